This is an optimization exercise on Yosys and OpenROAD, whose aim is small area, a short achievable clock period and few clock cycles per item, not a production implementation. RTL that was checked went through simulation tests only; none was proved equivalent to the original. Runs are listed by start time; runs that overlapped did not see each other's results, and the first one shown may already differ from the original design. Not every run is shown, and edits may drop behaviour that the tests do not exercise. The RTL of runs 3, 4, 6, 7, 9 to 13 and 37 was laid out without a check of its function. Power figures rest on the tool's default switching activity, not on a simulated workload.

==> design/flow/design.v <==
module mac_lane #(
  parameter int DATA_WIDTH = 8,
  parameter int ACC_WIDTH  = 32
) (
  input  logic                  clk,
  input  logic                  rst_n,
  input  logic                  i_load,    
  input  logic                  i_beat,    
  input  logic                  i_pvld,    
  input  logic                  i_sat,
  input  logic                  i_cap,     
  input  logic [DATA_WIDTH-1:0] i_a,
  input  logic [DATA_WIDTH-1:0] i_b,
  input  logic [ACC_WIDTH-1:0]  i_bias,
  output logic [ACC_WIDTH-1:0]  o_data,
  output logic                  o_ovf
);
  localparam logic [ACC_WIDTH-1:0] ACC_MAX = {1'b0, {(ACC_WIDTH-1){1'b1}}};
  localparam logic [ACC_WIDTH-1:0] ACC_MIN = {1'b1, {(ACC_WIDTH-1){1'b0}}};
  logic signed [2*DATA_WIDTH-1:0] w_prod;
  logic signed [ACC_WIDTH-1:0]    r_prod;
  logic        [ACC_WIDTH-1:0]    r_acc;
  logic        [ACC_WIDTH:0]      w_sum;
  logic                           w_ovf;
  logic        [ACC_WIDTH-1:0]    w_acc_nxt;
  logic        [ACC_WIDTH-1:0]    r_out;
  logic                           r_ovf;
  assign w_prod = $signed(i_a) * $signed(i_b);
  assign w_sum = {r_acc[ACC_WIDTH-1], r_acc} + {r_prod[ACC_WIDTH-1], r_prod};
  assign w_ovf = w_sum[ACC_WIDTH] ^ w_sum[ACC_WIDTH-1];
  always_comb begin
    w_acc_nxt = r_acc;
    if (i_pvld) begin
      if (w_ovf && i_sat) w_acc_nxt = w_sum[ACC_WIDTH] ? ACC_MIN : ACC_MAX;
      else                w_acc_nxt = w_sum[ACC_WIDTH-1:0];
    end
  end
  always_ff @(posedge clk or negedge rst_n) begin
    if (!rst_n) begin
      r_prod <= '0;
      r_acc  <= '0;
      r_ovf  <= 1'b0;
      r_out  <= '0;
    end else begin
      if (i_beat) r_prod <= ACC_WIDTH'(w_prod);    
      if (i_load) begin
        r_acc <= i_bias;
        r_ovf <= 1'b0;
      end else begin
        r_acc <= w_acc_nxt;
        if (i_pvld && w_ovf) r_ovf <= 1'b1;
      end
      if (i_cap) r_out <= i_load ? i_bias : w_acc_nxt;
    end
  end
  assign o_data = r_out;
  assign o_ovf  = r_ovf;
endmodule
module mac_array_acc #(
  parameter int DATA_WIDTH = 8,
  parameter int ACC_WIDTH  = 32,    
  parameter int LANES      = 4,
  parameter int LEN_W      = 16
) (
  input  logic                        clk,
  input  logic                        rst_n,
  input  logic                        start,
  input  logic [LEN_W-1:0]            vec_len,
  input  logic [LANES*ACC_WIDTH-1:0]  bias,
  input  logic                        sat_en,
  input  logic                        in_valid,
  output logic                        in_ready,
  input  logic [LANES*DATA_WIDTH-1:0] operand_a,
  input  logic [LANES*DATA_WIDTH-1:0] operand_b,
  output logic                        out_valid,
  input  logic                        out_ready,
  output logic [LANES*ACC_WIDTH-1:0]  out_data,
  output logic [LANES-1:0]            overflow,
  output logic                        busy
);
  typedef enum logic [1:0] {S_IDLE, S_ACCUM, S_DRAIN, S_DONE} state_t;
  state_t           r_state;
  logic [LEN_W-1:0] r_len;
  logic [LEN_W-1:0] r_cnt;
  logic             r_sat;
  logic             r_in_ready;
  logic             r_out_valid;
  logic             r_busy;
  logic             r_pvld;
  logic             w_accept;
  logic [LEN_W-1:0] w_cnt_inc;
  logic             w_last;
  logic             w_load;
  logic             w_cap;
  assign w_accept  = in_valid && r_in_ready;
  assign w_cnt_inc = r_cnt + 1'b1;
  assign w_last    = w_accept && (w_cnt_inc == r_len);
  assign w_load    = (r_state == S_IDLE) && start;
  assign w_cap     = (r_state == S_DRAIN) || (w_load && (vec_len == '0));
  always_ff @(posedge clk or negedge rst_n) begin
    if (!rst_n) begin
      r_state     <= S_IDLE;
      r_len       <= '0;
      r_cnt       <= '0;
      r_sat       <= 1'b0;
      r_in_ready  <= 1'b0;
      r_out_valid <= 1'b0;
      r_busy      <= 1'b0;
      r_pvld      <= 1'b0;
    end else begin
      r_pvld <= w_accept;
      case (r_state)
        S_IDLE: begin
          if (start) begin
            r_len  <= vec_len;
            r_sat  <= sat_en;
            r_cnt  <= '0;
            r_busy <= 1'b1;
            if (vec_len == '0) begin
              r_state     <= S_DONE;
              r_out_valid <= 1'b1;
            end else begin
              r_state    <= S_ACCUM;
              r_in_ready <= 1'b1;
            end
          end
        end
        S_ACCUM: begin
          if (w_accept) begin
            r_cnt <= w_cnt_inc;
            if (w_last) begin
              r_state    <= S_DRAIN;
              r_in_ready <= 1'b0;
            end
          end
        end
        S_DRAIN: begin
          r_state     <= S_DONE;
          r_out_valid <= 1'b1;
        end
        S_DONE: begin
          if (out_ready) begin
            r_state     <= S_IDLE;
            r_out_valid <= 1'b0;
            r_busy      <= 1'b0;
          end
        end
        default: r_state <= S_IDLE;
      endcase
    end
  end
  for (genvar g = 0; g < LANES; g++) begin : g_lane
    mac_lane #(.DATA_WIDTH(DATA_WIDTH), .ACC_WIDTH(ACC_WIDTH)) u_lane (
      .clk    (clk),
      .rst_n  (rst_n),
      .i_load (w_load),
      .i_beat (w_accept),
      .i_pvld (r_pvld),
      .i_sat  (r_sat),
      .i_cap  (w_cap),
      .i_a    (operand_a[g*DATA_WIDTH +: DATA_WIDTH]),
      .i_b    (operand_b[g*DATA_WIDTH +: DATA_WIDTH]),
      .i_bias (bias[g*ACC_WIDTH +: ACC_WIDTH]),
      .o_data (out_data[g*ACC_WIDTH +: ACC_WIDTH]),
      .o_ovf  (overflow[g])
    );
  end
  assign in_ready  = r_in_ready;
  assign out_valid = r_out_valid;
  assign busy      = r_busy;
endmodule
==> design/flow/run.sh <==
#!/bin/bash
# synth_recipe.tcl (not shown) runs the flow's synth.tcl, then flattens the netlist and writes it again
# the make line also repeats each setting of config.mk as NAME=value (left out here)
make -C /OpenROAD-flow-scripts/flow DESIGN_CONFIG=/design/flow/config.mk WORK_HOME=/design/flow/orfs CLKGATE_MAP_FILE= SYNTH_SCRIPT=/design/flow/synth_recipe.tcl finish
==> design/flow/config.mk <==
export PLATFORM = sky130hd
export DESIGN_NAME = mac_array_acc
export DESIGN_NICKNAME = mac_array_acc
export VERILOG_FILES = /design/flow/design.v
export SDC_FILE = /design/flow/constraint.sdc
export NUM_CORES = 4
export LEC_CHECK = 0
export CAP_MARGIN = 20
export CORE_MARGIN = 2
export CORE_UTILIZATION = 40
export SLEW_MARGIN = 20
==> design/flow/constraint.sdc <==
create_clock -name core_clock -period 5.5 [get_ports {clk}]
set_input_delay 1.1000 -clock core_clock [delete_from_list [all_inputs] [get_ports {clk}]]
set_output_delay 1.1000 -clock core_clock [all_outputs]
set_load 0.01 [all_outputs]
==> notes.md, run 1 <==
Status
The flow ran to the end and the layout has no timing, DRC or antenna violations.

Setup path
On the worst path, the slowest cell contributes a delay of 0.53 ns. Together, buffers and inverters on the worst path number 5. The cell with the largest stage delay on the worst path is fa_1. The critical path launch point type is a primary input. Across all register-to-register paths, the minimum setup slack is 0.98 ns. The worst setup path is of the primary input to flip-flop kind. In this run the critical register-to-register path is launched from g_lane[2].u_lane.r_prod[15]. STA classifies the critical path endpoint as a flip-flop.

The worst reg-to-reg path cell count is 11. The maximum fanout along the worst path is 4. For the worst setup path, the data arrival time is 5.66 ns. The critical path goes through clkdlybuf4s50_1 -> and2_1 -> fa_1 -> inv_1 -> fa_1 -> inv_1 -> fa_1 -> inv_1 -> fa_1 -> inv_1 -> ha_1 -> o21ai_0 -> a21boi_0 -> o21ai_0 -> nand2b_1 -> a21o_1 -> a21o_1 -> a21oi_1 -> nor4b_1 -> a211o_1. The cell class contributing the biggest share of worst-path delay is adder cells. For the worst setup path, the data required time is 5.95 ns.

In this run the critical register-to-register path is captured at g_lane[2].u_lane.r_out[5].

GRT
In the global route stage, overall resource usage came out at 22.3%. The initial antenna violation count is 5. Entering global routing, the biggest net connects 189 pins. After global routing the overflow that remains totals 0. The number of global-route vias before repair came to 27,100.

The first global-routing pass estimated 149,000 um of wire.

Clock tree
The quantity of hold-fixing buffers added after cts is 0. The insertion delay of the later-clocked pin in the worst-skew pair is 0.59 ns. Post-CTS repair changed the size of 0 cells. The maximum count of clock buffers along a single path is 3. The cell sitting at the root of the clock tree is a clkbuf_16. Clock-pin slew was measured on the worst setup and hold paths at 0.06 ns. Clock tree synthesis inserted a total of 45 buffers.

The total number of clock tree sinks is 363. The depth of the CTS H-tree is 2. The number of post-CTS setup repair buffers is 0. The clock tree from TritonCTS is done.

Timing
Setup repair after global routing left no endpoint under its margin. The worst setup skew after layout is 0.0304 ns. The top achievable clock speed is 192 MHz.

The remaining max-slew budget at the tightest pin is 38.2%. The final critical path takes up 94.8% of the cycle. Counting I/O delays and the setup requirement, the final critical path takes 5.21 ns. The number of setup violations in the final report is 0. For the pin with the worst max-slew slack, the measured transition is 0.927 ns. The final number of hold-violating endpoints is 0. The total count of max-transition violations in the final report is 0.

Detailed routing
The detailed router finished its first iteration with 1,601 violations. The detailed-routing iteration count for the pre-antenna-repair pass is 5. For this block, the via count after detailed routing is 27,600. For this run, design rule violations remaining after detail routing come to 0. The post-detailed-route via-to-cell ratio is 5.28. After detailed routing, the average wire length per cell comes to 18.0 um. The total wirelength of the detailed-routed design is 94,100 um. The remaining antenna violation count after routing is 0.

Die
In this run the count of I/O pins placed on the die edge is 349. The area enclosed by the die boundary is 0.0836 mm2. The region available for standard cell placement spans 0.0805 mm2. The row count is 104. The die is 289 um wide. The initial utilization of the core area, before any placement, comes to 40.4%. The overall die height is 289 um.

Job
The count of max-cap constraint violations is 0.

Placement
The cell total after placement is 5,142. Once placement finished, the instance area stood at 0.0384 mm2. Once detailed placement completed, the half-perimeter wirelength came to 72,400 um. In this run the tool buffered the top-level ports with 348 buffer cells. The final weighted congestion in routability-driven placement is 0.882.

Logic synthesis
In the post-synthesis netlist, the biggest area contributors are dfrtp_1, fa_1, ha_1. In the synthesized netlist the async set-or-reset flop fraction comes to 100%. The cell area that synthesis handed to floorplanning was 0.0325 mm2. Counting flops with a built-in enable in the synthesized netlist gives 0.

The number of different library cells used by synthesis comes to 82. The total of warnings raised by yosys is 2. The top flip-flop cell by instance count after synthesis is dfrtp_1. The flip-flop and latch count after synthesis is 363. Summed over its instances, the top area cell type makes up 27.9% of the synthesized netlist area.

The number of nets handed over by synthesis was 4,373. The average instance area after synthesis is 8.83 um2. The sequential fraction of the synthesis area is 27.9%. Of all cell types, the one taking the most synthesized area is dfrtp_1. After technology mapping, the gate count stands at 3,686.

Cells and area
Leaving out fill and tap cells, the most frequent cell in the layout is nand2_1. The final non-filler cell total is 5,228. For this run, the post-layout net count is 4,816. Once layout is complete, the utilization of the core stands at 49.6%.

In the layout the commonest cells are nand2_1, inv_1, dfrtp_1. The area growth from synthesis to layout is 22.7%. Of the cells placed in the final design, the portion with a size suffix greater than 1 is 9.46%.

After routing the design area is 0.0399 mm2.

Min path
The min-delay analysis places its worst path in the category flip-flop to flip-flop. Along the worst hold path, the cell count comes to 2. The launch instance of the worst min-delay path is g_lane[2].u_lane.r_prod[6]. The endpoint with the worst hold slack is g_lane[2].u_lane.r_prod[6].
per-layer routing:
layer | routed length [um] | part of all wire [%] | global-route usage, %
met1 | 44800 | 48 | 32.5
met2 | 41700 | 44 | 34.7
met3 | 5580 | 5.9 | 3.58
met4 | 2070 | 2.2 | 5.49
met5 | 8 | 0.0085 | 0
synthesized netlist by cell type, drive strengths merged (31+ instances only):
cell	number
a21o	98
a21oi	276
clkbuf	126
nor3	56
nor2	181
dfrtp	363
nand3	40
and2	185
xor2	63
fa	224
ha	249
a31oi	49
xnor2	137
inv	368
a211oi	35
mux2	77
o21ai	327
nor2b	32
o221ai	31
nand2	409
final cells by class:
cell class,count,area [um2]
Sequential cell,363,9090
Inverter,369,1390
Tap cell,1060,1330
Clock inverter,24,216
Timing Repair Buffer,549,5080
Fill cell,7632,40600
Antenna cell,4,10.0
Multi-Input combinational cell,2801,21500
Clock buffer,58,1290
worst max-delay path by stage:
stage                        startpoint                          end  slack (ns)  cells after the start
after CTS                 operand_b[17]  g_lane[2].u_lane.r_prod[14]        0.30                     20
after global placement    operand_b[18]  g_lane[2].u_lane.r_prod[14]       -0.22                     20
final                     operand_b[17]  g_lane[2].u_lane.r_prod[14]        0.29                     20
after global routing      operand_b[18]  g_lane[2].u_lane.r_prod[14]       0.006                     20
after floorplan           operand_b[18]  g_lane[2].u_lane.r_prod[14]        0.40                     19
after detailed placement  operand_b[17]  g_lane[2].u_lane.r_prod[14]       -0.30                     20
flip-flops by register name (all words and copies together), names as in the netlist:
| signal | cells |
|---|---|
| r_state | 2 |
| g_lane.u_lane.r_out | 128 |
| g_lane.u_lane.r_prod | 64 |
| r_sat | 1 |
| r_cnt | 16 |
| r_len | 16 |
| r_pvld | 1 |
| r_busy | 1 |
| g_lane.u_lane.r_ovf | 4 |
| r_in_ready | 1 |
| r_out_valid | 1 |
| g_lane.u_lane.r_acc | 128 |
per-stage QoR:
| stage | TNS, ns | setup WS (ns) | hold WS [ns] |
|---|---|---|---|
| 3_3_place_gp | -1.96 | -0.221 | 0.468 |
| 3_5_place_dp | -2.75 | -0.302 | 0.478 |
| 5_1_grt | 0 | 0.00637 | 0.513 |
| 2_1_floorplan | 0 | 0.399 | 0.453 |
| 6_report | 0 | 0.288 | 0.486 |
| 4_1_cts | 0 | 0.303 | 0.490 |
worst register-to-register path: stages (launching register included):
cell	delay, ns
dfrtp_1	0.85
ha_1	0.47
and4_1	0.25
and3_1	0.23
and4_1	0.19
a32o_1	0.24
or2_1	0.30
o311ai_4	0.83
buf_4	0.36
a21oi_1	0.07
o21ai_0	0.42
mux2_2	0.25
logic make-up (layout without fill, tap and decap cells):
kind of cell	Yosys count	in the layout	share of synthesized area, %
muxes	91	91	3.10
AOI/OAI and AO/OA	1011	1011	19.1
xor gates and xnor gates	200	200	5.41
and+or+nand+nor	1026	1026	15.0
buffers and inverters	522	1000	6.12
adders and majority gates	473	473	23.4
other	0	4	0
DFF	363	363	27.9
Testbench counts, summed over its fixed seeds: cycles 6,152, jobs 320.
Power of run 1 is not shown: the default activity estimate is doubtful for this run.
==> inputs of run 2 (changes only) <==
==> design/flow/design.v (replaced) <==
module mac_array_acc #(
  parameter int DATA_WIDTH = 8,
  parameter int ACC_WIDTH  = 32,
  parameter int LANES      = 4,
  parameter int LEN_W      = 16
) (
  input  logic                        clk,
  input  logic                        rst_n,
  input  logic                        start,
  input  logic [LEN_W-1:0]            vec_len,
  input  logic [LANES*ACC_WIDTH-1:0]  bias,
  input  logic                        sat_en,
  input  logic                        in_valid,
  output logic                        in_ready,
  input  logic [LANES*DATA_WIDTH-1:0] operand_a,
  input  logic [LANES*DATA_WIDTH-1:0] operand_b,
  output logic                        out_valid,
  input  logic                        out_ready,
  output logic [LANES*ACC_WIDTH-1:0]  out_data,
  output logic [LANES-1:0]            overflow,
  output logic                        busy
);
  logic             r_in_ready;
  logic             r_out_valid;
  logic [LEN_W-1:0] r_cnt;
  logic             r_sat;
  logic             w_beat, w_load, w_last, w_empty;
  assign busy    = r_in_ready | (r_out_valid & ~out_ready);
  assign w_load  = start & ~busy;
  assign w_beat  = in_valid & r_in_ready;
  assign w_last  = (r_cnt == LEN_W'(1));
  assign w_empty = (vec_len == '0);
  always_ff @(posedge clk or negedge rst_n) begin
    if (!rst_n) begin
      r_in_ready  <= 1'b0;
      r_out_valid <= 1'b0;
    end else begin
      if (w_load) begin
        r_in_ready  <= ~w_empty;
        r_out_valid <= w_empty;
      end else if (w_beat && w_last) begin
        r_in_ready  <= 1'b0;
        r_out_valid <= 1'b1;
      end else if (out_ready) begin
        r_out_valid <= 1'b0;
      end
    end
  end
  always_ff @(posedge clk) begin
    if (w_load) begin
      r_cnt <= vec_len;
      r_sat <= sat_en;
    end else if (w_beat) begin
      r_cnt <= r_cnt - 1'b1;
    end
  end
  for (genvar g = 0; g < LANES; g++) begin : g_lane
    logic [DATA_WIDTH-1:0] a_g;
    logic [17:0]           t;
    logic [ACC_WIDTH-1:0]  r_acc;
    logic                  r_ovf;
    logic [15:0]           hi, hi_nxt, lo_nxt;
    logic [15:0]           ones_below, zeros_below;
    logic [15:0]           hi_up, hi_dn;
    logic                  up, dn, v, is_max, is_min, sat_max, sat_min;
    assign a_g = operand_a[g*DATA_WIDTH +: DATA_WIDTH] & {DATA_WIDTH{w_beat}};
    mac_lane_tree u_tree (
      .a   (a_g),
      .b   (operand_b[g*DATA_WIDTH +: DATA_WIDTH]),
      .acc (r_acc[15:0]),
      .t   (t)
    );
    assign hi = r_acc[31:16];
    always_comb begin
      ones_below[0]  = 1'b1;
      zeros_below[0] = 1'b1;
      for (int i = 1; i < 16; i++) begin
        ones_below[i]  = ones_below[i-1] & hi[i-1];
        zeros_below[i] = zeros_below[i-1] & ~hi[i-1];
      end
    end
    assign is_max  = ones_below[15] & ~hi[15];
    assign is_min  = zeros_below[15] & hi[15];
    assign sat_max = r_sat & is_max;
    assign sat_min = r_sat & is_min;
    assign hi_up   = hi ^ (ones_below & {16{~sat_max}});
    assign hi_dn   = hi ^ (zeros_below & {16{~sat_min}});
    assign up = ~t[17] & t[16];
    assign dn = t[17];
    assign v  = (up & is_max) | (dn & is_min);
    assign hi_nxt = dn ? hi_dn : (up ? hi_up : hi);
    assign lo_nxt = (t[15:0] | {16{up & sat_max}}) & ~{16{dn & sat_min}};
    always_ff @(posedge clk) begin
      if (w_load) begin
        r_acc <= bias[g*ACC_WIDTH +: ACC_WIDTH];
        r_ovf <= 1'b0;
      end else begin
        r_acc <= {hi_nxt, lo_nxt};
        r_ovf <= r_ovf | v;
      end
    end
    assign out_data[g*ACC_WIDTH +: ACC_WIDTH] = r_acc;
    assign overflow[g] = r_ovf;
  end
  assign in_ready  = r_in_ready;
  assign out_valid = r_out_valid;
endmodule
module mac_lane_tree (
  input  logic [7:0]  a,
  input  logic [7:0]  b,
  input  logic [15:0] acc,
  output logic [17:0] t
);
  wire p1 = (a[0] & b[0]);
  wire p2 = (a[0] & b[1]);
  wire p3 = (a[0] & b[2]);
  wire p4 = (a[0] & b[3]);
  wire p5 = (a[0] & b[4]);
  wire p6 = (a[0] & b[5]);
  wire p7 = (a[0] & b[6]);
  wire p8 = ~(a[0] & b[7]);
  wire p9 = (a[1] & b[0]);
  wire p10 = (a[1] & b[1]);
  wire p11 = (a[1] & b[2]);
  wire p12 = (a[1] & b[3]);
  wire p13 = (a[1] & b[4]);
  wire p14 = (a[1] & b[5]);
  wire p15 = (a[1] & b[6]);
  wire p16 = ~(a[1] & b[7]);
  wire p17 = (a[2] & b[0]);
  wire p18 = (a[2] & b[1]);
  wire p19 = (a[2] & b[2]);
  wire p20 = (a[2] & b[3]);
  wire p21 = (a[2] & b[4]);
  wire p22 = (a[2] & b[5]);
  wire p23 = (a[2] & b[6]);
  wire p24 = ~(a[2] & b[7]);
  wire p25 = (a[3] & b[0]);
  wire p26 = (a[3] & b[1]);
  wire p27 = (a[3] & b[2]);
  wire p28 = (a[3] & b[3]);
  wire p29 = (a[3] & b[4]);
  wire p30 = (a[3] & b[5]);
  wire p31 = (a[3] & b[6]);
  wire p32 = ~(a[3] & b[7]);
  wire p33 = (a[4] & b[0]);
  wire p34 = (a[4] & b[1]);
  wire p35 = (a[4] & b[2]);
  wire p36 = (a[4] & b[3]);
  wire p37 = (a[4] & b[4]);
  wire p38 = (a[4] & b[5]);
  wire p39 = (a[4] & b[6]);
  wire p40 = ~(a[4] & b[7]);
  wire p41 = (a[5] & b[0]);
  wire p42 = (a[5] & b[1]);
  wire p43 = (a[5] & b[2]);
  wire p44 = (a[5] & b[3]);
  wire p45 = (a[5] & b[4]);
  wire p46 = (a[5] & b[5]);
  wire p47 = (a[5] & b[6]);
  wire p48 = ~(a[5] & b[7]);
  wire p49 = (a[6] & b[0]);
  wire p50 = (a[6] & b[1]);
  wire p51 = (a[6] & b[2]);
  wire p52 = (a[6] & b[3]);
  wire p53 = (a[6] & b[4]);
  wire p54 = (a[6] & b[5]);
  wire p55 = (a[6] & b[6]);
  wire p56 = ~(a[6] & b[7]);
  wire p57 = ~(a[7] & b[0]);
  wire p58 = ~(a[7] & b[1]);
  wire p59 = ~(a[7] & b[2]);
  wire p60 = ~(a[7] & b[3]);
  wire p61 = ~(a[7] & b[4]);
  wire p62 = ~(a[7] & b[5]);
  wire p63 = ~(a[7] & b[6]);
  wire p64 = (a[7] & b[7]);
  wire s65 = acc[5] ^ p6;
  wire c66 = acc[5] & p6;
  wire s67 = acc[6] ^ p7 ^ p14;
  wire c68 = (acc[6] & p7) | (acc[6] & p14) | (p7 & p14);
  wire s69 = p21 ^ p28;
  wire c70 = p21 & p28;
  wire s71 = acc[7] ^ p8 ^ p15;
  wire c72 = (acc[7] & p8) | (acc[7] & p15) | (p8 & p15);
  wire s73 = p22 ^ p29 ^ p36;
  wire c74 = (p22 & p29) | (p22 & p36) | (p29 & p36);
  wire s75 = p43 ^ p50;
  wire c76 = p43 & p50;
  wire s77 = 1'b1 ^ acc[8] ^ p16;
  wire c78 = (1'b1 & acc[8]) | (1'b1 & p16) | (acc[8] & p16);
  wire s79 = p23 ^ p30 ^ p37;
  wire c80 = (p23 & p30) | (p23 & p37) | (p30 & p37);
  wire s81 = p44 ^ p51 ^ p58;
  wire c82 = (p44 & p51) | (p44 & p58) | (p51 & p58);
  wire s83 = acc[9] ^ p24 ^ p31;
  wire c84 = (acc[9] & p24) | (acc[9] & p31) | (p24 & p31);
  wire s85 = p38 ^ p45 ^ p52;
  wire c86 = (p38 & p45) | (p38 & p52) | (p45 & p52);
  wire s87 = acc[10] ^ p32 ^ p39;
  wire c88 = (acc[10] & p32) | (acc[10] & p39) | (p32 & p39);
  wire s89 = acc[3] ^ p4;
  wire c90 = acc[3] & p4;
  wire s91 = acc[4] ^ p5 ^ p12;
  wire c92 = (acc[4] & p5) | (acc[4] & p12) | (p5 & p12);
  wire s93 = p19 ^ p26;
  wire c94 = p19 & p26;
  wire s95 = p13 ^ p20 ^ p27;
  wire c96 = (p13 & p20) | (p13 & p27) | (p20 & p27);
  wire s97 = p34 ^ p41 ^ s65;
  wire c98 = (p34 & p41) | (p34 & s65) | (p41 & s65);
  wire s99 = p35 ^ p42 ^ p49;
  wire c100 = (p35 & p42) | (p35 & p49) | (p42 & p49);
  wire s101 = c66 ^ s69 ^ s67;
  wire c102 = (c66 & s69) | (c66 & s67) | (s69 & s67);
  wire s103 = p57 ^ c70 ^ s75;
  wire c104 = (p57 & c70) | (p57 & s75) | (c70 & s75);
  wire s105 = c68 ^ s71 ^ s73;
  wire c106 = (c68 & s71) | (c68 & s73) | (s71 & s73);
  wire s107 = c76 ^ c72 ^ c74;
  wire c108 = (c76 & c72) | (c76 & c74) | (c72 & c74);
  wire s109 = s77 ^ s79 ^ s81;
  wire c110 = (s77 & s79) | (s77 & s81) | (s79 & s81);
  wire s111 = p59 ^ c78 ^ c80;
  wire c112 = (p59 & c78) | (p59 & c80) | (c78 & c80);
  wire s113 = c82 ^ s83 ^ s85;
  wire c114 = (c82 & s83) | (c82 & s85) | (s83 & s85);
  wire s115 = p46 ^ p53 ^ p60;
  wire c116 = (p46 & p53) | (p46 & p60) | (p53 & p60);
  wire s117 = c84 ^ c86 ^ s87;
  wire c118 = (c84 & c86) | (c84 & s87) | (c86 & s87);
  wire s119 = acc[11] ^ p40 ^ p47;
  wire c120 = (acc[11] & p40) | (acc[11] & p47) | (p40 & p47);
  wire s121 = p54 ^ p61 ^ c88;
  wire c122 = (p54 & p61) | (p54 & c88) | (p61 & c88);
  wire s123 = acc[12] ^ p48 ^ p55;
  wire c124 = (acc[12] & p48) | (acc[12] & p55) | (p48 & p55);
  wire s125 = acc[2] ^ p3;
  wire c126 = acc[2] & p3;
  wire s127 = p11 ^ p18 ^ p25;
  wire c128 = (p11 & p18) | (p11 & p25) | (p18 & p25);
  wire s129 = p33 ^ c90 ^ s93;
  wire c130 = (p33 & c90) | (p33 & s93) | (c90 & s93);
  wire s131 = c94 ^ c92 ^ s95;
  wire c132 = (c94 & c92) | (c94 & s95) | (c92 & s95);
  wire s133 = c96 ^ s99 ^ c98;
  wire c134 = (c96 & s99) | (c96 & c98) | (s99 & c98);
  wire s135 = c100 ^ s103 ^ c102;
  wire c136 = (c100 & s103) | (c100 & c102) | (s103 & c102);
  wire s137 = c104 ^ c106 ^ s107;
  wire c138 = (c104 & c106) | (c104 & s107) | (c106 & s107);
  wire s139 = c108 ^ c110 ^ s111;
  wire c140 = (c108 & c110) | (c108 & s111) | (c110 & s111);
  wire s141 = s115 ^ c112 ^ c114;
  wire c142 = (s115 & c112) | (s115 & c114) | (c112 & c114);
  wire s143 = c116 ^ s119 ^ c118;
  wire c144 = (c116 & s119) | (c116 & c118) | (s119 & c118);
  wire s145 = p62 ^ c120 ^ s123;
  wire c146 = (p62 & c120) | (p62 & s123) | (c120 & s123);
  wire s147 = acc[13] ^ p56 ^ p63;
  wire c148 = (acc[13] & p56) | (acc[13] & p63) | (p56 & p63);
  wire s149 = acc[1] ^ p2;
  wire c150 = acc[1] & p2;
  wire s151 = p10 ^ p17 ^ s125;
  wire c152 = (p10 & p17) | (p10 & s125) | (p17 & s125);
  wire s153 = c126 ^ s89 ^ s127;
  wire c154 = (c126 & s89) | (c126 & s127) | (s89 & s127);
  wire s155 = c128 ^ s91 ^ s129;
  wire c156 = (c128 & s91) | (c128 & s129) | (s91 & s129);
  wire s157 = c130 ^ s97 ^ s131;
  wire c158 = (c130 & s97) | (c130 & s131) | (s97 & s131);
  wire s159 = c132 ^ s101 ^ s133;
  wire c160 = (c132 & s101) | (c132 & s133) | (s101 & s133);
  wire s161 = s105 ^ c134 ^ s135;
  wire c162 = (s105 & c134) | (s105 & s135) | (c134 & s135);
  wire s163 = s109 ^ c136 ^ s137;
  wire c164 = (s109 & c136) | (s109 & s137) | (c136 & s137);
  wire s165 = s113 ^ c138 ^ s139;
  wire c166 = (s113 & c138) | (s113 & s139) | (c138 & s139);
  wire s167 = s117 ^ c140 ^ s141;
  wire c168 = (s117 & c140) | (s117 & s141) | (c140 & s141);
  wire s169 = s121 ^ c142 ^ s143;
  wire c170 = (s121 & c142) | (s121 & s143) | (c142 & s143);
  wire s171 = c122 ^ s145 ^ c144;
  wire c172 = (c122 & s145) | (c122 & c144) | (s145 & c144);
  wire s173 = c124 ^ s147 ^ c146;
  wire c174 = (c124 & s147) | (c124 & c146) | (s147 & c146);
  wire s175 = acc[14] ^ p64 ^ c148;
  wire c176 = (acc[14] & p64) | (acc[14] & c148) | (p64 & c148);
  wire s177 = 1'b1 ^ acc[15];
  wire c178 = 1'b1 & acc[15];
  wire g179 = acc[0] & p1;
  wire g180 = p9 & s149;
  wire g181 = c150 & s151;
  wire g182 = c152 & s153;
  wire g183 = c154 & s155;
  wire g184 = c156 & s157;
  wire g185 = c158 & s159;
  wire g186 = c160 & s161;
  wire g187 = c162 & s163;
  wire g188 = c164 & s165;
  wire g189 = c166 & s167;
  wire g190 = c168 & s169;
  wire g191 = s171 & c170;
  wire g192 = s173 & c172;
  wire g193 = s175 & c174;
  wire g194 = s177 & c176;
  wire g195 = 1'b1 & c178;
  wire g196 = 1'b1 & 1'b0;
  wire pr197 = acc[0] ^ p1;
  wire pr198 = p9 ^ s149;
  wire pr199 = c150 ^ s151;
  wire pr200 = c152 ^ s153;
  wire pr201 = c154 ^ s155;
  wire pr202 = c156 ^ s157;
  wire pr203 = c158 ^ s159;
  wire pr204 = c160 ^ s161;
  wire pr205 = c162 ^ s163;
  wire pr206 = c164 ^ s165;
  wire pr207 = c166 ^ s167;
  wire pr208 = c168 ^ s169;
  wire pr209 = s171 ^ c170;
  wire pr210 = s173 ^ c172;
  wire pr211 = s175 ^ c174;
  wire pr212 = s177 ^ c176;
  wire pr213 = 1'b1 ^ c178;
  wire pr214 = 1'b1 ^ 1'b0;
  wire G215 = g180 | (pr198 & g179);
  wire P216 = pr198 & pr197;
  wire G217 = g182 | (pr200 & g181);
  wire P218 = pr200 & pr199;
  wire G219 = g184 | (pr202 & g183);
  wire P220 = pr202 & pr201;
  wire G221 = g186 | (pr204 & g185);
  wire P222 = pr204 & pr203;
  wire G223 = g188 | (pr206 & g187);
  wire P224 = pr206 & pr205;
  wire G225 = g190 | (pr208 & g189);
  wire P226 = pr208 & pr207;
  wire G227 = g192 | (pr210 & g191);
  wire P228 = pr210 & pr209;
  wire G229 = g194 | (pr212 & g193);
  wire P230 = pr212 & pr211;
  wire G231 = g196 | (pr214 & g195);
  wire P232 = pr214 & pr213;
  wire G233 = g181 | (pr199 & G215);
  wire P234 = pr199 & P216;
  wire G235 = G217 | (P218 & G215);
  wire P236 = P218 & P216;
  wire G237 = g185 | (pr203 & G219);
  wire P238 = pr203 & P220;
  wire G239 = G221 | (P222 & G219);
  wire P240 = P222 & P220;
  wire G241 = g189 | (pr207 & G223);
  wire P242 = pr207 & P224;
  wire G243 = G225 | (P226 & G223);
  wire P244 = P226 & P224;
  wire G245 = g193 | (pr211 & G227);
  wire P246 = pr211 & P228;
  wire G247 = G229 | (P230 & G227);
  wire P248 = P230 & P228;
  wire G249 = g183 | (pr201 & G235);
  wire P250 = pr201 & P236;
  wire G251 = G219 | (P220 & G235);
  wire P252 = P220 & P236;
  wire G253 = G237 | (P238 & G235);
  wire P254 = P238 & P236;
  wire G255 = G239 | (P240 & G235);
  wire P256 = P240 & P236;
  wire G257 = g191 | (pr209 & G243);
  wire P258 = pr209 & P244;
  wire G259 = G227 | (P228 & G243);
  wire P260 = P228 & P244;
  wire G261 = G245 | (P246 & G243);
  wire P262 = P246 & P244;
  wire G263 = G247 | (P248 & G243);
  wire P264 = P248 & P244;
  wire G265 = g187 | (pr205 & G255);
  wire P266 = pr205 & P256;
  wire G267 = G223 | (P224 & G255);
  wire P268 = P224 & P256;
  wire G269 = G241 | (P242 & G255);
  wire P270 = P242 & P256;
  wire G271 = G243 | (P244 & G255);
  wire P272 = P244 & P256;
  wire G273 = G257 | (P258 & G255);
  wire P274 = P258 & P256;
  wire G275 = G259 | (P260 & G255);
  wire P276 = P260 & P256;
  wire G277 = G261 | (P262 & G255);
  wire P278 = P262 & P256;
  wire G279 = G263 | (P264 & G255);
  wire P280 = P264 & P256;
  wire G281 = g195 | (pr213 & G279);
  wire P282 = pr213 & P280;
  wire G283 = G231 | (P232 & G279);
  wire P284 = P232 & P280;
  wire S285 = pr198 ^ g179;
  wire S286 = pr199 ^ G215;
  wire S287 = pr200 ^ G233;
  wire S288 = pr201 ^ G235;
  wire S289 = pr202 ^ G249;
  wire S290 = pr203 ^ G251;
  wire S291 = pr204 ^ G253;
  wire S292 = pr205 ^ G255;
  wire S293 = pr206 ^ G265;
  wire S294 = pr207 ^ G267;
  wire S295 = pr208 ^ G269;
  wire S296 = pr209 ^ G271;
  wire S297 = pr210 ^ G273;
  wire S298 = pr211 ^ G275;
  wire S299 = pr212 ^ G277;
  wire S300 = pr213 ^ G279;
  wire S301 = pr214 ^ G281;
  assign t = {S301,S300,S299,S298,S297,S296,S295,S294,S293,S292,S291,S290,S289,S288,S287,S286,S285,pr197};
endmodule
==> notes.md, run 2 <==
Status
The flow ran to the end, but the layout failed its checks. The layout checks failed on setup timing.

Job
The count of max-cap constraint violations is 0 (unchanged).

Die
The overall die height came to 212 um (-27%). The x dimension of the die came to 212 um (-27%). The initial cell density of the core was 40.4% (about the same).

The number of placed I/O pins was 349 (unchanged). The row count came to 76 (-27%). The core region area is 0.0430 mm2 (-47%).

The area enclosed by the die boundary is 0.0451 mm2 (-46%).

Clock tree
The clock tree from TritonCTS is done. The insertion delay of the later-clocked pin in the worst-skew pair is 0.50 ns (-0.09 ns). The maximum count of clock buffers along a single path is 2 (-1). The depth of the CTS H-tree came to 4 (+2). The quantity of hold-fixing buffers added after cts is 0 (unchanged).

The total number of clock tree sinks is 151 (-58%). Clock tree synthesis selected as its root buffer the cell clkbuf_16. The CTS clock-pin slew for the worst setup and hold paths came to 0.07 ns (about the same).

The CTS buffer count came to 17 (-62%).

Detailed routing
The detailed-route DRC error count is 0 (unchanged). The total wirelength of the detailed-routed design is 57,400 um (-39%). The post-detailed-route via-to-cell ratio is 5.24 (-0.77%). The mean routed wirelength per cell was 18.0 um (about the same). The remaining antenna violation count after routing is 0 (unchanged). The iteration-0 DRC count of the detailed router is 1,113 (-30%). The count of vias placed by the detailed router is 16,700 (-39%). The detailed-routing iteration count for the pre-antenna-repair pass is 5 (unchanged).

Placement
The final weighted congestion in routability-driven placement came to 0.905 (+2.6%). The half-perimeter wire length after placement is 45,300 um (-38%). The port buffer count was 348 (unchanged).

GRT
The initial antenna violation count is 3 (-2). The largest net degree at the start of global routing is 102 (-46%). The overall overflow remaining after global route came to 0 (unchanged). The overall fraction of global-route tracks in use is 25.7% (+3.4 points). The number of global-route vias before repair is 16,900 (-38%). The wire length of the first global-routing pass was 89,900 um (-40%).

Cells and area
The final net count came to 3,105 (-36%). The register with the most flip-flops is g_lane.r_acc. Leaving out fill and tap cells, the most frequent cell in the layout is clkdlybuf4s50_1. The flip-flop count of the largest register after layout is 128.

The fraction of final layout cells sized beyond drive strength 1 is 21.1% (+12 points). The area growth from synthesis to layout is 47.0%. Leaving out fill and tap cells, the most frequent cells in the layout are clkdlybuf4s50_1, buf_4, nand2_1. The largest registers in the layout are g_lane.r_acc (128), r_cnt (16), g_lane.r_ovf (4). The fraction of the core area covered by cells at the end of the flow is 59.4% (+9.9 points).

Logic synthesis
The net count of the mapped netlist is 2,531 (-42%). The number of enable-type register cells in the synthesized netlist is 81 (+81). The flip-flop and latch count after synthesis is 151 (-58%). For this run, the leading register cell type out of synthesis is edfxtp_1.

The total of warnings raised by yosys is 1 (-1). The number of instances in the synthesized netlist came to 2,015 (-45%). The distinct cell type count of the synthesized netlist is 71 (-13%).

The average instance area after synthesis is 8.62 um2 (-2.3%). The largest area contributor in the synthesized netlist is fa_1. After synthesis, the most frequently instantiated cells are nand2_1, inv_1, fa_1, and3_1, o21ai_0.

By instance count, the leading cell after synthesis is nand2_1. In the post-synthesis netlist, the biggest area contributors are fa_1, edfxtp_1, dfxtp_1. The sequential fraction of the synthesis area was 22.1% (-5.8 points). The synthesized cell area was 0.0174 mm2 (-47%).

The fraction of registers with async set/reset came to 1.32% (-99 points). The area share of the largest cell type after synthesis is 24.0% (-4.0 points).

Setup path
The critical path is of the primary input to flip-flop type. The required time reported for the critical path endpoint is 5.73 ns (-0.22 ns). The maximum fanout along the worst path is 6 (+2). The worst reg-to-reg path cell count is 19 (+8). STA classifies the critical path endpoint as a flip-flop. The critical path data arrival time is 5.84 ns (+0.18 ns). The critical path ends at g_lane[2].r_acc[26]. The worst setup path is launched from a primary input. The critical path launch point is operand_b[21]. The launch instance of the worst register-to-register path is r_in_ready. The flop-to-flop setup slack came to -0.01 ns (-0.99 ns). The worst flop-to-flop path endpoint is g_lane[2].r_acc[26].

Timing
The smallest setup slack after layout is -0.110 ns (-0.399 ns). The worst-margin pin slew is 0.910 ns (-0.0165 ns). The top achievable clock speed is 178 MHz (-7.1%). The fraction of the cycle the final worst path needs was 102% (+7.2 points). The remaining max-slew budget at the tightest pin came to 38.9% (+0.63 points). The worst setup skew after layout is 0.0169 ns (-0.0135 ns).

The minimum clock period after layout is 5.61 ns (+0.399 ns). The final number of hold-violating endpoints is 0 (unchanged). The total count of max-transition violations in the final report came to 0 (unchanged). The number of setup violations in the final report came to 16 (+16).

Setup repair after global routing could not meet its margin everywhere.

Min path
The class of the worst hold path is flip-flop to flip-flop.
==> run 2: changes by cell type after synthesis, moves of 86 or more <==
cell	change
a21o_1	-86
a21oi_1	-220
and2_1	-153
and3_1	+122
dfrtp_1	-361
ha_1	-155
inv_1	-103
nand2_1	-141
o21ai_0	-149
==> run 2: area by class of cell <==
class / count / area (um2)
sequential: 151 / 3840
tap: 585 / 732
timing repair buffer: 639 / 5870
antenna: 4 / 10.0
multi-input combinational: 1515 / 13500
clock buffer: 20 / 468
clock inverter: 12 / 161
inverter: 265 / 1000
fill: 3824 / 17400
==> run 2: critical path, cell delays in order <==
cell	delay (ns)
dlygate4sd2_1	0.28
buf_4	0.19
nand3_2	0.08
fa_2	0.58
inv_2	0.04
fa_2	0.38
fa_1	0.49
fa_1	0.53
ha_4	0.30
and3_4	0.19
o2111ai_4	0.12
a2111oi_4	0.58
buf_4	0.22
buf_6	0.10
o211ai_1	0.09
buf_4	0.21
o22ai_2	0.14
xnor2_1	0.13
o21ai_1	0.07
==> run 2: kinds of logic after synthesis <==
group,count (synthesis),share of synthesized area [%]
flip-flops,151,22.1
multiplexers,6,0.346
XOR/XNOR,99,4.99
AO/OA/AOI/OAI,341,12.0
adder cells (fa/ha/maj),302,30.7
AND/OR/NAND/NOR,763,22.0
buffers and inverters,353,7.88
==> run 2: worst min-delay path by stage <==
stage                    start         endpoint  slack, ns  cells past startpoint
6_report       g_lane[1].r_ovf  g_lane[1].r_ovf       0.47                      1
5_1_grt        g_lane[1].r_ovf  g_lane[1].r_ovf       0.49                      1
2_1_floorplan  g_lane[2].r_ovf  g_lane[2].r_ovf       0.44                      2
4_1_cts        g_lane[1].r_ovf  g_lane[1].r_ovf       0.48                      1
3_5_place_dp   g_lane[1].r_ovf  g_lane[1].r_ovf       0.46                      1
3_3_place_gp   g_lane[1].r_ovf  g_lane[1].r_ovf       0.45                      1
==> run 2: per-stage QoR <==
step	std cells	hold slack [ns]	instance area [um2]	setup TNS [ns]	worst slack (ns)
3_3_place_gp	3122	0.450	23900	-160.70	-1.02
4_1_cts	3166	0.480	24800	-0.0118	-0.00706
3_5_place_dp	3122	0.463	23900	-177.75	-1.09
2_1_floorplan	2015	0.441	18200	-18.19	-0.413
6_report	3191	0.472	25500	-0.965	-0.110
5_1_grt	3190	0.495	25500	-6.11	-0.269
==> run 2: layer usage <==
layer  GRT usage [%]  part of all wire, %
met3            6.10                  5.8
met5               0                    0
met2            40.9                   47
met4            8.03                  2.6
met1            34.6                   44
==> run 2: repair_timing <==
item,4_1_cts,5_1_grt
pin swaps,51,60
endpoints found under the setup margin,196,189
cloned,2,3
gates resized for setup,92,138
setup buffers,13,18
Testbench counts for the RTL of run 2, summed over its fixed seeds: cycles 5,520, jobs 320.
Power of run 2 is not shown: the default activity estimate is doubtful for this run.
==> inputs of run 3 (changes only) <==
--- a/design/flow/design.v
+++ b/design/flow/design.v
@@ -56,19 +56,24 @@
   end
   for (genvar g = 0; g < LANES; g++) begin : g_lane
     logic [DATA_WIDTH-1:0] a_g;
-    logic [17:0]           t;
+    logic [15:0]           s;
+    logic                  c;
+    logic [1:0]            t0, t1;
     logic [ACC_WIDTH-1:0]  r_acc;
     logic                  r_ovf;
     logic [15:0]           hi, hi_nxt, lo_nxt;
-    logic [15:0]           ones_below, zeros_below;
-    logic [15:0]           hi_up, hi_dn;
-    logic                  up, dn, v, is_max, is_min, sat_max, sat_min;
+    logic [15:0]           ones_below, zeros_below, m_up, m_dn, m0, m1;
+    logic                  up0, dn0, up1, dn1, up, dn, v0, v1, v;
+    logic                  is_max, is_min, sat_max, sat_min;
     assign a_g = operand_a[g*DATA_WIDTH +: DATA_WIDTH] & {DATA_WIDTH{w_beat}};
     mac_lane_tree u_tree (
       .a   (a_g),
       .b   (operand_b[g*DATA_WIDTH +: DATA_WIDTH]),
       .acc (r_acc[15:0]),
-      .t   (t)
+      .s   (s),
+      .c   (c),
+      .t0  (t0),
+      .t1  (t1)
     );
     assign hi = r_acc[31:16];
     always_comb begin
@@ -83,13 +88,21 @@
     assign is_min  = zeros_below[15] & hi[15];
     assign sat_max = r_sat & is_max;
     assign sat_min = r_sat & is_min;
-    assign hi_up   = hi ^ (ones_below & {16{~sat_max}});
-    assign hi_dn   = hi ^ (zeros_below & {16{~sat_min}});
-    assign up = ~t[17] & t[16];
-    assign dn = t[17];
-    assign v  = (up & is_max) | (dn & is_min);
-    assign hi_nxt = dn ? hi_dn : (up ? hi_up : hi);
-    assign lo_nxt = (t[15:0] | {16{up & sat_max}}) & ~{16{dn & sat_min}};
+    assign m_up    = ones_below & {16{~sat_max}};
+    assign m_dn    = zeros_below & {16{~sat_min}};
+    assign up0 = ~t0[1] & t0[0];
+    assign dn0 = t0[1];
+    assign up1 = ~t1[1] & t1[0];
+    assign dn1 = t1[1];
+    assign v0  = (up0 & is_max) | (dn0 & is_min);
+    assign v1  = (up1 & is_max) | (dn1 & is_min);
+    assign m0  = ({16{up0}} & m_up) | ({16{dn0}} & m_dn);
+    assign m1  = ({16{up1}} & m_up) | ({16{dn1}} & m_dn);
+    assign up  = c ? up1 : up0;
+    assign dn  = c ? dn1 : dn0;
+    assign v   = c ? v1 : v0;
+    assign hi_nxt = hi ^ (c ? m1 : m0);
+    assign lo_nxt = (s | {16{up & sat_max}}) & ~{16{dn & sat_min}};
     always_ff @(posedge clk) begin
       if (w_load) begin
         r_acc <= bias[g*ACC_WIDTH +: ACC_WIDTH];
@@ -109,7 +122,10 @@
   input  logic [7:0]  a,
   input  logic [7:0]  b,
   input  logic [15:0] acc,
-  output logic [17:0] t
+  output logic [15:0] s,
+  output logic        c,
+  output logic [1:0]  t0,
+  output logic [1:0]  t1
 );
   wire p1 = (a[0] & b[0]);
   wire p2 = (a[0] & b[1]);
@@ -305,112 +321,103 @@
   wire g192 = s173 & c172;
   wire g193 = s175 & c174;
   wire g194 = s177 & c176;
-  wire g195 = 1'b1 & c178;
-  wire g196 = 1'b1 & 1'b0;
-  wire pr197 = acc[0] ^ p1;
-  wire pr198 = p9 ^ s149;
-  wire pr199 = c150 ^ s151;
-  wire pr200 = c152 ^ s153;
-  wire pr201 = c154 ^ s155;
-  wire pr202 = c156 ^ s157;
-  wire pr203 = c158 ^ s159;
-  wire pr204 = c160 ^ s161;
-  wire pr205 = c162 ^ s163;
-  wire pr206 = c164 ^ s165;
-  wire pr207 = c166 ^ s167;
-  wire pr208 = c168 ^ s169;
-  wire pr209 = s171 ^ c170;
-  wire pr210 = s173 ^ c172;
-  wire pr211 = s175 ^ c174;
-  wire pr212 = s177 ^ c176;
-  wire pr213 = 1'b1 ^ c178;
-  wire pr214 = 1'b1 ^ 1'b0;
-  wire G215 = g180 | (pr198 & g179);
-  wire P216 = pr198 & pr197;
-  wire G217 = g182 | (pr200 & g181);
-  wire P218 = pr200 & pr199;
-  wire G219 = g184 | (pr202 & g183);
-  wire P220 = pr202 & pr201;
-  wire G221 = g186 | (pr204 & g185);
-  wire P222 = pr204 & pr203;
-  wire G223 = g188 | (pr206 & g187);
-  wire P224 = pr206 & pr205;
-  wire G225 = g190 | (pr208 & g189);
-  wire P226 = pr208 & pr207;
-  wire G227 = g192 | (pr210 & g191);
-  wire P228 = pr210 & pr209;
-  wire G229 = g194 | (pr212 & g193);
-  wire P230 = pr212 & pr211;
-  wire G231 = g196 | (pr214 & g195);
-  wire P232 = pr214 & pr213;
-  wire G233 = g181 | (pr199 & G215);
-  wire P234 = pr199 & P216;
-  wire G235 = G217 | (P218 & G215);
-  wire P236 = P218 & P216;
-  wire G237 = g185 | (pr203 & G219);
-  wire P238 = pr203 & P220;
-  wire G239 = G221 | (P222 & G219);
-  wire P240 = P222 & P220;
-  wire G241 = g189 | (pr207 & G223);
-  wire P242 = pr207 & P224;
-  wire G243 = G225 | (P226 & G223);
-  wire P244 = P226 & P224;
-  wire G245 = g193 | (pr211 & G227);
-  wire P246 = pr211 & P228;
-  wire G247 = G229 | (P230 & G227);
-  wire P248 = P230 & P228;
-  wire G249 = g183 | (pr201 & G235);
-  wire P250 = pr201 & P236;
-  wire G251 = G219 | (P220 & G235);
-  wire P252 = P220 & P236;
-  wire G253 = G237 | (P238 & G235);
-  wire P254 = P238 & P236;
-  wire G255 = G239 | (P240 & G235);
-  wire P256 = P240 & P236;
-  wire G257 = g191 | (pr209 & G243);
-  wire P258 = pr209 & P244;
-  wire G259 = G227 | (P228 & G243);
-  wire P260 = P228 & P244;
-  wire G261 = G245 | (P246 & G243);
-  wire P262 = P246 & P244;
-  wire G263 = G247 | (P248 & G243);
-  wire P264 = P248 & P244;
-  wire G265 = g187 | (pr205 & G255);
-  wire P266 = pr205 & P256;
-  wire G267 = G223 | (P224 & G255);
-  wire P268 = P224 & P256;
-  wire G269 = G241 | (P242 & G255);
-  wire P270 = P242 & P256;
-  wire G271 = G243 | (P244 & G255);
-  wire P272 = P244 & P256;
-  wire G273 = G257 | (P258 & G255);
-  wire P274 = P258 & P256;
-  wire G275 = G259 | (P260 & G255);
-  wire P276 = P260 & P256;
-  wire G277 = G261 | (P262 & G255);
-  wire P278 = P262 & P256;
-  wire G279 = G263 | (P264 & G255);
-  wire P280 = P264 & P256;
-  wire G281 = g195 | (pr213 & G279);
-  wire P282 = pr213 & P280;
-  wire G283 = G231 | (P232 & G279);
-  wire P284 = P232 & P280;
-  wire S285 = pr198 ^ g179;
-  wire S286 = pr199 ^ G215;
-  wire S287 = pr200 ^ G233;
-  wire S288 = pr201 ^ G235;
-  wire S289 = pr202 ^ G249;
-  wire S290 = pr203 ^ G251;
-  wire S291 = pr204 ^ G253;
-  wire S292 = pr205 ^ G255;
-  wire S293 = pr206 ^ G265;
-  wire S294 = pr207 ^ G267;
-  wire S295 = pr208 ^ G269;
-  wire S296 = pr209 ^ G271;
-  wire S297 = pr210 ^ G273;
-  wire S298 = pr211 ^ G275;
-  wire S299 = pr212 ^ G277;
-  wire S300 = pr213 ^ G279;
-  wire S301 = pr214 ^ G281;
-  assign t = {S301,S300,S299,S298,S297,S296,S295,S294,S293,S292,S291,S290,S289,S288,S287,S286,S285,pr197};
+  wire pr195 = acc[0] ^ p1;
+  wire pr196 = p9 ^ s149;
+  wire pr197 = c150 ^ s151;
+  wire pr198 = c152 ^ s153;
+  wire pr199 = c154 ^ s155;
+  wire pr200 = c156 ^ s157;
+  wire pr201 = c158 ^ s159;
+  wire pr202 = c160 ^ s161;
+  wire pr203 = c162 ^ s163;
+  wire pr204 = c164 ^ s165;
+  wire pr205 = c166 ^ s167;
+  wire pr206 = c168 ^ s169;
+  wire pr207 = s171 ^ c170;
+  wire pr208 = s173 ^ c172;
+  wire pr209 = s175 ^ c174;
+  wire pr210 = s177 ^ c176;
+  wire G211 = g180 | (pr196 & g179);
+  wire P212 = pr196 & pr195;
+  wire G213 = g182 | (pr198 & g181);
+  wire P214 = pr198 & pr197;
+  wire G215 = g184 | (pr200 & g183);
+  wire P216 = pr200 & pr199;
+  wire G217 = g186 | (pr202 & g185);
+  wire P218 = pr202 & pr201;
+  wire G219 = g188 | (pr204 & g187);
+  wire P220 = pr204 & pr203;
+  wire G221 = g190 | (pr206 & g189);
+  wire P222 = pr206 & pr205;
+  wire G223 = g192 | (pr208 & g191);
+  wire P224 = pr208 & pr207;
+  wire G225 = g194 | (pr210 & g193);
+  wire P226 = pr210 & pr209;
+  wire G227 = g181 | (pr197 & G211);
+  wire P228 = pr197 & P212;
+  wire G229 = G213 | (P214 & G211);
+  wire P230 = P214 & P212;
+  wire G231 = g185 | (pr201 & G215);
+  wire P232 = pr201 & P216;
+  wire G233 = G217 | (P218 & G215);
+  wire P234 = P218 & P216;
+  wire G235 = g189 | (pr205 & G219);
+  wire P236 = pr205 & P220;
+  wire G237 = G221 | (P222 & G219);
+  wire P238 = P222 & P220;
+  wire G239 = g193 | (pr209 & G223);
+  wire P240 = pr209 & P224;
+  wire G241 = G225 | (P226 & G223);
+  wire P242 = P226 & P224;
+  wire G243 = g183 | (pr199 & G229);
+  wire P244 = pr199 & P230;
+  wire G245 = G215 | (P216 & G229);
+  wire P246 = P216 & P230;
+  wire G247 = G231 | (P232 & G229);
+  wire P248 = P232 & P230;
+  wire G249 = G233 | (P234 & G229);
+  wire P250 = P234 & P230;
+  wire G251 = g191 | (pr207 & G237);
+  wire P252 = pr207 & P238;
+  wire G253 = G223 | (P224 & G237);
+  wire P254 = P224 & P238;
+  wire G255 = G239 | (P240 & G237);
+  wire P256 = P240 & P238;
+  wire G257 = G241 | (P242 & G237);
+  wire P258 = P242 & P238;
+  wire G259 = g187 | (pr203 & G249);
+  wire P260 = pr203 & P250;
+  wire G261 = G219 | (P220 & G249);
+  wire P262 = P220 & P250;
+  wire G263 = G235 | (P236 & G249);
+  wire P264 = P236 & P250;
+  wire G265 = G237 | (P238 & G249);
+  wire P266 = P238 & P250;
+  wire G267 = G251 | (P252 & G249);
+  wire P268 = P252 & P250;
+  wire G269 = G253 | (P254 & G249);
+  wire P270 = P254 & P250;
+  wire G271 = G255 | (P256 & G249);
+  wire P272 = P256 & P250;
+  wire G273 = G257 | (P258 & G249);
+  wire P274 = P258 & P250;
+  wire S275 = pr196 ^ g179;
+  wire S276 = pr197 ^ G211;
+  wire S277 = pr198 ^ G227;
+  wire S278 = pr199 ^ G229;
+  wire S279 = pr200 ^ G243;
+  wire S280 = pr201 ^ G245;
+  wire S281 = pr202 ^ G247;
+  wire S282 = pr203 ^ G249;
+  wire S283 = pr204 ^ G259;
+  wire S284 = pr205 ^ G261;
+  wire S285 = pr206 ^ G263;
+  wire S286 = pr207 ^ G265;
+  wire S287 = pr208 ^ G267;
+  wire S288 = pr209 ^ G269;
+  wire S289 = pr210 ^ G271;
+  assign s = {S289,S288,S287,S286,S285,S284,S283,S282,S281,S280,S279,S278,S277,S276,S275,pr195};
+  assign c = G273;
+  assign t0 = {1'b1 ^ 1'b0 ^ (1'b1 & c178), 1'b1 ^ c178};
+  assign t1 = {1'b1 ^ 1'b0 ^ (1'b1 | c178), ~(1'b1 ^ c178)};
 endmodule
--- a/design/flow/config.mk
+++ b/design/flow/config.mk
@@ -8,4 +8,5 @@
 export CAP_MARGIN = 20
 export CORE_MARGIN = 2
 export CORE_UTILIZATION = 40
+export SETUP_SLACK_MARGIN = 0.4
 export SLEW_MARGIN = 20
==> notes.md, run 3 <==
Die
The area enclosed by the die boundary is 0.0464 mm2 (+2.8%). The overall die height is 215 um (+1.4%). The x dimension of the die came to 215 um (+1.4%). The number of placed I/O pins is 349 (unchanged). The row count is 77 (+1.3%). The core region area was 0.0441 mm2 (+2.7%). The initial cell density of the core is 40.5% (+0.061 points).

Detailed routing
The post-detailed-route via-to-cell ratio is 5.42 (+3.5%). The remaining antenna violation count after routing is 0 (unchanged). The detailed-route DRC error count is 0 (unchanged). The count of vias placed by the detailed router was 18,200 (+8.8%). The total wirelength of the detailed-routed design was 63,600 um (+11%). The iteration-0 DRC count of the detailed router is 1,045 (-6.1%). The detailed-routing iteration count for the pre-antenna-repair pass came to 7 (+2). The mean routed wirelength per cell is 19.0 um (+5.3%).

Logic synthesis
The synthesized cell area is 0.0179 mm2 (+2.8%). The number of enable-type register cells in the synthesized netlist is 17 (-79%). The fraction of registers with async set/reset was 1.32% (unchanged). The sequential fraction of the synthesis area is 17.9% (-4.2 points).

Ranked by total cell area, the synthesized netlist is headed by fa_1, dfxtp_1, ha_1. The total of warnings raised by yosys was 1 (unchanged). Among all flip-flop cells after synthesis, the most frequent one is dfxtp_1. The largest area contributor in the synthesized netlist is fa_1. The average instance area after synthesis is 8.30 um2 (-3.8%).

The distinct cell type count of the synthesized netlist is 94 (+32%). By count the netlist is led by inv_1, nand2_1, fa_1, and3_1, nor2_1. The most common cell in the synthesized netlist is inv_1.

The number of instances in the synthesized netlist came to 2,153 (+6.8%). The area share of the largest cell type after synthesis is 23.3% (-0.66 points). The flip-flop and latch count after synthesis was 151 (unchanged). The net count of the mapped netlist was 2,669 (+5.5%).

Clock tree
The maximum count of clock buffers along a single path is 2 (unchanged). The total number of clock tree sinks was 151 (unchanged). The insertion delay of the later-clocked pin in the worst-skew pair is 0.50 ns (about the same). The quantity of hold-fixing buffers added after cts came to 0 (unchanged). The CTS buffer count is 17 (unchanged). The tree is rooted in a clkbuf_16.

The depth of the CTS H-tree is 4 (unchanged). The CTS clock-pin slew for the worst setup and hold paths is 0.07 ns (about the same). TritonCTS built the clock tree.

GRT
The initial antenna violation count is 6 (+3). The number of global-route vias before repair is 18,400 (+9.3%). The largest net degree at the start of global routing is 112 (+9.8%).

The wire length of the first global-routing pass is 98,300 um (+9.3%). The overall fraction of global-route tracks in use is 26.9% (+1.2 points). The overall overflow remaining after global route is 0 (unchanged).

Setup path
The critical path class is primary input to flip-flop. The worst setup path is captured at a flip-flop. The buffer and inverter count on the worst path is 8 (+2).

The flop-to-flop setup slack is 0.12 ns (+0.13 ns). The largest individual stage delay along the critical path comes from the cell fa_2. The signal on the critical path passes through buf_8 -> and2_4 -> buf_12 -> buf_16 -> and3_4 -> fa_2 -> inv_2 -> fa_2 -> inv_2 -> fa_1 -> fa_2 -> ha_4 -> a21o_1 -> a221o_1 -> a21o_1 -> buf_6 -> or3_4 -> buf_6 -> buf_6 -> nand4_1 -> and3_4 -> nor3_2. The launch instance of the worst register-to-register path is r_in_ready. The cell class contributing the biggest share of worst-path delay is adder cells. The worst register-to-register path ends at g_lane[1].r_acc[18]. The worst reg-to-reg path cell count was 21 (+2). The cell count along the critical path is 22 (+3). The most critical setup path has its startpoint at in_valid.

The critical path data arrival time is 5.95 ns (+0.11 ns). The maximum fanout along the worst path is 6 (unchanged). The critical path launch point type is a primary input. The largest stage delay on the critical path is 0.58 ns (about the same). The required time reported for the critical path endpoint is 5.89 ns (+0.16 ns). The critical path ends at g_lane[1].r_acc[18].

Status
The flow ran to the end, but the layout failed its checks. The layout checks failed on setup timing.

Cells and area
The flip-flop count of the largest register after layout was 128 (unchanged). Compared with the post-synthesis result, the final layout area differs by 52.1%. The total area of sequential cells is 0.00320 mm2 (-17%). The final net count came to 3,264 (+5.1%). The library cells used most frequently in the layout, excluding fill and tap cells, are clkdlybuf4s50_1, buf_4, inv_1. The register with the most flip-flops is g_lane.r_acc. The area of the multi-input gates is 0.0150 mm2 (+12%). Leaving out fill and tap cells, the most frequent cell in the layout is clkdlybuf4s50_1. The number of filler cells placed in the layout is 3,860 (+0.94%). The post-route cell area came to 0.0272 mm2 (+6.4%). In the final layout, the registers with the most flip-flops are g_lane.r_acc (128), r_cnt (16), g_lane.r_ovf (4). The fraction of final layout cells sized beyond drive strength 1 was 26.9% (+5.8 points).

Placement
The half-perimeter wire length after placement is 47,300 um (+4.4%). The final weighted congestion in routability-driven placement was 0.905 (about the same). The cell area reported after detailed placement is 0.0238 mm2 (-0.39%). The port buffer count is 348 (unchanged). The post-placement setup slack came to -0.994 ns (+0.0965 ns).

Job
The count of max-cap constraint violations came to 0 (unchanged).

Timing
The smallest setup slack after layout is -0.0570 ns (+0.0535 ns). The final number of hold-violating endpoints is 0 (unchanged). The total count of max-transition violations in the final report came to 0 (unchanged). The minimum clock period after layout is 5.56 ns (-0.0535 ns).

The setup total negative slack is -0.130 ns (+0.835 ns). The number of setup violations in the final report was 5 (-11). The fraction of the cycle the final worst path needs was 101% (-0.97 points). The top achievable clock speed is 180 MHz (+0.96%). Setup repair after global routing could not meet its margin everywhere.

The worst setup skew after layout is 0.00781 ns (-0.00905 ns). The remaining max-slew budget at the tightest pin is 26.8% (-12 points). The worst-margin pin slew is 1.10 ns (+0.186 ns).

Min path
The launch instance of the worst min-delay path is g_lane[2].r_ovf. The class of the worst hold path is flip-flop to flip-flop.
-- run 3: changes by cell type in the layout (fill, tap and decap cells not counted), moves of 27 or more --
cell      delta
and3_4      +37
nand2_1     -51
nor3_1      +27
dfxtp_1     +64
nor2_1      +35
edfxtp_1    -64
xnor2_1     -33
o21ai_0     -50
buf_6       +32
-- run 3: metrics by stage --
stage          std cells  util [%]  hold WS [ns]
2_1_floorplan       2153         -         0.443
3_3_place_gp        3234      54.0         0.467
3_5_place_dp        3234      54.0         0.488
4_1_cts             3324      58.5         0.510
5_1_grt             3355      61.6         0.548
6_report            3355      61.6         0.500
-- run 3: area by class of cell --
type	count	area share, %
Antenna cell	2	0.0184
Clock buffer	17	1.56
Clock inverter	15	0.594
Inverter	261	3.62
Multi-Input combinational cell	1637	55.2
Sequential cell	151	11.8
Tap cell	592	2.72
Timing Repair Buffer	680	24.5
-- run 3: worst min-delay path by stage --
stage | to | cells after the start
final | g_lane[2].r_ovf | 2
after floorplan | g_lane[3].r_ovf | 2
after global placement | g_lane[0].r_ovf | 1
after CTS | g_lane[2].r_ovf | 2
after detailed placement | g_lane[3].r_ovf | 2
after global routing | g_lane[0].r_ovf | 1
-- run 3: worst register-to-register path, cell delays in order (launching register included) --
cell	delay, ns
dfrtp_2	0.49
buf_12	0.19
and3_4	0.20
buf_4	0.14
and2_4	0.15
fa_2	0.54
inv_2	0.04
fa_2	0.32
inv_2	0.06
fa_1	0.42
fa_2	0.58
ha_4	0.21
a21o_1	0.18
a221o_1	0.36
a21o_1	0.21
buf_6	0.13
or3_4	0.42
buf_6	0.15
buf_6	0.12
nand4_1	0.14
and3_4	0.20
nor3_2	0.03
-- run 3: kinds of logic after synthesis --
group                      count (synthesis)  share of synthesized area, %
and+or+nand+nor                          918                          27.2
adders and majority gates                302                          29.9
buffers and inverters                    368                          8.38
AOI/OAI and AO/OA                        328                          12.1
muxes                                     30                          1.77
xor gates and xnor gates                  56                          2.74
DFF                                      151                          17.9
-- run 3: routing by layer --
metal  share of wire [%]  GRT usage, %  wire (um)  vias to the layer above
met1                  43          35.7      27600                     8901
met3                 7.8          8.00       4960                      101
met5               0.091             0         58                        -
met2                  46          42.2      29500                      606
met4                 2.5          8.21       1560                        8
li1                    -             -          -                     8584
-- run 3: what timing repair did --
| action | CTS | global route |
|---|---|---|
| setup endpoints to repair | 132 | 132 |
| pin swaps | 154 | 142 |
| gates resized for setup | 251 | 272 |
| setup buffers | 46 | 23 |
| gates cloned | 12 | 6 |
Power of run 3 is not shown: the default activity estimate is doubtful for this run.
==> inputs of run 4 (changes only) <==
--- a/design/flow/config.mk
+++ b/design/flow/config.mk
@@ -5,8 +5,8 @@
 export SDC_FILE = /design/flow/constraint.sdc
 export NUM_CORES = 4
 export LEC_CHECK = 0
+export ABC_AREA = 1
 export CAP_MARGIN = 20
 export CORE_MARGIN = 2
 export CORE_UTILIZATION = 40
-export SETUP_SLACK_MARGIN = 0.4
 export SLEW_MARGIN = 20
==> notes.md, run 4 <==
Status
The run finished with no timing, DRC or antenna violations.

Setup path
The worst reg-to-reg path cell count was 26 (+24%). The critical path data arrival time is 5.69 ns (-0.26 ns). The flop-to-flop setup slack came to 0.50 ns (+0.38 ns).

The worst flop-to-flop path endpoint is g_lane[1].r_acc[20]. The required time reported for the critical path endpoint is 5.89 ns (about the same). The critical path launch point type is a primary input.

The critical path class is primary input to flip-flop. The worst setup path is captured at a flip-flop. The worst register-to-register path begins at r_in_ready. The maximum fanout along the worst path is 6 (unchanged).

Cells and area
The fraction of the core area covered by cells at the end of the flow came to 58.6% (-3.0 points). The area of the multi-input gates came to 0.0128 mm2 (-15%). The final non-filler cell total is 3,712 (+11%).

The flip-flop count of the largest register after layout is 128 (unchanged). The post-route cell area is 0.0252 mm2 (-7.1%). The area growth from synthesis to layout is 44.6%.

The library cells used most frequently in the layout, excluding fill and tap cells, are nand2_1, inv_1, clkdlybuf4s50_1. The fraction of final layout cells sized beyond drive strength 1 is 17.0% (-9.9 points). The largest registers in the layout are g_lane.r_acc (128), r_cnt (16), g_lane.r_ovf (4). The register with the most flip-flops is g_lane.r_acc.

The final net count is 3,628 (+11%). The number of filler cells placed in the layout was 3,999 (+3.6%). The library cell used most frequently in the layout, excluding fill and tap cells, is nand2_1. The total area of sequential cells is 0.00320 mm2 (about the same).

Logic synthesis
The synthesized cell area is 0.0175 mm2 (-2.3%). Ranked by total cell area, the synthesized netlist is headed by fa_1, nand2_1, dfxtp_1. The most common cell in the synthesized netlist is nand2_1. The distinct cell type count of the synthesized netlist was 46 (-51%). The number of instances in the synthesized netlist was 2,509 (+17%). The total of warnings raised by yosys is 1 (unchanged). The commonest cells after synthesis are nand2_1, inv_1, nor2_1, fa_1, nand3_1. The sequential fraction of the synthesis area is 18.3% (+0.42 points). The average instance area after synthesis is 6.96 um2 (-16%).

Summed over all instances, the cell type with the most area after synthesis is fa_1. The top flip-flop cell by instance count after synthesis is dfxtp_1. The area share of the largest cell type after synthesis was 23.8% (+0.54 points). The number of enable-type register cells in the synthesized netlist came to 17 (unchanged). The fraction of registers with async set/reset came to 1.32% (unchanged). The flip-flop and latch count after synthesis came to 151 (unchanged). The net count of the mapped netlist is 3,025 (+13%).

Placement
The port buffer count is 348 (unchanged). The cell total after placement was 3,632 (+12%). The final weighted congestion in routability-driven placement is 0.928 (+2.6%). The post-placement setup slack was -0.784 ns (+0.211 ns).

The cell area reported after detailed placement was 0.0234 mm2 (-1.9%). The half-perimeter wire length after placement was 47,900 um (+1.4%).

GRT
The number of global-route vias before repair is 18,400 (-0.27%). The overall fraction of global-route tracks in use came to 27.6% (+0.73 points). The wire length of the first global-routing pass is 96,100 um (-2.2%). The largest net degree at the start of global routing is 90 (-20%). The overall overflow remaining after global route is 0 (unchanged). The initial antenna violation count is 1 (-5).

Die
The x dimension of the die is 213 um (-1.1%). The row count was 76 (-1.3%). The initial cell density of the core is 40.5% (about the same). The overall die height came to 213 um (-1.1%). The core region area is 0.0431 mm2 (-2.4%). The number of placed I/O pins is 349 (unchanged). The area enclosed by the die boundary is 0.0453 mm2 (-2.2%).

Timing
The worst-margin pin slew is 1.05 ns (-0.0413 ns). The remaining max-slew budget at the tightest pin is 29.7% (+2.9 points). The final number of hold-violating endpoints was 0 (unchanged). The top achievable clock speed is 189 MHz (+4.9%). The total count of max-transition violations in the final report came to 0 (unchanged).

The fraction of the cycle the final worst path needs is 96.3% (-4.7 points). The worst setup skew after layout came to 0.0144 ns (+0.00660 ns). The smallest setup slack after layout is 0.204 ns (+0.261 ns). The number of setup violations in the final report is 0 (-5). The minimum clock period after layout is 5.30 ns (-0.261 ns).

Detailed routing
The detailed-route DRC error count was 0 (unchanged). The detailed-routing iteration count for the pre-antenna-repair pass was 5 (-2). The iteration-0 DRC count of the detailed router is 898 (-14%). The count of vias placed by the detailed router is 18,000 (-0.91%). The mean routed wirelength per cell came to 16.4 um (-14%). The remaining antenna violation count after routing is 0 (unchanged). The total wirelength of the detailed-routed design came to 60,700 um (-4.6%). The post-detailed-route via-to-cell ratio is 4.86 (-10%).

Clock tree
The maximum count of clock buffers along a single path is 2 (unchanged). The insertion delay of the later-clocked pin in the worst-skew pair is 0.49 ns (about the same). The total number of clock tree sinks is 151 (unchanged). The depth of the CTS H-tree came to 4 (unchanged).

The CTS root buffer is clkbuf_16. The clock tree from TritonCTS is done. The quantity of hold-fixing buffers added after cts is 0 (unchanged).

The CTS clock-pin slew for the worst setup and hold paths was 0.07 ns (about the same). The CTS buffer count is 17 (unchanged).

Min path
The launch instance of the worst min-delay path is g_lane[3].r_ovf. The class of the worst hold path is flip-flop to flip-flop. The depth of the worst hold-timing path came to 2 (unchanged). The worst hold path terminates at g_lane[3].r_ovf.

Job
The count of max-cap constraint violations is 0 (unchanged).
## run 4: changes by cell type after synthesis, moves of 45 or more
cell     previous run  this run
and3_1            184         0
inv_1             261       475
nand2_1           215       742
nand3_1            87       183
nor2_1            140       238
nor3_1             66        17
o21ai_1             0        45
## run 4: worst max path at each step
| stage | start | endpoint | slack (ns) |
|---|---|---|---|
| 2_1_floorplan | in_valid | g_lane[0].r_acc[4] | -0.005 |
| 3_3_place_gp | in_valid | g_lane[2].r_acc[24] | -0.69 |
| 3_5_place_dp | in_valid | g_lane[0].r_acc[22] | -0.78 |
| 4_1_cts | in_valid | g_lane[2].r_acc[8] | -0.01 |
| 5_1_grt | in_valid | g_lane[0].r_acc[15] | -0.003 |
| 6_report | in_valid | g_lane[1].r_acc[20] | 0.20 |
## run 4: timing repair
item / CTS / global route
pin swaps: 65 / 49
gates resized for setup: 143 / 59
gates cloned: 9 / 5
setup buffers: 22 / 11
endpoints found under the setup margin: 116 / 132
## run 4: cells by family (layout without fill, tap and decap cells)
group	count (synthesis)	in the layout	share of synthesized area (%)
buf+inv	555	1166	12.6
xor+xnor	34	34	1.71
compound gates	177	177	5.44
other cells	0	2	0
fa+ha+maj	302	302	30.6
simple gates	1290	1295	31.4
flops	151	151	18.3
## run 4: layout make-up
class	count	share of cell area, %
clock inverters	15	0.580
multi-input cells	1808	50.7
inverters	490	7.34
clock buffers	17	1.69
well taps	585	2.90
repair buffers	644	24.1
diodes	2	0.0198
flip-flops and latches	151	12.7
## run 4: per-stage QoR
stage          hold WS [ns]  setup TNS [ns]
2_1_floorplan         0.443         -0.0321
3_3_place_gp          0.460          -75.09
3_5_place_dp          0.466          -82.41
4_1_cts               0.483         -0.0211
5_1_grt               0.492        -0.00281
6_report              0.481               0
## run 4: per-layer routing
metal	wire length, um	part of all wire [%]	up-vias	track usage (%)
met5	0	0	-	0
met1	26300	43	8458	35.7
met4	2100	3.5	0	10.2
met2	27700	46	554	44.1
li1	-	-	8922	-
met3	4620	7.6	101	7.52
## run 4: critical path, stage by stage
cell	delay, ns
dlymetal6s2s_1	0.15
nand2_2	0.10
inv_4	0.06
buf_12	0.13
buf_12	0.12
buf_16	0.14
nand2_2	0.10
buf_4	0.14
nor2_1	0.06
fa_1	0.54
inv_1	0.06
fa_2	0.38
inv_1	0.07
fa_1	0.43
fa_1	0.61
ha_4	0.22
nand2_2	0.09
nor2_2	0.05
buf_4	0.12
buf_4	0.13
a31oi_4	0.23
nand3_2	0.13
nand2_4	0.14
clkbuf_16	0.16
nand3_1	0.07
nand3_1	0.09
nand2_1	0.06
Power of run 4 is not shown: the default activity estimate is doubtful for this run.
==> inputs of run 5 (changes only) <==
--- a/design/flow/design.v
+++ b/design/flow/design.v
@@ -22,10 +22,11 @@
 );
   logic             r_in_ready;
   logic             r_out_valid;
+  logic             r_fin;
   logic [LEN_W-1:0] r_cnt;
   logic             r_sat;
   logic             w_beat, w_load, w_last, w_empty;
-  assign busy    = r_in_ready | (r_out_valid & ~out_ready);
+  assign busy    = r_in_ready | r_fin | (r_out_valid & ~out_ready);
   assign w_load  = start & ~busy;
   assign w_beat  = in_valid & r_in_ready;
   assign w_last  = (r_cnt == LEN_W'(1));
@@ -34,12 +35,15 @@
     if (!rst_n) begin
       r_in_ready  <= 1'b0;
       r_out_valid <= 1'b0;
+      r_fin       <= 1'b0;
     end else begin
+      r_fin <= w_beat & w_last;
       if (w_load) begin
         r_in_ready  <= ~w_empty;
         r_out_valid <= w_empty;
       end else if (w_beat && w_last) begin
         r_in_ready  <= 1'b0;
+      end else if (r_fin) begin
         r_out_valid <= 1'b1;
       end else if (out_ready) begin
         r_out_valid <= 1'b0;
@@ -55,7 +59,7 @@
     end
   end
   for (genvar g = 0; g < LANES; g++) begin : g_lane
-    logic [DATA_WIDTH-1:0] a_g;
+    logic [DATA_WIDTH-1:0] r_a, r_b;
     logic [15:0]           s;
     logic                  c;
     logic [1:0]            t0, t1;
@@ -65,10 +69,13 @@
     logic [15:0]           ones_below, zeros_below, m_up, m_dn, m0, m1;
     logic                  up0, dn0, up1, dn1, up, dn, v0, v1, v;
     logic                  is_max, is_min, sat_max, sat_min;
-    assign a_g = operand_a[g*DATA_WIDTH +: DATA_WIDTH] & {DATA_WIDTH{w_beat}};
+    always_ff @(posedge clk) begin
+      r_a <= operand_a[g*DATA_WIDTH +: DATA_WIDTH] & {DATA_WIDTH{w_beat}};
+      r_b <= operand_b[g*DATA_WIDTH +: DATA_WIDTH];
+    end
     mac_lane_tree u_tree (
-      .a   (a_g),
-      .b   (operand_b[g*DATA_WIDTH +: DATA_WIDTH]),
+      .a   (r_a),
+      .b   (r_b),
       .acc (r_acc[15:0]),
       .s   (s),
       .c   (c),
==> notes.md, run 5 <==
Placement
The port buffer count is 348 (unchanged). The half-perimeter wire length after placement is 45,500 um (-4.9%). The final weighted congestion in routability-driven placement is 0.930 (+0.15%). The cell area reported after detailed placement came to 0.0237 mm2 (+1.3%).

GRT
The overall fraction of global-route tracks in use is 22.6% (-5.0 points). The initial antenna violation count is 5 (+4). The number of global-route vias before repair came to 18,200 (-1.1%). The largest net degree at the start of global routing is 85 (-5.6%).

The wire length of the first global-routing pass came to 93,000 um (-3.2%). The overall overflow remaining after global route is 0 (unchanged).

Setup path
The maximum fanout along the worst path was 18 (+12). The most numerous cell type found on the critical path is fa_1. The critical path launch point is g_lane[3].r_b[4]. The signal on the critical path passes through nand2_1 -> fa_1 -> inv_1 -> fa_1 -> fa_1 -> fa_1 -> ha_1 -> a21oi_1 -> o21ai_0 -> a311oi_1 -> nand2_2 -> inv_2 -> nand4_1 -> nor2_1 -> nor2_4 -> o21ai_0 -> nand2_1. The buffer and inverter count on the worst path came to 2 (-9). STA classifies the critical path endpoint as a flip-flop. The critical path launch point type is a flip-flop. The flop-to-flop setup slack is 0.68 ns (+0.18 ns). The critical path data arrival time is 5.29 ns (-0.40 ns). The cell class contributing the biggest share of worst-path delay is adder cells. The startpoint identified for the worst register-to-register timing path is g_lane[3].r_b[4]. The cell with the largest stage delay on the worst path is fa_1. The largest stage delay on the critical path is 0.55 ns (-0.06 ns). The setup path with the least slack is of type flip-flop to flip-flop. The required time reported for the critical path endpoint is 5.97 ns (+0.08 ns).

Timing
The final hold slack is 0.488 ns (+0.00749 ns). The worst-margin pin slew is 0.998 ns (-0.0564 ns). The minimum clock period after layout is 4.82 ns (-0.475 ns). The setup total negative slack is 0 ns (unchanged).

The worst setup skew after layout came to 0.0135 ns (-0.000874 ns). The total count of max-transition violations in the final report is 0 (unchanged). The fraction of the cycle the final worst path needs was 87.7% (-8.6 points).

The final number of hold-violating endpoints is 0 (unchanged). Setup repair after global routing left no endpoint under its margin. The number of setup violations in the final report came to 0 (unchanged). The remaining max-slew budget at the tightest pin was 33.5% (+3.8 points).

The top achievable clock speed was 207 MHz (+9.8%).

Cells and area
The fraction of final layout cells sized beyond drive strength 1 is 6.02% (-11 points). The library cell used most frequently in the layout, excluding fill and tap cells, is nand2_1. In the final layout, the registers with the most flip-flops are g_lane.r_acc (128), g_lane.r_a (32), g_lane.r_b (32).

Leaving out fill and tap cells, the most frequent cells in the layout are nand2_1, inv_1, clkdlybuf4s50_1. The area growth from synthesis to layout is 23.8%. The fraction of the core area covered by cells at the end of the flow came to 50.3% (-8.3 points). The flip-flop count of the largest register after layout is 128 (unchanged). The final net count came to 3,568 (-1.7%). More flip-flops sit in one register than any other, and that register is g_lane.r_acc. The number of filler cells placed in the layout was 4,930 (+23%). The post-route cell area is 0.0247 mm2 (-2.2%).

Clock tree
In this run the clock root is driven by a clkbuf_16. The CTS buffer count is 29 (+12). The number of cells upsized or downsized after cts is 0 (-100%). The insertion delay of the later-clocked pin in the worst-skew pair is 0.58 ns (+0.09 ns). The depth of the CTS H-tree is 1 (-3). The number of post-CTS setup repair buffers is 0 (-100%). The clock tree from TritonCTS is done. The maximum count of clock buffers along a single path came to 3 (+1). The total number of clock tree sinks is 216 (+43%). The quantity of hold-fixing buffers added after cts is 0 (unchanged). The CTS clock-pin slew for the worst setup and hold paths is 0.06 ns (about the same).

Logic synthesis
The synthesized cell area came to 0.0199 mm2 (+14%). The number of enable-type register cells in the synthesized netlist is 17 (unchanged). The area share of the largest cell type after synthesis came to 20.9% (-3.0 points). The net count of the mapped netlist came to 3,308 (+9.4%). In the post-synthesis netlist, the biggest area contributors are fa_1, dfxtp_1, nand2_1. nand2_1 is the most common cell in the netlist. The number of instances in the synthesized netlist is 2,792 (+11%). The total of warnings raised by yosys is 1 (unchanged). The flip-flop and latch count after synthesis is 216 (+43%).

The largest area contributor in the synthesized netlist is fa_1. Sorting the synthesized cells by how often they occur yields nand2_1, inv_1, fa_1, dfxtp_1, nand3_1. The average instance area after synthesis was 7.14 um2 (+2.6%). The distinct cell type count of the synthesized netlist is 49 (+6.5%).

The fraction of registers with async set/reset is 1.39% (+0.064 points). The top flip-flop cell by instance count after synthesis is dfxtp_1. The sequential fraction of the synthesis area was 22.6% (+4.3 points).

Detailed routing
The iteration-0 DRC count of the detailed router is 752 (-16%). The total wirelength of the detailed-routed design was 57,400 um (-5.4%). The detailed-routing iteration count for the pre-antenna-repair pass is 5 (unchanged). The mean routed wirelength per cell is 15.4 um (-6.1%). The remaining antenna violation count after routing is 0 (unchanged). The count of vias placed by the detailed router is 17,800 (-1.1%). The detailed-route DRC error count was 0 (unchanged). The post-detailed-route via-to-cell ratio is 4.77 (-1.8%).

Min path
The min-delay analysis places its worst path in the category flip-flop to flip-flop. The launch instance of the worst min-delay path is g_lane[0].r_ovf.

Die
The overall die height came to 227 um (+6.7%). The row count is 81 (+6.6%). The x dimension of the die is 227 um (+6.7%). The number of placed I/O pins is 349 (unchanged).

The area enclosed by the die boundary is 0.0517 mm2 (+14%). The initial cell density of the core is 40.7% (+0.12 points). The core region area is 0.0491 mm2 (+14%).

Status
The flow ran to the end and the layout has no timing, DRC or antenna violations.

Job
The count of max-cap constraint violations is 0 (unchanged).
## run 5: changes by cell type after synthesis, moves of 18 or more
cell,change
clkbuf_1,+59
dfxtp_1,+64
inv_1,+135
nand2_1,+120
nor2_1,-122
o21ai_0,+18
o21ai_1,-30
o21ai_2,+18
## run 5: cells by family (layout without fill, tap and decap cells)
kind of cell             after synthesis  after routing  share of synthesized area [%]
AND/OR/NAND/NOR                     1305           1305                           28.8
AO/OA/AOI/OAI                        177            177                           5.23
flip-flops                           216            216                           22.6
buffers and inverters                761           1043                           15.2
XOR/XNOR                              30             30                           1.32
adder cells (fa/ha/maj)              302            302                           26.8
other                                  0              1                              0
multiplexers                           1              1                         0.0565
## run 5: worst paths after layout
| kind | depth (start not counted) | endpoint |
|---|---|---|
| setup / recovery | 17 | g_lane[3].r_acc[14] |
| hold / removal | 2 | g_lane[0].r_ovf |
| setup reg to reg | 17 | g_lane[3].r_acc[14] |
| hold reg to reg | 2 | g_lane[0].r_ovf |
| max in group asynchronous | 1 | r_out_valid |
| min in group asynchronous | 1 | r_in_ready |
## run 5: area by class of cell
cell class,instances,area (um2),share of cell area [%]
clock buffers,37,827,3.35
well taps,664,831,3.36
inverters,630,2370,9.59
diodes,1,2.50,0.0101
repair buffers,360,3570,14.5
multi-input cells,1815,12400,50.2
clock inverters,16,175,0.709
flip-flops and latches,216,4510,18.3
## run 5: tightest hold or removal path, stage by stage (launching register included)
cell,delay [ns]
dfxtp_1,0.33
o21ai_0,0.08
inv_1,0.05
## run 5: through the flow
stage / cells / worst slack (ns)
floorplan: 2792 / 1.06
global placement: 3685 / 0.704
detailed placement: 3685 / 0.661
CTS: 3738 / 0.657
global route: 3738 / 0.291
finish: 3739 / 0.678
## run 5: per-layer routing
layer	GRT usage [%]	vias up	part of all wire, %
met5	0	-	0.092
met4	6.89	8	3.1
met3	4.45	103	6.4
met2	39.2	458	48
met1	28.3	8412	42
li1	-	8862	-
Testbench counts for the RTL of run 5, summed over its fixed seeds: cycles 5,840, jobs 320.
Power of run 5 is not shown: the default activity estimate is doubtful for this run.
==> inputs of run 6 (changes only) <==
==> design/flow/design.v (replaced) <==
module mac_array_acc #(
  parameter int DATA_WIDTH = 8,
  parameter int ACC_WIDTH  = 32,
  parameter int LANES      = 4,
  parameter int LEN_W      = 16
) (
  input  logic                        clk,
  input  logic                        rst_n,
  input  logic                        start,
  input  logic [LEN_W-1:0]            vec_len,
  input  logic [LANES*ACC_WIDTH-1:0]  bias,
  input  logic                        sat_en,
  input  logic                        in_valid,
  output logic                        in_ready,
  input  logic [LANES*DATA_WIDTH-1:0] operand_a,
  input  logic [LANES*DATA_WIDTH-1:0] operand_b,
  output logic                        out_valid,
  input  logic                        out_ready,
  output logic [LANES*ACC_WIDTH-1:0]  out_data,
  output logic [LANES-1:0]            overflow,
  output logic                        busy
);
  logic             r_in_ready;
  logic             r_out_valid;
  logic             r_fin;
  logic [LEN_W-1:0] r_cnt;
  logic             r_sat;
  logic             w_beat, w_load, w_last, w_empty;
  assign busy    = r_in_ready | r_fin | (r_out_valid & ~out_ready);
  assign w_load  = start & ~busy;
  assign w_beat  = in_valid & r_in_ready;
  assign w_last  = (r_cnt == LEN_W'(1));
  assign w_empty = (vec_len == '0);
  always_ff @(posedge clk or negedge rst_n) begin
    if (!rst_n) begin
      r_in_ready  <= 1'b0;
      r_out_valid <= 1'b0;
      r_fin       <= 1'b0;
    end else begin
      r_fin <= w_beat & w_last;
      if (w_load) begin
        r_in_ready  <= ~w_empty;
        r_out_valid <= w_empty;
      end else if (w_beat && w_last) begin
        r_in_ready  <= 1'b0;
      end else if (r_fin) begin
        r_out_valid <= 1'b1;
      end else if (out_ready) begin
        r_out_valid <= 1'b0;
      end
    end
  end
  always_ff @(posedge clk) begin
    if (w_load) begin
      r_cnt <= vec_len;
      r_sat <= sat_en;
    end else if (w_beat) begin
      r_cnt <= r_cnt - 1'b1;
    end
  end
  for (genvar g = 0; g < LANES; g++) begin : g_lane
    logic [DATA_WIDTH-1:0] r_a;
    logic [11:0]           w_be, r_be;
    logic [15:0]           s;
    logic                  c;
    logic [1:0]            t0, t1;
    logic [ACC_WIDTH-1:0]  r_acc;
    logic                  r_ovf;
    logic [15:0]           hi, hi_nxt, lo_nxt;
    logic [15:0]           ones_below, zeros_below, m_up, m_dn, m0, m1;
    logic                  up0, dn0, up1, dn1, up, dn, v0, v1, v;
    logic                  is_max, is_min, sat_max, sat_min;
    mac_booth_enc u_enc (
      .b  (operand_b[g*DATA_WIDTH +: DATA_WIDTH]),
      .be (w_be)
    );
    always_ff @(posedge clk) begin
      r_a <= operand_a[g*DATA_WIDTH +: DATA_WIDTH] & {DATA_WIDTH{w_beat}};
      r_be <= w_be;
    end
    mac_lane_tree u_tree (
      .a   (r_a),
      .be  (r_be),
      .acc (r_acc[15:0]),
      .s   (s),
      .c   (c),
      .t0  (t0),
      .t1  (t1)
    );
    assign hi = r_acc[31:16];
    always_comb begin
      ones_below[0]  = 1'b1;
      zeros_below[0] = 1'b1;
      for (int i = 1; i < 16; i++) begin
        ones_below[i]  = ones_below[i-1] & hi[i-1];
        zeros_below[i] = zeros_below[i-1] & ~hi[i-1];
      end
    end
    assign is_max  = ones_below[15] & ~hi[15];
    assign is_min  = zeros_below[15] & hi[15];
    assign sat_max = r_sat & is_max;
    assign sat_min = r_sat & is_min;
    assign m_up    = ones_below & {16{~sat_max}};
    assign m_dn    = zeros_below & {16{~sat_min}};
    assign up0 = ~t0[1] & t0[0];
    assign dn0 = t0[1];
    assign up1 = ~t1[1] & t1[0];
    assign dn1 = t1[1];
    assign v0  = (up0 & is_max) | (dn0 & is_min);
    assign v1  = (up1 & is_max) | (dn1 & is_min);
    assign m0  = ({16{up0}} & m_up) | ({16{dn0}} & m_dn);
    assign m1  = ({16{up1}} & m_up) | ({16{dn1}} & m_dn);
    assign up  = c ? up1 : up0;
    assign dn  = c ? dn1 : dn0;
    assign v   = c ? v1 : v0;
    assign hi_nxt = hi ^ (c ? m1 : m0);
    assign lo_nxt = (s | {16{up & sat_max}}) & ~{16{dn & sat_min}};
    always_ff @(posedge clk) begin
      if (w_load) begin
        r_acc <= bias[g*ACC_WIDTH +: ACC_WIDTH];
        r_ovf <= 1'b0;
      end else begin
        r_acc <= {hi_nxt, lo_nxt};
        r_ovf <= r_ovf | v;
      end
    end
    assign out_data[g*ACC_WIDTH +: ACC_WIDTH] = r_acc;
    assign overflow[g] = r_ovf;
  end
  assign in_ready  = r_in_ready;
  assign out_valid = r_out_valid;
endmodule
module mac_lane_tree (
  input  logic [7:0]  a,
  input  logic [11:0]  be,
  input  logic [15:0] acc,
  output logic [15:0] s,
  output logic        c,
  output logic [1:0]  t0,
  output logic [1:0]  t1
);
  wire p1 = ((be[0] & a[0]) | (be[1] & 1'b0)) ^ be[2];
  wire p2 = ((be[0] & a[1]) | (be[1] & a[0])) ^ be[2];
  wire p3 = ((be[0] & a[2]) | (be[1] & a[1])) ^ be[2];
  wire p4 = ((be[0] & a[3]) | (be[1] & a[2])) ^ be[2];
  wire p5 = ((be[0] & a[4]) | (be[1] & a[3])) ^ be[2];
  wire p6 = ((be[0] & a[5]) | (be[1] & a[4])) ^ be[2];
  wire p7 = ((be[0] & a[6]) | (be[1] & a[5])) ^ be[2];
  wire p8 = ((be[0] & a[7]) | (be[1] & a[6])) ^ be[2];
  wire p9 = ~(((be[0] & a[7]) | (be[1] & a[7])) ^ be[2]);
  wire p10 = ((be[3] & a[0]) | (be[4] & 1'b0)) ^ be[5];
  wire p11 = ((be[3] & a[1]) | (be[4] & a[0])) ^ be[5];
  wire p12 = ((be[3] & a[2]) | (be[4] & a[1])) ^ be[5];
  wire p13 = ((be[3] & a[3]) | (be[4] & a[2])) ^ be[5];
  wire p14 = ((be[3] & a[4]) | (be[4] & a[3])) ^ be[5];
  wire p15 = ((be[3] & a[5]) | (be[4] & a[4])) ^ be[5];
  wire p16 = ((be[3] & a[6]) | (be[4] & a[5])) ^ be[5];
  wire p17 = ((be[3] & a[7]) | (be[4] & a[6])) ^ be[5];
  wire p18 = ~(((be[3] & a[7]) | (be[4] & a[7])) ^ be[5]);
  wire p19 = ((be[6] & a[0]) | (be[7] & 1'b0)) ^ be[8];
  wire p20 = ((be[6] & a[1]) | (be[7] & a[0])) ^ be[8];
  wire p21 = ((be[6] & a[2]) | (be[7] & a[1])) ^ be[8];
  wire p22 = ((be[6] & a[3]) | (be[7] & a[2])) ^ be[8];
  wire p23 = ((be[6] & a[4]) | (be[7] & a[3])) ^ be[8];
  wire p24 = ((be[6] & a[5]) | (be[7] & a[4])) ^ be[8];
  wire p25 = ((be[6] & a[6]) | (be[7] & a[5])) ^ be[8];
  wire p26 = ((be[6] & a[7]) | (be[7] & a[6])) ^ be[8];
  wire p27 = ~(((be[6] & a[7]) | (be[7] & a[7])) ^ be[8]);
  wire p28 = ((be[9] & a[0]) | (be[10] & 1'b0)) ^ be[11];
  wire p29 = ((be[9] & a[1]) | (be[10] & a[0])) ^ be[11];
  wire p30 = ((be[9] & a[2]) | (be[10] & a[1])) ^ be[11];
  wire p31 = ((be[9] & a[3]) | (be[10] & a[2])) ^ be[11];
  wire p32 = ((be[9] & a[4]) | (be[10] & a[3])) ^ be[11];
  wire p33 = ((be[9] & a[5]) | (be[10] & a[4])) ^ be[11];
  wire p34 = ((be[9] & a[6]) | (be[10] & a[5])) ^ be[11];
  wire p35 = ((be[9] & a[7]) | (be[10] & a[6])) ^ be[11];
  wire p36 = ~(((be[9] & a[7]) | (be[10] & a[7])) ^ be[11]);
  wire s37 = acc[4] ^ be[8];
  wire c38 = acc[4] & be[8];
  wire s39 = acc[5] ^ p6;
  wire c40 = acc[5] & p6;
  wire s41 = acc[6] ^ be[11] ^ p7;
  wire c42 = (acc[6] & be[11]) | (acc[6] & p7) | (be[11] & p7);
  wire s43 = p14 ^ p21;
  wire c44 = p14 & p21;
  wire s45 = acc[7] ^ p8 ^ p15;
  wire c46 = (acc[7] & p8) | (acc[7] & p15) | (p8 & p15);
  wire s47 = p22 ^ p29;
  wire c48 = p22 & p29;
  wire s49 = 1'b1 ^ acc[8] ^ p9;
  wire c50 = (1'b1 & acc[8]) | (1'b1 & p9) | (acc[8] & p9);
  wire s51 = p16 ^ p23 ^ p30;
  wire c52 = (p16 & p23) | (p16 & p30) | (p23 & p30);
  wire s53 = 1'b1 ^ acc[9] ^ p17;
  wire c54 = (1'b1 & acc[9]) | (1'b1 & p17) | (acc[9] & p17);
  wire s55 = p24 ^ p31;
  wire c56 = p24 & p31;
  wire s57 = acc[10] ^ p18 ^ p25;
  wire c58 = (acc[10] & p18) | (acc[10] & p25) | (p18 & p25);
  wire s59 = 1'b1 ^ acc[11];
  wire c60 = 1'b1 & acc[11];
  wire s61 = acc[2] ^ be[5];
  wire c62 = acc[2] & be[5];
  wire s63 = acc[3] ^ p4;
  wire c64 = acc[3] & p4;
  wire s65 = s37 ^ p5 ^ p12;
  wire c66 = (s37 & p5) | (s37 & p12) | (p5 & p12);
  wire s67 = c38 ^ p13 ^ p20;
  wire c68 = (c38 & p13) | (c38 & p20) | (p13 & p20);
  wire s69 = p28 ^ c40 ^ s43;
  wire c70 = (p28 & c40) | (p28 & s43) | (c40 & s43);
  wire s71 = c44 ^ s47 ^ c42;
  wire c72 = (c44 & s47) | (c44 & c42) | (s47 & c42);
  wire s73 = c48 ^ c46 ^ s49;
  wire c74 = (c48 & c46) | (c48 & s49) | (c46 & s49);
  wire s75 = s55 ^ c50 ^ c52;
  wire c76 = (s55 & c50) | (s55 & c52) | (c50 & c52);
  wire s77 = p32 ^ c56 ^ c54;
  wire c78 = (p32 & c56) | (p32 & c54) | (c56 & c54);
  wire s79 = s59 ^ p26 ^ p33;
  wire c80 = (s59 & p26) | (s59 & p33) | (p26 & p33);
  wire s81 = acc[12] ^ c60 ^ p27;
  wire c82 = (acc[12] & c60) | (acc[12] & p27) | (c60 & p27);
  wire s83 = 1'b1 ^ acc[13];
  wire c84 = 1'b1 & acc[13];
  wire s85 = acc[0] ^ be[2];
  wire c86 = acc[0] & be[2];
  wire s87 = acc[1] ^ p2;
  wire c88 = acc[1] & p2;
  wire s89 = s61 ^ p3 ^ p10;
  wire c90 = (s61 & p3) | (s61 & p10) | (p3 & p10);
  wire s91 = c62 ^ p11 ^ s63;
  wire c92 = (c62 & p11) | (c62 & s63) | (p11 & s63);
  wire s93 = p19 ^ c64 ^ s65;
  wire c94 = (p19 & c64) | (p19 & s65) | (c64 & s65);
  wire s95 = s39 ^ c66 ^ s67;
  wire c96 = (s39 & c66) | (s39 & s67) | (c66 & s67);
  wire s97 = c68 ^ s41 ^ s69;
  wire c98 = (c68 & s41) | (c68 & s69) | (s41 & s69);
  wire s99 = s45 ^ c70 ^ s71;
  wire c100 = (s45 & c70) | (s45 & s71) | (c70 & s71);
  wire s101 = s51 ^ c72 ^ s73;
  wire c102 = (s51 & c72) | (s51 & s73) | (c72 & s73);
  wire s103 = s53 ^ s75 ^ c74;
  wire c104 = (s53 & s75) | (s53 & c74) | (s75 & c74);
  wire s105 = s57 ^ c76 ^ s77;
  wire c106 = (s57 & c76) | (s57 & s77) | (c76 & s77);
  wire s107 = c58 ^ s79 ^ c78;
  wire c108 = (c58 & s79) | (c58 & c78) | (s79 & c78);
  wire s109 = p34 ^ c80 ^ s81;
  wire c110 = (p34 & c80) | (p34 & s81) | (c80 & s81);
  wire s111 = s83 ^ p35 ^ c82;
  wire c112 = (s83 & p35) | (s83 & c82) | (p35 & c82);
  wire s113 = acc[14] ^ c84 ^ p36;
  wire c114 = (acc[14] & c84) | (acc[14] & p36) | (c84 & p36);
  wire s115 = 1'b1 ^ acc[15];
  wire c116 = 1'b1 & acc[15];
  wire g117 = s85 & p1;
  wire g118 = c86 & s87;
  wire g119 = c88 & s89;
  wire g120 = c90 & s91;
  wire g121 = c92 & s93;
  wire g122 = c94 & s95;
  wire g123 = c96 & s97;
  wire g124 = c98 & s99;
  wire g125 = c100 & s101;
  wire g126 = s103 & c102;
  wire g127 = c104 & s105;
  wire g128 = s107 & c106;
  wire g129 = s109 & c108;
  wire g130 = s111 & c110;
  wire g131 = s113 & c112;
  wire g132 = s115 & c114;
  wire pr133 = s85 ^ p1;
  wire pr134 = c86 ^ s87;
  wire pr135 = c88 ^ s89;
  wire pr136 = c90 ^ s91;
  wire pr137 = c92 ^ s93;
  wire pr138 = c94 ^ s95;
  wire pr139 = c96 ^ s97;
  wire pr140 = c98 ^ s99;
  wire pr141 = c100 ^ s101;
  wire pr142 = s103 ^ c102;
  wire pr143 = c104 ^ s105;
  wire pr144 = s107 ^ c106;
  wire pr145 = s109 ^ c108;
  wire pr146 = s111 ^ c110;
  wire pr147 = s113 ^ c112;
  wire pr148 = s115 ^ c114;
  wire G149 = g118 | (pr134 & g117);
  wire P150 = pr134 & pr133;
  wire G151 = g120 | (pr136 & g119);
  wire P152 = pr136 & pr135;
  wire G153 = g122 | (pr138 & g121);
  wire P154 = pr138 & pr137;
  wire G155 = g124 | (pr140 & g123);
  wire P156 = pr140 & pr139;
  wire G157 = g126 | (pr142 & g125);
  wire P158 = pr142 & pr141;
  wire G159 = g128 | (pr144 & g127);
  wire P160 = pr144 & pr143;
  wire G161 = g130 | (pr146 & g129);
  wire P162 = pr146 & pr145;
  wire G163 = g132 | (pr148 & g131);
  wire P164 = pr148 & pr147;
  wire G165 = g119 | (pr135 & G149);
  wire P166 = pr135 & P150;
  wire G167 = G151 | (P152 & G149);
  wire P168 = P152 & P150;
  wire G169 = g123 | (pr139 & G153);
  wire P170 = pr139 & P154;
  wire G171 = G155 | (P156 & G153);
  wire P172 = P156 & P154;
  wire G173 = g127 | (pr143 & G157);
  wire P174 = pr143 & P158;
  wire G175 = G159 | (P160 & G157);
  wire P176 = P160 & P158;
  wire G177 = g131 | (pr147 & G161);
  wire P178 = pr147 & P162;
  wire G179 = G163 | (P164 & G161);
  wire P180 = P164 & P162;
  wire G181 = g121 | (pr137 & G167);
  wire P182 = pr137 & P168;
  wire G183 = G153 | (P154 & G167);
  wire P184 = P154 & P168;
  wire G185 = G169 | (P170 & G167);
  wire P186 = P170 & P168;
  wire G187 = G171 | (P172 & G167);
  wire P188 = P172 & P168;
  wire G189 = g129 | (pr145 & G175);
  wire P190 = pr145 & P176;
  wire G191 = G161 | (P162 & G175);
  wire P192 = P162 & P176;
  wire G193 = G177 | (P178 & G175);
  wire P194 = P178 & P176;
  wire G195 = G179 | (P180 & G175);
  wire P196 = P180 & P176;
  wire G197 = g125 | (pr141 & G187);
  wire P198 = pr141 & P188;
  wire G199 = G157 | (P158 & G187);
  wire P200 = P158 & P188;
  wire G201 = G173 | (P174 & G187);
  wire P202 = P174 & P188;
  wire G203 = G175 | (P176 & G187);
  wire P204 = P176 & P188;
  wire G205 = G189 | (P190 & G187);
  wire P206 = P190 & P188;
  wire G207 = G191 | (P192 & G187);
  wire P208 = P192 & P188;
  wire G209 = G193 | (P194 & G187);
  wire P210 = P194 & P188;
  wire G211 = G195 | (P196 & G187);
  wire P212 = P196 & P188;
  wire S213 = pr134 ^ g117;
  wire S214 = pr135 ^ G149;
  wire S215 = pr136 ^ G165;
  wire S216 = pr137 ^ G167;
  wire S217 = pr138 ^ G181;
  wire S218 = pr139 ^ G183;
  wire S219 = pr140 ^ G185;
  wire S220 = pr141 ^ G187;
  wire S221 = pr142 ^ G197;
  wire S222 = pr143 ^ G199;
  wire S223 = pr144 ^ G201;
  wire S224 = pr145 ^ G203;
  wire S225 = pr146 ^ G205;
  wire S226 = pr147 ^ G207;
  wire S227 = pr148 ^ G209;
  assign s = {S227,S226,S225,S224,S223,S222,S221,S220,S219,S218,S217,S216,S215,S214,S213,pr133};
  assign c = G211;
  assign t0 = {1'b1 ^ 1'b0 ^ (1'b1 & c116), 1'b1 ^ c116};
  assign t1 = {1'b1 ^ 1'b0 ^ (1'b1 | c116), ~(1'b1 ^ c116)};
endmodule
module mac_booth_enc (
  input  logic [7:0]  b,
  output logic [11:0] be
);
  for (genvar k = 0; k < 4; k++) begin : g_d
    logic b1, b0, bm;
    assign b1 = b[2*k+1];
    assign b0 = b[2*k];
    if (k == 0) begin : g_z
      assign bm = 1'b0;
    end else begin : g_n
      assign bm = b[2*k-1];
    end
    assign be[3*k]   = b0 ^ bm;
    assign be[3*k+1] = (b1 & ~b0 & ~bm) | (~b1 & b0 & bm);
    assign be[3*k+2] = b1;
  end
endmodule
==> notes.md, run 6 <==
Cells and area
Relative to the synthesized area, the layout overhead comes to 26.0%. Ranked by flip-flop count, first place goes to g_lane.r_acc. The flip-flop count of the largest register after layout was 128 (unchanged). In the final layout, the registers with the most flip-flops are g_lane.r_acc (128), g_lane.r_be (48), g_lane.r_a (32). The final net count is 3,362 (-5.8%). The fraction of final layout cells sized beyond drive strength 1 is 4.11% (-1.9 points). The library cell used most frequently in the layout, excluding fill and tap cells, is nand2_1. In the layout the commonest cells are nand2_1, inv_1, clkdlybuf4s50_1.

Detailed routing
The mean routed wirelength per cell is 16.1 um (+4.7%). The remaining antenna violation count after routing was 0 (unchanged). The iteration-0 DRC count of the detailed router is 1,057 (+41%). The detailed-route DRC error count is 0 (unchanged).

The post-detailed-route via-to-cell ratio was 5.01 (+5.0%). The total wirelength of the detailed-routed design is 57,200 um (-0.44%). The detailed-routing iteration count for the pre-antenna-repair pass is 6 (+1).

The count of vias placed by the detailed router is 17,800 (-0.14%).

Die
The overall die height was 222 um (-2.3%). The initial cell density of the core was 40.7% (about the same). The x dimension of the die was 222 um (-2.3%). The number of placed I/O pins is 349 (unchanged). The core region area came to 0.0468 mm2 (-4.7%). The area enclosed by the die boundary came to 0.0493 mm2 (-4.6%).

The row count is 79 (-2.5%).

Clock tree
The number of post-CTS setup repair buffers is 0 (unchanged). The quantity of hold-fixing buffers added after cts was 0 (unchanged). The insertion delay of the later-clocked pin in the worst-skew pair is 0.58 ns (about the same).

The number of cells upsized or downsized after cts was 0 (unchanged). The maximum count of clock buffers along a single path is 3 (unchanged). TritonCTS built the clock tree.

The CTS buffer count is 30 (+3.4%). The total number of clock tree sinks is 232 (+7.4%). The CTS clock-pin slew for the worst setup and hold paths is 0.06 ns (about the same). The depth of the CTS H-tree is 1 (unchanged). The CTS root buffer is clkbuf_16.

Logic synthesis
The total of warnings raised by yosys is 1 (unchanged). The flip-flop and latch count after synthesis is 232 (+7.4%). Ranked by total cell area, the synthesized netlist is headed by dfxtp_1, fa_1, nand2_1. The number of instances in the synthesized netlist is 2,616 (-6.3%). For this run, the leading register cell type out of synthesis is dfxtp_1.

The sequential fraction of the synthesis area is 25.4% (+2.8 points). Counting instances in the post-synthesis netlist gives the leading cell types as nand2_1, inv_1, dfxtp_1, nand3_1, xor2_1. The number of enable-type register cells in the synthesized netlist is 17 (unchanged). The distinct cell type count of the synthesized netlist is 41 (-16%).

The most common cell in the synthesized netlist is nand2_1. The synthesized cell area was 0.0190 mm2 (-4.6%). The net count of the mapped netlist is 3,056 (-7.6%). The fraction of registers with async set/reset is 1.29% (-0.096 points). The average instance area after synthesis is 7.27 um2 (+1.8%). The area share of the largest cell type after synthesis is 22.3% (+1.4 points). The largest area contributor in the synthesized netlist is dfxtp_1.

Setup path
The signal on the critical path passes through inv_1 -> xor2_1 -> fa_1 -> fa_1 -> inv_1 -> fa_1 -> ha_1 -> a21o_1 -> a31oi_1 -> nand2_1 -> nand3_1 -> nand2_1 -> inv_2 -> nand4_1 -> nor2_1 -> nor2_1 -> o21ai_0 -> nand2_1. The worst reg-to-reg path cell count is 18 (+1). The critical path data arrival time is 5.50 ns (+0.21 ns). On the critical path, the stage with the largest delay is an instance of nor2_1.

The critical path launch point type is a flip-flop. The cell count along the critical path is 18 (+1). The required time reported for the critical path endpoint was 6.03 ns (+0.06 ns). The largest stage delay on the critical path is 0.67 ns (+0.12 ns). The maximum fanout along the worst path is 18 (unchanged).

In this design, the largest share of critical-path delay is due to adder cells. The setup path with the least slack is of type flip-flop to flip-flop. The buffer and inverter count on the worst path is 3 (+1). The type of element capturing the critical path is a flip-flop.

Timing
The final number of hold-violating endpoints came to 0 (unchanged). The remaining max-slew budget at the tightest pin is 26.2% (-7.2 points). The worst setup skew after layout came to 0.0153 ns (+0.00180 ns). The setup total negative slack is 0 ns (unchanged). The total count of max-transition violations in the final report is 0 (unchanged). The number of setup violations in the final report is 0 (unchanged). The worst-margin pin slew came to 1.10 ns (+0.104 ns). Setup repair after global routing left no endpoint under its margin. The top achievable clock speed is 201 MHz (-3.1%). The minimum clock period after layout is 4.98 ns (+0.155 ns). The fraction of the cycle the final worst path needs is 90.5% (+2.8 points).

GRT
The number of global-route vias before repair is 17,300 (-4.6%). The initial antenna violation count is 7 (+2). The overall fraction of global-route tracks in use is 22.6% (about the same). The overall overflow remaining after global route is 0 (unchanged). The global routing met2 resource utilization is 38.5% (-0.66 points). The met1 usage in global routing is 28.8% (+0.45 points). The largest net degree at the start of global routing is 68 (-20%).

The layer carrying the most global-route usage is met2. The wire length of the first global-routing pass is 90,200 um (-3.1%). The global-route track usage on met3 is 4.62% (+0.17 points).

Placement
The final weighted congestion in routability-driven placement is 0.903 (-2.9%). The port buffer count was 348 (unchanged). The half-perimeter wire length after placement was 45,800 um (+0.49%).

Job
The count of max-cap constraint violations came to 0 (unchanged).

Min path
The depth of the worst hold-timing path is 2 (unchanged). The class of the worst hold path is flip-flop to flip-flop.

Status
The run finished with no timing, DRC or antenna violations.
run 6: cell count changes in the layout (fill, tap and decap cells not counted), sizes merged, moves of 16 or more:
cell | before | now
fa | 208 | 120
xor2 | 13 | 161
o22ai | 0 | 112
nand2 | 880 | 619
dfxtp | 196 | 212
nor2 | 143 | 171
inv | 624 | 498
run 6: final cells by class:
type | count | area, um2
sequential | 232 | 4830
inverter | 502 | 1890
clock inverter | 17 | 200
timing repair buffer | 362 | 3590
multi-input combinational | 1794 | 11800
fill | 4595 | 22800
antenna | 3 | 7.51
tap | 607 | 759
clock buffer | 38 | 842
run 6: tightest hold or removal path, stage by stage (launching register included):
cell and delay [ns]:
dfxtp_1 0.33, o21ai_0 0.08, inv_1 0.04
run 6: layer usage:
metal / vias up / share of wire, %
li1: 8875 / -
met1: 8328 / 43
met2: 513 / 48
met3: 94 / 6.1
met4: 8 / 2.8
met5: - / 0.098
run 6: logic make-up (layout without fill, tap and decap cells):
group | count (synthesis) | after routing | synth area share [%]
fa+ha+maj | 226 | 226 | 19.6
flops | 232 | 232 | 25.4
buf+inv | 590 | 919 | 12.4
simple gates | 1053 | 1053 | 23.9
xor+xnor | 183 | 183 | 8.43
other cells | 0 | 3 | 0
mux | 12 | 12 | 0.711
compound gates | 320 | 320 | 9.61
run 6: path summary, 6_finish.rpt:
check,slack [ns],to,from
worst min register to register,0.48,g_lane[1].r_ovf,g_lane[1].r_ovf
worst max-delay path,0.52,g_lane[0].r_acc[14],g_lane[0].r_be[2]
min in group asynchronous,0.75,r_in_ready,rst_n
worst max register to register,0.52,g_lane[0].r_acc[14],g_lane[0].r_be[2]
worst min-delay path,0.48,g_lane[1].r_ovf,g_lane[1].r_ovf
max in group asynchronous,4.55,r_out_valid,rst_n
run 6: through the flow:
| step | setup WS [ns] | instances | cell area (um2) | util [%] | hold WS [ns] |
|---|---|---|---|---|---|
| CTS | 0.513 | 3552 | 23900 | 51.2 | 0.481 |
| floorplan | 1.27 | 2616 | 19000 | - | 0.443 |
| finish | 0.523 | 3555 | 24000 | 51.2 | 0.479 |
| global route | 0.0548 | 3555 | 24000 | 51.2 | 0.489 |
| detailed placement | 0.541 | 3497 | 22900 | 49.0 | 0.466 |
| global placement | 0.502 | 3497 | 22900 | 49.0 | 0.454 |
Power of run 6 is not shown: the default activity estimate is doubtful for this run.
==> inputs of run 7 (changes only) <==
==> design/flow/flow/run.sh (new file) <==
#!/bin/bash
# The standard layout, with the smallest plain buffer on every port in
# place of the default port buffer cell.
set -euo pipefail
bash standard.sh 'BUFFER_PORTS_ARGS=-buffer_cell sky130_fd_sc_hd__buf_1' finish > standard.log 2>&1
==> design/flow/standard.sh (new file) <==
#!/bin/bash
# synth_recipe.tcl (not shown) runs the flow's synth.tcl, then flattens the netlist and writes it again
# the make line also repeats each setting of config.mk as NAME=value (left out here)
make -C /OpenROAD-flow-scripts/flow DESIGN_CONFIG=/design/flow/config.mk WORK_HOME=/design/flow/orfs CLKGATE_MAP_FILE= SYNTH_SCRIPT=/design/flow/synth_recipe.tcl "${@:-finish}"
removed: design/flow/run.sh
==> notes.md, run 7 <==
Status
The flow ran to the end and the layout has no timing, DRC or antenna violations.

Detailed routing
The detailed-route DRC error count is 0 (unchanged). The total wirelength of the detailed-routed design is 55,500 um (-2.9%). The count of vias placed by the detailed router is 17,900 (+0.38%).

The iteration-0 DRC count of the detailed router is 1,030 (-2.6%). The detailed-route wire length on metal 1 is 23,800 um (-3.7%). The met3 wire length was 3430 um (-2.5%). In this run the top signal layer used is met4. The mean routed wirelength per cell is 15.6 um (-3.0%). The routed length on met2 was 26,700 um (-1.9%).

The post-detailed-route via-to-cell ratio is 5.03 (+0.27%). The detailed-routing iteration count for the pre-antenna-repair pass is 6 (unchanged). The remaining antenna violation count after routing is 0 (unchanged).

Timing
The total count of max-transition violations in the final report is 0 (unchanged). The remaining max-slew budget at the tightest pin is 34.7% (+8.5 points). The final hold slack came to 0.310 ns (-0.169 ns).

The minimum clock period after layout is 5.10 ns (+0.120 ns). The worst setup skew after layout came to 0.0206 ns (+0.00520 ns). The final number of hold-violating endpoints was 0 (unchanged). The top achievable clock speed is 196 MHz (-2.3%).

The number of setup violations in the final report is 0 (unchanged). The fraction of the cycle the final worst path needs came to 92.7% (+2.2 points). Setup repair after global routing left no endpoint under its margin. The worst-margin pin slew is 0.976 ns (-0.127 ns). The smallest setup slack after layout was 0.403 ns (-0.120 ns). The setup total negative slack is 0 ns (unchanged).

Setup path
The critical path data arrival time came to 5.62 ns (+0.12 ns). The maximum fanout along the worst path was 18 (unchanged). In this design, the largest share of critical-path delay is due to adder cells. The cell count along the critical path is 18 (unchanged).

Walking the worst path, the cells encountered are inv_1 -> xor2_1 -> fa_1 -> fa_1 -> inv_1 -> fa_1 -> ha_1 -> a21o_1 -> a31oi_1 -> nand2_1 -> nand3_1 -> nand2_1 -> inv_2 -> nand4_1 -> nor2_1 -> nor2_1 -> o21ai_0 -> nand2_1. The critical path launch point type is a flip-flop. The buffer and inverter count on the worst path is 3 (unchanged).

The cell with the largest stage delay on the worst path is nor2_1. The critical path class is flip-flop to flip-flop. The required time reported for the critical path endpoint is 6.02 ns (about the same).

The largest stage delay on the critical path was 0.69 ns (+0.02 ns). The worst setup path is captured at a flip-flop. The worst reg-to-reg path cell count is 18 (unchanged).

Logic synthesis
The top flip-flop cell by instance count after synthesis is dfxtp_1. The number of enable-type register cells in the synthesized netlist was 17 (unchanged). The total of warnings raised by yosys was 1 (unchanged). The sequential fraction of the synthesis area is 25.4% (unchanged).

The synthesized cell area came to 0.0190 mm2 (unchanged). The most common cell in the synthesized netlist is nand2_1. The area share of the largest cell type after synthesis was 22.3% (unchanged).

The largest area contributor in the synthesized netlist is dfxtp_1. The distinct cell type count of the synthesized netlist was 41 (unchanged). The flip-flop and latch count after synthesis is 232 (unchanged). Ranked by total cell area, the synthesized netlist is headed by dfxtp_1, fa_1, nand2_1. The net count of the mapped netlist is 3,056 (unchanged). The average instance area after synthesis is 7.27 um2 (unchanged). By count the netlist is led by nand2_1, inv_1, dfxtp_1, nand3_1, xor2_1. The number of instances in the synthesized netlist is 2,616 (unchanged).

The fraction of registers with async set/reset was 1.29% (unchanged).

Clock tree
The clock tree from TritonCTS is done. The number of cells upsized or downsized after cts is 0 (unchanged). The quantity of hold-fixing buffers added after cts is 0 (unchanged). The insertion delay of the later-clocked pin in the worst-skew pair was 0.60 ns (+0.02 ns). The number of post-CTS setup repair buffers was 0 (unchanged).

The CTS clock-pin slew for the worst setup and hold paths is 0.06 ns (about the same). The depth of the CTS H-tree came to 1 (unchanged). The CTS buffer count is 31 (+3.3%).

The maximum count of clock buffers along a single path is 3 (unchanged). The tree is rooted in a clkbuf_16. The total number of clock tree sinks came to 232 (unchanged).

Job
The count of max-cap constraint violations was 0 (unchanged).

GRT
The wire length of the first global-routing pass is 88,500 um (-1.8%). The initial antenna violation count is 3 (-4). The overall overflow remaining after global route came to 0 (unchanged).

The number of global-route vias before repair is 17,300 (+0.035%). The overall fraction of global-route tracks in use is 22.0% (-0.58 points). The largest net degree at the start of global routing is 84 (+24%).

Die
The initial cell density of the core is 40.7% (unchanged). The row count is 79 (unchanged). The area enclosed by the die boundary is 0.0493 mm2 (unchanged). The x dimension of the die is 222 um (unchanged).

The overall die height is 222 um (unchanged). The core region area is 0.0468 mm2 (unchanged). The number of placed I/O pins is 349 (unchanged).

Cells and area
From synthesis to final layout, the design area changed by 15.1%. In the layout the commonest cells are nand2_1, inv_1, buf_1. The fraction of the core area covered by cells at the end of the flow is 46.8% (-4.4 points). The flip-flop count of the largest register after layout came to 128 (unchanged). The register with the most flip-flops is g_lane.r_acc. The largest registers in the layout are g_lane.r_acc (128), g_lane.r_be (48), g_lane.r_a (32).

The number of filler cells placed in the layout came to 4,828 (+5.1%). The library cell used most frequently in the layout, excluding fill and tap cells, is nand2_1. The fraction of final layout cells sized beyond drive strength 1 is 4.24% (+0.13 points). The final net count was 3,364 (+0.059%).

Placement
The port buffer count is 348 (unchanged). The final weighted congestion in routability-driven placement was 0.896 (-0.81%). The half-perimeter wire length after placement is 44,400 um (-2.9%).

The post-placement setup slack came to 0.529 ns (-0.0122 ns).

Min path
The class of the worst hold path is primary input to async pin.
-- run 7: cell counts after synthesis --
No cell type changed its count.
-- run 7: metal layers --
metal / track usage [%] / up-vias
met5: 0 / -
met4: 5.95 / 0
met3: 3.70 / 78
met2: 38.3 / 565
met1: 28.1 / 8360
li1: - / 8883
-- run 7: cell type report --
type | count | area (um2) | area share [%]
inverter | 502 | 1890 | 8.62
timing repair buffer | 363 | 1420 | 6.48
sequential | 232 | 4830 | 22.1
clock buffer | 40 | 893 | 4.08
multi-input combinational | 1794 | 11800 | 54.1
tap | 607 | 759 | 3.47
clock inverter | 18 | 251 | 1.15
antenna | 3 | 7.51 | 0.0343
-- run 7: kinds of logic after synthesis --
| logic type | count (synthesis) | share of synthesized area, % |
|---|---|---|
| DFF | 232 | 25.4 |
| buffers and inverters | 590 | 12.4 |
| muxes | 12 | 0.711 |
| and+or+nand+nor | 1053 | 23.9 |
| adders and majority gates | 226 | 19.6 |
| xor gates and xnor gates | 183 | 8.43 |
| AOI/OAI and AO/OA | 320 | 9.61 |
-- run 7: per-stage QoR --
stage          instances  cell area, um2
5_1_grt             3559           21900
2_1_floorplan       2616           19000
3_5_place_dp        3498           20700
6_report            3559           21900
4_1_cts             3556           21900
3_3_place_gp        3498           20700
-- run 7: final timing paths --
path,start,to,slack (ns)
setup / recovery,g_lane[0].r_be[2],g_lane[0].r_acc[14],0.40
hold / removal,rst_n,r_fin,0.31
setup reg to reg,g_lane[0].r_be[2],g_lane[0].r_acc[14],0.40
hold reg to reg,g_lane[2].r_ovf,g_lane[2].r_ovf,0.48
max in group asynchronous,rst_n,r_in_ready,5.02
min in group core_clock,g_lane[2].r_ovf,g_lane[2].r_ovf,0.48
Power of run 7 is not shown: the default activity estimate is doubtful for this run.
==> inputs of run 8 (changes only) <==
==> design/flow/design.v: back to that of run 5 <==
==> design/flow/run.sh (new file) <==
#!/bin/bash
# synth_recipe.tcl (not shown) runs the flow's synth.tcl, then flattens the netlist and writes it again
# the make line also repeats each setting of config.mk as NAME=value (left out here)
make -C /OpenROAD-flow-scripts/flow DESIGN_CONFIG=/design/flow/config.mk WORK_HOME=/design/flow/orfs CLKGATE_MAP_FILE= SYNTH_SCRIPT=/design/flow/synth_recipe.tcl finish
--- a/design/flow/config.mk
+++ b/design/flow/config.mk
@@ -8,5 +8,5 @@
 export ABC_AREA = 1
 export CAP_MARGIN = 20
 export CORE_MARGIN = 2
-export CORE_UTILIZATION = 40
+export CORE_UTILIZATION = 60
 export SLEW_MARGIN = 20
removed: design/flow/flow/run.sh
removed: design/flow/standard.sh
==> notes.md, run 8 <==
Detailed routing
The mean routed wirelength per cell is 15.6 um (+0.31%). The post-detailed-route via-to-cell ratio is 5.19 (+3.4%). The detailed-routing iteration count for the pre-antenna-repair pass came to 5 (-1). The remaining antenna violation count after routing came to 0 (unchanged).

The count of vias placed by the detailed router is 18,200 (+2.0%). The detailed-route DRC error count came to 0 (unchanged). The iteration-0 DRC count of the detailed router was 1,044 (+1.4%). The total wirelength of the detailed-routed design is 54,900 um (-0.99%).

Logic synthesis
The flip-flop and latch count after synthesis was 216 (-6.9%). The fraction of registers with async set/reset was 1.39% (+0.096 points). The total of warnings raised by yosys was 1 (unchanged). fa_1 takes more of the synthesized area than any other cell. Yosys attributes the largest share of cell area to fa_1, dfxtp_1, nand2_1. The area share of the largest cell type after synthesis is 20.9% (-1.4 points). The average instance area after synthesis is 7.14 um2 (-1.7%). The number of enable-type register cells in the synthesized netlist is 17 (unchanged). The number of instances in the synthesized netlist was 2,792 (+6.7%). The sequential fraction of the synthesis area is 22.6% (-2.8 points).

The synthesized cell area is 0.0199 mm2 (+4.9%). The distinct cell type count of the synthesized netlist is 49 (+20%). In the synthesized netlist the dominant register cell turns out to be dfxtp_1. Yosys instantiated no cell more often than nand2_1. The net count of the mapped netlist came to 3,308 (+8.2%).

Counting instances in the post-synthesis netlist gives the leading cell types as nand2_1, inv_1, fa_1, dfxtp_1, nand3_1.

Timing
The minimum clock period after layout is 5.02 ns (-0.0805 ns). The top achievable clock speed is 199 MHz (+1.6%). The remaining max-slew budget at the tightest pin is 29.4% (-5.3 points). The number of setup violations in the final report was 0 (unchanged). The worst setup skew after layout is 0.0182 ns (-0.00239 ns). The worst-margin pin slew is 1.06 ns (+0.0834 ns). The fraction of the cycle the final worst path needs is 91.2% (-1.5 points). The setup total negative slack is 0 ns (unchanged). The final number of hold-violating endpoints is 0 (unchanged). The total count of max-transition violations in the final report is 0 (unchanged).

Setup repair after global routing left no endpoint under its margin.

Clock tree
The clock tree from TritonCTS is done. The quantity of hold-fixing buffers added after cts is 0 (unchanged). The insertion delay of the later-clocked pin in the worst-skew pair is 0.56 ns (-0.04 ns). The tree is rooted in a clkbuf_16. The CTS buffer count was 26 (-16%). The maximum count of clock buffers along a single path was 3 (unchanged).

The total number of clock tree sinks is 216 (-6.9%). The depth of the CTS H-tree is 1 (unchanged). The number of post-CTS setup repair buffers was 0 (unchanged). The number of cells upsized or downsized after cts is 0 (unchanged). The CTS clock-pin slew for the worst setup and hold paths is 0.06 ns (about the same).

Die
The initial cell density of the core is 61.1% (+20 points). The core region area is 0.0326 mm2 (-30%). The x dimension of the die is 186 um (-16%). The overall die height came to 186 um (-16%).

The row count is 66 (-16%). The number of placed I/O pins is 349 (unchanged). The area enclosed by the die boundary is 0.0347 mm2 (-30%).

GRT
The initial antenna violation count is 6 (+3). The overall overflow remaining after global route is 0 (unchanged). The wire length of the first global-routing pass is 90,900 um (+2.7%). The largest net degree at the start of global routing is 96 (+14%). The overall fraction of global-route tracks in use is 31.9% (+9.9 points). The number of global-route vias before repair came to 18,400 (+6.3%).

Cells and area
The final net count is 3,565 (+6.0%). Leaving out fill and tap cells, the most frequent cells in the layout are nand2_1, inv_1, clkdlybuf4s50_1. The area growth from synthesis to layout is 21.9%.

Ranked by flip-flop count, first place goes to g_lane.r_acc. The flip-flop count of the largest register after layout came to 128 (unchanged). The library cell used most frequently in the layout, excluding fill and tap cells, is nand2_1. The fraction of final layout cells sized beyond drive strength 1 is 5.83% (+1.6 points). The number of filler cells placed in the layout was 2,561 (-47%). The largest registers in the layout are g_lane.r_acc (128), g_lane.r_a (32), g_lane.r_b (32).

Setup path
The worst setup path is captured at a flip-flop. The worst setup path is launched from a flip-flop. The maximum fanout along the worst path is 18 (unchanged). The critical path launch point is g_lane[3].r_a[1].

The launch instance of the worst register-to-register path is g_lane[3].r_a[1]. The critical path data arrival time was 5.45 ns (-0.17 ns). The required time reported for the critical path endpoint was 5.94 ns (-0.08 ns). The critical path class is flip-flop to flip-flop.

Placement
The port buffer count is 348 (unchanged). The final weighted congestion in routability-driven placement was 0.931 (+3.9%). The half-perimeter wire length after placement was 42,900 um (-3.6%).

Min path
The tightest min-delay check is of the flip-flop to flip-flop type. The launch instance of the worst min-delay path is g_lane[1].r_ovf.

Status
The flow ran to the end and the layout has no timing, DRC or antenna violations.

Job
The count of max-cap constraint violations was 0 (unchanged).
[run 8: cells by family (layout without fill, tap and decap cells)]
logic type	Yosys count	in the layout	share of synthesized area (%)
and+or+nand+nor	1305	1305	28.8
buffers and inverters	761	1037	15.2
adders and majority gates	302	302	26.8
DFF	216	216	22.6
AOI/OAI and AO/OA	177	177	5.23
xor gates and xnor gates	30	30	1.32
muxes	1	1	0.0565
other	0	3	0
[run 8: layer usage]
metal / part of all wire [%] / track usage (%)
met5: 0.071 / 0
met4: 3.5 / 11.3
met3: 8.6 / 7.67
met2: 47 / 54.3
met1: 41 / 39.6
[run 8: path summary, 6_finish.rpt]
kind | cells after the start | end | slack, ns
min in group asynchronous | 1 | r_out_valid | 0.72
min | 2 | g_lane[1].r_ovf | 0.48
max | 17 | g_lane[3].r_acc[13] | 0.48
max reg2reg | 17 | g_lane[3].r_acc[13] | 0.48
max in group asynchronous | 1 | r_fin | 4.64
min reg2reg | 2 | g_lane[1].r_ovf | 0.48
[run 8: worst max-delay path, stage by stage (launching register included)]
cell and delay (ns):
dfxtp_1 0.56, nand2_1 0.14, fa_1 0.43, fa_1 0.52, inv_1 0.06, fa_1 0.51, fa_1 0.45, ha_1 0.33
a21oi_1 0.27, o21ai_0 0.16, a311oi_1 0.28, nand2_2 0.29, inv_2 0.13, nand4_1 0.13, nor2_1 0.23, nor2_4 0.15
o21ai_0 0.18, nand2_1 0.07
[run 8: area by class of cell]
type	instances	area (um2)	area share, %
clock buffers	36	790	3.25
flip-flops and latches	216	4510	18.6
inverters	630	2370	9.74
clock inverters	11	100	0.412
diodes	3	7.51	0.0309
repair buffers	360	3570	14.7
multi-input cells	1815	12400	51.0
well taps	442	553	2.28
[run 8: stage by stage]
stage	cell area (um2)	util [%]	cells	hold WS, ns	setup slack [ns]
5_1_grt	24300	74.5	3512	0.514	0.171
3_5_place_dp	23400	71.8	3463	0.468	0.567
3_3_place_gp	23400	71.8	3463	0.456	0.681
6_report	24300	74.5	3513	0.478	0.484
4_1_cts	24300	74.5	3510	0.483	0.484
2_1_floorplan	19900	-	2792	0.443	1.06
Testbench counts for the RTL of run 8, summed over its fixed seeds: cycles 5,840, jobs 320.
Power of run 8 is not shown: the default activity estimate is doubtful for this run.
==> inputs of run 9 (changes only) <==
==> design/flow/design.v: back to that of run 6 <==
==> design/flow/flow/run.sh (new file) <==
#!/bin/bash
# The standard layout, with the smallest plain buffer on every port in
# place of the default port buffer cell, and a clock tree without dummy
# loads and with larger sink clusters.
set -euo pipefail
bash standard.sh \
  'BUFFER_PORTS_ARGS=-buffer_cell sky130_fd_sc_hd__buf_1' \
  'CTS_ARGS=-sink_clustering_enable -repair_clock_nets -dont_use_dummy_load -sink_clustering_size 30 -sink_clustering_max_diameter 80' \
  finish > standard.log 2>&1
==> design/flow/standard.sh (new file) <==
#!/bin/bash
# synth_recipe.tcl (not shown) runs the flow's synth.tcl, then flattens the netlist and writes it again
# the make line also repeats each setting of config.mk as NAME=value (left out here)
make -C /OpenROAD-flow-scripts/flow DESIGN_CONFIG=/design/flow/config.mk WORK_HOME=/design/flow/orfs CLKGATE_MAP_FILE= SYNTH_SCRIPT=/design/flow/synth_recipe.tcl "${@:-finish}"
--- a/design/flow/config.mk
+++ b/design/flow/config.mk
@@ -8,5 +8,5 @@
 export ABC_AREA = 1
 export CAP_MARGIN = 20
 export CORE_MARGIN = 2
-export CORE_UTILIZATION = 60
+export CORE_UTILIZATION = 40
 export SLEW_MARGIN = 20
removed: design/flow/run.sh
==> notes.md, run 9 <==
Status
The run finished with no timing, DRC or antenna violations.

Logic synthesis
The arithmetic-cell share of the synthesized area counting full adders, half adders and majority gates came to 19.6% (-7.2 points). The share of synthesized cell area in and, or, nand and nor gates is 23.9% (-4.9 points). The share of the synthesized area in compound gates (AO/OA/AOI/OAI) is 9.61% (+4.4 points). The distinct cell type count of the synthesized netlist was 41 (-16%). The synthesized cell area is 0.0190 mm2 (-4.6%).

The average instance area after synthesis is 7.27 um2 (+1.8%). The area share of the largest cell type after synthesis was 22.3% (+1.4 points). The flip-flop and latch count after synthesis is 232 (+7.4%). The net count of the mapped netlist is 3,056 (-7.6%).

The sequential fraction of the synthesis area is 25.4% (+2.8 points). The top flip-flop cell by instance count after synthesis is dfxtp_1. The fraction of registers with async set/reset is 1.29% (-0.096 points). The xor/xnor share of the synthesized area was 8.43% (+7.1 points). The number of enable-type register cells in the synthesized netlist was 17 (unchanged).

By area, the combinational part of the netlist is dominated by simple AND/OR/NAND/NOR gates. The number of instances in the synthesized netlist is 2,616 (-6.3%). Counting instances in the post-synthesis netlist gives the leading cell types as nand2_1, inv_1, dfxtp_1, nand3_1, xor2_1. The total of warnings raised by yosys is 1 (unchanged).

By area the synthesized netlist is led by dfxtp_1, fa_1, nand2_1. The share of synthesized area spent on multiplexers was 0.711% (+0.65 points). dfxtp_1 takes more of the synthesized area than any other cell.

Among all cell types in the netlist, the one instantiated most often is nand2_1.

Job
The count of max-cap constraint violations was 0 (unchanged).

Clock tree
The CTS clock-pin slew for the worst setup and hold paths is 0.09 ns (+0.03 ns). The tree is rooted in a clkbuf_16. The CTS buffer count was 21 (-19%). The maximum count of clock buffers along a single path is 3 (unchanged).

TritonCTS built the clock tree. The number of post-CTS setup repair buffers is 0 (unchanged). The insertion delay of the later-clocked pin in the worst-skew pair came to 0.55 ns (about the same).

The number of cells upsized or downsized after cts is 0 (unchanged). The quantity of hold-fixing buffers added after cts is 0 (unchanged). The total number of clock tree sinks is 232 (+7.4%). The depth of the CTS H-tree was 1 (unchanged).

Die
The initial cell density of the core is 40.7% (-20 points). The x dimension of the die is 222 um (+19%). The overall die height is 222 um (+19%).

The area enclosed by the die boundary is 0.0493 mm2 (+42%). The core region area is 0.0468 mm2 (+43%). The number of placed I/O pins came to 349 (unchanged). The row count is 79 (+20%).

Cells and area
The library cells used most frequently in the layout, excluding fill and tap cells, are nand2_1, inv_1, buf_1. The final net count is 3,354 (-5.9%). From synthesis to final layout, the design area changed by 11.9%. The flip-flop count of the largest register after layout came to 128 (unchanged). The leading cell type in the layout, fill and taps excluded is nand2_1.

The fraction of final layout cells sized beyond drive strength 1 is 3.16% (-2.7 points). The largest registers in the layout are g_lane.r_acc (128), g_lane.r_be (48), g_lane.r_a (32). The total area of sequential cells is 0.00483 mm2 (+7.1%). The area of the multi-input gates came to 0.0118 mm2 (-4.5%). The final non-filler cell total is 3,524 (+0.31%).

The register with the most flip-flops in the final layout is g_lane.r_acc. The number of filler cells placed in the layout is 4,874 (+90%).

Setup path
The critical path class is flip-flop to flip-flop. The type of element capturing the critical path is a flip-flop. The critical path launch point type is a flip-flop. The critical path data arrival time is 5.55 ns (+0.10 ns).

The maximum fanout along the worst path was 18 (unchanged). The required time reported for the critical path endpoint came to 5.97 ns (+0.03 ns).

Placement
The port buffer count is 348 (unchanged). The final weighted congestion in routability-driven placement is 0.896 (-3.8%). The cell total after placement is 3,498 (+1.0%). The half-perimeter wire length after placement is 44,400 um (+3.7%).

Timing
The remaining max-slew budget at the tightest pin is 35.2% (+5.8 points). The minimum clock period after layout is 5.09 ns (+0.0690 ns). The final number of hold-violating endpoints was 0 (unchanged). Setup repair after global routing left no endpoint under its margin. The top achievable clock speed is 197 MHz (-1.4%). The worst setup skew after layout came to 0.0473 ns (+0.0291 ns). The setup total negative slack is 0 ns (unchanged). The fraction of the cycle the final worst path needs was 92.5% (+1.3 points). The number of setup violations in the final report is 0 (unchanged).

The final hold slack is 0.355 ns (-0.123 ns). The worst-margin pin slew came to 0.969 ns (-0.0899 ns). The total count of max-transition violations in the final report was 0 (unchanged).

GRT
The wire length of the first global-routing pass came to 87,900 um (-3.3%). The overall fraction of global-route tracks in use came to 21.9% (-10 points). The largest net degree at the start of global routing came to 84 (-13%). The number of global-route vias before repair came to 17,200 (-6.5%). The overall overflow remaining after global route came to 0 (unchanged). The initial antenna violation count is 5 (-1).

Detailed routing
The mean routed wirelength per cell is 15.6 um (-0.13%). The count of vias placed by the detailed router is 17,800 (-2.5%). The post-detailed-route via-to-cell ratio was 5.05 (-2.8%).

The detailed-routing iteration count for the pre-antenna-repair pass is 7 (+2). The detailed-route DRC error count is 0 (unchanged). The remaining antenna violation count after routing is 0 (unchanged).

The total wirelength of the detailed-routed design is 55,000 um (+0.18%). The iteration-0 DRC count of the detailed router is 1,046 (+0.19%).

Min path
The class of the worst hold path is primary input to async pin.
[run 9: cell count changes after synthesis, moves of 16 or more]
cell,before,now
xor2_1,13,161
dfxtp_1,196,212
inv_1,610,496
nand2_1,862,613
o22ai_1,0,112
o21ai_2,22,0
fa_1,208,120
o21ai_0,83,131
clkbuf_1,87,46
nor2_1,116,154
[run 9: per-stage QoR]
step,worst slack [ns],area (um2),util [%]
after floorplan,1.27,19000,-
after global placement,0.548,20700,44.4
after detailed placement,0.529,20700,44.4
after CTS,0.437,21300,45.5
after global routing,0.0464,21300,45.5
final,0.415,21300,45.5
[run 9: cell families after synthesis]
kind of cell    count (synthesis)
compound gates                320
simple gates                 1053
flops                         232
xor+xnor                      183
mux                            12
buf+inv                       590
fa+ha+maj                     226
[run 9: area by class of cell]
class	count	share of cell area [%]
Timing Repair Buffer	363	6.67
Inverter	502	8.87
Clock buffer	21	2.47
Tap cell	607	3.57
Sequential cell	232	22.7
Multi-Input combinational cell	1794	55.7
Antenna cell	5	0.0588
[run 9: final timing paths]
| kind | start | endpoint | slack [ns] | depth (start not counted) |
|---|---|---|---|---|
| setup / recovery | g_lane[0].r_be[2] | g_lane[0].r_acc[14] | 0.41 | 18 |
| hold / removal | rst_n | r_in_ready | 0.35 | 1 |
| setup reg to reg | g_lane[0].r_be[2] | g_lane[0].r_acc[14] | 0.41 | 18 |
| hold reg to reg | g_lane[2].r_ovf | g_lane[2].r_ovf | 0.48 | 2 |
| max in group asynchronous | rst_n | r_out_valid | 4.98 | 1 |
| min in group core_clock | g_lane[2].r_ovf | g_lane[2].r_ovf | 0.48 | 2 |
[run 9: critical path: stages (launching register included)]
cell and delay [ns]:
dfxtp_1 0.61, inv_1 0.22, xor2_1 0.23, fa_1 0.42, fa_1 0.56, inv_1 0.07, fa_1 0.47, ha_1 0.37
a21o_1 0.13, a31oi_1 0.04, nand2_1 0.16, nand3_1 0.10, nand2_1 0.13, inv_2 0.14, nand4_1 0.19, nor2_1 0.06
nor2_1 0.70, o21ai_0 0.30, nand2_1 0.11
[run 9: per-layer routing]
layer / vias up / global-route usage [%] / wire length (um) / part of all wire [%]
met5: - / 0 / 0 / 0
met4: 0 / 7.35 / 1860 / 3.4
met3: 96 / 3.58 / 3380 / 6.1
met2: 580 / 37.4 / 26200 / 48
met1: 8264 / 28.0 / 23600 / 43
li1: 8846 / - / - / -
Power of run 9 is not shown: the default activity estimate is doubtful for this run.
## Run 10: large edit since run 9, in outline
design/flow/design.v: 391 -> 466 lines; modules unchanged: 1
  mac_array_acc: edited, 132 -> 126 lines
  mac_mul: new, 202 lines, shown in part
  mac_add16: new, 120 lines
  removed: mac_lane_tree
==> module mac_array_acc, changes in run 10 <==
@@ -59,33 +59,35 @@
     end
   end
   for (genvar g = 0; g < LANES; g++) begin : g_lane
-    logic [DATA_WIDTH-1:0] r_a;
-    logic [11:0]           w_be, r_be;
+    logic [DATA_WIDTH-1:0] a_g;
+    logic [11:0]           w_be;
+    logic [15:0]           w_p, r_p;
     logic [15:0]           s;
     logic                  c;
-    logic [1:0]            t0, t1;
     logic [ACC_WIDTH-1:0]  r_acc;
     logic                  r_ovf;
     logic [15:0]           hi, hi_nxt, lo_nxt;
-    logic [15:0]           ones_below, zeros_below, m_up, m_dn, m0, m1;
-    logic                  up0, dn0, up1, dn1, up, dn, v0, v1, v;
+    logic [15:0]           ones_below, zeros_below, m_up, m_dn;
+    logic                  up, dn, v;
     logic                  is_max, is_min, sat_max, sat_min;
+    assign a_g = operand_a[g*DATA_WIDTH +: DATA_WIDTH] & {DATA_WIDTH{w_beat}};
     mac_booth_enc u_enc (
       .b  (operand_b[g*DATA_WIDTH +: DATA_WIDTH]),
       .be (w_be)
     );
+    mac_mul u_mul (
+      .a  (a_g),
+      .be (w_be),
+      .p  (w_p)
+    );
     always_ff @(posedge clk) begin
-      r_a <= operand_a[g*DATA_WIDTH +: DATA_WIDTH] & {DATA_WIDTH{w_beat}};
-      r_be <= w_be;
+      r_p <= w_p;
     end
-    mac_lane_tree u_tree (
-      .a   (r_a),
-      .be  (r_be),
-      .acc (r_acc[15:0]),
-      .s   (s),
-      .c   (c),
-      .t0  (t0),
-      .t1  (t1)
+    mac_add16 u_add (
+      .x (r_acc[15:0]),
+      .y (r_p),
+      .s (s),
+      .c (c)
     );
     assign hi = r_acc[31:16];
     always_comb begin
@@ -102,18 +104,10 @@
     assign sat_min = r_sat & is_min;
     assign m_up    = ones_below & {16{~sat_max}};
     assign m_dn    = zeros_below & {16{~sat_min}};
-    assign up0 = ~t0[1] & t0[0];
-    assign dn0 = t0[1];
-    assign up1 = ~t1[1] & t1[0];
-    assign dn1 = t1[1];
-    assign v0  = (up0 & is_max) | (dn0 & is_min);
-    assign v1  = (up1 & is_max) | (dn1 & is_min);
-    assign m0  = ({16{up0}} & m_up) | ({16{dn0}} & m_dn);
-    assign m1  = ({16{up1}} & m_up) | ({16{dn1}} & m_dn);
-    assign up  = c ? up1 : up0;
-    assign dn  = c ? dn1 : dn0;
-    assign v   = c ? v1 : v0;
-    assign hi_nxt = hi ^ (c ? m1 : m0);
+    assign up  = c & ~r_p[15];
+    assign dn  = ~c & r_p[15];
+    assign v   = (up & is_max) | (dn & is_min);
+    assign hi_nxt = hi ^ (({16{up}} & m_up) | ({16{dn}} & m_dn));
     assign lo_nxt = (s | {16{up & sat_max}}) & ~{16{dn & sat_min}};
     always_ff @(posedge clk) begin
       if (w_load) begin
==> module mac_mul as of run 10, first 35 of 202 lines <==
module mac_mul (
  input  logic [7:0]  a,
  input  logic [11:0]  be,
  output logic [15:0] p
);
  wire p1 = ((be[0] & a[0]) | (be[1] & 1'b0)) ^ be[2];
  wire p2 = ((be[0] & a[1]) | (be[1] & a[0])) ^ be[2];
  wire p3 = ((be[0] & a[2]) | (be[1] & a[1])) ^ be[2];
  wire p4 = ((be[0] & a[3]) | (be[1] & a[2])) ^ be[2];
  wire p5 = ((be[0] & a[4]) | (be[1] & a[3])) ^ be[2];
  wire p6 = ((be[0] & a[5]) | (be[1] & a[4])) ^ be[2];
  wire p7 = ((be[0] & a[6]) | (be[1] & a[5])) ^ be[2];
  wire p8 = ((be[0] & a[7]) | (be[1] & a[6])) ^ be[2];
  wire p9 = ~(((be[0] & a[7]) | (be[1] & a[7])) ^ be[2]);
  wire p10 = ((be[3] & a[0]) | (be[4] & 1'b0)) ^ be[5];
  wire p11 = ((be[3] & a[1]) | (be[4] & a[0])) ^ be[5];
  wire p12 = ((be[3] & a[2]) | (be[4] & a[1])) ^ be[5];
  wire p13 = ((be[3] & a[3]) | (be[4] & a[2])) ^ be[5];
  wire p14 = ((be[3] & a[4]) | (be[4] & a[3])) ^ be[5];
  wire p15 = ((be[3] & a[5]) | (be[4] & a[4])) ^ be[5];
  wire p16 = ((be[3] & a[6]) | (be[4] & a[5])) ^ be[5];
  wire p17 = ((be[3] & a[7]) | (be[4] & a[6])) ^ be[5];
  wire p18 = ~(((be[3] & a[7]) | (be[4] & a[7])) ^ be[5]);
  wire p19 = ((be[6] & a[0]) | (be[7] & 1'b0)) ^ be[8];
  wire p20 = ((be[6] & a[1]) | (be[7] & a[0])) ^ be[8];
  wire p21 = ((be[6] & a[2]) | (be[7] & a[1])) ^ be[8];
  wire p22 = ((be[6] & a[3]) | (be[7] & a[2])) ^ be[8];
  wire p23 = ((be[6] & a[4]) | (be[7] & a[3])) ^ be[8];
  wire p24 = ((be[6] & a[5]) | (be[7] & a[4])) ^ be[8];
  wire p25 = ((be[6] & a[6]) | (be[7] & a[5])) ^ be[8];
  wire p26 = ((be[6] & a[7]) | (be[7] & a[6])) ^ be[8];
  wire p27 = ~(((be[6] & a[7]) | (be[7] & a[7])) ^ be[8]);
  wire p28 = ((be[9] & a[0]) | (be[10] & 1'b0)) ^ be[11];
  wire p29 = ((be[9] & a[1]) | (be[10] & a[0])) ^ be[11];
  wire p30 = ((be[9] & a[2]) | (be[10] & a[1])) ^ be[11];
==> module mac_add16 as of run 10 <==
module mac_add16 (
  input  logic [15:0] x,
  input  logic [15:0] y,
  output logic [15:0] s,
  output logic        c
);
  wire g196 = x[0] & y[0];
  wire g197 = x[1] & y[1];
  wire g198 = x[2] & y[2];
  wire g199 = x[3] & y[3];
  wire g200 = x[4] & y[4];
  wire g201 = x[5] & y[5];
  wire g202 = x[6] & y[6];
  wire g203 = x[7] & y[7];
  wire g204 = x[8] & y[8];
  wire g205 = x[9] & y[9];
  wire g206 = x[10] & y[10];
  wire g207 = x[11] & y[11];
  wire g208 = x[12] & y[12];
  wire g209 = x[13] & y[13];
  wire g210 = x[14] & y[14];
  wire g211 = x[15] & y[15];
  wire pr212 = x[0] ^ y[0];
  wire pr213 = x[1] ^ y[1];
  wire pr214 = x[2] ^ y[2];
  wire pr215 = x[3] ^ y[3];
  wire pr216 = x[4] ^ y[4];
  wire pr217 = x[5] ^ y[5];
  wire pr218 = x[6] ^ y[6];
  wire pr219 = x[7] ^ y[7];
  wire pr220 = x[8] ^ y[8];
  wire pr221 = x[9] ^ y[9];
  wire pr222 = x[10] ^ y[10];
  wire pr223 = x[11] ^ y[11];
  wire pr224 = x[12] ^ y[12];
  wire pr225 = x[13] ^ y[13];
  wire pr226 = x[14] ^ y[14];
  wire pr227 = x[15] ^ y[15];
  wire G228 = g197 | (pr213 & g196);
  wire P229 = pr213 & pr212;
  wire G230 = g199 | (pr215 & g198);
  wire P231 = pr215 & pr214;
  wire G232 = g201 | (pr217 & g200);
  wire P233 = pr217 & pr216;
  wire G234 = g203 | (pr219 & g202);
  wire P235 = pr219 & pr218;
  wire G236 = g205 | (pr221 & g204);
  wire P237 = pr221 & pr220;
  wire G238 = g207 | (pr223 & g206);
  wire P239 = pr223 & pr222;
  wire G240 = g209 | (pr225 & g208);
  wire P241 = pr225 & pr224;
  wire G242 = g211 | (pr227 & g210);
  wire P243 = pr227 & pr226;
  wire G244 = g198 | (pr214 & G228);
  wire P245 = pr214 & P229;
  wire G246 = G230 | (P231 & G228);
  wire P247 = P231 & P229;
  wire G248 = g202 | (pr218 & G232);
  wire P249 = pr218 & P233;
  wire G250 = G234 | (P235 & G232);
  wire P251 = P235 & P233;
  wire G252 = g206 | (pr222 & G236);
  wire P253 = pr222 & P237;
  wire G254 = G238 | (P239 & G236);
  wire P255 = P239 & P237;
  wire G256 = g210 | (pr226 & G240);
  wire P257 = pr226 & P241;
  wire G258 = G242 | (P243 & G240);
  wire P259 = P243 & P241;
  wire G260 = g200 | (pr216 & G246);
  wire P261 = pr216 & P247;
  wire G262 = G232 | (P233 & G246);
  wire P263 = P233 & P247;
  wire G264 = G248 | (P249 & G246);
  wire P265 = P249 & P247;
  wire G266 = G250 | (P251 & G246);
  wire P267 = P251 & P247;
  wire G268 = g208 | (pr224 & G254);
  wire P269 = pr224 & P255;
  wire G270 = G240 | (P241 & G254);
  wire P271 = P241 & P255;
  wire G272 = G256 | (P257 & G254);
  wire P273 = P257 & P255;
  wire G274 = G258 | (P259 & G254);
  wire P275 = P259 & P255;
  wire G276 = g204 | (pr220 & G266);
  wire P277 = pr220 & P267;
  wire G278 = G236 | (P237 & G266);
  wire P279 = P237 & P267;
  wire G280 = G252 | (P253 & G266);
  wire P281 = P253 & P267;
  wire G282 = G254 | (P255 & G266);
  wire P283 = P255 & P267;
  wire G284 = G268 | (P269 & G266);
  wire P285 = P269 & P267;
  wire G286 = G270 | (P271 & G266);
  wire P287 = P271 & P267;
  wire G288 = G272 | (P273 & G266);
  wire P289 = P273 & P267;
  wire G290 = G274 | (P275 & G266);
  wire P291 = P275 & P267;
  wire S292 = pr213 ^ g196;
  wire S293 = pr214 ^ G228;
  wire S294 = pr215 ^ G244;
  wire S295 = pr216 ^ G246;
  wire S296 = pr217 ^ G260;
  wire S297 = pr218 ^ G262;
  wire S298 = pr219 ^ G264;
  wire S299 = pr220 ^ G266;
  wire S300 = pr221 ^ G276;
  wire S301 = pr222 ^ G278;
  wire S302 = pr223 ^ G280;
  wire S303 = pr224 ^ G282;
  wire S304 = pr225 ^ G284;
  wire S305 = pr226 ^ G286;
  wire S306 = pr227 ^ G288;
  assign s = {S306,S305,S304,S303,S302,S301,S300,S299,S298,S297,S296,S295,S294,S293,S292,pr212};
  assign c = G290;
endmodule
removed: design/flow/flow/run.sh
removed: design/flow/standard.sh
==> design/flow/run.sh (new file) <==
#!/bin/bash
# synth_recipe.tcl (not shown) runs the flow's synth.tcl, then flattens the netlist and writes it again
# the make line also repeats each setting of config.mk as NAME=value (left out here)
make -C /OpenROAD-flow-scripts/flow DESIGN_CONFIG=/design/flow/config.mk WORK_HOME=/design/flow/orfs CLKGATE_MAP_FILE= SYNTH_SCRIPT=/design/flow/synth_recipe.tcl finish
--- a/design/flow/config.mk
+++ b/design/flow/config.mk
@@ -8,5 +8,5 @@
 export ABC_AREA = 1
 export CAP_MARGIN = 20
 export CORE_MARGIN = 2
-export CORE_UTILIZATION = 40
+export CORE_UTILIZATION = 45
 export SLEW_MARGIN = 20
==> notes.md, run 10 <==
Cells and area
In the final layout, the registers with the most flip-flops are g_lane.r_acc (128), g_lane.r_p (64), r_cnt (16). The flip-flop count of the largest register after layout came to 128 (unchanged). The final net count was 3,421 (+2.0%). The final non-filler cell total was 3,535 (+0.31%). Leaving out fill and tap cells, the most frequent cells in the layout are nand2_1, inv_1, clkdlybuf4s50_1. The area of the multi-input gates is 0.0127 mm2 (+7.2%). The number of filler cells placed in the layout is 3,880 (-20%).

More flip-flops sit in one register than any other, and that register is g_lane.r_acc. The total area of sequential cells came to 0.00451 mm2 (-6.6%). The fraction of the core area covered by cells at the end of the flow is 57.8% (+12 points). The fraction of final layout cells sized beyond drive strength 1 is 6.48% (+3.3 points). The area growth from synthesis to layout is 27.2%. The leading cell type in the layout, fill and taps excluded is nand2_1.

Die
The row count is 75 (-5.1%). The overall die height came to 209 um (-5.7%). The area enclosed by the die boundary is 0.0438 mm2 (-11%). The initial cell density of the core is 45.4% (+4.7 points). The x dimension of the die is 209 um (-5.7%). The number of placed I/O pins came to 349 (unchanged).

The core region area is 0.0418 mm2 (-11%).

Logic synthesis
In the synthesized netlist the dominant register cell turns out to be dfxtp_1. After synthesis, the cell types taking the most area are dfxtp_1, nand2_1, ha_1. The area share of the largest cell type after synthesis is 20.7% (-1.6 points). The average instance area after synthesis came to 7.24 um2 (-0.45%). The total of warnings raised by yosys is 1 (unchanged). The fraction of registers with async set/reset is 1.39% (+0.096 points). The synthesized cell area is 0.0190 mm2 (-0.26%). In the post-synthesis netlist, the cell with the most instances is nand2_1.

The biggest area contributor in the post-synthesis netlist is dfxtp_1. The distinct cell type count of the synthesized netlist is 46 (+12%). The number of enable-type register cells in the synthesized netlist is 17 (unchanged).

The sequential fraction of the synthesis area is 23.8% (-1.6 points). The number of instances in the synthesized netlist is 2,621 (+0.19%). The flip-flop and latch count after synthesis is 216 (-6.9%).

Counting instances in the post-synthesis netlist gives the leading cell types as nand2_1, inv_1, nand3_1, dfxtp_1, xor2_1. The net count of the mapped netlist was 3,069 (+0.43%).

Setup path
STA classifies the critical path startpoint as a primary input. The maximum fanout along the worst path is 35 (+17). The critical path data arrival time is 5.26 ns (-0.29 ns).

The critical path class is primary input to flip-flop. STA classifies the critical path endpoint as a flip-flop. The flop-to-flop setup slack came to 1.27 ns (+0.86 ns). In this run the critical register-to-register path is captured at g_lane[2].r_p[14]. The required time reported for the critical path endpoint is 5.93 ns (-0.04 ns). The worst reg-to-reg path cell count came to 18 (unchanged). In this run the critical register-to-register path is launched from r_in_ready.

Timing
The remaining max-slew budget at the tightest pin is 29.3% (-5.8 points). The worst-margin pin slew came to 1.06 ns (+0.0869 ns). Setup repair after global routing left no endpoint under its margin.

The total count of max-transition violations in the final report is 0 (unchanged). The setup total negative slack came to 0 ns (unchanged). The fraction of the cycle the final worst path needs is 87.9% (-4.6 points). The number of setup violations in the final report is 0 (unchanged).

The final hold slack is 0.488 ns (+0.133 ns). The top achievable clock speed is 207 MHz (+5.2%). The minimum clock period after layout was 4.83 ns (-0.252 ns). The worst setup skew after layout was 0.0204 ns (-0.0269 ns).

The final number of hold-violating endpoints is 0 (unchanged).

Placement
The half-perimeter wire length after placement is 45,400 um (+2.2%). The cell total after placement is 3,481 (-0.49%). The port buffer count is 348 (unchanged). The final weighted congestion in routability-driven placement came to 0.943 (+5.3%).

Min path
The depth of the worst hold-timing path is 2. The endpoint with the worst hold slack is g_lane[0].r_ovf. The path class of the tightest hold or removal check is flip-flop to flip-flop.

In this run the most critical hold path is launched from g_lane[0].r_ovf.

Status
The flow ran to the end and the layout has no timing, DRC or antenna violations.

Clock tree
The number of cells upsized or downsized after cts is 0 (unchanged). The quantity of hold-fixing buffers added after cts was 0 (unchanged). The clock tree from TritonCTS is done. The CTS clock-pin slew for the worst setup and hold paths is 0.06 ns (-0.03 ns).

The number of post-CTS setup repair buffers came to 0 (unchanged). The total number of clock tree sinks is 216 (-6.9%). The insertion delay of the later-clocked pin in the worst-skew pair is 0.57 ns (+0.02 ns). The maximum count of clock buffers along a single path is 3 (unchanged).

The tree is rooted in a clkbuf_16. The CTS buffer count came to 29 (+38%). The depth of the CTS H-tree is 1 (unchanged).

Pwr
The worst voltage drop across the vdd grid is 481 uV. The total power divided by cell area is 615 mW/mm2. The static leakage power is 12.1 nW.

Detailed routing
The detailed-routing iteration count for the pre-antenna-repair pass is 5 (-2). The detailed-route DRC error count was 0 (unchanged). The mean routed wirelength per cell is 16.2 um (+3.8%).

The remaining antenna violation count after routing came to 0 (unchanged). The iteration-0 DRC count of the detailed router came to 1,070 (+2.3%). The total wirelength of the detailed-routed design came to 57,300 um (+4.1%). The count of vias placed by the detailed router was 18,300 (+3.1%). The post-detailed-route via-to-cell ratio was 5.19 (+2.8%).

GRT
The largest net degree at the start of global routing came to 88 (+4.8%). The initial antenna violation count is 5 (unchanged). The wire length of the first global-routing pass is 91,700 um (+4.3%). The overall fraction of global-route tracks in use came to 25.6% (+3.7 points).

The number of global-route vias before repair came to 18,000 (+4.7%). The overall overflow remaining after global route is 0 (unchanged).

Job
The count of max-cap constraint violations is 0 (unchanged).
-- run 10: cell count changes in the layout (fill, tap and decap cells not counted), sizes merged, moves of 23 or more --
cell           before  now
clkdlybuf4s50       0  348
buf               363   47
inv               498  365
nand3             176  287
a21oi              40   87
ha                106  150
fa                120   84
nand2             619  651
clkbuf             21   44
-- run 10: worst max-delay path, stage by stage --
cell and delay [ns]:
clkdlybuf4s50_1 0.46, nand2_1 0.16, clkinv_1 0.12, buf_12 0.21, nand2_1 0.21, o22ai_1 0.22, xor2_1 0.23, inv_1 0.08
fa_1 0.47, fa_1 0.55, inv_1 0.05, ha_1 0.33, a21oi_1 0.20, nor2_1 0.06, a211oi_1 0.25, nor2_1 0.08
a211oi_1 0.17, o21ai_0 0.16, xor2_1 0.16
-- run 10: metrics by stage --
stage          area, um2  power (W)  setup WS (ns)
6_report           24100     0.0148          0.667
5_1_grt            24100     0.0164          0.388
4_1_cts            24100     0.0150          0.737
3_5_place_dp       23100     0.0129          0.148
3_3_place_gp       23100     0.0127         0.0866
2_1_floorplan      19000    0.00990          0.674
-- run 10: layout make-up --
| class | count | share of cell area [%] |
|---|---|---|
| multi-input cells | 1958 | 52.6 |
| flip-flops and latches | 216 | 18.7 |
| repair buffers | 395 | 15.9 |
| inverters | 373 | 5.81 |
| clock buffers | 44 | 3.75 |
| well taps | 539 | 2.79 |
| clock inverters | 8 | 0.389 |
| diodes | 2 | 0.0207 |
-- run 10: worst max-delay path by stage --
| stage | start | to | cells past startpoint |
|---|---|---|---|
| after floorplan | operand_b[5] | g_lane[0].r_p[9] | 14 |
| after detailed placement | in_valid | g_lane[2].r_p[14] | 19 |
| after CTS | in_valid | g_lane[2].r_p[14] | 19 |
| after global placement | operand_b[29] | g_lane[3].r_p[9] | 14 |
| after global routing | operand_b[29] | g_lane[3].r_p[14] | 16 |
| final | in_valid | g_lane[2].r_p[14] | 19 |
-- run 10: power breakdown --
part	switching (W)	internal, W
combinational	0.00541	0.00417
sequential	0.000741	0.00255
clock	0.000757	0.00122
-- run 10: cell families after synthesis --
| logic type | Yosys count | share of synthesized area [%] |
|---|---|---|
| compound gates | 362 | 11.2 |
| xor+xnor | 203 | 9.38 |
| fa+ha+maj | 234 | 18.8 |
| buf+inv | 447 | 9.38 |
| flops | 216 | 23.8 |
| mux | 1 | 0.0594 |
| simple gates | 1158 | 27.4 |
-- run 10: metal layers --
metal | GRT usage, % | vias to the layer above | routed length (um)
met3 | 5.25 | 114 | 3770
met5 | 0 | - | 57
met1 | 32.5 | 8371 | 24800
met4 | 8.84 | 8 | 2120
met2 | 43.4 | 568 | 26500
li1 | - | 9283 | -
==> inputs of run 11 (changes only) <==
--- a/design/flow/design.v
+++ b/design/flow/design.v
@@ -23,6 +23,7 @@
   logic             r_in_ready;
   logic             r_out_valid;
   logic             r_fin;
+  logic             r_pvld;
   logic [LEN_W-1:0] r_cnt;
   logic             r_sat;
   logic             w_beat, w_load, w_last, w_empty;
@@ -36,8 +37,10 @@
       r_in_ready  <= 1'b0;
       r_out_valid <= 1'b0;
       r_fin       <= 1'b0;
+      r_pvld      <= 1'b0;
     end else begin
       r_fin <= w_beat & w_last;
+      r_pvld <= w_beat;
       if (w_load) begin
         r_in_ready  <= ~w_empty;
         r_out_valid <= w_empty;
@@ -59,9 +62,8 @@
     end
   end
   for (genvar g = 0; g < LANES; g++) begin : g_lane
-    logic [DATA_WIDTH-1:0] a_g;
     logic [11:0]           w_be;
-    logic [15:0]           w_p, r_p;
+    logic [15:0]           w_p, r_p, p_g;
     logic [15:0]           s;
     logic                  c;
     logic [ACC_WIDTH-1:0]  r_acc;
@@ -70,22 +72,22 @@
     logic [15:0]           ones_below, zeros_below, m_up, m_dn;
     logic                  up, dn, v;
     logic                  is_max, is_min, sat_max, sat_min;
-    assign a_g = operand_a[g*DATA_WIDTH +: DATA_WIDTH] & {DATA_WIDTH{w_beat}};
     mac_booth_enc u_enc (
       .b  (operand_b[g*DATA_WIDTH +: DATA_WIDTH]),
       .be (w_be)
     );
     mac_mul u_mul (
-      .a  (a_g),
+      .a  (operand_a[g*DATA_WIDTH +: DATA_WIDTH]),
       .be (w_be),
       .p  (w_p)
     );
     always_ff @(posedge clk) begin
       r_p <= w_p;
     end
+    assign p_g = r_p & {16{r_pvld}};
     mac_add16 u_add (
       .x (r_acc[15:0]),
-      .y (r_p),
+      .y (p_g),
       .s (s),
       .c (c)
     );
@@ -104,8 +106,8 @@
     assign sat_min = r_sat & is_min;
     assign m_up    = ones_below & {16{~sat_max}};
     assign m_dn    = zeros_below & {16{~sat_min}};
-    assign up  = c & ~r_p[15];
-    assign dn  = ~c & r_p[15];
+    assign up  = c & ~p_g[15];
+    assign dn  = ~c & p_g[15];
     assign v   = (up & is_max) | (dn & is_min);
     assign hi_nxt = hi ^ (({16{up}} & m_up) | ({16{dn}} & m_dn));
     assign lo_nxt = (s | {16{up & sat_max}}) & ~{16{dn & sat_min}};
==> design/flow/flow/run.sh (new file) <==
#!/bin/bash
# The standard layout, with the smallest plain buffer on every port in
# place of the default port buffer cell, and a clock tree without dummy
# loads and with larger sink clusters.
set -euo pipefail
bash standard.sh \
  'BUFFER_PORTS_ARGS=-buffer_cell sky130_fd_sc_hd__buf_1' \
  'CTS_ARGS=-sink_clustering_enable -repair_clock_nets -dont_use_dummy_load -sink_clustering_size 30 -sink_clustering_max_diameter 80' \
  finish > standard.log 2>&1
==> design/flow/standard.sh (new file) <==
#!/bin/bash
# synth_recipe.tcl (not shown) runs the flow's synth.tcl, then flattens the netlist and writes it again
# the make line also repeats each setting of config.mk as NAME=value (left out here)
make -C /OpenROAD-flow-scripts/flow DESIGN_CONFIG=/design/flow/config.mk WORK_HOME=/design/flow/orfs CLKGATE_MAP_FILE= SYNTH_SCRIPT=/design/flow/synth_recipe.tcl "${@:-finish}"
--- a/design/flow/config.mk
+++ b/design/flow/config.mk
@@ -8,5 +8,5 @@
 export ABC_AREA = 1
 export CAP_MARGIN = 20
 export CORE_MARGIN = 2
-export CORE_UTILIZATION = 45
+export CORE_UTILIZATION = 40
 export SLEW_MARGIN = 20
removed: design/flow/run.sh
==> notes.md, run 11 <==
Setup path
The worst setup path is launched from a primary input. The critical path data arrival time came to 5.08 ns (-0.18 ns). The critical path is of the primary input to flip-flop type. The flop-to-flop setup slack came to 1.38 ns (+0.11 ns). The worst setup path is captured at a flip-flop. The required time reported for the critical path endpoint came to 5.93 ns (about the same). The maximum fanout along the worst path is 18 (-49%).

Clock tree
The maximum count of clock buffers along a single path is 3 (unchanged). The number of post-CTS setup repair buffers is 0 (unchanged). The number of cells upsized or downsized after cts was 0 (unchanged). The clock tree from TritonCTS is done. The quantity of hold-fixing buffers added after cts was 0 (unchanged). The depth of the CTS H-tree is 1 (unchanged). The CTS buffer count is 19 (-34%).

The total number of clock tree sinks was 217 (+0.46%). The CTS clock-pin slew for the worst setup and hold paths is 0.09 ns (+0.03 ns). The insertion delay of the later-clocked pin in the worst-skew pair is 0.53 ns (-0.04 ns). The root buffer cell chosen for the clock tree is clkbuf_16.

Placement
The half-perimeter wire length after placement is 43,900 um (-3.4%). The port buffer count is 348 (unchanged). The cell area reported after detailed placement is 0.0209 mm2 (-9.7%). The final weighted congestion in routability-driven placement is 0.911 (-3.5%).

Logic synthesis
The synthesized cell area is 0.0191 mm2 (+0.47%). The number of instances in the synthesized netlist is 2,696 (+2.9%). The biggest area contributor in the post-synthesis netlist is dfxtp_1. The total of warnings raised by yosys is 1 (unchanged). The area share of the largest cell type after synthesis was 20.6% (-0.096 points). The average instance area after synthesis is 7.07 um2 (-2.3%). By count the netlist is led by nand2_1, inv_1, nand3_1, dfxtp_1, xor2_1. For this run, the leading register cell type out of synthesis is dfxtp_1. The number of enable-type register cells in the synthesized netlist is 17 (unchanged).

Sorting the synthesized cells by area gives the leading types as dfxtp_1, nand2_1, ha_1. The flip-flop and latch count after synthesis was 217 (+0.46%). The sequential fraction of the synthesis area is 23.8% (about the same). The net count of the mapped netlist is 3,144 (+2.4%). The distinct cell type count of the synthesized netlist is 50 (+8.7%).

The fraction of registers with async set/reset is 1.84% (+0.45 points). nand2_1 is the most common cell in the netlist.

Pwr
The worst voltage drop across the vdd grid is 282 uV (-41%). The static leakage power is 11.2 nW (-7.2%). The total power divided by cell area is 464 mW/mm2 (-25%).

Cells and area
The flip-flop count of the largest register after layout is 128 (unchanged). In the final layout, the registers with the most flip-flops are g_lane.r_acc (128), g_lane.r_p (64), r_cnt (16). The fraction of final layout cells sized beyond drive strength 1 is 4.06% (-2.4 points).

In the layout the commonest cells are nand2_1, inv_1, buf_1. The leading cell type in the layout, fill and taps excluded is nand2_1. The area growth from synthesis to layout is 12.2%. The number of filler cells placed in the layout is 4,889 (+26%).

The final net count is 3,454 (+0.96%). The register with the most flip-flops is g_lane.r_acc. The post-route cell area is 0.0214 mm2 (-11%).

Detailed routing
The count of vias placed by the detailed router is 18,300 (-0.049%). The iteration-0 DRC count of the detailed router is 1,056 (-1.3%). The detailed-route DRC error count is 0 (unchanged). The total wirelength of the detailed-routed design is 54,700 um (-4.6%). The remaining antenna violation count after routing is 0 (unchanged). The post-detailed-route via-to-cell ratio is 5.07 (-2.2%).

The mean routed wirelength per cell came to 15.1 um (-6.6%). The detailed-routing iteration count for the pre-antenna-repair pass came to 5 (unchanged).

Job
The count of max-cap constraint violations is 0 (unchanged).

GRT
The largest net degree at the start of global routing is 87 (-1.1%). The overall fraction of global-route tracks in use is 21.7% (-4.0 points). The overall overflow remaining after global route was 0 (unchanged). The number of global-route vias before repair was 17,700 (-2.1%). The initial antenna violation count is 4 (-1).

The wire length of the first global-routing pass is 88,700 um (-3.3%).

Timing
The fraction of the cycle the final worst path needs is 84.5% (-3.3 points). The total count of max-transition violations in the final report is 0 (unchanged). The setup total negative slack is 0 ns (unchanged). The number of setup violations in the final report is 0 (unchanged).

The top achievable clock speed was 215 MHz (+3.9%). Setup repair after global routing left no endpoint under its margin. The remaining max-slew budget at the tightest pin was 34.1% (+4.7 points).

The minimum clock period after layout is 4.65 ns (-0.183 ns). The worst setup skew after layout came to 0.0454 ns (+0.0250 ns). The worst-margin pin slew is 0.989 ns (-0.0667 ns).

The final number of hold-violating endpoints is 0 (unchanged).

Die
The core region area is 0.0468 mm2 (+12%). The overall die height is 222 um (+6.2%). The initial cell density of the core is 40.8% (-4.7 points). The number of placed I/O pins is 349 (unchanged). The row count is 79 (+5.3%).

The area enclosed by the die boundary was 0.0494 mm2 (+13%). The x dimension of the die is 222 um (+6.2%).

Status
The flow ran to the end and the layout has no timing, DRC or antenna violations.

Min path
The path class of the tightest hold or removal check is primary input to async pin.
==> run 11: cell types whose count changed after synthesis, sizes merged, moves of 4 or more <==
cell | previous run | this run
o22ai | 103 | 84
a21boi | 0 | 4
nand3 | 287 | 281
nor2 | 160 | 149
clkbuf | 35 | 50
buf | 39 | 35
nand2 | 651 | 681
o21ai | 116 | 129
xnor2 | 32 | 23
xor2 | 171 | 161
o211ai | 4 | 25
inv | 365 | 421
==> run 11: worst paths after layout <==
path,start,endpoint,cells past startpoint
min in group core_clock,g_lane[1].r_ovf,g_lane[1].r_ovf,2
min,rst_n,r_in_ready,1
max in group asynchronous,rst_n,r_pvld,1
max,operand_b[25],g_lane[3].r_p[14],17
max reg2reg,r_pvld,g_lane[0].r_acc[6],17
min reg2reg,g_lane[1].r_ovf,g_lane[1].r_ovf,2
==> run 11: cell families after synthesis <==
family	Yosys count	synth area share, %
and+or+nand+nor	1169	26.7
buffers and inverters	514	10.8
AOI/OAI and AO/OA	377	11.6
adders and majority gates	234	18.7
DFF	217	23.8
xor gates and xnor gates	184	8.46
muxes	1	0.0591
==> run 11: metal layers <==
metal	track usage [%]	vias up	wire length [um]
li1	-	9330	-
met1	29.4	8404	25500
met2	35.7	528	24500
met3	3.37	69	3310
met4	5.82	4	1350
met5	0	-	22
==> run 11: area by class of cell <==
| type | count | area (um2) | share of cell area [%] |
|---|---|---|---|
| Antenna cell | 3 | 7.51 | 0.0351 |
| Clock buffer | 19 | 475 | 2.22 |
| Inverter | 429 | 1620 | 7.56 |
| Multi-Input combinational cell | 1965 | 12500 | 58.4 |
| Sequential cell | 217 | 4540 | 21.2 |
| Tap cell | 607 | 759 | 3.55 |
| Timing Repair Buffer | 374 | 1500 | 7.02 |
==> run 11: worst max-delay path, cell delays in order <==
cell and delay (ns):
buf_1 0.47, nor2_1 0.15, o21ai_1 0.40, o22ai_1 0.14, xor2_1 0.25, inv_1 0.09
fa_1 0.47, fa_1 0.54, inv_1 0.04, ha_1 0.32, a21oi_1 0.20, nor2_1 0.06
a211oi_1 0.17, nand2_1 0.12, a21o_1 0.19, a21oi_1 0.19, xor2_1 0.18
==> run 11: power breakdown <==
part | internal, W | switching [W]
clock | 0.000609 | 0.000592
sequential | 0.00239 | 0.000590
combinational | 0.00224 | 0.00350
==> run 11: per-stage QoR <==
step / util (%) / power [W] / instances / hold WS [ns] / worst slack [ns]
after floorplan: - / 0.00713 / 2696 / 0.443 / 0.651
after global placement: 44.7 / 0.00856 / 3592 / 0.461 / 0.497
after detailed placement: 44.7 / 0.00875 / 3592 / 0.460 / 0.341
after CTS: 45.7 / 0.0100 / 3611 / 0.371 / 0.882
after global routing: 45.7 / 0.0110 / 3613 / 0.388 / 0.419
final: 45.7 / 0.00992 / 3614 / 0.396 / 0.850
==> inputs of run 12 (changes only) <==
--- a/design/flow/design.v
+++ b/design/flow/design.v
@@ -22,12 +22,11 @@
 );
   logic             r_in_ready;
   logic             r_out_valid;
-  logic             r_fin;
   logic             r_pvld;
   logic [LEN_W-1:0] r_cnt;
   logic             r_sat;
   logic             w_beat, w_load, w_last, w_empty;
-  assign busy    = r_in_ready | r_fin | (r_out_valid & ~out_ready);
+  assign busy    = r_in_ready | (r_out_valid & ~out_ready);
   assign w_load  = start & ~busy;
   assign w_beat  = in_valid & r_in_ready;
   assign w_last  = (r_cnt == LEN_W'(1));
@@ -36,17 +35,14 @@
     if (!rst_n) begin
       r_in_ready  <= 1'b0;
       r_out_valid <= 1'b0;
-      r_fin       <= 1'b0;
       r_pvld      <= 1'b0;
     end else begin
-      r_fin <= w_beat & w_last;
       r_pvld <= w_beat;
       if (w_load) begin
         r_in_ready  <= ~w_empty;
         r_out_valid <= w_empty;
       end else if (w_beat && w_last) begin
         r_in_ready  <= 1'b0;
-      end else if (r_fin) begin
         r_out_valid <= 1'b1;
       end else if (out_ready) begin
         r_out_valid <= 1'b0;
@@ -120,8 +116,8 @@
         r_ovf <= r_ovf | v;
       end
     end
-    assign out_data[g*ACC_WIDTH +: ACC_WIDTH] = r_acc;
-    assign overflow[g] = r_ovf;
+    assign out_data[g*ACC_WIDTH +: ACC_WIDTH] = {hi_nxt, lo_nxt};
+    assign overflow[g] = r_ovf | v;
   end
   assign in_ready  = r_in_ready;
   assign out_valid = r_out_valid;
==> notes.md, run 12 <==
GRT
The number of global-route vias before repair is 17,800 (+0.71%). The overall fraction of global-route tracks in use is 21.2% (-0.42 points). The overall overflow remaining after global route is 0 (unchanged).

The wire length of the first global-routing pass is 89,800 um (+1.2%). The initial antenna violation count is 3 (-1). The largest net degree at the start of global routing came to 81 (-6.9%).

Pwr
The static leakage power was 11.7 nW (+4.4%). The total power divided by cell area is 524 mW/mm2 (+13%). The final total power is 0.0117 W (+18%). The worst voltage drop across the vdd grid is 242 uV (-14%).

Setup path
The flop-to-flop setup slack came to 1.89 ns (+0.51 ns). The worst flop-to-flop path endpoint is g_lane[1].r_acc[10]. STA classifies the critical path startpoint as a flip-flop. The type of element capturing the critical path is a primary output. The worst setup path is of the flip-flop to primary output kind. In this run the critical register-to-register path is launched from r_pvld. The critical path launch point is r_pvld. The worst reg-to-reg path cell count is 20 (+3). The maximum fanout along the worst path is 33 (+15). The largest stage delay on the critical path is 0.65 ns (+0.11 ns).

The required time reported for the critical path endpoint is 4.40 ns (-1.53 ns). On the critical path, the stage with the largest delay is an instance of dfrtp_4. The critical path data arrival time is 4.03 ns (-1.05 ns). Walking the worst path, the cells encountered are buf_4 -> nand2_1 -> inv_1 -> ha_1 -> inv_1 -> fa_1 -> inv_1 -> nand3_1 -> nand2_1 -> nand4_1 -> nand2_1 -> nand4_1 -> a21oi_2 -> nand4_4 -> a21oi_1 -> buf_1.

Timing
The setup total negative slack is 0 ns (unchanged). The worst setup skew after layout is 0.0482 ns (+0.00274 ns). The top achievable clock speed is 195 MHz (-9.4%).

The number of setup violations in the final report is 0 (unchanged). The remaining max-slew budget at the tightest pin is 40.0% (+5.9 points). The final number of hold-violating endpoints is 0 (unchanged). The minimum clock period after layout is 5.13 ns (+0.485 ns).

The fraction of the cycle the final worst path needs came to 93.4% (+8.8 points). The total count of max-transition violations in the final report is 0 (unchanged). Setup repair after global routing left no endpoint under its margin. The worst-margin pin slew is 0.900 ns (-0.0890 ns).

Logic synthesis
The number of instances in the synthesized netlist is 2,836 (+5.2%). The total of warnings raised by yosys was 1 (unchanged). The most common cell in the synthesized netlist is nand2_1. The synthesized cell area came to 0.0199 mm2 (+4.4%). The net count of the mapped netlist is 3,284 (+4.5%). The sequential fraction of the synthesis area was 22.7% (-1.1 points). The top flip-flop cell by instance count after synthesis is dfxtp_1.

In the post-synthesis netlist, the biggest area contributors are dfxtp_1, nand2_1, ha_1. The flip-flop and latch count after synthesis came to 216 (-0.46%). The area share of the largest cell type after synthesis is 19.7% (-0.86 points).

The distinct cell type count of the synthesized netlist is 44 (-12%). The average instance area after synthesis is 7.01 um2 (-0.77%). The number of enable-type register cells in the synthesized netlist is 17 (unchanged). The fraction of registers with async set/reset is 1.39% (-0.45 points). The synthesized design spends more area on one cell type than any other, namely dfxtp_1. After synthesis, the most frequently instantiated cells are nand2_1, inv_1, nand3_1, dfxtp_1, xor2_1.

Cells and area
The largest registers in the layout are g_lane.r_acc (128), g_lane.r_p (64), r_cnt (16). The library cell used most frequently in the layout, excluding fill and tap cells, is nand2_1. The fraction of the core area covered by cells at the end of the flow is 45.4% (-0.28 points). Counting flops per register, the top entry is g_lane.r_acc. The final net count was 3,593 (+4.0%). Leaving out fill and tap cells, the most frequent cells in the layout are nand2_1, inv_1, buf_1.

The fraction of final layout cells sized beyond drive strength 1 came to 4.71% (+0.65 points). The final non-filler cell total came to 3,810 (+5.4%). The area growth from synthesis to layout is 12.1% (about the same).

The flip-flop count of the largest register after layout was 128 (unchanged). The post-route cell area is 0.0223 mm2 (+4.3%).

Clock tree
The CTS clock-pin slew for the worst setup and hold paths is 0.07 ns (-0.02 ns). The CTS root buffer is clkbuf_16. The quantity of hold-fixing buffers added after cts is 0 (unchanged). The insertion delay of the later-clocked pin in the worst-skew pair was 0.51 ns (-0.02 ns). The depth of the CTS H-tree came to 1 (unchanged). TritonCTS built the clock tree.

The maximum count of clock buffers along a single path is 3 (unchanged). The CTS buffer count is 17 (-2). The total number of clock tree sinks came to 216 (-0.46%).

Detailed routing
The detailed-route DRC error count is 0 (unchanged). The total wirelength of the detailed-routed design is 56,300 um (+3.0%). The remaining antenna violation count after routing is 0 (unchanged). The count of vias placed by the detailed router was 19,000 (+3.5%). The mean routed wirelength per cell is 14.8 um (-2.3%). The detailed-routing iteration count for the pre-antenna-repair pass came to 5 (unchanged). The post-detailed-route via-to-cell ratio came to 4.98 (-1.8%). The iteration-0 DRC count of the detailed router came to 1,060 (+0.38%).

Min path
The min-delay analysis places its worst path in the category primary input to async pin.

Die
The number of placed I/O pins is 349 (unchanged). The overall die height is 227 um (+2.1%). The area enclosed by the die boundary came to 0.0515 mm2 (+4.3%). The core region area came to 0.0491 mm2 (+4.9%). The x dimension of the die is 227 um (+2.1%). The initial cell density of the core came to 40.5% (-0.21 points). The row count is 81 (+2.5%).

Placement
The cell total after placement was 3,790 (+5.5%). The cell area reported after detailed placement was 0.0219 mm2 (+4.6%). The final weighted congestion in routability-driven placement was 0.924 (+1.5%). The port buffer count was 348 (unchanged).

The half-perimeter wire length after placement is 45,300 um (+3.3%).

Job
The count of max-cap constraint violations is 0 (unchanged).

Status
The flow ran to the end and the layout has no timing, DRC or antenna violations.
-- run 12: cell types whose count changed after synthesis, moves of 9 or more --
cell,change
a21oi_2,+27
clkbuf_1,+10
a21oi_1,+24
and2_1,+58
inv_1,+19
nand2_1,+63
nor2_1,-15
nand3_1,+14
o21ai_0,-44
nand3_2,-10
nand4_2,+9
-- run 12: how the worst max path moves through the flow --
stage                        end  cells after the start
2_1_floorplan  g_lane[2].r_p[14]                     17
3_3_place_gp   g_lane[1].r_p[14]                     16
3_5_place_dp   g_lane[1].r_p[15]                     17
4_1_cts              out_data[4]                     17
5_1_grt             out_data[98]                     16
6_report           out_data[100]                     16
-- run 12: critical path: cells and delay by family (launching register included) --
family          cells  cell delay [ns]
simple gates        7             1.03
buf+inv             5             0.68
compound gates      2             0.66
flops               1             0.65
fa+ha+maj           2             0.52
-- run 12: layout make-up --
type	instances	area, um2
well taps	664	831
diodes	3	7.51
flip-flops and latches	216	4510
fillers	5141	26800
repair buffers	378	1540
inverters	448	1680
clock buffers	17	425
multi-input cells	2084	13300
-- run 12: logic make-up (layout without fill, tap and decap cells) --
| logic type | Yosys count | count (layout) | share of synthesized area (%) |
|---|---|---|---|
| AND/OR/NAND/NOR | 1284 | 1284 | 29.1 |
| buffers and inverters | 536 | 843 | 10.6 |
| AO/OA/AOI/OAI | 379 | 379 | 11.5 |
| adder cells (fa/ha/maj) | 234 | 234 | 17.9 |
| flip-flops | 216 | 216 | 22.7 |
| XOR/XNOR | 187 | 187 | 8.24 |
| other | 0 | 3 | 0 |
-- run 12: what timing repair did --
item / in CTS / in global routing
gates resized for setup: 1 / 1
setup endpoints to repair: 5 / 61
setup buffers: 0 / 0
-- run 12: metrics by stage --
step                      setup WS [ns]  hold slack (ns)
final                             0.365            0.472
after global routing             0.0288            0.460
after CTS                        0.0308            0.445
after detailed placement          0.443            0.502
after global placement            0.429            0.494
after floorplan                   0.651            0.481
-- run 12: per-layer routing --
| layer | global-route usage [%] | up-vias | wire length [um] |
|---|---|---|---|
| met3 | 2.41 | 78 | 3020 |
| met5 | 0 | - | 0 |
| met2 | 33.6 | 498 | 24500 |
| met1 | 30.6 | 8675 | 27300 |
| met4 | 5.90 | 0 | 1480 |
| li1 | - | 9731 | - |
-- run 12: where the power goes --
part | total [W] | switching (W) | internal, W
clock network | 0.00112 | 0.000573 | 0.000549
logic | 0.00771 | 0.00482 | 0.00289
registers | 0.00286 | 0.000472 | 0.00238
total | 0.0117 | 0.00586 | 0.00582
==> inputs of run 13 (changes only) <==
--- a/design/flow/config.mk
+++ b/design/flow/config.mk
@@ -9,4 +9,5 @@
 export CAP_MARGIN = 20
 export CORE_MARGIN = 2
 export CORE_UTILIZATION = 40
+export SETUP_SLACK_MARGIN = 0.8
 export SLEW_MARGIN = 20
==> notes.md, run 13 <==
Status
The flow ran to the end and the layout has no timing, DRC or antenna violations.

Timing
The worst setup skew after layout was 0.0420 ns (-0.00614 ns). The worst-margin pin slew was 0.777 ns (-0.123 ns). The total count of max-transition violations in the final report is 0 (unchanged). The fraction of the cycle the final worst path needs was 82.8% (-11 points). The top achievable clock speed is 220 MHz (+13%). The final hold slack came to 0.501 ns (+0.0293 ns). The final number of hold-violating endpoints came to 0 (unchanged).

The number of setup violations in the final report is 0 (unchanged). The remaining max-slew budget at the tightest pin is 48.1% (+8.1 points). The smallest setup slack after layout is 0.944 ns (+0.579 ns). The minimum clock period after layout is 4.56 ns (-0.579 ns). The setup total negative slack is 0 ns (unchanged). Setup repair after global routing could not meet its margin everywhere.

Detailed routing
The remaining antenna violation count after routing came to 0 (unchanged). The detailed-routing iteration count for the pre-antenna-repair pass is 6 (+1). The detailed-route DRC error count is 0 (unchanged). The count of vias placed by the detailed router is 19,300 (+1.9%). The total wirelength of the detailed-routed design is 58,600 um (+4.0%). The post-detailed-route via-to-cell ratio is 5.03 (+0.96%). The mean routed wirelength per cell came to 15.2 um (+3.1%). The iteration-0 DRC count of the detailed router is 1,120 (+5.7%).

Die
The area enclosed by the die boundary is 0.0515 mm2 (unchanged). The initial cell density of the core is 40.5% (unchanged). The overall die height was 227 um (unchanged). The core region area was 0.0491 mm2 (unchanged). The number of placed I/O pins was 349 (unchanged). The x dimension of the die is 227 um (unchanged). The row count was 81 (unchanged).

Setup path
The worst setup path is of the flip-flop to primary output kind. STA classifies the critical path startpoint as a flip-flop. The library cell appearing most often on the critical path is nand3_1. The cell with the largest stage delay on the worst path is dfrtp_2. The largest stage delay on the critical path came to 0.42 ns (-0.23 ns). The critical path goes through buf_12 -> nand2_1 -> inv_1 -> ha_1 -> inv_1 -> fa_2 -> inv_2 -> nand3_1 -> nand2_2 -> nand4_1 -> nand2_2 -> nand4_1 -> a21oi_4 -> clkbuf_16 -> nand3_1 -> nand3_1 -> and2_1 -> buf_1. The required time reported for the critical path endpoint is 4.40 ns (about the same). The type of element capturing the critical path is a primary output. The maximum fanout along the worst path is 8 (-76%). The launch instance of the worst register-to-register path is r_pvld.

The critical path data arrival time is 3.46 ns (-0.57 ns). The critical path launch point is r_pvld.

GRT
The wire length of the first global-routing pass came to 90,300 um (+0.55%). The overall fraction of global-route tracks in use is 21.5% (+0.30 points). The largest net degree at the start of global routing is 73 (-9.9%). The overall overflow remaining after global route was 0 (unchanged). The initial antenna violation count is 1 (-2). The number of global-route vias before repair is 18,000 (+1.1%).

Clock tree
The CTS buffer count is 16 (-1). The cell sitting at the root of the clock tree is a clkbuf_16. The insertion delay of the later-clocked pin in the worst-skew pair is 0.52 ns (about the same). The maximum count of clock buffers along a single path came to 3 (unchanged). The CTS clock-pin slew for the worst setup and hold paths was 0.08 ns (about the same). The depth of the CTS H-tree is 1 (unchanged). The total number of clock tree sinks is 216 (unchanged).

TritonCTS built the clock tree.

Logic synthesis
The net count of the mapped netlist is 3,284 (unchanged). The number of instances in the synthesized netlist was 2,836 (unchanged). The sequential fraction of the synthesis area is 22.7% (unchanged).

Yosys instantiated no cell more often than nand2_1. The synthesized cell area came to 0.0199 mm2 (unchanged). Summed over all instances, the cell type with the most area after synthesis is dfxtp_1. Ranked by total cell area, the synthesized netlist is headed by dfxtp_1, nand2_1, ha_1. The average instance area after synthesis is 7.01 um2 (unchanged).

In the synthesized netlist the dominant register cell turns out to be dfxtp_1. The distinct cell type count of the synthesized netlist came to 44 (unchanged). The total of warnings raised by yosys is 1 (unchanged). The area share of the largest cell type after synthesis was 19.7% (unchanged). By count the netlist is led by nand2_1, inv_1, nand3_1, dfxtp_1, xor2_1. The fraction of registers with async set/reset is 1.39% (unchanged). The flip-flop and latch count after synthesis was 216 (unchanged).

The number of enable-type register cells in the synthesized netlist is 17 (unchanged).

Pwr
The part of the total power dissipated in the clock network came to 8.8% (-0.8 points). The switching power share of the total was 49.2% (-0.95 points). The total power divided by cell area is 529 mW/mm2 (+0.87%).

The switching power of the nets is 0.00604 W (+3.0%). The final total power is 0.0123 W (+5.0%). The worst voltage drop across the vdd grid was 297 uV (+23%). The relative contribution of sequential cells to total power is 23.2% (-1.3 points).

The internal power of the cells is 0.00623 W (+7.0%). The static leakage power is 12.2 nW (+3.8%). The portion of total power attributed to combinational logic came to 68.0% (+2.0 points).

Cells and area
The area of the multi-input gates is 0.0136 mm2 (+2.2%). Relative to the synthesized area, the layout overhead comes to 16.7%. The final net count is 3,629 (+1.0%). The fraction of final layout cells sized beyond drive strength 1 is 9.12% (+4.4 points). The post-route cell area came to 0.0232 mm2 (+4.1%). The largest registers in the layout are g_lane.r_acc (128), g_lane.r_p (64), r_cnt (16).

g_lane.r_acc holds more flip-flops than any other register. The library cells used most frequently in the layout, excluding fill and tap cells, are nand2_1, inv_1, buf_1. The flip-flop count of the largest register after layout came to 128 (unchanged). The number of filler cells placed in the layout is 5,098 (-0.84%). The library cell used most frequently in the layout, excluding fill and tap cells, is nand2_1. The total area of sequential cells is 0.00451 mm2 (about the same).

Placement
The final weighted congestion in routability-driven placement came to 0.927 (+0.29%). The half-perimeter wire length after placement is 45,600 um (+0.55%). The port buffer count came to 348 (unchanged).

The post-placement setup slack is 0.351 ns (-0.0918 ns). The cell area reported after detailed placement is 0.0219 mm2 (unchanged).

Job
The count of max-cap constraint violations is 0 (unchanged).

Min path
The path class of the tightest hold or removal check is primary input to async pin.
## run 13: changes by cell type in the layout (fill, tap and decap cells not counted), sizes merged
cell / before / now
diode: 3 / 2
clkbuf: 17 / 48
buf: 378 / 383
## run 13: timing repair
| action | 4_1_cts | 5_1_grt |
|---|---|---|
| hold buffers | 0 | 0 |
| cloned | 0 | 9 |
| setup buffers | 9 | 22 |
| setup endpoints to repair | 125 | 139 |
| resized for setup | 43 | 99 |
| pin swaps | 7 | 16 |
## run 13: power groups by stage
stage	clock network (W)	registers, W	logic, W
2_1_floorplan	0	0.00273	0.00554
3_3_place_gp	0	0.00286	0.00753
3_5_place_dp	0	0.00287	0.00770
4_1_cts	0.00114	0.00284	0.00790
5_1_grt	0.00118	0.00292	0.00941
6_report	0.00108	0.00284	0.00834
## run 13: path summary, 6_finish.rpt
| check | to | cells past startpoint | slack (ns) |
|---|---|---|---|
| max in group asynchronous | r_pvld | 1 | 4.64 |
| min in group core_clock | g_lane[2].r_acc[22] | 3 | 0.52 |
| max reg2reg | g_lane[1].r_acc[2] | 19 | 2.48 |
| min reg2reg | g_lane[2].r_acc[22] | 3 | 0.52 |
| max | out_data[116] | 18 | 0.94 |
| min | r_in_ready | 1 | 0.50 |
## run 13: per-stage QoR
stage               util (%)  instances
global placement        44.5       3786
finish                  47.3       3845
detailed placement      44.5       3787
CTS                     45.9       3812
floorplan                  -       2836
global route            47.3       3844
## run 13: final cells by class
cell class                      count  share of cell area, %
Antenna cell                        2                 0.0216
Clock buffer                       16                   1.73
Inverter                          448                   7.27
Multi-Input combinational cell   2084                   58.5
Sequential cell                   216                   19.4
Tap cell                          664                   3.58
Timing Repair Buffer              415                   9.44
## run 13: kinds of logic (layout without fill, tap and decap cells)
logic type	count (synthesis)	in the layout	synth area share [%]
adder cells (fa/ha/maj)	234	234	17.9
AND/OR/NAND/NOR	1284	1284	29.1
other	0	2	0
XOR/XNOR	187	187	8.24
buffers and inverters	536	879	10.6
AO/OA/AOI/OAI	379	379	11.5
flip-flops	216	216	22.7
## run 13: routing by layer
metal  track usage (%)  wire length [um]
met1              31.0             28200
met2              34.4             26200
met3              1.87              2810
met4              6.03              1400
met5                 0                 0
## run 13: worst max-delay path, delay by kind of cell (launching register included)
kind | cells | cell delay, ns
buffers and inverters | 6 | 0.71
flip-flops | 1 | 0.42
adder cells (fa/ha/maj) | 2 | 0.48
AO/OA/AOI/OAI | 1 | 0.35
AND/OR/NAND/NOR | 9 | 0.99
==> inputs of run 14 (changes only) <==
--- a/design/flow/design.v
+++ b/design/flow/design.v
@@ -22,7 +22,6 @@
 );
   logic             r_in_ready;
   logic             r_out_valid;
-  logic             r_pvld;
   logic [LEN_W-1:0] r_cnt;
   logic             r_sat;
   logic             w_beat, w_load, w_last, w_empty;
@@ -35,9 +34,7 @@
     if (!rst_n) begin
       r_in_ready  <= 1'b0;
       r_out_valid <= 1'b0;
-      r_pvld      <= 1'b0;
     end else begin
-      r_pvld <= w_beat;
       if (w_load) begin
         r_in_ready  <= ~w_empty;
         r_out_valid <= w_empty;
@@ -78,9 +75,9 @@
       .p  (w_p)
     );
     always_ff @(posedge clk) begin
-      r_p <= w_p;
+      r_p <= w_p & {16{w_beat}};
     end
-    assign p_g = r_p & {16{r_pvld}};
+    assign p_g = r_p;
     mac_add16 u_add (
       .x (r_acc[15:0]),
       .y (p_g),
--- a/design/flow/config.mk
+++ b/design/flow/config.mk
@@ -9,5 +9,4 @@
 export CAP_MARGIN = 20
 export CORE_MARGIN = 2
 export CORE_UTILIZATION = 40
-export SETUP_SLACK_MARGIN = 0.8
 export SLEW_MARGIN = 20
==> notes.md, run 14 <==
Status
The flow ran to the end and the layout has no timing, DRC or antenna violations.

Die
The overall die height was 228 um (+0.56%). The row count is 82 (+1.2%). The initial cell density of the core was 40.3% (-0.20 points). The x dimension of the die is 228 um (+0.56%).

The number of placed I/O pins is 349 (unchanged). The core region area was 0.0499 mm2 (+1.7%). The area enclosed by the die boundary is 0.0521 mm2 (+1.1%).

GRT
After global routing, the most crowded layer is met2. The overall overflow remaining after global route came to 0 (unchanged). The global routing met2 resource utilization came to 37.9% (+3.5 points).

The largest net degree at the start of global routing is 89 (+22%). The met1 usage in global routing was 29.1% (-1.9 points). The wire length of the first global-routing pass is 94,700 um (+4.9%). The overall fraction of global-route tracks in use is 22.0% (+0.48 points). The number of global-route vias before repair is 18,600 (+3.3%).

The initial antenna violation count is 3 (+2). The global-route track usage on met3 is 2.86% (+0.99 points).

Logic synthesis
The largest area contributor in the synthesized netlist is dfxtp_1. The distinct cell type count of the synthesized netlist was 48 (+9.1%). After synthesis, the most frequently instantiated cells are nand2_1, inv_1, nand3_1, dfxtp_1, xor2_1. The average instance area after synthesis is 7.19 um2 (+2.6%).

The total of warnings raised by yosys is 1 (unchanged). For this run, the leading register cell type out of synthesis is dfxtp_1. The sequential fraction of the synthesis area came to 22.3% (-0.38 points).

The net count of the mapped netlist is 3,245 (-1.2%). The most common cell in the synthesized netlist is nand2_1. The number of instances in the synthesized netlist is 2,797 (-1.4%). The number of enable-type register cells in the synthesized netlist is 17 (unchanged). By area the synthesized netlist is led by dfxtp_1, nand2_1, ha_1. The fraction of registers with async set/reset came to 0.930% (-0.46 points). The synthesized cell area came to 0.0201 mm2 (+1.1%). The area share of the largest cell type after synthesis is 19.5% (-0.22 points). The flip-flop and latch count after synthesis was 215 (-0.46%).

Detailed routing
The iteration-0 DRC count of the detailed router was 977 (-13%). The detailed-routing iteration count for the pre-antenna-repair pass is 5 (-1). The post-detailed-route via-to-cell ratio is 4.99 (-0.88%).

The total wirelength of the detailed-routed design is 58,500 um (about the same). The remaining antenna violation count after routing is 0 (unchanged). The detailed-route DRC error count was 0 (unchanged). The mean routed wirelength per cell was 15.4 um (+1.4%). The count of vias placed by the detailed router was 18,900 (-2.3%).

Setup path
The maximum fanout along the worst path was 18 (+10). The worst flop-to-flop path endpoint is g_lane[2].r_acc[8]. The flop-to-flop setup slack is 2.22 ns (-0.26 ns). The critical path is of the flip-flop to primary output type. The worst setup path is captured at a primary output.

The largest stage delay on the critical path came to 0.67 ns (+0.25 ns). The worst register-to-register path begins at g_lane[2].r_p[0]. The required time reported for the critical path endpoint is 4.40 ns (about the same). The critical path launch point type is a flip-flop. Tracing the worst setup path back leads to its startpoint at g_lane[0].r_p[0]. Walking the worst path, the cells encountered are ha_1 -> inv_1 -> fa_1 -> inv_1 -> nand3_1 -> nand2_1 -> nand4_1 -> nand2_1 -> nand4_1 -> and3_1 -> nand3_2 -> nor2_4 -> a21oi_1 -> buf_1.

The cell with the largest stage delay on the worst path is and3_1. The critical path capture point is out_data[0]. The worst reg-to-reg path cell count is 15 (-4). The critical path data arrival time is 3.72 ns (+0.26 ns).

Clock tree
The CTS buffer count is 22 (+6). The number of cells upsized or downsized after cts is 0 (-100%). The depth of the CTS H-tree came to 1 (unchanged). TritonCTS built the clock tree. The CTS root buffer is clkbuf_16.

The insertion delay of the later-clocked pin in the worst-skew pair is 0.55 ns (+0.03 ns). The maximum count of clock buffers along a single path is 3 (unchanged). The number of post-CTS setup repair buffers is 0 (-9). The quantity of hold-fixing buffers added after cts is 0 (unchanged). The CTS clock-pin slew for the worst setup and hold paths is 0.07 ns (about the same).

The total number of clock tree sinks is 215 (-0.46%).

Pwr
The worst voltage drop across the vdd grid is 288 uV (-3.3%). The total power divided by cell area was 569 mW/mm2 (+7.6%). The static leakage power is 11.5 nW (-5.7%). The final total power is 0.0129 W (+5.0%).

Cells and area
The final net count came to 3,566 (-1.7%). The final non-filler cell total is 3,790 (-1.4%). The library cell used most frequently in the layout, excluding fill and tap cells, is nand2_1. In the final layout, the registers with the most flip-flops are g_lane.r_acc (128), g_lane.r_p (64), r_cnt (16).

The flip-flop count of the largest register after layout was 128 (unchanged). The area growth from synthesis to layout is 12.5%. The fraction of final layout cells sized beyond drive strength 1 is 6.19% (-2.9 points). In the layout the commonest cells are nand2_1, inv_1, buf_1. The fraction of the core area covered by cells at the end of the flow is 45.4% (-1.9 points). The register with the most flip-flops is g_lane.r_acc.

Timing
The top achievable clock speed was 208 MHz (-5.4%). The setup total negative slack is 0 ns (unchanged). The remaining max-slew budget at the tightest pin is 47.4% (-0.70 points). The final hold slack is 0.329 ns (-0.172 ns). The worst-margin pin slew is 0.787 ns (+0.00943 ns).

Setup repair after global routing left no endpoint under its margin. The fraction of the cycle the final worst path needs came to 87.6% (+4.7 points). The minimum clock period after layout was 4.82 ns (+0.260 ns). The final number of hold-violating endpoints was 0 (unchanged). The number of setup violations in the final report came to 0 (unchanged). The total count of max-transition violations in the final report is 0 (unchanged). The worst setup skew after layout was 0.0660 ns (+0.0240 ns).

Job
The count of max-cap constraint violations is 0 (unchanged).

Placement
The cell total after placement is 3,766 (-0.55%). The port buffer count was 348 (unchanged). The final weighted congestion in routability-driven placement was 0.936 (+1.0%). The half-perimeter wire length after placement is 46,600 um (+2.4%).

Min path
In this run the worst hold path is classified as primary input to async pin.
[run 14: worst min-delay path by stage]
stage / startpoint / end / slack [ns] / depth (start not counted)
2_1_floorplan: g_lane[1].r_acc[22] / g_lane[1].r_acc[22] / 0.48 / 3
3_3_place_gp: g_lane[2].r_acc[26] / g_lane[2].r_acc[26] / 0.50 / 3
3_5_place_dp: g_lane[2].r_acc[18] / g_lane[2].r_acc[18] / 0.50 / 3
4_1_cts: rst_n / r_out_valid / 0.29 / 1
5_1_grt: rst_n / r_out_valid / 0.30 / 1
6_report: rst_n / r_out_valid / 0.33 / 1
[run 14: critical path, delay by kind of cell, from the launching register on]
| family | cells | cell delay (ns) |
|---|---|---|
| DFF | 1 | 0.33 |
| AOI/OAI and AO/OA | 1 | 0.14 |
| and+or+nand+nor | 8 | 2.02 |
| buffers and inverters | 3 | 0.30 |
| adders and majority gates | 2 | 0.36 |
[run 14: where the power goes]
group | leakage, nW | internal [W] | switching (W)
Clock | 0.271 | 0.000702 | 0.000635
Sequential | 1.83 | 0.00231 | 0.000480
Combinational | 9.38 | 0.00341 | 0.00534
Total | 11.5 | 0.00643 | 0.00646
[run 14: metrics by stage]
stage	setup slack, ns	area (um2)
final	0.684	22600
after global placement	0.603	22100
after global routing	0.411	22600
after detailed placement	0.494	22100
after CTS	0.667	22600
after floorplan	0.509	20100
[run 14: cell families (layout without fill, tap and decap cells)]
kind of cell	count (synthesis)	in the layout	synth area share [%]
AND/OR/NAND/NOR	1276	1276	29.3
other	0	2	0
flip-flops	215	215	22.3
AO/OA/AOI/OAI	386	386	12.8
adder cells (fa/ha/maj)	234	234	17.7
buffers and inverters	506	825	10.1
XOR/XNOR	180	180	7.84
[run 14: area by class of cell]
type / instances / area, um2
sequential: 215 / 4480
multi-input combinational: 2076 / 13600
timing repair buffer: 380 / 1550
antenna: 2 / 5.00
clock buffer: 22 / 551
fill: 5260 / 27200
tap: 672 / 841
inverter: 423 / 1590
[run 14: routing by layer]
metal	routed length (um)	share of wire, %	up-vias
met1	26900	46	8639
met5	13	0.022	-
met4	1350	2.3	2
li1	-	-	9684
met2	27300	47	502
met3	2960	5.1	68
Testbench counts for the RTL of run 14, summed over its fixed seeds: cycles 5,520, jobs 320.
==> inputs of run 15 (changes only) <==
--- a/design/flow/config.mk
+++ b/design/flow/config.mk
@@ -9,4 +9,5 @@
 export CAP_MARGIN = 20
 export CORE_MARGIN = 2
 export CORE_UTILIZATION = 40
+export SETUP_SLACK_MARGIN = 0.8
 export SLEW_MARGIN = 20
==> notes.md, run 15 <==
Logic synthesis
The sequential fraction of the synthesis area is 22.3% (unchanged). The area share of the largest cell type after synthesis is 19.5% (unchanged). Yosys instantiated no cell more often than nand2_1. The number of instances in the synthesized netlist is 2,797 (unchanged).

The largest area contributor in the synthesized netlist is dfxtp_1. The distinct cell type count of the synthesized netlist is 48 (unchanged). The number of enable-type register cells in the synthesized netlist was 17 (unchanged).

Ranked by total cell area, the synthesized netlist is headed by dfxtp_1, nand2_1, ha_1. The net count of the mapped netlist came to 3,245 (unchanged). By count the netlist is led by nand2_1, inv_1, nand3_1, dfxtp_1, xor2_1. The average instance area after synthesis is 7.19 um2 (unchanged). The flip-flop and latch count after synthesis is 215 (unchanged). The top flip-flop cell by instance count after synthesis is dfxtp_1. The fraction of registers with async set/reset came to 0.930% (unchanged). The synthesized cell area was 0.0201 mm2 (unchanged).

The total of warnings raised by yosys is 1 (unchanged).

Cells and area
The final non-filler cell total is 3,804 (+0.37%). Counting flops per register, the top entry is g_lane.r_acc. The leading cell type in the layout, fill and taps excluded is nand2_1. The number of filler cells placed in the layout is 5,234 (-0.49%).

The area growth from synthesis to layout is 14.0%. In the layout the commonest cells are nand2_1, inv_1, buf_1. The fraction of final layout cells sized beyond drive strength 1 came to 7.29% (+1.1 points). The flip-flop count of the largest register after layout came to 128 (unchanged). The largest registers in the layout are g_lane.r_acc (128), g_lane.r_p (64), r_cnt (16). The final net count was 3,579 (+0.36%).

Die
The row count came to 82 (unchanged). The initial cell density of the core is 40.3% (unchanged). The core region area is 0.0499 mm2 (unchanged). The number of placed I/O pins is 349 (unchanged). The overall die height is 228 um (unchanged). The x dimension of the die is 228 um (unchanged). The area enclosed by the die boundary is 0.0521 mm2 (unchanged).

GRT
The wire length of the first global-routing pass came to 94,100 um (-0.64%). The number of global-route vias before repair was 18,100 (-2.7%). The largest net degree at the start of global routing came to 78 (-12%). The initial antenna violation count came to 5 (+2). The overall fraction of global-route tracks in use is 22.1% (+0.047 points). The overall overflow remaining after global route was 0 (unchanged).

Setup path
The worst register-to-register path ends at g_lane[0].r_acc[0]. The critical path in this run is classified as flip-flop to primary output. The most critical setup path has its endpoint at out_data[72].

The maximum fanout along the worst path is 18 (unchanged). The type of element capturing the critical path is a primary output. The flop-to-flop setup slack was 2.61 ns (+0.39 ns).

The critical path data arrival time was 3.39 ns (-0.33 ns). The worst reg-to-reg path cell count is 16 (+1). The required time reported for the critical path endpoint is 4.40 ns (about the same). In this run the critical register-to-register path is launched from g_lane[0].r_p[0].

The critical path launch point type is a flip-flop. Tracing the worst setup path back leads to its startpoint at g_lane[2].r_p[0].

Placement
The half-perimeter wire length after placement is 46,800 um (+0.26%). The cell total after placement is 3,763 (-0.080%). The post-placement setup slack was 0.501 ns (+0.00761 ns). The port buffer count is 348 (unchanged). The final weighted congestion in routability-driven placement is 0.931 (-0.54%).

Clock tree
The tree is rooted in a clkbuf_16. The CTS clock-pin slew for the worst setup and hold paths is 0.08 ns (about the same). The clock tree from TritonCTS is done.

The insertion delay of the later-clocked pin in the worst-skew pair is 0.55 ns (about the same). The depth of the CTS H-tree came to 1 (unchanged). The total number of clock tree sinks was 215 (unchanged). The CTS buffer count is 21 (-4.5%). The maximum count of clock buffers along a single path was 3 (unchanged).

Detailed routing
The detailed-route DRC error count is 0 (unchanged). The detailed-routing iteration count for the pre-antenna-repair pass is 5 (unchanged). The routed length on met2 came to 26,800 um (-1.6%).

The mean routed wirelength per cell is 15.6 um (+0.80%). Routed signal wires occupy layers up through met5. The total wirelength of the detailed-routed design came to 59,200 um (+1.2%).

The met3 wire length is 3530 um (+19%). The remaining antenna violation count after routing was 0 (unchanged). The count of vias placed by the detailed router is 19,100 (+1.2%). The detailed-route wire length on metal 1 was 27,700 um (+2.8%). The iteration-0 DRC count of the detailed router is 1,121 (+15%). The post-detailed-route via-to-cell ratio is 5.03 (+0.83%).

Job
The count of max-cap constraint violations is 0 (unchanged).

Timing
The top achievable clock speed is 223 MHz (+7.2%). The remaining max-slew budget at the tightest pin is 35.0% (-12 points). The worst-margin pin slew is 0.975 ns (+0.188 ns). The number of setup violations in the final report is 0 (unchanged). The minimum clock period after layout is 4.49 ns (-0.323 ns). The final hold slack was 0.364 ns (+0.0357 ns).

The total count of max-transition violations in the final report is 0 (unchanged). The worst setup skew after layout is 0.0546 ns (-0.0115 ns). The final number of hold-violating endpoints is 0 (unchanged). Setup repair after global routing left no endpoint under its margin. The fraction of the cycle the final worst path needs was 81.7% (-5.9 points).

The smallest setup slack after layout was 1.01 ns (+0.323 ns). The setup total negative slack is 0 ns (unchanged).

Pwr
The worst voltage drop across the vdd grid was 246 uV (-15%). The total power divided by cell area came to 562 mW/mm2 (-1.3%). The final total power is 0.0129 W (about the same).

The static leakage power is 11.6 nW (+1.1%).

Min path
The path class of the tightest hold or removal check is primary input to async pin.

Status
The flow ran to the end and the layout has no timing, DRC or antenna violations.
run 15: cell types whose count changed in the layout (fill, tap and decap cells not counted), moves of 3 or more:
cell,before,now
buf_1,348,344
clkbuf_2,0,4
clkinv_2,1,5
o21ai_1,18,13
clkinv_1,14,9
o21ai_4,0,3
and3_1,7,4
buf_4,32,36
buf_12,0,9
run 15: worst min-delay path by stage:
stage                              from                  end  slack, ns  depth (start not counted)
floorplan           g_lane[1].r_acc[22]  g_lane[1].r_acc[22]       0.48                          3
global placement    g_lane[2].r_acc[18]  g_lane[2].r_acc[18]       0.49                          3
detailed placement  g_lane[3].r_acc[26]  g_lane[3].r_acc[26]       0.50                          3
CTS                               rst_n           r_in_ready       0.34                          1
global route                      rst_n          r_out_valid       0.34                          1
finish                            rst_n          r_out_valid       0.36                          1
run 15: area by class of cell:
cell class                      instances  area, um2  share of cell area (%)
Multi-Input combinational cell       2076      13700                    59.7
Sequential cell                       215       4480                    19.6
Timing Repair Buffer                  394       1770                    7.73
Inverter                              423       1610                    7.00
Tap cell                              672        841                    3.67
Clock buffer                           21        526                    2.29
Antenna cell                            3       7.51                  0.0327
run 15: timing repair:
item,4_1_cts,5_1_grt
cloned,0,0
pin swaps,5,3
resized for setup,2,21
setup buffers,7,10
hold buffers,0,0
setup endpoints to repair,62,83
run 15: cells by family (layout without fill, tap and decap cells):
| family | count (synthesis) | in the layout | share of synthesized area, % |
|---|---|---|---|
| buffers and inverters | 506 | 838 | 10.1 |
| XOR/XNOR | 180 | 180 | 7.84 |
| AO/OA/AOI/OAI | 386 | 386 | 12.8 |
| flip-flops | 215 | 215 | 22.3 |
| AND/OR/NAND/NOR | 1276 | 1276 | 29.3 |
| adder cells (fa/ha/maj) | 234 | 234 | 17.7 |
| other | 0 | 3 | 0 |
run 15: power breakdown:
group          switching, W  total, W  internal (W)
clock network      0.000623   0.00129      0.000671
logic               0.00538   0.00881       0.00344
registers          0.000468   0.00278       0.00231
run 15: worst max-delay path, cell delays in order, from the launching register on:
cell     delay (ns)
dfxtp_1        0.33
ha_1           0.13
inv_1          0.04
fa_1           0.35
inv_1          0.09
nand3_1        0.07
nand2_1        0.16
nand4_1        0.10
nand2_1        0.20
nand4_1        0.17
a21oi_2        0.14
buf_4          0.26
nand4_4        0.12
buf_12         0.18
a21oi_1        0.27
buf_1          0.21
run 15: layer usage:
metal | up-vias | global-route usage [%]
li1 | 9737 | -
met1 | 8798 | 30.4
met2 | 514 | 36.5
met3 | 70 | 3.13
met4 | 4 | 4.90
met5 | - | 0
run 15: per-stage QoR:
step / cell area, um2 / util, %
global route: 22900 / 46.0
CTS: 22700 / 45.6
finish: 22900 / 46.0
global placement: 22100 / 44.3
floorplan: 20100 / -
detailed placement: 22100 / 44.3
==> inputs of run 16 (changes only) <==
--- a/design/flow/config.mk
+++ b/design/flow/config.mk
@@ -9,5 +9,5 @@
 export CAP_MARGIN = 20
 export CORE_MARGIN = 2
 export CORE_UTILIZATION = 40
-export SETUP_SLACK_MARGIN = 0.8
+export SETUP_SLACK_MARGIN = 1.3
 export SLEW_MARGIN = 20
==> notes.md, run 16 <==
Status
The run finished with no timing, DRC or antenna violations.

Setup path
The critical path data arrival time came to 3.26 ns (-0.13 ns). The largest stage delay on the critical path is 0.35 ns (about the same). The critical path class is flip-flop to primary output. Traced cell by cell, the critical path runs through ha_4 -> inv_2 -> fa_2 -> inv_2 -> nand3_2 -> nand2_4 -> nand4_1 -> nand2_2 -> nand4_1 -> a21oi_4 -> buf_6 -> buf_6 -> clkbuf_16 -> nand3_1 -> nand2_1 -> nand2_1 -> and2_4 -> buf_2. The maximum fanout along the worst path is 4 (-14).

The required time reported for the critical path endpoint came to 4.40 ns (about the same). The cell with the largest stage delay on the worst path is dfxtp_2. The worst setup path is captured at a primary output. STA classifies the critical path startpoint as a flip-flop.

Timing
The setup total negative slack is 0 ns (unchanged). The total count of max-transition violations in the final report came to 0 (unchanged). The worst setup skew after layout came to 0.0575 ns (+0.00296 ns).

The fraction of the cycle the final worst path needs was 79.3% (-2.4 points). The worst-margin pin slew was 0.845 ns (-0.131 ns). The final number of hold-violating endpoints is 0 (unchanged). The top achievable clock speed is 229 MHz (+3.0%). The remaining max-slew budget at the tightest pin is 43.7% (+8.7 points). Setup repair after global routing could not meet its margin everywhere. The number of setup violations in the final report is 0 (unchanged). The final hold slack is 0.353 ns (-0.0111 ns). The minimum clock period after layout is 4.36 ns (-0.132 ns).

Detailed routing
The mean routed wirelength per cell is 16.3 um (+4.6%). The detailed-routing iteration count for the pre-antenna-repair pass is 5 (unchanged). The post-detailed-route via-to-cell ratio is 5.15 (+2.4%). The iteration-0 DRC count of the detailed router is 1,094 (-2.4%). The remaining antenna violation count after routing is 0 (unchanged). The count of vias placed by the detailed router is 20,200 (+5.4%).

The detailed-route DRC error count is 0 (unchanged). The total wirelength of the detailed-routed design is 63,700 um (+7.6%).

Logic synthesis
In the synthesized netlist, the cells that appear most often are nand2_1, inv_1, nand3_1, dfxtp_1, xor2_1. The total of warnings raised by yosys is 1 (unchanged). The net count of the mapped netlist is 3,245 (unchanged). The number of enable-type register cells in the synthesized netlist is 17 (unchanged).

The most used flip-flop cell after synthesis is dfxtp_1. The number of instances in the synthesized netlist came to 2,797 (unchanged). The synthesized cell area is 0.0201 mm2 (unchanged). The largest area contributor in the synthesized netlist is dfxtp_1.

The flip-flop and latch count after synthesis is 215 (unchanged). By area the synthesized netlist is led by dfxtp_1, nand2_1, ha_1. The fraction of registers with async set/reset is 0.930% (unchanged). The average instance area after synthesis is 7.19 um2 (unchanged). By instance count, the leading cell after synthesis is nand2_1. The distinct cell type count of the synthesized netlist is 48 (unchanged). The sequential fraction of the synthesis area came to 22.3% (unchanged). The area share of the largest cell type after synthesis is 19.5% (unchanged).

Die
The area enclosed by the die boundary is 0.0521 mm2 (unchanged). The core region area was 0.0499 mm2 (unchanged). The row count is 82 (unchanged). The overall die height is 228 um (unchanged). The number of placed I/O pins is 349 (unchanged). The initial cell density of the core came to 40.3% (unchanged).

The x dimension of the die is 228 um (unchanged).

Cells and area
The register with the most flip-flops is g_lane.r_acc. The flip-flop count of the largest register after layout is 128 (unchanged). The antenna diode count was 0 (-3). Compared with the post-synthesis result, the final layout area differs by 30.0%. The library cell used most frequently in the layout, excluding fill and tap cells, is nand2_1. The final non-filler cell total is 3,915 (+2.9%). The fraction of final layout cells sized beyond drive strength 1 is 22.1% (+15 points). In the final layout, the registers with the most flip-flops are g_lane.r_acc (128), g_lane.r_p (64), r_cnt (16). In the layout the commonest cells are nand2_1, inv_1, buf_1. The final net count is 3,693 (+3.2%).

GRT
The wire length of the first global-routing pass is 97,600 um (+3.7%). The number of global-route vias before repair is 19,000 (+5.2%). The largest net degree at the start of global routing is 76 (-2.6%). The overall overflow remaining after global route is 0 (unchanged).

The initial antenna violation count is 3 (-2). The overall fraction of global-route tracks in use came to 22.7% (+0.62 points).

Pwr
The worst voltage drop across the vdd grid was 434 uV (+77%). The static leakage power is 12.9 nW (+11%). The total power divided by cell area was 579 mW/mm2 (+3.1%).

Clock tree
The CTS clock-pin slew for the worst setup and hold paths is 0.08 ns (about the same). The root buffer cell chosen for the clock tree is clkbuf_16. The CTS buffer count is 22 (+4.8%). The clock tree from TritonCTS is done. The insertion delay of the later-clocked pin in the worst-skew pair was 0.57 ns (+0.02 ns). The maximum count of clock buffers along a single path came to 3 (unchanged). The depth of the CTS H-tree came to 1 (unchanged). The total number of clock tree sinks came to 215 (unchanged).

Placement
The cell total after placement is 3,761 (-0.053%). The final weighted congestion in routability-driven placement is 0.925 (-0.70%). The port buffer count is 348 (unchanged). The half-perimeter wire length after placement is 46,900 um (+0.34%).

Min path
The path class of the tightest hold or removal check is primary input to async pin.

Job
The count of max-cap constraint violations is 0 (unchanged).
-- run 16: cell count changes in the layout (fill, tap and decap cells not counted), sizes merged, moves of 2 or more --
| cell | previous run | this run |
|---|---|---|
| nand4 | 46 | 48 |
| buf | 390 | 469 |
| diode | 3 | 0 |
| clkbuf | 25 | 55 |
| nand3 | 275 | 277 |
-- run 16: logic make-up after synthesis --
group,count (synthesis),share of synthesized area [%]
AO/OA/AOI/OAI,386,12.8
buffers and inverters,506,10.1
flip-flops,215,22.3
AND/OR/NAND/NOR,1276,29.3
adder cells (fa/ha/maj),234,17.7
XOR/XNOR,180,7.84
-- run 16: routing by layer --
metal / vias to the layer above / GRT usage, % / part of all wire [%] / wire length [um]
met3: 97 / 2.39 / 5.6 / 3580
li1: 9988 / - / - / -
met4: 0 / 5.27 / 2.1 / 1320
met1: 9510 / 31.5 / 45 / 29000
met5: - / 0 / 0 / 0
met2: 565 / 37.7 / 47 / 29800
-- run 16: worst paths after layout --
check | start | to | slack (ns) | cells after the start
worst min register to register | g_lane[3].r_acc[26] | g_lane[3].r_acc[26] | 0.52 | 3
worst max-delay path | g_lane[2].r_acc[0] | out_data[83] | 1.14 | 18
min in group core_clock | g_lane[3].r_acc[26] | g_lane[3].r_acc[26] | 0.52 | 3
max in group asynchronous | rst_n | r_in_ready | 5.02 | 1
worst min-delay path | rst_n | r_out_valid | 0.35 | 1
worst max register to register | g_lane[2].r_acc[0] | g_lane[2].r_acc[2] | 2.73 | 17
-- run 16: report_power, final --
part	switching, W	leakage (nW)	internal [W]
sequential	0.000522	1.83	0.00232
clock	0.000642	0.271	0.000701
combinational	0.00598	10.8	0.00497
total	0.00715	12.9	0.00800
-- run 16: stage by stage --
| stage | instance area [um2] | setup WS (ns) | power [W] | util (%) |
|---|---|---|---|---|
| 6_report | 26100 | 1.14 | 0.0151 | 52.4 |
| 5_1_grt | 26100 | 1.02 | 0.0165 | 52.4 |
| 4_1_cts | 24100 | 1.13 | 0.0140 | 48.4 |
| 3_5_place_dp | 22500 | 0.566 | 0.0116 | 45.0 |
| 3_3_place_gp | 22500 | 0.596 | 0.0114 | 45.0 |
| 2_1_floorplan | 20600 | 1.29 | 0.00927 | - |
-- run 16: final cells by class --
cell class | instances | area, um2
fill | 4840 | 23700
multi-input combinational | 2081 | 15300
timing repair buffer | 502 | 3300
sequential | 215 | 4500
clock buffer | 22 | 551
inverter | 423 | 1670
tap | 672 | 841
-- run 16: worst max-delay path: cells and delay by family (launching register included) --
family | cells | cell delay [ns]
AO/OA/AOI/OAI | 1 | 0.28
AND/OR/NAND/NOR | 9 | 0.94
buffers and inverters | 6 | 0.62
flip-flops | 1 | 0.35
adder cells (fa/ha/maj) | 2 | 0.48
-- run 16: what timing repair did --
action | CTS | global route
resized for setup | 176 | 370
endpoints found under the hold margin | 0 | 0
gates cloned | 5 | 7
pin swaps | 34 | 102
setup buffers | 42 | 78
endpoints found under the setup margin | 140 | 158
hold buffers | 0 | 0
==> inputs of run 17 (changes only) <==
--- a/design/flow/design.v
+++ b/design/flow/design.v
@@ -55,6 +55,7 @@
     end
   end
   for (genvar g = 0; g < LANES; g++) begin : g_lane
+    logic [DATA_WIDTH-1:0] a_g;
     logic [11:0]           w_be;
     logic [15:0]           w_p, r_p, p_g;
     logic [15:0]           s;
@@ -62,20 +63,21 @@
     logic [ACC_WIDTH-1:0]  r_acc;
     logic                  r_ovf;
     logic [15:0]           hi, hi_nxt, lo_nxt;
-    logic [15:0]           ones_below, zeros_below, m_up, m_dn;
-    logic                  up, dn, v;
+    logic [15:0]           ones_below, zeros_below, m_up, m_dn, hi_c0, hi_c1;
+    logic                  p_neg, f1, f0, v;
     logic                  is_max, is_min, sat_max, sat_min;
+    assign a_g = operand_a[g*DATA_WIDTH +: DATA_WIDTH] & {DATA_WIDTH{w_beat}};
     mac_booth_enc u_enc (
       .b  (operand_b[g*DATA_WIDTH +: DATA_WIDTH]),
       .be (w_be)
     );
     mac_mul u_mul (
-      .a  (operand_a[g*DATA_WIDTH +: DATA_WIDTH]),
+      .a  (a_g),
       .be (w_be),
       .p  (w_p)
     );
     always_ff @(posedge clk) begin
-      r_p <= w_p & {16{w_beat}};
+      r_p <= w_p;
     end
     assign p_g = r_p;
     mac_add16 u_add (
@@ -99,11 +101,14 @@
     assign sat_min = r_sat & is_min;
     assign m_up    = ones_below & {16{~sat_max}};
     assign m_dn    = zeros_below & {16{~sat_min}};
-    assign up  = c & ~p_g[15];
-    assign dn  = ~c & p_g[15];
-    assign v   = (up & is_max) | (dn & is_min);
-    assign hi_nxt = hi ^ (({16{up}} & m_up) | ({16{dn}} & m_dn));
-    assign lo_nxt = (s | {16{up & sat_max}}) & ~{16{dn & sat_min}};
+    assign p_neg = p_g[15];
+    assign hi_c1 = p_neg ? hi : (hi ^ m_up);
+    assign hi_c0 = p_neg ? (hi ^ m_dn) : hi;
+    assign hi_nxt = c ? hi_c1 : hi_c0;
+    assign v  = c ? (~p_neg & is_max) : (p_neg & is_min);
+    assign f1 = c & ~p_neg & sat_max;
+    assign f0 = ~c & p_neg & sat_min;
+    assign lo_nxt = (s | {16{f1}}) & ~{16{f0}};
     always_ff @(posedge clk) begin
       if (w_load) begin
         r_acc <= bias[g*ACC_WIDTH +: ACC_WIDTH];
--- a/design/flow/config.mk
+++ b/design/flow/config.mk
@@ -9,5 +9,5 @@
 export CAP_MARGIN = 20
 export CORE_MARGIN = 2
 export CORE_UTILIZATION = 40
-export SETUP_SLACK_MARGIN = 1.3
+export SETUP_SLACK_MARGIN = 0.8
 export SLEW_MARGIN = 20
==> notes.md, run 17 <==
Setup path
The worst reg-to-reg path cell count is 20 (+3). On the critical path, the stage with the largest delay is an instance of dfxtp_1. The largest stage delay on the critical path is 0.74 ns (+0.39 ns).

The worst setup path is captured at a primary output. The worst flop-to-flop path endpoint is g_lane[1].r_p[15]. The flop-to-flop setup slack came to 1.44 ns (-1.29 ns). The worst register-to-register path begins at r_in_ready.

The critical path class is flip-flop to primary output. The required time reported for the critical path endpoint is 4.40 ns (about the same). The critical path data arrival time was 3.50 ns (+0.24 ns). The signal on the critical path passes through ha_1 -> inv_1 -> nor2_1 -> a211oi_2 -> nand2_8 -> nor3_2 -> buf_4 -> a21oi_1 -> buf_4.

By instance count, the cell type seen most on the critical path is buf_4. The critical path launch point type is a flip-flop. The maximum fanout along the worst path came to 17 (+13).

Logic synthesis
By area the synthesized netlist is led by dfxtp_1, nand2_1, ha_1. The xor/xnor share of the synthesized area is 9.97% (+2.1 points). The flip-flop and latch count after synthesis came to 215 (unchanged).

The area share of the largest cell type after synthesis is 20.3% (+0.79 points). The sequential fraction of the synthesis area is 23.2% (+0.90 points). The synthesized cell area was 0.0193 mm2 (-3.9%). The largest area contributor in the synthesized netlist is dfxtp_1. After synthesis, the most frequently instantiated cells are nand2_1, inv_1, dfxtp_1, xor2_1, nor2_1. The most common cell in the synthesized netlist is nand2_1. The distinct cell type count of the synthesized netlist is 49 (+2.1%). The average instance area after synthesis came to 7.01 um2 (-2.6%). The net count of the mapped netlist is 3,215 (-0.92%). The fraction of registers with async set/reset is 0.930% (unchanged). The total of warnings raised by yosys came to 1 (unchanged). The share of synthesized cell area in and, or, nand and nor gates is 24.5% (-4.8 points). The number of enable-type register cells in the synthesized netlist is 17 (unchanged). The share of synthesized area spent on multiplexers is 0% (unchanged). The share of the synthesized area in compound gates (AO/OA/AOI/OAI) came to 13.6% (+0.86 points). The number of instances in the synthesized netlist came to 2,759 (-1.4%). After synthesis, the largest family of logic cells by area is simple AND/OR/NAND/NOR gates.

The top flip-flop cell by instance count after synthesis is dfxtp_1. The arithmetic-cell share of the synthesized area counting full adders, half adders and majority gates came to 18.9% (+1.2 points).

Timing
The setup total negative slack was 0 ns (unchanged). The top achievable clock speed was 217 MHz (-5.2%). The worst-margin pin slew is 1.01 ns (+0.170 ns). The number of setup violations in the final report was 0 (unchanged).

The smallest setup slack after layout is 0.899 ns (-0.241 ns). The remaining max-slew budget at the tightest pin was 32.4% (-11 points). The worst setup skew after layout is 0.0504 ns (-0.00713 ns). The minimum clock period after layout came to 4.60 ns (+0.241 ns). Setup repair after global routing left no endpoint under its margin. The total count of max-transition violations in the final report is 0 (unchanged).

The final number of hold-violating endpoints came to 0 (unchanged). The fraction of the cycle the final worst path needs was 83.7% (+4.4 points).

Detailed routing
The total wirelength of the detailed-routed design is 59,000 um (-7.4%). The mean routed wirelength per cell is 15.9 um (-2.5%). The iteration-0 DRC count of the detailed router came to 1,291 (+18%). The post-detailed-route via-to-cell ratio is 5.09 (-1.1%). The count of vias placed by the detailed router was 18,900 (-6.1%). The detailed-routing iteration count for the pre-antenna-repair pass is 8 (+3). The remaining antenna violation count after routing is 0 (unchanged). The detailed-route DRC error count is 0 (unchanged).

Clock tree
The depth of the CTS H-tree was 1 (unchanged). The CTS buffer count is 20 (-9.1%). The quantity of hold-fixing buffers added after cts is 0 (unchanged). The insertion delay of the later-clocked pin in the worst-skew pair is 0.54 ns (-0.03 ns). The CTS clock-pin slew for the worst setup and hold paths is 0.08 ns (about the same).

The CTS root buffer is clkbuf_16. TritonCTS built the clock tree. The maximum count of clock buffers along a single path is 3 (unchanged). The total number of clock tree sinks is 215 (unchanged).

GRT
The number of global-route vias before repair is 18,000 (-5.4%). The wire length of the first global-routing pass is 92,800 um (-4.9%). The largest net degree at the start of global routing is 134 (+76%). The initial antenna violation count is 4 (+1). The overall overflow remaining after global route is 0 (unchanged). The overall fraction of global-route tracks in use came to 22.8% (+0.11 points).

Job
The count of max-cap constraint violations is 0 (unchanged).

Cells and area
The library cells used most frequently in the layout, excluding fill and tap cells, are nand2_1, inv_1, buf_1. More flip-flops sit in one register than any other, and that register is g_lane.r_acc. The final net count was 3,561 (-3.6%). The antenna diode count is 0 (unchanged). The flip-flop count of the largest register after layout is 128 (unchanged). The leading cell type in the layout, fill and taps excluded is nand2_1. The area of the multi-input gates is 0.0132 mm2 (-13%). The largest registers in the layout are g_lane.r_acc (128), g_lane.r_p (64), r_cnt (16). The fraction of final layout cells sized beyond drive strength 1 is 5.77% (-16 points). The number of filler cells placed in the layout is 4,983 (+3.0%). The total area of sequential cells came to 0.00449 mm2 (-0.39%). The area growth from synthesis to layout is 15.5%.

Die
The area enclosed by the die boundary came to 0.0501 mm2 (-3.8%). The initial cell density of the core was 40.5% (+0.15 points). The row count is 80 (-2.4%). The overall die height was 224 um (-1.9%). The x dimension of the die is 224 um (-1.9%). The number of placed I/O pins was 349 (unchanged).

The core region area came to 0.0477 mm2 (-4.2%).

Placement
The half-perimeter wire length after placement was 46,200 um (-1.5%). The post-placement setup slack was 0.514 ns (-0.0522 ns). The port buffer count was 348 (unchanged).

The final weighted congestion in routability-driven placement is 0.915 (-1.0%).

Status
The run finished with no timing, DRC or antenna violations.

Min path
The class of the worst hold path is primary input to async pin.
==> run 17: repair_timing <==
item / 4_1_cts / 5_1_grt
setup buffers: 9 / 21
cloned: 3 / 2
gates resized for setup: 27 / 60
pin swaps: 2 / 5
setup endpoints to repair: 89 / 89
==> run 17: per-layer routing <==
| metal | part of all wire [%] | GRT usage, % | vias to the layer above |
|---|---|---|---|
| met5 | 0.061 | 0 | - |
| met4 | 3.0 | 7.25 | 6 |
| met3 | 6.3 | 2.52 | 91 |
| met2 | 43 | 35.7 | 570 |
| met1 | 48 | 32.7 | 8656 |
| li1 | - | - | 9608 |
==> run 17: through the flow <==
stage | utilization (%) | area, um2 | hold slack, ns | cells
after global routing | 46.8 | 22300 | 0.371 | 3718
after detailed placement | 44.5 | 21300 | 0.520 | 3663
after CTS | 46.0 | 22000 | 0.355 | 3695
after floorplan | - | 19300 | 0.534 | 2759
final | 46.8 | 22300 | 0.379 | 3718
after global placement | 44.5 | 21300 | 0.519 | 3663
==> run 17: critical path: cells and delay by family (launching register included) <==
| kind | cells | cell delay, ns |
|---|---|---|
| fa+ha+maj | 1 | 0.35 |
| compound gates | 2 | 0.70 |
| simple gates | 3 | 0.51 |
| flops | 1 | 0.74 |
| buf+inv | 3 | 0.66 |
==> run 17: cell families (layout without fill, tap and decap cells) <==
kind of cell,after synthesis,count (layout)
flip-flops,215,215
adder cells (fa/ha/maj),242,242
buffers and inverters,485,825
AO/OA/AOI/OAI,463,463
AND/OR/NAND/NOR,1134,1138
XOR/XNOR,220,220
==> run 17: cell type report <==
| type | instances | share of cell area [%] |
|---|---|---|
| inverter | 401 | 6.83 |
| sequential | 215 | 20.1 |
| timing repair buffer | 404 | 8.07 |
| multi-input combinational | 2063 | 59.3 |
| tap | 615 | 3.45 |
| clock buffer | 20 | 2.24 |
==> run 17: worst max-delay path by stage <==
stage | start | to | slack (ns) | depth (start not counted)
after floorplan | operand_b[19] | g_lane[2].r_p[9] | 0.85 | 15
after global placement | operand_b[23] | g_lane[2].r_p[14] | 0.44 | 21
final | g_lane[0].r_p[15] | out_data[8] | 0.90 | 9
after global routing | g_lane[0].r_p[0] | out_data[8] | 0.77 | 19
after detailed placement | operand_b[23] | g_lane[2].r_p[14] | 0.51 | 21
after CTS | g_lane[0].r_p[0] | out_data[10] | 0.79 | 18
Testbench counts for the RTL of run 17, summed over its fixed seeds: cycles 5,520, jobs 320.
Power of run 17 is not shown: the default activity estimate is doubtful for this run.
==> inputs of run 18 (changes only) <==
--- a/design/flow/config.mk
+++ b/design/flow/config.mk
@@ -5,7 +5,7 @@
 export SDC_FILE = /design/flow/constraint.sdc
 export NUM_CORES = 4
 export LEC_CHECK = 0
-export ABC_AREA = 1
+export ABC_AREA = 0
 export CAP_MARGIN = 20
 export CORE_MARGIN = 2
 export CORE_UTILIZATION = 40
==> notes.md, run 18 <==
Setup path
The maximum fanout along the worst path is 5 (-12). The critical path launch point type is a flip-flop. For this design, the slowest cell found on the critical path is or4b_2. The critical path is of the flip-flop to primary output type. The critical path data arrival time came to 3.43 ns (-0.07 ns).

The critical path goes through ha_1 -> inv_1 -> fa_1 -> nor2b_2 -> o31a_1 -> o211ai_1 -> buf_4 -> nand3_4 -> a21oi_4 -> or4b_2 -> and2_4 -> xnor2_1 -> clkbuf_2. The largest stage delay on the critical path is 0.70 ns (-0.04 ns). The kind of cell with the highest combined delay along the critical path is simple AND/OR/NAND/NOR gates. The required time reported for the critical path endpoint is 4.40 ns (about the same). The buffer and inverter count on the worst path is 3 (unchanged). The worst setup path is captured at a primary output.

GRT
The overall overflow remaining after global route is 0 (unchanged). The initial antenna violation count was 19 (+15). The number of global-route vias before repair is 19,600 (+8.9%).

The largest net degree at the start of global routing is 61 (-54%). The wire length of the first global-routing pass is 105,000 um (+13%). The overall fraction of global-route tracks in use is 22.9% (+0.11 points).

Pwr
In this run the power spent charging and discharging nets is 0.00710 W. The switching power share of the total is 48.9%. The design draws 0.0145 W. Per report_power, the combinational group accounts for 70.9% of the total. The worst voltage drop across the vdd grid is 297 uV. The clock network is responsible for 7.4% of the overall power.

The total power divided by cell area is 591 mW/mm2. Sequential cells account for 21.6% of the total power. In this run the static leakage power is 9.87 nW. Internal power comes to 0.00740 W.

Logic synthesis
The number of instances in the synthesized netlist is 2,680 (-2.9%). The distinct cell type count of the synthesized netlist is 86 (+76%). The average instance area after synthesis is 8.00 um2 (+14%). By count the netlist is led by nor2_1, dfxtp_1, clkbuf_1, nand2_1, a21oi_1. The flip-flop and latch count after synthesis is 215 (unchanged).

The area share of the largest cell type after synthesis is 18.3% (-2.0 points). The fraction of registers with async set/reset is 0.930% (unchanged). The number of enable-type register cells in the synthesized netlist came to 17 (unchanged). The most common cell in the synthesized netlist is nor2_1.

The net count of the mapped netlist is 3,136 (-2.5%). Yosys attributes the largest share of cell area to dfxtp_1, ha_1, fa_1. In the synthesized netlist the dominant register cell turns out to be dfxtp_1.

The synthesized cell area is 0.0214 mm2 (+11%). The largest area contributor in the synthesized netlist is dfxtp_1. The sequential fraction of the synthesis area is 20.9% (-2.3 points).

The total of warnings raised by yosys is 1 (unchanged).

Clock tree
The depth of the CTS H-tree was 1 (unchanged). The maximum count of clock buffers along a single path is 3 (unchanged). The insertion delay of the later-clocked pin in the worst-skew pair is 0.52 ns (-0.02 ns). The CTS root buffer is clkbuf_16. The total number of clock tree sinks is 215 (unchanged). The quantity of hold-fixing buffers added after cts came to 0 (unchanged). The CTS clock-pin slew for the worst setup and hold paths came to 0.11 ns (+0.03 ns). The CTS buffer count came to 16 (-20%). TritonCTS built the clock tree.

Timing
The fraction of the cycle the final worst path needs is 82.4% (-1.2 points). The worst setup skew after layout is 0.0415 ns (-0.00884 ns). The minimum clock period after layout is 4.53 ns (-0.0672 ns). Setup repair after global routing could not meet its margin everywhere.

The setup total negative slack came to 0 ns (unchanged). The final number of hold-violating endpoints is 0 (unchanged). The worst-margin pin slew is 0.732 ns (-0.283 ns). The total count of max-transition violations in the final report came to 0 (unchanged). The number of setup violations in the final report is 0 (unchanged). The top achievable clock speed was 221 MHz (+1.5%). The remaining max-slew budget at the tightest pin is 51.2% (+19 points).

Cells and area
The number of filler cells placed in the layout was 5,274 (+5.8%). The leading cell type in the layout, fill and taps excluded is buf_1. The fraction of final layout cells sized beyond drive strength 1 is 12.5% (+6.8 points). The largest registers in the layout are g_lane.r_acc (128), g_lane.r_p (64), r_cnt (16). The top cell types in the final layout, fill and taps aside, are buf_1, nor2_1, dfxtp_1. The final net count came to 3,404 (-4.4%).

The flip-flop count of the largest register after layout is 128 (unchanged). The area growth from synthesis to layout is 14.3%. g_lane.r_acc holds more flip-flops than any other register.

Detailed routing
The detailed-routing iteration count for the pre-antenna-repair pass is 6 (-2). The iteration-0 DRC count of the detailed router is 1,530 (+19%). The mean routed wirelength per cell is 18.2 um (+15%). The remaining antenna violation count after routing is 0 (unchanged). The detailed-route DRC error count came to 0 (unchanged). The post-detailed-route via-to-cell ratio is 5.71 (+12%). The total wirelength of the detailed-routed design is 66,400 um (+13%).

The count of vias placed by the detailed router was 20,800 (+10%).

Die
The overall die height is 236 um (+5.2%). The row count is 84 (+5.0%). The area enclosed by the die boundary is 0.0555 mm2 (+11%).

The core region area was 0.0528 mm2 (+11%). The initial cell density of the core was 40.6% (+0.15 points). The x dimension of the die is 236 um (+5.2%).

The number of placed I/O pins was 349 (unchanged).

Min path
The class of the worst hold path is primary input to async pin.

Status
The flow ran to the end and the layout has no timing, DRC or antenna violations.

Placement
The half-perimeter wire length after placement is 51,800 um (+12%). The port buffer count was 348 (unchanged). The final weighted congestion in routability-driven placement is 0.915 (about the same).

Job
The count of max-cap constraint violations was 0 (unchanged).
run 18: cell types whose count changed after synthesis, sizes merged, moves of 52 or more:
cell and delta:
nand2 -556, xnor2 +52, xor2 -116, a22oi +57, mux2 +119, nand3 -55, clkbuf +136, nor3 +55
nor2 +76, inv -250, o21ai -52
run 18: metal layers:
layer	GRT usage, %	up-vias	routed length, um	part of all wire [%]
met2	36.3	721	29600	45
li1	-	10200	-	-
met1	32.5	9799	30900	46
met3	3.74	84	4710	7.1
met4	5.08	18	1150	1.7
met5	0	-	126	0.19
run 18: worst reg2reg max path, cell delays in order, from the launching register on:
cell,delay [ns]
dfrtp_2,0.54
nand2_8,0.23
buf_12,0.24
buf_4,0.20
nor3_1,0.21
o22ai_1,0.11
a21o_1,0.20
fa_1,0.50
fa_1,0.54
inv_1,0.04
ha_1,0.34
nand3_1,0.09
nand2_1,0.05
a41o_1,0.22
o21a_1,0.23
o211a_1,0.25
o21a_1,0.18
nor2_1,0.10
run 18: repair_timing:
item | in CTS | in global routing
setup buffers | 2 | 10
cloned | 0 | 1
setup endpoints to repair | 69 | 108
resized for setup | 17 | 92
pin swaps | 2 | 10
run 18: final timing paths:
check                                  from                 to  slack, ns  depth (start not counted)
setup / recovery           g_lane[3].r_p[0]      out_data[124]       0.97                         13
hold / removal                        rst_n        r_out_valid       0.38                          1
max in group asynchronous             rst_n         r_in_ready       4.98                          1
min in group core_clock     g_lane[2].r_ovf    g_lane[2].r_ovf       0.46                          1
hold reg to reg             g_lane[2].r_ovf    g_lane[2].r_ovf       0.46                          1
setup reg to reg                 r_in_ready  g_lane[2].r_p[14]       1.18                         17
run 18: logic make-up after synthesis:
kind of cell / count (synthesis) / share of synthesized area (%)
buffers and inverters: 357 / 6.33
XOR/XNOR: 156 / 6.37
adder cells (fa/ha/maj): 242 / 17.1
AND/OR/NAND/NOR: 800 / 17.9
flip-flops: 215 / 20.9
AO/OA/AOI/OAI: 764 / 23.9
multiplexers: 146 / 7.53
run 18: per-stage QoR:
stage	cell area (um2)	util [%]	hold slack [ns]	worst slack (ns)	std cells
floorplan	21500	-	0.433	0.741	2680
global placement	23600	44.8	0.441	0.307	3605
detailed placement	23600	44.8	0.445	0.233	3605
CTS	24100	45.7	0.354	0.832	3623
global route	24500	46.5	0.367	0.706	3640
finish	24500	46.5	0.377	0.966	3644
run 18: layout make-up:
type	instances	area (um2)	share of cell area (%)
multi-input cells	2109	16000	65.0
repair buffers	458	2240	9.15
well taps	688	861	3.51
diodes	10	25.0	0.102
inverters	148	556	2.27
flip-flops and latches	215	4490	18.3
clock buffers	16	400	1.63
run 18: power groups by stage:
stage | clock, W | sequential (W) | combinational, W
4_1_cts | 0.00113 | 0.00313 | 0.0100
3_5_place_dp | 0 | 0.00315 | 0.00984
5_1_grt | 0.00117 | 0.00325 | 0.0114
6_report | 0.00108 | 0.00314 | 0.0103
3_3_place_gp | 0 | 0.00314 | 0.00968
2_1_floorplan | 0 | 0.00284 | 0.00722
==> inputs of run 19 (changes only) <==
--- a/design/flow/config.mk
+++ b/design/flow/config.mk
@@ -5,9 +5,9 @@
 export SDC_FILE = /design/flow/constraint.sdc
 export NUM_CORES = 4
 export LEC_CHECK = 0
-export ABC_AREA = 0
+export ABC_AREA = 1
 export CAP_MARGIN = 20
 export CORE_MARGIN = 2
 export CORE_UTILIZATION = 40
-export SETUP_SLACK_MARGIN = 0.8
+export SETUP_SLACK_MARGIN = 1.0
 export SLEW_MARGIN = 20
==> notes.md, run 19 <==
GRT
The wire length of the first global-routing pass was 91,900 um (-12%). The overall overflow remaining after global route was 0 (unchanged). The global-route track usage on met3 is 2.32% (-1.4 points).

The overall fraction of global-route tracks in use came to 22.4% (-0.49 points). The number of global-route vias before repair is 17,800 (-9.2%). The global routing met2 resource utilization was 35.5% (-0.78 points). The initial antenna violation count came to 3 (-16).

The largest net degree at the start of global routing is 92 (+51%). The met1 usage in global routing is 32.7% (+0.17 points). In this run the most used layer during global routing was met2.

Clock tree
The CTS clock-pin slew for the worst setup and hold paths was 0.09 ns (-0.02 ns). The quantity of hold-fixing buffers added after cts is 0 (unchanged). The CTS root buffer is clkbuf_16. The clock tree from TritonCTS is done. The total number of clock tree sinks came to 215 (unchanged). The maximum count of clock buffers along a single path was 3 (unchanged). The CTS buffer count is 21 (+5). The depth of the CTS H-tree is 1 (unchanged). The insertion delay of the later-clocked pin in the worst-skew pair is 0.56 ns (+0.04 ns).

Setup path
The critical path data arrival time is 4.71 ns (+1.28 ns). The signal on the critical path passes through buf_1 -> nand2_1 -> inv_4 -> buf_12 -> nand2_1 -> o22ai_1 -> xor2_1 -> ha_1 -> inv_1 -> fa_1 -> inv_1 -> fa_1 -> ha_1 -> inv_1 -> o21bai_2 -> fa_1 -> xor2_1. The required time reported for the critical path endpoint is 5.88 ns (+1.48 ns). STA classifies the critical path startpoint as a primary input. The maximum fanout along the worst path was 16 (+11). The buffer and inverter count on the worst path is 6 (+3). The worst register-to-register path begins at r_in_ready. On the critical path the largest part of the delay comes from adder cells.

The largest stage delay on the critical path is 0.53 ns (-0.17 ns). The critical path is of the primary input to flip-flop type. The type of element capturing the critical path is a flip-flop.

The critical path starts at in_valid. The cell with the largest stage delay on the worst path is fa_1.

Detailed routing
The iteration-0 DRC count of the detailed router was 1,162 (-24%). The detailed-routing iteration count for the pre-antenna-repair pass is 5 (-1). The total wirelength of the detailed-routed design is 58,600 um (-12%).

The remaining antenna violation count after routing came to 0 (unchanged). The mean routed wirelength per cell came to 15.7 um (-14%). The count of vias placed by the detailed router is 19,000 (-8.8%).

The post-detailed-route via-to-cell ratio is 5.09 (-11%). The detailed-route DRC error count is 0 (unchanged).

Placement
The half-perimeter wire length after placement is 45,600 um (-12%). The cell area reported after detailed placement is 0.0212 mm2 (-10%). The final weighted congestion in routability-driven placement is 0.929 (+1.5%). The cell total after placement is 3,660 (+1.5%). The port buffer count came to 348 (unchanged).

Logic synthesis
The synthesized design spends more area on one cell type than any other, namely dfxtp_1. The synthesized cell area is 0.0193 mm2 (-9.8%). The most used flip-flop cell after synthesis is dfxtp_1. The fraction of registers with async set/reset was 0.930% (unchanged). Yosys attributes the largest share of cell area to dfxtp_1, nand2_1, ha_1. The total of warnings raised by yosys is 1 (unchanged). The sequential fraction of the synthesis area is 23.2% (+2.3 points). The distinct cell type count of the synthesized netlist is 49 (-43%). The number of enable-type register cells in the synthesized netlist is 17 (unchanged).

The flip-flop and latch count after synthesis was 215 (unchanged). The net count of the mapped netlist is 3,215 (+2.5%). The most common cell in the synthesized netlist is nand2_1. The number of instances in the synthesized netlist is 2,759 (+2.9%). The commonest cells after synthesis are nand2_1, inv_1, dfxtp_1, xor2_1, nor2_1. The average instance area after synthesis is 7.01 um2 (-12%). The area share of the largest cell type after synthesis is 20.3% (+2.0 points).

Cells and area
The flip-flop count of the largest register after layout is 128 (unchanged). The number of filler cells placed in the layout is 4,954 (-6.1%). The final net count is 3,569 (+4.8%). The final non-filler cell total is 3,728 (+2.3%).

The largest registers in the layout are g_lane.r_acc (128), g_lane.r_p (64), r_cnt (16). The post-route cell area is 0.0226 mm2 (-7.9%). The total area of sequential cells is 0.00449 mm2 (+0.17%). The fraction of final layout cells sized beyond drive strength 1 is 7.52% (-5.0 points).

The register with the most flip-flops is g_lane.r_acc. The library cell used most frequently in the layout, excluding fill and tap cells, is nand2_1. From synthesis to final layout, the design area changed by 16.8%. The area of the multi-input gates came to 0.0134 mm2 (-16%). Leaving out fill and tap cells, the most frequent cells in the layout are nand2_1, inv_1, buf_1.

Die
The x dimension of the die is 224 um (-5.0%). The initial cell density of the core is 40.5% (-0.15 points). The core region area is 0.0477 mm2 (-9.5%).

The number of placed I/O pins was 349 (unchanged). The area enclosed by the die boundary is 0.0501 mm2 (-9.7%). The row count came to 80 (-4.8%). The overall die height is 224 um (-5.0%).

Timing
The fraction of the cycle the final worst path needs is 78.8% (-3.7 points). The minimum clock period after layout came to 4.33 ns (-0.201 ns). The worst-margin pin slew came to 0.901 ns (+0.169 ns). The remaining max-slew budget at the tightest pin is 40.0% (-11 points).

Setup repair after global routing could not meet its margin everywhere. The top achievable clock speed is 231 MHz (+4.6%). The worst setup skew after layout was 0.0742 ns (+0.0326 ns). The setup total negative slack came to 0 ns (unchanged). The number of setup violations in the final report is 0 (unchanged). The final number of hold-violating endpoints was 0 (unchanged). The total count of max-transition violations in the final report came to 0 (unchanged).

Job
The count of max-cap constraint violations is 0 (unchanged).

Status
The run finished with no timing, DRC or antenna violations.

Min path
The class of the worst hold path is primary input to async pin.
-- run 19: cell count changes after synthesis, moves of 75 or more --
| cell | previous run | this run |
|---|---|---|
| mux2_2 | 118 | 0 |
| xor2_1 | 60 | 176 |
| nor2_1 | 246 | 171 |
| clkbuf_1 | 187 | 50 |
| inv_1 | 147 | 384 |
| nand2_1 | 170 | 720 |
-- run 19: cell type report --
cell class / count / area share (%)
Clock buffer: 21 / 2.33
Inverter: 401 / 6.79
Sequential cell: 215 / 19.9
Antenna cell: 2 / 0.0222
Timing Repair inverter: 1 / 0.0333
Tap cell: 615 / 3.41
Timing Repair Buffer: 409 / 8.14
Multi-Input combinational cell: 2064 / 59.4
-- run 19: cells by family (layout without fill, tap and decap cells) --
group	Yosys count	count (layout)	share of synthesized area (%)
other	0	2	0
adders and majority gates	242	242	18.9
and+or+nand+nor	1134	1139	24.5
buffers and inverters	485	832	9.75
AOI/OAI and AO/OA	463	463	13.6
xor gates and xnor gates	220	220	9.97
DFF	215	215	23.2
-- run 19: path summary, 6_finish.rpt --
kind	slack, ns	end	cells after the start
max	1.17	g_lane[1].r_p[9]	17
max in group asynchronous	5.05	r_in_ready	1
min in group core_clock	0.54	g_lane[2].r_ovf	4
max reg2reg	1.38	g_lane[1].r_p[9]	16
min	0.31	r_out_valid	1
min reg2reg	0.54	g_lane[2].r_ovf	4
-- run 19: per-stage QoR --
step / setup WS (ns) / utilization, % / hold slack [ns]
after floorplan: 0.997 / - / 0.534
after global placement: 0.487 / 44.5 / 0.532
after detailed placement: 0.470 / 44.5 / 0.534
after CTS: 0.988 / 46.1 / 0.286
after global routing: 0.908 / 47.3 / 0.291
final: 1.17 / 47.3 / 0.314
-- run 19: repair_timing --
| action | 4_1_cts | 5_1_grt |
|---|---|---|
| cloned | 3 | 4 |
| endpoints found under the setup margin | 113 | 137 |
| pin swaps | 6 | 19 |
| gates resized for setup | 28 | 109 |
| setup buffers | 14 | 24 |
-- run 19: routing by layer --
metal | up-vias | part of all wire, %
met5 | - | 0.039
met4 | 4 | 2.2
met3 | 65 | 4.8
met2 | 551 | 44
met1 | 8739 | 49
li1 | 9630 | -
-- run 19: worst register-to-register path: stages, from the launching register on --
cell      delay, ns
dfrtp_1        0.40
nand2_1        0.17
inv_4          0.16
buf_12         0.18
nand2_1        0.25
o22ai_1        0.23
xor2_1         0.19
ha_1           0.16
inv_1          0.05
fa_1           0.53
inv_1          0.05
fa_1           0.47
ha_1           0.29
inv_1          0.10
o21bai_2       0.12
fa_1           0.44
xor2_1         0.15
Power of run 19 is not shown: the default activity estimate is doubtful for this run.
==> inputs of run 20 (changes only) <==
--- a/design/flow/config.mk
+++ b/design/flow/config.mk
@@ -8,6 +8,6 @@
 export ABC_AREA = 1
 export CAP_MARGIN = 20
 export CORE_MARGIN = 2
-export CORE_UTILIZATION = 40
-export SETUP_SLACK_MARGIN = 1.0
+export CORE_UTILIZATION = 55
+export SETUP_SLACK_MARGIN = 0.8
 export SLEW_MARGIN = 20
==> notes.md, run 20 <==
Logic synthesis
The number of instances in the synthesized netlist is 2,759 (unchanged). The share of synthesized cell area in and, or, nand and nor gates is 24.5% (unchanged). The area share of the largest cell type after synthesis is 20.3% (unchanged). The flip-flop and latch count after synthesis is 215 (unchanged).

The net count of the mapped netlist is 3,215 (unchanged). The synthesized cell area is 0.0193 mm2 (unchanged). The arithmetic-cell share of the synthesized area counting full adders, half adders and majority gates came to 18.9% (unchanged).

Counting instances in the post-synthesis netlist gives the leading cell types as nand2_1, inv_1, dfxtp_1, xor2_1, nor2_1. The fraction of registers with async set/reset was 0.930% (unchanged). The share of the synthesized area in compound gates (AO/OA/AOI/OAI) came to 13.6% (unchanged). By instance count, the leading cell after synthesis is nand2_1.

The number of enable-type register cells in the synthesized netlist is 17 (unchanged). The distinct cell type count of the synthesized netlist is 49 (unchanged). After synthesis, the cell types taking the most area are dfxtp_1, nand2_1, ha_1.

The average instance area after synthesis was 7.01 um2 (unchanged). The synthesized design spends more area on one cell type than any other, namely dfxtp_1. The top flip-flop cell by instance count after synthesis is dfxtp_1.

The xor/xnor share of the synthesized area is 9.97% (unchanged). The sequential fraction of the synthesis area is 23.2% (unchanged). The share of synthesized area spent on multiplexers is 0% (unchanged). The total of warnings raised by yosys came to 1 (unchanged). After synthesis, the largest family of logic cells by area is simple AND/OR/NAND/NOR gates.

Detailed routing
The detailed-route DRC error count came to 0 (unchanged). The detailed-routing iteration count for the pre-antenna-repair pass is 5 (unchanged). The remaining antenna violation count after routing is 0 (unchanged). The post-detailed-route via-to-cell ratio is 5.38 (+5.5%). The total wirelength of the detailed-routed design came to 54,500 um (-7.1%). The mean routed wirelength per cell was 15.4 um (-2.3%). The count of vias placed by the detailed router is 19,100 (+0.38%). The iteration-0 DRC count of the detailed router is 1,144 (-1.5%).

Min path
The class of the worst hold path is primary input to async pin.

Status
The run finished with no timing, DRC or antenna violations.

Setup path
The required time reported for the critical path endpoint is 4.40 ns (-1.48 ns). STA classifies the critical path endpoint as a primary output. The critical path is of the flip-flop to primary output type. The maximum fanout along the worst path is 8 (-8). STA classifies the critical path startpoint as a flip-flop. The critical path data arrival time came to 3.40 ns (-1.31 ns).

GRT
The number of global-route vias before repair was 17,800 (+0.42%). The initial antenna violation count is 1 (-2). The global routing met2 resource utilization is 47.2% (+12 points). The overall fraction of global-route tracks in use was 29.2% (+6.8 points). The global-route track usage on met3 is 3.27% (+0.95 points). The largest net degree at the start of global routing is 82 (-11%). The layer carrying the most global-route usage is met2. The overall overflow remaining after global route is 0 (unchanged).

The wire length of the first global-routing pass is 87,300 um (-5.0%). The met1 usage in global routing is 40.5% (+7.8 points).

Timing
The final number of hold-violating endpoints was 0 (unchanged). The number of setup violations in the final report came to 0 (unchanged). The worst setup skew after layout is 0.0639 ns (-0.0102 ns). The top achievable clock speed is 222 MHz (-3.7%). The setup total negative slack is 0 ns (unchanged). The minimum clock period after layout is 4.50 ns (+0.169 ns).

The remaining max-slew budget at the tightest pin came to 49.5% (+9.6 points). The fraction of the cycle the final worst path needs was 81.9% (+3.1 points). The total count of max-transition violations in the final report came to 0 (unchanged).

The worst-margin pin slew is 0.757 ns (-0.143 ns). Setup repair after global routing left no endpoint under its margin. The smallest setup slack after layout is 0.998 ns (-0.169 ns).

Die
The x dimension of the die is 191 um (-14%). The core region area is 0.0345 mm2 (-28%). The row count is 68 (-15%). The area enclosed by the die boundary came to 0.0367 mm2 (-27%). The number of placed I/O pins is 349 (unchanged). The overall die height is 191 um (-14%).

The initial cell density of the core is 56.0% (+15 points).

Clock tree
The quantity of hold-fixing buffers added after cts is 0 (unchanged). The CTS clock-pin slew for the worst setup and hold paths came to 0.09 ns (about the same). The maximum count of clock buffers along a single path is 3 (unchanged). The clock tree from TritonCTS is done. The insertion delay of the later-clocked pin in the worst-skew pair is 0.54 ns (-0.02 ns).

The depth of the CTS H-tree came to 1 (unchanged). The root buffer cell chosen for the clock tree is clkbuf_16. The total number of clock tree sinks was 215 (unchanged). The CTS buffer count is 19 (-9.5%).

Cells and area
The area growth from synthesis to layout is 13.6%. g_lane.r_acc holds more flip-flops than any other register. The number of filler cells placed in the layout is 3,316 (-33%). The final net count is 3,548 (-0.59%). The leading cell type in the layout, fill and taps excluded is nand2_1. The fraction of final layout cells sized beyond drive strength 1 came to 4.92% (-2.6 points). The flip-flop count of the largest register after layout came to 128 (unchanged). In the layout the commonest cells are nand2_1, inv_1, buf_1. The largest registers in the layout are g_lane.r_acc (128), g_lane.r_p (64), r_cnt (16).

Job
The count of max-cap constraint violations is 0 (unchanged).

Placement
The final weighted congestion in routability-driven placement is 0.953 (+2.6%). The post-placement setup slack was 0.415 ns (-0.0552 ns). The half-perimeter wire length after placement is 42,400 um (-6.9%). The port buffer count is 348 (unchanged).
==> run 20: layout make-up <==
type,count,area (um2),share of cell area [%]
antenna,1,2.50,0.0114
clock buffer,19,475,2.17
sequential,215,4490,20.4
inverter,401,1520,6.92
multi-input combinational,2063,13200,60.2
tap,455,569,2.59
timing repair buffer,391,1680,7.64
timing repair inverter,1,7.51,0.0342
==> run 20: cell families (layout without fill, tap and decap cells) <==
kind of cell    count (synthesis)  after routing
compound gates                463            463
xor+xnor                      220            220
fa+ha+maj                     242            242
buf+inv                       485            812
flops                         215            215
other cells                     0              1
simple gates                 1134           1138
==> run 20: path summary, 6_finish.rpt <==
check | end | cells after the start | slack [ns] | start
worst max-delay path | out_data[49] | 18 | 1.0 | g_lane[1].r_p[0]
worst min-delay path | r_in_ready | 1 | 0.34 | rst_n
worst max register to register | g_lane[0].r_p[15] | 21 | 1.32 | r_in_ready
worst min register to register | g_lane[1].r_ovf | 3 | 0.55 | g_lane[1].r_ovf
max in group asynchronous | r_out_valid | 1 | 5.04 | rst_n
min in group core_clock | g_lane[1].r_ovf | 3 | 0.55 | g_lane[1].r_ovf
==> run 20: what timing repair did <==
action	4_1_cts	5_1_grt
setup buffers	6	17
resized for setup	17	46
setup endpoints to repair	68	103
pin swaps	0	5
cloned	3	2
==> run 20: per-stage QoR <==
stage	utilization (%)	hold slack (ns)	std cells	instance area [um2]
global placement	60.9	0.511	3498	21000
detailed placement	60.9	0.527	3498	21000
floorplan	-	0.534	2759	19300
CTS	62.7	0.320	3526	21700
finish	63.6	0.338	3546	22000
global route	63.6	0.326	3546	22000
==> run 20: worst max-delay path, cell delays in order (launching register included) <==
cell and delay, ns:
dfxtp_2 0.36, ha_1 0.15, inv_1 0.04, fa_1 0.36, inv_1 0.11, nand3_1 0.08
nand2_1 0.11, nand3_1 0.08, nand2_1 0.10, nand2_1 0.07, nand2_2 0.08, a21o_1 0.20
nand2_4 0.11, nand2_8 0.12, buf_4 0.12, nand3_1 0.05, o21ai_1 0.11, xor2_1 0.44
buf_1 0.20
==> run 20: metal layers <==
layer | up-vias | wire length [um]
li1 | 9580 | -
met1 | 8715 | 25000
met2 | 671 | 24100
met3 | 96 | 3830
met4 | 0 | 1620
met5 | - | 0
Power of run 20 is not shown: the default activity estimate is doubtful for this run.
==> inputs of run 21 (changes only) <==
--- a/design/flow/config.mk
+++ b/design/flow/config.mk
@@ -8,6 +8,6 @@
 export ABC_AREA = 1
 export CAP_MARGIN = 20
 export CORE_MARGIN = 2
-export CORE_UTILIZATION = 55
-export SETUP_SLACK_MARGIN = 0.8
+export CORE_UTILIZATION = 40
+export SETUP_SLACK_MARGIN = 1.15
 export SLEW_MARGIN = 20
==> notes.md, run 21 <==
Die
The core region area was 0.0477 mm2 (+38%). The overall die height was 224 um (+17%). The number of placed I/O pins came to 349 (unchanged). The x dimension of the die is 224 um (+17%).

The row count was 80 (+18%). The initial cell density of the core was 40.5% (-15 points). The area enclosed by the die boundary is 0.0501 mm2 (+37%).

Clock tree
The CTS buffer count is 23 (+4). The depth of the CTS H-tree is 1 (unchanged). The total number of clock tree sinks is 215 (unchanged). The quantity of hold-fixing buffers added after cts is 0 (unchanged).

The clock tree from TritonCTS is done. The insertion delay of the later-clocked pin in the worst-skew pair came to 0.55 ns (about the same). The CTS clock-pin slew for the worst setup and hold paths is 0.07 ns (-0.02 ns). The maximum count of clock buffers along a single path came to 3 (unchanged). The tree is rooted in a clkbuf_16.

Cells and area
The number of filler cells placed in the layout is 4,757 (+43%). The final non-filler cell total is 3,774 (+6.4%). The total area of sequential cells is 0.00450 mm2 (+0.25%).

In the final layout, the registers with the most flip-flops are g_lane.r_acc (128), g_lane.r_p (64), r_cnt (16). The area growth from synthesis to layout is 24.4%. The leading cell type in the layout, fill and taps excluded is nand2_1. The library cells used most frequently in the layout, excluding fill and tap cells, are nand2_1, inv_1, buf_1. The area of the multi-input gates is 0.0143 mm2 (+8.0%). The post-route cell area is 0.0241 mm2 (+9.6%).

The fraction of final layout cells sized beyond drive strength 1 is 14.7% (+9.7 points). Counting flops per register, the top entry is g_lane.r_acc. The final net count came to 3,616 (+1.9%).

The flip-flop count of the largest register after layout came to 128 (unchanged).

Timing
The remaining max-slew budget at the tightest pin came to 38.8% (-11 points). The number of setup violations in the final report was 0 (unchanged). The fraction of the cycle the final worst path needs came to 77.9% (-4.0 points). The top achievable clock speed is 233 MHz (+5.1%). The minimum clock period after layout came to 4.28 ns (-0.217 ns). The setup total negative slack is 0 ns (unchanged). Setup repair after global routing could not meet its margin everywhere. The worst setup skew after layout is 0.0477 ns (-0.0162 ns). The final hold slack is 0.344 ns (+0.00653 ns). The final number of hold-violating endpoints is 0 (unchanged). The total count of max-transition violations in the final report is 0 (unchanged). The worst-margin pin slew is 0.917 ns (+0.160 ns).

Detailed routing
The iteration-0 DRC count of the detailed router is 1,365 (+19%). The detailed-route DRC error count is 0 (unchanged). The remaining antenna violation count after routing was 0 (unchanged). The detailed-routing iteration count for the pre-antenna-repair pass is 5 (unchanged).

The post-detailed-route via-to-cell ratio is 5.15 (-4.2%). The total wirelength of the detailed-routed design is 61,100 um (+12%). The mean routed wirelength per cell is 16.2 um (+5.3%). The count of vias placed by the detailed router was 19,400 (+1.9%).

Setup path
The worst reg-to-reg path cell count is 16 (-24%). The required time reported for the critical path endpoint is 4.40 ns (about the same). The cell family contributing the most delay on the critical path is simple AND/OR/NAND/NOR gates.

The flop-to-flop setup slack came to 1.53 ns (+0.21 ns). The worst setup path is launched from a flip-flop. The signal on the critical path passes through ha_4 -> inv_2 -> fa_2 -> inv_2 -> nand3_2 -> nand2_2 -> nand3_2 -> nand2_2 -> nand2_2 -> nand2_2 -> a21o_1 -> nand2_4 -> nand2_8 -> clkinvlp_4 -> nand2_1 -> o21ai_1 -> or2_1 -> nand2_2 -> inv_2 -> buf_6. The setup path with the least slack is of type flip-flop to primary output.

The type of element capturing the critical path is a primary output. The worst flop-to-flop path endpoint is g_lane[0].r_p[9]. The maximum fanout along the worst path is 7 (-1). The critical path data arrival time was 3.18 ns (-0.22 ns).

The library cell appearing most often on the critical path is nand2_2. For this design, the slowest cell found on the critical path is fa_2. The largest stage delay on the critical path is 0.36 ns (-0.08 ns). The buffer and inverter count on the worst path is 5 (+1). The launch instance of the worst register-to-register path is r_in_ready.

Logic synthesis
The average instance area after synthesis is 7.01 um2 (unchanged). The distinct cell type count of the synthesized netlist is 49 (unchanged). The largest area contributor in the synthesized netlist is dfxtp_1. The total of warnings raised by yosys is 1 (unchanged). The synthesized cell area is 0.0193 mm2 (unchanged).

In the post-synthesis netlist, the biggest area contributors are dfxtp_1, nand2_1, ha_1. The number of enable-type register cells in the synthesized netlist came to 17 (unchanged). The flip-flop and latch count after synthesis is 215 (unchanged). The area share of the largest cell type after synthesis came to 20.3% (unchanged). The sequential fraction of the synthesis area is 23.2% (unchanged). The fraction of registers with async set/reset is 0.930% (unchanged). The most used flip-flop cell after synthesis is dfxtp_1.

The commonest cells after synthesis are nand2_1, inv_1, dfxtp_1, xor2_1, nor2_1. The most common cell in the synthesized netlist is nand2_1. The net count of the mapped netlist is 3,215 (unchanged). The number of instances in the synthesized netlist is 2,759 (unchanged).

Status
The flow ran to the end and the layout has no timing, DRC or antenna violations.

GRT
The largest net degree at the start of global routing is 121 (+48%). The initial antenna violation count is 4 (+3). The wire length of the first global-routing pass came to 93,500 um (+7.0%). The overall overflow remaining after global route came to 0 (unchanged). The number of global-route vias before repair is 18,600 (+4.4%). The overall fraction of global-route tracks in use is 22.7% (-6.5 points).

Placement
The port buffer count is 348 (unchanged). The cell total after placement is 3,666 (+4.8%). The final weighted congestion in routability-driven placement is 0.919 (-3.6%).

The half-perimeter wire length after placement is 44,600 um (+5.2%). The cell area reported after detailed placement is 0.0214 mm2 (+1.6%).

Job
The count of max-cap constraint violations is 0 (unchanged).

Min path
The class of the worst hold path is primary input to async pin.
-- run 21: cell families (layout without fill, tap and decap cells) --
family          Yosys count  after routing  synth area share [%]
xor+xnor                220            220                  9.97
flops                   215            215                  23.2
buf+inv                 485            874                  9.75
simple gates           1134           1144                  24.5
fa+ha+maj               242            242                  18.9
other cells               0              1                     0
compound gates          463            463                  13.6
-- run 21: cell type report --
type / instances / share of cell area (%)
flip-flops and latches: 215 / 18.7
diodes: 1 / 0.0104
inverters: 401 / 6.42
multi-input cells: 2069 / 59.4
clock buffers: 23 / 2.39
repair buffers: 449 / 9.90
well taps: 615 / 3.20
repair inverters: 1 / 0.0208
-- run 21: worst max path at each step --
stage	from	to	slack, ns	cells after the start
3_5_place_dp	in_valid	g_lane[3].r_p[15]	0.49	21
6_report	g_lane[1].r_acc[0]	out_data[59]	1.22	20
5_1_grt	g_lane[1].r_acc[0]	out_data[59]	1.02	20
3_3_place_gp	in_valid	g_lane[3].r_p[15]	0.57	21
2_1_floorplan	operand_b[21]	g_lane[2].r_p[9]	1.12	13
4_1_cts	in_valid	g_lane[2].r_p[14]	1.12	21
-- run 21: stage by stage --
step                      util [%]  worst slack (ns)
after floorplan                  -              1.12
after global placement        44.7             0.567
after detailed placement      44.7             0.492
after CTS                     47.1              1.12
after global routing          50.4              1.02
final                         50.4              1.22
-- run 21: repair_timing --
action	in CTS	in global routing
pin swaps	15	67
cloned	7	9
setup buffers	27	41
endpoints found under the setup margin	140	160
gates resized for setup	98	313
-- run 21: layer usage --
metal / track usage (%) / vias to the layer above / wire, um
met5: 0 / - / 41
met4: 6.58 / 6 / 1750
met3: 3.38 / 100 / 3510
met2: 38.4 / 609 / 28500
met1: 30.1 / 8987 / 27300
li1: - / 9730 / -
Power of run 21 is not shown: the default activity estimate is doubtful for this run.
==> inputs of run 22 (changes only) <==
==> design/flow/flow/run.sh (replaced) <==
#!/bin/bash
# The standard layout, with the smallest plain buffer on every port in
# place of the default port buffer cell, a clock tree without dummy loads
# and with larger sink clusters, and gates on paths with ample slack sized
# down after global routing.
set -euo pipefail
bash standard.sh \
  'BUFFER_PORTS_ARGS=-buffer_cell sky130_fd_sc_hd__buf_1' \
  'CTS_ARGS=-sink_clustering_enable -repair_clock_nets -dont_use_dummy_load -sink_clustering_size 30 -sink_clustering_max_diameter 80' \
  'RECOVER_POWER=40' \
  finish > standard.log 2>&1
--- a/design/flow/config.mk
+++ b/design/flow/config.mk
@@ -8,6 +8,6 @@
 export ABC_AREA = 1
 export CAP_MARGIN = 20
 export CORE_MARGIN = 2
-export CORE_UTILIZATION = 40
-export SETUP_SLACK_MARGIN = 1.15
+export CORE_UTILIZATION = 55
+export SETUP_SLACK_MARGIN = 1.0
 export SLEW_MARGIN = 20
==> notes.md, run 22 <==
Cells and area
Leaving out fill and tap cells, the most frequent cell in the layout is nand2_1. The register with the most flip-flops is g_lane.r_acc. The flip-flop count of the largest register after layout came to 128 (unchanged). The number of filler cells placed in the layout is 3,268 (-31%). The final net count is 3,566 (-1.4%). The fraction of final layout cells sized beyond drive strength 1 is 7.72% (-6.9 points). The area of the multi-input gates is 0.0134 mm2 (-6.3%). In the final layout, the registers with the most flip-flops are g_lane.r_acc (128), g_lane.r_p (64), r_cnt (16). The fraction of the core area covered by cells at the end of the flow came to 64.3% (+14 points). The area growth from synthesis to layout is 14.9%. Leaving out fill and tap cells, the most frequent cells in the layout are nand2_1, inv_1, buf_1. The total area of sequential cells is 0.00449 mm2 (-0.22%).

Clock tree
The maximum count of clock buffers along a single path was 3 (unchanged). The CTS buffer count is 17 (-26%). The total number of clock tree sinks came to 215 (unchanged).

The clock tree from TritonCTS is done. Clock tree synthesis selected as its root buffer the cell clkbuf_16. The insertion delay of the later-clocked pin in the worst-skew pair is 0.52 ns (-0.03 ns). The depth of the CTS H-tree is 1 (unchanged). The CTS clock-pin slew for the worst setup and hold paths was 0.08 ns (about the same).

Die
The x dimension of the die is 191 um (-14%). The core region area is 0.0345 mm2 (-28%). The overall die height is 191 um (-14%). The initial cell density of the core was 56.0% (+15 points). The area enclosed by the die boundary is 0.0367 mm2 (-27%). The number of placed I/O pins was 349 (unchanged). The row count is 68 (-15%).

Timing
The number of setup violations in the final report is 0 (unchanged). The total count of max-transition violations in the final report came to 214 (+214). The setup total negative slack is 0 ns (unchanged). The worst-margin pin slew was 2.21 ns (+1.30 ns).

The remaining max-slew budget at the tightest pin is -47.6% (-86 points). The top achievable clock speed came to 222 MHz (-4.7%). The minimum clock period after layout is 4.49 ns (+0.210 ns). Setup repair after global routing could not meet its margin everywhere. The worst setup skew after layout is 0.0648 ns (+0.0170 ns). The fraction of the cycle the final worst path needs is 81.7% (+3.8 points). The final number of hold-violating endpoints is 0 (unchanged).

Logic synthesis
The flip-flop and latch count after synthesis is 215 (unchanged). By area the synthesized netlist is led by dfxtp_1, nand2_1, ha_1. The area share of the largest cell type after synthesis is 20.3% (unchanged). The fraction of registers with async set/reset is 0.930% (unchanged).

The number of enable-type register cells in the synthesized netlist is 17 (unchanged). The top flip-flop cell by instance count after synthesis is dfxtp_1. The synthesized cell area is 0.0193 mm2 (unchanged). The most common cell in the synthesized netlist is nand2_1. The commonest cells after synthesis are nand2_1, inv_1, dfxtp_1, xor2_1, nor2_1. The total of warnings raised by yosys came to 1 (unchanged). The average instance area after synthesis was 7.01 um2 (unchanged). The number of instances in the synthesized netlist is 2,759 (unchanged). The net count of the mapped netlist was 3,215 (unchanged). The sequential fraction of the synthesis area is 23.2% (unchanged). The distinct cell type count of the synthesized netlist is 49 (unchanged).

The largest area contributor in the synthesized netlist is dfxtp_1.

Detailed routing
The iteration-0 DRC count of the detailed router is 1,297 (-5.0%). The remaining antenna violation count after routing is 0 (unchanged). The mean routed wirelength per cell is 15.7 um (-3.2%). The detailed-route DRC error count is 0 (unchanged). The post-detailed-route via-to-cell ratio is 5.42 (+5.2%). The count of vias placed by the detailed router came to 19,300 (-0.61%).

The detailed-routing iteration count for the pre-antenna-repair pass was 5 (unchanged). The total wirelength of the detailed-routed design came to 55,900 um (-8.6%).

Setup path
On the critical path the largest part of the delay comes from adder cells. The type of element capturing the critical path is a flip-flop. The setup path with the least slack is of type primary input to flip-flop. The maximum fanout along the worst path is 16 (+9). The largest stage delay on the critical path is 0.51 ns (+0.15 ns).

The largest individual stage delay along the critical path comes from the cell fa_1. The critical path data arrival time is 4.89 ns (+1.71 ns). The critical path launch point type is a primary input. The library cell appearing most often on the critical path is fa_1. The required time reported for the critical path endpoint came to 5.90 ns (+1.50 ns). The buffer and inverter count on the worst path was 5 (unchanged). Walking the worst path, the cells encountered are buf_1 -> nand2_1 -> inv_1 -> clkbuf_1 -> clkbuf_16 -> nand2_1 -> o22ai_1 -> xor2_1 -> fa_1 -> inv_1 -> fa_1 -> ha_1 -> a21oi_1 -> o21bai_2 -> fa_1 -> xor2_1.

Status
The run finished, with violations left. The checks that failed: capacitance limit, slew limit.

GRT
The overall overflow remaining after global route is 0 (unchanged). The wire length of the first global-routing pass is 88,600 um (-5.2%). The largest net degree at the start of global routing is 122 (+0.83%). The overall fraction of global-route tracks in use came to 29.6% (+6.9 points). The number of global-route vias before repair was 18,200 (-2.4%). The initial antenna violation count is 2 (-2).

Job
The count of max-cap constraint violations is 2 (+2).

Placement
The final weighted congestion in routability-driven placement is 0.931 (+1.4%). The half-perimeter wire length after placement is 42,900 um (-3.8%). The port buffer count was 348 (unchanged).

Min path
The class of the worst hold path is primary input to async pin.
run 22: cell counts after synthesis:
No cell type changed its count.
run 22: cells by family (layout without fill, tap and decap cells):
logic type	count (synthesis)	after routing	synth area share, %
AO/OA/AOI/OAI	463	463	13.6
XOR/XNOR	220	220	9.97
adder cells (fa/ha/maj)	242	242	18.9
buffers and inverters	485	827	9.75
flip-flops	215	215	23.2
other	0	2	0
AND/OR/NAND/NOR	1134	1141	24.5
run 22: final timing paths:
kind | from | depth (start not counted) | endpoint | slack, ns
max in group asynchronous | rst_n | 1 | r_in_ready | 5.01
hold reg to reg | r_in_ready | 2 | r_in_ready | 0.56
setup reg to reg | r_in_ready | 15 | g_lane[1].r_p[9] | 1.23
setup / recovery | in_valid | 16 | g_lane[1].r_p[9] | 1.01
hold / removal | rst_n | 1 | r_out_valid | 0.36
min in group core_clock | r_in_ready | 2 | r_in_ready | 0.56
run 22: final cells by class:
| type | count | area share [%] |
|---|---|---|
| diodes | 2 | 0.0225 |
| clock buffers | 17 | 1.91 |
| inverters | 401 | 6.91 |
| multi-input cells | 2066 | 60.2 |
| flip-flops and latches | 215 | 20.2 |
| well taps | 455 | 2.56 |
| repair buffers | 408 | 8.17 |
| repair inverters | 1 | 0.0338 |
run 22: routing by layer:
metal	vias to the layer above	global-route usage (%)	part of all wire (%)
li1	9629	-	-
met1	8892	41.4	45
met2	704	47.5	44
met3	89	4.35	8.1
met4	0	7.90	2.5
met5	-	0	0
run 22: repair_timing:
item / 4_1_cts / 5_1_grt
gates cloned: 4 / 5
setup buffers: 17 / 16
setup endpoints to repair: 104 / 134
pin swaps: 3 / 20
resized for setup: 19 / 129
hold buffers: 0 / 0
run 22: stage by stage:
step	area [um2]	hold WS, ns	setup WS [ns]	std cells
floorplan	19300	0.534	0.997	2759
global placement	21100	0.513	0.617	3504
detailed placement	21100	0.534	0.550	3504
CTS	21700	0.347	1.00	3542
global route	22200	0.353	0.787	3564
finish	22200	0.359	1.01	3565
Power of run 22 is not shown: the default activity estimate is doubtful for this run.
==> inputs of run 23 (changes only) <==
==> design/flow/flow/run.sh (replaced) <==
#!/bin/bash
# The standard layout, with the smallest plain buffer on every port in
# place of the default port buffer cell, and a clock tree without dummy
# loads and with larger sink clusters.
set -euo pipefail
bash standard.sh \
  'BUFFER_PORTS_ARGS=-buffer_cell sky130_fd_sc_hd__buf_1' \
  'CTS_ARGS=-sink_clustering_enable -repair_clock_nets -dont_use_dummy_load -sink_clustering_size 30 -sink_clustering_max_diameter 80' \
  finish > standard.log 2>&1
--- a/design/flow/config.mk
+++ b/design/flow/config.mk
@@ -8,6 +8,6 @@
 export ABC_AREA = 1
 export CAP_MARGIN = 20
 export CORE_MARGIN = 2
-export CORE_UTILIZATION = 55
+export CORE_UTILIZATION = 65
 export SETUP_SLACK_MARGIN = 1.0
 export SLEW_MARGIN = 20
==> notes.md, run 23 <==
Setup path
The worst reg-to-reg path cell count is 21 (+6). The critical path launch point type is a flip-flop. The worst setup path is of the flip-flop to primary output kind. The required time reported for the critical path endpoint is 4.40 ns (-1.50 ns).

The worst setup path is captured at a primary output. The critical path data arrival time is 3.31 ns (-1.58 ns). The maximum fanout along the worst path is 20 (+4).

Die
The core region area is 0.0295 mm2 (-15%). The x dimension of the die is 176 um (-7.8%). The area enclosed by the die boundary was 0.0311 mm2 (-15%). The overall die height is 176 um (-7.8%). The row count was 63 (-7.4%). The number of placed I/O pins is 349 (unchanged). The initial cell density of the core is 65.6% (+9.6 points).

Timing
The remaining max-slew budget at the tightest pin is 25.3% (+73 points). The number of setup violations in the final report is 0 (unchanged). The final number of hold-violating endpoints came to 0 (unchanged). The top achievable clock speed came to 227 MHz (+1.8%). The minimum clock period after layout is 4.41 ns (-0.0810 ns). Setup repair after global routing could not meet its margin everywhere.

The setup total negative slack is 0 ns (unchanged). The worst setup skew after layout is 0.0671 ns (+0.00233 ns). The total count of max-transition violations in the final report came to 0 (-100%). The fraction of the cycle the final worst path needs is 80.3% (-1.5 points). The worst-margin pin slew was 1.12 ns (-1.09 ns).

Clock tree
The tree is rooted in a clkbuf_16. The insertion delay of the later-clocked pin in the worst-skew pair is 0.52 ns (about the same). The maximum count of clock buffers along a single path is 3 (unchanged).

The CTS buffer count is 14 (-3). The quantity of hold-fixing buffers added after cts is 0 (unchanged). The total number of clock tree sinks is 215 (unchanged).

The CTS clock-pin slew for the worst setup and hold paths was 0.11 ns (+0.03 ns). The depth of the CTS H-tree came to 1 (unchanged). The clock tree from TritonCTS is done.

GRT
The initial antenna violation count is 2 (unchanged). The largest net degree at the start of global routing is 171 (+40%). The global-route track usage on met3 is 5.36% (+1.0 points).

The number of global-route vias before repair came to 18,200 (+0.39%). The global routing met2 resource utilization is 56.6% (+9.0 points). The overall fraction of global-route tracks in use is 33.8% (+4.2 points). The wire length of the first global-routing pass is 86,500 um (-2.4%). The overall overflow remaining after global route is 0 (unchanged). The met1 usage in global routing is 45.0% (+3.5 points). The layer carrying the most global-route usage is met2.

Detailed routing
The mean routed wirelength per cell is 15.8 um (+0.90%). The remaining antenna violation count after routing is 0 (unchanged). The iteration-0 DRC count of the detailed router is 1,667 (+29%). The count of vias placed by the detailed router is 19,600 (+1.7%).

The post-detailed-route via-to-cell ratio is 5.62 (+3.8%). The detailed-routing iteration count for the pre-antenna-repair pass is 6 (+1). The total wirelength of the detailed-routed design is 55,300 um (-1.1%).

The detailed-route DRC error count is 0 (unchanged).

Cells and area
The final net count was 3,559 (-0.20%). The number of filler cells placed in the layout came to 2,378 (-27%). Relative to the synthesized area, the layout overhead comes to 14.2%. More flip-flops sit in one register than any other, and that register is g_lane.r_acc. The fraction of final layout cells sized beyond drive strength 1 was 7.77% (+0.050 points).

The flip-flop count of the largest register after layout is 128 (unchanged). The largest registers in the layout are g_lane.r_acc (128), g_lane.r_p (64), r_cnt (16). In the layout the commonest cells are nand2_1, inv_1, buf_1.

The leading cell type in the layout, fill and taps excluded is nand2_1.

Logic synthesis
The area share of the largest cell type after synthesis was 20.3% (unchanged). The number of instances in the synthesized netlist is 2,759 (unchanged). The distinct cell type count of the synthesized netlist was 49 (unchanged).

Of all cell types, the one taking the most synthesized area is dfxtp_1. The fraction of registers with async set/reset is 0.930% (unchanged). The sequential fraction of the synthesis area is 23.2% (unchanged). The net count of the mapped netlist is 3,215 (unchanged).

The number of enable-type register cells in the synthesized netlist is 17 (unchanged). The flip-flop and latch count after synthesis is 215 (unchanged). By area the synthesized netlist is led by dfxtp_1, nand2_1, ha_1. The average instance area after synthesis is 7.01 um2 (unchanged). Among all flip-flop cells after synthesis, the most frequent one is dfxtp_1. The synthesized cell area is 0.0193 mm2 (unchanged). The total of warnings raised by yosys is 1 (unchanged). Sorting the synthesized cells by how often they occur yields nand2_1, inv_1, dfxtp_1, xor2_1, nor2_1. The most common cell in the synthesized netlist is nand2_1.

Status
The run finished with no timing, DRC or antenna violations.

Min path
In this run the worst hold path is classified as primary input to async pin.

Placement
The final weighted congestion in routability-driven placement came to 0.997 (+7.1%). The half-perimeter wire length after placement came to 41,600 um (-3.0%). The port buffer count is 348 (unchanged).

Job
The count of max-cap constraint violations came to 0 (-2).
## run 23: layer usage
metal  up-vias  routed length [um]
met3        95                5140
met4         0                1460
li1       9623                   -
met2       958               25400
met5         -                   0
met1      8969               23200
## run 23: worst paths after layout
| path | slack [ns] | start | to |
|---|---|---|---|
| setup reg to reg | 1.51 | r_in_ready | g_lane[2].r_p[14] |
| hold reg to reg | 0.55 | g_lane[1].r_ovf | g_lane[1].r_ovf |
| min in group core_clock | 0.55 | g_lane[1].r_ovf | g_lane[1].r_ovf |
| hold / removal | 0.37 | rst_n | r_out_valid |
| max in group asynchronous | 5.00 | rst_n | r_in_ready |
| setup / recovery | 1.09 | g_lane[0].r_acc[1] | out_data[12] |
## run 23: layout make-up
cell class              instances  area (um2)  area share (%)
flip-flops and latches        215        4490            20.3
well taps                     390         488            2.21
repair inverters                1        7.51          0.0340
multi-input cells            2067       13400            60.7
repair buffers                403        1800            8.17
clock buffers                  14         350            1.59
inverters                     401        1530            6.94
diodes                          4        10.0          0.0453
## run 23: what timing repair did
item	in CTS	in global routing
setup endpoints to repair	113	147
gates cloned	5	5
gates resized for setup	36	116
setup buffers	9	26
pin swaps	3	16
## run 23: kinds of logic after synthesis
family                     share of synthesized area (%)
adders and majority gates                           18.9
buffers and inverters                               9.75
DFF                                                 23.2
xor gates and xnor gates                            9.97
AOI/OAI and AO/OA                                   13.6
and+or+nand+nor                                     24.5
## run 23: metrics by stage
stage | cell area, um2 | instances | hold WS [ns] | utilization, % | setup slack (ns)
detailed placement | 20900 | 3432 | 0.520 | 70.9 | 0.381
global route | 22100 | 3493 | 0.366 | 74.9 | 0.970
global placement | 20900 | 3432 | 0.511 | 70.9 | 0.412
floorplan | 19300 | 2759 | 0.534 | - | 0.997
finish | 22100 | 3495 | 0.372 | 74.9 | 1.09
CTS | 21500 | 3460 | 0.365 | 72.9 | 1.00
## run 23: worst max-delay path, stage by stage (launching register included)
cell and delay (ns):
dfxtp_1 0.35, inv_1 0.10, fa_1 0.42, inv_2 0.08, nand3_1 0.07, nand2_2 0.09
nand3_1 0.07, nand2_1 0.10, nand2_1 0.07, nand2_1 0.09, nand2_1 0.10, nand2_4 0.10
nand3_4 0.11, nand2_4 0.14, buf_4 0.14, nand4_1 0.11, buf_6 0.21, a21oi_1 0.23
buf_2 0.19
Power of run 23 is not shown: the default activity estimate is doubtful for this run.
==> inputs of run 24 (changes only) <==
--- a/design/flow/config.mk
+++ b/design/flow/config.mk
@@ -6,8 +6,9 @@
 export NUM_CORES = 4
 export LEC_CHECK = 0
 export ABC_AREA = 1
+export ABC_CLOCK_PERIOD_IN_PS = 4400
 export CAP_MARGIN = 20
 export CORE_MARGIN = 2
-export CORE_UTILIZATION = 65
+export CORE_UTILIZATION = 55
 export SETUP_SLACK_MARGIN = 1.0
 export SLEW_MARGIN = 20
==> notes.md, run 24 <==
Status
The run finished with no timing, DRC or antenna violations.

Timing
The final number of hold-violating endpoints is 0 (unchanged). Setup repair after global routing could not meet its margin everywhere. The top achievable clock speed is 229 MHz (+1.1%). The worst setup skew after layout is 0.0649 ns (-0.00220 ns). The total count of max-transition violations in the final report is 0 (unchanged).

The final hold slack is 0.360 ns (-0.0120 ns). The minimum clock period after layout came to 4.37 ns (-0.0467 ns). The number of setup violations in the final report is 0 (unchanged). The remaining max-slew budget at the tightest pin was 23.6% (-1.7 points). The setup total negative slack is 0 ns (unchanged). The fraction of the cycle the final worst path needs is 79.4% (-0.85 points). The worst-margin pin slew was 1.15 ns (+0.0250 ns).

Die
The number of placed I/O pins is 349 (unchanged). The area enclosed by the die boundary is 0.0367 mm2 (+18%). The row count is 68 (+7.9%). The core region area is 0.0345 mm2 (+17%). The initial cell density of the core is 56.0% (-9.6 points). The overall die height is 191 um (+8.5%). The x dimension of the die is 191 um (+8.5%).

GRT
The initial antenna violation count is 2 (unchanged). The overall overflow remaining after global route came to 0 (unchanged). The overall fraction of global-route tracks in use is 29.6% (-4.2 points). In this run the most used layer during global routing was met2.

The met1 usage in global routing is 41.4% (-3.5 points). The wire length of the first global-routing pass is 88,600 um (+2.4%). The number of global-route vias before repair is 18,200 (-0.38%). The largest net degree at the start of global routing is 122 (-29%). The global routing met2 resource utilization came to 47.5% (-9.0 points).

The global-route track usage on met3 is 4.35% (-1.0 points).

Clock tree
The CTS clock-pin slew for the worst setup and hold paths is 0.10 ns (about the same). The depth of the CTS H-tree came to 1 (unchanged). The maximum count of clock buffers along a single path came to 3 (unchanged). The insertion delay of the later-clocked pin in the worst-skew pair was 0.52 ns (about the same). CTS placed an instance of clkbuf_16 at the clock tree root. The total number of clock tree sinks is 215 (unchanged). The clock tree from TritonCTS is done.

The CTS buffer count came to 17 (+3).

Setup path
The critical path class is flip-flop to primary output. The worst reg-to-reg path cell count is 15 (-29%). The worst setup path is captured at a primary output. The required time reported for the critical path endpoint was 4.40 ns (about the same). The largest stage delay on the critical path is 0.37 ns (-0.05 ns). The worst setup path is launched from a flip-flop. On the critical path the largest part of the delay comes from simple AND/OR/NAND/NOR gates. The buffer and inverter count on the worst path came to 3 (-2). The maximum fanout along the worst path was 8 (-60%).

The critical path data arrival time is 3.27 ns (-0.04 ns). The cell count along the critical path is 17 (-1). The signal on the critical path passes through ha_1 -> inv_1 -> fa_1 -> inv_1 -> nand3_1 -> nand2_1 -> nand3_1 -> nand2_1 -> nand2_1 -> nand2_2 -> a21o_4 -> nand2_2 -> nand2_4 -> nand2_2 -> or2_4 -> a21oi_2 -> clkbuf_2. The cell with the largest stage delay on the worst path is dfxtp_2.

Cells and area
The fraction of final layout cells sized beyond drive strength 1 was 7.92% (+0.14 points). The final non-filler cell total was 3,565 (+2.0%). The library cell used most frequently in the layout, excluding fill and tap cells, is nand2_1.

The number of filler cells placed in the layout is 3,260 (+37%). The area growth from synthesis to layout is 15.2%. The total area of sequential cells came to 0.00449 mm2 (unchanged). The register with the most flip-flops is g_lane.r_acc. In the final layout, the registers with the most flip-flops are g_lane.r_acc (128), g_lane.r_p (64), r_cnt (16).

The flip-flop count of the largest register after layout is 128 (unchanged). In the layout the commonest cells are nand2_1, inv_1, buf_1. The final net count is 3,566 (+0.20%). The fraction of the core area covered by cells at the end of the flow is 64.5% (-10 points). The area of the multi-input gates was 0.0134 mm2 (-0.12%).

Logic synthesis
The most common cell in the synthesized netlist is nand2_1. In the post-synthesis netlist, the biggest area contributors are dfxtp_1, nand2_1, ha_1. The distinct cell type count of the synthesized netlist is 49 (unchanged). The number of instances in the synthesized netlist is 2,759 (unchanged). In the synthesized netlist the dominant register cell turns out to be dfxtp_1. The area share of the largest cell type after synthesis is 20.3% (unchanged). The flip-flop and latch count after synthesis is 215 (unchanged). The average instance area after synthesis is 7.01 um2 (unchanged). The sequential fraction of the synthesis area came to 23.2% (unchanged). The commonest cells after synthesis are nand2_1, inv_1, dfxtp_1, xor2_1, nor2_1. The total of warnings raised by yosys was 1 (unchanged).

The fraction of registers with async set/reset is 0.930% (unchanged). The synthesized cell area is 0.0193 mm2 (unchanged). Of all cell types, the one taking the most synthesized area is dfxtp_1. The net count of the mapped netlist is 3,215 (unchanged). The number of enable-type register cells in the synthesized netlist is 17 (unchanged).

Placement
The port buffer count was 348 (unchanged). The cell total after placement is 3,504 (+2.1%). The final weighted congestion in routability-driven placement came to 0.931 (-6.6%). The half-perimeter wire length after placement was 42,900 um (+3.1%).

Detailed routing
The remaining antenna violation count after routing is 0 (unchanged). The total wirelength of the detailed-routed design is 55,800 um (+0.98%). The iteration-0 DRC count of the detailed router was 1,342 (-19%).

The count of vias placed by the detailed router came to 19,300 (-1.6%). The detailed-routing iteration count for the pre-antenna-repair pass is 5 (-1). The post-detailed-route via-to-cell ratio is 5.42 (-3.5%). The detailed-route DRC error count is 0 (unchanged).

The mean routed wirelength per cell is 15.7 um (-1.0%).

Min path
The class of the worst hold path is primary input to async pin.

Job
The count of max-cap constraint violations is 0 (unchanged).
## run 24: worst paths after layout
path	startpoint	slack (ns)	endpoint
worst max register to register	r_in_ready	1.42	g_lane[1].r_p[9]
min in group core_clock	r_in_ready	0.56	r_in_ready
worst min register to register	r_in_ready	0.56	r_in_ready
worst max-delay path	g_lane[3].r_p[0]	1.13	out_data[109]
max in group asynchronous	rst_n	5.01	r_out_valid
worst min-delay path	rst_n	0.36	r_in_ready
## run 24: worst reg2reg max path: cells and delay by family, from the launching register on
family,cells,cell delay [ns]
compound gates,3,0.57
fa+ha+maj,4,1.75
simple gates,2,0.46
flops,1,0.42
buf+inv,4,0.44
xor+xnor,2,0.33
## run 24: repair_timing
action	in CTS	in global routing
endpoints found under the setup margin	104	134
gates resized for setup	19	129
gates cloned	4	5
pin swaps	3	20
hold buffers	0	0
setup buffers	17	16
## run 24: per-layer routing
layer / up-vias / part of all wire, %
met4: 0 / 2.5
met3: 89 / 7.9
met5: - / 0
met1: 8896 / 45
li1: 9632 / -
met2: 712 / 44
## run 24: kinds of logic (layout without fill, tap and decap cells)
group	after synthesis	count (layout)	synth area share, %
xor+xnor	220	220	9.97
flops	215	215	23.2
fa+ha+maj	242	242	18.9
compound gates	463	463	13.6
buf+inv	485	827	9.75
simple gates	1134	1141	24.5
other cells	0	2	0
## run 24: area by class of cell
type	instances	area share (%)
timing repair inverter	1	0.0337
timing repair buffer	408	8.29
multi-input combinational	2066	60.1
inverter	401	6.91
antenna	2	0.0225
tap	455	2.56
clock buffer	17	1.91
sequential	215	20.2
## run 24: metrics by stage
stage | worst slack (ns) | cell area (um2)
after floorplan | 0.997 | 19300
after global placement | 0.617 | 21100
after detailed placement | 0.550 | 21100
after CTS | 1.00 | 21700
after global routing | 0.983 | 22300
final | 1.13 | 22300
Power of run 24 is not shown: the default activity estimate is doubtful for this run.
==> inputs of run 25 (changes only) <==
--- a/design/flow/config.mk
+++ b/design/flow/config.mk
@@ -6,7 +6,7 @@
 export NUM_CORES = 4
 export LEC_CHECK = 0
 export ABC_AREA = 1
-export ABC_CLOCK_PERIOD_IN_PS = 4400
+export ABC_CLOCK_PERIOD_IN_PS = 3500
 export CAP_MARGIN = 20
 export CORE_MARGIN = 2
 export CORE_UTILIZATION = 55
==> notes.md, run 25 <==
Detailed routing
The mean routed wirelength per cell was 15.7 um (unchanged). The post-detailed-route via-to-cell ratio is 5.42 (unchanged). The remaining antenna violation count after routing came to 0 (unchanged). The highest layer touched by signal routing is met4. The total wirelength of the detailed-routed design was 55,800 um (unchanged).

The iteration-0 DRC count of the detailed router is 1,342 (unchanged). The count of vias placed by the detailed router is 19,300 (unchanged). The routed length on met2 is 24,800 um (unchanged). The detailed-routing iteration count for the pre-antenna-repair pass came to 5 (unchanged). The met3 wire length is 4380 um (unchanged). The detailed-route wire length on metal 1 is 25,200 um (unchanged). The detailed-route DRC error count came to 0 (unchanged).

Cells and area
The area of the multi-input gates is 0.0134 mm2 (unchanged). Leaving out fill and tap cells, the most frequent cells in the layout are nand2_1, inv_1, buf_1. The total area of sequential cells came to 0.00449 mm2 (unchanged). The area growth from synthesis to layout is 15.2% (unchanged). The flip-flop count of the largest register after layout was 128 (unchanged). The fraction of final layout cells sized beyond drive strength 1 came to 7.92% (unchanged). The leading cell type in the layout, fill and taps excluded is nand2_1. The largest registers in the layout are g_lane.r_acc (128), g_lane.r_p (64), r_cnt (16). The final net count came to 3,566 (unchanged). The register with the most flip-flops is g_lane.r_acc. The number of filler cells placed in the layout was 3,260 (unchanged).

Timing
The worst setup skew after layout is 0.0649 ns (unchanged). The remaining max-slew budget at the tightest pin was 23.6% (unchanged). Setup repair after global routing could not meet its margin everywhere. The minimum clock period after layout is 4.37 ns (unchanged). The fraction of the cycle the final worst path needs came to 79.4% (unchanged). The top achievable clock speed is 229 MHz (unchanged). The worst-margin pin slew is 1.15 ns (unchanged). The final number of hold-violating endpoints is 0 (unchanged). The total count of max-transition violations in the final report is 0 (unchanged). The setup total negative slack came to 0 ns (unchanged). The number of setup violations in the final report was 0 (unchanged).

Logic synthesis
The number of enable-type register cells in the synthesized netlist is 17 (unchanged). The synthesized cell area is 0.0193 mm2 (unchanged). The distinct cell type count of the synthesized netlist is 49 (unchanged). The largest total area in the synthesized netlist belongs to dfxtp_1. The fraction of registers with async set/reset was 0.930% (unchanged). In the post-synthesis netlist, the cell with the most instances is nand2_1. The number of instances in the synthesized netlist came to 2,759 (unchanged). Sorting the synthesized cells by how often they occur yields nand2_1, inv_1, dfxtp_1, xor2_1, nor2_1.

The net count of the mapped netlist is 3,215 (unchanged). The area share of the largest cell type after synthesis is 20.3% (unchanged). The total of warnings raised by yosys came to 1 (unchanged). In the post-synthesis netlist, the biggest area contributors are dfxtp_1, nand2_1, ha_1. The top flip-flop cell by instance count after synthesis is dfxtp_1. The flip-flop and latch count after synthesis is 215 (unchanged). The average instance area after synthesis came to 7.01 um2 (unchanged). The sequential fraction of the synthesis area is 23.2% (unchanged).

Setup path
Walking the worst path, the cells encountered are ha_1 -> inv_1 -> fa_1 -> inv_1 -> nand3_1 -> nand2_1 -> nand3_1 -> nand2_1 -> nand2_1 -> nand2_2 -> a21o_4 -> nand2_2 -> nand2_4 -> nand2_2 -> or2_4 -> a21oi_2 -> clkbuf_2. The cell with the largest stage delay on the worst path is dfxtp_2. The critical path in this run is classified as flip-flop to primary output. The critical path data arrival time is 3.27 ns (about the same). The startpoint identified for the worst register-to-register timing path is r_in_ready. The maximum fanout along the worst path is 8 (unchanged). The type of element capturing the critical path is a primary output. The critical path launch point is g_lane[3].r_p[0]. The largest stage delay on the critical path is 0.37 ns (about the same). The critical path launch point type is a flip-flop. The required time reported for the critical path endpoint came to 4.40 ns (about the same). The flop-to-flop setup slack is 1.42 ns (about the same).

GRT
The overall fraction of global-route tracks in use is 29.6% (unchanged). The number of global-route vias before repair is 18,200 (unchanged). The wire length of the first global-routing pass is 88,600 um (unchanged). The overall overflow remaining after global route is 0 (unchanged). The largest net degree at the start of global routing was 122 (unchanged). The initial antenna violation count is 2 (unchanged).

Die
The number of placed I/O pins is 349 (unchanged). The core region area is 0.0345 mm2 (unchanged). The x dimension of the die was 191 um (unchanged). The area enclosed by the die boundary is 0.0367 mm2 (unchanged). The row count is 68 (unchanged). The initial cell density of the core came to 56.0% (unchanged).

The overall die height came to 191 um (unchanged).

Clock tree
The clock tree from TritonCTS is done. The depth of the CTS H-tree is 1 (unchanged). The total number of clock tree sinks is 215 (unchanged). The insertion delay of the later-clocked pin in the worst-skew pair came to 0.52 ns (about the same). The maximum count of clock buffers along a single path is 3 (unchanged).

The CTS clock-pin slew for the worst setup and hold paths came to 0.10 ns (about the same). The CTS root buffer is clkbuf_16. The CTS buffer count came to 17 (unchanged).

Status
The flow ran to the end and the layout has no timing, DRC or antenna violations.

Min path
The class of the worst hold path is primary input to async pin.

Job
The count of max-cap constraint violations is 0 (unchanged).

Placement
The final weighted congestion in routability-driven placement is 0.931 (unchanged). The half-perimeter wire length after placement is 42,900 um (unchanged). The port buffer count came to 348 (unchanged).
## run 25: cell counts after synthesis
Identical to the previous run, type by type.
## run 25: final timing paths
kind | endpoint | cells after the start
worst max-delay path | out_data[109] | 17
worst min-delay path | r_in_ready | 1
worst min register to register | r_in_ready | 2
worst max register to register | g_lane[1].r_p[9] | 15
max in group asynchronous | r_out_valid | 1
min in group core_clock | r_in_ready | 2
## run 25: area by class of cell
class	count	area share (%)
multi-input cells	2066	60.1
diodes	2	0.0225
repair buffers	408	8.29
inverters	401	6.91
well taps	455	2.56
clock buffers	17	1.91
repair inverters	1	0.0337
flip-flops and latches	215	20.2
## run 25: per-stage QoR
step,setup WS (ns),utilization [%],cells,instance area [um2],hold WS (ns)
6_report,1.13,64.5,3565,22300,0.360
5_1_grt,0.983,64.4,3564,22300,0.353
4_1_cts,1.00,62.9,3542,21700,0.347
3_5_place_dp,0.550,61.0,3504,21100,0.534
3_3_place_gp,0.617,61.0,3504,21100,0.513
2_1_floorplan,0.997,-,2759,19300,0.534
## run 25: cell families after synthesis
logic type,share of synthesized area (%)
xor gates and xnor gates,9.97
DFF,23.2
buffers and inverters,9.75
and+or+nand+nor,24.5
AOI/OAI and AO/OA,13.6
adders and majority gates,18.9
## run 25: timing repair
item	CTS	global route
cloned	4	5
endpoints found under the hold margin	0	0
pin swaps	3	20
resized for setup	19	129
setup endpoints to repair	104	134
setup buffers	17	16
hold buffers	0	0
## run 25: critical path, delay by kind of cell, from the launching register on
| kind | cells | cell delay [ns] |
|---|---|---|
| compound gates | 2 | 0.33 |
| fa+ha+maj | 2 | 0.51 |
| simple gates | 10 | 1.23 |
| flops | 1 | 0.37 |
| buf+inv | 3 | 0.31 |
## run 25: layer usage
layer	track usage [%]	up-vias
met5	0	-
met4	7.90	0
met3	4.35	89
met2	47.5	712
met1	41.4	8896
li1	-	9632
Power of run 25 is not shown: the default activity estimate is doubtful for this run.
==> inputs of run 26 (changes only) <==
--- a/design/flow/config.mk
+++ b/design/flow/config.mk
@@ -6,7 +6,6 @@
 export NUM_CORES = 4
 export LEC_CHECK = 0
 export ABC_AREA = 1
-export ABC_CLOCK_PERIOD_IN_PS = 3500
 export CAP_MARGIN = 20
 export CORE_MARGIN = 2
 export CORE_UTILIZATION = 55
==> notes.md, run 26 <==
Min path
The class of the worst hold path is primary input to async pin.

GRT
The initial antenna violation count came to 2 (unchanged). The overall overflow remaining after global route is 0 (unchanged). The wire length of the first global-routing pass came to 88,600 um (unchanged). The overall fraction of global-route tracks in use came to 29.6% (unchanged). The met1 usage in global routing is 41.4% (unchanged). The global routing met2 resource utilization is 47.5% (unchanged). The global-route track usage on met3 is 4.35% (unchanged). The number of global-route vias before repair is 18,200 (unchanged). In this run the most used layer during global routing was met2.

The largest net degree at the start of global routing is 122 (unchanged).

Logic synthesis
The sequential fraction of the synthesis area is 23.2% (unchanged). The arithmetic-cell share of the synthesized area counting full adders, half adders and majority gates is 18.9% (unchanged). The net count of the mapped netlist was 3,215 (unchanged). The most common cell in the synthesized netlist is nand2_1.

The flip-flop and latch count after synthesis came to 215 (unchanged). The synthesized design spends more area on one cell type than any other, namely dfxtp_1. After synthesis, the largest family of logic cells by area is simple AND/OR/NAND/NOR gates. The share of the synthesized area in compound gates (AO/OA/AOI/OAI) is 13.6% (unchanged). The share of synthesized area spent on multiplexers is 0% (unchanged). The synthesized cell area is 0.0193 mm2 (unchanged). The top flip-flop cell by instance count after synthesis is dfxtp_1. The number of instances in the synthesized netlist came to 2,759 (unchanged). The total of warnings raised by yosys is 1 (unchanged). The area share of the largest cell type after synthesis is 20.3% (unchanged). Ranked by instance count, the synthesized netlist is headed by nand2_1, inv_1, dfxtp_1, xor2_1, nor2_1. The share of synthesized cell area in and, or, nand and nor gates is 24.5% (unchanged). Ranked by total cell area, the synthesized netlist is headed by dfxtp_1, nand2_1, ha_1. The xor/xnor share of the synthesized area is 9.97% (unchanged). The distinct cell type count of the synthesized netlist came to 49 (unchanged). The fraction of registers with async set/reset came to 0.930% (unchanged). The number of enable-type register cells in the synthesized netlist is 17 (unchanged). The average instance area after synthesis is 7.01 um2 (unchanged).

Timing
The top achievable clock speed came to 229 MHz (unchanged). The total count of max-transition violations in the final report is 0 (unchanged). The number of setup violations in the final report is 0 (unchanged). The final number of hold-violating endpoints is 0 (unchanged). The worst setup skew after layout is 0.0649 ns (unchanged). The fraction of the cycle the final worst path needs is 79.4% (unchanged).

The worst-margin pin slew is 1.15 ns (unchanged). Setup repair after global routing could not meet its margin everywhere. The minimum clock period after layout was 4.37 ns (unchanged). The remaining max-slew budget at the tightest pin is 23.6% (unchanged).

The setup total negative slack is 0 ns (unchanged).

Detailed routing
The detailed-route DRC error count is 0 (unchanged). The total wirelength of the detailed-routed design is 55,800 um (unchanged). The remaining antenna violation count after routing is 0 (unchanged). The iteration-0 DRC count of the detailed router was 1,342 (unchanged). The mean routed wirelength per cell is 15.7 um (unchanged). The detailed-routing iteration count for the pre-antenna-repair pass is 5 (unchanged). The count of vias placed by the detailed router is 19,300 (unchanged). The post-detailed-route via-to-cell ratio is 5.42 (unchanged).

Cells and area
Leaving out fill and tap cells, the most frequent cells in the layout are nand2_1, inv_1, buf_1. Ranked by flip-flop count, first place goes to g_lane.r_acc. The fraction of final layout cells sized beyond drive strength 1 is 7.92% (unchanged). The area growth from synthesis to layout is 15.2% (unchanged). In the final layout, the registers with the most flip-flops are g_lane.r_acc (128), g_lane.r_p (64), r_cnt (16). Leaving out fill and tap cells, the most frequent cell in the layout is nand2_1. The final net count is 3,566 (unchanged). The flip-flop count of the largest register after layout is 128 (unchanged).

Die
The overall die height came to 191 um (unchanged). The x dimension of the die is 191 um (unchanged). The row count came to 68 (unchanged). The initial cell density of the core is 56.0% (unchanged). The number of placed I/O pins is 349 (unchanged). The core region area is 0.0345 mm2 (unchanged). The area enclosed by the die boundary is 0.0367 mm2 (unchanged).

Setup path
The critical path capture point is out_data[109]. The critical path launch point type is a flip-flop. The launch instance of the worst register-to-register path is r_in_ready. The cell with the largest stage delay on the worst path is dfxtp_2. The maximum fanout along the worst path is 8 (unchanged). The critical path data arrival time came to 3.27 ns (about the same).

In this run the critical register-to-register path is captured at g_lane[1].r_p[9]. The largest stage delay on the critical path is 0.37 ns (about the same). Tracing the worst setup path back leads to its startpoint at g_lane[3].r_p[0].

The flop-to-flop setup slack came to 1.42 ns (about the same). The worst reg-to-reg path cell count is 15 (unchanged). The required time reported for the critical path endpoint came to 4.40 ns (about the same). The buffer and inverter count on the worst path is 3 (unchanged). The critical path class is flip-flop to primary output.

Traced cell by cell, the critical path runs through ha_1 -> inv_1 -> fa_1 -> inv_1 -> nand3_1 -> nand2_1 -> nand3_1 -> nand2_1 -> nand2_1 -> nand2_2 -> a21o_4 -> nand2_2 -> nand2_4 -> nand2_2 -> or2_4 -> a21oi_2 -> clkbuf_2. In this design, the largest share of critical-path delay is due to simple AND/OR/NAND/NOR gates. The cell count along the critical path is 17 (unchanged). STA classifies the critical path endpoint as a primary output.

Clock tree
The total number of clock tree sinks was 215 (unchanged). The CTS clock-pin slew for the worst setup and hold paths is 0.10 ns (about the same). TritonCTS built the clock tree.

The insertion delay of the later-clocked pin in the worst-skew pair is 0.52 ns (about the same). The CTS buffer count is 17 (unchanged). The maximum count of clock buffers along a single path was 3 (unchanged).

The depth of the CTS H-tree came to 1 (unchanged). The cell sitting at the root of the clock tree is a clkbuf_16.

Placement
The final weighted congestion in routability-driven placement is 0.931 (unchanged). The half-perimeter wire length after placement is 42,900 um (unchanged). The port buffer count came to 348 (unchanged).

Job
The count of max-cap constraint violations is 0 (unchanged).

Status
The flow ran to the end and the layout has no timing, DRC or antenna violations.
==> run 26: cell type report <==
cell class | instances | area [um2]
multi-input cells | 2066 | 13400
fillers | 3260 | 12300
flip-flops and latches | 215 | 4490
repair buffers | 408 | 1850
inverters | 401 | 1540
well taps | 455 | 569
clock buffers | 17 | 425
repair inverters | 1 | 7.51
diodes | 2 | 5.00
==> run 26: worst register-to-register path: stages (launching register included) <==
cell and delay, ns:
dfrtp_1 0.42, nand2_1 0.16, inv_2 0.09, buf_12 0.13
clkbuf_16 0.17, nand2_1 0.30, o22ai_1 0.16, xor2_1 0.18
fa_1 0.51, inv_1 0.05, fa_1 0.47, ha_1 0.33
a21oi_1 0.28, o21bai_2 0.13, fa_1 0.44, xor2_1 0.15
==> run 26: timing repair <==
item / CTS / global route
setup buffers: 17 / 16
endpoints found under the setup margin: 104 / 134
endpoints found under the hold margin: 0 / 0
hold buffers: 0 / 0
pin swaps: 3 / 20
cloned: 4 / 5
gates resized for setup: 19 / 129
==> run 26: per-layer routing <==
metal	share of wire, %	vias up
met1	45	8896
met5	0	-
met2	44	712
li1	-	9632
met3	7.9	89
met4	2.5	0
==> run 26: cell families (layout without fill, tap and decap cells) <==
kind of cell             after synthesis  in the layout
AND/OR/NAND/NOR                     1134           1141
buffers and inverters                485            827
AO/OA/AOI/OAI                        463            463
adder cells (fa/ha/maj)              242            242
XOR/XNOR                             220            220
flip-flops                           215            215
other                                  0              2
==> run 26: stage by stage <==
step | cell area (um2) | setup slack, ns | utilization (%) | hold WS (ns) | cells
floorplan | 19300 | 0.997 | - | 0.534 | 2759
global placement | 21100 | 0.617 | 61.0 | 0.513 | 3504
detailed placement | 21100 | 0.550 | 61.0 | 0.534 | 3504
CTS | 21700 | 1.00 | 62.9 | 0.347 | 3542
global route | 22300 | 0.983 | 64.4 | 0.353 | 3564
finish | 22300 | 1.13 | 64.5 | 0.360 | 3565
==> run 26: how the worst min path moves through the flow <==
stage | start | end | slack [ns] | cells after the start
finish | rst_n | r_in_ready | 0.36 | 1
global route | rst_n | r_in_ready | 0.35 | 1
CTS | rst_n | r_out_valid | 0.35 | 1
detailed placement | g_lane[1].r_ovf | g_lane[1].r_ovf | 0.53 | 3
global placement | g_lane[1].r_ovf | g_lane[1].r_ovf | 0.51 | 3
floorplan | g_lane[1].r_acc[29] | g_lane[1].r_acc[29] | 0.53 | 3
Power of run 26 is not shown: the default activity estimate is doubtful for this run.
==> inputs of run 27 (changes only) <==
--- a/design/flow/config.mk
+++ b/design/flow/config.mk
@@ -9,5 +9,5 @@
 export CAP_MARGIN = 20
 export CORE_MARGIN = 2
 export CORE_UTILIZATION = 55
-export SETUP_SLACK_MARGIN = 1.0
+export SETUP_SLACK_MARGIN = 0.9
 export SLEW_MARGIN = 20
==> notes.md, run 27 <==
Setup path
The flop-to-flop setup slack is 1.40 ns (-0.02 ns). The required time reported for the critical path endpoint is 4.40 ns (about the same). The worst reg-to-reg path cell count is 20 (+5). The type of element capturing the critical path is a primary output. The launch instance of the worst register-to-register path is r_in_ready. The maximum fanout along the worst path came to 13 (+5).

The critical path data arrival time is 3.39 ns (+0.12 ns). The critical path launch point type is a flip-flop. The worst flop-to-flop path endpoint is g_lane[3].r_p[15].

The worst setup path is of the flip-flop to primary output kind.

Clock tree
The root buffer cell chosen for the clock tree is clkbuf_16. The maximum count of clock buffers along a single path came to 3 (unchanged). The CTS clock-pin slew for the worst setup and hold paths is 0.08 ns (-0.02 ns).

The total number of clock tree sinks came to 215 (unchanged). The CTS buffer count is 18 (+1). The clock tree from TritonCTS is done. The depth of the CTS H-tree was 1 (unchanged). The insertion delay of the later-clocked pin in the worst-skew pair is 0.50 ns (-0.02 ns).

Logic synthesis
The top flip-flop cell by instance count after synthesis is dfxtp_1. The most common cell in the synthesized netlist is nand2_1. The flip-flop and latch count after synthesis is 215 (unchanged). The area share of the largest cell type after synthesis is 20.3% (unchanged). The number of enable-type register cells in the synthesized netlist is 17 (unchanged). Ranked by total cell area, the synthesized netlist is headed by dfxtp_1, nand2_1, ha_1. The net count of the mapped netlist is 3,215 (unchanged). The largest area contributor in the synthesized netlist is dfxtp_1. By count the netlist is led by nand2_1, inv_1, dfxtp_1, xor2_1, nor2_1. The synthesized cell area was 0.0193 mm2 (unchanged). The total of warnings raised by yosys is 1 (unchanged). The sequential fraction of the synthesis area came to 23.2% (unchanged). The distinct cell type count of the synthesized netlist came to 49 (unchanged).

The fraction of registers with async set/reset is 0.930% (unchanged). The number of instances in the synthesized netlist was 2,759 (unchanged). The average instance area after synthesis is 7.01 um2 (unchanged).

Timing
The remaining max-slew budget at the tightest pin is 42.6% (+19 points). The setup total negative slack came to 0 ns (unchanged). The top achievable clock speed is 223 MHz (-2.7%). The final number of hold-violating endpoints is 0 (unchanged).

The total count of max-transition violations in the final report is 0 (unchanged). The number of setup violations in the final report came to 0 (unchanged). The minimum clock period after layout came to 4.49 ns (+0.123 ns).

Setup repair after global routing could not meet its margin everywhere. The worst-margin pin slew was 0.862 ns (-0.284 ns). The worst setup skew after layout is 0.0385 ns (-0.0264 ns). The fraction of the cycle the final worst path needs came to 81.6% (+2.2 points).

Placement
The port buffer count was 348 (unchanged). The final weighted congestion in routability-driven placement came to 1.01 (+8.1%). The half-perimeter wire length after placement is 42,200 um (-1.6%).

GRT
The overall fraction of global-route tracks in use came to 28.8% (-0.78 points). The wire length of the first global-routing pass is 86,300 um (-2.6%). The largest net degree at the start of global routing is 115 (-5.7%).

The overall overflow remaining after global route was 0 (unchanged). The number of global-route vias before repair is 18,000 (-0.79%). The initial antenna violation count came to 1 (-1).

Detailed routing
The iteration-0 DRC count of the detailed router is 1,021 (-24%). The mean routed wirelength per cell is 15.2 um (-2.7%). The post-detailed-route via-to-cell ratio is 5.34 (-1.5%). The detailed-routing iteration count for the pre-antenna-repair pass is 5 (unchanged). The count of vias placed by the detailed router is 19,000 (-1.7%). The total wirelength of the detailed-routed design is 54,100 um (-3.0%). The remaining antenna violation count after routing is 0 (unchanged). The detailed-route DRC error count was 0 (unchanged).

Die
The initial cell density of the core is 56.0% (unchanged). The area enclosed by the die boundary is 0.0367 mm2 (unchanged). The x dimension of the die is 191 um (unchanged). The row count is 68 (unchanged).

The overall die height came to 191 um (unchanged). The core region area is 0.0345 mm2 (unchanged). The number of placed I/O pins came to 349 (unchanged).

Cells and area
The number of filler cells placed in the layout is 3,254 (-0.18%). More flip-flops sit in one register than any other, and that register is g_lane.r_acc. The flip-flop count of the largest register after layout is 128 (unchanged).

The final net count is 3,558 (-0.22%). From synthesis to final layout, the design area changed by 13.9%. The fraction of final layout cells sized beyond drive strength 1 is 5.97% (-1.9 points). The library cells used most frequently in the layout, excluding fill and tap cells, are nand2_1, inv_1, buf_1. The largest registers in the layout are g_lane.r_acc (128), g_lane.r_p (64), r_cnt (16).

The antenna diode count came to 0 (-2). The leading cell type in the layout, fill and taps excluded is nand2_1.

Min path
The class of the worst hold path is primary input to async pin.

Status
The flow ran to the end and the layout has no timing, DRC or antenna violations.

Job
The count of max-cap constraint violations was 0 (unchanged).
## run 27: cell counts after synthesis
Identical to the previous run, type by type.
## run 27: cell type report
cell class / count / area, um2 / area share, %
multi-input cells: 2063 / 13200 / 60.1
flip-flops and latches: 215 / 4490 / 20.4
repair buffers: 402 / 1750 / 7.94
inverters: 401 / 1530 / 6.93
well taps: 455 / 569 / 2.59
clock buffers: 18 / 450 / 2.05
repair inverters: 1 / 7.51 / 0.0341
## run 27: metrics by stage
step	util, %	hold WS (ns)	cell area [um2]	setup WS [ns]	std cells
6_report	63.7	0.407	22000	1.01	3555
5_1_grt	63.7	0.415	22000	0.888	3555
4_1_cts	62.5	0.403	21600	0.905	3531
3_5_place_dp	60.9	0.527	21000	0.460	3501
3_3_place_gp	60.9	0.510	21000	0.539	3501
2_1_floorplan	-	0.534	19300	0.918	2759
## run 27: how the worst max path moves through the flow
stage / to / startpoint / slack [ns] / cells past startpoint
2_1_floorplan: g_lane[1].r_p[9] / operand_b[11] / 0.92 / 14
6_report: out_data[17] / g_lane[0].r_p[15] / 1.01 / 9
5_1_grt: g_lane[2].r_p[15] / in_valid / 0.89 / 20
3_5_place_dp: g_lane[2].r_p[15] / in_valid / 0.46 / 22
4_1_cts: out_data[21] / g_lane[0].r_p[0] / 0.91 / 21
3_3_place_gp: g_lane[1].r_p[9] / operand_b[13] / 0.54 / 13
## run 27: repair_timing
action	CTS	global route
gates cloned	3	2
resized for setup	9	71
setup endpoints to repair	49	123
hold buffers	0	0
setup buffers	9	22
pin swaps	1	7
## run 27: critical path, stage by stage (launching register included)
cell and delay [ns]:
dfxtp_2 0.52, ha_1 0.30, inv_1 0.10, nor2_1 0.10
a211oi_2 0.64, nand2_8 0.17, buf_4 0.20, o21ai_0 0.23
xor2_1 0.43, buf_1 0.20
## run 27: cells by family (layout without fill, tap and decap cells)
logic type	Yosys count	count (layout)	share of synthesized area (%)
adders and majority gates	242	242	18.9
buffers and inverters	485	822	9.75
xor gates and xnor gates	220	220	9.97
DFF	215	215	23.2
and+or+nand+nor	1134	1138	24.5
AOI/OAI and AO/OA	463	463	13.6
## run 27: per-layer routing
layer / share of wire (%) / GRT usage [%] / wire (um) / vias up
met1: 43 / 36.8 / 23500 / 8607
met5: 0.022 / 0 / 12 / -
met3: 6.5 / 3.98 / 3530 / 119
met2: 46 / 48.3 / 24700 / 670
li1: - / - / - / 9596
met4: 4.4 / 12.8 / 2380 / 2
Power of run 27 is not shown: the default activity estimate is doubtful for this run.
==> inputs of run 28 (changes only) <==
--- a/design/flow/config.mk
+++ b/design/flow/config.mk
@@ -9,5 +9,5 @@
 export CAP_MARGIN = 20
 export CORE_MARGIN = 2
 export CORE_UTILIZATION = 55
-export SETUP_SLACK_MARGIN = 0.9
+export SETUP_SLACK_MARGIN = 1.1
 export SLEW_MARGIN = 20
==> notes.md, run 28 <==
Status
The run finished with no timing, DRC or antenna violations.

Cells and area
The number of filler cells placed in the layout is 3,227 (-0.83%). From synthesis to final layout, the design area changed by 17.2%. The flip-flop count of the largest register after layout is 128 (unchanged). The leading cell type in the layout, fill and taps excluded is nand2_1. In the layout the commonest cells are nand2_1, inv_1, buf_1. The final non-filler cell total is 3,574 (+0.53%). The final net count is 3,577 (+0.53%). The fraction of the core area covered by cells at the end of the flow is 65.6% (+1.8 points). The largest registers in the layout are g_lane.r_acc (128), g_lane.r_p (64), r_cnt (16). The fraction of final layout cells sized beyond drive strength 1 came to 9.71% (+3.7 points). The register with the most flip-flops is g_lane.r_acc.

The antenna diode count is 0 (unchanged).

Logic synthesis
The net count of the mapped netlist was 3,215 (unchanged). The sequential fraction of the synthesis area was 23.2% (unchanged). The commonest cells after synthesis are nand2_1, inv_1, dfxtp_1, xor2_1, nor2_1.

nand2_1 is the most common cell in the netlist. The number of instances in the synthesized netlist is 2,759 (unchanged). The area share of the largest cell type after synthesis is 20.3% (unchanged).

After synthesis, the cell types taking the most area are dfxtp_1, nand2_1, ha_1. For this run, the leading register cell type out of synthesis is dfxtp_1. The fraction of registers with async set/reset is 0.930% (unchanged). The average instance area after synthesis is 7.01 um2 (unchanged).

The largest area contributor in the synthesized netlist is dfxtp_1. The synthesized cell area was 0.0193 mm2 (unchanged). The flip-flop and latch count after synthesis is 215 (unchanged). The distinct cell type count of the synthesized netlist is 49 (unchanged).

The total of warnings raised by yosys is 1 (unchanged). The number of enable-type register cells in the synthesized netlist came to 17 (unchanged).

Detailed routing
The iteration-0 DRC count of the detailed router came to 1,417 (+39%). The count of vias placed by the detailed router is 19,400 (+2.2%). The remaining antenna violation count after routing is 0 (unchanged). The post-detailed-route via-to-cell ratio came to 5.43 (+1.7%). The mean routed wirelength per cell is 15.9 um (+4.5%). The detailed-routing iteration count for the pre-antenna-repair pass came to 5 (unchanged). The detailed-route DRC error count came to 0 (unchanged).

The routed length on met2 is 25,700 um (+4.0%). The met3 wire length was 4350 um (+23%). The total wirelength of the detailed-routed design was 56,800 um (+5.0%). In this run the top signal layer used is met4.

The detailed-route wire length on metal 1 is 25,200 um (+7.0%).

Clock tree
The depth of the CTS H-tree is 1 (unchanged). The CTS clock-pin slew for the worst setup and hold paths is 0.08 ns (about the same). The total number of clock tree sinks is 215 (unchanged). The CTS buffer count came to 17 (-1). The insertion delay of the later-clocked pin in the worst-skew pair was 0.52 ns (+0.02 ns). TritonCTS built the clock tree. The maximum count of clock buffers along a single path is 3 (unchanged). The tree is rooted in a clkbuf_16.

The quantity of hold-fixing buffers added after cts is 0 (unchanged).

GRT
The initial antenna violation count was 0 (-1). The wire length of the first global-routing pass is 88,000 um (+2.1%). The overall overflow remaining after global route is 0 (unchanged). The largest net degree at the start of global routing is 101 (-12%). The overall fraction of global-route tracks in use is 29.4% (+0.57 points). The number of global-route vias before repair came to 17,800 (-1.1%).

Setup path
The critical path data arrival time is 3.15 ns (-0.24 ns). The cell count along the critical path is 20 (+11). The largest stage delay on the critical path was 0.34 ns (-0.30 ns).

Traced cell by cell, the critical path runs through ha_1 -> inv_1 -> fa_1 -> inv_1 -> nand3_1 -> nand2_1 -> nand3_1 -> nand2_1 -> nand2_1 -> nand2_2 -> a21o_4 -> nand2_2 -> nand2_4 -> buf_4 -> buf_4 -> nand2_1 -> o21ai_0 -> xor2_1 -> inv_1 -> buf_1. The critical path launch point is g_lane[3].r_p[0]. The maximum fanout along the worst path is 7 (-6).

The critical path capture point is out_data[115]. The flop-to-flop setup slack is 1.50 ns (+0.10 ns). The library cell appearing most often on the critical path is nand2_1. The critical path class is flip-flop to primary output. STA classifies the critical path startpoint as a flip-flop.

The buffer and inverter count on the worst path is 6 (+3). The required time reported for the critical path endpoint is 4.40 ns (about the same). The worst flop-to-flop path endpoint is g_lane[2].r_p[9]. Among all stages on the critical path, the largest delay is contributed by fa_1. The cell class contributing the biggest share of worst-path delay is simple AND/OR/NAND/NOR gates.

The launch instance of the worst register-to-register path is r_in_ready. The worst reg-to-reg path cell count is 15 (-25%). STA classifies the critical path endpoint as a primary output.

Timing
The worst setup skew after layout is 0.0661 ns (+0.0276 ns). The top achievable clock speed is 235 MHz (+5.6%). The fraction of the cycle the final worst path needs was 77.3% (-4.3 points). The total count of max-transition violations in the final report is 0 (unchanged). The final number of hold-violating endpoints is 0 (unchanged). Setup repair after global routing could not meet its margin everywhere. The setup total negative slack is 0 ns (unchanged). The remaining max-slew budget at the tightest pin is 33.3% (-9.3 points). The minimum clock period after layout is 4.25 ns (-0.237 ns). The number of setup violations in the final report came to 0 (unchanged). The worst-margin pin slew is 1.00 ns (+0.139 ns).

Job
The count of max-cap constraint violations is 0 (unchanged).

Die
The area enclosed by the die boundary is 0.0367 mm2 (unchanged). The number of placed I/O pins is 349 (unchanged). The core region area is 0.0345 mm2 (unchanged). The row count is 68 (unchanged).

The overall die height is 191 um (unchanged). The initial cell density of the core is 56.0% (unchanged). The x dimension of the die is 191 um (unchanged).

Placement
The cell total after placement is 3,497 (-0.11%). The port buffer count is 348 (unchanged). The final weighted congestion in routability-driven placement was 0.974 (-3.2%). The half-perimeter wire length after placement came to 42,800 um (+1.3%).

Min path
The class of the worst hold path is primary input to async pin.
==> run 28: cell types whose count changed in the layout (fill, tap and decap cells not counted), sizes merged <==
cell,before,now
buf,399,398
clkbuf,21,39
clkinv,3,2
clkinvlp,4,5
inv,395,396
nand3b,8,7
or2,10,12
==> run 28: cell families (layout without fill, tap and decap cells) <==
kind of cell / after synthesis / after routing / synth area share [%]
compound gates: 463 / 463 / 13.6
simple gates: 1134 / 1139 / 24.5
flops: 215 / 215 / 23.2
fa+ha+maj: 242 / 242 / 18.9
buf+inv: 485 / 840 / 9.75
xor+xnor: 220 / 220 / 9.97
==> run 28: cell type report <==
class	instances	area, um2	area share, %
timing repair inverter	2	12.5	0.0552
sequential	215	4490	19.8
timing repair buffer	420	2020	8.91
tap	455	569	2.51
inverter	401	1540	6.78
multi-input combinational	2064	13600	60.0
clock buffer	17	425	1.88
==> run 28: per-stage QoR <==
stage,hold WS (ns),setup slack [ns],instance area [um2]
final,0.365,1.25,22700
after global routing,0.351,1.03,22700
after CTS,0.357,1.08,21700
after detailed placement,0.514,0.427,21100
after global placement,0.511,0.534,21000
after floorplan,0.534,1.08,19400
==> run 28: timing repair <==
action                                  CTS  global route
endpoints found under the setup margin  113           148
setup buffers                            15            34
endpoints found under the hold margin     0             0
pin swaps                                 5            27
cloned                                    3             8
gates resized for setup                  36           174
==> run 28: worst min path at each step <==
stage | start | endpoint | slack [ns]
floorplan | g_lane[1].r_acc[29] | g_lane[1].r_acc[29] | 0.53
global placement | g_lane[1].r_ovf | g_lane[1].r_ovf | 0.51
detailed placement | g_lane[0].r_ovf | g_lane[0].r_ovf | 0.51
CTS | rst_n | r_in_ready | 0.36
global route | rst_n | r_out_valid | 0.35
finish | rst_n | r_out_valid | 0.36
==> run 28: per-layer routing <==
metal  GRT usage (%)  vias up
li1                -     9655
met4            7.34        0
met1            40.3     8949
met2            48.8      730
met5               0        -
met3            3.95       80
==> run 28: worst register-to-register path: stages (launching register included) <==
cell and delay, ns:
dfrtp_1 0.40, nand2_1 0.14, inv_4 0.16, buf_6 0.23, nand2_1 0.22, inv_1 0.17, nand2_1 0.09, xor2_1 0.17
fa_1 0.54, inv_1 0.05, fa_1 0.48, ha_1 0.34, a21oi_2 0.19, o21bai_2 0.11, fa_1 0.45, xor2_1 0.15
Power of run 28 is not shown: the default activity estimate is doubtful for this run.
==> inputs of run 29 (changes only) <==
--- a/design/flow/config.mk
+++ b/design/flow/config.mk
@@ -9,5 +9,5 @@
 export CAP_MARGIN = 20
 export CORE_MARGIN = 2
 export CORE_UTILIZATION = 55
-export SETUP_SLACK_MARGIN = 1.1
+export SETUP_SLACK_MARGIN = 1.2
 export SLEW_MARGIN = 20
==> notes.md, run 29 <==
Status
The flow ran to the end and the layout has no timing, DRC or antenna violations.

Timing
The total count of max-transition violations in the final report is 0 (unchanged). The worst setup skew after layout is 0.0528 ns (-0.0133 ns). The final number of hold-violating endpoints came to 0 (unchanged). The fraction of the cycle the final worst path needs is 78.3% (+1.0 points). The minimum clock period after layout was 4.31 ns (+0.0558 ns).

The remaining max-slew budget at the tightest pin was 30.9% (-2.4 points). The worst-margin pin slew is 1.04 ns (+0.0357 ns). The setup total negative slack was 0 ns (unchanged). The number of setup violations in the final report is 0 (unchanged). The top achievable clock speed is 232 MHz (-1.3%).

Setup repair after global routing could not meet its margin everywhere.

Logic synthesis
The fraction of registers with async set/reset is 0.930% (unchanged). The distinct cell type count of the synthesized netlist is 49 (unchanged). The area share of the largest cell type after synthesis is 20.3% (unchanged).

The largest area contributor in the synthesized netlist is dfxtp_1. The total of warnings raised by yosys is 1 (unchanged). Among all cell types in the netlist, the one instantiated most often is nand2_1. The number of enable-type register cells in the synthesized netlist is 17 (unchanged). The sequential fraction of the synthesis area is 23.2% (unchanged).

The net count of the mapped netlist is 3,215 (unchanged). Counting instances in the post-synthesis netlist gives the leading cell types as nand2_1, inv_1, dfxtp_1, xor2_1, nor2_1. The flip-flop and latch count after synthesis was 215 (unchanged). The synthesized cell area is 0.0193 mm2 (unchanged). The number of instances in the synthesized netlist is 2,759 (unchanged). The average instance area after synthesis is 7.01 um2 (unchanged). The top flip-flop cell by instance count after synthesis is dfxtp_1.

After synthesis, the cell types taking the most area are dfxtp_1, nand2_1, ha_1.

Detailed routing
The mean routed wirelength per cell is 16.0 um (+0.78%). The detailed-route DRC error count was 0 (unchanged). The post-detailed-route via-to-cell ratio is 5.46 (+0.45%). The detailed-routing iteration count for the pre-antenna-repair pass is 8 (+3). The count of vias placed by the detailed router is 19,600 (+1.2%). The remaining antenna violation count after routing is 0 (unchanged). The highest layer touched by signal routing is met4. The iteration-0 DRC count of the detailed router is 1,476 (+4.2%).

The detailed-route wire length on metal 1 came to 25,500 um (+1.3%). The met3 wire length is 4560 um (+5.0%). The routed length on met2 is 25,900 um (+0.80%).

The total wirelength of the detailed-routed design is 57,700 um (+1.5%).

Clock tree
The maximum count of clock buffers along a single path is 3 (unchanged). The insertion delay of the later-clocked pin in the worst-skew pair was 0.53 ns (about the same). The total number of clock tree sinks is 215 (unchanged).

The depth of the CTS H-tree came to 1 (unchanged). The CTS buffer count is 19 (+2). The CTS clock-pin slew for the worst setup and hold paths came to 0.08 ns (about the same).

TritonCTS built the clock tree. The quantity of hold-fixing buffers added after cts is 0 (unchanged). The CTS root buffer is clkbuf_16.

GRT
The wire length of the first global-routing pass was 88,000 um (about the same). The overall overflow remaining after global route is 0 (unchanged). The largest net degree at the start of global routing is 143 (+42%).

The overall fraction of global-route tracks in use is 29.5% (+0.13 points). The initial antenna violation count came to 0 (unchanged). The number of global-route vias before repair came to 18,000 (+1.2%).

Cells and area
Leaving out fill and tap cells, the most frequent cells in the layout are nand2_1, inv_1, buf_1. Leaving out fill and tap cells, the most frequent cell in the layout is nand2_1. The flip-flop count of the largest register after layout is 128 (unchanged). The antenna diode count was 0 (unchanged).

The final non-filler cell total is 3,600 (+0.73%). The fraction of final layout cells sized beyond drive strength 1 came to 13.4% (+3.7 points). In the final layout, the registers with the most flip-flops are g_lane.r_acc (128), g_lane.r_p (64), r_cnt (16). The final net count came to 3,603 (+0.73%). g_lane.r_acc holds more flip-flops than any other register. The area growth from synthesis to layout is 21.1%.

Setup path
The slowest stage of the critical path is the fa_2 cell. The critical path launch point type is a flip-flop. The buffer and inverter count on the worst path came to 6 (unchanged). The library cell appearing most often on the critical path is nand2_2. The maximum fanout along the worst path is 8 (+1). The critical path is of the flip-flop to primary output type.

The largest stage delay on the critical path is 0.38 ns (+0.04 ns). Traced cell by cell, the critical path runs through ha_4 -> inv_2 -> fa_2 -> inv_2 -> nand3_2 -> nand2_2 -> nand3_2 -> nand2_2 -> nand2_2 -> nand2_2 -> a21o_1 -> nand2_2 -> nand2_4 -> clkinvlp_4 -> buf_6 -> o211ai_1 -> nand2_2 -> inv_2 -> buf_6. The type of element capturing the critical path is a primary output.

The critical path data arrival time is 3.21 ns (+0.06 ns). The required time reported for the critical path endpoint came to 4.40 ns (about the same). The cell class contributing the biggest share of worst-path delay is simple AND/OR/NAND/NOR gates.

Placement
The cell total after placement is 3,496 (-0.029%). The final weighted congestion in routability-driven placement is 0.935 (-4.1%). The port buffer count is 348 (unchanged). The half-perimeter wire length after placement is 42,500 um (-0.52%).

Die
The row count was 68 (unchanged). The core region area is 0.0345 mm2 (unchanged). The number of placed I/O pins was 349 (unchanged). The initial cell density of the core was 56.0% (unchanged). The area enclosed by the die boundary is 0.0367 mm2 (unchanged). The overall die height is 191 um (unchanged). The x dimension of the die is 191 um (unchanged).

Min path
The class of the worst hold path is primary input to async pin.

Job
The count of max-cap constraint violations is 0 (unchanged).
run 29: cell count changes in the layout (fill, tap and decap cells not counted), sizes merged:
cell	delta
buf	+28
clkinvlp	-2
clkinv	+2
nand3b	+2
clkbuf	-3
nand2	+1
inv	-2
run 29: final timing paths:
path	start	endpoint	slack, ns	cells after the start
min in group core_clock	g_lane[1].r_ovf	g_lane[1].r_ovf	0.55	3
hold reg to reg	g_lane[1].r_ovf	g_lane[1].r_ovf	0.55	3
setup / recovery	g_lane[1].r_p[0]	out_data[55]	1.19	19
max in group asynchronous	rst_n	r_in_ready	5.03	1
setup reg to reg	r_in_ready	g_lane[0].r_p[9]	1.55	14
hold / removal	rst_n	r_out_valid	0.34	1
run 29: cells by family after synthesis:
kind of cell	share of synthesized area [%]
DFF	23.2
buffers and inverters	9.75
xor gates and xnor gates	9.97
adders and majority gates	18.9
and+or+nand+nor	24.5
AOI/OAI and AO/OA	13.6
run 29: per-stage QoR:
step,utilization (%),setup slack [ns],cell area [um2],hold WS (ns)
5_1_grt,67.8,1.01,23400,0.337
4_1_cts,64.2,1.19,22200,0.322
6_report,67.8,1.19,23400,0.339
3_3_place_gp,61.1,0.537,21100,0.506
2_1_floorplan,-,1.19,19500,0.534
3_5_place_dp,61.1,0.413,21100,0.530
run 29: worst register-to-register path, delay by kind of cell, from the launching register on:
family | cells | cell delay, ns
adders and majority gates | 4 | 1.78
AOI/OAI and AO/OA | 3 | 0.46
DFF | 1 | 0.42
buffers and inverters | 3 | 0.42
and+or+nand+nor | 2 | 0.39
xor gates and xnor gates | 2 | 0.34
run 29: cell type report:
type | instances | area [um2]
multi-input combinational | 2067 | 14100
fill | 3170 | 11100
sequential | 215 | 4500
timing repair buffer | 443 | 2260
inverter | 401 | 1540
tap | 455 | 569
clock buffer | 19 | 475
run 29: what timing repair did:
action,in CTS,in global routing
cloned,8,2
pin swaps,19,52
gates resized for setup,90,250
endpoints found under the setup margin,147,154
setup buffers,35,40
run 29: per-layer routing:
layer / global-route usage (%) / up-vias
met5: 0 / -
met4: 9.38 / 0
met3: 3.64 / 122
met2: 47.4 / 779
met1: 41.2 / 9037
li1: - / 9706
Power of run 29 is not shown: the default activity estimate is doubtful for this run.
==> inputs of run 30 (changes only) <==
==> design/flow/design.v (replaced) <==
module mac_array_acc #(
  parameter int DATA_WIDTH = 8,
  parameter int ACC_WIDTH  = 32,
  parameter int LANES      = 4,
  parameter int LEN_W      = 16
) (
  input  logic                        clk,
  input  logic                        rst_n,
  input  logic                        start,
  input  logic [LEN_W-1:0]            vec_len,
  input  logic [LANES*ACC_WIDTH-1:0]  bias,
  input  logic                        sat_en,
  input  logic                        in_valid,
  output logic                        in_ready,
  input  logic [LANES*DATA_WIDTH-1:0] operand_a,
  input  logic [LANES*DATA_WIDTH-1:0] operand_b,
  output logic                        out_valid,
  input  logic                        out_ready,
  output logic [LANES*ACC_WIDTH-1:0]  out_data,
  output logic [LANES-1:0]            overflow,
  output logic                        busy
);
  logic             r_in_ready;
  logic             r_out_valid;
  logic             r_fin;
  logic [LEN_W-1:0] r_cnt;
  logic             r_sat;
  logic             w_beat, w_load, w_last, w_empty;
  assign busy    = r_in_ready | r_fin | (r_out_valid & ~out_ready);
  assign w_load  = start & ~busy;
  assign w_beat  = in_valid & r_in_ready;
  assign w_last  = (r_cnt == LEN_W'(1));
  assign w_empty = (vec_len == '0);
  always_ff @(posedge clk or negedge rst_n) begin
    if (!rst_n) begin
      r_in_ready  <= 1'b0;
      r_out_valid <= 1'b0;
      r_fin       <= 1'b0;
    end else begin
      r_fin <= w_beat & w_last;
      if (w_load) begin
        r_in_ready  <= ~w_empty;
        r_out_valid <= w_empty;
      end else if (w_beat && w_last) begin
        r_in_ready  <= 1'b0;
      end else if (r_fin) begin
        r_out_valid <= 1'b1;
      end else if (out_ready) begin
        r_out_valid <= 1'b0;
      end
    end
  end
  always_ff @(posedge clk) begin
    if (w_load) begin
      r_cnt <= vec_len;
      r_sat <= sat_en;
    end else if (w_beat) begin
      r_cnt <= r_cnt - 1'b1;
    end
  end
  for (genvar g = 0; g < LANES; g++) begin : g_lane
    logic [DATA_WIDTH-1:0] a_g;
    logic [11:0]           w_be;
    logic [17:0]           w_ra, w_rb, r_ra, r_rb;
    logic [15:0]           s;
    logic                  c;
    logic [1:0]            t0, t1;
    logic [ACC_WIDTH-1:0]  r_acc;
    logic                  r_ovf;
    logic [15:0]           hi, hi_nxt, lo_nxt;
    logic [15:0]           ones_below, zeros_below, m_up, m_dn, m0, m1;
    logic                  up0, dn0, up1, dn1, up, dn, v0, v1, v;
    logic                  is_max, is_min, sat_max, sat_min;
    assign a_g = operand_a[g*DATA_WIDTH +: DATA_WIDTH] & {DATA_WIDTH{w_beat}};
    mac_booth_enc u_enc (
      .b  (operand_b[g*DATA_WIDTH +: DATA_WIDTH]),
      .be (w_be)
    );
    mac_mul_cs u_mul (
      .a  (a_g),
      .be (w_be),
      .ra (w_ra),
      .rb (w_rb)
    );
    always_ff @(posedge clk) begin
      r_ra <= w_ra;
      r_rb <= w_rb;
    end
    mac_acc_cs u_acc (
      .acc (r_acc[15:0]),
      .ra  (r_ra),
      .rb  (r_rb),
      .s   (s),
      .c   (c),
      .t0  (t0),
      .t1  (t1)
    );
    assign hi = r_acc[31:16];
    always_comb begin
      ones_below[0]  = 1'b1;
      zeros_below[0] = 1'b1;
      for (int i = 1; i < 16; i++) begin
        ones_below[i]  = ones_below[i-1] & hi[i-1];
        zeros_below[i] = zeros_below[i-1] & ~hi[i-1];
      end
    end
    assign is_max  = ones_below[15] & ~hi[15];
    assign is_min  = zeros_below[15] & hi[15];
    assign sat_max = r_sat & is_max;
    assign sat_min = r_sat & is_min;
    assign m_up    = ones_below & {16{~sat_max}};
    assign m_dn    = zeros_below & {16{~sat_min}};
    assign up0 = ~t0[1] & t0[0];
    assign dn0 = t0[1];
    assign up1 = ~t1[1] & t1[0];
    assign dn1 = t1[1];
    assign v0  = (up0 & is_max) | (dn0 & is_min);
    assign v1  = (up1 & is_max) | (dn1 & is_min);
    assign m0  = ({16{up0}} & m_up) | ({16{dn0}} & m_dn);
    assign m1  = ({16{up1}} & m_up) | ({16{dn1}} & m_dn);
    assign up  = c ? up1 : up0;
    assign dn  = c ? dn1 : dn0;
    assign v   = c ? v1 : v0;
    assign hi_nxt = hi ^ (c ? m1 : m0);
    assign lo_nxt = (s | {16{up & sat_max}}) & ~{16{dn & sat_min}};
    always_ff @(posedge clk) begin
      if (w_load) begin
        r_acc <= bias[g*ACC_WIDTH +: ACC_WIDTH];
        r_ovf <= 1'b0;
      end else begin
        r_acc <= {hi_nxt, lo_nxt};
        r_ovf <= r_ovf | v;
      end
    end
    assign out_data[g*ACC_WIDTH +: ACC_WIDTH] = r_acc;
    assign overflow[g] = r_ovf;
  end
  assign in_ready  = r_in_ready;
  assign out_valid = r_out_valid;
endmodule
module mac_mul_cs (
  input  logic [7:0]  a,
  input  logic [11:0] be,
  output logic [17:0] ra,
  output logic [17:0] rb
);
  wire p1 = ((be[0] & a[0]) | (be[1] & 1'b0)) ^ be[2];
  wire p2 = ((be[0] & a[1]) | (be[1] & a[0])) ^ be[2];
  wire p3 = ((be[0] & a[2]) | (be[1] & a[1])) ^ be[2];
  wire p4 = ((be[0] & a[3]) | (be[1] & a[2])) ^ be[2];
  wire p5 = ((be[0] & a[4]) | (be[1] & a[3])) ^ be[2];
  wire p6 = ((be[0] & a[5]) | (be[1] & a[4])) ^ be[2];
  wire p7 = ((be[0] & a[6]) | (be[1] & a[5])) ^ be[2];
  wire p8 = ((be[0] & a[7]) | (be[1] & a[6])) ^ be[2];
  wire p9 = ~(((be[0] & a[7]) | (be[1] & a[7])) ^ be[2]);
  wire p10 = ((be[3] & a[0]) | (be[4] & 1'b0)) ^ be[5];
  wire p11 = ((be[3] & a[1]) | (be[4] & a[0])) ^ be[5];
  wire p12 = ((be[3] & a[2]) | (be[4] & a[1])) ^ be[5];
  wire p13 = ((be[3] & a[3]) | (be[4] & a[2])) ^ be[5];
  wire p14 = ((be[3] & a[4]) | (be[4] & a[3])) ^ be[5];
  wire p15 = ((be[3] & a[5]) | (be[4] & a[4])) ^ be[5];
  wire p16 = ((be[3] & a[6]) | (be[4] & a[5])) ^ be[5];
  wire p17 = ((be[3] & a[7]) | (be[4] & a[6])) ^ be[5];
  wire p18 = ~(((be[3] & a[7]) | (be[4] & a[7])) ^ be[5]);
  wire p19 = ((be[6] & a[0]) | (be[7] & 1'b0)) ^ be[8];
  wire p20 = ((be[6] & a[1]) | (be[7] & a[0])) ^ be[8];
  wire p21 = ((be[6] & a[2]) | (be[7] & a[1])) ^ be[8];
  wire p22 = ((be[6] & a[3]) | (be[7] & a[2])) ^ be[8];
  wire p23 = ((be[6] & a[4]) | (be[7] & a[3])) ^ be[8];
  wire p24 = ((be[6] & a[5]) | (be[7] & a[4])) ^ be[8];
  wire p25 = ((be[6] & a[6]) | (be[7] & a[5])) ^ be[8];
  wire p26 = ((be[6] & a[7]) | (be[7] & a[6])) ^ be[8];
  wire p27 = ~(((be[6] & a[7]) | (be[7] & a[7])) ^ be[8]);
  wire p28 = ((be[9] & a[0]) | (be[10] & 1'b0)) ^ be[11];
  wire p29 = ((be[9] & a[1]) | (be[10] & a[0])) ^ be[11];
  wire p30 = ((be[9] & a[2]) | (be[10] & a[1])) ^ be[11];
  wire p31 = ((be[9] & a[3]) | (be[10] & a[2])) ^ be[11];
  wire p32 = ((be[9] & a[4]) | (be[10] & a[3])) ^ be[11];
  wire p33 = ((be[9] & a[5]) | (be[10] & a[4])) ^ be[11];
  wire p34 = ((be[9] & a[6]) | (be[10] & a[5])) ^ be[11];
  wire p35 = ((be[9] & a[7]) | (be[10] & a[6])) ^ be[11];
  wire p36 = ~(((be[9] & a[7]) | (be[10] & a[7])) ^ be[11]);
  wire s37 = be[11] ^ p7;
  wire c38 = be[11] & p7;
  wire s39 = p8 ^ p15;
  wire c40 = p8 & p15;
  wire s41 = 1'b1 ^ p9 ^ p16;
  wire c42 = (1'b1 & p9) | (1'b1 & p16) | (p9 & p16);
  wire s43 = 1'b1 ^ p17;
  wire c44 = 1'b1 & p17;
  wire s45 = be[8] ^ p5;
  wire c46 = be[8] & p5;
  wire s47 = p6 ^ p13;
  wire c48 = p6 & p13;
  wire s49 = p14 ^ p21 ^ p28;
  wire c50 = (p14 & p21) | (p14 & p28) | (p21 & p28);
  wire s51 = p22 ^ p29 ^ c38;
  wire c52 = (p22 & p29) | (p22 & c38) | (p29 & c38);
  wire s53 = p23 ^ p30 ^ c40;
  wire c54 = (p23 & p30) | (p23 & c40) | (p30 & c40);
  wire s55 = p24 ^ p31 ^ s43;
  wire c56 = (p24 & p31) | (p24 & s43) | (p31 & s43);
  wire s57 = p18 ^ p25 ^ p32;
  wire c58 = (p18 & p25) | (p18 & p32) | (p25 & p32);
  wire s59 = 1'b1 ^ p26;
  wire c60 = 1'b1 & p26;
  wire s61 = be[5] ^ p3;
  wire c62 = be[5] & p3;
  wire s63 = p4 ^ p11;
  wire c64 = p4 & p11;
  wire s65 = p12 ^ p19 ^ s45;
  wire c66 = (p12 & p19) | (p12 & s45) | (p19 & s45);
  wire s67 = p20 ^ c46 ^ s47;
  wire c68 = (p20 & c46) | (p20 & s47) | (c46 & s47);
  wire s69 = c48 ^ s37 ^ s49;
  wire c70 = (c48 & s37) | (c48 & s49) | (s37 & s49);
  wire s71 = s39 ^ c50 ^ s51;
  wire c72 = (s39 & c50) | (s39 & s51) | (c50 & s51);
  wire s73 = s41 ^ c52 ^ s53;
  wire c74 = (s41 & c52) | (s41 & s53) | (c52 & s53);
  wire s75 = c42 ^ c54 ^ s55;
  wire c76 = (c42 & c54) | (c42 & s55) | (c54 & s55);
  wire s77 = c44 ^ s57 ^ c56;
  wire c78 = (c44 & s57) | (c44 & c56) | (s57 & c56);
  wire s79 = p33 ^ s59 ^ c58;
  wire c80 = (p33 & s59) | (p33 & c58) | (s59 & c58);
  wire s81 = p27 ^ p34 ^ c60;
  wire c82 = (p27 & p34) | (p27 & c60) | (p34 & c60);
  wire s83 = 1'b1 ^ p35;
  wire c84 = 1'b1 & p35;
  assign ra = {1'b1,1'b1,1'b1,p36,s83,s81,s79,s77,s75,s73,s71,s69,s67,s65,s63,s61,p2,be[2]};
  assign rb = {1'b0,1'b0,1'b0,c84,c82,c80,c78,c76,c74,c72,c70,c68,c66,c64,c62,p10,1'b0,p1};
endmodule
module mac_acc_cs (
  input  logic [15:0] acc,
  input  logic [17:0] ra,
  input  logic [17:0] rb,
  output logic [15:0] s,
  output logic        c,
  output logic [1:0]  t0,
  output logic [1:0]  t1
);
  wire s85 = acc[0] ^ ra[0];
  wire c86 = acc[0] & ra[0];
  wire s87 = acc[1] ^ ra[1];
  wire c88 = acc[1] & ra[1];
  wire s89 = acc[2] ^ ra[2] ^ rb[2];
  wire c90 = (acc[2] & ra[2]) | (acc[2] & rb[2]) | (ra[2] & rb[2]);
  wire s91 = acc[3] ^ ra[3] ^ rb[3];
  wire c92 = (acc[3] & ra[3]) | (acc[3] & rb[3]) | (ra[3] & rb[3]);
  wire s93 = acc[4] ^ ra[4] ^ rb[4];
  wire c94 = (acc[4] & ra[4]) | (acc[4] & rb[4]) | (ra[4] & rb[4]);
  wire s95 = acc[5] ^ ra[5] ^ rb[5];
  wire c96 = (acc[5] & ra[5]) | (acc[5] & rb[5]) | (ra[5] & rb[5]);
  wire s97 = acc[6] ^ ra[6] ^ rb[6];
  wire c98 = (acc[6] & ra[6]) | (acc[6] & rb[6]) | (ra[6] & rb[6]);
  wire s99 = acc[7] ^ ra[7] ^ rb[7];
  wire c100 = (acc[7] & ra[7]) | (acc[7] & rb[7]) | (ra[7] & rb[7]);
  wire s101 = acc[8] ^ ra[8] ^ rb[8];
  wire c102 = (acc[8] & ra[8]) | (acc[8] & rb[8]) | (ra[8] & rb[8]);
  wire s103 = acc[9] ^ ra[9] ^ rb[9];
  wire c104 = (acc[9] & ra[9]) | (acc[9] & rb[9]) | (ra[9] & rb[9]);
  wire s105 = acc[10] ^ ra[10] ^ rb[10];
  wire c106 = (acc[10] & ra[10]) | (acc[10] & rb[10]) | (ra[10] & rb[10]);
  wire s107 = acc[11] ^ ra[11] ^ rb[11];
  wire c108 = (acc[11] & ra[11]) | (acc[11] & rb[11]) | (ra[11] & rb[11]);
  wire s109 = acc[12] ^ ra[12] ^ rb[12];
  wire c110 = (acc[12] & ra[12]) | (acc[12] & rb[12]) | (ra[12] & rb[12]);
  wire s111 = acc[13] ^ ra[13] ^ rb[13];
  wire c112 = (acc[13] & ra[13]) | (acc[13] & rb[13]) | (ra[13] & rb[13]);
  wire s113 = acc[14] ^ ra[14] ^ rb[14];
  wire c114 = (acc[14] & ra[14]) | (acc[14] & rb[14]) | (ra[14] & rb[14]);
  wire s115 = 1'b1 ^ acc[15];
  wire c116 = 1'b1 & acc[15];
  wire g117 = rb[0] & s85;
  wire g118 = c86 & s87;
  wire g119 = c88 & s89;
  wire g120 = c90 & s91;
  wire g121 = c92 & s93;
  wire g122 = c94 & s95;
  wire g123 = c96 & s97;
  wire g124 = c98 & s99;
  wire g125 = c100 & s101;
  wire g126 = c102 & s103;
  wire g127 = c104 & s105;
  wire g128 = c106 & s107;
  wire g129 = c108 & s109;
  wire g130 = c110 & s111;
  wire g131 = c112 & s113;
  wire g132 = s115 & c114;
  wire pr133 = rb[0] ^ s85;
  wire pr134 = c86 ^ s87;
  wire pr135 = c88 ^ s89;
  wire pr136 = c90 ^ s91;
  wire pr137 = c92 ^ s93;
  wire pr138 = c94 ^ s95;
  wire pr139 = c96 ^ s97;
  wire pr140 = c98 ^ s99;
  wire pr141 = c100 ^ s101;
  wire pr142 = c102 ^ s103;
  wire pr143 = c104 ^ s105;
  wire pr144 = c106 ^ s107;
  wire pr145 = c108 ^ s109;
  wire pr146 = c110 ^ s111;
  wire pr147 = c112 ^ s113;
  wire pr148 = s115 ^ c114;
  wire G149 = g118 | (pr134 & g117);
  wire P150 = pr134 & pr133;
  wire G151 = g120 | (pr136 & g119);
  wire P152 = pr136 & pr135;
  wire G153 = g122 | (pr138 & g121);
  wire P154 = pr138 & pr137;
  wire G155 = g124 | (pr140 & g123);
  wire P156 = pr140 & pr139;
  wire G157 = g126 | (pr142 & g125);
  wire P158 = pr142 & pr141;
  wire G159 = g128 | (pr144 & g127);
  wire P160 = pr144 & pr143;
  wire G161 = g130 | (pr146 & g129);
  wire P162 = pr146 & pr145;
  wire G163 = g132 | (pr148 & g131);
  wire P164 = pr148 & pr147;
  wire G165 = g119 | (pr135 & G149);
  wire P166 = pr135 & P150;
  wire G167 = G151 | (P152 & G149);
  wire P168 = P152 & P150;
  wire G169 = g123 | (pr139 & G153);
  wire P170 = pr139 & P154;
  wire G171 = G155 | (P156 & G153);
  wire P172 = P156 & P154;
  wire G173 = g127 | (pr143 & G157);
  wire P174 = pr143 & P158;
  wire G175 = G159 | (P160 & G157);
  wire P176 = P160 & P158;
  wire G177 = g131 | (pr147 & G161);
  wire P178 = pr147 & P162;
  wire G179 = G163 | (P164 & G161);
  wire P180 = P164 & P162;
  wire G181 = g121 | (pr137 & G167);
  wire P182 = pr137 & P168;
  wire G183 = G153 | (P154 & G167);
  wire P184 = P154 & P168;
  wire G185 = G169 | (P170 & G167);
  wire P186 = P170 & P168;
  wire G187 = G171 | (P172 & G167);
  wire P188 = P172 & P168;
  wire G189 = g129 | (pr145 & G175);
  wire P190 = pr145 & P176;
  wire G191 = G161 | (P162 & G175);
  wire P192 = P162 & P176;
  wire G193 = G177 | (P178 & G175);
  wire P194 = P178 & P176;
  wire G195 = G179 | (P180 & G175);
  wire P196 = P180 & P176;
  wire G197 = g125 | (pr141 & G187);
  wire P198 = pr141 & P188;
  wire G199 = G157 | (P158 & G187);
  wire P200 = P158 & P188;
  wire G201 = G173 | (P174 & G187);
  wire P202 = P174 & P188;
  wire G203 = G175 | (P176 & G187);
  wire P204 = P176 & P188;
  wire G205 = G189 | (P190 & G187);
  wire P206 = P190 & P188;
  wire G207 = G191 | (P192 & G187);
  wire P208 = P192 & P188;
  wire G209 = G193 | (P194 & G187);
  wire P210 = P194 & P188;
  wire G211 = G195 | (P196 & G187);
  wire P212 = P196 & P188;
  wire S213 = pr134 ^ g117;
  wire S214 = pr135 ^ G149;
  wire S215 = pr136 ^ G165;
  wire S216 = pr137 ^ G167;
  wire S217 = pr138 ^ G181;
  wire S218 = pr139 ^ G183;
  wire S219 = pr140 ^ G185;
  wire S220 = pr141 ^ G187;
  wire S221 = pr142 ^ G197;
  wire S222 = pr143 ^ G199;
  wire S223 = pr144 ^ G201;
  wire S224 = pr145 ^ G203;
  wire S225 = pr146 ^ G205;
  wire S226 = pr147 ^ G207;
  wire S227 = pr148 ^ G209;
  assign s = {S227,S226,S225,S224,S223,S222,S221,S220,S219,S218,S217,S216,S215,S214,S213,pr133};
  assign c = G211;
  assign t0 = {1'b1 ^ 1'b0 ^ (1'b1 & c116), 1'b1 ^ c116};
  assign t1 = {1'b1 ^ 1'b0 ^ (1'b1 | c116), ~(1'b1 ^ c116)};
endmodule
module mac_booth_enc (
  input  logic [7:0]  b,
  output logic [11:0] be
);
  for (genvar k = 0; k < 4; k++) begin : g_d
    logic b1, b0, bm;
    assign b1 = b[2*k+1];
    assign b0 = b[2*k];
    if (k == 0) begin : g_z
      assign bm = 1'b0;
    end else begin : g_n
      assign bm = b[2*k-1];
    end
    assign be[3*k]   = b0 ^ bm;
    assign be[3*k+1] = (b1 & ~b0 & ~bm) | (~b1 & b0 & bm);
    assign be[3*k+2] = b1;
  end
endmodule
--- a/design/flow/config.mk
+++ b/design/flow/config.mk
@@ -9,5 +9,5 @@
 export CAP_MARGIN = 20
 export CORE_MARGIN = 2
 export CORE_UTILIZATION = 55
-export SETUP_SLACK_MARGIN = 1.2
+export SETUP_SLACK_MARGIN = 1.0
 export SLEW_MARGIN = 20
==> notes.md, run 30 <==
Detailed routing
The post-detailed-route via-to-cell ratio came to 5.32 (-2.5%). The detailed-routing iteration count for the pre-antenna-repair pass is 5 (-3). The count of vias placed by the detailed router is 17,400 (-12%). The remaining antenna violation count after routing is 0 (unchanged).

The detailed-route DRC error count is 0 (unchanged). The iteration-0 DRC count of the detailed router is 1,069 (-28%). The total wirelength of the detailed-routed design came to 50,900 um (-12%). The mean routed wirelength per cell was 15.6 um (-2.7%).

Logic synthesis
Among all cell types in the netlist, the one instantiated most often is nand2_1. The total of warnings raised by yosys was 1 (unchanged). Sorting the synthesized cells by how often they occur yields nand2_1, inv_1, dfxtp_1, nand3_1, xor2_1.

The fraction of registers with async set/reset is 1.12% (+0.19 points). The area share of the largest cell type after synthesis came to 26.1% (+5.8 points). The sequential fraction of the synthesis area is 29.2% (+6.0 points). The distinct cell type count of the synthesized netlist is 44 (-10%). By area the synthesized netlist is led by dfxtp_1, nand2_1, fa_1.

The synthesized cell area is 0.0190 mm2 (-1.6%). The flip-flop and latch count after synthesis is 268 (+25%). The average instance area after synthesis is 7.57 um2 (+8.0%).

The top flip-flop cell by instance count after synthesis is dfxtp_1. The number of instances in the synthesized netlist came to 2,514 (-8.9%). Of all cell types, the one taking the most synthesized area is dfxtp_1. The number of enable-type register cells in the synthesized netlist is 17 (unchanged). The net count of the mapped netlist is 2,950 (-8.2%).

Clock tree
The depth of the CTS H-tree is 1 (unchanged). The total number of clock tree sinks is 268 (+25%). The insertion delay of the later-clocked pin in the worst-skew pair is 0.51 ns (-0.02 ns).

The number of post-CTS setup repair buffers came to 0 (-100%). TritonCTS built the clock tree. The maximum count of clock buffers along a single path came to 3 (unchanged). In this run the clock root is driven by a clkbuf_16. The quantity of hold-fixing buffers added after cts is 0 (unchanged). The CTS clock-pin slew for the worst setup and hold paths is 0.10 ns (+0.02 ns). The CTS buffer count is 18 (-1).

The number of cells upsized or downsized after cts is 0 (-100%).

Die
The initial cell density of the core is 55.5% (-0.47 points). The x dimension of the die is 190 um (-0.78%). The area enclosed by the die boundary is 0.0361 mm2 (-1.6%). The core region area is 0.0343 mm2 (-0.74%). The number of placed I/O pins came to 349 (unchanged). The row count is 68 (unchanged). The overall die height is 190 um (-0.78%).

Placement
The cell total after placement is 3,241 (-7.3%). The final weighted congestion in routability-driven placement came to 0.935 (about the same). The cell area reported after detailed placement came to 0.0206 mm2 (-2.6%). The port buffer count was 348 (unchanged). The half-perimeter wire length after placement is 39,700 um (-6.6%).

GRT
The overall overflow remaining after global route is 0 (unchanged). The largest net degree at the start of global routing was 92 (-36%). The initial antenna violation count is 2 (+2). The wire length of the first global-routing pass is 81,500 um (-7.3%). The overall fraction of global-route tracks in use was 27.7% (-1.8 points).

The number of global-route vias before repair is 16,400 (-9.1%).

Cells and area
Leaving out fill and tap cells, the most frequent cell in the layout is nand2_1. The number of filler cells placed in the layout was 3,269 (+3.1%). The register with the most flip-flops is g_lane.r_acc.

The area growth from synthesis to layout is 10.5%. The largest registers in the layout are g_lane.r_acc (128), g_lane.r_ra (60), g_lane.r_rb (56). In the layout the commonest cells are nand2_1, buf_1, inv_1. The final non-filler cell total is 3,262 (-9.4%). The final net count was 3,243 (-10%).

The flip-flop count of the largest register after layout was 128 (unchanged). The post-route cell area is 0.0210 mm2 (-10%). The fraction of final layout cells sized beyond drive strength 1 is 2.89% (-10 points).

Status
The flow ran to the end and the layout has no timing, DRC or antenna violations.

Timing
The worst setup skew after layout is 0.0396 ns (-0.0132 ns). The fraction of the cycle the final worst path needs is 73.3% (-5.1 points). The final number of hold-violating endpoints was 0 (unchanged). The minimum clock period after layout was 4.03 ns (-0.278 ns). The remaining max-slew budget at the tightest pin came to 32.3% (+1.4 points). The number of setup violations in the final report is 0 (unchanged).

The setup total negative slack is 0 ns (unchanged). Setup repair after global routing left no endpoint under its margin. The total count of max-transition violations in the final report was 0 (unchanged). The top achievable clock speed is 248 MHz (+6.9%).

The worst-margin pin slew is 1.02 ns (-0.0203 ns).

Setup path
The type of element capturing the critical path is a flip-flop. The flop-to-flop setup slack came to 1.47 ns (-0.08 ns). The maximum fanout along the worst path is 18 (+10).

The required time reported for the critical path endpoint was 5.96 ns (+1.56 ns). The critical path data arrival time is 4.49 ns (+1.28 ns). The critical path is of the flip-flop to flip-flop type. The critical path launch point type is a flip-flop.

Min path
The min-delay analysis places its worst path in the category primary input to async pin.

Job
The count of max-cap constraint violations is 0 (unchanged).
==> run 30: stage by stage <==
stage               utilization (%)  setup slack, ns  hold WS, ns
floorplan                         -             2.01        0.443
global placement               59.9             1.58        0.457
detailed placement             59.9             1.50        0.458
CTS                            61.3             1.47        0.376
global route                   61.3             1.06        0.387
finish                         61.3             1.47        0.391
==> run 30: final cells by class <==
class	instances	area, um2	area share, %
multi-input combinational	1855	11900	56.6
sequential	268	5550	26.4
timing repair buffer	356	1380	6.56
inverter	308	1160	5.51
tap	455	569	2.71
clock buffer	18	450	2.14
antenna	2	5.00	0.0238
==> run 30: path summary, 6_finish.rpt <==
kind,from,to,cells past startpoint
max,g_lane[3].r_acc[0],g_lane[3].r_acc[14],19
min,rst_n,r_fin,1
max reg2reg,g_lane[3].r_acc[0],g_lane[3].r_acc[14],19
min reg2reg,g_lane[1].r_ovf,g_lane[1].r_ovf,2
max in group asynchronous,rst_n,r_out_valid,1
min in group core_clock,g_lane[1].r_ovf,g_lane[1].r_ovf,2
==> run 30: cells by family (layout without fill, tap and decap cells) <==
family / count (synthesis) / after routing / share of synthesized area [%]
buffers and inverters: 391 / 682 / 8.33
and+or+nand+nor: 1150 / 1150 / 26.1
DFF: 268 / 268 / 29.2
AOI/OAI and AO/OA: 324 / 324 / 9.64
other: 0 / 2 / 0
xor gates and xnor gates: 159 / 159 / 7.32
adders and majority gates: 222 / 222 / 19.5
==> run 30: worst max-delay path: stages, from the launching register on <==
cell and delay (ns):
dfxtp_1 0.33, ha_1 0.28, ha_1 0.13, inv_1 0.05, fa_1 0.47, o21ai_1 0.28, nand3_1 0.12, nand2_1 0.11
nand2_1 0.06, nand2_1 0.08, nand2_1 0.07, nand2_2 0.11, nand3_1 0.13, nand2_4 0.25, inv_2 0.21, nand4_1 0.17
nor2_1 0.08, nor2_2 0.68, o21ai_0 0.24, nand2_1 0.11
==> run 30: metal layers <==
metal | vias up | track usage [%] | wire (um)
li1 | 8714 | - | -
met1 | 8038 | 38.6 | 22800
met2 | 528 | 44.8 | 22900
met3 | 80 | 4.00 | 3620
met4 | 0 | 8.20 | 1590
met5 | - | 0 | 0
Testbench counts for the RTL of run 30, summed over its fixed seeds: cycles 5,840, jobs 320.
Power of run 30 is not shown: the default activity estimate is doubtful for this run.
==> inputs of run 31 (changes only) <==
--- a/design/flow/config.mk
+++ b/design/flow/config.mk
@@ -9,5 +9,5 @@
 export CAP_MARGIN = 20
 export CORE_MARGIN = 2
 export CORE_UTILIZATION = 55
-export SETUP_SLACK_MARGIN = 1.0
+export SETUP_SLACK_MARGIN = 1.6
 export SLEW_MARGIN = 20
==> notes.md, run 31 <==
Setup path
The flop-to-flop setup slack was 1.96 ns (+0.49 ns). The largest stage delay on the critical path is 0.47 ns (-0.21 ns). The worst setup path is launched from a flip-flop. The critical path data arrival time is 4.00 ns (-0.49 ns). The signal on the critical path passes through ha_1 -> ha_1 -> inv_1 -> fa_1 -> o21ai_1 -> nand3_1 -> nand2_1 -> nand2_1 -> nand2_1 -> nand2_1 -> nand2_2 -> nand3_1 -> nand2_4 -> inv_2 -> nand4_1 -> nor2_1 -> nor2_4 -> buf_12 -> o21ai_0 -> nand2_1. The largest individual stage delay along the critical path comes from the cell fa_1. The required time reported for the critical path endpoint was 5.96 ns (about the same).

The library cell appearing most often on the critical path is nand2_1. The buffer and inverter count on the worst path was 3 (+1). In this design, the largest share of critical-path delay is due to simple AND/OR/NAND/NOR gates. The worst reg-to-reg path cell count is 20 (+1). The setup path with the least slack is of type flip-flop to flip-flop. The type of element capturing the critical path is a flip-flop. The cell count along the critical path is 20 (+1).

The maximum fanout along the worst path is 18 (unchanged).

Timing
The top achievable clock speed is 283 MHz (+14%). The final hold slack is 0.391 ns (+0.0000400 ns). The number of setup violations in the final report is 0 (unchanged). The final number of hold-violating endpoints was 0 (unchanged).

The worst setup skew after layout is 0.0397 ns (+0.0000589 ns). The fraction of the cycle the final worst path needs came to 64.3% (-9.0 points). The minimum clock period after layout is 3.54 ns (-0.494 ns).

The total count of max-transition violations in the final report is 0 (unchanged). Setup repair after global routing left no endpoint under its margin. The remaining max-slew budget at the tightest pin came to 32.8% (+0.57 points). The worst-margin pin slew is 1.01 ns (-0.00852 ns). The setup total negative slack was 0 ns (unchanged).

Detailed routing
The total wirelength of the detailed-routed design is 51,000 um (+0.15%). The post-detailed-route via-to-cell ratio came to 5.31 (-0.16%). The remaining antenna violation count after routing is 0 (unchanged). The detailed-routing iteration count for the pre-antenna-repair pass is 6 (+1). The mean routed wirelength per cell is 15.6 um (+0.15%).

The detailed-route DRC error count is 0 (unchanged). The count of vias placed by the detailed router is 17,300 (-0.16%). The iteration-0 DRC count of the detailed router was 985 (-7.9%).

Clock tree
The maximum count of clock buffers along a single path is 3 (unchanged). Clock tree synthesis selected as its root buffer the cell clkbuf_16. The clock tree from TritonCTS is done.

The CTS buffer count came to 18 (unchanged). The insertion delay of the later-clocked pin in the worst-skew pair was 0.51 ns (about the same). The total number of clock tree sinks is 268 (unchanged). The CTS clock-pin slew for the worst setup and hold paths is 0.10 ns (about the same). The depth of the CTS H-tree is 1 (unchanged).

Placement
The final weighted congestion in routability-driven placement is 0.935 (unchanged). The port buffer count came to 348 (unchanged). The half-perimeter wire length after placement is 39,700 um (unchanged).

Logic synthesis
The total of warnings raised by yosys is 1 (unchanged). The area share of the largest cell type after synthesis is 26.1% (unchanged). By count the netlist is led by nand2_1, inv_1, dfxtp_1, nand3_1, xor2_1. After synthesis, the cell types taking the most area are dfxtp_1, nand2_1, fa_1.

The share of the synthesized area in compound gates (AO/OA/AOI/OAI) came to 9.64% (unchanged). The top flip-flop cell by instance count after synthesis is dfxtp_1. The share of synthesized area spent on multiplexers was 0% (unchanged). The distinct cell type count of the synthesized netlist was 44 (unchanged). The arithmetic-cell share of the synthesized area counting full adders, half adders and majority gates is 19.5% (unchanged). The number of enable-type register cells in the synthesized netlist is 17 (unchanged).

The average instance area after synthesis is 7.57 um2 (unchanged). The fraction of registers with async set/reset is 1.12% (unchanged). The sequential fraction of the synthesis area is 29.2% (unchanged). By area, the combinational part of the netlist is dominated by simple AND/OR/NAND/NOR gates. The synthesized cell area was 0.0190 mm2 (unchanged).

The xor/xnor share of the synthesized area is 7.32% (unchanged). The share of synthesized cell area in and, or, nand and nor gates came to 26.1% (unchanged). The flip-flop and latch count after synthesis came to 268 (unchanged). By instance count, the leading cell after synthesis is nand2_1. The synthesized design spends more area on one cell type than any other, namely dfxtp_1.

The net count of the mapped netlist was 2,950 (unchanged). The number of instances in the synthesized netlist was 2,514 (unchanged).

Die
The initial cell density of the core is 55.5% (unchanged). The row count came to 68 (unchanged). The number of placed I/O pins is 349 (unchanged). The core region area is 0.0343 mm2 (unchanged). The overall die height is 190 um (unchanged).

The area enclosed by the die boundary is 0.0361 mm2 (unchanged). The x dimension of the die is 190 um (unchanged).

Cells and area
Leaving out fill and tap cells, the most frequent cell in the layout is nand2_1. The fraction of final layout cells sized beyond drive strength 1 came to 3.07% (+0.18 points). The largest registers in the layout are g_lane.r_acc (128), g_lane.r_ra (60), g_lane.r_rb (56).

The final net count was 3,243 (unchanged). The area of the multi-input gates is 0.0120 mm2 (+0.40%). g_lane.r_acc holds more flip-flops than any other register. The library cells used most frequently in the layout, excluding fill and tap cells, are nand2_1, buf_1, inv_1.

The flip-flop count of the largest register after layout is 128 (unchanged). The number of filler cells placed in the layout is 3,272 (+0.092%). The total area of sequential cells is 0.00555 mm2 (unchanged). The area growth from synthesis to layout is 10.8%.

GRT
The initial antenna violation count is 2 (unchanged). The largest net degree at the start of global routing is 92 (unchanged). The overall fraction of global-route tracks in use is 27.7% (about the same). The overall overflow remaining after global route came to 0 (unchanged). The number of global-route vias before repair came to 16,400 (-0.098%). The wire length of the first global-routing pass is 81,500 um (about the same).

Min path
The class of the worst hold path is primary input to async pin.

Job
The count of max-cap constraint violations is 0 (unchanged).

Status
The flow ran to the end and the layout has no timing, DRC or antenna violations.
run 31: changes by cell type in the layout (fill, tap and decap cells not counted), sizes merged:
| cell | change |
|---|---|
| clkinvlp | +1 |
| clkinv | -1 |
run 31: cell families (layout without fill, tap and decap cells):
logic type	Yosys count	after routing
xor+xnor	159	159
buf+inv	391	682
flops	268	268
compound gates	324	324
other cells	0	2
fa+ha+maj	222	222
simple gates	1150	1150
run 31: metrics by stage:
stage / cell area, um2 / setup WS [ns] / util [%] / instances
global placement: 20600 / 1.58 / 59.9 / 3241
CTS: 21000 / 1.79 / 61.3 / 3259
global route: 21100 / 1.65 / 61.5 / 3261
finish: 21100 / 1.96 / 61.5 / 3262
floorplan: 19000 / 2.01 / - / 2514
detailed placement: 20600 / 1.50 / 59.9 / 3241
run 31: worst paths after layout:
kind                                     from                  end
max in group asynchronous               rst_n          r_out_valid
max reg2reg                g_lane[3].r_acc[0]  g_lane[3].r_acc[14]
min reg2reg                   g_lane[1].r_ovf      g_lane[1].r_ovf
min in group core_clock       g_lane[1].r_ovf      g_lane[1].r_ovf
min                                     rst_n                r_fin
max                        g_lane[3].r_acc[0]  g_lane[3].r_acc[14]
run 31: cell type report:
type	instances	area share (%)
diodes	2	0.0237
multi-input cells	1855	56.7
clock buffers	18	2.14
inverters	308	5.51
flip-flops and latches	268	26.3
well taps	455	2.70
repair buffers	356	6.60
run 31: what timing repair did:
action / in CTS / in global routing
endpoints found under the setup margin: 15 / 74
setup buffers: 0 / 1
pin swaps: 0 / 1
gates cloned: 0 / 0
gates resized for setup: 4 / 8
hold buffers: 0 / 0
run 31: routing by layer:
layer	share of wire [%]	global-route usage, %	vias up
li1	-	-	8715
met1	45	38.6	8002
met2	45	44.8	537
met3	7.1	4.00	78
met4	3.1	8.20	0
met5	0	0	-
Power of run 31 is not shown: the default activity estimate is doubtful for this run.
==> inputs of run 32 (changes only) <==
--- a/design/flow/config.mk
+++ b/design/flow/config.mk
@@ -9,5 +9,5 @@
 export CAP_MARGIN = 20
 export CORE_MARGIN = 2
 export CORE_UTILIZATION = 55
-export SETUP_SLACK_MARGIN = 1.6
+export SETUP_SLACK_MARGIN = 2.0
 export SLEW_MARGIN = 20
==> notes.md, run 32 <==
Status
The flow ran to the end and the layout has no timing, DRC or antenna violations.

Placement
The half-perimeter wire length after placement is 39,700 um (unchanged). The post-placement setup slack is 1.50 ns (unchanged). The final weighted congestion in routability-driven placement is 0.935 (unchanged).

The port buffer count is 348 (unchanged). The cell total after placement is 3,241 (unchanged).

Setup path
The critical path data arrival time is 3.75 ns (-0.25 ns). The required time reported for the critical path endpoint is 5.89 ns (-0.07 ns). STA classifies the critical path endpoint as a flip-flop.

The critical path class is primary input to flip-flop. The worst setup path is launched from a primary input. The flop-to-flop setup slack is 2.15 ns (+0.19 ns). The maximum fanout along the worst path was 14 (-4).

Clock tree
The CTS clock-pin slew for the worst setup and hold paths is 0.08 ns (-0.02 ns). The maximum count of clock buffers along a single path was 3 (unchanged). The insertion delay of the later-clocked pin in the worst-skew pair is 0.51 ns (about the same). The clock tree from TritonCTS is done. Clock tree synthesis selected as its root buffer the cell clkbuf_16. The depth of the CTS H-tree was 1 (unchanged). The quantity of hold-fixing buffers added after cts was 0 (unchanged). The total number of clock tree sinks is 268 (unchanged). The CTS buffer count is 18 (unchanged).

Logic synthesis
The total of warnings raised by yosys came to 1 (unchanged). The sequential fraction of the synthesis area is 29.2% (unchanged). In the synthesized netlist, the cells that appear most often are nand2_1, inv_1, dfxtp_1, nand3_1, xor2_1. The distinct cell type count of the synthesized netlist is 44 (unchanged). The average instance area after synthesis is 7.57 um2 (unchanged). The number of instances in the synthesized netlist is 2,514 (unchanged). The synthesized design spends more area on one cell type than any other, namely dfxtp_1. For this run, the leading register cell type out of synthesis is dfxtp_1. The fraction of registers with async set/reset is 1.12% (unchanged). The synthesized cell area is 0.0190 mm2 (unchanged).

The area share of the largest cell type after synthesis came to 26.1% (unchanged). The number of enable-type register cells in the synthesized netlist is 17 (unchanged). The net count of the mapped netlist is 2,950 (unchanged).

The flip-flop and latch count after synthesis is 268 (unchanged). In the post-synthesis netlist, the cell with the most instances is nand2_1. After synthesis, the cell types taking the most area are dfxtp_1, nand2_1, fa_1.

Cells and area
The register with the most flip-flops is g_lane.r_acc. The final non-filler cell total is 3,279 (+0.52%). The largest registers in the layout are g_lane.r_acc (128), g_lane.r_ra (60), g_lane.r_rb (56). The flip-flop count of the largest register after layout is 128 (unchanged). The fraction of the core area covered by cells at the end of the flow is 62.3% (+0.81 points). The top cell types in the final layout, fill and taps aside, are nand2_1, buf_1, inv_1.

The final net count was 3,260 (+0.52%). The area growth from synthesis to layout is 12.3%. The leading cell type in the layout, fill and taps excluded is nand2_1.

The fraction of final layout cells sized beyond drive strength 1 is 4.18% (+1.1 points).

Timing
The top achievable clock speed is 298 MHz (+5.3%). The remaining max-slew budget at the tightest pin is 32.4% (-0.42 points). The worst setup skew after layout is 0.0393 ns (-0.000409 ns). The fraction of the cycle the final worst path needs was 61.0% (-3.3 points). The setup total negative slack came to 0 ns (unchanged). The total count of max-transition violations in the final report is 0 (unchanged). The minimum clock period after layout was 3.36 ns (-0.179 ns). The worst-margin pin slew is 1.01 ns (+0.00632 ns). The final number of hold-violating endpoints is 0 (unchanged).

The smallest setup slack after layout was 2.14 ns (+0.179 ns). The number of setup violations in the final report came to 0 (unchanged). Setup repair after global routing could not meet its margin everywhere.

Die
The row count was 68 (unchanged). The x dimension of the die is 190 um (unchanged). The number of placed I/O pins is 349 (unchanged). The area enclosed by the die boundary is 0.0361 mm2 (unchanged). The initial cell density of the core came to 55.5% (unchanged).

The core region area came to 0.0343 mm2 (unchanged). The overall die height is 190 um (unchanged).

Min path
The class of the worst hold path is primary input to async pin.

Detailed routing
The mean routed wirelength per cell is 15.8 um (+0.82%). The met3 wire length was 3510 um (-2.4%). The detailed-route DRC error count is 0 (unchanged). The post-detailed-route via-to-cell ratio is 5.33 (+0.24%).

The detailed-routing iteration count for the pre-antenna-repair pass is 6 (unchanged). The detailed-route wire length on metal 1 is 23,200 um (+1.3%). The iteration-0 DRC count of the detailed router was 1,061 (+7.7%). The count of vias placed by the detailed router was 17,500 (+0.76%). The total wirelength of the detailed-routed design came to 51,700 um (+1.3%). The remaining antenna violation count after routing was 0 (unchanged). The routed length on met2 is 23,500 um (+2.7%).

Routed signal wires occupy layers up through met4.

GRT
The overall overflow remaining after global route came to 0 (unchanged). The wire length of the first global-routing pass is 81,700 um (+0.31%). The initial antenna violation count is 2 (unchanged). The number of global-route vias before repair is 16,400 (+0.085%). The overall fraction of global-route tracks in use was 27.8% (+0.080 points). The largest net degree at the start of global routing is 92 (unchanged).

Job
The count of max-cap constraint violations came to 0 (unchanged).
## run 32: cell counts after synthesis
No cell type changed its count.
## run 32: cell type report
class / count / area (um2)
Fill cell: 3247 / 12900
Multi-Input combinational cell: 1857 / 12100
Sequential cell: 268 / 5550
Timing Repair Buffer: 371 / 1540
Inverter: 308 / 1160
Tap cell: 455 / 569
Clock buffer: 18 / 450
Antenna cell: 2 / 5.00
## run 32: critical path, cell delays in order
cell and delay [ns]:
buf_1 0.58, nor2_1 0.15, o21ai_1 0.41, o22ai_1 0.14, xor2_1 0.17, ha_1 0.24
fa_1 0.47, fa_1 0.48
## run 32: metal layers
| metal | vias to the layer above | global-route usage [%] |
|---|---|---|
| met4 | 0 | 7.81 |
| met3 | 73 | 3.97 |
| met1 | 8077 | 38.6 |
| met5 | - | 0 |
| li1 | 8757 | - |
| met2 | 557 | 45.3 |
## run 32: repair_timing
| action | 4_1_cts | 5_1_grt |
|---|---|---|
| setup buffers | 1 | 14 |
| setup endpoints to repair | 98 | 110 |
| hold endpoints to repair | 0 | 0 |
| gates resized for setup | 14 | 27 |
| cloned | 0 | 3 |
| pin swaps | 1 | 8 |
## run 32: path summary, 6_finish.rpt
path	end	from	cells after the start
max	g_lane[2].r_ra[8]	operand_b[17]	8
min	r_fin	rst_n	1
max reg2reg	g_lane[0].r_acc[28]	g_lane[0].r_acc[3]	17
min reg2reg	g_lane[1].r_ovf	g_lane[1].r_ovf	2
max in group asynchronous	r_out_valid	rst_n	1
min in group core_clock	g_lane[1].r_ovf	g_lane[1].r_ovf	2
## run 32: kinds of logic (layout without fill, tap and decap cells)
logic type / Yosys count / in the layout / share of synthesized area (%)
simple gates: 1150 / 1152 / 26.1
buf+inv: 391 / 697 / 8.33
compound gates: 324 / 324 / 9.64
flops: 268 / 268 / 29.2
fa+ha+maj: 222 / 222 / 19.5
xor+xnor: 159 / 159 / 7.32
other cells: 0 / 2 / 0
## run 32: per-stage QoR
stage	hold WS (ns)	area (um2)
after floorplan	0.443	19000
after global placement	0.457	20600
after detailed placement	0.458	20600
after CTS	0.376	21100
after global routing	0.387	21400
final	0.392	21400
Power of run 32 is not shown: the default activity estimate is doubtful for this run.
==> inputs of run 33 (changes only) <==
--- a/design/flow/config.mk
+++ b/design/flow/config.mk
@@ -9,5 +9,5 @@
 export CAP_MARGIN = 20
 export CORE_MARGIN = 2
 export CORE_UTILIZATION = 55
-export SETUP_SLACK_MARGIN = 2.0
+export SETUP_SLACK_MARGIN = 3.2
 export SLEW_MARGIN = 20
==> notes.md, run 33 <==
Status
The flow ran to the end and the layout has no timing, DRC or antenna violations.

Logic synthesis
The distinct cell type count of the synthesized netlist is 44 (unchanged). The net count of the mapped netlist is 2,950 (unchanged). The flip-flop and latch count after synthesis is 268 (unchanged). Among all cell types in the netlist, the one instantiated most often is nand2_1. The area share of the largest cell type after synthesis was 26.1% (unchanged). Yosys attributes the largest share of cell area to dfxtp_1, nand2_1, fa_1. The average instance area after synthesis is 7.57 um2 (unchanged).

The number of enable-type register cells in the synthesized netlist is 17 (unchanged). The total of warnings raised by yosys is 1 (unchanged). The largest area contributor in the synthesized netlist is dfxtp_1. For this run, the leading register cell type out of synthesis is dfxtp_1. The sequential fraction of the synthesis area was 29.2% (unchanged).

The number of instances in the synthesized netlist is 2,514 (unchanged). The synthesized cell area is 0.0190 mm2 (unchanged). The fraction of registers with async set/reset came to 1.12% (unchanged). After synthesis, the most frequently instantiated cells are nand2_1, inv_1, dfxtp_1, nand3_1, xor2_1.

Timing
The number of setup violations in the final report is 0 (unchanged). The minimum clock period after layout is 3.08 ns (-0.281 ns). The worst-margin pin slew is 0.901 ns (-0.113 ns). The final hold slack is 0.346 ns (-0.0458 ns). The remaining max-slew budget at the tightest pin is 39.9% (+7.5 points). Setup repair after global routing could not meet its margin everywhere. The final number of hold-violating endpoints is 0 (unchanged). The top achievable clock speed is 325 MHz (+9.2%). The setup total negative slack is 0 ns (unchanged). The fraction of the cycle the final worst path needs is 55.9% (-5.1 points).

The worst setup skew after layout came to 0.0568 ns (+0.0175 ns). The total count of max-transition violations in the final report was 0 (unchanged).

Detailed routing
The post-detailed-route via-to-cell ratio is 5.67 (+6.5%). The remaining antenna violation count after routing is 0 (unchanged). The total wirelength of the detailed-routed design is 66,500 um (+29%). The detailed-route DRC error count is 0 (unchanged).

The iteration-0 DRC count of the detailed router is 1,420 (+34%). The detailed-routing iteration count for the pre-antenna-repair pass is 7 (+1). The mean routed wirelength per cell came to 18.9 um (+20%). The count of vias placed by the detailed router is 19,900 (+14%).

Cells and area
In the layout the commonest cells are nand2_1, buf_1, inv_1. The fraction of final layout cells sized beyond drive strength 1 was 32.9% (+29 points). Leaving out fill and tap cells, the most frequent cell in the layout is nand2_1.

The register with the most flip-flops is g_lane.r_acc. The flip-flop count of the largest register after layout is 128 (unchanged). The final net count was 3,498 (+7.3%).

The fraction of the core area covered by cells at the end of the flow is 81.6% (+19 points). Relative to the synthesized area, the layout overhead comes to 47.0%. In the final layout, the registers with the most flip-flops are g_lane.r_acc (128), g_lane.r_ra (60), g_lane.r_rb (56). The number of filler cells placed in the layout is 2,139 (-34%).

Clock tree
The quantity of hold-fixing buffers added after cts was 0 (unchanged). The CTS clock-pin slew for the worst setup and hold paths is 0.10 ns (+0.02 ns). The insertion delay of the later-clocked pin in the worst-skew pair is 0.54 ns (+0.03 ns). The depth of the CTS H-tree is 1 (unchanged). The CTS buffer count is 19 (+1). The total number of clock tree sinks is 268 (unchanged). In this run the clock root is driven by a clkbuf_16. The maximum count of clock buffers along a single path was 3 (unchanged). The clock tree from TritonCTS is done.

GRT
The initial antenna violation count is 0 (-2). The largest net degree at the start of global routing came to 94 (+2.2%). The wire length of the first global-routing pass came to 95,900 um (+17%). The overall overflow remaining after global route is 0 (unchanged).

The number of global-route vias before repair is 18,700 (+14%). The overall fraction of global-route tracks in use is 33.0% (+5.3 points).

Die
The row count was 68 (unchanged). The overall die height is 190 um (unchanged). The x dimension of the die was 190 um (unchanged). The core region area came to 0.0343 mm2 (unchanged). The number of placed I/O pins came to 349 (unchanged). The area enclosed by the die boundary is 0.0361 mm2 (unchanged). The initial cell density of the core is 55.5% (unchanged).

Min path
The class of the worst hold path is primary input to async pin.

Setup path
The flop-to-flop setup slack was 2.42 ns (+0.27 ns). The worst setup path is launched from a flip-flop. The required time reported for the critical path endpoint is 5.99 ns (+0.10 ns). The critical path class is flip-flop to flip-flop. The type of element capturing the critical path is a flip-flop. The launch instance of the worst register-to-register path is g_lane[2].r_acc[3]. The maximum fanout along the worst path came to 5 (-9).

The critical path data arrival time is 3.56 ns (-0.19 ns). In this run the critical register-to-register path is captured at g_lane[2].r_acc[15]. The worst reg-to-reg path cell count is 18 (+1).

Placement
The port buffer count is 348 (unchanged). The final weighted congestion in routability-driven placement is 0.923 (-1.3%). The half-perimeter wire length after placement was 39,800 um (about the same).

Job
The count of max-cap constraint violations is 0 (unchanged).
==> run 33: timing repair <==
item / in CTS / in global routing
resized for setup: 479 / 308
setup endpoints to repair: 249 / 257
cloned: 20 / 1
pin swaps: 237 / 221
setup buffers: 146 / 90
==> run 33: final cells by class <==
| class | instances | area (um2) | share of cell area, % |
|---|---|---|---|
| Multi-Input combinational cell | 1867 | 15900 | 56.8 |
| Timing Repair Buffer | 594 | 4050 | 14.5 |
| Sequential cell | 268 | 5620 | 20.1 |
| Antenna cell | 1 | 2.50 | 0.00895 |
| Inverter | 308 | 1270 | 4.54 |
| Timing Repair inverter | 4 | 106 | 0.380 |
| Clock buffer | 19 | 475 | 1.70 |
| Tap cell | 455 | 569 | 2.04 |
==> run 33: critical path: stages, from the launching register on <==
cell	delay (ns)
dfxtp_4	0.37
fa_1	0.49
ha_4	0.33
nand2_4	0.05
o21ai_4	0.15
nand2_1	0.08
nand2_2	0.08
nand2_2	0.06
nand2_2	0.08
o21ai_4	0.08
o21ai_2	0.18
nand2_2	0.10
nand2_4	0.12
nand4_1	0.18
nor2_4	0.22
buf_12	0.15
buf_16	0.12
o21ai_1	0.08
nand2_1	0.07
==> run 33: stage by stage <==
step	setup WS, ns	std cells	cell area [um2]
floorplan	2.51	2514	20600
detailed placement	1.49	3239	21800
finish	2.42	3516	28000
global route	2.30	3515	28000
CTS	2.51	3424	25900
global placement	1.60	3239	21800
==> run 33: worst max path at each step <==
stage                                      to           startpoint  depth (start not counted)
after floorplan             g_lane[2].r_ra[8]             in_valid                         10
after global placement    g_lane[3].r_acc[13]  g_lane[3].r_acc[15]                         12
after detailed placement  g_lane[3].r_acc[13]  g_lane[3].r_acc[15]                         12
after CTS                 g_lane[3].r_acc[13]   g_lane[3].r_rb[13]                         14
after global routing      g_lane[1].r_acc[18]    g_lane[1].r_rb[2]                         18
final                     g_lane[2].r_acc[15]   g_lane[2].r_acc[3]                         18
==> run 33: cells by family after synthesis <==
group	after synthesis	share of synthesized area [%]
adder cells (fa/ha/maj)	222	19.5
flip-flops	268	29.2
AO/OA/AOI/OAI	324	9.64
buffers and inverters	391	8.33
AND/OR/NAND/NOR	1150	26.1
XOR/XNOR	159	7.32
==> run 33: metal layers <==
metal	global-route usage (%)	routed length [um]	up-vias
met5	0	0	-
met4	13.9	3280	0
met3	4.33	5280	202
met2	56.1	32300	949
met1	42.4	25600	9523
li1	-	-	9263
Power of run 33 is not shown: the default activity estimate is doubtful for this run.
==> inputs of run 34 (changes only) <==
--- a/design/flow/config.mk
+++ b/design/flow/config.mk
@@ -9,5 +9,5 @@
 export CAP_MARGIN = 20
 export CORE_MARGIN = 2
 export CORE_UTILIZATION = 55
-export SETUP_SLACK_MARGIN = 3.2
+export SETUP_SLACK_MARGIN = 2.8
 export SLEW_MARGIN = 20
==> notes.md, run 34 <==
Timing
The worst-margin pin slew is 1.02 ns (+0.121 ns). The number of setup violations in the final report is 0 (unchanged). The worst setup skew after layout came to 0.0595 ns (+0.00264 ns).

The remaining max-slew budget at the tightest pin is 31.8% (-8.1 points). The top achievable clock speed came to 335 MHz (+2.9%). The smallest setup slack after layout was 2.51 ns (+0.0871 ns). The total count of max-transition violations in the final report is 0 (unchanged). The final number of hold-violating endpoints is 0 (unchanged).

Setup repair after global routing could not meet its margin everywhere. The fraction of the cycle the final worst path needs is 54.3% (-1.6 points). The setup total negative slack is 0 ns (unchanged). The minimum clock period after layout is 2.99 ns (-0.0871 ns).

Die
The overall die height is 190 um (unchanged). The row count is 68 (unchanged). The initial cell density of the core is 55.5% (unchanged). The number of placed I/O pins is 349 (unchanged). The x dimension of the die is 190 um (unchanged). The core region area is 0.0343 mm2 (unchanged). The area enclosed by the die boundary was 0.0361 mm2 (unchanged).

Logic synthesis
The number of enable-type register cells in the synthesized netlist is 17 (unchanged). The area share of the largest cell type after synthesis was 26.1% (unchanged). The total of warnings raised by yosys is 1 (unchanged). In the post-synthesis netlist, the biggest area contributors are dfxtp_1, nand2_1, fa_1. The net count of the mapped netlist is 2,950 (unchanged). The sequential fraction of the synthesis area is 29.2% (unchanged).

Ranked by instance count, the synthesized netlist is headed by nand2_1, inv_1, dfxtp_1, nand3_1, xor2_1. The distinct cell type count of the synthesized netlist is 44 (unchanged). The number of instances in the synthesized netlist is 2,514 (unchanged).

The average instance area after synthesis is 7.57 um2 (unchanged). The most common cell in the synthesized netlist is nand2_1. The fraction of registers with async set/reset came to 1.12% (unchanged).

The synthesized cell area is 0.0190 mm2 (unchanged). The top flip-flop cell by instance count after synthesis is dfxtp_1. The flip-flop and latch count after synthesis is 268 (unchanged). Summed over all instances, the cell type with the most area after synthesis is dfxtp_1.

Clock tree
The quantity of hold-fixing buffers added after cts is 0 (unchanged). The CTS clock-pin slew for the worst setup and hold paths is 0.09 ns (about the same). The CTS buffer count is 21 (+2). The depth of the CTS H-tree came to 1 (unchanged). The root buffer cell chosen for the clock tree is clkbuf_16. The maximum count of clock buffers along a single path is 3 (unchanged). The total number of clock tree sinks is 268 (unchanged). The insertion delay of the later-clocked pin in the worst-skew pair is 0.56 ns (+0.02 ns).

TritonCTS built the clock tree.

Detailed routing
The detailed-route DRC error count was 0 (unchanged). The total wirelength of the detailed-routed design was 57,500 um (-14%). The remaining antenna violation count after routing is 0 (unchanged).

The count of vias placed by the detailed router is 18,500 (-7.0%). The post-detailed-route via-to-cell ratio is 5.43 (-4.3%). The iteration-0 DRC count of the detailed router was 1,064 (-25%). The mean routed wirelength per cell was 16.8 um (-11%). The detailed-routing iteration count for the pre-antenna-repair pass is 7 (unchanged).

Cells and area
The area growth from synthesis to layout is 32.9%. The area of the multi-input gates came to 0.0143 mm2 (-9.6%). The number of filler cells placed in the layout was 2,712 (+27%). Leaving out fill and tap cells, the most frequent cells in the layout are nand2_1, buf_1, inv_1. The total area of sequential cells is 0.00558 mm2 (-0.76%). The fraction of final layout cells sized beyond drive strength 1 came to 22.2% (-11 points). The final non-filler cell total is 3,418 (-2.8%).

The largest registers in the layout are g_lane.r_acc (128), g_lane.r_ra (60), g_lane.r_rb (56). The flip-flop count of the largest register after layout is 128 (unchanged). The post-route cell area is 0.0253 mm2 (-9.6%).

The register with the most flip-flops is g_lane.r_acc. The final net count is 3,400 (-2.8%). The leading cell type in the layout, fill and taps excluded is nand2_1.

Setup path
STA classifies the critical path endpoint as a flip-flop. The critical path data arrival time came to 3.44 ns (-0.12 ns). The critical path class is flip-flop to flip-flop.

The maximum fanout along the worst path is 6 (+1). The flop-to-flop setup slack is 2.51 ns (+0.09 ns). The critical path launch point type is a flip-flop.

The required time reported for the critical path endpoint is 5.95 ns (-0.04 ns).

Placement
The cell total after placement came to 3,242 (+0.093%). The final weighted congestion in routability-driven placement is 0.932 (+0.99%). The post-placement setup slack was 1.63 ns (+0.138 ns).

The cell area reported after detailed placement is 0.0214 mm2 (-2.0%). The port buffer count is 348 (unchanged). The half-perimeter wire length after placement is 39,400 um (-1.1%).

Min path
In this run the worst hold path is classified as primary input to async pin.

GRT
The overall fraction of global-route tracks in use is 30.2% (-2.8 points). The wire length of the first global-routing pass is 88,100 um (-8.2%). The largest net degree at the start of global routing is 91 (-3.2%). The number of global-route vias before repair is 17,500 (-6.6%).

The overall overflow remaining after global route is 0 (unchanged). The initial antenna violation count is 1 (+1).

Job
The count of max-cap constraint violations came to 0 (unchanged).

Status
The flow ran to the end and the layout has no timing, DRC or antenna violations.
[run 34: cell families (layout without fill, tap and decap cells)]
| kind of cell | count (synthesis) | after routing | synth area share (%) |
|---|---|---|---|
| adders and majority gates | 222 | 222 | 19.5 |
| AOI/OAI and AO/OA | 324 | 326 | 9.64 |
| buffers and inverters | 391 | 828 | 8.33 |
| other | 0 | 1 | 0 |
| and+or+nand+nor | 1150 | 1159 | 26.1 |
| xor gates and xnor gates | 159 | 159 | 7.32 |
| DFF | 268 | 268 | 29.2 |
[run 34: repair_timing]
| item | 4_1_cts | 5_1_grt |
|---|---|---|
| gates cloned | 17 | 7 |
| hold endpoints to repair | 0 | 0 |
| endpoints found under the setup margin | 203 | 167 |
| pin swaps | 82 | 174 |
| setup buffers | 81 | 49 |
| resized for setup | 220 | 286 |
[run 34: final cells by class]
cell class / instances / area share, %
repair inverters: 3 / 0.356
diodes: 1 / 0.00990
well taps: 455 / 2.25
flip-flops and latches: 268 / 22.1
inverters: 308 / 4.89
clock buffers: 21 / 2.08
multi-input cells: 1866 / 56.7
repair buffers: 496 / 11.6
[run 34: worst paths after layout]
kind / from / to / cells after the start
setup / recovery: g_lane[1].r_acc[3] / g_lane[1].r_acc[20] / 18
hold / removal: rst_n / r_out_valid / 1
setup reg to reg: g_lane[1].r_acc[3] / g_lane[1].r_acc[20] / 18
hold reg to reg: g_lane[1].r_ovf / g_lane[1].r_ovf / 2
max in group asynchronous: rst_n / r_fin / 1
min in group core_clock: g_lane[1].r_ovf / g_lane[1].r_ovf / 2
[run 34: critical path: stages, from the launching register on]
cell and delay [ns]:
dfxtp_2 0.34, fa_1 0.59, ha_4 0.24, a21oi_4 0.18, o21ai_4 0.08, nand2_2 0.07, nand2_2 0.06, nand2_2 0.08
nand2_2 0.07, o21ai_4 0.08, inv_2 0.08, a31oi_4 0.27, buf_6 0.14, nand3_4 0.19, nand2_4 0.18, nand2_1 0.07
nand2_1 0.06, nand3_1 0.07, nand2_1 0.09
[run 34: stage by stage]
step / util (%) / hold slack (ns)
finish: 73.8 / 0.395
global route: 73.7 / 0.384
CTS: 69.0 / 0.379
detailed placement: 62.5 / 0.457
global placement: 62.5 / 0.461
floorplan: - / 0.443
[run 34: per-layer routing]
metal  wire length [um]  track usage (%)
met5                 12                0
met3               4310             4.81
met2              27300             50.7
met1              23600             39.8
met4               2240             10.1
Power of run 34 is not shown: the default activity estimate is doubtful for this run.
==> inputs of run 35 (changes only) <==
--- a/design/flow/config.mk
+++ b/design/flow/config.mk
@@ -9,5 +9,5 @@
 export CAP_MARGIN = 20
 export CORE_MARGIN = 2
 export CORE_UTILIZATION = 55
-export SETUP_SLACK_MARGIN = 2.8
+export SETUP_SLACK_MARGIN = 2.4
 export SLEW_MARGIN = 20
==> notes.md, run 35 <==
Detailed routing
The post-detailed-route via-to-cell ratio is 5.33 (-1.7%). The remaining antenna violation count after routing is 0 (unchanged). The detailed-routing iteration count for the pre-antenna-repair pass came to 5 (-2). The iteration-0 DRC count of the detailed router is 1,003 (-5.7%). The total wirelength of the detailed-routed design is 53,100 um (-7.6%). The mean routed wirelength per cell was 16.0 um (-4.6%).

The count of vias placed by the detailed router came to 17,700 (-4.7%). The detailed-route DRC error count is 0 (unchanged).

Logic synthesis
The sequential fraction of the synthesis area was 29.2% (unchanged). The net count of the mapped netlist was 2,950 (unchanged). The most common cell in the synthesized netlist is nand2_1. The area share of the largest cell type after synthesis is 26.1% (unchanged). The fraction of registers with async set/reset is 1.12% (unchanged). The largest area contributor in the synthesized netlist is dfxtp_1. In the synthesized netlist, the cells that appear most often are nand2_1, inv_1, dfxtp_1, nand3_1, xor2_1. The average instance area after synthesis was 7.57 um2 (unchanged). The number of instances in the synthesized netlist was 2,514 (unchanged). The synthesized cell area is 0.0190 mm2 (unchanged).

The distinct cell type count of the synthesized netlist came to 44 (unchanged). The number of enable-type register cells in the synthesized netlist is 17 (unchanged). The flip-flop and latch count after synthesis came to 268 (unchanged). After synthesis, the cell types taking the most area are dfxtp_1, nand2_1, fa_1. The top flip-flop cell by instance count after synthesis is dfxtp_1. The total of warnings raised by yosys is 1 (unchanged).

Cells and area
The largest registers in the layout are g_lane.r_acc (128), g_lane.r_ra (60), g_lane.r_rb (56). The area growth from synthesis to layout is 16.8%. The number of filler cells placed in the layout is 3,092 (+14%). The flip-flop count of the largest register after layout is 128 (unchanged). The register with the most flip-flops in the final layout is g_lane.r_acc. The fraction of final layout cells sized beyond drive strength 1 came to 8.98% (-13 points).

The final non-filler cell total was 3,312 (-3.1%). In the layout the commonest cells are nand2_1, buf_1, inv_1. The final net count is 3,288 (-3.3%). Leaving out fill and tap cells, the most frequent cell in the layout is nand2_1. The area of the multi-input gates is 0.0126 mm2 (-12%). The total area of sequential cells came to 0.00556 mm2 (-0.36%).

GRT
The largest net degree at the start of global routing is 91 (unchanged). The number of global-route vias before repair was 16,800 (-4.0%). The overall fraction of global-route tracks in use came to 28.2% (-2.0 points). The initial antenna violation count is 7 (+6). The wire length of the first global-routing pass is 82,600 um (-6.2%). The overall overflow remaining after global route was 0 (unchanged).

Die
The overall die height came to 190 um (unchanged). The x dimension of the die came to 190 um (unchanged). The initial cell density of the core is 55.5% (unchanged). The core region area is 0.0343 mm2 (unchanged).

The row count is 68 (unchanged). The area enclosed by the die boundary is 0.0361 mm2 (unchanged). The number of placed I/O pins is 349 (unchanged).

Clock tree
The CTS clock-pin slew for the worst setup and hold paths is 0.11 ns (+0.02 ns). The cell sitting at the root of the clock tree is a clkbuf_16. The depth of the CTS H-tree is 1 (unchanged). The total number of clock tree sinks is 268 (unchanged).

The CTS buffer count is 19 (-9.5%). TritonCTS built the clock tree. The maximum count of clock buffers along a single path is 3 (unchanged).

The insertion delay of the later-clocked pin in the worst-skew pair is 0.54 ns (-0.02 ns).

Timing
The number of setup violations in the final report is 0 (unchanged). The worst setup skew after layout is 0.0614 ns (+0.00195 ns). The setup total negative slack is 0 ns (unchanged).

The top achievable clock speed is 332 MHz (-0.78%). Setup repair after global routing could not meet its margin everywhere. The minimum clock period after layout is 3.01 ns (+0.0234 ns). The worst-margin pin slew is 0.996 ns (-0.0268 ns). The remaining max-slew budget at the tightest pin is 33.6% (+1.8 points).

The fraction of the cycle the final worst path needs is 54.8% (+0.43 points). The final number of hold-violating endpoints is 0 (unchanged). The total count of max-transition violations in the final report is 0 (unchanged).

Setup path
STA classifies the critical path startpoint as a flip-flop. STA classifies the critical path endpoint as a flip-flop. The signal on the critical path passes through fa_1 -> ha_4 -> a21oi_4 -> nor2_1 -> nor2_1 -> nor2_1 -> nor2_2 -> nand2_2 -> a31oi_4 -> nand4_1 -> nor2_2 -> nor2_4 -> buf_12 -> nand2_2 -> nand2_1. The buffer and inverter count on the worst path is 1 (-1). The critical path class is flip-flop to flip-flop. The required time reported for the critical path endpoint is 5.89 ns (-0.06 ns).

The library cell appearing most often on the critical path is nor2_1. The cell with the largest stage delay on the worst path is fa_1. The maximum fanout along the worst path was 8 (+2).

The critical path data arrival time was 3.41 ns (-0.03 ns). The largest stage delay on the critical path is 0.58 ns (about the same). The cell family contributing the most delay on the critical path is simple AND/OR/NAND/NOR gates.

Status
The run finished with no timing, DRC or antenna violations.

Min path
The class of the worst hold path is primary input to async pin.

Placement
The cell total after placement is 3,242 (unchanged). The final weighted congestion in routability-driven placement is 0.888 (-4.7%). The port buffer count is 348 (unchanged). The half-perimeter wire length after placement was 40,200 um (+2.2%).

Job
The count of max-cap constraint violations is 0 (unchanged).
==> run 35: routing by layer <==
layer  vias to the layer above  GRT usage, %  share of wire (%)
li1                       8825             -                  -
met1                      8180          37.3                 44
met2                       567          47.1                 46
met3                        94          5.09                7.3
met4                         2          8.26                3.0
met5                         -             0              0.024
==> run 35: final cells by class <==
class,count,share of cell area [%]
diodes,7,0.0788
well taps,455,2.56
multi-input cells,1857,56.6
repair buffers,397,8.15
repair inverters,1,0.0394
inverters,308,5.43
clock buffers,19,2.14
flip-flops and latches,268,25.0
==> run 35: logic make-up after synthesis <==
group | share of synthesized area, %
AO/OA/AOI/OAI | 9.64
adder cells (fa/ha/maj) | 19.5
XOR/XNOR | 7.32
flip-flops | 29.2
AND/OR/NAND/NOR | 26.1
buffers and inverters | 8.33
==> run 35: stage by stage <==
step	area, um2	util (%)	hold slack [ns]	setup WS [ns]
global placement	20700	60.5	0.456	1.46
finish	22200	64.8	0.406	2.49
global route	22200	64.8	0.406	2.37
floorplan	19200	-	0.443	2.35
CTS	21700	63.2	0.393	2.40
detailed placement	20700	60.5	0.462	1.40
==> run 35: path summary, 6_finish.rpt <==
kind	slack (ns)	cells after the start	startpoint	endpoint
worst min-delay path	0.41	1	rst_n	r_in_ready
min in group core_clock	0.48	2	g_lane[2].r_ovf	g_lane[2].r_ovf
worst min register to register	0.48	2	g_lane[2].r_ovf	g_lane[2].r_ovf
worst max register to register	2.49	15	g_lane[1].r_ra[13]	g_lane[1].r_acc[6]
max in group asynchronous	4.93	1	rst_n	r_fin
worst max-delay path	2.49	15	g_lane[1].r_ra[13]	g_lane[1].r_acc[6]
==> run 35: timing repair <==
action,in CTS,in global routing
hold buffers,0,0
setup buffers,18,21
endpoints found under the setup margin,191,159
pin swaps,14,35
gates cloned,3,2
resized for setup,67,79
Power of run 35 is not shown: the default activity estimate is doubtful for this run.
==> inputs of run 36 (changes only) <==
--- a/design/flow/design.v
+++ b/design/flow/design.v
@@ -69,7 +69,7 @@
     logic                  r_ovf;
     logic [15:0]           hi, hi_nxt, lo_nxt;
     logic [15:0]           ones_below, zeros_below, m_up, m_dn, m0, m1;
-    logic                  up0, dn0, up1, dn1, up, dn, v0, v1, v;
+    logic                  up0, dn0, up1, dn1, f1, f0, v0, v1, v;
     logic                  is_max, is_min, sat_max, sat_min;
     assign a_g = operand_a[g*DATA_WIDTH +: DATA_WIDTH] & {DATA_WIDTH{w_beat}};
     mac_booth_enc u_enc (
@@ -118,11 +118,11 @@
     assign v1  = (up1 & is_max) | (dn1 & is_min);
     assign m0  = ({16{up0}} & m_up) | ({16{dn0}} & m_dn);
     assign m1  = ({16{up1}} & m_up) | ({16{dn1}} & m_dn);
-    assign up  = c ? up1 : up0;
-    assign dn  = c ? dn1 : dn0;
     assign v   = c ? v1 : v0;
-    assign hi_nxt = hi ^ (c ? m1 : m0);
-    assign lo_nxt = (s | {16{up & sat_max}}) & ~{16{dn & sat_min}};
+    assign hi_nxt = c ? (hi ^ m1) : (hi ^ m0);
+    assign f1  = c ? (up1 & sat_max) : (up0 & sat_max);
+    assign f0  = c ? (dn1 & sat_min) : (dn0 & sat_min);
+    assign lo_nxt = (s | {16{f1}}) & ~{16{f0}};
     always_ff @(posedge clk) begin
       if (w_load) begin
         r_acc <= bias[g*ACC_WIDTH +: ACC_WIDTH];
--- a/design/flow/config.mk
+++ b/design/flow/config.mk
@@ -9,5 +9,5 @@
 export CAP_MARGIN = 20
 export CORE_MARGIN = 2
 export CORE_UTILIZATION = 55
-export SETUP_SLACK_MARGIN = 2.4
+export SETUP_SLACK_MARGIN = 2.6
 export SLEW_MARGIN = 20
==> notes.md, run 36 <==
Logic synthesis
The number of enable-type register cells in the synthesized netlist was 17 (unchanged). The commonest cells after synthesis are nand2_1, inv_1, dfxtp_1, nand3_1, xor2_1. Of all cell types, the one taking the most synthesized area is dfxtp_1. The total of warnings raised by yosys is 1 (unchanged). The area share of the largest cell type after synthesis was 26.2% (+0.098 points).

The number of instances in the synthesized netlist came to 2,471 (-1.7%). After synthesis, the cell types taking the most area are dfxtp_1, fa_1, nand2_1. The sequential fraction of the synthesis area is 29.3% (+0.11 points).

The distinct cell type count of the synthesized netlist is 48 (+9.1%). The average instance area after synthesis is 7.67 um2 (+1.4%). In the post-synthesis netlist, the cell with the most instances is nand2_1. The flip-flop and latch count after synthesis is 268 (unchanged). The net count of the mapped netlist is 2,907 (-1.5%). The fraction of registers with async set/reset was 1.12% (unchanged). The synthesized cell area is 0.0190 mm2 (-0.37%). The top flip-flop cell by instance count after synthesis is dfxtp_1.

Setup path
The buffer and inverter count on the worst path was 2 (+1). Broken down by cell family, the worst path's largest delay share belongs to compound AO/OA/AOI/OAI gates. The required time reported for the critical path endpoint is 5.93 ns (+0.04 ns). Walking the worst path, the cells encountered are fa_1 -> ha_1 -> a21oi_2 -> o21ai_1 -> a211oi_4 -> nand2_8 -> inv_8 -> nand4_1 -> o21ai_4 -> clkinvlp_4 -> o21ai_1 -> nand2_1. The type of element capturing the critical path is a flip-flop. The critical path data arrival time was 3.49 ns (+0.08 ns).

The largest stage delay on the critical path is 0.53 ns (-0.05 ns). The maximum fanout along the worst path is 7 (-1). By startpoint and endpoint, the worst setup path is classified as flip-flop to flip-flop.

Among all stages on the critical path, the largest delay is contributed by fa_1. In this design, the critical path's most frequently occurring cell is o21ai_1. STA classifies the critical path startpoint as a flip-flop.

Placement
The final weighted congestion in routability-driven placement is 0.944 (+6.3%). The port buffer count was 348 (unchanged). The half-perimeter wire length after placement came to 40,100 um (-0.21%).

Timing
The top achievable clock speed was 327 MHz (-1.6%). The worst setup skew after layout is 0.0390 ns (-0.0224 ns). The total count of max-transition violations in the final report is 0 (unchanged). Setup repair after global routing could not meet its margin everywhere.

The remaining max-slew budget at the tightest pin is 49.5% (+16 points). The final number of hold-violating endpoints is 0 (unchanged). The worst-margin pin slew was 0.757 ns (-0.239 ns). The minimum clock period after layout is 3.06 ns (+0.0484 ns). The fraction of the cycle the final worst path needs is 55.6% (+0.88 points). The setup total negative slack came to 0 ns (unchanged). The number of setup violations in the final report was 0 (unchanged).

Clock tree
The insertion delay of the later-clocked pin in the worst-skew pair is 0.53 ns (about the same). The CTS buffer count was 17 (-2). The total number of clock tree sinks was 268 (unchanged). The depth of the CTS H-tree was 1 (unchanged). The clock tree from TritonCTS is done. The CTS clock-pin slew for the worst setup and hold paths was 0.11 ns (about the same). The CTS root buffer is clkbuf_16. The maximum count of clock buffers along a single path was 3 (unchanged).

GRT
The overall overflow remaining after global route was 0 (unchanged). The number of global-route vias before repair is 17,200 (+2.6%). The overall fraction of global-route tracks in use is 29.7% (+1.5 points).

The largest net degree at the start of global routing was 66 (-27%). The initial antenna violation count is 1 (-6). The wire length of the first global-routing pass was 86,400 um (+4.6%).

Cells and area
The number of filler cells placed in the layout was 2,761 (-11%). The final net count is 3,322 (+1.0%). The library cells used most frequently in the layout, excluding fill and tap cells, are nand2_1, buf_1, inv_1.

The fraction of final layout cells sized beyond drive strength 1 came to 19.7% (+11 points). The flip-flop count of the largest register after layout is 128 (unchanged). The library cell used most frequently in the layout, excluding fill and tap cells, is nand2_1. Relative to the synthesized area, the layout overhead comes to 26.4%. The register with the most flip-flops is g_lane.r_acc.

The largest registers in the layout are g_lane.r_acc (128), g_lane.r_ra (60), g_lane.r_rb (56).

Die
The core region area came to 0.0337 mm2 (-1.7%). The x dimension of the die is 190 um (-0.18%). The number of placed I/O pins was 349 (unchanged). The row count was 67 (-1.5%). The overall die height is 190 um (-0.18%). The area enclosed by the die boundary is 0.0360 mm2 (-0.36%).

The initial cell density of the core is 56.3% (+0.76 points).

Status
The flow ran to the end and the layout has no timing, DRC or antenna violations.

Detailed routing
The post-detailed-route via-to-cell ratio is 5.50 (+3.1%). The detailed-route DRC error count is 0 (unchanged). The detailed-routing iteration count for the pre-antenna-repair pass was 6 (+1). The count of vias placed by the detailed router is 18,400 (+3.9%). The remaining antenna violation count after routing came to 0 (unchanged). The iteration-0 DRC count of the detailed router came to 1,295 (+29%). The mean routed wirelength per cell was 16.9 um (+5.5%). The total wirelength of the detailed-routed design is 56,400 um (+6.2%).

Job
The count of max-cap constraint violations is 0 (unchanged).

Min path
The class of the worst hold path is primary input to async pin.
==> run 36: changes by cell type after synthesis, moves of 6 or more <==
cell	change
inv_1	-13
o21ai_1	-11
nor2_1	-10
nand2_1	-40
o21ai_0	+24
a21oi_1	-7
nand3_1	-8
inv_2	+6
==> run 36: repair_timing <==
action | 4_1_cts | 5_1_grt
hold buffers | 0 | 0
cloned | 8 | 6
pin swaps | 48 | 117
setup endpoints to repair | 181 | 150
setup buffers | 67 | 40
gates resized for setup | 150 | 244
==> run 36: layout make-up <==
| cell class | count | area [um2] | area share (%) |
|---|---|---|---|
| clock buffer | 17 | 425 | 1.78 |
| antenna | 3 | 7.51 | 0.0313 |
| tap | 448 | 561 | 2.34 |
| inverter | 302 | 1250 | 5.23 |
| multi-input combinational | 1828 | 13700 | 57.0 |
| sequential | 268 | 5580 | 23.3 |
| timing repair inverter | 3 | 31.3 | 0.131 |
| timing repair buffer | 466 | 2450 | 10.2 |
==> run 36: path summary, 6_finish.rpt <==
check / depth (start not counted) / end / start / slack, ns
hold reg to reg: 2 / g_lane[3].r_ovf / g_lane[3].r_ovf / 0.48
setup / recovery: 12 / g_lane[0].r_acc[5] / g_lane[0].r_acc[8] / 2.44
setup reg to reg: 12 / g_lane[0].r_acc[5] / g_lane[0].r_acc[8] / 2.44
min in group core_clock: 2 / g_lane[3].r_ovf / g_lane[3].r_ovf / 0.48
max in group asynchronous: 1 / r_fin / rst_n / 4.96
hold / removal: 1 / r_out_valid / rst_n / 0.37
==> run 36: routing by layer <==
layer  vias up  part of all wire [%]  track usage (%)  wire length [um]
li1       8887                     -                -                 -
met1      8576                    42             40.8             23500
met2       762                    47             49.0             26700
met3       126                   7.5             3.39              4250
met4         0                   3.6             9.69              2030
met5         -                     0                0                 0
==> run 36: stage by stage <==
stage               setup slack [ns]  cells  hold slack [ns]  cell area, um2  utilization (%)
floorplan                       2.50   2471            0.443           19800                -
global placement                1.76   3194            0.456           21200             62.8
detailed placement              1.65   3194            0.463           21200             62.8
CTS                             2.52   3286            0.360           22700             67.4
global route                    2.33   3333            0.358           24000             71.1
finish                          2.44   3335            0.375           24000             71.1
==> run 36: cells by family (layout without fill, tap and decap cells) <==
kind of cell	Yosys count	in the layout	share of synthesized area, %
other	0	3	0
and+or+nand+nor	1097	1105	25.3
buffers and inverters	383	788	8.22
xor gates and xnor gates	165	165	7.62
AOI/OAI and AO/OA	336	336	10.0
DFF	268	268	29.3
adders and majority gates	222	222	19.6
Testbench counts for the RTL of run 36, summed over its fixed seeds: cycles 5,840, jobs 320.
Power of run 36 is not shown: the default activity estimate is doubtful for this run.
==> inputs of run 37 (changes only) <==
--- a/design/flow/design.v
+++ b/design/flow/design.v
@@ -306,85 +306,119 @@
   wire pr148 = s115 ^ c114;
   wire G149 = g118 | (pr134 & g117);
   wire P150 = pr134 & pr133;
-  wire G151 = g120 | (pr136 & g119);
-  wire P152 = pr136 & pr135;
-  wire G153 = g122 | (pr138 & g121);
-  wire P154 = pr138 & pr137;
-  wire G155 = g124 | (pr140 & g123);
-  wire P156 = pr140 & pr139;
-  wire G157 = g126 | (pr142 & g125);
-  wire P158 = pr142 & pr141;
-  wire G159 = g128 | (pr144 & g127);
-  wire P160 = pr144 & pr143;
-  wire G161 = g130 | (pr146 & g129);
-  wire P162 = pr146 & pr145;
-  wire G163 = g132 | (pr148 & g131);
-  wire P164 = pr148 & pr147;
-  wire G165 = g119 | (pr135 & G149);
-  wire P166 = pr135 & P150;
-  wire G167 = G151 | (P152 & G149);
-  wire P168 = P152 & P150;
-  wire G169 = g123 | (pr139 & G153);
-  wire P170 = pr139 & P154;
-  wire G171 = G155 | (P156 & G153);
-  wire P172 = P156 & P154;
-  wire G173 = g127 | (pr143 & G157);
-  wire P174 = pr143 & P158;
-  wire G175 = G159 | (P160 & G157);
-  wire P176 = P160 & P158;
-  wire G177 = g131 | (pr147 & G161);
-  wire P178 = pr147 & P162;
-  wire G179 = G163 | (P164 & G161);
-  wire P180 = P164 & P162;
-  wire G181 = g121 | (pr137 & G167);
-  wire P182 = pr137 & P168;
-  wire G183 = G153 | (P154 & G167);
-  wire P184 = P154 & P168;
-  wire G185 = G169 | (P170 & G167);
-  wire P186 = P170 & P168;
-  wire G187 = G171 | (P172 & G167);
-  wire P188 = P172 & P168;
-  wire G189 = g129 | (pr145 & G175);
-  wire P190 = pr145 & P176;
-  wire G191 = G161 | (P162 & G175);
-  wire P192 = P162 & P176;
-  wire G193 = G177 | (P178 & G175);
-  wire P194 = P178 & P176;
-  wire G195 = G179 | (P180 & G175);
-  wire P196 = P180 & P176;
-  wire G197 = g125 | (pr141 & G187);
-  wire P198 = pr141 & P188;
-  wire G199 = G157 | (P158 & G187);
-  wire P200 = P158 & P188;
-  wire G201 = G173 | (P174 & G187);
-  wire P202 = P174 & P188;
-  wire G203 = G175 | (P176 & G187);
-  wire P204 = P176 & P188;
-  wire G205 = G189 | (P190 & G187);
-  wire P206 = P190 & P188;
-  wire G207 = G191 | (P192 & G187);
-  wire P208 = P192 & P188;
-  wire G209 = G193 | (P194 & G187);
-  wire P210 = P194 & P188;
-  wire G211 = G195 | (P196 & G187);
-  wire P212 = P196 & P188;
-  wire S213 = pr134 ^ g117;
-  wire S214 = pr135 ^ G149;
-  wire S215 = pr136 ^ G165;
-  wire S216 = pr137 ^ G167;
-  wire S217 = pr138 ^ G181;
-  wire S218 = pr139 ^ G183;
-  wire S219 = pr140 ^ G185;
-  wire S220 = pr141 ^ G187;
-  wire S221 = pr142 ^ G197;
-  wire S222 = pr143 ^ G199;
-  wire S223 = pr144 ^ G201;
-  wire S224 = pr145 ^ G203;
-  wire S225 = pr146 ^ G205;
-  wire S226 = pr147 ^ G207;
-  wire S227 = pr148 ^ G209;
-  assign s = {S227,S226,S225,S224,S223,S222,S221,S220,S219,S218,S217,S216,S215,S214,S213,pr133};
-  assign c = G211;
+  wire G151 = g119 | (pr135 & g118);
+  wire P152 = pr135 & pr134;
+  wire G153 = g120 | (pr136 & g119);
+  wire P154 = pr136 & pr135;
+  wire G155 = g121 | (pr137 & g120);
+  wire P156 = pr137 & pr136;
+  wire G157 = g122 | (pr138 & g121);
+  wire P158 = pr138 & pr137;
+  wire G159 = g123 | (pr139 & g122);
+  wire P160 = pr139 & pr138;
+  wire G161 = g124 | (pr140 & g123);
+  wire P162 = pr140 & pr139;
+  wire G163 = g125 | (pr141 & g124);
+  wire P164 = pr141 & pr140;
+  wire G165 = g126 | (pr142 & g125);
+  wire P166 = pr142 & pr141;
+  wire G167 = g127 | (pr143 & g126);
+  wire P168 = pr143 & pr142;
+  wire G169 = g128 | (pr144 & g127);
+  wire P170 = pr144 & pr143;
+  wire G171 = g129 | (pr145 & g128);
+  wire P172 = pr145 & pr144;
+  wire G173 = g130 | (pr146 & g129);
+  wire P174 = pr146 & pr145;
+  wire G175 = g131 | (pr147 & g130);
+  wire P176 = pr147 & pr146;
+  wire G177 = g132 | (pr148 & g131);
+  wire P178 = pr148 & pr147;
+  wire G179 = G151 | (P152 & g117);
+  wire P180 = P152 & pr133;
+  wire G181 = G153 | (P154 & G149);
+  wire P182 = P154 & P150;
+  wire G183 = G155 | (P156 & G151);
+  wire P184 = P156 & P152;
+  wire G185 = G157 | (P158 & G153);
+  wire P186 = P158 & P154;
+  wire G187 = G159 | (P160 & G155);
+  wire P188 = P160 & P156;
+  wire G189 = G161 | (P162 & G157);
+  wire P190 = P162 & P158;
+  wire G191 = G163 | (P164 & G159);
+  wire P192 = P164 & P160;
+  wire G193 = G165 | (P166 & G161);
+  wire P194 = P166 & P162;
+  wire G195 = G167 | (P168 & G163);
+  wire P196 = P168 & P164;
+  wire G197 = G169 | (P170 & G165);
+  wire P198 = P170 & P166;
+  wire G199 = G171 | (P172 & G167);
+  wire P200 = P172 & P168;
+  wire G201 = G173 | (P174 & G169);
+  wire P202 = P174 & P170;
+  wire G203 = G175 | (P176 & G171);
+  wire P204 = P176 & P172;
+  wire G205 = G177 | (P178 & G173);
+  wire P206 = P178 & P174;
+  wire G207 = G183 | (P184 & g117);
+  wire P208 = P184 & pr133;
+  wire G209 = G185 | (P186 & G149);
+  wire P210 = P186 & P150;
+  wire G211 = G187 | (P188 & G179);
+  wire P212 = P188 & P180;
+  wire G213 = G189 | (P190 & G181);
+  wire P214 = P190 & P182;
+  wire G215 = G191 | (P192 & G183);
+  wire P216 = P192 & P184;
+  wire G217 = G193 | (P194 & G185);
+  wire P218 = P194 & P186;
+  wire G219 = G195 | (P196 & G187);
+  wire P220 = P196 & P188;
+  wire G221 = G197 | (P198 & G189);
+  wire P222 = P198 & P190;
+  wire G223 = G199 | (P200 & G191);
+  wire P224 = P200 & P192;
+  wire G225 = G201 | (P202 & G193);
+  wire P226 = P202 & P194;
+  wire G227 = G203 | (P204 & G195);
+  wire P228 = P204 & P196;
+  wire G229 = G205 | (P206 & G197);
+  wire P230 = P206 & P198;
+  wire G231 = G215 | (P216 & g117);
+  wire P232 = P216 & pr133;
+  wire G233 = G217 | (P218 & G149);
+  wire P234 = P218 & P150;
+  wire G235 = G219 | (P220 & G179);
+  wire P236 = P220 & P180;
+  wire G237 = G221 | (P222 & G181);
+  wire P238 = P222 & P182;
+  wire G239 = G223 | (P224 & G207);
+  wire P240 = P224 & P208;
+  wire G241 = G225 | (P226 & G209);
+  wire P242 = P226 & P210;
+  wire G243 = G227 | (P228 & G211);
+  wire P244 = P228 & P212;
+  wire G245 = G229 | (P230 & G213);
+  wire P246 = P230 & P214;
+  wire S247 = pr134 ^ g117;
+  wire S248 = pr135 ^ G149;
+  wire S249 = pr136 ^ G179;
+  wire S250 = pr137 ^ G181;
+  wire S251 = pr138 ^ G207;
+  wire S252 = pr139 ^ G209;
+  wire S253 = pr140 ^ G211;
+  wire S254 = pr141 ^ G213;
+  wire S255 = pr142 ^ G231;
+  wire S256 = pr143 ^ G233;
+  wire S257 = pr144 ^ G235;
+  wire S258 = pr145 ^ G237;
+  wire S259 = pr146 ^ G239;
+  wire S260 = pr147 ^ G241;
+  wire S261 = pr148 ^ G243;
+  assign s = {S261,S260,S259,S258,S257,S256,S255,S254,S253,S252,S251,S250,S249,S248,S247,pr133};
+  assign c = G245;
   assign t0 = {1'b1 ^ 1'b0 ^ (1'b1 & c116), 1'b1 ^ c116};
   assign t1 = {1'b1 ^ 1'b0 ^ (1'b1 | c116), ~(1'b1 ^ c116)};
 endmodule
--- a/design/flow/config.mk
+++ b/design/flow/config.mk
@@ -9,5 +9,5 @@
 export CAP_MARGIN = 20
 export CORE_MARGIN = 2
 export CORE_UTILIZATION = 55
-export SETUP_SLACK_MARGIN = 2.6
+export SETUP_SLACK_MARGIN = 2.4
 export SLEW_MARGIN = 20
==> notes.md, run 37 <==
Clock tree
The total number of clock tree sinks is 268 (unchanged). The maximum count of clock buffers along a single path is 3 (unchanged). The CTS root buffer is clkbuf_16. The CTS buffer count was 19 (+2). The clock tree from TritonCTS is done. The insertion delay of the later-clocked pin in the worst-skew pair is 0.53 ns (about the same). The CTS clock-pin slew for the worst setup and hold paths is 0.08 ns (-0.03 ns).

The depth of the CTS H-tree came to 1 (unchanged).

Die
The x dimension of the die came to 192 um (+1.1%). The initial cell density of the core was 55.9% (-0.32 points). The area enclosed by the die boundary is 0.0367 mm2 (+2.1%). The row count was 68 (+1.5%). The core region area was 0.0346 mm2 (+2.8%).

The number of placed I/O pins came to 349 (unchanged). The overall die height came to 192 um (+1.1%).

Logic synthesis
The top flip-flop cell by instance count after synthesis is dfxtp_1. By area the synthesized netlist is led by dfxtp_1, nand2_1, fa_1. The flip-flop and latch count after synthesis was 268 (unchanged).

The area share of the largest cell type after synthesis is 25.6% (-0.56 points). The distinct cell type count of the synthesized netlist is 51 (+6.3%). The total of warnings raised by yosys is 1 (unchanged).

The number of enable-type register cells in the synthesized netlist is 17 (unchanged). The net count of the mapped netlist was 2,999 (+3.2%). The fraction of registers with async set/reset is 1.12% (unchanged). Ranked by instance count, the synthesized netlist is headed by nand2_1, inv_1, dfxtp_1, nand3_1, xor2_1. The most common cell in the synthesized netlist is nand2_1. The synthesized cell area was 0.0194 mm2 (+2.2%). The sequential fraction of the synthesis area is 28.7% (-0.62 points). The average instance area after synthesis is 7.53 um2 (-1.8%). The number of instances in the synthesized netlist is 2,571 (+4.0%). The largest area contributor in the synthesized netlist is dfxtp_1.

Detailed routing
The detailed-routing iteration count for the pre-antenna-repair pass is 5 (-1). The total wirelength of the detailed-routed design was 54,600 um (-3.3%). The routed length on met2 came to 25,800 um (-3.1%). The remaining antenna violation count after routing came to 0 (unchanged). The count of vias placed by the detailed router is 18,200 (-1.0%). In this run the top signal layer used is met5.

The mean routed wirelength per cell is 16.3 um (-3.9%). The detailed-route DRC error count was 0 (unchanged). The met3 wire length is 3990 um (-6.2%). The post-detailed-route via-to-cell ratio was 5.41 (-1.7%).

The iteration-0 DRC count of the detailed router is 888 (-31%). The detailed-route wire length on metal 1 is 23,200 um (-1.3%).

Timing
The worst-margin pin slew is 0.920 ns (+0.163 ns). The final number of hold-violating endpoints came to 0 (unchanged). The remaining max-slew budget at the tightest pin is 38.6% (-11 points). The worst setup skew after layout came to 0.0323 ns (-0.00673 ns). Setup repair after global routing could not meet its margin everywhere. The final hold slack came to 0.393 ns (+0.0182 ns). The fraction of the cycle the final worst path needs came to 54.8% (-0.82 points). The setup total negative slack came to 0 ns (unchanged). The number of setup violations in the final report was 0 (unchanged). The total count of max-transition violations in the final report came to 0 (unchanged). The top achievable clock speed is 332 MHz (+1.5%). The minimum clock period after layout is 3.02 ns (-0.0454 ns).

Placement
The cell total after placement came to 3,301 (+3.4%). The half-perimeter wire length after placement is 42,200 um (+5.1%). The port buffer count is 348 (unchanged).

The final weighted congestion in routability-driven placement was 0.925 (-2.0%).

Job
The count of max-cap constraint violations is 0 (unchanged).

Cells and area
In the final layout, the registers with the most flip-flops are g_lane.r_acc (128), g_lane.r_ra (60), g_lane.r_rb (56). The final net count is 3,328 (+0.18%). The number of filler cells placed in the layout is 3,179 (+15%).

The fraction of final layout cells sized beyond drive strength 1 is 8.97% (-11 points). The area growth from synthesis to layout is 14.6%. g_lane.r_acc holds more flip-flops than any other register.

The leading cell type in the layout, fill and taps excluded is nand2_1. The top cell types in the final layout, fill and taps aside, are nand2_1, buf_1, inv_1. The flip-flop count of the largest register after layout is 128 (unchanged). The final non-filler cell total is 3,356 (+0.63%).

The fraction of the core area covered by cells at the end of the flow is 64.1% (-7.0 points).

Setup path
The worst reg-to-reg path cell count is 15 (+3). The critical path launch point type is a primary input. The required time reported for the critical path endpoint is 5.90 ns (-0.03 ns). The type of element capturing the critical path is a flip-flop. The startpoint identified for the worst register-to-register timing path is g_lane[1].r_acc[2].

The maximum fanout along the worst path came to 33 (+26). The worst flop-to-flop path endpoint is g_lane[1].r_acc[7]. The critical path in this run is classified as primary input to flip-flop. The critical path data arrival time is 3.41 ns (-0.08 ns). The flop-to-flop setup slack is 2.51 ns (+0.07 ns).

GRT
The number of global-route vias before repair was 17,200 (+0.19%). The overall fraction of global-route tracks in use is 28.9% (-0.77 points). The overall overflow remaining after global route came to 0 (unchanged). The initial antenna violation count is 5 (+4). The wire length of the first global-routing pass is 85,700 um (-0.81%).

The largest net degree at the start of global routing came to 79 (+20%).

Status
The flow ran to the end and the layout has no timing, DRC or antenna violations.

Min path
The worst hold path belongs to the class primary input to async pin.
==> run 37: changes by cell type after synthesis, moves of 8 or more <==
| cell | before | now |
|---|---|---|
| o21ai_2 | 2 | 11 |
| inv_1 | 286 | 275 |
| nor2_2 | 20 | 28 |
| o21ai_0 | 121 | 132 |
| or2_2 | 2 | 15 |
| nand3_2 | 6 | 17 |
| nand2_1 | 658 | 709 |
| fa_1 | 124 | 112 |
| nand4_1 | 49 | 40 |
| a21oi_1 | 45 | 70 |
==> run 37: cell families (layout without fill, tap and decap cells) <==
group                    Yosys count  after routing  synth area share, %
adder cells (fa/ha/maj)          214            214                 18.2
XOR/XNOR                         153            153                 6.92
AO/OA/AOI/OAI                    387            387                 11.5
other                              0              3                    0
buffers and inverters            366            688                 7.74
AND/OR/NAND/NOR                 1183           1188                 27.0
flip-flops                       268            268                 28.7
==> run 37: layout make-up <==
cell class	count	area, um2	area share [%]
antenna	3	7.51	0.0338
tap	455	569	2.56
sequential	268	5550	25.0
inverter	288	1170	5.27
clock buffer	19	475	2.14
multi-input combinational	1942	12800	57.7
timing repair buffer	381	1610	7.26
==> run 37: stage by stage <==
step / area [um2] / setup slack, ns
3_3_place_gp: 21100 / 1.54
3_5_place_dp: 21100 / 1.49
5_1_grt: 22200 / 2.36
4_1_cts: 21900 / 2.34
2_1_floorplan: 19600 / 2.40
6_report: 22200 / 2.48
==> run 37: what timing repair did <==
action,4_1_cts,5_1_grt
hold buffers,0,0
setup buffers,18,10
cloned,2,3
gates resized for setup,47,56
endpoints found under the hold margin,0,0
setup endpoints to repair,167,171
pin swaps,12,17
==> run 37: worst max path at each step <==
stage,endpoint,slack [ns],cells after the start,start
global route,g_lane[1].r_acc[12],2.36,15,g_lane[1].r_acc[3]
detailed placement,g_lane[3].r_acc[1],1.49,15,g_lane[3].r_acc[2]
CTS,r_out_valid,2.34,9,out_ready
global placement,g_lane[1].r_ra[7],1.54,9,in_valid
floorplan,g_lane[3].r_ra[8],2.40,9,in_valid
finish,g_lane[3].r_ra[8],2.48,9,in_valid
==> run 37: worst max-delay path, stage by stage <==
cell and delay, ns:
buf_1 0.08, nand2_1 0.14, bufinv_16 0.34, nand2_1 0.23
o22ai_1 0.25, xor2_1 0.18, ha_1 0.21, fa_1 0.44
fa_1 0.43
==> run 37: layer usage <==
metal	GRT usage, %	vias to the layer above
li1	-	9066
met1	37.2	8463
met2	49.0	542
met3	5.59	86
met4	8.85	4
met5	0	-
Power of run 37 is not shown: the default activity estimate is doubtful for this run.
==> inputs of run 38 (changes only) <==
==> design/flow/design.v: back to that of run 36 <==
--- a/design/flow/config.mk
+++ b/design/flow/config.mk
@@ -9,5 +9,5 @@
 export CAP_MARGIN = 20
 export CORE_MARGIN = 2
 export CORE_UTILIZATION = 55
-export SETUP_SLACK_MARGIN = 2.4
+export SETUP_SLACK_MARGIN = 2.2
 export SLEW_MARGIN = 20
==> notes.md, run 38 <==
Timing
The worst setup skew after layout is 0.0394 ns (+0.00707 ns). The final number of hold-violating endpoints is 0 (unchanged). The minimum clock period after layout is 3.16 ns (+0.143 ns). The number of setup violations in the final report was 0 (unchanged). The remaining max-slew budget at the tightest pin is 43.5% (+4.9 points). The final hold slack was 0.370 ns (-0.0226 ns). Setup repair after global routing could not meet its margin everywhere. The top achievable clock speed is 317 MHz (-4.5%). The setup total negative slack is 0 ns (unchanged). The worst-margin pin slew came to 0.847 ns (-0.0725 ns).

The fraction of the cycle the final worst path needs came to 57.4% (+2.6 points). The total count of max-transition violations in the final report is 0 (unchanged).

Placement
The port buffer count is 348 (unchanged). The final weighted congestion in routability-driven placement is 0.905 (-2.1%). The half-perimeter wire length after placement is 40,200 um (-4.6%).

Die
The core region area is 0.0337 mm2 (-2.7%). The initial cell density of the core was 56.3% (+0.32 points). The x dimension of the die is 190 um (-1.0%). The number of placed I/O pins is 349 (unchanged). The row count came to 67 (-1.5%).

The area enclosed by the die boundary came to 0.0360 mm2 (-2.1%). The overall die height was 190 um (-1.0%).

Logic synthesis
The number of instances in the synthesized netlist is 2,471 (-3.9%). The number of enable-type register cells in the synthesized netlist came to 17 (unchanged). Of all cell types, the one taking the most synthesized area is dfxtp_1.

The distinct cell type count of the synthesized netlist is 48 (-5.9%). The total of warnings raised by yosys is 1 (unchanged). The area share of the largest cell type after synthesis was 26.2% (+0.56 points). The commonest cells after synthesis are nand2_1, inv_1, dfxtp_1, nand3_1, xor2_1. The flip-flop and latch count after synthesis is 268 (unchanged).

The most common cell in the synthesized netlist is nand2_1. The sequential fraction of the synthesis area was 29.3% (+0.62 points). The top flip-flop cell by instance count after synthesis is dfxtp_1. The synthesized cell area is 0.0190 mm2 (-2.1%). The net count of the mapped netlist is 2,907 (-3.1%). Yosys attributes the largest share of cell area to dfxtp_1, fa_1, nand2_1. The average instance area after synthesis is 7.67 um2 (+1.8%). The fraction of registers with async set/reset is 1.12% (unchanged).

Cells and area
The area growth from synthesis to layout is 13.7%. More flip-flops sit in one register than any other, and that register is g_lane.r_acc. The number of filler cells placed in the layout was 3,120 (-1.9%). Leaving out fill and tap cells, the most frequent cells in the layout are nand2_1, buf_1, inv_1. In the final layout, the registers with the most flip-flops are g_lane.r_acc (128), g_lane.r_ra (60), g_lane.r_rb (56). The fraction of the core area covered by cells at the end of the flow is 64.0% (-0.14 points).

The fraction of final layout cells sized beyond drive strength 1 was 6.39% (-2.6 points). The flip-flop count of the largest register after layout was 128 (unchanged). Leaving out fill and tap cells, the most frequent cell in the layout is nand2_1. The final net count is 3,240 (-2.6%).

Job
The count of max-cap constraint violations was 0 (unchanged).

Setup path
The worst setup path is captured at a flip-flop. STA classifies the critical path startpoint as a primary input. The critical path data arrival time is 3.57 ns (+0.16 ns). The maximum fanout along the worst path is 33 (unchanged). The critical path class is primary input to flip-flop. The required time reported for the critical path endpoint came to 5.91 ns (about the same).

Clock tree
The CTS buffer count is 18 (-1). The CTS clock-pin slew for the worst setup and hold paths is 0.10 ns (+0.02 ns). The depth of the CTS H-tree is 1 (unchanged). The total number of clock tree sinks is 268 (unchanged). The clock tree from TritonCTS is done.

The quantity of hold-fixing buffers added after cts was 0 (unchanged). The maximum count of clock buffers along a single path is 3 (unchanged). In this run the clock root is driven by a clkbuf_16.

The insertion delay of the later-clocked pin in the worst-skew pair came to 0.52 ns (about the same).

Detailed routing
The remaining antenna violation count after routing is 0 (unchanged). The detailed-route DRC error count came to 0 (unchanged). The count of vias placed by the detailed router is 17,600 (-3.3%).

The total wirelength of the detailed-routed design is 52,700 um (-3.4%). The iteration-0 DRC count of the detailed router is 1,010 (+14%). The post-detailed-route via-to-cell ratio is 5.39 (-0.39%). The mean routed wirelength per cell is 16.2 um (-0.49%). The detailed-routing iteration count for the pre-antenna-repair pass came to 5 (unchanged).

GRT
The overall fraction of global-route tracks in use is 28.0% (-0.88 points). The largest net degree at the start of global routing is 77 (-2.5%). The number of global-route vias before repair is 16,400 (-4.6%). The overall overflow remaining after global route is 0 (unchanged). The initial antenna violation count was 10 (+5).

The wire length of the first global-routing pass is 82,000 um (-4.4%).

Min path
In this run the worst hold path is classified as primary input to async pin.

Status
The flow ran to the end and the layout has no timing, DRC or antenna violations.
run 38: changes by cell type after synthesis, sizes merged, moves of 12 or more:
cell / before / now
nand2: 719 / 664
a21oi: 70 / 45
o21ai: 170 / 155
nor2: 164 / 150
or2: 16 / 2
inv: 284 / 297
fa: 112 / 124
nand3: 209 / 197
run 38: routing by layer:
layer  vias up  track usage [%]  share of wire [%]
li1       8702                -                  -
met1      8174             37.9                 43
met2       559             46.0                 46
met3       113             4.00                6.9
met4         8             9.87                3.5
met5         -                0               0.11
run 38: timing repair:
action	4_1_cts	5_1_grt
gates resized for setup	39	43
setup buffers	17	16
setup endpoints to repair	130	160
gates cloned	2	3
pin swaps	7	13
run 38: area by class of cell:
class	count	area (um2)	area share, %
Multi-Input combinational cell	1824	12100	56.3
Sequential cell	268	5550	25.7
Timing Repair Buffer	390	1670	7.74
Inverter	302	1180	5.48
Tap cell	448	561	2.60
Clock buffer	18	450	2.09
Antenna cell	7	17.5	0.0812
run 38: metrics by stage:
stage | std cells | cell area (um2) | setup slack, ns
after CTS | 3231 | 21300 | 2.20
after global placement | 3194 | 20500 | 1.31
after global routing | 3255 | 21600 | 2.16
final | 3257 | 21600 | 2.34
after detailed placement | 3194 | 20500 | 1.23
after floorplan | 2471 | 19000 | 2.19
run 38: cell families (layout without fill, tap and decap cells):
kind of cell | after synthesis | in the layout | synth area share (%)
xor+xnor | 165 | 165 | 7.62
simple gates | 1097 | 1101 | 25.3
flops | 268 | 268 | 29.3
other cells | 0 | 7 | 0
buf+inv | 383 | 710 | 8.22
compound gates | 336 | 336 | 10.0
fa+ha+maj | 222 | 222 | 19.6
run 38: final timing paths:
| check | startpoint | to | slack [ns] | cells past startpoint |
|---|---|---|---|---|
| setup / recovery | in_valid | g_lane[0].r_ra[8] | 2.34 | 10 |
| hold / removal | rst_n | r_in_ready | 0.37 | 1 |
| setup reg to reg | g_lane[3].r_acc[13] | g_lane[3].r_acc[13] | 2.35 | 14 |
| hold reg to reg | g_lane[2].r_ovf | g_lane[2].r_ovf | 0.49 | 2 |
| max in group asynchronous | rst_n | r_fin | 4.94 | 1 |
| min in group core_clock | g_lane[2].r_ovf | g_lane[2].r_ovf | 0.49 | 2 |
run 38: critical path, cell delays in order:
cell,delay (ns)
buf_1,0.07
nand2_1,0.10
inv_1,0.10
buf_6,0.29
nand2_1,0.31
o22ai_1,0.27
xor2_1,0.11
ha_1,0.23
fa_1,0.50
fa_1,0.48
Testbench counts for the RTL of run 38, summed over its fixed seeds: cycles 5,840, jobs 320.
Power of run 38 is not shown: the default activity estimate is doubtful for this run.
==> inputs of run 39 (changes only) <==
--- a/design/flow/config.mk
+++ b/design/flow/config.mk
@@ -9,5 +9,5 @@
 export CAP_MARGIN = 20
 export CORE_MARGIN = 2
 export CORE_UTILIZATION = 55
-export SETUP_SLACK_MARGIN = 2.2
+export SETUP_SLACK_MARGIN = 2.4
 export SLEW_MARGIN = 20
==> notes.md, run 39 <==
Status
The run finished with no timing, DRC or antenna violations.

Setup path
The flop-to-flop setup slack is 2.51 ns (+0.16 ns). The critical path data arrival time is 3.39 ns (-0.18 ns). The maximum fanout along the worst path is 14 (-58%). The required time reported for the critical path endpoint came to 5.87 ns (-0.04 ns). The worst setup path is captured at a flip-flop.

The critical path in this run is classified as primary input to flip-flop. The critical path launch point type is a primary input.

GRT
The initial antenna violation count came to 2 (-8). The wire length of the first global-routing pass is 83,500 um (+1.9%). The global routing stage identified its most utilized layer as met2. The global-route track usage on met3 is 4.46% (+0.46 points). The largest net degree at the start of global routing is 89 (+16%).

The overall overflow remaining after global route is 0 (unchanged). The number of global-route vias before repair was 16,700 (+1.8%). The overall fraction of global-route tracks in use is 28.6% (+0.56 points).

The global routing met2 resource utilization came to 47.3% (+1.3 points). The met1 usage in global routing is 38.5% (+0.52 points).

Placement
The half-perimeter wire length after placement is 40,000 um (-0.41%). The final weighted congestion in routability-driven placement came to 0.912 (+0.72%). The post-placement setup slack is 1.53 ns (+0.299 ns). The port buffer count is 348 (unchanged).

Clock tree
The CTS root buffer is clkbuf_16. The maximum count of clock buffers along a single path was 3 (unchanged). The depth of the CTS H-tree is 1 (unchanged). The insertion delay of the later-clocked pin in the worst-skew pair was 0.51 ns (about the same).

The quantity of hold-fixing buffers added after cts is 0 (unchanged). TritonCTS built the clock tree. The total number of clock tree sinks is 268 (unchanged).

The CTS buffer count is 16 (-2). The CTS clock-pin slew for the worst setup and hold paths is 0.10 ns (about the same).

Detailed routing
The detailed-routing iteration count for the pre-antenna-repair pass was 5 (unchanged). The count of vias placed by the detailed router is 17,700 (+0.76%). The post-detailed-route via-to-cell ratio is 5.41 (+0.45%).

The mean routed wirelength per cell came to 16.3 um (+0.76%). The iteration-0 DRC count of the detailed router is 937 (-7.2%). The total wirelength of the detailed-routed design is 53,300 um (+1.1%). The detailed-route DRC error count is 0 (unchanged). The remaining antenna violation count after routing is 0 (unchanged).

Die
The x dimension of the die is 190 um (unchanged). The row count is 67 (unchanged). The number of placed I/O pins is 349 (unchanged).

The area enclosed by the die boundary is 0.0360 mm2 (unchanged). The core region area came to 0.0337 mm2 (unchanged). The overall die height was 190 um (unchanged). The initial cell density of the core is 56.3% (unchanged).

Cells and area
Counting flops per register, the top entry is g_lane.r_acc. Leaving out fill and tap cells, the most frequent cells in the layout are nand2_1, buf_1, inv_1. The library cell used most frequently in the layout, excluding fill and tap cells, is nand2_1. The final net count is 3,256 (+0.49%). The number of filler cells placed in the layout is 3,061 (-1.9%). The flip-flop count of the largest register after layout is 128 (unchanged). The fraction of final layout cells sized beyond drive strength 1 is 9.90% (+3.5 points).

Relative to the synthesized area, the layout overhead comes to 16.5%. The largest registers in the layout are g_lane.r_acc (128), g_lane.r_ra (60), g_lane.r_rb (56).

Logic synthesis
The largest area contributor in the synthesized netlist is dfxtp_1. The number of enable-type register cells in the synthesized netlist came to 17 (unchanged). In the post-synthesis netlist, the biggest area contributors are dfxtp_1, fa_1, nand2_1.

Among all cell types in the netlist, the one instantiated most often is nand2_1. The synthesized cell area is 0.0190 mm2 (unchanged). The flip-flop and latch count after synthesis was 268 (unchanged).

The sequential fraction of the synthesis area is 29.3% (unchanged). The net count of the mapped netlist came to 2,907 (unchanged). The average instance area after synthesis came to 7.67 um2 (unchanged). The commonest cells after synthesis are nand2_1, inv_1, dfxtp_1, nand3_1, xor2_1. The top flip-flop cell by instance count after synthesis is dfxtp_1. The total of warnings raised by yosys is 1 (unchanged).

The fraction of registers with async set/reset is 1.12% (unchanged). The distinct cell type count of the synthesized netlist is 48 (unchanged). The area share of the largest cell type after synthesis is 26.2% (unchanged). The number of instances in the synthesized netlist came to 2,471 (unchanged).

Timing
The final number of hold-violating endpoints came to 0 (unchanged). The worst-margin pin slew is 0.988 ns (+0.140 ns). The number of setup violations in the final report was 0 (unchanged). The smallest setup slack after layout was 2.49 ns (+0.147 ns). The top achievable clock speed was 332 MHz (+4.9%). The minimum clock period after layout is 3.01 ns (-0.147 ns). The total count of max-transition violations in the final report is 0 (unchanged). Setup repair after global routing could not meet its margin everywhere.

The setup total negative slack is 0 ns (unchanged). The worst setup skew after layout is 0.0555 ns (+0.0161 ns). The remaining max-slew budget at the tightest pin was 34.2% (-9.4 points).

The fraction of the cycle the final worst path needs is 54.7% (-2.7 points).

Min path
The class of the worst hold path is primary input to async pin.

Job
The count of max-cap constraint violations came to 0 (unchanged).
[run 39: cell counts after synthesis]
No cell type changed its count.
[run 39: through the flow]
stage	std cells	util, %	area [um2]	hold WS [ns]
CTS	3239	63.9	21500	0.363
detailed placement	3193	61.3	20600	0.466
global placement	3193	61.3	20600	0.457
floorplan	2471	-	19200	0.443
global route	3267	65.5	22100	0.373
finish	3267	65.5	22100	0.380
[run 39: worst max-delay path, cell delays in order]
cell and delay (ns):
buf_1 0.07, buf_4 0.20, nor2_1 0.25, inv_1 0.09, nand2_1 0.26, o22ai_1 0.13
xor2_1 0.16, ha_1 0.22, fa_1 0.50, fa_1 0.40
[run 39: area by class of cell]
cell class | count | area (um2) | area share (%)
Antenna cell | 1 | 2.50 | 0.0113
Inverter | 302 | 1230 | 5.55
Tap cell | 448 | 561 | 2.54
Clock buffer | 16 | 400 | 1.81
Timing Repair Buffer | 407 | 1840 | 8.32
Multi-Input combinational cell | 1825 | 12500 | 56.6
Sequential cell | 268 | 5560 | 25.2
[run 39: kinds of logic after synthesis]
kind of cell / Yosys count / share of synthesized area (%)
AO/OA/AOI/OAI: 336 / 10.0
XOR/XNOR: 165 / 7.62
adder cells (fa/ha/maj): 222 / 19.6
buffers and inverters: 383 / 8.22
flip-flops: 268 / 29.3
AND/OR/NAND/NOR: 1097 / 25.3
[run 39: final timing paths]
check                                   from  cells after the start                 end
hold reg to reg              g_lane[0].r_ovf                      2     g_lane[0].r_ovf
setup / recovery               operand_b[17]                     10   g_lane[2].r_ra[8]
setup reg to reg           g_lane[3].r_rb[3]                     19  g_lane[3].r_acc[3]
min in group core_clock      g_lane[0].r_ovf                      2     g_lane[0].r_ovf
max in group asynchronous              rst_n                      1               r_fin
hold / removal                         rst_n                      1         r_out_valid
[run 39: metal layers]
layer  wire length, um  vias to the layer above
met2             24400                      637
met1             22800                     8230
met4              1870                        2
met5                13                        -
li1                  -                     8724
met3              4190                       97
[run 39: repair_timing]
action	CTS	global route
setup endpoints to repair	179	140
gates resized for setup	64	92
cloned	5	2
pin swaps	12	45
setup buffers	25	25
Power of run 39 is not shown: the default activity estimate is doubtful for this run.
==> inputs of run 40 (changes only) <==
--- a/design/flow/config.mk
+++ b/design/flow/config.mk
@@ -8,6 +8,6 @@
 export ABC_AREA = 1
 export CAP_MARGIN = 20
 export CORE_MARGIN = 2
-export CORE_UTILIZATION = 55
+export CORE_UTILIZATION = 62
 export SETUP_SLACK_MARGIN = 2.4
 export SLEW_MARGIN = 20
==> notes.md, run 40 <==
Die
The initial cell density of the core is 62.5% (+6.2 points). The core region area is 0.0303 mm2 (-9.9%). The overall die height is 179 um (-5.7%). The x dimension of the die was 179 um (-5.7%). The area enclosed by the die boundary came to 0.0320 mm2 (-11%). The row count was 64 (-4.5%).

The number of placed I/O pins is 349 (unchanged).

Setup path
The critical path launch point is g_lane[2].r_rb[13]. The maximum fanout along the worst path is 6 (-8). In this run the worst setup path terminates at g_lane[2].r_acc[12]. STA classifies the critical path startpoint as a flip-flop. The worst flop-to-flop path endpoint is g_lane[2].r_acc[12].

The flop-to-flop setup slack is 2.45 ns (-0.06 ns). The required time reported for the critical path endpoint was 5.89 ns (+0.02 ns). The type of element capturing the critical path is a flip-flop. The worst reg-to-reg path cell count was 14 (-5).

The critical path is of the flip-flop to flip-flop type. The worst register-to-register path begins at g_lane[2].r_rb[13]. The critical path data arrival time is 3.44 ns (+0.05 ns).

Timing
The top achievable clock speed came to 328 MHz (-1.3%). The minimum clock period after layout came to 3.05 ns (+0.0397 ns). The final number of hold-violating endpoints is 0 (unchanged). The worst setup skew after layout is 0.0714 ns (+0.0159 ns). The remaining max-slew budget at the tightest pin was 53.0% (+19 points). The setup total negative slack was 0 ns (unchanged).

The worst-margin pin slew is 0.703 ns (-0.284 ns). The number of setup violations in the final report is 0 (unchanged). Setup repair after global routing could not meet its margin everywhere. The smallest setup slack after layout is 2.45 ns (-0.0397 ns). The total count of max-transition violations in the final report is 0 (unchanged). The fraction of the cycle the final worst path needs is 55.5% (+0.72 points).

Logic synthesis
The fraction of registers with async set/reset was 1.12% (unchanged). The total of warnings raised by yosys is 1 (unchanged). The synthesized cell area is 0.0190 mm2 (unchanged). The number of instances in the synthesized netlist was 2,471 (unchanged).

The sequential fraction of the synthesis area is 29.3% (unchanged). In the synthesized netlist the dominant register cell turns out to be dfxtp_1. The flip-flop and latch count after synthesis is 268 (unchanged).

dfxtp_1 takes more of the synthesized area than any other cell. The most common cell in the synthesized netlist is nand2_1. Counting instances in the post-synthesis netlist gives the leading cell types as nand2_1, inv_1, dfxtp_1, nand3_1, xor2_1. By area the synthesized netlist is led by dfxtp_1, fa_1, nand2_1.

The area share of the largest cell type after synthesis was 26.2% (unchanged). The average instance area after synthesis was 7.67 um2 (unchanged). The number of enable-type register cells in the synthesized netlist came to 17 (unchanged). The distinct cell type count of the synthesized netlist is 48 (unchanged). The net count of the mapped netlist is 2,907 (unchanged).

Detailed routing
The count of vias placed by the detailed router is 18,000 (+1.7%). The mean routed wirelength per cell came to 16.4 um (+0.90%). The iteration-0 DRC count of the detailed router was 1,203 (+28%).

The detailed-routing iteration count for the pre-antenna-repair pass is 7 (+2). The detailed-route DRC error count is 0 (unchanged). The remaining antenna violation count after routing was 0 (unchanged). The post-detailed-route via-to-cell ratio is 5.62 (+3.8%). The total wirelength of the detailed-routed design was 52,700 um (-1.1%).

Cells and area
The flip-flop count of the largest register after layout is 128 (unchanged). In the final layout, the registers with the most flip-flops are g_lane.r_acc (128), g_lane.r_ra (60), g_lane.r_rb (56). The leading cell type in the layout, fill and taps excluded is nand2_1. The total area of sequential cells is 0.00556 mm2 (-0.11%). Ranked by flip-flop count, first place goes to g_lane.r_acc. The final net count was 3,243 (-0.40%). In the layout the commonest cells are nand2_1, buf_1, inv_1.

The number of filler cells placed in the layout came to 2,521 (-18%). The fraction of final layout cells sized beyond drive strength 1 was 9.55% (-0.35 points). The post-route cell area is 0.0220 mm2 (-0.49%). The area growth from synthesis to layout is 15.9%. The area of the multi-input gates is 0.0126 mm2 (+0.72%).

GRT
The initial antenna violation count is 2 (unchanged). The number of global-route vias before repair came to 16,700 (-0.32%). The overall overflow remaining after global route is 0 (unchanged). The overall fraction of global-route tracks in use is 31.5% (+2.9 points). The largest net degree at the start of global routing came to 80 (-10%). The wire length of the first global-routing pass came to 81,000 um (-3.0%).

Job
The count of max-cap constraint violations is 0 (unchanged).

Clock tree
The cell sitting at the root of the clock tree is a clkbuf_16. The quantity of hold-fixing buffers added after cts was 0 (unchanged). The depth of the CTS H-tree was 1 (unchanged). The insertion delay of the later-clocked pin in the worst-skew pair is 0.51 ns (about the same).

The clock tree from TritonCTS is done. The total number of clock tree sinks was 268 (unchanged). The CTS buffer count is 15 (-1). The CTS clock-pin slew for the worst setup and hold paths is 0.09 ns (about the same). The maximum count of clock buffers along a single path is 3 (unchanged).

Placement
The final weighted congestion in routability-driven placement came to 0.912 (about the same). The half-perimeter wire length after placement is 39,200 um (-2.2%). The port buffer count is 348 (unchanged). The cell area reported after detailed placement is 0.0206 mm2 (-0.33%). The post-placement setup slack was 1.28 ns (-0.257 ns).

Min path
The path class of the tightest hold or removal check is primary input to async pin.

Status
The run finished with no timing, DRC or antenna violations.
## run 40: cell families (layout without fill, tap and decap cells)
group / count (synthesis) / count (layout) / share of synthesized area, %
xor gates and xnor gates: 165 / 165 / 7.62
AOI/OAI and AO/OA: 336 / 336 / 10.0
DFF: 268 / 268 / 29.3
adders and majority gates: 222 / 222 / 19.6
and+or+nand+nor: 1097 / 1107 / 25.3
other: 0 / 2 / 0
buffers and inverters: 383 / 707 / 8.22
## run 40: repair_timing
action,in CTS,in global routing
pin swaps,12,34
gates resized for setup,61,112
setup endpoints to repair,180,165
setup buffers,24,12
gates cloned,5,6
## run 40: worst min path at each step
stage	to	cells after the start	start
2_1_floorplan	g_lane[1].r_ovf	2	g_lane[1].r_ovf
3_3_place_gp	g_lane[2].r_ovf	2	g_lane[2].r_ovf
3_5_place_dp	g_lane[0].r_ovf	2	g_lane[0].r_ovf
4_1_cts	r_out_valid	1	rst_n
5_1_grt	r_out_valid	1	rst_n
6_report	r_out_valid	1	rst_n
## run 40: layer usage
layer	global-route usage, %	share of wire (%)
met1	41.5	41
met2	52.4	47
met3	4.73	7.8
met4	11.9	4.2
met5	0	0
## run 40: critical path, cell delays in order (launching register included)
cell	delay [ns]
dfxtp_2	0.33
fa_1	0.58
ha_4	0.22
a21o_1	0.21
a21oi_2	0.17
nor2_1	0.07
a311oi_2	0.31
nand2_4	0.11
clkinv_4	0.07
nand4_1	0.15
o21ai_4	0.22
clkinvlp_4	0.18
clkbuf_16	0.19
o21ai_2	0.07
nand2_1	0.06
## run 40: final cells by class
cell class,instances,area share [%]
flip-flops and latches,268,25.3
clock buffers,15,1.71
inverters,302,5.60
multi-input cells,1830,57.3
repair buffers,390,7.86
diodes,2,0.0228
well taps,396,2.25
## run 40: stage by stage
| step | hold slack [ns] | std cells | utilization, % |
|---|---|---|---|
| finish | 0.415 | 3203 | 72.4 |
| global route | 0.406 | 3203 | 72.4 |
| CTS | 0.404 | 3183 | 70.5 |
| detailed placement | 0.462 | 3139 | 67.8 |
| global placement | 0.457 | 3139 | 67.8 |
| floorplan | 0.443 | 2471 | - |
Power of run 40 is not shown: the default activity estimate is doubtful for this run.
==> inputs of run 41 (changes only) <==
--- a/design/flow/config.mk
+++ b/design/flow/config.mk
@@ -8,6 +8,6 @@
 export ABC_AREA = 1
 export CAP_MARGIN = 20
 export CORE_MARGIN = 2
-export CORE_UTILIZATION = 62
+export CORE_UTILIZATION = 50
 export SETUP_SLACK_MARGIN = 2.4
 export SLEW_MARGIN = 20
==> notes.md, run 41 <==
Clock tree
TritonCTS built the clock tree. The CTS clock-pin slew for the worst setup and hold paths is 0.10 ns (about the same). In this run the clock root is driven by a clkbuf_16.

The insertion delay of the later-clocked pin in the worst-skew pair is 0.52 ns (about the same). The total number of clock tree sinks is 268 (unchanged). The depth of the CTS H-tree came to 1 (unchanged). The maximum count of clock buffers along a single path is 3 (unchanged).

The CTS buffer count is 18 (+3).

Die
The row count is 71 (+11%). The x dimension of the die came to 199 um (+11%). The initial cell density of the core came to 50.6% (-12 points). The core region area is 0.0375 mm2 (+24%).

The area enclosed by the die boundary is 0.0395 mm2 (+23%). The number of placed I/O pins is 349 (unchanged). The overall die height is 199 um (+11%).

Timing
The minimum clock period after layout came to 3.03 ns (-0.0197 ns). Setup repair after global routing could not meet its margin everywhere. The final hold slack is 0.381 ns (-0.0344 ns). The total count of max-transition violations in the final report is 0 (unchanged). The number of setup violations in the final report is 0 (unchanged). The smallest setup slack after layout is 2.47 ns (+0.0197 ns). The remaining max-slew budget at the tightest pin is 36.6% (-16 points). The worst setup skew after layout was 0.0572 ns (-0.0142 ns). The setup total negative slack came to 0 ns (unchanged). The fraction of the cycle the final worst path needs is 55.1% (-0.36 points). The final number of hold-violating endpoints was 0 (unchanged). The top achievable clock speed came to 330 MHz (+0.65%). The worst-margin pin slew is 0.950 ns (+0.247 ns).

Logic synthesis
The biggest area contributor in the post-synthesis netlist is dfxtp_1. The most common cell in the synthesized netlist is nand2_1. The total of warnings raised by yosys is 1 (unchanged). Ranked by total cell area, the synthesized netlist is headed by dfxtp_1, fa_1, nand2_1. For this run, the leading register cell type out of synthesis is dfxtp_1. The number of instances in the synthesized netlist is 2,471 (unchanged). The average instance area after synthesis is 7.67 um2 (unchanged). The sequential fraction of the synthesis area was 29.3% (unchanged). In the synthesized netlist, the cells that appear most often are nand2_1, inv_1, dfxtp_1, nand3_1, xor2_1. The distinct cell type count of the synthesized netlist was 48 (unchanged).

The area share of the largest cell type after synthesis is 26.2% (unchanged). The fraction of registers with async set/reset is 1.12% (unchanged). The synthesized cell area came to 0.0190 mm2 (unchanged).

The number of enable-type register cells in the synthesized netlist was 17 (unchanged). The net count of the mapped netlist is 2,907 (unchanged). The flip-flop and latch count after synthesis was 268 (unchanged).

Cells and area
The fraction of final layout cells sized beyond drive strength 1 is 10.5% (+0.92 points). The library cells used most frequently in the layout, excluding fill and tap cells, are nand2_1, buf_1, inv_1. The post-route cell area is 0.0223 mm2 (+1.7%). Leaving out fill and tap cells, the most frequent cell in the layout is nand2_1.

The flip-flop count of the largest register after layout is 128 (unchanged). The final net count is 3,264 (+0.65%). Relative to the synthesized area, the layout overhead comes to 17.9%.

In the final layout, the registers with the most flip-flops are g_lane.r_acc (128), g_lane.r_ra (60), g_lane.r_rb (56). Ranked by flip-flop count, first place goes to g_lane.r_acc.

Detailed routing
The count of vias placed by the detailed router is 17,700 (-1.5%). The mean routed wirelength per cell is 16.7 um (+1.8%). The detailed-route DRC error count is 0 (unchanged). The post-detailed-route via-to-cell ratio is 5.31 (-5.5%).

The total wirelength of the detailed-routed design is 55,900 um (+6.1%). The detailed-routing iteration count for the pre-antenna-repair pass was 5 (-2). The iteration-0 DRC count of the detailed router is 994 (-17%). The remaining antenna violation count after routing was 0 (unchanged).

Placement
The post-placement setup slack was 1.37 ns (+0.0915 ns). The half-perimeter wire length after placement is 41,300 um (+5.4%). The cell area reported after detailed placement is 0.0207 mm2 (+0.72%). The port buffer count is 348 (unchanged).

The final weighted congestion in routability-driven placement came to 0.921 (+0.92%).

Min path
The path class of the tightest hold or removal check is primary input to async pin.

GRT
The number of global-route vias before repair came to 16,600 (-0.40%). The overall fraction of global-route tracks in use is 27.0% (-4.5 points). The overall overflow remaining after global route is 0 (unchanged). The initial antenna violation count is 1 (-1). The wire length of the first global-routing pass came to 85,000 um (+4.9%). The largest net degree at the start of global routing came to 93 (+16%).

Setup path
The critical path is of the flip-flop to flip-flop type. The critical path launch point type is a flip-flop. The worst setup path is captured at a flip-flop.

The required time reported for the critical path endpoint is 5.86 ns (-0.03 ns). The critical path data arrival time is 3.39 ns (-0.05 ns). The maximum fanout along the worst path is 9 (+3).

The worst reg-to-reg path cell count is 14 (unchanged).

Status
The run finished with no timing, DRC or antenna violations.

Job
The count of max-cap constraint violations is 0 (unchanged).
run 41: cell counts after synthesis:
No cell type changed its count.
run 41: kinds of logic after synthesis:
family / Yosys count / share of synthesized area (%)
xor+xnor: 165 / 7.62
fa+ha+maj: 222 / 19.6
buf+inv: 383 / 8.22
simple gates: 1097 / 25.3
compound gates: 336 / 10.0
flops: 268 / 29.3
run 41: through the flow:
step	utilization (%)	cells
floorplan	-	2471
global placement	55.3	3256
detailed placement	55.3	3256
CTS	57.8	3305
global route	59.6	3337
finish	59.6	3338
run 41: timing repair:
| item | 4_1_cts | 5_1_grt |
|---|---|---|
| pin swaps | 16 | 43 |
| hold buffers | 0 | 0 |
| setup buffers | 29 | 23 |
| cloned | 2 | 9 |
| setup endpoints to repair | 188 | 156 |
| resized for setup | 65 | 104 |
run 41: path summary, 6_finish.rpt:
path                               startpoint                 end  slack [ns]
hold reg to reg               g_lane[2].r_ovf     g_lane[2].r_ovf        0.49
hold / removal                          rst_n         r_out_valid        0.38
max in group asynchronous               rst_n               r_fin        4.94
setup reg to reg           g_lane[2].r_rb[13]  g_lane[2].r_acc[6]        2.47
min in group core_clock       g_lane[2].r_ovf     g_lane[2].r_ovf        0.49
setup / recovery           g_lane[2].r_rb[13]  g_lane[2].r_acc[6]        2.47
run 41: worst max-delay path, stage by stage (launching register included):
cell,delay (ns)
dfxtp_2,0.34
fa_1,0.59
ha_4,0.23
a21o_1,0.19
a21oi_2,0.14
nor2_1,0.07
a311oi_2,0.31
nand2_4,0.12
inv_8,0.07
nand4_1,0.15
o21ai_4,0.24
clkinvlp_4,0.15
buf_6,0.15
o21ai_0,0.07
nand2_1,0.07
run 41: area by class of cell:
type	instances	area [um2]
antenna	1	2.50
clock buffer	18	450
fill	3596	15100
inverter	302	1220
multi-input combinational	1827	12600
sequential	268	5560
tap	511	639
timing repair buffer	408	1840
timing repair inverter	3	23.8
run 41: routing by layer:
layer  vias to the layer above  part of all wire [%]  wire (um)  GRT usage [%]
li1                       8751                     -          -              -
met1                      8261                    45      25100           37.7
met2                       606                    44      24700           42.5
met3                       101                   6.7       3760           4.09
met4                         0                   4.2       2330           9.59
met5                         -                     0          0              0
Power of run 41 is not shown: the default activity estimate is doubtful for this run.
==> inputs of run 42 (changes only) <==
==> design/flow/flow/run.sh (replaced) <==
#!/bin/bash
# The standard layout, with the smallest plain buffer on every port in
# place of the default port buffer cell, and a clock tree without dummy
# loads and with larger sink clusters.
set -euo pipefail
bash standard.sh \
  'BUFFER_PORTS_ARGS=-buffer_cell sky130_fd_sc_hd__buf_1' \
  'CTS_ARGS=-sink_clustering_enable -repair_clock_nets -dont_use_dummy_load -sink_clustering_size 20 -sink_clustering_max_diameter 60' \
  finish > standard.log 2>&1
--- a/design/flow/config.mk
+++ b/design/flow/config.mk
@@ -8,6 +8,6 @@
 export ABC_AREA = 1
 export CAP_MARGIN = 20
 export CORE_MARGIN = 2
-export CORE_UTILIZATION = 50
+export CORE_UTILIZATION = 55
 export SETUP_SLACK_MARGIN = 2.4
 export SLEW_MARGIN = 20
==> notes.md, run 42 <==
Die
The number of placed I/O pins is 349 (unchanged). The x dimension of the die is 190 um (-4.6%). The row count is 67 (-5.6%). The initial cell density of the core is 56.3% (+5.7 points). The area enclosed by the die boundary is 0.0360 mm2 (-8.9%). The core region area was 0.0337 mm2 (-10%). The overall die height came to 190 um (-4.6%).

Cells and area
The number of filler cells placed in the layout is 2,980 (-17%). Counting flops per register, the top entry is g_lane.r_acc. The leading cell type in the layout, fill and taps excluded is nand2_1. The total area of sequential cells is 0.00555 mm2 (-0.11%). The largest registers in the layout are g_lane.r_acc (128), g_lane.r_ra (60), g_lane.r_rb (56).

The area of the multi-input gates was 0.0126 mm2 (+0.34%). The fraction of final layout cells sized beyond drive strength 1 is 10.5% (+0.054 points). The area growth from synthesis to layout is 19.1%. The final net count is 3,278 (+0.43%). In the layout the commonest cells are nand2_1, buf_1, inv_1. The flip-flop count of the largest register after layout came to 128 (unchanged).

Setup path
The signal on the critical path passes through fa_1 -> ha_4 -> a21oi_2 -> o21ai_2 -> nand3_1 -> nand2_2 -> nand2_1 -> nand2_2 -> o21ai_4 -> inv_2 -> nand2_2 -> nand2_4 -> clkinv_4 -> nand4_1 -> o21ai_4 -> clkinvlp_4 -> clkbuf_16 -> o21ai_2 -> nand2_1. The flop-to-flop setup slack came to 2.43 ns (-0.04 ns). The largest stage delay on the critical path is 0.58 ns (about the same).

The slowest stage of the critical path is the fa_1 cell. The worst flop-to-flop path endpoint is g_lane[2].r_acc[3]. The critical path data arrival time was 3.51 ns (+0.12 ns).

In this run the critical register-to-register path is launched from g_lane[2].r_acc[3]. The worst reg-to-reg path cell count was 19 (+5). The critical path class is flip-flop to flip-flop.

The worst setup path is launched from a flip-flop. The maximum fanout along the worst path came to 6 (-3). The required time reported for the critical path endpoint was 5.93 ns (+0.07 ns).

In this design, the critical path's most frequently occurring cell is nand2_2. STA classifies the critical path endpoint as a flip-flop.

GRT
The global routing met2 resource utilization is 46.9% (+4.4 points). The number of global-route vias before repair is 16,800 (+1.2%). The overall overflow remaining after global route is 0 (unchanged).

The overall fraction of global-route tracks in use came to 28.6% (+1.6 points). The met1 usage in global routing is 38.2% (+0.45 points). The initial antenna violation count is 2 (+1). The wire length of the first global-routing pass is 83,600 um (-1.6%). The largest net degree at the start of global routing is 89 (-4.3%). The global-route track usage on met3 is 4.72% (+0.64 points).

The layer carrying the most global-route usage is met2.

Detailed routing
The detailed-routing iteration count for the pre-antenna-repair pass is 5 (unchanged). The count of vias placed by the detailed router is 17,900 (+0.85%). The detailed-route DRC error count is 0 (unchanged). The post-detailed-route via-to-cell ratio is 5.43 (+2.3%). The mean routed wirelength per cell is 16.5 um (-1.5%).

The remaining antenna violation count after routing came to 0 (unchanged). The total wirelength of the detailed-routed design is 54,300 um (-2.9%). The iteration-0 DRC count of the detailed router is 917 (-7.7%).

Logic synthesis
The distinct cell type count of the synthesized netlist is 48 (unchanged). The fraction of registers with async set/reset is 1.12% (unchanged). The net count of the mapped netlist is 2,907 (unchanged). The most common cell in the synthesized netlist is nand2_1.

The number of instances in the synthesized netlist is 2,471 (unchanged). The flip-flop and latch count after synthesis is 268 (unchanged). Sorting the synthesized cells by how often they occur yields nand2_1, inv_1, dfxtp_1, nand3_1, xor2_1.

The area share of the largest cell type after synthesis is 26.2% (unchanged). The sequential fraction of the synthesis area is 29.3% (unchanged). The synthesized cell area was 0.0190 mm2 (unchanged). In the post-synthesis netlist, the biggest area contributors are dfxtp_1, fa_1, nand2_1.

Among all flip-flop cells after synthesis, the most frequent one is dfxtp_1. The biggest area contributor in the post-synthesis netlist is dfxtp_1. The average instance area after synthesis was 7.67 um2 (unchanged). The number of enable-type register cells in the synthesized netlist was 17 (unchanged). The total of warnings raised by yosys is 1 (unchanged).

Timing
The total count of max-transition violations in the final report is 0 (unchanged). The number of setup violations in the final report is 0 (unchanged). Setup repair after global routing could not meet its margin everywhere.

The minimum clock period after layout is 3.07 ns (+0.0438 ns). The top achievable clock speed is 325 MHz (-1.4%). The setup total negative slack is 0 ns (unchanged). The final number of hold-violating endpoints is 0 (unchanged). The remaining max-slew budget at the tightest pin was 33.8% (-2.8 points). The worst-margin pin slew was 0.993 ns (+0.0425 ns).

The fraction of the cycle the final worst path needs is 55.9% (+0.80 points). The worst setup skew after layout is 0.0515 ns (-0.00574 ns).

Clock tree
The CTS root buffer is clkbuf_16. The depth of the CTS H-tree was 1 (unchanged). The total number of clock tree sinks is 268 (unchanged). The CTS buffer count is 28 (+10).

The maximum count of clock buffers along a single path is 3 (unchanged). The insertion delay of the later-clocked pin in the worst-skew pair is 0.56 ns (+0.04 ns). TritonCTS built the clock tree. The CTS clock-pin slew for the worst setup and hold paths is 0.08 ns (-0.02 ns).

Placement
The port buffer count is 348 (unchanged). The half-perimeter wire length after placement is 40,000 um (-3.0%). The final weighted congestion in routability-driven placement is 0.912 (-0.96%).

Job
The count of max-cap constraint violations is 0 (unchanged).

Min path
The class of the worst hold path is primary input to async pin.

Status
The run finished with no timing, DRC or antenna violations.
==> run 42: cell counts after synthesis <==
Identical to the previous run, type by type.
==> run 42: timing repair <==
action	CTS	global route
resized for setup	57	118
hold buffers	0	0
endpoints found under the setup margin	176	141
pin swaps	10	42
endpoints found under the hold margin	0	0
cloned	2	11
setup buffers	24	30
==> run 42: cells by family (layout without fill, tap and decap cells) <==
kind of cell	count (synthesis)	after routing	share of synthesized area, %
adders and majority gates	222	222	19.6
xor gates and xnor gates	165	165	7.62
and+or+nand+nor	1097	1108	25.3
other	0	2	0
DFF	268	268	29.3
AOI/OAI and AO/OA	336	336	10.0
buffers and inverters	383	741	8.22
==> run 42: critical path: cells and delay by family (launching register included) <==
kind	cells	cell delay (ns)
DFF	1	0.33
buffers and inverters	4	0.52
AOI/OAI and AO/OA	5	0.60
and+or+nand+nor	8	0.71
adders and majority gates	2	0.80
==> run 42: area by class of cell <==
type,instances,area share [%]
antenna,2,0.0222
multi-input combinational,1831,56.0
inverter,302,5.42
timing repair buffer,411,8.37
clock buffer,28,3.10
sequential,268,24.6
tap,448,2.48
==> run 42: metrics by stage <==
step	hold slack, ns	instances	util (%)	instance area, um2	setup WS [ns]
2_1_floorplan	0.443	2471	-	19200	2.38
3_3_place_gp	0.457	3193	61.3	20600	1.59
3_5_place_dp	0.466	3193	61.3	20600	1.53
4_1_cts	0.311	3247	64.6	21800	2.40
5_1_grt	0.332	3290	67.0	22600	2.29
6_report	0.327	3290	67.0	22600	2.43
==> run 42: worst max-delay path by stage <==
stage | startpoint | endpoint | depth (start not counted)
after floorplan | in_valid | g_lane[0].r_ra[8] | 9
after global placement | in_valid | g_lane[1].r_ra[7] | 9
after detailed placement | in_valid | g_lane[0].r_ra[10] | 10
after CTS | g_lane[2].r_acc[0] | g_lane[2].r_acc[18] | 20
after global routing | g_lane[2].r_acc[3] | g_lane[2].r_acc[3] | 19
final | g_lane[2].r_acc[3] | g_lane[2].r_acc[3] | 19
==> run 42: layer usage <==
layer / share of wire (%) / vias up
li1: - / 8784
met1: 42 / 8324
met2: 46 / 654
met3: 7.9 / 108
met4: 3.9 / 0
met5: 0 / -
Power of run 42 is not shown: the default activity estimate is doubtful for this run.
==> inputs of run 43 (changes only) <==
==> design/flow/flow/run.sh (replaced) <==
#!/bin/bash
# The standard layout, with the smallest plain buffer on every port in
# place of the default port buffer cell, and a clock tree without dummy
# loads and with larger sink clusters.
set -euo pipefail
bash standard.sh \
  'BUFFER_PORTS_ARGS=-buffer_cell sky130_fd_sc_hd__buf_1' \
  'CTS_ARGS=-sink_clustering_enable -repair_clock_nets -dont_use_dummy_load -sink_clustering_size 30 -sink_clustering_max_diameter 80' \
  finish > standard.log 2>&1
--- a/design/flow/config.mk
+++ b/design/flow/config.mk
@@ -5,7 +5,7 @@
 export SDC_FILE = /design/flow/constraint.sdc
 export NUM_CORES = 4
 export LEC_CHECK = 0
-export ABC_AREA = 1
+export ABC_AREA = 0
 export CAP_MARGIN = 20
 export CORE_MARGIN = 2
 export CORE_UTILIZATION = 55
==> notes.md, run 43 <==
Setup path
The type of element capturing the critical path is a flip-flop. The critical path data arrival time is 3.66 ns (+0.15 ns). The maximum fanout along the worst path came to 8 (+2). The worst setup path is launched from a flip-flop. The required time reported for the critical path endpoint came to 5.94 ns (about the same). The critical path class is flip-flop to flip-flop.

Cells and area
More flip-flops sit in one register than any other, and that register is g_lane.r_acc. The largest registers in the layout are g_lane.r_acc (128), g_lane.r_ra (60), g_lane.r_rb (56). The fraction of the core area covered by cells at the end of the flow is 66.0% (-1.0 points). The library cells used most frequently in the layout, excluding fill and tap cells, are buf_1, nand2_1, dfxtp_1. The fraction of final layout cells sized beyond drive strength 1 is 12.1% (+1.6 points). The flip-flop count of the largest register after layout is 128 (unchanged). The leading cell type in the layout, fill and taps excluded is buf_1. Relative to the synthesized area, the layout overhead comes to 18.7%. The final net count is 3,375 (+3.0%).

Clock tree
The insertion delay of the later-clocked pin in the worst-skew pair came to 0.58 ns (+0.02 ns). The CTS clock-pin slew for the worst setup and hold paths is 0.10 ns (+0.02 ns). The total number of clock tree sinks is 268 (unchanged).

The clock tree from TritonCTS is done. The maximum count of clock buffers along a single path is 3 (unchanged). The depth of the CTS H-tree was 1 (unchanged). The CTS root buffer is clkbuf_16. The CTS buffer count is 22 (-21%).

Logic synthesis
The net count of the mapped netlist came to 3,104 (+6.8%). The flip-flop and latch count after synthesis is 268 (unchanged). The largest area contributor in the synthesized netlist is dfxtp_1.

By count the netlist is led by nand2_1, dfxtp_1, clkbuf_1, a21oi_1, nor2_1. The total of warnings raised by yosys was 1 (unchanged). The synthesized cell area is 0.0214 mm2 (+13%). The number of enable-type register cells in the synthesized netlist was 17 (unchanged). The sequential fraction of the synthesis area was 25.9% (-3.4 points). By area the synthesized netlist is led by dfxtp_1, fa_1, ha_1. The average instance area after synthesis is 8.03 um2 (+4.7%). The fraction of registers with async set/reset came to 1.12% (unchanged). The number of instances in the synthesized netlist is 2,668 (+8.0%). The distinct cell type count of the synthesized netlist came to 73 (+52%). The most common cell in the synthesized netlist is nand2_1.

The area share of the largest cell type after synthesis is 23.2% (-3.0 points). The top flip-flop cell by instance count after synthesis is dfxtp_1.

Detailed routing
The count of vias placed by the detailed router was 21,300 (+19%). The remaining antenna violation count after routing is 0 (unchanged). The detailed-route DRC error count is 0 (unchanged).

The mean routed wirelength per cell is 19.1 um (+16%). The total wirelength of the detailed-routed design was 66,100 um (+22%). The iteration-0 DRC count of the detailed router is 1,534 (+67%). The post-detailed-route via-to-cell ratio is 6.14 (+13%). The detailed-routing iteration count for the pre-antenna-repair pass came to 6 (+1).

Die
The core region area came to 0.0386 mm2 (+14%). The initial cell density of the core was 55.6% (-0.66 points). The number of placed I/O pins is 349 (unchanged). The row count is 72 (+7.5%). The area enclosed by the die boundary is 0.0406 mm2 (+13%). The x dimension of the die is 201 um (+6.2%).

The overall die height was 201 um (+6.2%).

Timing
The top achievable clock speed is 310 MHz (-4.5%). The worst setup skew after layout is 0.0909 ns (+0.0394 ns). The final number of hold-violating endpoints came to 0 (unchanged). The worst-margin pin slew is 0.864 ns (-0.129 ns).

The fraction of the cycle the final worst path needs was 58.6% (+2.7 points). The final hold slack is 0.311 ns (-0.0159 ns). The total count of max-transition violations in the final report is 0 (unchanged). Setup repair after global routing could not meet its margin everywhere. The number of setup violations in the final report came to 0 (unchanged). The minimum clock period after layout is 3.22 ns (+0.147 ns). The remaining max-slew budget at the tightest pin was 42.4% (+8.6 points). The setup total negative slack came to 0 ns (unchanged).

GRT
The largest net degree at the start of global routing is 87 (-2.2%). The number of global-route vias before repair is 19,200 (+14%). The overall fraction of global-route tracks in use is 30.7% (+2.0 points). The initial antenna violation count is 12 (+10). The wire length of the first global-routing pass is 102,000 um (+22%). The overall overflow remaining after global route is 0 (unchanged).

Job
The count of max-cap constraint violations is 0 (unchanged).

Pwr
The worst voltage drop across the vdd grid is 627 uV. The total power divided by cell area is 653 mW/mm2. Summed over all cells, the static leakage comes to 9.82 nW.

Min path
The class of the worst hold path is primary input to async pin.

Placement
The half-perimeter wire length after placement came to 46,200 um (+15%). The final weighted congestion in routability-driven placement is 0.945 (+3.6%). The port buffer count came to 348 (unchanged).

Status
The run finished with no timing, DRC or antenna violations.
run 43: final cells by class:
class	count	area [um2]
Clock buffer	22	551
Tap cell	518	648
Timing Repair Buffer	461	2350
Antenna cell	6	15.0
Sequential cell	268	5570
Multi-Input combinational cell	2087	15900
Fill cell	3418	13100
Inverter	99	388
run 43: cells by family after synthesis:
group | Yosys count | share of synthesized area [%]
xor+xnor | 101 | 4.13
buf+inv | 323 | 5.86
simple gates | 904 | 20.7
compound gates | 796 | 23.6
fa+ha+maj | 222 | 17.3
flops | 268 | 25.9
mux | 54 | 2.55
run 43: repair_timing:
item / CTS / global route
endpoints found under the setup margin: 172 / 171
setup buffers: 35 / 37
gates resized for setup: 100 / 220
pin swaps: 33 / 105
cloned: 9 / 6
hold buffers: 0 / 0
run 43: final timing paths:
path                               startpoint            endpoint  slack [ns]  depth (start not counted)
min reg2reg                   g_lane[0].r_ovf     g_lane[0].r_ovf        0.49                          2
max                        g_lane[3].r_acc[2]  g_lane[3].r_acc[2]        2.28                         11
max in group asynchronous               rst_n               r_fin        5.00                          1
min in group core_clock       g_lane[0].r_ovf     g_lane[0].r_ovf        0.49                          2
min                                     rst_n         r_out_valid        0.31                          1
max reg2reg                g_lane[3].r_acc[2]  g_lane[3].r_acc[2]        2.28                         11
run 43: worst max-delay path, stage by stage (launching register included):
cell,delay (ns)
dfxtp_2,0.32
fa_1,0.45
ha_1,0.30
nor2b_4,0.13
o31a_1,0.35
o41ai_4,0.46
a31o_4,0.28
a21oi_4,0.09
nor3_4,0.23
a31oi_4,0.13
buf_6,0.17
a22o_1,0.19
run 43: per-stage QoR:
stage               instances  setup WS, ns  instance area [um2]  total power [W]
floorplan                2668          2.33                21700           0.0103
global placement         3346          1.42                22900           0.0121
detailed placement       3346          1.42                22900           0.0124
CTS                      3412          2.36                24200           0.0150
global route             3458          2.20                25400           0.0180
finish                   3461          2.28                25400           0.0166
run 43: report_power, final:
part / switching (W) / total, W / internal [W]
logic: 0.00604 / 0.0114 / 0.00540
clock network: 0.000712 / 0.00142 / 0.000704
registers: 0.000893 / 0.00375 / 0.00285
run 43: metal layers:
layer  vias up  part of all wire (%)  global-route usage (%)
li1      10100                     -                       -
met1     10100                    43                    42.6
met2       885                    46                    49.8
met3       150                   8.5                    5.36
met4        14                   2.6                    7.35
met5         -                  0.15                       0
==> inputs of run 44 (changes only) <==
--- a/design/flow/config.mk
+++ b/design/flow/config.mk
@@ -5,9 +5,9 @@
 export SDC_FILE = /design/flow/constraint.sdc
 export NUM_CORES = 4
 export LEC_CHECK = 0
-export ABC_AREA = 0
+export ABC_AREA = 1
 export CAP_MARGIN = 20
 export CORE_MARGIN = 2
 export CORE_UTILIZATION = 55
-export SETUP_SLACK_MARGIN = 2.4
+export SETUP_SLACK_MARGIN = 2.5
 export SLEW_MARGIN = 20
==> notes.md, run 44 <==
Die
The core region area is 0.0337 mm2 (-13%). The number of placed I/O pins is 349 (unchanged). The row count is 67 (-6.9%). The x dimension of the die is 190 um (-5.8%). The overall die height came to 190 um (-5.8%). The area enclosed by the die boundary is 0.0360 mm2 (-11%).

The initial cell density of the core is 56.3% (+0.66 points).

Logic synthesis
The area share of the largest cell type after synthesis is 26.2% (+3.0 points). The distinct cell type count of the synthesized netlist is 48 (-34%). Sorting the synthesized cells by area gives the leading types as dfxtp_1, fa_1, nand2_1. The sequential fraction of the synthesis area was 29.3% (+3.4 points). The most used flip-flop cell after synthesis is dfxtp_1.

The number of instances in the synthesized netlist is 2,471 (-7.4%). The fraction of registers with async set/reset is 1.12% (unchanged). The biggest area contributor in the post-synthesis netlist is dfxtp_1. Ranked by instance count, the synthesized netlist is headed by nand2_1, inv_1, dfxtp_1, nand3_1, xor2_1. The net count of the mapped netlist is 2,907 (-6.3%). The number of enable-type register cells in the synthesized netlist was 17 (unchanged). The most common cell in the synthesized netlist is nand2_1. The total of warnings raised by yosys came to 1 (unchanged).

The synthesized cell area came to 0.0190 mm2 (-12%). The average instance area after synthesis is 7.67 um2 (-4.5%). The flip-flop and latch count after synthesis is 268 (unchanged).

Setup path
The critical path launch point type is a flip-flop. The maximum fanout along the worst path is 8 (unchanged). The critical path in this run is classified as flip-flop to flip-flop.

The launch instance of the worst register-to-register path is g_lane[1].r_ra[13]. The required time reported for the critical path endpoint came to 5.90 ns (-0.04 ns). The critical path data arrival time came to 3.43 ns (-0.23 ns). The largest stage delay on the critical path is 0.57 ns (+0.11 ns). The cell with the largest stage delay on the worst path is fa_1. The buffer and inverter count on the worst path is 3 (+2). The worst setup path is captured at a flip-flop. In this design, the largest share of critical-path delay is due to adder cells. The library cell appearing most often on the critical path is nor2_2. In this run the worst setup path begins at g_lane[1].r_ra[13].

The signal on the critical path passes through fa_1 -> ha_4 -> a21o_1 -> a21oi_2 -> nor2_2 -> a311oi_4 -> nand2_8 -> clkinv_8 -> nand4_1 -> nor2_2 -> nor2_4 -> buf_12 -> buf_16 -> nand2_2 -> nand2_1.

Clock tree
The quantity of hold-fixing buffers added after cts was 0 (unchanged). The clock tree from TritonCTS is done. The insertion delay of the later-clocked pin in the worst-skew pair is 0.54 ns (-0.04 ns). The CTS buffer count is 19 (-14%). The CTS clock-pin slew for the worst setup and hold paths is 0.08 ns (-0.02 ns). In this run the clock root is driven by a clkbuf_16. The maximum count of clock buffers along a single path was 3 (unchanged).

The total number of clock tree sinks is 268 (unchanged). The depth of the CTS H-tree is 1 (unchanged).

Timing
The setup total negative slack is 0 ns (unchanged). The fraction of the cycle the final worst path needs is 55.1% (-3.5 points). The minimum clock period after layout is 3.03 ns (-0.192 ns). The worst-margin pin slew is 0.983 ns (+0.119 ns). The number of setup violations in the final report is 0 (unchanged). Setup repair after global routing could not meet its margin everywhere.

The worst setup skew after layout is 0.0584 ns (-0.0325 ns). The final number of hold-violating endpoints came to 0 (unchanged). The top achievable clock speed is 330 MHz (+6.4%). The remaining max-slew budget at the tightest pin is 34.5% (-7.9 points). The total count of max-transition violations in the final report is 0 (unchanged).

Detailed routing
The detailed-routing iteration count for the pre-antenna-repair pass was 5 (-1). The total wirelength of the detailed-routed design was 54,200 um (-18%). The count of vias placed by the detailed router came to 17,900 (-16%).

The remaining antenna violation count after routing is 0 (unchanged). The mean routed wirelength per cell came to 16.4 um (-14%). The iteration-0 DRC count of the detailed router is 1,178 (-23%).

The detailed-route DRC error count is 0 (unchanged). The post-detailed-route via-to-cell ratio came to 5.41 (-12%).

Cells and area
The number of filler cells placed in the layout was 2,908 (-15%). In the layout the commonest cells are nand2_1, buf_1, inv_1. The flip-flop count of the largest register after layout is 128 (unchanged).

The post-route cell area is 0.0231 mm2 (-9.0%). The largest registers in the layout are g_lane.r_acc (128), g_lane.r_ra (60), g_lane.r_rb (56). Ranked by flip-flop count, first place goes to g_lane.r_acc. The area growth from synthesis to layout is 22.1%. The leading cell type in the layout, fill and taps excluded is nand2_1. The final net count was 3,283 (-2.7%). The fraction of final layout cells sized beyond drive strength 1 is 14.7% (+2.6 points).

Placement
The cell area reported after detailed placement is 0.0210 mm2 (-8.2%). The half-perimeter wire length after placement is 40,200 um (-13%). The final weighted congestion in routability-driven placement was 0.919 (-2.7%). The port buffer count came to 348 (unchanged).

Job
The count of max-cap constraint violations was 0 (unchanged).

Min path
In this run the worst hold path is classified as primary input to async pin.

GRT
The number of global-route vias before repair is 17,200 (-10%). The overall fraction of global-route tracks in use was 29.2% (-1.5 points). The wire length of the first global-routing pass was 85,700 um (-16%). The initial antenna violation count came to 6 (-6).

The overall overflow remaining after global route came to 0 (unchanged). The largest net degree at the start of global routing is 88 (+1.1%).

Status
The flow ran to the end and the layout has no timing, DRC or antenna violations.
==> run 44: cell types whose count changed after synthesis, moves of 103 or more <==
cell / previous run / this run
a21oi_1: 179 / 45
inv_1: 94 / 286
nand2_1: 256 / 658
xor2_1: 44 / 147
clkbuf_1: 191 / 44
nor3_1: 123 / 12
nand3_1: 70 / 189
==> run 44: final timing paths <==
path                                            to  slack [ns]  cells after the start
worst max register to register  g_lane[1].r_acc[2]        2.47                     15
max in group asynchronous              r_out_valid        4.94                      1
worst min register to register     g_lane[3].r_ovf        0.48                      2
min in group core_clock            g_lane[3].r_ovf        0.48                      2
worst min-delay path                         r_fin        0.40                      1
worst max-delay path            g_lane[1].r_acc[2]        2.47                     15
==> run 44: cells by family after synthesis <==
group	Yosys count	synth area share (%)
and+or+nand+nor	1097	25.3
buffers and inverters	383	8.22
AOI/OAI and AO/OA	336	10.0
DFF	268	29.3
adders and majority gates	222	19.6
xor gates and xnor gates	165	7.62
==> run 44: repair_timing <==
action / 4_1_cts / 5_1_grt
pin swaps: 36 / 62
setup endpoints to repair: 174 / 167
setup buffers: 36 / 36
resized for setup: 126 / 141
cloned: 6 / 5
==> run 44: worst reg2reg max path, cell delays in order (launching register included) <==
cell and delay (ns):
dfxtp_2 0.32, fa_1 0.57, ha_4 0.21, a21o_1 0.19
a21oi_2 0.20, nor2_2 0.08, a311oi_4 0.34, nand2_8 0.12
clkinv_8 0.07, nand4_1 0.14, nor2_2 0.18, nor2_4 0.07
buf_12 0.18, buf_16 0.15, nand2_2 0.05, nand2_1 0.04
==> run 44: layout make-up <==
cell class                      count  area [um2]  share of cell area [%]
Clock buffer                       19         475                    2.05
Multi-Input combinational cell   1828       13200                    57.0
Timing Repair inverter              1        6.26                  0.0270
Sequential cell                   268        5570                    24.1
Tap cell                          448         561                    2.42
Timing Repair Buffer              427        2080                    8.99
Inverter                          302        1240                    5.36
Antenna cell                        6        15.0                  0.0649
==> run 44: layer usage <==
layer | share of wire, % | up-vias | track usage [%] | wire length (um)
met3 | 7.2 | 99 | 4.46 | 3930
met1 | 41 | 8362 | 36.8 | 22200
met4 | 3.1 | 4 | 8.71 | 1660
met2 | 49 | 583 | 51.5 | 26400
met5 | 0.050 | - | 0 | 27
li1 | - | 8803 | - | -
==> run 44: stage by stage <==
step | hold slack, ns | setup WS (ns) | util (%) | std cells
3_3_place_gp | 0.460 | 1.17 | 62.4 | 3191
5_1_grt | 0.385 | 2.30 | 68.6 | 3296
4_1_cts | 0.380 | 2.40 | 66.3 | 3252
6_report | 0.396 | 2.47 | 68.7 | 3299
3_5_place_dp | 0.465 | 1.37 | 62.4 | 3191
2_1_floorplan | 0.443 | 2.50 | - | 2471
Power of run 44 is not shown: the default activity estimate is doubtful for this run.
==> inputs of run 45 (changes only) <==
--- a/design/flow/config.mk
+++ b/design/flow/config.mk
@@ -6,8 +6,8 @@
 export NUM_CORES = 4
 export LEC_CHECK = 0
 export ABC_AREA = 1
-export CAP_MARGIN = 20
+export CAP_MARGIN = 5
 export CORE_MARGIN = 2
 export CORE_UTILIZATION = 55
-export SETUP_SLACK_MARGIN = 2.5
-export SLEW_MARGIN = 20
+export SETUP_SLACK_MARGIN = 2.4
+export SLEW_MARGIN = 5
==> notes.md, run 45 <==
Placement
The port buffer count was 348 (unchanged). The post-placement setup slack is 1.53 ns (+0.158 ns). The half-perimeter wire length after placement is 40,000 um (-0.34%).

The final weighted congestion in routability-driven placement was 0.912 (-0.78%).

Status
The run finished with no timing, DRC or antenna violations.

Setup path
The worst reg-to-reg path cell count is 19 (+4). On the critical path, the stage with the largest delay is an instance of fa_1. The library cell appearing most often on the critical path is fa_1. The critical path launch point is operand_b[17]. The required time reported for the critical path endpoint is 5.87 ns (-0.03 ns).

The cell count along the critical path is 10 (-5). The largest stage delay on the critical path is 0.50 ns (-0.07 ns). The critical path data arrival time is 3.39 ns (-0.04 ns).

Grouping stages by cell kind, the critical path spends the most delay in adder cells. The launch instance of the worst register-to-register path is g_lane[3].r_rb[3]. The buffer and inverter count on the worst path is 3 (unchanged). The critical path class is primary input to flip-flop. STA classifies the critical path endpoint as a flip-flop.

Traced cell by cell, the critical path runs through buf_1 -> buf_4 -> nor2_1 -> inv_1 -> nand2_1 -> o22ai_1 -> xor2_1 -> ha_1 -> fa_1 -> fa_1. STA classifies the critical path startpoint as a primary input. The maximum fanout along the worst path is 14 (+6).

Die
The x dimension of the die is 190 um (unchanged). The number of placed I/O pins is 349 (unchanged). The core region area was 0.0337 mm2 (unchanged).

The row count is 67 (unchanged). The area enclosed by the die boundary is 0.0360 mm2 (unchanged). The overall die height is 190 um (unchanged). The initial cell density of the core is 56.3% (unchanged).

Timing
The top achievable clock speed is 332 MHz (+0.60%). The setup total negative slack is 0 ns (unchanged). The total count of max-transition violations in the final report came to 0 (unchanged).

Setup repair after global routing could not meet its margin everywhere. The number of setup violations in the final report is 0 (unchanged). The smallest setup slack after layout is 2.49 ns (+0.0179 ns). The remaining max-slew budget at the tightest pin is 34.2% (-0.34 points).

The worst setup skew after layout is 0.0555 ns (-0.00291 ns). The fraction of the cycle the final worst path needs came to 54.7% (-0.33 points). The minimum clock period after layout is 3.01 ns (-0.0179 ns). The worst-margin pin slew is 0.988 ns (+0.00506 ns).

The final number of hold-violating endpoints is 0 (unchanged).

Logic synthesis
The number of instances in the synthesized netlist was 2,471 (unchanged). The total of warnings raised by yosys is 1 (unchanged). Sorting the synthesized cells by area gives the leading types as dfxtp_1, fa_1, nand2_1. The top flip-flop cell by instance count after synthesis is dfxtp_1. The net count of the mapped netlist is 2,907 (unchanged).

The synthesized cell area is 0.0190 mm2 (unchanged). The sequential fraction of the synthesis area is 29.3% (unchanged). The distinct cell type count of the synthesized netlist is 48 (unchanged).

The most common cell in the synthesized netlist is nand2_1. The average instance area after synthesis is 7.67 um2 (unchanged). The area share of the largest cell type after synthesis is 26.2% (unchanged). Counting instances in the post-synthesis netlist gives the leading cell types as nand2_1, inv_1, dfxtp_1, nand3_1, xor2_1.

The fraction of registers with async set/reset is 1.12% (unchanged). The number of enable-type register cells in the synthesized netlist is 17 (unchanged). The biggest area contributor in the post-synthesis netlist is dfxtp_1.

The flip-flop and latch count after synthesis came to 268 (unchanged).

Cells and area
Leaving out fill and tap cells, the most frequent cells in the layout are nand2_1, buf_1, inv_1. The library cell used most frequently in the layout, excluding fill and tap cells, is nand2_1. The final net count is 3,256 (-0.82%). The flip-flop count of the largest register after layout is 128 (unchanged).

The area of the multi-input gates is 0.0125 mm2 (-5.3%). The largest registers in the layout are g_lane.r_acc (128), g_lane.r_ra (60), g_lane.r_rb (56). The total area of sequential cells is 0.00556 mm2 (about the same). The fraction of final layout cells sized beyond drive strength 1 was 9.90% (-4.8 points).

Compared with the post-synthesis result, the final layout area differs by 16.5%. Ranked by flip-flop count, first place goes to g_lane.r_acc. The number of filler cells placed in the layout is 3,061 (+5.3%).

Clock tree
The CTS root buffer is clkbuf_16. The CTS buffer count is 16 (-3). The total number of clock tree sinks was 268 (unchanged). The quantity of hold-fixing buffers added after cts came to 0 (unchanged). The maximum count of clock buffers along a single path is 3 (unchanged). The insertion delay of the later-clocked pin in the worst-skew pair came to 0.51 ns (-0.03 ns). The CTS clock-pin slew for the worst setup and hold paths was 0.10 ns (+0.02 ns). The clock tree from TritonCTS is done. The depth of the CTS H-tree is 1 (unchanged).

Detailed routing
The detailed-routing iteration count for the pre-antenna-repair pass is 5 (unchanged). The post-detailed-route via-to-cell ratio is 5.41 (about the same). The total wirelength of the detailed-routed design is 53,300 um (-1.8%). The iteration-0 DRC count of the detailed router is 937 (-20%). The count of vias placed by the detailed router came to 17,700 (-0.90%). The detailed-route DRC error count is 0 (unchanged). The mean routed wirelength per cell is 16.3 um (-0.80%). The remaining antenna violation count after routing came to 0 (unchanged).

Job
The count of max-cap constraint violations is 0 (unchanged).

GRT
The wire length of the first global-routing pass is 83,500 um (-2.5%). The number of global-route vias before repair is 16,700 (-2.7%). The global-route track usage on met3 is 4.46% (unchanged).

The met1 usage in global routing is 38.5% (+1.6 points). The overall fraction of global-route tracks in use was 28.6% (-0.55 points). The overall overflow remaining after global route is 0 (unchanged). The global routing met2 resource utilization is 47.3% (-4.2 points). The initial antenna violation count is 2 (-4).

met2 is the most crowded layer. The largest net degree at the start of global routing was 89 (+1.1%).

Min path
The class of the worst hold path is primary input to async pin.
run 45: routing by layer:
layer | routed length (um) | vias to the layer above
met5 | 13 | -
met4 | 1870 | 2
met3 | 4190 | 97
met2 | 24400 | 637
met1 | 22800 | 8230
li1 | - | 8724
run 45: worst paths after layout:
kind / endpoint / slack (ns)
worst max-delay path: g_lane[2].r_ra[8] / 2.49
worst min-delay path: r_out_valid / 0.38
worst max register to register: g_lane[3].r_acc[3] / 2.51
worst min register to register: g_lane[0].r_ovf / 0.48
max in group asynchronous: r_fin / 4.94
min in group core_clock: g_lane[0].r_ovf / 0.48
run 45: cells by family (layout without fill, tap and decap cells):
group / Yosys count / after routing / synth area share [%]
compound gates: 336 / 336 / 10.0
simple gates: 1097 / 1102 / 25.3
xor+xnor: 165 / 165 / 7.62
other cells: 0 / 1 / 0
fa+ha+maj: 222 / 222 / 19.6
flops: 268 / 268 / 29.3
buf+inv: 383 / 725 / 8.22
run 45: area by class of cell:
cell class	count	area share, %
multi-input cells	1825	56.6
flip-flops and latches	268	25.2
repair buffers	407	8.32
inverters	302	5.55
well taps	448	2.54
clock buffers	16	1.81
diodes	1	0.0113
run 45: metrics by stage:
stage                     util [%]  std cells  hold WS (ns)  cell area (um2)
after CTS                     63.9       3239         0.363            21500
after floorplan                  -       2471         0.443            19200
final                         65.5       3267         0.380            22100
after global routing          65.5       3267         0.373            22100
after global placement        61.3       3193         0.457            20600
after detailed placement      61.3       3193         0.466            20600
run 45: repair_timing:
| item | CTS | global route |
|---|---|---|
| endpoints found under the setup margin | 179 | 140 |
| setup buffers | 25 | 25 |
| gates resized for setup | 64 | 92 |
| pin swaps | 12 | 45 |
| cloned | 5 | 2 |
Power of run 45 is not shown: the default activity estimate is doubtful for this run.

==> static timing again, ports no longer ideal <==
The flow's constraints put no driver on any port. The routed layouts listed below were extracted and timed again, unchanged, in two steps. Step 1: set_driving_cell puts a clkbuf_16 on clk and a buf_2 on each other input, an assumption about the parent block. Step 2, shift: input delay + t, output delay - t, t = (earliest + latest rising clock arrival at the registers) / 2. This alone moves slack from input paths to output paths. a / b / c = ideal ports / drivers / drivers and shift; a / b = the first two.
run	t, ns	slack for setup (ns)	slew at the worst register clock pin (ns)
run 1	0.635	0.288 / 0.323 / -0.313	0.07 / 0.07
run 2	0.550	-0.110 / -0.131 / -0.680	0.08 / 0.08
run 3	0.551	-0.057 / -0.051 / -0.602	0.08 / 0.08
run 4	0.544	0.204 / 0.220 / -0.324	0.07 / 0.07
run 5	0.623	0.678 / 0.678 / 0.678	0.06 / 0.06
run 6	0.627	0.523 / 0.523 / 0.523	0.06 / 0.06
run 7	0.643	0.403 / 0.403 / 0.403	0.06 / 0.06
run 8	0.607	0.484 / 0.484 / 0.484	0.06 / 0.06
run 9	0.579	0.415 / 0.415 / 0.415	0.09 / 0.09
run 10	0.611	0.667 / 0.695 / 0.084	0.06 / 0.06
run 11	0.556	0.850 / 0.875 / 0.319	0.10 / 0.10
run 12	0.537	0.365 / 0.317 / 0.474	0.10 / 0.10
run 13	0.547	0.944 / 0.892 / 0.584	0.10 / 0.10
run 14	0.575	0.684 / 0.629 / 0.455	0.09 / 0.09
run 15	0.573	1.007 / 0.955 / 0.620	0.09 / 0.09
run 16	0.597	1.139 / 1.079 / 0.889	0.10 / 0.10
run 17	0.562	0.899 / 0.849 / 0.507	0.10 / 0.10
run 18	0.544	0.966 / 0.913 / 0.435	0.11 / 0.11
run 19	0.572	1.167 / 1.129 / 0.610	0.09 / 0.09
run 20	0.564	0.998 / 0.946 / 0.572	0.09 / 0.09
run 21	0.581	1.215 / 1.158 / 0.777	0.08 / 0.08
run 22	0.533	1.005 / 1.029 / 0.496	0.10 / 0.10
run 23	0.538	1.086 / 1.033 / 0.735	0.11 / 0.11
run 24	0.533	1.133 / 1.086 / 0.686	0.10 / 0.10
run 25	0.533	1.133 / 1.086 / 0.686	0.10 / 0.10
run 26	0.533	1.133 / 1.086 / 0.686	0.10 / 0.10
run 27	0.542	1.010 / 0.953 / 0.627	0.08 / 0.08
run 28	0.548	1.247 / 1.190 / 0.749	0.11 / 0.11
run 29	0.557	1.191 / 1.139 / 0.815	0.08 / 0.08
run 30	0.543	1.470 / 1.470 / 1.470	0.10 / 0.10
run 31	0.544	1.963 / 1.963 / 1.625	0.10 / 0.10
run 32	0.544	2.143 / 2.151 / 1.628	0.10 / 0.10
run 33	0.568	2.424 / 2.424 / 2.066	0.11 / 0.11
run 34	0.581	2.511 / 2.511 / 2.125	0.10 / 0.10
run 35	0.561	2.488 / 2.488 / 1.973	0.11 / 0.11
run 36	0.565	2.439 / 2.439 / 2.139	0.11 / 0.11
run 37	0.574	2.485 / 2.482 / 1.908	0.09 / 0.09
run 38	0.557	2.342 / 2.339 / 1.781	0.10 / 0.10
run 39	0.540	2.489 / 2.510 / 1.982	0.12 / 0.12
run 40	0.533	2.450 / 2.450 / 1.999	0.11 / 0.11
run 41	0.552	2.469 / 2.469 / 1.955	0.11 / 0.11
run 42	0.589	2.425 / 2.425 / 1.940	0.08 / 0.08
run 43	0.590	2.279 / 2.279 / 1.930	0.10 / 0.10
run 44	0.569	2.471 / 2.471 / 1.997	0.10 / 0.10
run 45	0.540	2.489 / 2.510 / 1.982	0.12 / 0.12
Met with ideal ports but missed after step 2: setup timing in run 1 and run 4. The setup slack of run 1, which loses most, moves by +0.035 ns with the drivers and by -0.601 ns with both steps.
